From an optimization exercise on the open Yosys and OpenROAD flow, aimed at small area, a short achievable clock period and few clock cycles per item; shortcuts taken in it are not production practice. At most, simulation tests tie the RTL to the original design; equivalence was not proved. Order is by start time. A run may have started before the one above it ended, and the first run may already hold edits. The series may have gaps, and a smaller design here may also do less where the tests do not look. The RTL of runs 1 to 6, 15, 17 to 21, 27, 29, 30, 32 and 33 was laid out without a check of its function. No activity file was given, so power comes from the tool's default toggle rates.

File: design/flow/run.sh
#!/bin/bash
# synth_recipe.tcl (not shown) runs the flow's synth.tcl, then flattens the netlist and writes it again
# the make line also repeats each setting of config.mk as NAME=value (left out here)
make -C /OpenROAD-flow-scripts/flow DESIGN_CONFIG=/design/flow/config.mk WORK_HOME=/design/flow/orfs CLKGATE_MAP_FILE= SYNTH_SCRIPT=/design/flow/synth_recipe.tcl finish
File: design/flow/config.mk
export PLATFORM = sky130hd
export DESIGN_NAME = muldiv_seq
export DESIGN_NICKNAME = muldiv_seq
export VERILOG_FILES = /design/flow/design.v
export SDC_FILE = /design/flow/constraint.sdc
export NUM_CORES = 4
export LEC_CHECK = 0
export CAP_MARGIN = 20
export CORE_MARGIN = 2
export CORE_UTILIZATION = 40
export PLACE_DENSITY = 0.6
export SLEW_MARGIN = 20
File: design/flow/constraint.sdc
create_clock -name core_clock -period 10.0 [get_ports {clock}]
set_input_delay 2.0000 -clock core_clock [delete_from_list [all_inputs] [get_ports {clock}]]
set_output_delay 2.0000 -clock core_clock [all_outputs]
set_load 0.01 [all_outputs]
File: design/flow/design.v
package muldiv_pkg;
  typedef enum logic [2:0] {
    MD_MUL    = 3'b000,
    MD_MULH   = 3'b001,
    MD_MULHSU = 3'b010,
    MD_MULHU  = 3'b011,
    MD_DIV    = 3'b100,
    MD_DIVU   = 3'b101,
    MD_REM    = 3'b110,
    MD_REMU   = 3'b111
  } md_func_t;
  typedef enum logic [2:0] {
    ST_IDLE = 3'd0,
    ST_MUL  = 3'd1,
    ST_DIV  = 3'd2,
    ST_FIX  = 3'd3,
    ST_DONE = 3'd4
  } md_state_t;
  function automatic logic is_div(input md_func_t f);
    is_div = (f == muldiv_pkg::MD_DIV) || (f == muldiv_pkg::MD_DIVU) || (f == muldiv_pkg::MD_REM) || (f == muldiv_pkg::MD_REMU);
  endfunction
endpackage
module div_iter #(
  parameter int DWIDTH = 32
) (
  input  logic              clock,
  input  logic              reset,
  input  logic              load,
  input  logic [DWIDTH-1:0] dividend,
  input  logic [DWIDTH-1:0] divisor,
  output logic [DWIDTH-1:0] quotient,
  output logic [DWIDTH-1:0] remainder,
  output logic              last
);
  localparam int CW = $clog2(DWIDTH + 1);
  logic [DWIDTH-1:0] r_rem;
  logic [DWIDTH-1:0] r_quo;
  logic [DWIDTH-1:0] r_dvs;
  logic [CW-1:0]     r_cnt;
  logic [DWIDTH:0]   w_shift;
  logic [DWIDTH:0]   w_trial;
  assign w_shift = {r_rem, r_quo[DWIDTH-1]};
  assign w_trial = w_shift - {1'b0, r_dvs};
  always_ff @(posedge clock) begin
    if (reset) begin
      r_rem <= '0;
      r_quo <= '0;
      r_dvs <= '0;
      r_cnt <= '0;
    end else if (load) begin
      r_rem <= '0;
      r_quo <= dividend;
      r_dvs <= divisor;
      r_cnt <= CW'(DWIDTH);
    end else if (r_cnt != '0) begin
      if (!w_trial[DWIDTH]) begin
        r_rem <= w_trial[DWIDTH-1:0];
        r_quo <= {r_quo[DWIDTH-2:0], 1'b1};
      end else begin
        r_rem <= w_shift[DWIDTH-1:0];
        r_quo <= {r_quo[DWIDTH-2:0], 1'b0};
      end
      r_cnt <= r_cnt - CW'(1);
    end
  end
  assign quotient  = r_quo;
  assign remainder = r_rem;
  assign last      = (r_cnt == CW'(1));
endmodule
module muldiv_seq #(
  parameter int DWIDTH    = 32,
  parameter int FRAC_BITS = 29
) (
  input  logic              clock,
  input  logic              reset,
  input  logic              start,
  input  logic              kill,
  input  logic [2:0]        MDFunc,
  input  logic [DWIDTH-1:0] A,
  input  logic [DWIDTH-1:0] B,
  output logic [DWIDTH-1:0] MDOut,
  output logic              busy,
  output logic              done
);
  localparam int W = 46;   
  logic [31:0]  r_a;       
  logic [31:0]  r_b;       
  logic [2:0]   r_f;
  logic [W-1:0] r_s;       
  logic [W-1:0] r_c;       
  logic         r_cy;      
  logic         r_bp;      
  logic [31:0]  r_out;
  logic         r_busy, r_done;
  logic         st_m, st_fin, st_da, st_ds, st_di;
  logic [4:0]   r_cnt;
  logic [5:0]   r_ca, r_cb;
  logic         r_nq, r_nr;
  wire rk  = reset | kill;
  wire acc = start & ~r_busy & ~rk;
  wire        sgn_a = ~(r_f[1] & r_f[0]);
  wire        sgn_b = ~r_f[1];
  wire [34:0] ax    = {{3{sgn_a & r_a[31]}}, r_a};
  wire [8:0]  bb    = {r_b[7:0], r_bp};
  logic [W-1:0] pp [4];
  logic [3:0]   bneg;
  always_comb begin
    for (int t = 0; t < 4; t++) begin
      logic one, two, ng;
      logic [34:0] m;
      ng  = bb[2*t+2];
      one = bb[2*t+1] ^ bb[2*t];
      two = (bb[2*t+2] & ~bb[2*t+1] & ~bb[2*t]) | (~bb[2*t+2] & bb[2*t+1] & bb[2*t]);
      m   = ({35{one}} & ax) | ({35{two}} & {ax[33:0], 1'b0});
      m   = m ^ {35{ng}};
      pp[t]   = {{(W-35){m[34]}}, m} << (2*t);
      bneg[t] = ng;
    end
  end
  wire [W-1:0] x0 = pp[0];
  wire [W-1:0] x1 = pp[1] | {{(W-1){1'b0}}, bneg[0]};
  wire [W-1:0] x2 = pp[2] | {{(W-3){1'b0}}, bneg[1], 2'b0};
  wire [W-1:0] x3 = pp[3] | {{(W-5){1'b0}}, bneg[2], 4'b0};
  wire [W-1:0] x4 = {{8{r_s[W-1]}}, r_s[W-1:8]};
  wire [W-1:0] x5 = {{8{r_c[W-1]}}, r_c[W-1:8]};
  wire [W-1:0] s1 = x0 ^ x1 ^ x2;
  wire [W-1:0] c1 = {((x0 & x1) | (x0 & x2) | (x1 & x2)), 1'b0};
  wire [W-1:0] s2 = x3 ^ x4 ^ x5;
  wire [W-1:0] c2 = {((x3 & x4) | (x3 & x5) | (x4 & x5)), 1'b0};
  wire [W-1:0] s3 = s1 ^ c1 ^ s2;
  wire [W-1:0] c3 = {((s1 & c1) | (s1 & s2) | (c1 & s2)), 1'b0};
  wire [W-1:0] ts = s3 ^ c3 ^ c2;
  wire [W-1:0] tc = {((s3 & c3) | (s3 & c2) | (c3 & c2)), 1'b0};
  wire [8:0]  chunk = {1'b0, r_s[7:0]} + {1'b0, r_c[7:1], r_cy};
  wire [39:0] fin   = r_s[39:0] + {r_c[39:1], r_cy};
  wire        m_last = st_m & (r_cnt == (sgn_b ? 5'd3 : 5'd4));
  logic [31:0] mres;
  always_comb begin
    case (r_f[1:0])
      2'd0:    mres = {fin[7:0], r_b[31:8]};
      2'd1:    mres = fin[FRAC_BITS-24 +: 32];
      default: mres = fin[31:0];
    endcase
  end
  wire [W-1:0] s_init = ({{(W-1){1'b0}}, B[7]}  << 14) | ({{(W-1){1'b0}}, B[15]} << 22) |
                        ({{(W-1){1'b0}}, B[23]} << 30) | ({{(W-1){1'b0}}, B[31]} << 38);
  function automatic logic [2:0] lz8(input logic [7:0] x);
    casez (x)
      8'b1???????: lz8 = 3'd0;
      8'b01??????: lz8 = 3'd1;
      8'b001?????: lz8 = 3'd2;
      8'b0001????: lz8 = 3'd3;
      8'b00001???: lz8 = 3'd4;
      8'b000001??: lz8 = 3'd5;
      8'b0000001?: lz8 = 3'd6;
      default:     lz8 = 3'd7;
    endcase
  endfunction
  function automatic logic [5:0] clz32(input logic [31:0] x);
    logic z3, z2, z1, z0;
    z3 = (x[31:24] == 8'd0);
    z2 = (x[23:16] == 8'd0);
    z1 = (x[15:8]  == 8'd0);
    z0 = (x[7:0]   == 8'd0);
    if (!z3)      clz32 = {3'b000, lz8(x[31:24])};
    else if (!z2) clz32 = {3'b001, lz8(x[23:16])};
    else if (!z1) clz32 = {3'b010, lz8(x[15:8])};
    else if (!z0) clz32 = {3'b011, lz8(x[7:0])};
    else          clz32 = 6'd32;
  endfunction
  wire        na = ~r_f[0] & r_a[31];
  wire        nb = ~r_f[0] & r_b[31];
  wire [31:0] ua = na ? -r_a : r_a;
  wire [31:0] ub = nb ? -r_b : r_b;
  wire [6:0]  sd      = {1'b0, r_cb} - {1'b0, r_ca};
  wire        dz      = r_cb[5];
  wire        ds_skip = st_ds & (sd[6] | dz);
  wire [32:0] trial   = {1'b0, r_a} - {1'b0, r_b};
  wire        qb      = ~trial[32];
  wire        di_last = st_di & (r_cnt == 5'd0);
  wire        isrem = r_f[1];
  wire [31:0] dsel  = isrem ? r_a : r_c[31:0];
  wire        dng   = isrem ? r_nr : r_nq;
  wire [31:0] dneg  = (dsel ^ {32{dng}}) + {31'd0, dng};
  wire [31:0] dres  = (dz & ~isrem) ? 32'hFFFF_FFFF : dneg;
  wire fin_next = m_last | ds_skip | di_last;
  wire m_next   = (acc & ~MDFunc[2]) | (st_m & ~m_last);
  wire da_next  = acc & MDFunc[2];
  wire ds_next  = st_da;
  wire di_next  = (st_ds & ~ds_skip) | (st_di & ~di_last);
  always_ff @(posedge clock) begin
    if (rk) begin
      st_m   <= 1'b0;
      st_da  <= 1'b0;
      st_ds  <= 1'b0;
      st_di  <= 1'b0;
      st_fin <= 1'b0;
      r_busy <= 1'b0;
      r_done <= 1'b0;
    end else begin
      st_m   <= m_next;
      st_da  <= da_next;
      st_ds  <= ds_next;
      st_di  <= di_next;
      st_fin <= fin_next;
      r_busy <= m_next | da_next | ds_next | di_next;
      r_done <= st_fin;
    end
  end
  always_ff @(posedge clock) begin
    if (!r_busy) begin
      r_a <= A;
      r_b <= B;
      r_f <= MDFunc;
    end else if (st_m) begin
      r_b <= {chunk[7:0], r_b[31:8]};
    end else if (st_da) begin
      r_a <= ua;
      r_b <= ub;
    end else if (st_ds) begin
      r_b <= r_b << sd[4:0];
    end else if (st_di) begin
      if (qb) r_a <= trial[31:0];
      r_b <= r_b >> 1;
    end
    r_s <= r_busy ? ts : s_init;
    if (st_m)       r_c <= tc;
    else if (st_di) r_c <= {r_c[W-2:0], qb};
    else            r_c <= '0;
    if (!r_busy) begin
      r_cy <= 1'b0;
      r_bp <= 1'b0;
    end else if (st_m) begin
      r_cy <= chunk[8];
      r_bp <= r_b[7];
    end
    if (!r_busy)     r_cnt <= 5'd0;
    else if (st_m)   r_cnt <= r_cnt + 5'd1;
    else if (st_ds)  r_cnt <= sd[4:0];
    else if (st_di)  r_cnt <= r_cnt - 5'd1;
    if (st_da) begin
      r_ca <= clz32(ua);
      r_cb <= clz32(ub);
      r_nq <= na ^ nb;
      r_nr <= na;
    end
    r_out <= r_f[2] ? dres : mres;
  end
  assign MDOut = r_out;
  assign busy  = r_busy;
  assign done  = r_done;
endmodule
==> results of run 1 <==
-- placed cells by master, fill, tap and decap left out, drive strengths merged, types with 81 or more instances in the layout --
cell             n
clkdlybuf4s50  104
a21oi          186
mux2i           95
a22oi          138
o21ai          143
fa             150
nand2          238
inv            322
nor2           221
ha              90
dfxtp          133
edfxtp          81
xnor2          269
-- cells in the mapped netlist (all sizes together) (8+ instances only) --
cell,number,area [sq um]
clkbuf,187,703
nand2b,18,113
and3,15,93.8
o21ai,143,716
ha,90,1130
mux4,13,293
a211oi,33,248
a22oi,138,1040
nand3,43,220
nand2,238,893
or2,8,52.6
a22o,13,114
a221oi,20,175
a21boi,11,82.6
nor4,18,140
or3,11,68.8
a222oi,11,110
nor3,64,345
and2,47,294
a31oi,21,131
mux2,35,394
mux2i,95,963
xnor2,269,2360
inv,318,1190
o221ai,9,78.8
nand4,24,171
a21o,47,353
fa,150,3000
o21a,20,150
o31ai,15,118
dfxtp,133,2660
a21oi,186,931
buf,38,173
nor2b,15,93.8
nor2,221,830
o211ai,21,158
o21bai,13,97.6
edfxtp,81,2430
o41ai,8,88.8
xor2,65,577
o22ai,14,87.6
o32ai,9,78.8
-- power breakdown --
group | total (uW) | internal [uW] | switching, uW
Clock | 1020 | 577 | 443
Combinational | 3940 | 1560 | 2380
Sequential | 1350 | 1090 | 263
-- metrics by stage --
step                cell area (sq um)  worst slack, ns  hold slack (ns)
floorplan                       25100             3.18            0.406
global placement                26700             5.39            0.426
detailed placement              26700             5.31            0.428
CTS                             27600             5.29            0.450
global route                    27600             4.98            0.462
finish                          27600             5.25            0.447
-- critical path: stages, from the launching register on --
cell,delay [ns]
edfxtp_1,0.36
buf_4,0.33
inv_1,0.33
ha_1,0.20
mux2_2,0.65
o21ai_0,0.21
xnor2_1,0.62
fa_1,0.53
inv_1,0.15
fa_1,0.44
inv_1,0.08
fa_1,0.40
mux2_2,0.26
-- registers in the layout, summed over array words and instances, names as in the netlist, 3 cells and up --
| register | cells |
|---|---|
| r_cnt | 5 |
| r_f | 3 |
| r_cb | 6 |
| r_ca | 6 |
| r_c | 46 |
| r_out | 32 |
| r_a | 32 |
| r_b | 32 |
| r_s | 41 |
-- kinds of logic after synthesis --
| logic type | Yosys count | synth area share [%] |
|---|---|---|
| xor gates and xnor gates | 334 | 11.7 |
| adders and majority gates | 240 | 16.4 |
| and+or+nand+nor | 759 | 14.5 |
| muxes | 143 | 6.57 |
| DFF | 214 | 20.3 |
| AOI/OAI and AO/OA | 820 | 22.2 |
| buffers and inverters | 546 | 8.29 |
-- final cells by class --
cell class | instances | area share [%]
multi-input cells | 2296 | 65.1
flip-flops and latches | 214 | 18.5
repair buffers | 151 | 5.04
inverters | 321 | 4.36
well taps | 837 | 3.79
clock buffers | 42 | 3.03
clock inverters | 10 | 0.208
diodes | 1 | 0.00905
-- routing by layer --
metal / share of wire (%) / global-route usage [%]
met5: 0 / 0
met4: 3.9 / 11.2
met3: 9.7 / 5.98
met2: 43 / 46.0
met1: 44 / 43.7
-- how the worst min path moves through the flow --
stage / slack (ns) / from / depth (start not counted) / end
global placement: 0.43 / st_fin$_SDFF_PP0_ / 1 / r_done$_SDFF_PP0_
finish: 0.45 / st_fin$_SDFF_PP0_ / 1 / r_done$_SDFF_PP0_
CTS: 0.45 / st_fin$_SDFF_PP0_ / 1 / r_done$_SDFF_PP0_
global route: 0.46 / st_fin$_SDFF_PP0_ / 1 / r_done$_SDFF_PP0_
floorplan: 0.41 / st_fin$_SDFF_PP0_ / 1 / r_done$_SDFF_PP0_
detailed placement: 0.43 / st_fin$_SDFF_PP0_ / 1 / r_done$_SDFF_PP0_
==> summary.md, run 1 <==
| Metric | Value |
|---|---|
| Maximum vdd drop | 0.139 mV |
| Synth Warn # | 2 |
| Syn Nets | 3367 |
| Cells after Synth | 3056 |
| Clock skew | 0.0280 ns |
| CTS tree | done |
| Fin. Hold Viols | 0 |
| Tmin final | 4.75 ns |
| Overflow after GRT | 0 |
| Post-route setup TNS | 0 ns |
| Worst r2r path cells | 12 |
| Hold Path Class | reg -> reg |
| Origin of the critical flop-to-flop path | r_b[1]$_DFFE_PP_ |
| Residual DRC | 0 |
| CTS buffer count | 29 |
| Reg-to-reg slack, setup | 5.25 ns |
| Initial antenna violation count | 1 |
| Slew at the pin with the worst max-slew slack | 1.10 ns |
| Die H | 255 microns |
| CP Capture Point | r_s[38]$_DFF_P_ |
| Post-synth EDFFs | 81 |
| Filler cell count | 6200 |
| Post-CTS Setup Repair Bufs | 0 |
| Top-Level Pins | 105 |
| Setup CP Type | reg -> reg |
| Nature of the critical path startpoint | flip-flop |
| CTS Hold Buffers Added | 0 |
| Worst-Skew Late Latency | 0.60 ns |
| Worst Path Max Fanout | 43 |
| CP Launch Point | r_b[1]$_DFFE_PP_ |
| Final Slew Violations | 0 |
| Status | finished clean |
| Final Util | 44.7% |
| Post-Route WL | 101000 microns |
| Lkg Pwr | 0.0111 uW |
| Fmax | 211 MHz |
| Total number of vias | 23700 |
| H-tree levels | 1 |
| Async SR Flop Fraction | 0% |
| Area delta synth->final | 10.1% |
| DR iter-0 viols | 2604 |
| Final setup viols | 0 |
| Mapped Avg Cell Area | 8.22 sq um |
| Root Buffer | clkbuf_16 |
| Cell Area, Synth | 0.0251 sq mm |
| Non-filler cells, final | 3872 |
| Cell row count | 91 |
| Largest net degree at the start of global routing | 65 |
| Buffers on Ports | 104 |
| Core ar. | 0.0618 sq mm |
| Placed insts | 3819 |
| Number of gates resized after CTS | 0 |
| Total track usage | 30.7% |
| #FFs+latches synth | 214 |
| Die area | 0.0648 sq mm |
| Crit end category | flip-flop |
| Final Total Pwr | 6310 uW |
| PwrDens | 228 mW/mm^2 |
| RSZ-0062 raised after global routing | no |
| First-pass GRT wire length | 150000 microns |
| Max clock buf depth | 3 |
| Fin nets | 3324 |
| Sequential-to-total area share from yosys stat | 20.3% |
| Die W | 255 microns |
| Worst slew margin | 26.4% |
| WP data required | 10.48 ns |
| Worst reg2reg path endpoint | r_s[38]$_DFF_P_ |
| Fraction of layout cells with a size suffix above 1 | 6.36% |
| DP HPWL | 76100 microns |
| Reg area | 0.00510 sq mm |
| Area of the multi-input gates | 0.0180 sq mm |
| Distinct cell type count after synthesis | 99 |
| Initial cell density of the core | 40.6% |
| Wire length per cell | 26.0 microns |
| Final GP Congestion | 0.974 |
| Avg Vias per Cell | 6.13 |
| WP data arrival | 5.22 ns |
| Ys flop type | dfxtp_1 |
| Clk sinks | 214 |
| Router iterations before antenna repair | 6 |
| Tcrit/Tclk final | 47.5% |
| Vias in the first global route | 23000 |
| Remaining antenna violation count after routing | 0 |
| Clock slew at reported path FFs | 0.06 ns |
| MaxCap Viol Count | 0 |
==> inputs of run 2 (changes only) <==
--- a/design/flow/config.mk
+++ b/design/flow/config.mk
@@ -7,2 +7,3 @@
 export LEC_CHECK = 0
+export ABC_CLOCK_PERIOD_IN_PS = 3000
 export CAP_MARGIN = 20
==> summary.md, run 2 <==
| Metric | Value |
|---|---|
| Status | finished clean |
| Largest net degree at the start of global routing | 65 |
| Crit path cell chain | buf_4, inv_1, ha_1, mux2_2, o21ai_0, xnor2_1, fa_1, inv_1, fa_1, inv_1, fa_1, mux2_2 |
| Distinct cell type count after synthesis | 99 |
| Slew at the pin with the worst max-slew slack | 1.10 ns |
| CTS tree | done |
| Top-count cell post-synth | inv_1 |
| Final Slew Violations | 0 |
| Commonest non-fill, non-tap cell in the layout | inv_1 |
| Die H | 255 microns |
| Top-Level Pins | 105 |
| Post-Route WL | 101000 microns |
| Overflow after GRT | 0 |
| Die W | 255 microns |
| Tcrit/Tclk final | 47.5% |
| Max clock buf depth | 3 |
| Area delta synth->final | 10.1% |
| Initial antenna violation count | 1 |
| WHS Path Cells | 1 |
| Vias in the first global route | 23000 |
| CTS Hold Buffers Added | 0 |
| #FFs+latches synth | 214 |
| Worst r2r path cells | 12 |
| Commonest cells in the netlist | 317 x inv_1, 269 x xnor2_1, 238 x nand2_1, 221 x nor2_1 |
| Cell taking the most area after synthesis | fa_1 |
| Total track usage | 30.7% |
| Critical path's top delay family | adder cells |
| CTS buffer count | 29 |
| MaxCap Viol Count | 0 |
| Buffers on Ports | 104 |
| Wire length per cell | 26.0 microns |
| Final GP Congestion | 0.974 |
| Avg Vias per Cell | 6.13 |
| Syn Nets | 3367 |
| Clock slew at reported path FFs | 0.06 ns |
| Worst-Skew Late Latency | 0.60 ns |
| Nature of the critical path startpoint | flip-flop |
| Post-CTS Setup Repair Bufs | 0 |
| WP data arrival | 5.22 ns |
| Synth area leaders | fa_1 12%, dfxtp_1 11%, edfxtp_1 9.7% |
| Synth Warn # | 2 |
| Sequential-to-total area share from yosys stat | 20.3% |
| Number of gates resized after CTS | 0 |
| Initial cell density of the core | 40.6% |
| Max FFs per register | 46 |
| RSZ-0062 raised after global routing | no |
| Fmax | 211 MHz |
| DP HPWL | 76100 microns |
| Setup CP Type | reg -> reg |
| Worst slew margin | 26.4% |
| Final instance area | 0.0276 sq mm |
| Critical path depth | 12 |
| Root Buffer | clkbuf_16 |
| H-tree levels | 1 |
| Final setup viols | 0 |
| Placed Area | 0.0267 sq mm |
| Ys flop type | dfxtp_1 |
| Clk sinks | 214 |
| Core ar. | 0.0618 sq mm |
| Largest regs | r_c (46), r_s (41) |
| Cells after Synth | 3056 |
| Post-synth EDFFs | 81 |
| Fraction of layout cells with a size suffix above 1 | 6.36% |
| Filler cell count | 6200 |
| Post-route setup TNS | 0 ns |
| Remaining antenna violation count after routing | 0 |
| Biggest register | r_c |
| Hold Path Class | reg -> reg |
| Async SR Flop Fraction | 0% |
| DR iter-0 viols | 2604 |
| Mapped Avg Cell Area | 8.22 sq um |
| Die area | 0.0648 sq mm |
| Worst Path Max Fanout | 43 |
| Router iterations before antenna repair | 6 |
| Slowest CP cell | mux2_2 |
| Crit end category | flip-flop |
| Lkg Pwr | 0.0111 uW |
| Worst path max stage delay | 0.65 ns |
| First-pass GRT wire length | 150000 microns |
| Fin nets | 3324 |
| Maximum vdd drop | 0.139 mV |
| Worst Path Buf+Inv | 4 |
| Most frequent cells in the layout | 316 x inv_1, 266 x xnor2_1, 237 x nand2_1 |
| Cell Area, Synth | 0.0251 sq mm |
| Share of the synthesized area in the top cell type | 12.0% |
| Residual DRC | 0 |
| Cell row count | 91 |
| Total number of vias | 23700 |
| Clock skew | 0.0280 ns |
| WP data required | 10.48 ns |
| Fin. Hold Viols | 0 |
| PwrDens | 228 mW/mm^2 |
| Tmin final | 4.75 ns |
run 2: final timing paths:
check                                        from  slack (ns)                end
worst max register to register   r_b[1]$_DFFE_PP_        5.25    r_s[38]$_DFF_P_
worst min-delay path            st_fin$_SDFF_PP0_        0.45  r_done$_SDFF_PP0_
worst max-delay path             r_b[1]$_DFFE_PP_        5.25    r_s[38]$_DFF_P_
worst min register to register  st_fin$_SDFF_PP0_        0.45  r_done$_SDFF_PP0_
run 2: final cells by class:
type                    instances  area, sq um  share of cell area (%)
multi-input cells            2296        18000                    65.1
flip-flops and latches        214         5100                    18.5
repair buffers                151         1390                    5.04
inverters                     321         1200                    4.36
well taps                     837         1050                    3.79
clock buffers                  42          837                    3.03
clock inverters                10         57.6                   0.208
diodes                          1         2.50                 0.00905
run 2: routing by layer:
layer	global-route usage, %	vias up	part of all wire (%)
met1	43.7	11700	44
met5	0	-	0
met3	5.98	194	9.7
li1	-	10600	-
met2	46.0	1300	43
met4	11.2	0	3.9
run 2: power breakdown:
| part | switching [uW] | total [uW] | internal [uW] |
|---|---|---|---|
| clock | 443 | 1020 | 577 |
| sequential | 263 | 1350 | 1090 |
| combinational | 2380 | 3940 | 1560 |
| total | 3090 | 6310 | 3220 |
run 2: stage by stage:
step,std cells,hold WS (ns),total power [uW],setup slack (ns),utilization [%]
floorplan,3056,0.406,3900,3.18,-
global placement,3819,0.426,5160,5.39,43.2
detailed placement,3819,0.428,5230,5.31,43.3
CTS,3871,0.450,6280,5.29,44.7
global route,3871,0.462,6850,4.98,44.7
finish,3872,0.447,6310,5.25,44.7
run 2: cells by family after synthesis:
group	after synthesis	share of synthesized area (%)
DFF	214	20.3
AOI/OAI and AO/OA	820	22.2
xor gates and xnor gates	334	11.7
buffers and inverters	546	8.29
adders and majority gates	240	16.4
muxes	143	6.57
and+or+nand+nor	759	14.5
==> inputs of run 3 (changes only) <==
--- a/design/flow/design.v
+++ b/design/flow/design.v
@@ -87,2 +87,3 @@
   logic [31:0]  r_b;       
+  logic         r_bx;      
   logic [2:0]   r_f;
@@ -91,3 +92,4 @@
   logic         r_cy;      
-  logic         r_bp;      
+  logic         r_first;   
+  logic [3:0]   r_p1, r_p2, r_n1, r_n2;   
   logic [31:0]  r_out;
@@ -103,17 +105,18 @@
   wire [34:0] ax    = {{3{sgn_a & r_a[31]}}, r_a};
-  wire [8:0]  bb    = {r_b[7:0], r_bp};
+  wire [34:0] ax2   = {ax[33:0], 1'b0};
   logic [W-1:0] pp [4];
-  logic [3:0]   bneg;
   always_comb begin
     for (int t = 0; t < 4; t++) begin
-      logic one, two, ng;
       logic [34:0] m;
-      ng  = bb[2*t+2];
-      one = bb[2*t+1] ^ bb[2*t];
-      two = (bb[2*t+2] & ~bb[2*t+1] & ~bb[2*t]) | (~bb[2*t+2] & bb[2*t+1] & bb[2*t]);
-      m   = ({35{one}} & ax) | ({35{two}} & {ax[33:0], 1'b0});
-      m   = m ^ {35{ng}};
-      pp[t]   = {{(W-35){m[34]}}, m} << (2*t);
-      bneg[t] = ng;
-    end
+      m     = ({35{r_p1[t]}} & ax) | ({35{r_p2[t]}} & ax2) |
+              ({35{r_n1[t]}} & ~ax) | ({35{r_n2[t]}} & ~ax2);
+      pp[t] = {{(W-35){m[34]}}, m} << (2*t);
+    end
+  end
+  wire [3:0] bneg = r_n1 | r_n2;
+  logic [W-1:0] kconst;
+  always_comb begin
+    kconst = '0;
+    for (int j = 0; j < 4; j++)
+      kconst[8*j+6] = r_b[8*j+7] & ~(r_b[8*j+6] & r_b[8*j+5]);
   end
@@ -123,4 +126,4 @@
   wire [W-1:0] x3 = pp[3] | {{(W-5){1'b0}}, bneg[2], 4'b0};
-  wire [W-1:0] x4 = {{8{r_s[W-1]}}, r_s[W-1:8]};
-  wire [W-1:0] x5 = {{8{r_c[W-1]}}, r_c[W-1:8]};
+  wire [W-1:0] x4 = r_first ? kconst : {{8{r_s[W-1]}}, r_s[W-1:8]};
+  wire [W-1:0] x5 = r_first ? '0     : {{8{r_c[W-1]}}, r_c[W-1:8]};
   wire [W-1:0] s1 = x0 ^ x1 ^ x2;
@@ -133,3 +136,3 @@
   wire [W-1:0] tc = {((s3 & c3) | (s3 & c2) | (c3 & c2)), 1'b0};
-  wire [8:0]  chunk = {1'b0, r_s[7:0]} + {1'b0, r_c[7:1], r_cy};
+  wire [8:0]  chunk = r_first ? 9'd0 : ({1'b0, r_s[7:0]} + {1'b0, r_c[7:1], r_cy});
   wire [39:0] fin   = r_s[39:0] + {r_c[39:1], r_cy};
@@ -144,4 +147,16 @@
   end
-  wire [W-1:0] s_init = ({{(W-1){1'b0}}, B[7]}  << 14) | ({{(W-1){1'b0}}, B[15]} << 22) |
-                        ({{(W-1){1'b0}}, B[23]} << 30) | ({{(W-1){1'b0}}, B[31]} << 38);
+  wire [8:0] nbits = r_busy ? {r_b[15:8], r_b[7]} : {B[7:0], 1'b0};
+  logic [3:0] e_p1, e_p2, e_n1, e_n2;
+  always_comb begin
+    for (int t = 0; t < 4; t++) begin
+      logic b2, b1, b0;
+      b2 = nbits[2*t+2];
+      b1 = nbits[2*t+1];
+      b0 = nbits[2*t];
+      e_p1[t] = ~b2 & (b1 ^ b0);
+      e_p2[t] = ~b2 & b1 & b0;
+      e_n1[t] = b2 & (b1 ^ b0);
+      e_n2[t] = b2 & ~b1 & ~b0;
+    end
+  end
   function automatic logic [2:0] lz8(input logic [7:0] x);
@@ -177,4 +192,22 @@
   wire        ds_skip = st_ds & (sd[6] | dz);
-  wire [32:0] trial   = {1'b0, r_a} - {1'b0, r_b};
-  wire        qb      = ~trial[32];
+  wire [32:0] dalign  = {r_b, 1'b0} << {sd[4:1], 1'b0};
+  wire [34:0] rem = {3'b000, r_a};
+  wire [34:0] d0  = {2'b00, r_bx, r_b};
+  wire [34:0] d1  = {3'b000, r_bx, r_b[31:1]};
+  wire [34:0] tA  = rem - d0;
+  wire [34:0] tB  = rem - d1;
+  wire [34:0] u0  = rem ^ ~d0 ^ ~d1;
+  wire [34:0] u1  = {((rem & ~d0) | (rem & ~d1) | (~d0 & ~d1)), 1'b0};
+  wire [34:0] tC  = u0 + u1 + 35'd2;
+  wire        q1  = ~tA[34];
+  wire        q2  = q1 ? ~tC[34] : ~tB[34];
+  logic [31:0] rem2;
+  always_comb begin
+    case ({q1, q2})
+      2'b11:   rem2 = tC[31:0];
+      2'b10:   rem2 = tA[31:0];
+      2'b01:   rem2 = tB[31:0];
+      default: rem2 = r_a;
+    endcase
+  end
   wire        di_last = st_di & (r_cnt == 5'd0);
@@ -220,21 +253,20 @@
     end else if (st_ds) begin
-      r_b <= r_b << sd[4:0];
+      {r_bx, r_b} <= dalign;
     end else if (st_di) begin
-      if (qb) r_a <= trial[31:0];
-      r_b <= r_b >> 1;
-    end
-    r_s <= r_busy ? ts : s_init;
-    if (st_m)       r_c <= tc;
-    else if (st_di) r_c <= {r_c[W-2:0], qb};
-    else            r_c <= '0;
-    if (!r_busy) begin
-      r_cy <= 1'b0;
-      r_bp <= 1'b0;
-    end else if (st_m) begin
-      r_cy <= chunk[8];
-      r_bp <= r_b[7];
-    end
+      r_a <= rem2;
+      {r_bx, r_b} <= {2'b00, r_bx, r_b[31:2]};
+    end
+    r_first <= ~r_busy;
+    r_p1 <= e_p1;
+    r_p2 <= e_p2;
+    r_n1 <= e_n1;
+    r_n2 <= e_n2;
+    r_s <= ts;
+    if (st_di)      r_c <= {r_c[W-3:0], q1, q2};
+    else if (st_ds) r_c <= '0;
+    else            r_c <= tc;
+    if (st_m) r_cy <= chunk[8];
     if (!r_busy)     r_cnt <= 5'd0;
     else if (st_m)   r_cnt <= r_cnt + 5'd1;
-    else if (st_ds)  r_cnt <= sd[4:0];
+    else if (st_ds)  r_cnt <= {1'b0, sd[4:1]};
     else if (st_di)  r_cnt <= r_cnt - 5'd1;
--- a/design/flow/config.mk
+++ b/design/flow/config.mk
@@ -7,3 +7,2 @@
 export LEC_CHECK = 0
-export ABC_CLOCK_PERIOD_IN_PS = 3000
 export CAP_MARGIN = 20
==> summary.md, run 3 <==
| Metric | Value |
|---|---|
| Fmax | 125 MHz |
| Router iterations before antenna repair | 7 |
| Post-synth EDFFs | 83 |
| Cell row count | 101 |
| CTS buffer count | 28 |
| Vias in the first global route | 28800 |
| Top-Level Pins | 105 |
| Fin. Hold Viols | 0 |
| H-tree levels | 1 |
| Buffers on Ports | 104 |
| Die H | 282 microns |
| Die W | 282 microns |
| Distinct cell type count after synthesis | 108 |
| Syn Nets | 4226 |
| WP data required | 10.24 ns |
| Mapped Avg Cell Area | 8.17 sq um |
| Largest regs | r_c (46), r_s (41) |
| Lkg Pwr | 0.0141 uW |
| Post-Route WL | 132000 microns |
| Sequential-to-total area share from yosys stat | 17.7% |
| Final setup viols | 0 |
| Initial cell density of the core | 40.6% |
| Placed insts | 4735 |
| Post-CTS Setup Repair Bufs | 0 |
| Async SR Flop Fraction | 0% |
| Number of gates resized after CTS | 0 |
| Total track usage | 32.6% |
| Initial antenna violation count | 4 |
| Remaining antenna violation count after routing | 0 |
| Die area | 0.0795 sq mm |
| Synth Warn # | 2 |
| Max clock buf depth | 3 |
| Worst-Skew Late Latency | 0.60 ns |
| Nature of the critical path startpoint | flip-flop |
| Root Buffer | clkbuf_16 |
| Avg Vias per Cell | 6.34 |
| Core ar. | 0.0762 sq mm |
| Clock skew | 0.0357 ns |
| Biggest register | r_c |
| Max FFs per register | 46 |
| RSZ-0062 raised after global routing | no |
| First-pass GRT wire length | 193000 microns |
| Worst Path Max Fanout | 38 |
| Wire length per cell | 27.6 microns |
| WP data arrival | 8.25 ns |
| Largest net degree at the start of global routing | 78 |
| Residual DRC | 0 |
| Overflow after GRT | 0 |
| Commonest cells in the netlist | 299 x inv_1, 255 x nor2_1, 244 x a21oi_1, 233 x nand2_1, 205 x clkbuf_1 |
| Cell Area, Synth | 0.0309 sq mm |
| Post-route setup TNS | 0 ns |
| Non-filler cells, final | 4788 |
| Status | finished clean |
| Synth area leaders | fa_1 12%, dfxtp_1 9.6%, edfxtp_1 8.1% |
| #FFs+latches synth | 231 |
| CTS tree | done |
| Clk sinks | 231 |
| Total number of vias | 30400 |
| Most frequent cells in the layout | 298 x inv_1, 253 x nor2_1, 244 x a21oi_1 |
| Final GP Congestion | 1.03 |
| Hold Path Class | reg -> reg |
| Setup CP Type | reg -> reg |
| Cell taking the most area after synthesis | fa_1 |
| Tmin final | 8.01 ns |
| Share of the synthesized area in the top cell type | 12.0% |
| Clock slew at reported path FFs | 0.07 ns |
| PwrDens | 260 mW/mm^2 |
| Commonest non-fill, non-tap cell in the layout | inv_1 |
| Cells after Synth | 3783 |
| Ys flop type | dfxtp_1 |
| Area delta synth->final | 9.64% |
| Maximum vdd drop | 0.128 mV |
| Fin nets | 4178 |
| Final Slew Violations | 0 |
| Crit end category | flip-flop |
| Fraction of layout cells with a size suffix above 1 | 6.25% |
| Final Total Pwr | 8810 uW |
| MaxCap Viol Count | 0 |
| Top-count cell post-synth | inv_1 |
| Worst slew margin | 20.6% |
| CTS Hold Buffers Added | 0 |
| Tcrit/Tclk final | 80.1% |
| DP HPWL | 101000 microns |
| DR iter-0 viols | 4150 |
| Slew at the pin with the worst max-slew slack | 1.19 ns |
[run 3: cell count changes in the layout (fill, tap and decap cells not counted), moves of 30 or more]
| cell | before | now |
|---|---|---|
| a22oi_1 | 138 | 26 |
| nand2b_1 | 18 | 86 |
| fa_1 | 149 | 185 |
| a211oi_1 | 33 | 158 |
| a21oi_1 | 186 | 244 |
| nor2_1 | 220 | 253 |
| a21o_1 | 47 | 77 |
| nor2b_1 | 15 | 165 |
| ha_1 | 90 | 187 |
| buf_4 | 47 | 91 |
| xnor2_1 | 266 | 185 |
| a22o_1 | 13 | 157 |
[run 3: routing by layer]
metal	GRT usage, %	vias up	wire length (microns)
li1	-	13500	-
met1	42.3	14600	51600
met5	0	-	40
met3	6.09	399	13500
met2	50.4	1840	57300
met4	19.4	6	9670
[run 3: final cells by class]
cell class,count,area [sq um]
timing repair buffer,195,1720
fill,7640,42300
clock inverter,14,144
inverter,314,1180
multi-input combinational,2965,23200
sequential,231,5480
clock buffer,38,866
antenna,1,2.50
tap,1030,1290
[run 3: kinds of logic after synthesis]
| kind of cell | share of synthesized area (%) |
|---|---|
| AOI/OAI and AO/OA | 27.3 |
| and+or+nand+nor | 17.3 |
| buffers and inverters | 7.39 |
| adders and majority gates | 19.6 |
| xor gates and xnor gates | 7.68 |
| DFF | 17.7 |
| muxes | 3.11 |
[run 3: final timing paths]
check,startpoint,end,slack [ns],cells after the start
worst max-delay path,r_a[2]$_DFFE_PP_,r_a[19]$_DFFE_PP_,1.99,22
worst min-delay path,st_fin$_SDFF_PP0_,r_done$_SDFF_PP0_,0.46,1
worst max register to register,r_a[2]$_DFFE_PP_,r_a[19]$_DFFE_PP_,1.99,22
worst min register to register,st_fin$_SDFF_PP0_,r_done$_SDFF_PP0_,0.46,1
[run 3: through the flow]
stage                     hold slack [ns]  utilization [%]  cell area (sq um)  setup slack, ns
after detailed placement            0.441             43.1              32900             2.15
after CTS                           0.461             44.5              33900             2.12
after floorplan                     0.406                -              30900             3.75
after global routing                0.473             44.5              33900             1.67
after global placement              0.413             43.1              32900             2.32
final                               0.456             44.5              33900             1.99
[run 3: worst max-delay path: stages (launching register included)]
cell and delay, ns:
edfxtp_1 0.91, clkinv_1 0.53, fa_1 0.66, inv_1 0.04, ha_1 0.27, ha_1 0.23, fa_1 0.49, a211o_1 0.32
a211oi_2 0.21, nor2_1 0.12, a211o_1 0.40, a41oi_2 0.36, o31ai_1 0.27, a311oi_1 0.44, nor4_1 0.10, o31ai_1 0.41
ha_1 0.30, buf_4 0.27, inv_1 0.41, o21ai_0 0.15, a21o_1 0.22, nand2_1 0.06, buf_4 0.43
[run 3: power by group]
| group | internal [uW] | switching, uW | leakage (uW) |
|---|---|---|---|
| clock | 664 | 483 | 0.000495 |
| combinational | 2330 | 3710 | 0.0116 |
| sequential | 1290 | 342 | 0.00209 |
==> inputs of run 4 (changes only) <==
--- a/design/flow/config.mk
+++ b/design/flow/config.mk
@@ -9,4 +9,4 @@
 export CORE_MARGIN = 2
-export CORE_UTILIZATION = 40
-export PLACE_DENSITY = 0.6
+export CORE_UTILIZATION = 60
+export PLACE_DENSITY = 0.75
 export SLEW_MARGIN = 20
==> summary.md, run 4 <==
| Metric | Value |
|---|---|
| Wire length per cell | 30.0 microns |
| Worst reg2reg path endpoint | r_a[11]$_DFFE_PP_ |
| Share of the synthesized area in the top cell type | 12.0% |
| Overflow after GRT | 0 |
| Initial antenna violation count | 15 |
| Post-CTS Setup Repair Bufs | 0 |
| WP data arrival | 8.76 ns |
| MaxCap Viol Count | 0 |
| Remaining antenna violation count after routing | 0 |
| Initial cell density of the core | 60.5% |
| Fin nets | 4177 |
| Clock slew at reported path FFs | 0.07 ns |
| CTS buffer count | 28 |
| Fraction of layout cells with a size suffix above 1 | 6.02% |
| RSZ-0062 raised after global routing | no |
| WP data required | 10.27 ns |
| Worst hold margin | 0.434 ns |
| Syn Nets | 4226 |
| Synth Warn # | 2 |
| Clock skew | 0.0604 ns |
| Worst slew margin | 11.8% |
| DP HPWL | 99200 microns |
| Final Util | 65.4% |
| Total track usage | 49.3% |
| Biggest register | r_c |
| Lkg Pwr | 0.0141 uW |
| Distinct cell type count after synthesis | 108 |
| Setup CP Type | reg -> reg |
| Die H | 231 microns |
| #FFs+latches synth | 231 |
| DR iter-0 viols | 5406 |
| Router iterations before antenna repair | 9 |
| Hold Path Sink | r_done$_SDFF_PP0_ |
| Top-count cell post-synth | inv_1 |
| CTS Hold Buffers Added | 0 |
| Final setup viols | 0 |
| Worst Path Max Fanout | 38 |
| WHS Path Cells | 1 |
| Maximum vdd drop | 0.170 mV |
| Non-filler cells, final | 4443 |
| Vias in the first global route | 31200 |
| Final Slew Violations | 0 |
| Buffers on Ports | 104 |
| Mapped Avg Cell Area | 8.17 sq um |
| Top-Level Pins | 105 |
| Avg Vias per Cell | 7.29 |
| Commonest non-fill, non-tap cell in the layout | inv_1 |
| Root Buffer | clkbuf_16 |
| Residual DRC | 0 |
| Most frequent cells in the layout | 298 x inv_1, 251 x nor2_1, 244 x a21oi_1 |
| Fin. Hold Viols | 0 |
| Nature of the critical path startpoint | flip-flop |
| Number of gates resized after CTS | 0 |
| Worst r2r path cells | 22 |
| Total number of vias | 32400 |
| Crit end category | flip-flop |
| Die W | 231 microns |
| Clk sinks | 231 |
| Placed insts | 4382 |
| Reg-to-reg slack, setup | 1.50 ns |
| Worst-Skew Late Latency | 0.63 ns |
| Post-Route WL | 133000 microns |
| Area delta synth->final | 8.09% |
| Origin of the critical flop-to-flop path | r_a[2]$_DFFE_PP_ |
| Final GP Congestion | 1.11 |
| PwrDens | 267 mW/mm^2 |
| Largest regs | r_c (46), r_s (41) |
| Max FFs per register | 46 |
| Tcrit/Tclk final | 85.0% |
| First-pass GRT wire length | 197000 microns |
| Sequential-to-total area share from yosys stat | 17.7% |
| Max clock buf depth | 3 |
| Cell Area, Synth | 0.0309 sq mm |
| Commonest cells in the netlist | 299 x inv_1, 255 x nor2_1, 244 x a21oi_1, 233 x nand2_1, 205 x clkbuf_1 |
| CTS tree | done |
| Cell row count | 83 |
| Final Total Pwr | 8910 uW |
| Fmax | 118 MHz |
| Cell taking the most area after synthesis | fa_1 |
| Status | finished clean |
| Largest net degree at the start of global routing | 79 |
| Core ar. | 0.0511 sq mm |
| Cells after Synth | 3783 |
| Hold path startpoint | st_fin$_SDFF_PP0_ |
| Tmin final | 8.50 ns |
| Synth area leaders | fa_1 12%, dfxtp_1 9.6%, edfxtp_1 8.1% |
| Die area | 0.0533 sq mm |
| Hold Path Class | reg -> reg |
| Ys flop type | dfxtp_1 |
| Slew at the pin with the worst max-slew slack | 1.31 ns |
| Post-synth EDFFs | 83 |
| Post-route setup TNS | 0 ns |
| Async SR Flop Fraction | 0% |
| H-tree levels | 1 |
==> run 4: cell counts after synthesis <==
Identical to the previous run, type by type.
==> run 4: worst max-delay path by stage <==
stage | start | end | slack, ns
2_1_floorplan | r_a[2]$_DFFE_PP_ | r_a[10]$_DFFE_PP_ | 3.75
3_3_place_gp | r_a[2]$_DFFE_PP_ | r_a[15]$_DFFE_PP_ | 2.02
6_report | r_a[2]$_DFFE_PP_ | r_a[11]$_DFFE_PP_ | 1.50
5_1_grt | r_a[2]$_DFFE_PP_ | r_a[13]$_DFFE_PP_ | 1.15
4_1_cts | r_a[2]$_DFFE_PP_ | r_a[14]$_DFFE_PP_ | 1.68
3_5_place_dp | r_a[2]$_DFFE_PP_ | r_a[12]$_DFFE_PP_ | 1.77
==> run 4: layer usage <==
metal / vias to the layer above / share of wire, % / routed length, microns / track usage (%)
met5: - / 0.093 / 124 / 0
met4: 14 / 10 / 13400 / 39.4
met3: 837 / 14 / 18900 / 16.8
met2: 2787 / 41 / 55200 / 72.2
met1: 15200 / 34 / 45600 / 58.9
li1: 13500 / - / - / -
==> run 4: cell families after synthesis <==
| kind of cell | after synthesis | share of synthesized area, % |
|---|---|---|
| fa+ha+maj | 372 | 19.6 |
| xor+xnor | 271 | 7.68 |
| mux | 90 | 3.11 |
| buf+inv | 587 | 7.39 |
| simple gates | 1032 | 17.3 |
| compound gates | 1200 | 27.3 |
| flops | 231 | 17.7 |
==> run 4: worst max-delay path, stage by stage (launching register included) <==
cell and delay (ns):
edfxtp_1 0.90, clkinv_1 0.52, fa_1 0.66, inv_1 0.05, ha_1 0.27, ha_1 0.23
fa_1 0.50, a211o_1 0.32, a211oi_2 0.22, nor2_1 0.15, a211o_1 0.39, a41oi_2 0.42
o31ai_1 0.27, a311oi_1 0.37, nor4_1 0.10, o31ai_1 0.46, ha_1 0.31, buf_4 0.28
inv_1 0.45, o21ai_0 0.15, a21o_1 0.22, nand2_1 0.45, buf_4 0.40
==> run 4: layout make-up <==
cell class | instances | area [sq um]
Antenna cell | 7 | 17.5
Clock inverter | 16 | 149
Multi-Input combinational cell | 2965 | 23200
Clock buffer | 36 | 813
Inverter | 314 | 1180
Tap cell | 680 | 851
Fill cell | 4237 | 17700
Sequential cell | 231 | 5460
Timing Repair Buffer | 194 | 1730
==> run 4: where the power goes <==
group / leakage (uW) / total (uW) / internal (uW) / switching, uW
clock network: 0.000484 / 1090 / 606 / 480
registers: 0.00209 / 1710 / 1290 / 427
logic: 0.0116 / 6110 / 2340 / 3770
==> run 4: stage by stage <==
stage	setup WS [ns]	area [sq um]
after floorplan	3.75	30900
after global placement	2.02	32400
after detailed placement	1.77	32400
after CTS	1.68	33400
after global routing	1.15	33400
final	1.50	33400
==> inputs of run 5 (changes only) <==
--- a/design/flow/design.v
+++ b/design/flow/design.v
@@ -87,4 +87,6 @@
   logic [31:0]  r_b;       
-  logic         r_bx;      
+  logic [2:0]   r_bx;      
   logic [2:0]   r_f;
+  logic [2:0]   r_ff;      
+  logic [23:0]  r_plo;     
   logic [W-1:0] r_s;       
@@ -93,9 +95,10 @@
   logic         r_first;   
-  logic [3:0]   r_p1, r_p2, r_n1, r_n2;   
+  logic [3:0]   r_one, r_two, r_neg;   
   logic [31:0]  r_out;
   logic         r_busy, r_done;
-  logic         st_m, st_fin, st_da, st_ds, st_di;
+  logic         st_m, st_fin, st_dx, st_di;
   logic [4:0]   r_cnt;
-  logic [5:0]   r_ca, r_cb;
-  logic         r_nq, r_nr;
+  logic [5:0]   r_ca, r_cb;   
+  logic         r_fa, r_fb;   
+  logic         r_na, r_nb;   
   wire rk  = reset | kill;
@@ -110,4 +113,3 @@
       logic [34:0] m;
-      m     = ({35{r_p1[t]}} & ax) | ({35{r_p2[t]}} & ax2) |
-              ({35{r_n1[t]}} & ~ax) | ({35{r_n2[t]}} & ~ax2);
+      m     = (({35{r_one[t]}} & ax) | ({35{r_two[t]}} & ax2)) ^ {35{r_neg[t]}};
       pp[t] = {{(W-35){m[34]}}, m} << (2*t);
@@ -115,3 +117,2 @@
   end
-  wire [3:0] bneg = r_n1 | r_n2;
   logic [W-1:0] kconst;
@@ -119,9 +120,8 @@
     kconst = '0;
-    for (int j = 0; j < 4; j++)
-      kconst[8*j+6] = r_b[8*j+7] & ~(r_b[8*j+6] & r_b[8*j+5]);
+    for (int j = 0; j < 4; j++) kconst[8*j+6] = r_b[8*j+7];
   end
   wire [W-1:0] x0 = pp[0];
-  wire [W-1:0] x1 = pp[1] | {{(W-1){1'b0}}, bneg[0]};
-  wire [W-1:0] x2 = pp[2] | {{(W-3){1'b0}}, bneg[1], 2'b0};
-  wire [W-1:0] x3 = pp[3] | {{(W-5){1'b0}}, bneg[2], 4'b0};
+  wire [W-1:0] x1 = pp[1] | {{(W-1){1'b0}}, r_neg[0]};
+  wire [W-1:0] x2 = pp[2] | {{(W-3){1'b0}}, r_neg[1], 2'b0};
+  wire [W-1:0] x3 = pp[3] | {{(W-5){1'b0}}, r_neg[2], 4'b0};
   wire [W-1:0] x4 = r_first ? kconst : {{8{r_s[W-1]}}, r_s[W-1:8]};
@@ -138,7 +138,8 @@
   wire [39:0] fin   = r_s[39:0] + {r_c[39:1], r_cy};
-  wire        m_last = st_m & (r_cnt == (sgn_b ? 5'd3 : 5'd4));
+  wire        m_last    = st_m & (r_cnt == (sgn_b ? 5'd3 : 5'd4));
+  wire        m_prelast = st_m & (r_cnt == (sgn_b ? 5'd2 : 5'd3));
   logic [31:0] mres;
   always_comb begin
-    case (r_f[1:0])
-      2'd0:    mres = {fin[7:0], r_b[31:8]};
+    case (r_ff[1:0])
+      2'd0:    mres = {fin[7:0], r_plo};
       2'd1:    mres = fin[FRAC_BITS-24 +: 32];
@@ -148,3 +149,3 @@
   wire [8:0] nbits = r_busy ? {r_b[15:8], r_b[7]} : {B[7:0], 1'b0};
-  logic [3:0] e_p1, e_p2, e_n1, e_n2;
+  logic [3:0] e_one, e_two, e_neg;
   always_comb begin
@@ -155,6 +156,5 @@
       b0 = nbits[2*t];
-      e_p1[t] = ~b2 & (b1 ^ b0);
-      e_p2[t] = ~b2 & b1 & b0;
-      e_n1[t] = b2 & (b1 ^ b0);
-      e_n2[t] = b2 & ~b1 & ~b0;
+      e_one[t] = b1 ^ b0;
+      e_two[t] = (b2 & ~b1 & ~b0) | (~b2 & b1 & b0);
+      e_neg[t] = b2;
     end
@@ -185,20 +185,24 @@
   endfunction
-  wire        na = ~r_f[0] & r_a[31];
-  wire        nb = ~r_f[0] & r_b[31];
-  wire [31:0] ua = na ? -r_a : r_a;
-  wire [31:0] ub = nb ? -r_b : r_b;
-  wire [6:0]  sd      = {1'b0, r_cb} - {1'b0, r_ca};
-  wire        dz      = r_cb[5];
-  wire        ds_skip = st_ds & (sd[6] | dz);
-  wire [32:0] dalign  = {r_b, 1'b0} << {sd[4:1], 1'b0};
-  wire [34:0] rem = {3'b000, r_a};
-  wire [34:0] d0  = {2'b00, r_bx, r_b};
-  wire [34:0] d1  = {3'b000, r_bx, r_b[31:1]};
-  wire [34:0] tA  = rem - d0;
-  wire [34:0] tB  = rem - d1;
-  wire [34:0] u0  = rem ^ ~d0 ^ ~d1;
-  wire [34:0] u1  = {((rem & ~d0) | (rem & ~d1) | (~d0 & ~d1)), 1'b0};
-  wire [34:0] tC  = u0 + u1 + 35'd2;
-  wire        q1  = ~tA[34];
-  wire        q2  = q1 ? ~tC[34] : ~tB[34];
+  function automatic logic ones_tail(input logic [31:0] x);
+    ones_tail = &(x[31:1] | ~x[30:0]);
+  endfunction
+  wire in_sa = ~MDFunc[0] & A[31];
+  wire in_sb = ~MDFunc[0] & B[31];
+  wire [6:0]  sd      = {1'b0, r_cb} - {1'b0, r_ca} - {6'd0, r_fb} + {6'd0, r_fa};
+  wire        dz      = r_cb[5] & ~r_nb;
+  wire        dx_skip = st_dx & (sd[6] | dz);
+  wire [31:0] ua      = r_na ? -r_a : r_a;
+  wire [34:0] bx      = {{3{r_nb}}, r_b};
+  wire [34:0] nbx     = (bx ^ {35{~r_nb}}) + {34'd0, ~r_nb};      
+  wire [34:0] dalign  = {nbx[33:0], 1'b0} << {sd[4:1], 1'b0};     
+  wire [35:0] rem = {4'b0000, r_a};
+  wire [35:0] e0  = {r_bx[2], r_bx, r_b};
+  wire [35:0] e1  = {e0[35], e0[35:1]};
+  wire [35:0] tA  = rem + e0;
+  wire [35:0] tB  = rem + e1;
+  wire [35:0] u0  = rem ^ e0 ^ e1;
+  wire [35:0] u1  = {((rem & e0) | (rem & e1) | (e0 & e1)), 1'b0};
+  wire [35:0] tC  = u0 + u1;
+  wire        q1  = ~tA[35];
+  wire        q2  = q1 ? ~tC[35] : ~tB[35];
   logic [31:0] rem2;
@@ -213,12 +217,11 @@
   wire        di_last = st_di & (r_cnt == 5'd0);
-  wire        isrem = r_f[1];
+  wire        isrem = r_ff[1];
   wire [31:0] dsel  = isrem ? r_a : r_c[31:0];
-  wire        dng   = isrem ? r_nr : r_nq;
+  wire        dng   = isrem ? r_na : (r_na ^ r_nb);
   wire [31:0] dneg  = (dsel ^ {32{dng}}) + {31'd0, dng};
   wire [31:0] dres  = (dz & ~isrem) ? 32'hFFFF_FFFF : dneg;
-  wire fin_next = m_last | ds_skip | di_last;
+  wire fin_next = m_last | dx_skip | di_last;
   wire m_next   = (acc & ~MDFunc[2]) | (st_m & ~m_last);
-  wire da_next  = acc & MDFunc[2];
-  wire ds_next  = st_da;
-  wire di_next  = (st_ds & ~ds_skip) | (st_di & ~di_last);
+  wire dx_next  = acc & MDFunc[2];
+  wire di_next  = (st_dx & ~dx_skip) | (st_di & ~di_last);
   always_ff @(posedge clock) begin
@@ -226,4 +229,3 @@
       st_m   <= 1'b0;
-      st_da  <= 1'b0;
-      st_ds  <= 1'b0;
+      st_dx  <= 1'b0;
       st_di  <= 1'b0;
@@ -234,7 +236,6 @@
       st_m   <= m_next;
-      st_da  <= da_next;
-      st_ds  <= ds_next;
+      st_dx  <= dx_next;
       st_di  <= di_next;
       st_fin <= fin_next;
-      r_busy <= m_next | da_next | ds_next | di_next;
+      r_busy <= (m_next & ~m_prelast) | dx_next | di_next;
       r_done <= st_fin;
@@ -244,11 +245,15 @@
     if (!r_busy) begin
-      r_a <= A;
-      r_b <= B;
-      r_f <= MDFunc;
+      r_a  <= A;
+      r_b  <= B;
+      r_f  <= MDFunc;
+      r_ca <= clz32(A ^ {32{in_sa}});
+      r_cb <= clz32(B ^ {32{in_sb}});
+      r_fa <= in_sa & ones_tail(A);
+      r_fb <= in_sb & ones_tail(B);
+      r_na <= in_sa;
+      r_nb <= in_sb;
     end else if (st_m) begin
-      r_b <= {chunk[7:0], r_b[31:8]};
-    end else if (st_da) begin
+      r_b <= {8'd0, r_b[31:8]};
+    end else if (st_dx) begin
       r_a <= ua;
-      r_b <= ub;
-    end else if (st_ds) begin
       {r_bx, r_b} <= dalign;
@@ -256,25 +261,22 @@
       r_a <= rem2;
-      {r_bx, r_b} <= {2'b00, r_bx, r_b[31:2]};
+      {r_bx, r_b} <= {r_bx[2], r_bx[2], r_bx, r_b[31:2]};
     end
     r_first <= ~r_busy;
-    r_p1 <= e_p1;
-    r_p2 <= e_p2;
-    r_n1 <= e_n1;
-    r_n2 <= e_n2;
+    r_one   <= e_one;
+    r_two   <= e_two;
+    r_neg   <= e_neg;
     r_s <= ts;
     if (st_di)      r_c <= {r_c[W-3:0], q1, q2};
-    else if (st_ds) r_c <= '0;
+    else if (st_dx) r_c <= '0;
     else            r_c <= tc;
-    if (st_m) r_cy <= chunk[8];
+    if (st_m) begin
+      r_cy  <= chunk[8];
+      r_plo <= {chunk[7:0], r_plo[23:8]};
+    end
+    if (fin_next) r_ff <= r_f;
     if (!r_busy)     r_cnt <= 5'd0;
     else if (st_m)   r_cnt <= r_cnt + 5'd1;
-    else if (st_ds)  r_cnt <= {1'b0, sd[4:1]};
+    else if (st_dx)  r_cnt <= {1'b0, sd[4:1]};
     else if (st_di)  r_cnt <= r_cnt - 5'd1;
-    if (st_da) begin
-      r_ca <= clz32(ua);
-      r_cb <= clz32(ub);
-      r_nq <= na ^ nb;
-      r_nr <= na;
-    end
-    r_out <= r_f[2] ? dres : mres;
+    r_out <= r_ff[2] ? dres : mres;
   end
--- a/design/flow/config.mk
+++ b/design/flow/config.mk
@@ -9,4 +9,4 @@
 export CORE_MARGIN = 2
-export CORE_UTILIZATION = 60
-export PLACE_DENSITY = 0.75
+export CORE_UTILIZATION = 40
+export PLACE_DENSITY = 0.6
 export SLEW_MARGIN = 20
==> summary.md, run 5 <==
| Metric | Value |
|---|---|
| Status | finished clean |
| Buffers on Ports | 104 |
| Share of the synthesized area in the top cell type | 11.6% |
| CP Capture Point | r_a[0]$_DFFE_PP_ |
| Tmin final | 6.58 ns |
| DP HPWL | 95700 microns |
| Sequential-to-total area share from yosys stat | 19.6% |
| Commonest non-fill, non-tap cell in the layout | nand2_1 |
| CTS tree | done |
| Cell Area, Synth | 0.0321 sq mm |
| Die W | 287 microns |
| Commonest cells in the netlist | 305 x nand2_1, 268 x xnor2_1, 243 x nor2_1, 242 x clkbuf_1, 224 x a21oi_1 |
| Max clock buf depth | 3 |
| Critical path's top delay family | adder cells |
| Residual DRC | 0 |
| Largest net degree at the start of global routing | 135 |
| PwrDens | 225 mW/mm^2 |
| Async SR Flop Fraction | 0% |
| Worst hold margin | 0.433 ns |
| Max FFs per register | 46 |
| Root Buffer | clkbuf_16 |
| Reg-to-reg slack, setup | 3.42 ns |
| Hold path startpoint | r_f[2]$_DFFE_PN_ |
| First-pass GRT wire length | 187000 microns |
| Remaining antenna violation count after routing | 0 |
| Clock slew at reported path FFs | 0.06 ns |
| Biggest register | r_c |
| Mapped Avg Cell Area | 8.25 sq um |
| Avg Vias per Cell | 6.33 |
| Crit end category | flip-flop |
| Crit path top cell by count | buf_4 |
| Critical path depth | 22 |
| Cells after Synth | 3896 |
| Synth Warn # | 2 |
| Post-route setup TNS | 0 ns |
| Clk sinks | 257 |
| Final setup viols | 0 |
| Number of gates resized after CTS | 0 |
| Maximum vdd drop | 0.123 mV |
| Slowest CP cell | edfxtp_1 |
| Most frequent cells in the layout | 305 x nand2_1, 267 x xnor2_1, 242 x nor2_1 |
| WP data required | 10.27 ns |
| Post-synth EDFFs | 114 |
| H-tree levels | 2 |
| Crit path cell chain | fa_1, ha_1, inv_1, fa_1, nor2b_1, o31a_1, a31oi_1, a211oi_1, o31ai_1, a21o_1, mux2i_2, buf_4, and2_1, nor2_1, ha_1, inv_1, buf_4, nor2_1, or3_1, nand4_1, buf_4, and2_1 |
| Worst slew margin | 20.7% |
| Worst path max stage delay | 0.69 ns |
| Initial cell density of the core | 40.6% |
| Initial antenna violation count | 4 |
| Hold Path Class | reg -> reg |
| Lkg Pwr | 0.0136 uW |
| Wire length per cell | 25.5 microns |
| Worst reg2reg path endpoint | r_a[0]$_DFFE_PP_ |
| Die area | 0.0827 sq mm |
| Nature of the critical path startpoint | flip-flop |
| WP data arrival | 6.85 ns |
| CTS Hold Buffers Added | 0 |
| Core ar. | 0.0793 sq mm |
| Fmax | 152 MHz |
| Setup CP Type | reg -> reg |
| CP Launch Point | r_b[2]$_DFFE_PP_ |
| Area delta synth->final | 9.23% |
| Worst r2r path cells | 22 |
| Router iterations before antenna repair | 10 |
| Fraction of layout cells with a size suffix above 1 | 5.13% |
| RSZ-0062 raised after global routing | no |
| Origin of the critical flop-to-flop path | r_b[2]$_DFFE_PP_ |
| Largest regs | r_c (46), r_s (41) |
| Total number of vias | 31000 |
| Vias in the first global route | 29700 |
| Tcrit/Tclk final | 65.8% |
| Placed Area | 0.0340 sq mm |
| Cell row count | 103 |
| Worst-Skew Late Latency | 0.58 ns |
| DR iter-0 viols | 3336 |
| Clock skew | 0.0264 ns |
| Worst Path Max Fanout | 31 |
| Synth area leaders | fa_1 12%, edfxtp_1 11%, dfxtp_1 8.9% |
| Top-count cell post-synth | nand2_1 |
| CTS buffer count | 35 |
| Post-Route WL | 125000 microns |
| Cell taking the most area after synthesis | fa_1 |
| Worst Path Buf+Inv | 5 |
| Ys flop type | dfxtp_1 |
| Slew at the pin with the worst max-slew slack | 1.19 ns |
| Total track usage | 29.5% |
| Ant diodes | 0 |
| Post-CTS Setup Repair Bufs | 0 |
| Distinct cell type count after synthesis | 89 |
| Overflow after GRT | 0 |
| Final Slew Violations | 0 |
| Top-Level Pins | 105 |
| Die H | 287 microns |
| Fin. Hold Viols | 0 |
| Final GP Congestion | 0.970 |
| MaxCap Viol Count | 0 |
| Final instance area | 0.0351 sq mm |
| #FFs+latches synth | 257 |
| Syn Nets | 4317 |
| Fin nets | 4238 |
## run 5: changes by cell type after synthesis, moves of 51 or more
cell	change
a211oi_1	-114
a22o_1	-113
a22oi_1	+131
inv_1	-112
nand2_1	+72
nand3_1	+51
nor2b_1	-113
xnor2_1	+82
## run 5: routing by layer
metal,global-route usage [%],up-vias,share of wire [%]
met5,0,-,0.030
met4,17.5,6,6.8
met3,3.84,374,7.8
met2,46.8,1611,45
met1,38.4,14800,41
li1,-,14100,-
## run 5: cell type report
cell class | instances | area (sq um)
repair buffers | 174 | 1590
fillers | 7901 | 44100
clock inverters | 14 | 128
well taps | 1050 | 1310
inverters | 190 | 713
multi-input cells | 3159 | 24100
flip-flops and latches | 257 | 6300
clock buffers | 48 | 1020
## run 5: how the worst min path moves through the flow
stage	to	slack [ns]	depth (start not counted)
2_1_floorplan	r_ff[2]$_DFFE_PP_	0.40	0
3_3_place_gp	r_ff[2]$_DFFE_PP_	0.41	0
3_5_place_dp	r_ff[2]$_DFFE_PP_	0.42	0
4_1_cts	r_ff[2]$_DFFE_PP_	0.43	0
5_1_grt	r_ff[2]$_DFFE_PP_	0.46	0
6_report	r_ff[2]$_DFFE_PP_	0.43	0
## run 5: per-stage QoR
step / power (uW) / worst slack, ns / std cells / utilization (%)
final: 7900 / 3.42 / 4892 / 44.3
after global routing: 8460 / 3.20 / 4892 / 44.3
after CTS: 7840 / 3.52 / 4892 / 44.3
after detailed placement: 6540 / 3.54 / 4830 / 42.9
after global placement: 6530 / 3.55 / 4829 / 42.8
after floorplan: 5040 / 4.12 / 3896 / -
## run 5: kinds of logic after synthesis
kind of cell               Yosys count  share of synthesized area [%]
DFF                                257                           19.6
buffers and inverters              480                           5.72
xor gates and xnor gates           387                           10.6
AOI/OAI and AO/OA                 1192                           25.5
muxes                               91                           3.00
adders and majority gates          350                           18.0
and+or+nand+nor                   1139                           17.7
## run 5: power breakdown
part           internal [uW]  switching (uW)
Clock                    743             544
Sequential              1390             345
Combinational           1990            2890
Total                   4130            3780
==> inputs of run 6 (changes only) <==
==> design/flow/flow/run.sh (new file) <==
#!/bin/bash
# Standard ORFS layout, with timing repair aimed at a tighter target than the
# 10 ns constraint (the constraint itself is unchanged) and strong port buffers.
set -euo pipefail
bash standard.sh finish \
  "SETUP_SLACK_MARGIN=6.8" \
  "BUFFER_PORTS_ARGS=-buffer_cell sky130_fd_sc_hd__buf_4" \
  > standard_flow.log 2>&1
==> design/flow/standard.sh (new file) <==
#!/bin/bash
# synth_recipe.tcl (not shown) runs the flow's synth.tcl, then flattens the netlist and writes it again
# the make line also repeats each setting of config.mk as NAME=value (left out here)
make -C /OpenROAD-flow-scripts/flow DESIGN_CONFIG=/design/flow/config.mk WORK_HOME=/design/flow/orfs CLKGATE_MAP_FILE= SYNTH_SCRIPT=/design/flow/synth_recipe.tcl "${@:-finish}"
removed: design/flow/run.sh
==> summary.md, run 6 <==
| Metric | Value |
|---|---|
| Crit end category | flip-flop |
| Mapped Avg Cell Area | 8.25 sq um |
| Clock skew | 0.0239 ns |
| Die H | 287 microns |
| Worst Path Max Fanout | 8 |
| WP data arrival | 5.24 ns |
| MaxCap Viol Count | 0 |
| Cells after Synth | 3896 |
| H-tree levels | 2 |
| DP HPWL | 95400 microns |
| Most frequent cells in the layout | 402 x buf_4, 288 x nand2_1, 242 x xnor2_1 |
| Setup CP Type | reg -> reg |
| Synth Warn # | 2 |
| Vias in the first global route | 31700 |
| RSZ-0062 raised after global routing | yes |
| Hold Path Class | reg -> reg |
| Async SR Flop Fraction | 0% |
| Post-Route WL | 139000 microns |
| Post-synth EDFFs | 114 |
| Root Buffer | clkbuf_16 |
| WP data required | 10.29 ns |
| Max FFs per register | 46 |
| Placed insts | 4811 |
| Total number of vias | 33400 |
| Cell Area, Synth | 0.0321 sq mm |
| Sequential-to-total area share from yosys stat | 19.6% |
| Distinct cell type count after synthesis | 89 |
| Commonest cells in the netlist | 305 x nand2_1, 268 x xnor2_1, 243 x nor2_1, 242 x clkbuf_1, 224 x a21oi_1 |
| Tcrit/Tclk final | 49.5% |
| Biggest register | r_c |
| Core ar. | 0.0793 sq mm |
| Ys flop type | dfxtp_1 |
| Worst-Skew Late Latency | 0.59 ns |
| Commonest non-fill, non-tap cell in the layout | buf_4 |
| Slew at the pin with the worst max-slew slack | 1.21 ns |
| Share of the synthesized area in the top cell type | 11.6% |
| #FFs+latches synth | 257 |
| Wire length per cell | 26.6 microns |
| Fin. Hold Viols | 0 |
| Die W | 287 microns |
| DR iter-0 viols | 4342 |
| Final setup viols | 0 |
| Nature of the critical path startpoint | flip-flop |
| Total track usage | 32.2% |
| Initial cell density of the core | 40.6% |
| Overflow after GRT | 0 |
| Top-count cell post-synth | nand2_1 |
| Avg Vias per Cell | 6.38 |
| Max clock buf depth | 3 |
| Buffers on Ports | 104 |
| First-pass GRT wire length | 202000 microns |
| Cell row count | 103 |
| Clk sinks | 257 |
| Fmax | 202 MHz |
| Final GP Congestion | 1.05 |
| Residual DRC | 0 |
| Filler cell count | 7320 |
| Remaining antenna violation count after routing | 0 |
| Post-route setup TNS | 0 ns |
| Top-Level Pins | 105 |
| Maximum vdd drop | 0.107 mV |
| Fraction of layout cells with a size suffix above 1 | 23.8% |
| Lkg Pwr | 0.0164 uW |
| Final Slew Violations | 0 |
| Worst slew margin | 18.9% |
| Initial antenna violation count | 1 |
| Tmin final | 4.95 ns |
| Largest regs | r_c (46), r_s (41) |
| Fin nets | 4578 |
| Clock slew at reported path FFs | 0.06 ns |
| Area delta synth->final | 27.1% |
| Router iterations before antenna repair | 9 |
| Non-filler cells, final | 5235 |
| Cell taking the most area after synthesis | fa_1 |
| Synth area leaders | fa_1 12%, edfxtp_1 11%, dfxtp_1 8.9% |
| Status | finished clean |
| Syn Nets | 4317 |
| Final Total Pwr | 8930 uW |
| Die area | 0.0827 sq mm |
| PwrDens | 218 mW/mm^2 |
| CTS buffer count | 36 |
| Largest net degree at the start of global routing | 81 |
| CTS tree | done |
-- run 6: cell counts after synthesis --
No cell type changed its count.
-- run 6: area by class of cell --
| class | count | area (sq um) | area share, % |
|---|---|---|---|
| well taps | 1050 | 1310 | 3.22 |
| flip-flops and latches | 257 | 6310 | 15.5 |
| repair inverters | 2 | 32.5 | 0.0796 |
| repair buffers | 506 | 4780 | 11.7 |
| clock inverters | 23 | 275 | 0.674 |
| inverters | 190 | 751 | 1.84 |
| clock buffers | 42 | 976 | 2.39 |
| diodes | 1 | 2.50 | 0.00612 |
| multi-input cells | 3164 | 26400 | 64.7 |
-- run 6: stage by stage --
| stage | worst slack, ns | hold slack [ns] | utilization (%) | area (sq um) |
|---|---|---|---|---|
| after global routing | 4.89 | 0.435 | 51.6 | 40900 |
| after global placement | 3.54 | 0.404 | 42.8 | 34000 |
| after CTS | 5.02 | 0.425 | 49.4 | 39100 |
| after floorplan | 4.58 | 0.400 | - | 33000 |
| final | 5.05 | 0.429 | 51.6 | 40900 |
| after detailed placement | 3.47 | 0.411 | 42.8 | 34000 |
-- run 6: kinds of logic (layout without fill, tap and decap cells) --
kind of cell	count (synthesis)	in the layout	synth area share (%)
compound gates	1192	1192	25.5
simple gates	1139	1144	17.7
buf+inv	480	763	5.72
xor+xnor	387	387	10.6
fa+ha+maj	350	350	18.0
flops	257	257	19.6
mux	91	91	3.00
other cells	0	1	0
-- run 6: critical path: stages, from the launching register on --
cell and delay [ns]:
edfxtp_1 0.49, fa_1 0.63, ha_4 0.15, inv_2 0.03, fa_2 0.34, nor2b_2 0.13
o31a_1 0.23, a31oi_4 0.14, a211oi_4 0.34, o31ai_4 0.09, a21o_1 0.20, mux2i_4 0.17
buf_6 0.13, and2_4 0.16, nor2_4 0.04, ha_4 0.24, buf_12 0.14, inv_16 0.05
nor2_4 0.03, or3_1 0.33, nand4_1 0.21, buf_6 0.16, buf_12 0.10, buf_16 0.12
-- run 6: routing by layer --
layer | track usage (%) | vias up | wire (microns)
met5 | 0 | - | 0
met1 | 41.9 | 16200 | 55400
met2 | 50.7 | 1921 | 61600
met3 | 4.84 | 471 | 12500
met4 | 19.0 | 0 | 9910
li1 | - | 14800 | -
-- run 6: final timing paths --
path | startpoint | slack [ns] | depth (start not counted) | to
setup / recovery | r_b[1]$_DFFE_PP_ | 5.05 | 23 | r_a[18]$_DFFE_PP_
hold / removal | r_f[2]$_DFFE_PN_ | 0.43 | 0 | r_ff[2]$_DFFE_PP_
setup reg to reg | r_b[1]$_DFFE_PP_ | 5.05 | 23 | r_a[18]$_DFFE_PP_
hold reg to reg | r_f[2]$_DFFE_PN_ | 0.43 | 0 | r_ff[2]$_DFFE_PP_
-- run 6: report_power, final --
part / total [uW] / internal, uW / switching (uW)
registers: 1650 / 1390 / 256
logic: 5860 / 2470 / 3390
clock network: 1410 / 834 / 580
total: 8930 / 4700 / 4220
-- run 6: what timing repair did --
item | in CTS | in global routing
cloned | 22 | 2
pin swaps | 140 | 122
endpoints found under the setup margin | 167 | 180
resized for setup | 400 | 176
setup buffers | 214 | 120
hold buffers | 0 | 0
==> inputs of run 7 (changes only) <==
--- a/design/flow/design.v
+++ b/design/flow/design.v
@@ -84,3 +84,3 @@
 );
-  localparam int W = 46;   
+  localparam int W = 50;   
   logic [31:0]  r_a;       
@@ -95,3 +95,3 @@
   logic         r_first;   
-  logic [3:0]   r_one, r_two, r_neg;   
+  logic [5:0]   r_one, r_two, r_neg;   
   logic [31:0]  r_out;
@@ -109,5 +109,5 @@
   wire [34:0] ax2   = {ax[33:0], 1'b0};
-  logic [W-1:0] pp [4];
-  always_comb begin
-    for (int t = 0; t < 4; t++) begin
+  logic [W-1:0] pp [6];
+  always_comb begin
+    for (int t = 0; t < 6; t++) begin
       logic [34:0] m;
@@ -117,2 +117,3 @@
   end
+  wire bfill = sgn_b & r_b[31];
   logic [W-1:0] kconst;
@@ -120,22 +121,31 @@
     kconst = '0;
-    for (int j = 0; j < 4; j++) kconst[8*j+6] = r_b[8*j+7];
-  end
-  wire [W-1:0] x0 = pp[0];
-  wire [W-1:0] x1 = pp[1] | {{(W-1){1'b0}}, r_neg[0]};
-  wire [W-1:0] x2 = pp[2] | {{(W-3){1'b0}}, r_neg[1], 2'b0};
-  wire [W-1:0] x3 = pp[3] | {{(W-5){1'b0}}, r_neg[2], 4'b0};
-  wire [W-1:0] x4 = r_first ? kconst : {{8{r_s[W-1]}}, r_s[W-1:8]};
-  wire [W-1:0] x5 = r_first ? '0     : {{8{r_c[W-1]}}, r_c[W-1:8]};
-  wire [W-1:0] s1 = x0 ^ x1 ^ x2;
-  wire [W-1:0] c1 = {((x0 & x1) | (x0 & x2) | (x1 & x2)), 1'b0};
-  wire [W-1:0] s2 = x3 ^ x4 ^ x5;
-  wire [W-1:0] c2 = {((x3 & x4) | (x3 & x5) | (x4 & x5)), 1'b0};
-  wire [W-1:0] s3 = s1 ^ c1 ^ s2;
-  wire [W-1:0] c3 = {((s1 & c1) | (s1 & s2) | (c1 & s2)), 1'b0};
-  wire [W-1:0] ts = s3 ^ c3 ^ c2;
-  wire [W-1:0] tc = {((s3 & c3) | (s3 & c2) | (c3 & c2)), 1'b0};
-  wire [8:0]  chunk = r_first ? 9'd0 : ({1'b0, r_s[7:0]} + {1'b0, r_c[7:1], r_cy});
+    kconst[10] = r_b[11];
+    kconst[22] = r_b[23];
+    kconst[34] = bfill;
+  end
+  logic [W-1:0] xr [6];
+  always_comb begin
+    xr[0] = pp[0];
+    for (int t = 1; t < 6; t++) xr[t] = pp[t] | ({{(W-1){1'b0}}, r_neg[t-1]} << (2*t-2));
+  end
+  wire [W-1:0] xs = r_first ? kconst : {{12{r_s[W-1]}}, r_s[W-1:12]};
+  wire [W-1:0] xc = r_first ? '0     : {{12{r_c[W-1]}}, r_c[W-1:12]};
+  function automatic logic [2*W-1:0] csa(input logic [W-1:0] a, input logic [W-1:0] b,
+                                         input logic [W-1:0] c);
+    csa = {a ^ b ^ c, (a & b) | (a & c) | (b & c)};
+  endfunction
+  logic [W-1:0] l1s0, l1c0, l1s1, l1c1, l2s0, l2c0, l2s1, l2c1, l3s, l3c, ts, tc;
+  always_comb begin
+    logic [2*W-1:0] r;
+    r = csa(xr[0], xr[1], xr[2]); l1s0 = r[2*W-1:W]; l1c0 = {r[W-2:0], 1'b0};
+    r = csa(xr[3], xr[4], xr[5]); l1s1 = r[2*W-1:W]; l1c1 = {r[W-2:0], 1'b0};
+    r = csa(l1s0, l1c0, l1s1);    l2s0 = r[2*W-1:W]; l2c0 = {r[W-2:0], 1'b0};
+    r = csa(l1c1, xs, xc);        l2s1 = r[2*W-1:W]; l2c1 = {r[W-2:0], 1'b0};
+    r = csa(l2s0, l2c0, l2s1);    l3s  = r[2*W-1:W]; l3c  = {r[W-2:0], 1'b0};
+    r = csa(l3s, l3c, l2c1);      ts   = r[2*W-1:W]; tc   = {r[W-2:0], 1'b0};
+  end
+  wire [12:0] chunk = r_first ? 13'd0 : ({1'b0, r_s[11:0]} + {1'b0, r_c[11:1], r_cy});
   wire [39:0] fin   = r_s[39:0] + {r_c[39:1], r_cy};
-  wire        m_last    = st_m & (r_cnt == (sgn_b ? 5'd3 : 5'd4));
-  wire        m_prelast = st_m & (r_cnt == (sgn_b ? 5'd2 : 5'd3));
+  wire        m_last    = st_m & (r_cnt == 5'd2);
+  wire        m_prelast = st_m & (r_cnt == 5'd1);
   logic [31:0] mres;
@@ -145,9 +155,9 @@
       2'd1:    mres = fin[FRAC_BITS-24 +: 32];
-      default: mres = fin[31:0];
+      default: mres = fin[39:8];
     endcase
   end
-  wire [8:0] nbits = r_busy ? {r_b[15:8], r_b[7]} : {B[7:0], 1'b0};
-  logic [3:0] e_one, e_two, e_neg;
-  always_comb begin
-    for (int t = 0; t < 4; t++) begin
+  wire [12:0] nbits = r_busy ? {r_b[23:12], r_b[11]} : {B[11:0], 1'b0};
+  logic [5:0] e_one, e_two, e_neg;
+  always_comb begin
+    for (int t = 0; t < 6; t++) begin
       logic b2, b1, b0;
@@ -255,3 +265,3 @@
     end else if (st_m) begin
-      r_b <= {8'd0, r_b[31:8]};
+      r_b <= {{12{bfill}}, r_b[31:12]};
     end else if (st_dx) begin
@@ -272,4 +282,4 @@
     if (st_m) begin
-      r_cy  <= chunk[8];
-      r_plo <= {chunk[7:0], r_plo[23:8]};
+      r_cy  <= chunk[12];
+      r_plo <= {chunk[11:0], r_plo[23:12]};
     end
==> design/flow/run.sh (new file) <==
#!/bin/bash
# synth_recipe.tcl (not shown) runs the flow's synth.tcl, then flattens the netlist and writes it again
# the make line also repeats each setting of config.mk as NAME=value (left out here)
make -C /OpenROAD-flow-scripts/flow DESIGN_CONFIG=/design/flow/config.mk WORK_HOME=/design/flow/orfs CLKGATE_MAP_FILE= SYNTH_SCRIPT=/design/flow/synth_recipe.tcl finish
removed: design/flow/flow/run.sh
removed: design/flow/standard.sh
==> summary.md, run 7 <==
| Metric | Value |
|---|---|
| Cells after Synth | 4303 |
| Number of gates resized after CTS | 0 |
| Biggest register | r_c |
| Commonest cells in the netlist | 354 x inv_1, 270 x fa_1, 268 x clkbuf_1, 268 x nand2_1, 267 x nor2_1 |
| Worst reg2reg path endpoint | r_a[23]$_DFFE_PP_ |
| Distinct cell type count after synthesis | 108 |
| Reg-to-reg slack, setup | 2.91 ns |
| Root Buffer | clkbuf_16 |
| RSZ-0062 raised after global routing | no |
| Crit end category | flip-flop |
| Fin. Hold Viols | 0 |
| Post-route setup TNS | 0 ns |
| Ys flop type | dfxtp_1 |
| WP data required | 10.23 ns |
| Router iterations before antenna repair | 6 |
| Post-Route WL | 139000 microns |
| First-pass GRT wire length | 209000 microns |
| Clock skew | 0.0462 ns |
| Total number of vias | 34100 |
| Largest net degree at the start of global routing | 77 |
| Worst Slack Setup Final | 2.91 ns |
| Slew at the pin with the worst max-slew slack | 1.14 ns |
| Final setup viols | 0 |
| Share of the synthesized area in the top cell type | 15.0% |
| Avg Vias per Cell | 6.30 |
| Origin of the critical flop-to-flop path | r_b[2]$_DFFE_PP_ |
| Remaining antenna violation count after routing | 0 |
| Area delta synth->final | 8.55% |
| Initial antenna violation count | 3 |
| Top-Level Pins | 105 |
| Largest regs | r_c (50), r_s (46) |
| Vias in the first global route | 31800 |
| Post-Place Setup Slack | 3.08 ns |
| Residual DRC | 0 |
| CP Launch Point | r_b[2]$_DFFE_PP_ |
| Fraction of layout cells with a size suffix above 1 | 5.18% |
| Placed Area | 0.0379 sq mm |
| Tmin final | 7.09 ns |
| Commonest non-fill, non-tap cell in the layout | inv_1 |
| Total track usage | 29.4% |
| Sequential-to-total area share from yosys stat | 18.2% |
| Top-count cell post-synth | inv_1 |
| Synth Warn # | 3 |
| CTS tree | done |
| CTS buffer count | 37 |
| Cell Area, Synth | 0.0361 sq mm |
| Clock slew at reported path FFs | 0.06 ns |
| H-tree levels | 2 |
| Setup CP Type | reg -> reg |
| Synth area leaders | fa_1 15%, edfxtp_1 9.5%, dfxtp_1 8.8% |
| Post-CTS Setup Repair Bufs | 0 |
| Clk sinks | 272 |
| Post-synth EDFFs | 114 |
| Async SR Flop Fraction | 0% |
| Final instance area | 0.0392 sq mm |
| Fmax | 141 MHz |
| Max FFs per register | 50 |
| CP Capture Point | r_a[23]$_DFFE_PP_ |
| Worst slew margin | 23.4% |
| DP HPWL | 107000 microns |
| WP data arrival | 7.32 ns |
| #FFs+latches synth | 272 |
| PwrDens | 260 mW/mm^2 |
| Worst r2r path cells | 19 |
| Lkg Pwr | 0.0158 uW |
| Hold Path Class | reg -> reg |
| Die W | 304 microns |
| Worst Path Max Fanout | 43 |
| Overflow after GRT | 0 |
| CTS Hold Buffers Added | 0 |
| Final Util | 43.7% |
| Buffers on Ports | 104 |
| MaxCap Viol Count | 0 |
| Die area | 0.0927 sq mm |
| DR iter-0 viols | 4336 |
| Max clock buf depth | 3 |
| Most frequent cells in the layout | 354 x inv_1, 270 x fa_1, 268 x nand2_1 |
| Core ar. | 0.0897 sq mm |
| Wire length per cell | 25.7 microns |
| Syn Nets | 4821 |
| Cell taking the most area after synthesis | fa_1 |
| Worst hold margin | 0.420 ns |
| Worst-Skew Late Latency | 0.60 ns |
| Status | finished clean |
| Mapped Avg Cell Area | 8.39 sq um |
| Initial cell density of the core | 40.2% |
| Tcrit/Tclk final | 70.9% |
| Final Slew Violations | 0 |
| Maximum vdd drop | 0.137 mV |
| Fin nets | 4718 |
| Final GP Congestion | 0.992 |
| Cell row count | 110 |
| Die H | 304 microns |
| Nature of the critical path startpoint | flip-flop |
==> run 7: cell types whose count changed after synthesis, sizes merged, moves of 19 or more <==
| cell | previous run | this run |
|---|---|---|
| a21oi | 225 | 266 |
| a22oi | 157 | 213 |
| clkbuf | 242 | 269 |
| fa | 186 | 270 |
| inv | 189 | 356 |
| nand2 | 305 | 270 |
| nand3 | 107 | 71 |
| nor2 | 243 | 269 |
| o22ai | 33 | 52 |
| xor2 | 118 | 192 |
==> run 7: routing by layer <==
layer	part of all wire [%]	GRT usage, %	vias up	wire length (microns)
li1	-	-	15200	-
met1	42	40.2	16800	58400
met2	43	44.7	1808	60000
met3	11	6.88	311	14700
met4	4.4	11.5	4	6180
met5	0.019	0	-	27
==> run 7: critical path, stage by stage (launching register included) <==
cell       delay, ns
edfxtp_1        0.66
fa_1            0.60
ha_1            0.19
inv_1           0.07
fa_1            0.44
nand2b_1        0.18
a21oi_1         0.22
o41ai_1         0.11
buf_4           0.16
o21ai_1         0.49
a21oi_1         0.32
o31ai_4         0.50
mux2_2          0.38
o2bb2ai_1       0.24
ha_1            0.28
buf_4           0.28
inv_1           0.69
o211ai_1        0.25
o211ai_1        0.16
buf_4           0.45
==> run 7: worst min-delay path by stage <==
stage | from | endpoint | slack, ns | cells after the start
floorplan | r_f[2]$_DFFE_PN_ | r_ff[2]$_DFFE_PP_ | 0.40 | 0
global placement | r_f[2]$_DFFE_PN_ | r_ff[2]$_DFFE_PP_ | 0.40 | 0
detailed placement | r_f[2]$_DFFE_PN_ | r_ff[2]$_DFFE_PP_ | 0.41 | 0
CTS | r_f[2]$_DFFE_PN_ | r_ff[2]$_DFFE_PP_ | 0.42 | 0
global route | r_f[2]$_DFFE_PN_ | r_ff[2]$_DFFE_PP_ | 0.44 | 0
finish | st_fin$_SDFF_PP0_ | r_done$_SDFF_PP0_ | 0.42 | 1
==> run 7: kinds of logic after synthesis <==
| family | after synthesis | synth area share (%) |
|---|---|---|
| flip-flops | 272 | 18.2 |
| XOR/XNOR | 458 | 11.3 |
| AND/OR/NAND/NOR | 1053 | 14.5 |
| AO/OA/AOI/OAI | 1310 | 25.0 |
| adder cells (fa/ha/maj) | 447 | 21.1 |
| multiplexers | 85 | 2.69 |
| buffers and inverters | 678 | 7.19 |
==> run 7: per-stage QoR <==
stage / std cells / total power, uW
2_1_floorplan: 4303 / 6450
3_3_place_gp: 5336 / 8650
3_5_place_dp: 5336 / 8720
4_1_cts: 5403 / 10100
5_1_grt: 5404 / 11000
6_report: 5407 / 10200
==> run 7: layout make-up <==
class | count | area [sq um]
fill | 9031 | 50500
multi-input combinational | 3353 | 27000
sequential | 272 | 6600
timing repair buffer | 175 | 1570
tap | 1176 | 1470
inverter | 361 | 1360
clock buffer | 46 | 1020
clock inverter | 21 | 200
antenna | 3 | 7.51
==> run 7: power by group <==
part / switching [uW] / internal (uW) / total, uW
combinational: 4070 / 2880 / 6950
clock: 600 / 765 / 1360
sequential: 339 / 1530 / 1870
Testbench counts for the RTL of run 7, summed over its fixed seeds: cycles 11,729, ops 3,200.
==> inputs of run 8 (changes only) <==
--- a/design/flow/design.v
+++ b/design/flow/design.v
@@ -86,2 +86,3 @@
   logic [31:0]  r_a;       
+  logic [3:0]   r_ax;      
   logic [31:0]  r_b;       
@@ -98,3 +99,3 @@
   logic         r_busy, r_done;
-  logic         st_m, st_fin, st_dx, st_di;
+  logic         st_m, st_fin, st_dx, st_di, st_dc;
   logic [4:0]   r_cnt;
@@ -205,23 +206,19 @@
   wire [34:0] bx      = {{3{r_nb}}, r_b};
-  wire [34:0] nbx     = (bx ^ {35{~r_nb}}) + {34'd0, ~r_nb};      
-  wire [34:0] dalign  = {nbx[33:0], 1'b0} << {sd[4:1], 1'b0};     
-  wire [35:0] rem = {4'b0000, r_a};
-  wire [35:0] e0  = {r_bx[2], r_bx, r_b};
-  wire [35:0] e1  = {e0[35], e0[35:1]};
-  wire [35:0] tA  = rem + e0;
-  wire [35:0] tB  = rem + e1;
-  wire [35:0] u0  = rem ^ e0 ^ e1;
-  wire [35:0] u1  = {((rem & e0) | (rem & e1) | (e0 & e1)), 1'b0};
-  wire [35:0] tC  = u0 + u1;
-  wire        q1  = ~tA[35];
-  wire        q2  = q1 ? ~tC[35] : ~tB[35];
-  logic [31:0] rem2;
-  always_comb begin
-    case ({q1, q2})
-      2'b11:   rem2 = tC[31:0];
-      2'b10:   rem2 = tA[31:0];
-      2'b01:   rem2 = tB[31:0];
-      default: rem2 = r_a;
-    endcase
-  end
+  wire [34:0] pbx     = (bx ^ {35{r_nb}}) + {34'd0, r_nb};        
+  wire [34:0] dalign  = {pbx[33:0], 1'b0} << {sd[4:1], 1'b0};     
+  wire [35:0] rem = {r_ax, r_a};
+  wire        s0  = r_ax[3];
+  wire [35:0] d0  = {1'b0, r_bx, r_b};
+  wire [35:0] d1  = {2'b00, r_bx, r_b[31:1]};
+  wire [35:0] g0  = d0 ^ {36{~s0}};           
+  wire [35:0] tX  = rem + g0 + {35'd0, ~s0};
+  wire [35:0] ua0 = rem ^ g0 ^ ~d1;
+  wire [35:0] va0 = {((rem & g0) | (rem & ~d1) | (g0 & ~d1)), ~s0};
+  wire [35:0] tYa = ua0 + va0 + 36'd1;        
+  wire [35:0] ub0 = rem ^ g0 ^ d1;
+  wire [35:0] vb0 = {((rem & g0) | (rem & d1) | (g0 & d1)), ~s0};
+  wire [35:0] tYb = ub0 + vb0;                
+  wire        q1  = ~tX[35];
+  wire [35:0] tY  = q1 ? tYa : tYb;
+  wire        q2  = ~tY[35];
   wire        di_last = st_di & (r_cnt == 5'd0);
@@ -232,3 +229,4 @@
   wire [31:0] dres  = (dz & ~isrem) ? 32'hFFFF_FFFF : dneg;
-  wire fin_next = m_last | dx_skip | di_last;
+  wire dc_next  = di_last & r_f[1] & tY[35];    
+  wire fin_next = m_last | dx_skip | (di_last & ~dc_next) | st_dc;
   wire m_next   = (acc & ~MDFunc[2]) | (st_m & ~m_last);
@@ -241,2 +239,3 @@
       st_di  <= 1'b0;
+      st_dc  <= 1'b0;
       st_fin <= 1'b0;
@@ -248,4 +247,5 @@
       st_di  <= di_next;
+      st_dc  <= dc_next;
       st_fin <= fin_next;
-      r_busy <= (m_next & ~m_prelast) | dx_next | di_next;
+      r_busy <= (m_next & ~m_prelast) | dx_next | di_next | dc_next;
       r_done <= st_fin;
@@ -258,4 +258,4 @@
       r_f  <= MDFunc;
-      r_ca <= clz32(A ^ {32{in_sa}});
-      r_cb <= clz32(B ^ {32{in_sb}});
+      r_ca <= in_sa ? clz32(~A) : clz32(A);
+      r_cb <= in_sb ? clz32(~B) : clz32(B);
       r_fa <= in_sa & ones_tail(A);
@@ -267,7 +267,10 @@
     end else if (st_dx) begin
-      r_a <= ua;
+      r_a  <= ua;
+      r_ax <= 4'd0;
       {r_bx, r_b} <= dalign;
     end else if (st_di) begin
-      r_a <= rem2;
-      {r_bx, r_b} <= {r_bx[2], r_bx[2], r_bx, r_b[31:2]};
+      {r_ax, r_a} <= tY;
+      {r_bx, r_b} <= di_last ? {1'b0, r_bx, r_b[31:1]} : {2'b00, r_bx, r_b[31:2]};
+    end else if (st_dc) begin
+      {r_ax, r_a} <= tX;                       
     end
--- a/design/flow/config.mk
+++ b/design/flow/config.mk
@@ -7,2 +7,3 @@
 export LEC_CHECK = 0
+export ABC_AREA = 1
 export CAP_MARGIN = 20
==> summary.md, run 8 <==
| Metric | Value |
|---|---|
| Remaining antenna violation count after routing | 0 |
| Setup CP Type | reg -> reg |
| Vias in the first global route | 41000 |
| Post-Route WL | 185000 microns |
| Final instance area | 0.0437 sq mm |
| Cell Area, Synth | 0.0401 sq mm |
| Fin. Hold Viols | 0 |
| Slew at the pin with the worst max-slew slack | 1.15 ns |
| Clk sinks | 277 |
| Sequential-to-total area share from yosys stat | 16.8% |
| Placed insts | 7318 |
| Post-Place Setup Slack | 5.07 ns |
| H-tree levels | 2 |
| Post-CTS Setup Repair Bufs | 0 |
| Tcrit/Tclk final | 51.3% |
| Top-count cell post-synth | nand2_1 |
| Buffers on Ports | 104 |
| Final Slew Violations | 0 |
| Wire length per cell | 25.1 microns |
| Clock slew at reported path FFs | 0.06 ns |
| Post-route setup TNS | 0 ns |
| Hold Path Class | reg -> reg |
| Internal power | 5310 uW |
| Part of the power in combinational logic | 70.7% |
| Mapped Avg Cell Area | 6.61 sq um |
| Distinct cell type count after synthesis | 62 |
| Total number of vias | 42300 |
| First-pass GRT wire length | 270000 microns |
| Async SR Flop Fraction | 0% |
| Commonest cells in the netlist | 1393 x nand2_1, 982 x inv_1, 558 x nor2_1, 530 x nand3_1, 327 x o21ai_0 |
| Fraction of layout cells with a size suffix above 1 | 2.87% |
| Worst Slack Setup Final | 4.87 ns |
| Largest net degree at the start of global routing | 91 |
| Placed Area | 0.0424 sq mm |
| Area delta synth->final | 9.06% |
| Non-filler cells, final | 7395 |
| Register share of total power | 16.4% |
| Max FFs per register | 50 |
| Clock skew | 0.0297 ns |
| CTS tree | done |
| Final GP Congestion | 1.03 |
| Synth Warn # | 3 |
| Clock power frac | 12.9% |
| CTS buffer count | 38 |
| Net load switching power | 6230 uW |
| Final Util | 43.9% |
| Biggest register | r_c |
| Most frequent cells in the layout | 1393 x nand2_1, 979 x inv_1, 555 x nor2_1 |
| Die W | 321 microns |
| Tmin final | 5.13 ns |
| Core ar. | 0.0997 sq mm |
| Avg Vias per Cell | 5.73 |
| WP data arrival | 5.49 ns |
| #FFs+latches synth | 277 |
| WP data required | 10.36 ns |
| Nature of the critical path startpoint | flip-flop |
| Initial cell density of the core | 40.2% |
| Router iterations before antenna repair | 7 |
| Ys flop type | dfxtp_1 |
| Crit end category | flip-flop |
| Share of the synthesized area in the top cell type | 15.3% |
| Lkg Pwr | 0.0208 uW |
| Number of gates resized after CTS | 0 |
| Initial antenna violation count | 11 |
| MaxCap Viol Count | 0 |
| Status | finished clean |
| DR iter-0 viols | 5045 |
| Commonest non-fill, non-tap cell in the layout | nand2_1 |
| Worst-Skew Late Latency | 0.63 ns |
| Syn Nets | 6631 |
| Sw Share | 54.0% |
| Maximum vdd drop | 0.200 mV |
| CTS Hold Buffers Added | 0 |
| Fmax | 195 MHz |
| DP HPWL | 149000 microns |
| Final setup viols | 0 |
| Top-Level Pins | 105 |
| Fin nets | 6620 |
| Root Buffer | clkbuf_16 |
| Cell taking the most area after synthesis | fa_1 |
| Largest regs | r_c (50), r_s (46) |
| Max clock buf depth | 3 |
| PwrDens | 264 mW/mm^2 |
| Residual DRC | 0 |
| Worst slew margin | 22.6% |
| RSZ-0062 raised after global routing | no |
| Die H | 321 microns |
| Total track usage | 35.6% |
| Cells after Synth | 6073 |
| Reg-to-reg slack, setup | 4.87 ns |
| Post-synth EDFFs | 118 |
| Worst Path Max Fanout | 10 |
| Synth area leaders | fa_1 15%, nand2_1 13%, inv_1 9.2% |
| Cell row count | 116 |
| Die area | 0.103 sq mm |
| Overflow after GRT | 0 |
run 8: cell types whose count changed in the layout (fill, tap and decap cells not counted), moves of 161 or more:
cell     before   now
inv_1       354   979
xnor2_1     260    64
nor2_1      265   555
nand2_1     268  1393
a22oi_1     213     4
o22ai_1      49   210
nand3_1      71   530
run 8: worst paths after layout:
check,to,startpoint,cells after the start
worst min register to register,r_ff[2]$_DFFE_PP_,r_f[2]$_DFFE_PN_,0
worst min-delay path,r_ff[2]$_DFFE_PP_,r_f[2]$_DFFE_PN_,0
worst max-delay path,r_a[22]$_DFFE_PP_,r_a[0]$_DFFE_PP_,18
worst max register to register,r_a[22]$_DFFE_PP_,r_a[0]$_DFFE_PP_,18
run 8: metrics by stage:
stage,total power (uW),hold WS (ns)
floorplan,6980,0.394
global placement,9810,0.409
detailed placement,9870,0.421
CTS,11400,0.421
global route,12500,0.432
finish,11500,0.433
run 8: power by group through the flow:
stage | sequential [uW] | clock (uW) | combinational (uW)
floorplan | 1730 | 0 | 5250
global placement | 1910 | 0 | 7900
detailed placement | 1910 | 0 | 7960
CTS | 1890 | 1500 | 7990
global route | 1900 | 1540 | 9100
finish | 1890 | 1490 | 8150
run 8: cell type report:
| cell class | instances | area [sq um] |
|---|---|---|
| Inverter | 1009 | 3790 |
| Antenna cell | 5 | 12.5 |
| Fill cell | 10700 | 56000 |
| Sequential cell | 277 | 6740 |
| Multi-Input combinational cell | 4575 | 28800 |
| Tap cell | 1298 | 1620 |
| Timing Repair Buffer | 161 | 1510 |
| Clock inverter | 23 | 254 |
| Clock buffer | 47 | 1050 |
run 8: routing by layer:
layer | track usage, % | vias to the layer above | share of wire (%)
met1 | 43.3 | 19900 | 39
met4 | 25.6 | 2 | 8.4
met3 | 7.25 | 548 | 9.1
met2 | 56.0 | 2296 | 44
li1 | - | 19600 | -
met5 | 0 | - | 0.0070
run 8: kinds of logic after synthesis:
kind of cell | Yosys count | share of synthesized area [%]
flops | 277 | 16.8
xor+xnor | 361 | 7.99
compound gates | 1045 | 14.9
mux | 2 | 0.0530
fa+ha+maj | 487 | 20.9
simple gates | 2680 | 27.8
buf+inv | 1221 | 11.6
run 8: worst max-delay path, stage by stage, from the launching register on:
cell,delay [ns]
edfxtp_1,0.66
clkinv_1,0.57
fa_1,0.64
inv_1,0.09
ha_1,0.34
inv_1,0.11
fa_1,0.46
inv_1,0.17
nand3_1,0.09
nand2_1,0.14
a21boi_0,0.22
o21ai_0,0.70
nand3_1,0.15
nand3_1,0.12
nand3_1,0.07
nand3_1,0.08
nand3_1,0.08
nand2_1,0.09
nand2_1,0.05
Testbench counts for the RTL of run 8, summed over its fixed seeds: cycles 11,851, ops 3,200.
==> inputs of run 9 (changes only) <==
==> design/flow/flow/run.sh (new file) <==
#!/bin/bash
# Standard ORFS layout, with timing repair aimed at a tighter target than the
# 10 ns constraint (the constraint itself is unchanged) and strong port buffers.
set -euo pipefail
bash standard.sh finish \
  "SETUP_SLACK_MARGIN=6.5" \
  "BUFFER_PORTS_ARGS=-buffer_cell sky130_fd_sc_hd__buf_4" \
  > standard_flow.log 2>&1
==> design/flow/standard.sh (new file) <==
#!/bin/bash
# synth_recipe.tcl (not shown) runs the flow's synth.tcl, then flattens the netlist and writes it again
# the make line also repeats each setting of config.mk as NAME=value (left out here)
make -C /OpenROAD-flow-scripts/flow DESIGN_CONFIG=/design/flow/config.mk WORK_HOME=/design/flow/orfs CLKGATE_MAP_FILE= SYNTH_SCRIPT=/design/flow/synth_recipe.tcl "${@:-finish}"
removed: design/flow/run.sh
==> summary.md, run 9 <==
| Metric | Value |
|---|---|
| Cell taking the most area after synthesis | fa_1 |
| Filler cell count | 9835 |
| CP Launch Point | r_ax[3]$_SDFFCE_PP0P_ |
| DP HPWL | 157000 microns |
| Post-route setup TNS | 0 ns |
| Slowest CP cell | fa_2 |
| Worst Path Buf+Inv | 4 |
| Internal power | 6260 uW |
| Synth area leaders | fa_1 15%, nand2_1 13%, inv_1 9.2% |
| MaxCap Viol Count | 0 |
| Fin. Hold Viols | 0 |
| Post-Route WL | 209000 microns |
| Largest regs | r_c (50), r_s (46) |
| Total track usage | 38.9% |
| Worst slew margin | 21.9% |
| Root Buffer | clkbuf_16 |
| Final setup viols | 0 |
| Sw Share | 53.5% |
| Lkg Pwr | 0.0234 uW |
| Hold Path Class | reg -> reg |
| Worst Path Max Fanout | 5 |
| DR iter-0 viols | 6287 |
| Synth Warn # | 3 |
| H-tree levels | 2 |
| Share of the synthesized area in the top cell type | 15.3% |
| Post-Place Setup Slack | 5.22 ns |
| Worst reg2reg path endpoint | r_ax[1]$_SDFFCE_PP0P_ |
| Crit path top cell by count | nand2_1 |
| Sequential-to-total area share from yosys stat | 16.8% |
| Total number of vias | 45600 |
| Die H | 321 microns |
| WP data arrival | 4.14 ns |
| Crit path cell chain | buf_12, buf_12, buf_16, xor2_4, fa_2, ha_4, a21oi_4, o21ai_0, inv_1, nand2_1, nand2_2, nand2_1, nand2_2, nand4_1, nand3_2, nand3_1, nand2_1, nor2_1 |
| Top-Level Pins | 105 |
| Non-filler cells, final | 7704 |
| Clock power frac | 11.2% |
| Placed insts | 7332 |
| Area delta synth->final | 28.9% |
| Cells after Synth | 6073 |
| Critical path depth | 18 |
| PwrDens | 260 mW/mm^2 |
| Async SR Flop Fraction | 0% |
| Setup CP Type | reg -> reg |
| Syn Nets | 6631 |
| Clock slew at reported path FFs | 0.06 ns |
| Worst path max stage delay | 0.65 ns |
| Reg-to-reg slack, setup | 6.21 ns |
| Ys flop type | dfxtp_1 |
| Overflow after GRT | 0 |
| Crit end category | flip-flop |
| Top-count cell post-synth | nand2_1 |
| Final Slew Violations | 0 |
| Slew at the pin with the worst max-slew slack | 1.16 ns |
| CTS Hold Buffers Added | 0 |
| Mapped Avg Cell Area | 6.61 sq um |
| CTS buffer count | 39 |
| Clk sinks | 277 |
| Buffers on Ports | 104 |
| Net load switching power | 7210 uW |
| Vias in the first global route | 43500 |
| CTS tree | done |
| Fin nets | 6926 |
| Clock skew | 0.0326 ns |
| Critical path's top delay family | simple AND/OR/NAND/NOR gates |
| #FFs+latches synth | 277 |
| Remaining antenna violation count after routing | 0 |
| Part of the power in combinational logic | 74.9% |
| Final instance area | 0.0517 sq mm |
| Die area | 0.103 sq mm |
| Commonest non-fill, non-tap cell in the layout | nand2_1 |
| Max FFs per register | 50 |
| Status | finished clean |
| Biggest register | r_c |
| Register share of total power | 14.0% |
| Placed Area | 0.0422 sq mm |
| WP data required | 10.35 ns |
| Commonest cells in the netlist | 1393 x nand2_1, 982 x inv_1, 558 x nor2_1, 530 x nand3_1, 327 x o21ai_0 |
| Fmax | 264 MHz |
| RSZ-0062 raised after global routing | yes |
| Fraction of layout cells with a size suffix above 1 | 21.2% |
| Origin of the critical flop-to-flop path | r_ax[3]$_SDFFCE_PP0P_ |
| Initial antenna violation count | 13 |
| Maximum vdd drop | 0.228 mV |
| Hold path startpoint | st_fin$_SDFF_PP0_ |
| Tcrit/Tclk final | 37.9% |
| Reg area | 0.00675 sq mm |
| Worst r2r path cells | 18 |
| Tmin final | 3.79 ns |
| Largest net degree at the start of global routing | 82 |
| Router iterations before antenna repair | 8 |
| Worst Slack Setup Final | 6.21 ns |
| Die W | 321 microns |
| Most frequent cells in the layout | 1256 x nand2_1, 905 x inv_1, 483 x nand3_1 |
| Worst-Skew Late Latency | 0.63 ns |
| Max clock buf depth | 3 |
| Area of the multi-input gates | 0.0334 sq mm |
| Initial cell density of the core | 40.2% |
| First-pass GRT wire length | 293000 microns |
| Cell Area, Synth | 0.0401 sq mm |
| Final GP Congestion | 1.11 |
| Avg Vias per Cell | 5.92 |
| Distinct cell type count after synthesis | 62 |
| Residual DRC | 0 |
| Post-synth EDFFs | 118 |
| Core ar. | 0.0997 sq mm |
| Wire length per cell | 27.1 microns |
| Nature of the critical path startpoint | flip-flop |
| Cell row count | 116 |
| CP Capture Point | r_ax[1]$_SDFFCE_PP0P_ |
[run 9: cell counts after synthesis]
No cell type changed its count.
[run 9: logic make-up after synthesis]
group	after synthesis	synth area share, %
mux	2	0.0530
flops	277	16.8
xor+xnor	361	7.99
fa+ha+maj	487	20.9
buf+inv	1221	11.6
compound gates	1045	14.9
simple gates	2680	27.8
[run 9: what timing repair did]
item / CTS / global route
pin swaps: 110 / 229
gates resized for setup: 715 / 539
cloned: 11 / 12
setup buffers: 150 / 120
endpoints found under the setup margin: 184 / 166
[run 9: power groups by stage]
stage / Clock, uW / Sequential (uW) / Combinational [uW]
floorplan: 0 / 1730 / 5250
CTS: 1510 / 1870 / 8990
global placement: 0 / 1900 / 8040
global route: 1550 / 1880 / 10900
finish: 1500 / 1880 / 10100
detailed placement: 0 / 1900 / 8120
[run 9: worst min path at each step]
| stage | endpoint | slack, ns | depth (start not counted) |
|---|---|---|---|
| CTS | r_done$_SDFF_PP0_ | 0.42 | 2 |
| global route | r_done$_SDFF_PP0_ | 0.44 | 2 |
| finish | r_done$_SDFF_PP0_ | 0.42 | 2 |
| floorplan | r_done$_SDFF_PP0_ | 0.39 | 2 |
| detailed placement | r_done$_SDFF_PP0_ | 0.41 | 2 |
| global placement | r_done$_SDFF_PP0_ | 0.42 | 2 |
[run 9: per-stage QoR]
stage               hold slack, ns  util, %  power (uW)
floorplan                    0.394        -        6980
global placement             0.416     42.3        9930
detailed placement           0.409     42.4       10000
CTS                          0.423     48.4       12400
global route                 0.440     51.9       14400
finish                       0.423     51.9       13500
[run 9: routing by layer]
| metal | vias to the layer above | global-route usage (%) | part of all wire [%] |
|---|---|---|---|
| met4 | 8 | 29.0 | 9.6 |
| li1 | 20200 | - | - |
| met5 | - | 0 | 0.023 |
| met1 | 21500 | 47.2 | 37 |
| met3 | 823 | 8.42 | 11 |
| met2 | 3021 | 60.6 | 43 |
[run 9: layout make-up]
type                            count  area share [%]
Timing Repair Buffer              460            9.03
Clock buffer                       52            2.22
Sequential cell                   277            13.0
Inverter                         1009            7.60
Multi-Input combinational cell   4576            64.5
Tap cell                         1298            3.14
Clock inverter                     20           0.358
Timing Repair inverter              5          0.0653
Antenna cell                        7          0.0339
[run 9: tightest hold or removal path, cell delays in order (launching register included)]
cell	delay, ns
dfxtp_1	0.30
inv_1	0.04
nor2_1	0.04
==> inputs of run 10 (changes only) <==
==> design/flow/design.v: back to that of run 7 <==
==> design/flow/run.sh (new file) <==
#!/bin/bash
# synth_recipe.tcl (not shown) runs the flow's synth.tcl, then flattens the netlist and writes it again
# the make line also repeats each setting of config.mk as NAME=value (left out here)
make -C /OpenROAD-flow-scripts/flow DESIGN_CONFIG=/design/flow/config.mk WORK_HOME=/design/flow/orfs CLKGATE_MAP_FILE= SYNTH_SCRIPT=/design/flow/synth_recipe.tcl finish
removed: design/flow/flow/run.sh
removed: design/flow/standard.sh
==> summary.md, run 10 <==
| Metric | Value |
|---|---|
| Crit end category | flip-flop |
| Total track usage | 33.8% |
| Remaining antenna violation count after routing | 0 |
| Top-count cell post-synth | nand2_1 |
| Post-CTS Setup Repair Bufs | 0 |
| Crit path cell chain | fa_1, ha_1, inv_1, fa_1, inv_1, nand3_1, nand3_1, nand2_1, nand2_1, nand2_1, nand3_1, nand3_1, nand2_1, ha_1, inv_1, a21oi_1, o21ai_0, nand2_1, o21bai_1, nand3_1, a21oi_1 |
| Sequential-to-total area share from yosys stat | 17.8% |
| Cell Area, Synth | 0.0370 sq mm |
| Nature of the critical path startpoint | flip-flop |
| Final GP Congestion | 1.05 |
| Maximum vdd drop | 0.192 mV |
| Most frequent cells in the layout | 1229 x nand2_1, 791 x inv_1, 490 x nor2_1 |
| Hold Path Sink | r_ff[2]$_DFFE_PP_ |
| Commonest cells in the netlist | 1229 x nand2_1, 794 x inv_1, 494 x nor2_1, 431 x nand3_1, 307 x a21oi_1 |
| Post-Route WL | 163000 microns |
| Reg-to-reg slack, setup | 4.66 ns |
| Residual DRC | 0 |
| Cells after Synth | 5451 |
| WP data arrival | 5.74 ns |
| Buffers on Ports | 104 |
| Worst reg2reg path endpoint | r_a[8]$_DFFE_PP_ |
| Lkg Pwr | 0.0189 uW |
| Die area | 0.0949 sq mm |
| Fin. Hold Viols | 0 |
| Worst Path Max Fanout | 17 |
| Area of the multi-input gates | 0.0266 sq mm |
| Mapped Avg Cell Area | 6.79 sq um |
| Overflow after GRT | 0 |
| Worst path max stage delay | 0.65 ns |
| DR iter-0 viols | 4550 |
| Avg Vias per Cell | 5.72 |
| Async SR Flop Fraction | 0% |
| Wire length per cell | 24.6 microns |
| Final Slew Violations | 0 |
| Root Buffer | clkbuf_16 |
| Post-route setup TNS | 0 ns |
| Hold path startpoint | r_f[2]$_DFFE_PN_ |
| Slowest CP cell | ha_1 |
| Vias in the first global route | 36600 |
| Total number of vias | 38000 |
| Clock slew at reported path FFs | 0.07 ns |
| Initial antenna violation count | 10 |
| Filler cell count | 9687 |
| H-tree levels | 2 |
| PwrDens | 286 mW/mm^2 |
| Fmax | 187 MHz |
| Top-Level Pins | 105 |
| Clock skew | 0.0232 ns |
| WHS Path Cells | 0 |
| Hold Path Class | reg -> reg |
| Largest net degree at the start of global routing | 69 |
| Die H | 308 microns |
| DP HPWL | 130000 microns |
| Area delta synth->final | 9.19% |
| Ys flop type | dfxtp_1 |
| Max clock buf depth | 3 |
| Syn Nets | 5969 |
| WP data required | 10.40 ns |
| Origin of the critical flop-to-flop path | r_a[1]$_DFFE_PP_ |
| CTS tree | done |
| Synth area leaders | fa_1 15%, nand2_1 12%, edfxtp_1 9.3% |
| Critical path's top delay family | adder cells |
| Biggest register | r_c |
| Final setup viols | 0 |
| Cell taking the most area after synthesis | fa_1 |
| Tcrit/Tclk final | 53.4% |
| Share of the synthesized area in the top cell type | 14.6% |
| Commonest non-fill, non-tap cell in the layout | nand2_1 |
| Status | finished clean |
| CTS buffer count | 37 |
| First-pass GRT wire length | 238000 microns |
| Fin nets | 5956 |
| #FFs+latches synth | 272 |
| Cell row count | 111 |
| CTS Hold Buffers Added | 0 |
| Worst-Skew Late Latency | 0.58 ns |
| Slew at the pin with the worst max-slew slack | 1.12 ns |
| Max FFs per register | 50 |
| Core ar. | 0.0917 sq mm |
| Setup CP Type | reg -> reg |
| Clk sinks | 272 |
| Router iterations before antenna repair | 8 |
| Worst slew margin | 24.6% |
| Reg area | 0.00660 sq mm |
| Worst Path Buf+Inv | 3 |
| Distinct cell type count after synthesis | 63 |
| Worst r2r path cells | 21 |
| Synth Warn # | 3 |
| Number of gates resized after CTS | 0 |
| Largest regs | r_c (50), r_s (46) |
| Post-synth EDFFs | 114 |
| RSZ-0062 raised after global routing | no |
| Final Total Pwr | 11600 uW |
| Placed Area | 0.0391 sq mm |
| Fraction of layout cells with a size suffix above 1 | 3.17% |
| Die W | 308 microns |
| Initial cell density of the core | 40.4% |
| Tmin final | 5.34 ns |
| MaxCap Viol Count | 0 |
| Final instance area | 0.0404 sq mm |
[run 10: metal layers]
metal	part of all wire (%)	wire length [microns]	up-vias	track usage, %
met5	0.016	26	-	0
met4	6.1	10000	4	17.8
met3	8.1	13300	412	5.06
met2	46	75400	1919	56.0
met1	40	64700	17900	42.5
li1	-	-	17800	-
[run 10: how the worst max path moves through the flow]
stage	slack, ns	start	cells past startpoint	endpoint
2_1_floorplan	5.47	r_a[1]$_DFFE_PP_	20	r_a[10]$_DFFE_PP_
3_3_place_gp	4.84	r_a[1]$_DFFE_PP_	21	r_a[8]$_DFFE_PP_
3_5_place_dp	4.77	r_a[1]$_DFFE_PP_	21	r_a[8]$_DFFE_PP_
4_1_cts	4.73	r_a[1]$_DFFE_PP_	21	r_a[8]$_DFFE_PP_
5_1_grt	4.34	r_b[11]$_DFFE_PP_	22	r_a[7]$_DFFE_PP_
6_report	4.66	r_a[1]$_DFFE_PP_	21	r_a[8]$_DFFE_PP_
[run 10: final cells by class]
type / count / share of cell area, %
Clock inverter: 13 / 0.400
Tap cell: 1186 / 3.67
Clock buffer: 53 / 2.75
Multi-Input combinational cell: 4166 / 65.8
Sequential cell: 272 / 16.3
Antenna cell: 3 / 0.0186
Timing Repair Buffer: 148 / 3.49
Inverter: 813 / 7.55
[run 10: kinds of logic after synthesis]
| family | synth area share, % |
|---|---|
| and+or+nand+nor | 26.7 |
| buffers and inverters | 10.4 |
| xor gates and xnor gates | 9.14 |
| muxes | 0.0609 |
| AOI/OAI and AO/OA | 15.2 |
| adders and majority gates | 20.6 |
| DFF | 17.8 |
[run 10: through the flow]
stage	hold slack (ns)	setup WS, ns	cells	utilization [%]
finish	0.421	4.66	6654	44.1
global route	0.426	4.34	6651	44.1
CTS	0.422	4.73	6650	44.0
detailed placement	0.408	4.77	6584	42.6
global placement	0.407	4.84	6583	42.6
floorplan	0.394	5.47	5451	-
[run 10: power by group]
part / switching (uW) / internal, uW
sequential: 310 / 1540
combinational: 5310 / 2960
clock: 590 / 856
total: 6210 / 5350
[run 10: worst reg2reg max path: stages, from the launching register on]
cell and delay [ns]:
edfxtp_1 0.55, fa_1 0.60, ha_1 0.19, inv_1 0.07, fa_1 0.49, inv_1 0.12
nand3_1 0.08, nand3_1 0.25, nand2_1 0.08, nand2_1 0.15, nand2_1 0.11, nand3_1 0.11
nand3_1 0.17, nand2_1 0.14, ha_1 0.65, inv_1 0.59, a21oi_1 0.25, o21ai_0 0.10
nand2_1 0.06, o21bai_1 0.13, nand3_1 0.10, a21oi_1 0.17
Testbench counts for the RTL of run 10, summed over its fixed seeds: cycles 11,729, ops 3,200.
==> inputs of run 11 (changes only) <==
==> design/flow/design.v: back to that of run 8 <==
==> design/flow/flow/run.sh (new file) <==
#!/bin/bash
# Standard ORFS layout, with timing repair aimed at a tighter target than the
# 10 ns constraint (the constraint itself is unchanged) and strong port buffers.
set -euo pipefail
bash standard.sh finish \
  "SETUP_SLACK_MARGIN=6.5" \
  "TNS_END_PERCENT=5" \
  "BUFFER_PORTS_ARGS=-buffer_cell sky130_fd_sc_hd__buf_4" \
  > standard_flow.log 2>&1
==> design/flow/standard.sh (new file) <==
#!/bin/bash
# synth_recipe.tcl (not shown) runs the flow's synth.tcl, then flattens the netlist and writes it again
# the make line also repeats each setting of config.mk as NAME=value (left out here)
make -C /OpenROAD-flow-scripts/flow DESIGN_CONFIG=/design/flow/config.mk WORK_HOME=/design/flow/orfs CLKGATE_MAP_FILE= SYNTH_SCRIPT=/design/flow/synth_recipe.tcl "${@:-finish}"
removed: design/flow/run.sh
==> summary.md, run 11 <==
| Metric | Value |
|---|---|
| Status | finished clean |
| Root Buffer | clkbuf_16 |
| Total track usage | 37.3% |
| Filler cell count | 10100 |
| Wire length per cell | 26.1 microns |
| H-tree levels | 2 |
| Initial antenna violation count | 8 |
| Met2 routed WL | 86300 microns |
| Vias in the first global route | 42400 |
| Final GP Congestion | 1.05 |
| Synth area leaders | fa_1 15%, nand2_1 13%, inv_1 9.2% |
| Max FFs per register | 50 |
| Die area | 0.103 sq mm |
| Router iterations before antenna repair | 8 |
| Commonest non-fill, non-tap cell in the layout | nand2_1 |
| DR iter-0 viols | 5033 |
| First-pass GRT wire length | 282000 microns |
| CTS tree | done |
| WHS Path Cells | 2 |
| Fmax | 271 MHz |
| Worst slew margin | 32.8% |
| Final instance area | 0.0482 sq mm |
| WP data required | 10.35 ns |
| Setup CP Type | reg -> reg |
| #FFs+latches synth | 277 |
| Non-filler cells, final | 7590 |
| Crit path top cell by count | nand2_1 |
| Worst path max stage delay | 0.54 ns |
| RSZ-0062 raised after global routing | yes |
| WP data arrival | 4.04 ns |
| Max clock buf depth | 3 |
| Lkg Pwr | 0.0223 uW |
| Slowest CP cell | fa_1 |
| Top-count cell post-synth | nand2_1 |
| Post-synth EDFFs | 118 |
| Hold Path Class | reg -> reg |
| Tmin final | 3.69 ns |
| Worst reg2reg path endpoint | r_a[30]$_DFFE_PP_ |
| Syn Nets | 6631 |
| Clock slew at reported path FFs | 0.06 ns |
| Cell Area, Synth | 0.0401 sq mm |
| Cell taking the most area after synthesis | fa_1 |
| Mapped Avg Cell Area | 6.61 sq um |
| Tcrit/Tclk final | 36.9% |
| Nature of the critical path startpoint | flip-flop |
| Die W | 321 microns |
| Total number of vias | 44100 |
| Most frequent cells in the layout | 1322 x nand2_1, 937 x inv_1, 498 x nand3_1 |
| CTS Hold Buffers Added | 0 |
| Overflow after GRT | 0 |
| Cells after Synth | 6073 |
| Distinct cell type count after synthesis | 62 |
| Crit path cell chain | buf_6, buf_16, xor2_4, fa_1, ha_1, inv_1, o21bai_1, nor2_2, nand2_4, nand2_2, nand2_4, nand2_4, nand2_1, nand2_1, nand3_2, nand3_2, nand2_1, nand2_1, nor2_1 |
| Maximum vdd drop | 0.164 mV |
| Avg Vias per Cell | 5.81 |
| Die H | 321 microns |
| Synth Warn # | 3 |
| Reg-to-reg slack, setup | 6.31 ns |
| Cell row count | 116 |
| Final Slew Violations | 0 |
| Largest regs | r_c (50), r_s (46) |
| Critical path's top delay family | simple AND/OR/NAND/NOR gates |
| Placed insts | 7325 |
| Met1 WL | 74400 microns |
| Hold path startpoint | st_fin$_SDFF_PP0_ |
| Ys flop type | dfxtp_1 |
| Share of the synthesized area in the top cell type | 15.3% |
| Post-Place Setup Slack | 5.11 ns |
| Top-Level Pins | 105 |
| Largest net degree at the start of global routing | 56 |
| Placed Area | 0.0422 sq mm |
| Remaining antenna violation count after routing | 0 |
| Commonest cells in the netlist | 1393 x nand2_1, 982 x inv_1, 558 x nor2_1, 530 x nand3_1, 327 x o21ai_0 |
| Top sig layer | met5 |
| MaxCap Viol Count | 0 |
| Area delta synth->final | 20.2% |
| Fin. Hold Viols | 0 |
| Clock skew | 0.0504 ns |
| Slew at the pin with the worst max-slew slack | 0.998 ns |
| Post-route setup TNS | 0 ns |
| PwrDens | 261 mW/mm^2 |
| Initial cell density of the core | 40.2% |
| Residual DRC | 0 |
| Worst Path Buf+Inv | 3 |
| Buffers on Ports | 104 |
| Async SR Flop Fraction | 0% |
| DP HPWL | 153000 microns |
| Final Util | 48.4% |
| Worst-Skew Late Latency | 0.63 ns |
| Final setup viols | 0 |
| Worst Slack Setup Final | 6.31 ns |
| Post-Route WL | 198000 microns |
| CTS buffer count | 40 |
| Worst Path Max Fanout | 5 |
| Hold Path Sink | r_done$_SDFF_PP0_ |
| Biggest register | r_c |
| Fin nets | 6814 |
| Met3 wire len | 19400 microns |
| Worst r2r path cells | 19 |
| Sequential-to-total area share from yosys stat | 16.8% |
| Crit end category | flip-flop |
| Fraction of layout cells with a size suffix above 1 | 14.8% |
| Core ar. | 0.0997 sq mm |
| Origin of the critical flop-to-flop path | r_ax[3]$_SDFFCE_PP0P_ |
| Clk sinks | 277 |
run 11: cell count changes after synthesis, sizes merged, moves of 36 or more:
cell	before	now
nand2	1235	1395
nand3	431	530
o21ai	299	345
fa	270	306
nor2	496	563
inv	804	994
run 11: worst min-delay path, stage by stage, from the launching register on:
cell and delay (ns):
dfxtp_1 0.29, inv_1 0.04, nor2_1 0.04
run 11: stage by stage:
step                      power (uW)  hold WS [ns]
after floorplan                 6980         0.394
after global placement          9860         0.408
after detailed placement        9940         0.407
after CTS                      11900         0.421
after global routing           13500         0.437
final                          12600         0.418
run 11: timing repair:
| action | CTS | global route |
|---|---|---|
| gates resized for setup | 354 | 350 |
| pin swaps | 41 | 96 |
| setup buffers | 100 | 75 |
| gates cloned | 7 | 5 |
| endpoints found under the setup margin | 198 | 197 |
| endpoints found under the hold margin | 0 | 0 |
run 11: area by class of cell:
cell class,count,area [sq um],area share [%]
clock buffers,52,1180,2.45
flip-flops and latches,277,6740,14.0
inverters,1009,3930,8.16
repair buffers,347,3110,6.44
multi-input cells,4576,31400,65.0
repair inverters,5,35.0,0.0727
clock inverters,22,233,0.483
well taps,1298,1620,3.37
diodes,4,10.0,0.0208
run 11: power breakdown:
group / switching [uW] / internal [uW] / leakage, uW
Clock: 658 / 902 / 0.000693
Sequential: 325 / 1560 / 0.00255
Combinational: 5790 / 3380 / 0.0190
Total: 6770 / 5830 / 0.0223
run 11: routing by layer:
layer  global-route usage (%)  vias to the layer above
li1                         -                    20000
met5                        0                        -
met4                     27.4                        6
met3                     8.31                      660
met2                     58.7                     2569
met1                     44.9                    20900
run 11: worst max-delay path by stage:
| stage | startpoint | end | cells past startpoint |
|---|---|---|---|
| global route | r_ax[3]$_SDFFCE_PP0P_ | r_a[31]$_DFFE_PP_ | 17 |
| global placement | r_ax[3]$_SDFFCE_PP0P_ | r_a[26]$_DFFE_PP_ | 21 |
| detailed placement | r_ax[3]$_SDFFCE_PP0P_ | r_a[26]$_DFFE_PP_ | 21 |
| floorplan | r_ax[3]$_SDFFCE_PP0P_ | r_a[10]$_DFFE_PP_ | 16 |
| finish | r_ax[3]$_SDFFCE_PP0P_ | r_a[30]$_DFFE_PP_ | 19 |
| CTS | r_a[22]$_DFFE_PP_ | r_c[34]$_DFF_P_ | 10 |
run 11: cells by family after synthesis:
group,synth area share [%]
simple gates,27.8
buf+inv,11.6
compound gates,14.9
fa+ha+maj,20.9
xor+xnor,7.99
flops,16.8
mux,0.0530
Testbench counts for the RTL of run 11, summed over its fixed seeds: cycles 11,851, ops 3,200.
==> inputs of run 12 (changes only) <==
--- a/design/flow/flow/run.sh
+++ b/design/flow/flow/run.sh
@@ -5,4 +5,4 @@
 bash standard.sh finish \
-  "SETUP_SLACK_MARGIN=6.5" \
-  "TNS_END_PERCENT=5" \
+  "SETUP_SLACK_MARGIN=7.0" \
+  "TNS_END_PERCENT=10" \
   "BUFFER_PORTS_ARGS=-buffer_cell sky130_fd_sc_hd__buf_4" \
==> summary.md, run 12 <==
| Metric | Value |
|---|---|
| CTS buffer count | 39 |
| Buffers on Ports | 104 |
| Cell taking the most area after synthesis | fa_1 |
| Overflow after GRT | 0 |
| Worst-Skew Late Latency | 0.63 ns |
| Status | finished clean |
| Worst slew margin | 24.3% |
| Worst hold margin | 0.442 ns |
| Post-route setup TNS | 0 ns |
| Lkg Pwr | 0.0227 uW |
| Internal power | 5940 uW |
| Post-synthesis adder-cell area fraction | 20.9% |
| Clock skew | 0.0578 ns |
| Die W | 321 microns |
| Crit path cell chain | buf_12, buf_16, xor2_4, fa_2, inv_2, ha_4, a21oi_2, nand2_2, nand3_1, nand3_4, buf_4, xnor2_4, nand2_1, nand3_1, nand3_1, nand3_1, o21ai_0 |
| Placed Area | 0.0427 sq mm |
| Clock slew at reported path FFs | 0.08 ns |
| Largest family of logic cells by synthesized area | simple AND/OR/NAND/NOR gates |
| Post-synthesis simple-gate area fraction | 27.8% |
| Synth Warn # | 3 |
| Met1 WL | 75900 microns |
| Most frequent cells in the layout | 1287 x nand2_1, 917 x inv_1, 479 x nor2_1 |
| Final setup viols | 0 |
| Biggest register | r_c |
| Total track usage | 37.5% |
| H-tree levels | 2 |
| Fin. Hold Viols | 0 |
| Met3 wire len | 20500 microns |
| Post-synth EDFFs | 118 |
| #FFs+latches synth | 277 |
| Synth area leaders | fa_1 15%, nand2_1 13%, inv_1 9.2% |
| Top-count cell post-synth | nand2_1 |
| Mapped Avg Cell Area | 6.61 sq um |
| Residual DRC | 0 |
| Die H | 321 microns |
| Commonest cells in the netlist | 1393 x nand2_1, 982 x inv_1, 558 x nor2_1, 530 x nand3_1, 327 x o21ai_0 |
| Root Buffer | clkbuf_16 |
| Final instance area | 0.0497 sq mm |
| Setup CP Type | reg -> reg |
| Remaining antenna violation count after routing | 0 |
| Max FFs per register | 50 |
| RSZ-0062 raised after global routing | yes |
| Nature of the critical path startpoint | flip-flop |
| Fin nets | 6832 |
| First-pass GRT wire length | 282000 microns |
| Cell Area, Synth | 0.0401 sq mm |
| PwrDens | 260 mW/mm^2 |
| DP HPWL | 155000 microns |
| WP data arrival | 4.13 ns |
| Sequential-to-total area share from yosys stat | 16.8% |
| Part of the power in combinational logic | 73.9% |
| Worst Path Max Fanout | 8 |
| Worst path max stage delay | 0.60 ns |
| Largest net degree at the start of global routing | 74 |
| Fraction of layout cells with a size suffix above 1 | 17.6% |
| MaxCap Viol Count | 0 |
| Distinct cell type count after synthesis | 62 |
| Top-Level Pins | 105 |
| DR iter-0 viols | 5460 |
| Share of the synthesized area in the top cell type | 15.3% |
| Initial antenna violation count | 8 |
| Clk sinks | 277 |
| Area delta synth->final | 23.9% |
| Maximum vdd drop | 0.168 mV |
| Final Slew Violations | 0 |
| Top sig layer | met5 |
| Final GP Congestion | 1.03 |
| Commonest non-fill, non-tap cell in the layout | nand2_1 |
| Cell row count | 116 |
| Max clock buf depth | 3 |
| CTS tree | done |
| Initial cell density of the core | 40.2% |
| Tcrit/Tclk final | 37.6% |
| Total number of vias | 44600 |
| Crit path top cell by count | nand3_1 |
| Crit end category | flip-flop |
| Avg Vias per Cell | 5.86 |
| Fmax | 266 MHz |
| Router iterations before antenna repair | 8 |
| Met2 routed WL | 88800 microns |
| Register share of total power | 14.6% |
| Wire length per cell | 26.6 microns |
| Slowest CP cell | fa_2 |
| Compound-Gate Fraction of Synth Area | 14.9% |
| Die area | 0.103 sq mm |
| Xor/xnor cell area share of the yosys netlist | 7.99% |
| Sw Share | 54.0% |
| Net load switching power | 6970 uW |
| WP data required | 10.37 ns |
| Syn Nets | 6631 |
| Final Util | 49.8% |
| Slew at the pin with the worst max-slew slack | 1.12 ns |
| Hold Path Class | reg -> reg |
| Mux cell area share after synthesis | 0.0530% |
| Cells after Synth | 6073 |
| Core ar. | 0.0997 sq mm |
| Clock power frac | 11.4% |
| Post-Route WL | 203000 microns |
| Tmin final | 3.76 ns |
| Async SR Flop Fraction | 0% |
| Ys flop type | dfxtp_1 |
| CTS Hold Buffers Added | 0 |
| Final Total Pwr | 12900 uW |
| Reg-to-reg slack, setup | 6.24 ns |
| Largest regs | r_c (50), r_s (46) |
| Vias in the first global route | 42000 |
## run 12: cell counts after synthesis
No cell type changed its count.
## run 12: kinds of logic (layout without fill, tap and decap cells)
group	Yosys count	after routing
and+or+nand+nor	2680	2681
AOI/OAI and AO/OA	1045	1045
buffers and inverters	1221	1451
DFF	277	277
xor gates and xnor gates	361	361
adders and majority gates	487	487
other	0	5
muxes	2	2
## run 12: power groups by stage
stage	registers (uW)	clock network [uW]	logic, uW
after global placement	1910	0	8170
after floorplan	1730	0	5360
after global routing	1890	1520	10400
final	1880	1480	9540
after CTS	1880	1480	8510
after detailed placement	1910	0	8220
## run 12: cell type report
type	instances	area (sq um)
antenna	5	12.5
clock buffer	58	1200
clock inverter	13	119
fill	10100	50000
inverter	1009	4050
multi-input combinational	4576	32400
sequential	277	6740
tap	1298	1620
timing repair buffer	368	3540
timing repair inverter	3	30.0
## run 12: worst max-delay path, delay by kind of cell, from the launching register on
family                     cells  cell delay (ns)
AOI/OAI and AO/OA              2             0.29
xor gates and xnor gates       2             0.54
adders and majority gates      2             0.87
buffers and inverters          4             0.64
DFF                            1             0.43
and+or+nand+nor                7             0.76
## run 12: worst paths after layout
path | from | endpoint | depth (start not counted)
setup / recovery | r_ax[3]$_SDFFCE_PP0P_ | r_a[12]$_DFFE_PP_ | 17
hold / removal | r_plo[14]$_SDFFCE_PP0P_ | r_plo[2]$_DFFE_PP_ | 0
setup reg to reg | r_ax[3]$_SDFFCE_PP0P_ | r_a[12]$_DFFE_PP_ | 17
hold reg to reg | r_plo[14]$_SDFFCE_PP0P_ | r_plo[2]$_DFFE_PP_ | 0
## run 12: routing by layer
layer / track usage (%) / vias up
met4: 25.7 / 4
met3: 7.98 / 639
met1: 46.0 / 21200
li1: - / 20100
met2: 58.9 / 2713
met5: 0 / -
## run 12: what timing repair did
item	in CTS	in global routing
setup buffers	81	114
pin swaps	27	133
cloned	5	16
endpoints found under the setup margin	251	253
resized for setup	262	583
## run 12: metrics by stage
stage               setup slack [ns]  std cells
floorplan                       6.56       6073
global placement                5.11       7315
detailed placement              5.10       7315
CTS                             6.36       7472
global route                    6.20       7604
finish                          6.24       7607
==> inputs of run 13 (changes only) <==
--- a/design/flow/flow/run.sh
+++ b/design/flow/flow/run.sh
@@ -5,4 +5,4 @@
 bash standard.sh finish \
-  "SETUP_SLACK_MARGIN=7.0" \
-  "TNS_END_PERCENT=10" \
+  "SETUP_SLACK_MARGIN=6.2" \
+  "TNS_END_PERCENT=1" \
   "BUFFER_PORTS_ARGS=-buffer_cell sky130_fd_sc_hd__buf_4" \
==> summary.md, run 13 <==
| Metric | Value |
|---|---|
| Sequential-to-total area share from yosys stat | 16.8% |
| Ys flop type | dfxtp_1 |
| Root Buffer | clkbuf_16 |
| Buffers on Ports | 104 |
| Final GP Congestion | 1.05 |
| Top-Level Pins | 105 |
| Max clock buf depth | 3 |
| Commonest non-fill, non-tap cell in the layout | nand2_1 |
| Biggest register | r_c |
| Hold Path Sink | r_ff[2]$_DFFE_PP_ |
| Share of the synthesized area in the top cell type | 15.3% |
| Crit end category | flip-flop |
| Hold path startpoint | r_f[2]$_DFFE_PN_ |
| Fraction of layout cells with a size suffix above 1 | 6.92% |
| Maximum vdd drop | 0.145 mV |
| Fin. Hold Viols | 0 |
| Max FFs per register | 50 |
| Tcrit/Tclk final | 40.3% |
| WP data arrival | 4.39 ns |
| Distinct cell type count after synthesis | 62 |
| Die area | 0.103 sq mm |
| RSZ-0062 raised after global routing | yes |
| Fmax | 248 MHz |
| Placed Area | 0.0422 sq mm |
| H-tree levels | 2 |
| Reg-to-reg slack, setup | 5.97 ns |
| Post-Route WL | 198000 microns |
| Initial cell density of the core | 40.2% |
| Async SR Flop Fraction | 0% |
| Largest regs | r_c (50), r_s (46) |
| Synth area leaders | fa_1 15%, nand2_1 13%, inv_1 9.2% |
| Overflow after GRT | 0 |
| Most frequent cells in the layout | 1383 x nand2_1, 963 x inv_1, 555 x nor2_1 |
| Hold Path Class | reg -> reg |
| Worst Path Max Fanout | 18 |
| Fin nets | 6686 |
| Tmin final | 4.03 ns |
| Lkg Pwr | 0.0213 uW |
| Final Util | 44.7% |
| CTS buffer count | 39 |
| Core ar. | 0.0997 sq mm |
| Worst r2r path cells | 16 |
| Post-route setup TNS | 0 ns |
| Worst-Skew Late Latency | 0.65 ns |
| Status | finished clean |
| Cell Area, Synth | 0.0401 sq mm |
| Router iterations before antenna repair | 6 |
| Clock slew at reported path FFs | 0.07 ns |
| Worst slew margin | 28.2% |
| Slew at the pin with the worst max-slew slack | 1.07 ns |
| Total number of vias | 43200 |
| PwrDens | 268 mW/mm^2 |
| Clock skew | 0.0459 ns |
| Die H | 321 microns |
| Avg Vias per Cell | 5.80 |
| Initial antenna violation count | 6 |
| DR iter-0 viols | 5093 |
| MaxCap Viol Count | 0 |
| Cells after Synth | 6073 |
| DP HPWL | 158000 microns |
| Origin of the critical flop-to-flop path | r_ax[3]$_SDFFCE_PP0P_ |
| #FFs+latches synth | 277 |
| Final setup viols | 0 |
| Remaining antenna violation count after routing | 0 |
| Vias in the first global route | 41500 |
| Cell row count | 116 |
| Synth Warn # | 3 |
| Nature of the critical path startpoint | flip-flop |
| Non-filler cells, final | 7457 |
| Largest net degree at the start of global routing | 84 |
| Commonest cells in the netlist | 1393 x nand2_1, 982 x inv_1, 558 x nor2_1, 530 x nand3_1, 327 x o21ai_0 |
| Placed insts | 7325 |
| First-pass GRT wire length | 283000 microns |
| Worst reg2reg path endpoint | r_ax[2]$_SDFFCE_PP0P_ |
| Final Slew Violations | 0 |
| Top-count cell post-synth | nand2_1 |
| WP data required | 10.36 ns |
| Syn Nets | 6631 |
| Setup CP Type | reg -> reg |
| Cell taking the most area after synthesis | fa_1 |
| Area delta synth->final | 11.2% |
| Residual DRC | 0 |
| WHS Path Cells | 0 |
| CTS tree | done |
| Total track usage | 37.8% |
| Post-synth EDFFs | 118 |
| Worst hold margin | 0.417 ns |
| Clk sinks | 277 |
| Mapped Avg Cell Area | 6.61 sq um |
| Die W | 321 microns |
| Final instance area | 0.0446 sq mm |
| Wire length per cell | 26.6 microns |
==> run 13: cell counts after synthesis <==
No cell type changed its count.
==> run 13: how the worst max path moves through the flow <==
| stage | endpoint | start |
|---|---|---|
| floorplan | r_a[22]$_DFFE_PP_ | r_a[0]$_DFFE_PP_ |
| global placement | r_a[30]$_DFFE_PP_ | r_a[0]$_DFFE_PP_ |
| detailed placement | r_a[30]$_DFFE_PP_ | r_a[0]$_DFFE_PP_ |
| CTS | r_c[19]$_DFF_P_ | r_one[0]$_DFF_P_ |
| global route | r_ff[0]$_DFFE_PP_ | r_ax[3]$_SDFFCE_PP0P_ |
| finish | r_ax[2]$_SDFFCE_PP0P_ | r_ax[3]$_SDFFCE_PP0P_ |
==> run 13: stage by stage <==
stage / setup slack, ns / total power [uW]
final: 5.97 / 11900
after global routing: 5.87 / 12800
after CTS: 6.00 / 11700
after detailed placement: 5.00 / 10100
after global placement: 4.97 / 10000
after floorplan: 6.31 / 6980
==> run 13: metal layers <==
metal	track usage, %	vias up	wire [microns]
met4	27.2	2	16800
met3	7.48	589	18000
met2	60.8	2430	88700
li1	-	19700	-
met5	0	-	13
met1	45.1	20500	74700
==> run 13: what timing repair did <==
item | CTS | global route
hold buffers | 0 | 0
setup buffers | 33 | 22
resized for setup | 62 | 55
setup endpoints to repair | 145 | 187
pin swaps | 3 | 4
gates cloned | 3 | 2
==> run 13: logic make-up (layout without fill, tap and decap cells) <==
group | count (synthesis) | in the layout | synth area share [%]
AOI/OAI and AO/OA | 1045 | 1045 | 14.9
adders and majority gates | 487 | 487 | 20.9
DFF | 277 | 277 | 16.8
muxes | 2 | 2 | 0.0530
buffers and inverters | 1221 | 1306 | 11.6
and+or+nand+nor | 2680 | 2680 | 27.8
xor gates and xnor gates | 361 | 361 | 7.99
other | 0 | 1 | 0
==> run 13: critical path, stage by stage (launching register included) <==
cell and delay [ns]:
edfxtp_1 0.44, bufbuf_16 0.35, xor2_2 0.24, fa_1 0.60, inv_1 0.07, ha_1 0.35
inv_1 0.14, nor3_1 0.37, nand2_1 0.20, nor2_1 0.19, nand4_1 0.28, nand3_1 0.18
nand2_1 0.06, nand3_1 0.07, nand2_1 0.07, nand2_1 0.06, a21oi_1 0.07
==> run 13: layout make-up <==
class | count | area [sq um]
Multi-Input combinational cell | 4575 | 29100
Clock buffer | 47 | 1060
Timing Repair Buffer | 222 | 1830
Clock inverter | 24 | 323
Antenna cell | 1 | 2.50
Fill cell | 10600 | 55100
Tap cell | 1298 | 1620
Timing Repair inverter | 4 | 30.0
Inverter | 1009 | 3850
Sequential cell | 277 | 6740
==> run 13: power breakdown <==
| group | total [uW] | internal (uW) | leakage (uW) | switching [uW] |
|---|---|---|---|---|
| Sequential | 1890 | 1560 | 0.00255 | 338 |
| Combinational | 8480 | 2970 | 0.0181 | 5510 |
| Clock | 1570 | 900 | 0.000672 | 669 |
| Total | 11900 | 5420 | 0.0213 | 6520 |
==> inputs of run 14 (changes only) <==
--- a/design/flow/flow/run.sh
+++ b/design/flow/flow/run.sh
@@ -5,3 +5,3 @@
 bash standard.sh finish \
-  "SETUP_SLACK_MARGIN=6.2" \
+  "SETUP_SLACK_MARGIN=6.5" \
   "TNS_END_PERCENT=1" \
==> summary.md, run 14 <==
| Metric | Value |
|---|---|
| Vias in the first global route | 42400 |
| Die area | 0.103 sq mm |
| Synth area leaders | fa_1 15%, nand2_1 13%, inv_1 9.2% |
| Async SR Flop Fraction | 0% |
| Top-Level Pins | 105 |
| Distinct cell type count after synthesis | 62 |
| Tmin final | 3.74 ns |
| Met1 WL | 73900 microns |
| Most frequent cells in the layout | 1341 x nand2_1, 943 x inv_1, 507 x nor2_1 |
| CTS Hold Buffers Added | 0 |
| Post-synth EDFFs | 118 |
| Synth Warn # | 3 |
| H-tree levels | 2 |
| Worst slew margin | 33.2% |
| Worst path max stage delay | 0.56 ns |
| Slew at the pin with the worst max-slew slack | 0.992 ns |
| Die H | 321 microns |
| DR iter-0 viols | 4957 |
| Die W | 321 microns |
| Residual DRC | 0 |
| Clock skew | 0.0572 ns |
| Post-route setup TNS | 0 ns |
| Lkg Pwr | 0.0220 uW |
| WHS Path Cells | 2 |
| Final GP Congestion | 1.05 |
| Share of the synthesized area in the top cell type | 15.3% |
| Nature of the critical path startpoint | flip-flop |
| Top-count cell post-synth | nand2_1 |
| Crit path cell chain | inv_2, buf_8, o22ai_1, xor2_1, fa_1, fa_1, inv_1, fa_1, fa_1, a22o_1 |
| Cell row count | 116 |
| Ys flop type | dfxtp_1 |
| Post-synthesis adder-cell area fraction | 20.9% |
| Syn Nets | 6631 |
| Slowest CP cell | fa_1 |
| Tcrit/Tclk final | 37.4% |
| Buffers on Ports | 104 |
| Post-Route WL | 197000 microns |
| Sequential-to-total area share from yosys stat | 16.8% |
| Compound-Gate Fraction of Synth Area | 14.9% |
| Cell Area, Synth | 0.0401 sq mm |
| First-pass GRT wire length | 282000 microns |
| RSZ-0062 raised after global routing | yes |
| Maximum vdd drop | 0.162 mV |
| Remaining antenna violation count after routing | 0 |
| Max FFs per register | 50 |
| Mux cell area share after synthesis | 0.0530% |
| Xor/xnor cell area share of the yosys netlist | 7.99% |
| Hold Path Class | reg -> reg |
| Area delta synth->final | 17.8% |
| Clk sinks | 277 |
| WP data arrival | 4.24 ns |
| Worst Path Buf+Inv | 3 |
| DP HPWL | 153000 microns |
| Commonest cells in the netlist | 1393 x nand2_1, 982 x inv_1, 558 x nor2_1, 530 x nand3_1, 327 x o21ai_0 |
| Fmax | 267 MHz |
| Initial antenna violation count | 10 |
| PwrDens | 262 mW/mm^2 |
| Worst Path Max Fanout | 15 |
| Status | finished clean |
| Overflow after GRT | 0 |
| Fin nets | 6774 |
| Crit end category | flip-flop |
| Final setup viols | 0 |
| Met2 routed WL | 86400 microns |
| Biggest register | r_c |
| Clock slew at reported path FFs | 0.06 ns |
| Router iterations before antenna repair | 8 |
| Mapped Avg Cell Area | 6.61 sq um |
| WP data required | 10.50 ns |
| Avg Vias per Cell | 5.81 |
| Commonest non-fill, non-tap cell in the layout | nand2_1 |
| Setup CP Type | reg -> reg |
| Met3 wire len | 19400 microns |
| Wire length per cell | 26.0 microns |
| Core ar. | 0.0997 sq mm |
| Top sig layer | met5 |
| Max clock buf depth | 3 |
| Initial cell density of the core | 40.2% |
| Largest net degree at the start of global routing | 56 |
| Cells after Synth | 6073 |
| Total number of vias | 43900 |
| Post-synthesis simple-gate area fraction | 27.8% |
| CTS tree | done |
| Fraction of layout cells with a size suffix above 1 | 12.6% |
| Worst-Skew Late Latency | 0.64 ns |
| Crit path top cell by count | fa_1 |
| Root Buffer | clkbuf_16 |
| Cell taking the most area after synthesis | fa_1 |
| CTS buffer count | 40 |
| Total track usage | 37.3% |
| Fin. Hold Viols | 0 |
| Worst r2r path cells | 10 |
| Worst hold margin | 0.418 ns |
| Final Slew Violations | 0 |
| Critical path depth | 10 |
| Largest family of logic cells by synthesized area | simple AND/OR/NAND/NOR gates |
| Largest regs | r_c (50), r_s (46) |
| MaxCap Viol Count | 0 |
| Critical path's top delay family | adder cells |
| Final Total Pwr | 12400 uW |
| #FFs+latches synth | 277 |
-- run 14: cell count changes in the layout (fill, tap and decap cells not counted), moves of 25 or more --
cell	previous run	this run
a21oi_2	7	34
ha_2	3	28
buf_4	209	261
nor2_2	7	44
ha_4	2	29
nand2_2	10	43
nand2_1	1383	1341
o21ai_0	319	291
a21oi_1	313	279
ha_1	176	124
nor2_1	555	507
-- run 14: final timing paths --
path                      from                 to  slack (ns)
min          st_fin$_SDFF_PP0_  r_done$_SDFF_PP0_        0.42
max reg2reg  r_a[22]$_DFFE_PP_    r_c[34]$_DFF_P_        6.26
max          r_a[22]$_DFFE_PP_    r_c[34]$_DFF_P_        6.26
min reg2reg  st_fin$_SDFF_PP0_  r_done$_SDFF_PP0_        0.42
-- run 14: stage by stage --
stage	util [%]	cell area [sq um]	worst slack (ns)	instances
finish	47.4	47300	6.26	7553
detailed placement	42.3	42200	5.11	7325
global placement	42.3	42200	5.07	7324
global route	47.4	47200	6.17	7548
floorplan	-	40100	6.43	6073
CTS	46.1	46000	6.35	7498
-- run 14: worst reg2reg max path, stage by stage (launching register included) --
cell and delay (ns):
edfxtp_1 0.53, inv_2 0.21, buf_8 0.27, o22ai_1 0.17, xor2_1 0.19, fa_1 0.56
fa_1 0.55, inv_1 0.05, fa_1 0.45, fa_1 0.45, a22o_1 0.23
-- run 14: final cells by class --
type	count	area, sq um
Antenna cell	7	17.5
Clock buffer	52	1180
Clock inverter	22	233
Fill cell	10200	52500
Inverter	1009	3920
Multi-Input combinational cell	4576	30700
Sequential cell	277	6740
Tap cell	1298	1620
Timing Repair Buffer	308	2770
Timing Repair inverter	4	30.0
-- run 14: kinds of logic after synthesis --
kind of cell,Yosys count
simple gates,2680
buf+inv,1221
compound gates,1045
fa+ha+maj,487
xor+xnor,361
flops,277
mux,2
-- run 14: metal layers --
layer	global-route usage, %	vias to the layer above
met5	0	-
met4	26.7	8
met3	8.15	654
met2	58.9	2508
met1	45.0	20800
li1	-	19900
-- run 14: where the power goes --
part | internal (uW) | total (uW) | switching (uW)
logic | 3250 | 8920 | 5680
registers | 1560 | 1880 | 326
clock network | 901 | 1560 | 656
total | 5700 | 12400 | 6660
-- run 14: what timing repair did --
action,4_1_cts,5_1_grt
resized for setup,346,197
endpoints found under the setup margin,198,198
cloned,7,4
setup buffers,92,44
pin swaps,38,42
==> inputs of run 15 (changes only) <==
--- a/design/flow/design.v
+++ b/design/flow/design.v
@@ -90,2 +90,3 @@
   logic [2:0]   r_f;
+  logic         r_asg;     
   logic [2:0]   r_ff;      
@@ -99,2 +100,3 @@
   logic         r_busy, r_done;
+  logic         r_free;    
   logic         st_m, st_fin, st_dx, st_di, st_dc;
@@ -105,6 +107,5 @@
   wire rk  = reset | kill;
-  wire acc = start & ~r_busy & ~rk;
-  wire        sgn_a = ~(r_f[1] & r_f[0]);
+  wire acc = start & r_free & ~rk;
   wire        sgn_b = ~r_f[1];
-  wire [34:0] ax    = {{3{sgn_a & r_a[31]}}, r_a};
+  wire [34:0] ax    = {{3{r_asg}}, r_a};
   wire [34:0] ax2   = {ax[33:0], 1'b0};
@@ -159,3 +160,3 @@
   end
-  wire [12:0] nbits = r_busy ? {r_b[23:12], r_b[11]} : {B[11:0], 1'b0};
+  wire [12:0] nbits = r_free ? {B[11:0], 1'b0} : {r_b[23:12], r_b[11]};
   logic [5:0] e_one, e_two, e_neg;
@@ -229,3 +230,3 @@
   wire [31:0] dres  = (dz & ~isrem) ? 32'hFFFF_FFFF : dneg;
-  wire dc_next  = di_last & r_f[1] & tY[35];    
+  wire dc_next  = di_last & r_f[1];             
   wire fin_next = m_last | dx_skip | (di_last & ~dc_next) | st_dc;
@@ -242,2 +243,3 @@
       r_busy <= 1'b0;
+      r_free <= 1'b1;
       r_done <= 1'b0;
@@ -250,2 +252,3 @@
       r_busy <= (m_next & ~m_prelast) | dx_next | di_next | dc_next;
+      r_free <= ~((m_next & ~m_prelast) | dx_next | di_next | dc_next);
       r_done <= st_fin;
@@ -254,3 +257,3 @@
   always_ff @(posedge clock) begin
-    if (!r_busy) begin
+    if (r_free) begin
       r_a  <= A;
@@ -258,2 +261,3 @@
       r_f  <= MDFunc;
+      r_asg <= ~(MDFunc[1] & MDFunc[0]) & A[31];
       r_ca <= in_sa ? clz32(~A) : clz32(A);
@@ -272,7 +276,7 @@
       {r_ax, r_a} <= tY;
-      {r_bx, r_b} <= di_last ? {1'b0, r_bx, r_b[31:1]} : {2'b00, r_bx, r_b[31:2]};
+      if (!di_last) {r_bx, r_b} <= {2'b00, r_bx, r_b[31:2]};
     end else if (st_dc) begin
-      {r_ax, r_a} <= tX;                       
+      if (s0) {r_ax, r_a} <= tYa;              
     end
-    r_first <= ~r_busy;
+    r_first <= r_free;
     r_one   <= e_one;
@@ -288,4 +292,4 @@
     end
-    if (fin_next) r_ff <= r_f;
-    if (!r_busy)     r_cnt <= 5'd0;
+    r_ff <= r_f;
+    if (r_free)      r_cnt <= 5'd0;
     else if (st_m)   r_cnt <= r_cnt + 5'd1;
==> summary.md, run 15 <==
| Metric | Value |
|---|---|
| Fin. Hold Viols | 0 |
| MaxCap Viol Count | 0 |
| Worst-Skew Late Latency | 0.60 ns |
| Avg Vias per Cell | 5.83 |
| Clock slew at reported path FFs | 0.07 ns |
| Post-synthesis adder-cell area fraction | 22.1% |
| Fin nets | 6267 |
| Commonest cells in the netlist | 1188 x nand2_1, 897 x inv_1, 483 x nor2_1, 455 x nand3_1, 315 x xor2_1 |
| #FFs+latches synth | 279 |
| Clk sinks | 279 |
| Tcrit/Tclk final | 38.0% |
| Cell Area, Synth | 0.0379 sq mm |
| Die area | 0.0973 sq mm |
| Async SR Flop Fraction | 0% |
| Residual DRC | 0 |
| Setup CP Type | reg -> reg |
| CTS tree | done |
| Placed Area | 0.0399 sq mm |
| RSZ-0062 raised after global routing | yes |
| Fmax | 263 MHz |
| Post-synthesis simple-gate area fraction | 25.8% |
| PwrDens | 272 mW/mm^2 |
| Mux cell area share after synthesis | 0.0561% |
| Largest net degree at the start of global routing | 54 |
| Top-count cell post-synth | nand2_1 |
| Initial antenna violation count | 7 |
| Die W | 312 microns |
| Root Buffer | clkbuf_16 |
| Die H | 312 microns |
| Largest regs | r_c (50), r_s (46) |
| Most frequent cells in the layout | 1150 x nand2_1, 852 x inv_1, 442 x nor2_1 |
| Distinct cell type count after synthesis | 64 |
| Area of the multi-input gates | 0.0292 sq mm |
| Post-route setup TNS | 0 ns |
| Post-Place Setup Slack | 5.15 ns |
| Status | finished clean |
| Post-synth EDFFs | 116 |
| Synth area leaders | fa_1 16%, nand2_1 12%, edfxtp_1 9.2% |
| Clock skew | 0.0314 ns |
| Final GP Congestion | 1.05 |
| Wire length per cell | 25.8 microns |
| Initial cell density of the core | 40.5% |
| Tmin final | 3.80 ns |
| Post-Route WL | 180000 microns |
| Lkg Pwr | 0.0208 uW |
| WP data required | 10.32 ns |
| WP data arrival | 4.12 ns |
| Worst Slack Setup Final | 6.20 ns |
| Max clock buf depth | 3 |
| Vias in the first global route | 39200 |
| Remaining antenna violation count after routing | 0 |
| First-pass GRT wire length | 261000 microns |
| Slew at the pin with the worst max-slew slack | 1.11 ns |
| CTS buffer count | 36 |
| Mapped Avg Cell Area | 6.86 sq um |
| Worst slew margin | 26.2% |
| H-tree levels | 2 |
| Xor/xnor cell area share of the yosys netlist | 8.62% |
| Total track usage | 36.0% |
| Overflow after GRT | 0 |
| Filler cell count | 9645 |
| Final Util | 48.5% |
| Share of the synthesized area in the top cell type | 16.1% |
| Crit end category | flip-flop |
| Fraction of layout cells with a size suffix above 1 | 14.9% |
| Total number of vias | 40800 |
| Core ar. | 0.0936 sq mm |
| Biggest register | r_c |
| Hold Path Class | reg -> reg |
| Buffers on Ports | 104 |
| Final Total Pwr | 12400 uW |
| Syn Nets | 6087 |
| DP HPWL | 140000 microns |
| Ys flop type | dfxtp_1 |
| Area delta synth->final | 19.6% |
| Reg area | 0.00676 sq mm |
| Worst Path Max Fanout | 5 |
| Final Slew Violations | 0 |
| Commonest non-fill, non-tap cell in the layout | nand2_1 |
| Final setup viols | 0 |
| Cell row count | 112 |
| DR iter-0 viols | 5110 |
| Final instance area | 0.0454 sq mm |
| Cell taking the most area after synthesis | fa_1 |
| Largest family of logic cells by synthesized area | simple AND/OR/NAND/NOR gates |
| Top-Level Pins | 105 |
| Compound-Gate Fraction of Synth Area | 14.4% |
| Synth Warn # | 3 |
| Max FFs per register | 50 |
| Router iterations before antenna repair | 8 |
| Nature of the critical path startpoint | flip-flop |
| Sequential-to-total area share from yosys stat | 17.8% |
| Maximum vdd drop | 0.175 mV |
| Cells after Synth | 5530 |
-- run 15: per-layer routing --
metal / global-route usage (%) / part of all wire [%] / up-vias
li1: - / - / 18300
met1: 49.6 / 41 / 19500
met2: 53.2 / 41 / 2492
met3: 8.21 / 12 / 495
met4: 17.7 / 6.0 / 2
met5: 0 / 0.0072 / -
-- run 15: worst paths after layout --
check                   start           endpoint  slack, ns  depth (start not counted)
max          r_b[8]$_DFFE_PP_  r_a[13]$_DFFE_PP_       6.20                         14
min          r_f[2]$_DFFE_PP_    r_ff[2]$_DFF_P_       0.35                          0
max reg2reg  r_b[8]$_DFFE_PP_  r_a[13]$_DFFE_PP_       6.20                         14
min reg2reg  r_f[2]$_DFFE_PP_    r_ff[2]$_DFF_P_       0.35                          0
-- run 15: final cells by class --
class	instances	area share [%]
sequential	279	14.9
inverter	914	7.91
clock buffer	46	2.28
antenna	1	0.00551
timing repair buffer	345	6.83
tap	1254	3.46
multi-input combinational	4134	64.3
clock inverter	19	0.356
-- run 15: kinds of logic (layout without fill, tap and decap cells) --
logic type	after synthesis	count (layout)
AND/OR/NAND/NOR	2325	2325
other	0	1
adder cells (fa/ha/maj)	486	486
flip-flops	279	279
AO/OA/AOI/OAI	952	952
multiplexers	2	2
XOR/XNOR	369	369
buffers and inverters	1117	1324
-- run 15: what timing repair did --
action	in CTS	in global routing
setup buffers	142	36
endpoints found under the setup margin	202	186
hold buffers	0	0
resized for setup	379	198
gates cloned	5	2
pin swaps	61	60
-- run 15: critical path: stages, from the launching register on --
cell	delay, ns
edfxtp_1	0.73
inv_1	0.36
fa_2	0.68
inv_1	0.13
ha_4	0.28
nand2_2	0.11
inv_1	0.06
a21oi_2	0.16
nand3_2	0.13
a21o_1	0.25
buf_4	0.15
xnor2_2	0.18
nand2_1	0.10
nand3_2	0.12
a22oi_1	0.08
-- run 15: where the power goes --
| group | internal (uW) | switching, uW | total, uW |
|---|---|---|---|
| clock | 771 | 618 | 1390 |
| sequential | 1570 | 286 | 1860 |
| combinational | 3380 | 5740 | 9110 |
-- run 15: per-stage QoR --
step           hold slack (ns)  std cells
2_1_floorplan            0.323       5530
3_3_place_gp             0.330       6740
3_5_place_dp             0.335       6740
4_1_cts                  0.350       6952
5_1_grt                  0.376       6991
6_report                 0.346       6992
==> inputs of run 16 (changes only) <==
--- a/design/flow/design.v
+++ b/design/flow/design.v
@@ -100,3 +100,2 @@
   logic         r_busy, r_done;
-  logic         r_free;    
   logic         st_m, st_fin, st_dx, st_di, st_dc;
@@ -107,3 +106,3 @@
   wire rk  = reset | kill;
-  wire acc = start & r_free & ~rk;
+  wire acc = start & ~r_busy & ~rk;
   wire        sgn_b = ~r_f[1];
@@ -160,3 +159,3 @@
   end
-  wire [12:0] nbits = r_free ? {B[11:0], 1'b0} : {r_b[23:12], r_b[11]};
+  wire [12:0] nbits = r_busy ? {r_b[23:12], r_b[11]} : {B[11:0], 1'b0};
   logic [5:0] e_one, e_two, e_neg;
@@ -230,3 +229,3 @@
   wire [31:0] dres  = (dz & ~isrem) ? 32'hFFFF_FFFF : dneg;
-  wire dc_next  = di_last & r_f[1];             
+  wire dc_next  = di_last & r_f[1] & tY[35];    
   wire fin_next = m_last | dx_skip | (di_last & ~dc_next) | st_dc;
@@ -243,3 +242,2 @@
       r_busy <= 1'b0;
-      r_free <= 1'b1;
       r_done <= 1'b0;
@@ -252,3 +250,2 @@
       r_busy <= (m_next & ~m_prelast) | dx_next | di_next | dc_next;
-      r_free <= ~((m_next & ~m_prelast) | dx_next | di_next | dc_next);
       r_done <= st_fin;
@@ -257,3 +254,3 @@
   always_ff @(posedge clock) begin
-    if (r_free) begin
+    if (!r_busy) begin
       r_a  <= A;
@@ -278,5 +275,5 @@
     end else if (st_dc) begin
-      if (s0) {r_ax, r_a} <= tYa;              
+      {r_ax, r_a} <= tYa;                      
     end
-    r_first <= r_free;
+    r_first <= ~r_busy;
     r_one   <= e_one;
@@ -292,4 +289,4 @@
     end
-    r_ff <= r_f;
-    if (r_free)      r_cnt <= 5'd0;
+    if (fin_next) r_ff <= r_f;
+    if (!r_busy)     r_cnt <= 5'd0;
     else if (st_m)   r_cnt <= r_cnt + 5'd1;
--- a/design/flow/flow/run.sh
+++ b/design/flow/flow/run.sh
@@ -6,3 +6,3 @@
   "SETUP_SLACK_MARGIN=6.5" \
-  "TNS_END_PERCENT=1" \
+  "TNS_END_PERCENT=5" \
   "BUFFER_PORTS_ARGS=-buffer_cell sky130_fd_sc_hd__buf_4" \
==> summary.md, run 16 <==
| Metric | Value |
|---|---|
| Fmax | 260 MHz |
| Async SR Flop Fraction | 0% |
| Worst-Skew Late Latency | 0.59 ns |
| Slowest CP cell | fa_1 |
| Crit end category | flip-flop |
| PwrDens | 258 mW/mm^2 |
| Commonest non-fill, non-tap cell in the layout | nand2_1 |
| Initial cell density of the core | 40.4% |
| Nature of the critical path startpoint | flip-flop |
| MaxCap Viol Count | 0 |
| Lkg Pwr | 0.0199 uW |
| Die W | 311 microns |
| Ys flop type | dfxtp_1 |
| First-pass GRT wire length | 246000 microns |
| Clock skew | 0.0287 ns |
| Largest regs | r_c (50), r_s (46) |
| Area delta synth->final | 13.4% |
| CTS buffer count | 35 |
| Remaining antenna violation count after routing | 0 |
| RSZ-0062 raised after global routing | yes |
| WP data arrival | 4.35 ns |
| Placed Area | 0.0395 sq mm |
| Post-synth EDFFs | 119 |
| Overflow after GRT | 0 |
| Final Slew Violations | 0 |
| Final GP Congestion | 1.04 |
| Tmin final | 3.85 ns |
| Router iterations before antenna repair | 6 |
| Fraction of layout cells with a size suffix above 1 | 10.4% |
| Synth area leaders | fa_1 16%, nand2_1 11%, edfxtp_1 9.5% |
| Tcrit/Tclk final | 38.5% |
| Post-Route WL | 167000 microns |
| Clock slew at reported path FFs | 0.07 ns |
| Setup CP Type | reg -> reg |
| Max clock buf depth | 3 |
| Cell Area, Synth | 0.0376 sq mm |
| Post-route setup TNS | 0 ns |
| Cell row count | 112 |
| Status | finished clean |
| Origin of the critical flop-to-flop path | r_b[27]$_DFFE_PP_ |
| Commonest cells in the netlist | 1124 x nand2_1, 881 x inv_1, 487 x nor2_1, 447 x nand3_1, 305 x fa_1 |
| Die H | 311 microns |
| Fin nets | 6081 |
| Worst path max stage delay | 0.65 ns |
| Maximum vdd drop | 0.175 mV |
| Total number of vias | 39100 |
| Vias in the first global route | 38000 |
| Largest net degree at the start of global routing | 97 |
| DR iter-0 viols | 4588 |
| Final Total Pwr | 11000 uW |
| Biggest register | r_c |
| WP data required | 10.51 ns |
| Die area | 0.0965 sq mm |
| CTS Hold Buffers Added | 0 |
| Worst Path Max Fanout | 6 |
| Root Buffer | clkbuf_16 |
| Synth Warn # | 3 |
| Sequential-to-total area share from yosys stat | 18.0% |
| Cell taking the most area after synthesis | fa_1 |
| Wire length per cell | 24.6 microns |
| Slew at the pin with the worst max-slew slack | 1.08 ns |
| H-tree levels | 2 |
| Final Util | 45.8% |
| Buffers on Ports | 104 |
| CP Launch Point | r_b[27]$_DFFE_PP_ |
| Residual DRC | 0 |
| Fin. Hold Viols | 0 |
| Distinct cell type count after synthesis | 65 |
| Mapped Avg Cell Area | 6.92 sq um |
| Final setup viols | 0 |
| Avg Vias per Cell | 5.74 |
| Hold Path Class | reg -> reg |
| Reg-to-reg slack, setup | 6.15 ns |
| Cells after Synth | 5432 |
| Total track usage | 33.8% |
| Initial antenna violation count | 4 |
| Syn Nets | 5989 |
| #FFs+latches synth | 278 |
| Hold path startpoint | st_fin$_SDFF_PP0_ |
| Most frequent cells in the layout | 1110 x nand2_1, 849 x inv_1, 448 x nor2_1 |
| CTS tree | done |
| Crit path top cell by count | inv_1 |
| Worst slew margin | 27.7% |
| Top-count cell post-synth | nand2_1 |
| Final instance area | 0.0427 sq mm |
| Share of the synthesized area in the top cell type | 16.2% |
| Crit path cell chain | inv_1, fa_1, inv_1, ha_1, a21oi_1, o21ai_0, a21oi_1, nor2_2, nor2_4, nand3_1, nand3_1, nand3_4, buf_4, nor2_1, inv_1, nand2_1 |
| DP HPWL | 131000 microns |
| Clk sinks | 278 |
| Core ar. | 0.0932 sq mm |
| Top-Level Pins | 105 |
| Max FFs per register | 50 |
==> run 16: cell count changes after synthesis, moves of 6 or more <==
| cell | delta |
|---|---|
| a21oi_1 | +13 |
| o21ai_1 | +11 |
| nand2_1 | -64 |
| buf_1 | -6 |
| o211ai_1 | -8 |
| xor2_1 | -14 |
| nand4_1 | -14 |
| o21ai_0 | -14 |
| xnor2_2 | +8 |
| o221ai_1 | +9 |
| or2_2 | -11 |
| inv_1 | -16 |
| inv_2 | +9 |
| nand3_1 | -8 |
==> run 16: layer usage <==
layer	wire (microns)	GRT usage [%]	part of all wire, %
met5	94	0.445	0.056
met4	13000	22.0	7.8
met3	16000	6.82	9.6
met2	74200	53.5	44
met1	64200	42.0	38
==> run 16: cell families (layout without fill, tap and decap cells) <==
| family | after synthesis | count (layout) | synth area share (%) |
|---|---|---|---|
| flip-flops | 278 | 278 | 18.0 |
| buffers and inverters | 1106 | 1222 | 11.3 |
| other | 0 | 1 | 0 |
| XOR/XNOR | 360 | 360 | 8.60 |
| AO/OA/AOI/OAI | 966 | 966 | 14.9 |
| multiplexers | 2 | 2 | 0.0565 |
| adder cells (fa/ha/maj) | 486 | 486 | 22.3 |
| AND/OR/NAND/NOR | 2234 | 2236 | 25.0 |
==> run 16: worst max-delay path: cells and delay by family (launching register included) <==
| family | cells | cell delay, ns |
|---|---|---|
| AO/OA/AOI/OAI | 3 | 0.68 |
| adder cells (fa/ha/maj) | 2 | 1.03 |
| buffers and inverters | 4 | 0.64 |
| flip-flops | 1 | 0.61 |
| AND/OR/NAND/NOR | 7 | 0.81 |
==> run 16: what timing repair did <==
item / CTS / global route
gates cloned: 4 / 0
pin swaps: 23 / 5
setup buffers: 103 / 0
endpoints found under the setup margin: 197 / 199
gates resized for setup: 202 / 72
==> run 16: area by class of cell <==
cell class                      count  area (sq um)
Fill cell                        9669         50500
Multi-Input combinational cell   4050         27500
Sequential cell                   278          6770
Inverter                          906          3530
Timing Repair Buffer              252          2110
Tap cell                         1254          1570
Clock buffer                       50          1070
Clock inverter                     13           103
Timing Repair inverter              1          7.51
Antenna cell                        1          2.50
==> run 16: metrics by stage <==
step | hold WS, ns | worst slack (ns) | std cells
finish | 0.422 | 6.15 | 6805
CTS | 0.428 | 6.28 | 6803
global route | 0.435 | 6.03 | 6804
floorplan | 0.394 | 6.40 | 5432
global placement | 0.418 | 5.44 | 6633
detailed placement | 0.416 | 5.40 | 6633
==> run 16: path summary, 6_finish.rpt <==
check,endpoint,cells after the start
worst min register to register,r_done$_SDFF_PP0_,2
worst min-delay path,r_done$_SDFF_PP0_,2
worst max register to register,r_busy$_SDFF_PP0_,16
worst max-delay path,r_busy$_SDFF_PP0_,16
==> run 16: where the power goes <==
part	internal [uW]	switching, uW
Sequential	1560	296
Clock	774	582
Combinational	2870	4940
Total	5200	5820
Testbench counts for the RTL of run 16, summed over its fixed seeds: cycles 11,851, ops 3,200.
==> inputs of run 17 (changes only) <==
--- a/design/flow/design.v
+++ b/design/flow/design.v
@@ -100,2 +100,3 @@
   logic         r_busy, r_done;
+  logic         r_free;    
   logic         st_m, st_fin, st_dx, st_di, st_dc;
@@ -106,3 +107,3 @@
   wire rk  = reset | kill;
-  wire acc = start & ~r_busy & ~rk;
+  wire acc = start & r_free & ~rk;
   wire        sgn_b = ~r_f[1];
@@ -159,3 +160,3 @@
   end
-  wire [12:0] nbits = r_busy ? {r_b[23:12], r_b[11]} : {B[11:0], 1'b0};
+  wire [12:0] nbits = r_free ? {B[11:0], 1'b0} : {r_b[23:12], r_b[11]};
   logic [5:0] e_one, e_two, e_neg;
@@ -229,3 +230,3 @@
   wire [31:0] dres  = (dz & ~isrem) ? 32'hFFFF_FFFF : dneg;
-  wire dc_next  = di_last & r_f[1] & tY[35];    
+  wire dc_next  = di_last & r_f[1];             
   wire fin_next = m_last | dx_skip | (di_last & ~dc_next) | st_dc;
@@ -242,2 +243,3 @@
       r_busy <= 1'b0;
+      r_free <= 1'b1;
       r_done <= 1'b0;
@@ -250,2 +252,3 @@
       r_busy <= (m_next & ~m_prelast) | dx_next | di_next | dc_next;
+      r_free <= ~((m_next & ~m_prelast) | dx_next | di_next | dc_next);
       r_done <= st_fin;
@@ -254,3 +257,3 @@
   always_ff @(posedge clock) begin
-    if (!r_busy) begin
+    if (r_free) begin
       r_a  <= A;
@@ -275,5 +278,5 @@
     end else if (st_dc) begin
-      {r_ax, r_a} <= tYa;                      
+      if (s0) {r_ax, r_a} <= tYa;              
     end
-    r_first <= ~r_busy;
+    r_first <= r_free;
     r_one   <= e_one;
@@ -285,11 +288,9 @@
     else            r_c <= tc;
-    if (st_m) begin
-      r_cy  <= chunk[12];
-      r_plo <= {chunk[11:0], r_plo[23:12]};
-    end
-    if (fin_next) r_ff <= r_f;
-    if (!r_busy)     r_cnt <= 5'd0;
+    r_cy  <= chunk[12];
+    r_plo <= {chunk[11:0], r_plo[23:12]};
+    r_ff <= r_f;
+    if (r_free)      r_cnt <= 5'd0;
     else if (st_m)   r_cnt <= r_cnt + 5'd1;
     else if (st_dx)  r_cnt <= {1'b0, sd[4:1]};
-    else if (st_di)  r_cnt <= r_cnt - 5'd1;
+    else             r_cnt <= r_cnt - 5'd1;
     r_out <= r_ff[2] ? dres : mres;
==> summary.md, run 17 <==
| Metric | Value |
|---|---|
| Status | finished clean |
| Ys flop type | dfxtp_1 |
| Remaining antenna violation count after routing | 0 |
| DR iter-0 viols | 4463 |
| Synth Warn # | 3 |
| CTS Hold Buffers Added | 0 |
| Hold path startpoint | r_plo[20]$_SDFF_PP0_ |
| Origin of the critical flop-to-flop path | r_ax[3]$_SDFFCE_PP0P_ |
| Die H | 311 microns |
| Area of the multi-input gates | 0.0289 sq mm |
| Die area | 0.0966 sq mm |
| WHS Path Cells | 0 |
| RSZ-0062 raised after global routing | yes |
| Worst slew margin | 29.5% |
| Residual DRC | 0 |
| MaxCap Viol Count | 0 |
| Non-filler cells, final | 7006 |
| Overflow after GRT | 0 |
| Total track usage | 33.5% |
| Avg Vias per Cell | 5.68 |
| CTS buffer count | 36 |
| Clock slew at reported path FFs | 0.07 ns |
| Cell taking the most area after synthesis | fa_1 |
| Biggest register | r_c |
| DP HPWL | 132000 microns |
| Fin. Hold Viols | 0 |
| Placed Area | 0.0396 sq mm |
| Post-route setup TNS | 0 ns |
| Vias in the first global route | 37700 |
| Initial antenna violation count | 4 |
| Mapped Avg Cell Area | 6.80 sq um |
| Total number of vias | 39800 |
| Buffers on Ports | 104 |
| Fin nets | 6281 |
| #FFs+latches synth | 279 |
| Worst Path Max Fanout | 21 |
| PwrDens | 275 mW/mm^2 |
| Worst-Skew Late Latency | 0.60 ns |
| Share of the synthesized area in the top cell type | 16.2% |
| Largest net degree at the start of global routing | 80 |
| Final Slew Violations | 0 |
| Hold Path Class | reg -> reg |
| Commonest cells in the netlist | 1194 x nand2_1, 931 x inv_1, 495 x nor2_1, 432 x nand3_1, 314 x xor2_1 |
| Slew at the pin with the worst max-slew slack | 1.05 ns |
| Syn Nets | 6095 |
| Area delta synth->final | 20.1% |
| WP data required | 10.31 ns |
| Clock skew | 0.0417 ns |
| Root Buffer | clkbuf_16 |
| Crit end category | flip-flop |
| Reg area | 0.00652 sq mm |
| Placed insts | 6738 |
| Final instance area | 0.0452 sq mm |
| Setup CP Type | reg -> reg |
| Post-Route WL | 171000 microns |
| Wire length per cell | 24.3 microns |
| Commonest non-fill, non-tap cell in the layout | nand2_1 |
| Post-Place Setup Slack | 5.28 ns |
| Final setup viols | 0 |
| Synth area leaders | fa_1 16%, nand2_1 12%, dfxtp_1 10% |
| Async SR Flop Fraction | 0% |
| CTS tree | done |
| Fraction of layout cells with a size suffix above 1 | 14.4% |
| H-tree levels | 2 |
| Initial cell density of the core | 40.3% |
| Cell Area, Synth | 0.0376 sq mm |
| Cells after Synth | 5538 |
| WP data arrival | 4.09 ns |
| Nature of the critical path startpoint | flip-flop |
| Most frequent cells in the layout | 1156 x nand2_1, 882 x inv_1, 447 x nor2_1 |
| Max clock buf depth | 3 |
| Worst r2r path cells | 14 |
| Worst Slack Setup Final | 6.23 ns |
| Ant diodes | 0 |
| Maximum vdd drop | 0.156 mV |
| Tmin final | 3.77 ns |
| Largest regs | r_c (50), r_s (46) |
| Hold Path Sink | r_plo[8]$_DFF_P_ |
| Clk sinks | 279 |
| Distinct cell type count after synthesis | 65 |
| Die W | 311 microns |
| Worst reg2reg path endpoint | r_a[9]$_DFFE_PP_ |
| Fmax | 265 MHz |
| Router iterations before antenna repair | 6 |
| First-pass GRT wire length | 243000 microns |
| Post-synth EDFFs | 91 |
| Top-Level Pins | 105 |
| Sequential-to-total area share from yosys stat | 17.3% |
| Max FFs per register | 50 |
| Cell row count | 112 |
| Core ar. | 0.0933 sq mm |
| Lkg Pwr | 0.0209 uW |
| Final GP Congestion | 1.01 |
| Filler cell count | 9633 |
| Top-count cell post-synth | nand2_1 |
| Reg-to-reg slack, setup | 6.23 ns |
| Tcrit/Tclk final | 37.7% |
-- run 17: changes by cell type after synthesis, sizes merged, moves of 10 or more --
cell,delta
a21oi,-32
buf,-10
clkbuf,+18
dfxtp,+29
edfxtp,-28
inv,+43
nand2,+67
nand3,-18
o21a,-12
xor2,+13
-- run 17: area by class of cell --
cell class                      count  share of cell area, %
Clock inverter                     19                  0.545
Multi-Input combinational cell   4103                   63.9
Timing Repair Buffer              350                   7.16
Clock buffer                       47                   2.24
Inverter                          948                   8.22
Tap cell                         1254                   3.47
Sequential cell                   279                   14.4
Timing Repair inverter              6                 0.0941
-- run 17: logic make-up after synthesis --
kind of cell | after synthesis | synth area share, %
AO/OA/AOI/OAI | 933 | 14.3
XOR/XNOR | 373 | 8.70
adder cells (fa/ha/maj) | 486 | 22.2
buffers and inverters | 1156 | 11.7
flip-flops | 279 | 17.3
multiplexers | 2 | 0.0565
AND/OR/NAND/NOR | 2309 | 25.7
-- run 17: how the worst max path moves through the flow --
stage / from / to / slack, ns / cells past startpoint
CTS: r_ax[3]$_SDFFCE_PP0P_ / r_a[25]$_DFFE_PP_ / 6.34 / 18
global placement: r_ax[3]$_SDFFCE_PP0P_ / r_a[24]$_DFFE_PP_ / 5.28 / 16
global route: r_ax[3]$_SDFFCE_PP0P_ / r_ax[0]$_SDFFCE_PP0P_ / 6.22 / 23
finish: r_ax[3]$_SDFFCE_PP0P_ / r_a[9]$_DFFE_PP_ / 6.23 / 14
detailed placement: r_ax[3]$_SDFFCE_PP0P_ / r_a[24]$_DFFE_PP_ / 5.28 / 16
floorplan: r_ax[3]$_SDFFCE_PP0P_ / r_ax[1]$_SDFFCE_PP0P_ / 6.32 / 15
-- run 17: timing repair --
item,in CTS,in global routing
gates cloned,8,10
endpoints found under the setup margin,174,184
gates resized for setup,324,259
pin swaps,37,66
setup buffers,119,65
-- run 17: report_power, final --
group | leakage (uW) | total [uW] | internal [uW] | switching, uW
clock network | 0.000618 | 1420 | 830 | 594
logic | 0.0178 | 9160 | 3450 | 5720
registers | 0.00253 | 1820 | 1570 | 254
total | 0.0209 | 12400 | 5840 | 6570
-- run 17: through the flow --
step | power [uW] | utilization, % | hold WS [ns]
5_1_grt | 13300 | 48.4 | 0.354
2_1_floorplan | 7080 | - | 0.323
3_5_place_dp | 10000 | 42.4 | 0.329
3_3_place_gp | 9920 | 42.4 | 0.331
6_report | 12400 | 48.4 | 0.354
4_1_cts | 11900 | 46.5 | 0.343
-- run 17: routing by layer --
| metal | wire, microns | GRT usage [%] | vias to the layer above | share of wire (%) |
|---|---|---|---|---|
| met4 | 12300 | 19.2 | 4 | 7.2 |
| li1 | - | - | 18200 | - |
| met3 | 15200 | 5.41 | 472 | 8.9 |
| met5 | 34 | 0 | - | 0.020 |
| met1 | 67000 | 42.7 | 18900 | 39 |
| met2 | 76000 | 53.8 | 2190 | 45 |
-- run 17: critical path, cell delays in order, from the launching register on --
cell,delay [ns]
edfxtp_1,0.43
buf_6,0.18
clkbuf_16,0.20
xor2_4,0.21
inv_1,0.06
ha_1,0.32
a21oi_2,0.15
o21ai_1,0.11
nand2_1,0.08
o211ai_1,0.20
a21oi_4,0.27
nand4_1,0.36
buf_6,0.35
o211ai_1,0.44
a21oi_1,0.12
==> inputs of run 18 (changes only) <==
--- a/design/flow/design.v
+++ b/design/flow/design.v
@@ -87,2 +87,3 @@
   logic [3:0]   r_ax;      
+  logic         r_ns0;     
   logic [31:0]  r_b;       
@@ -210,12 +211,12 @@
   wire [35:0] rem = {r_ax, r_a};
-  wire        s0  = r_ax[3];
+  wire        ns0 = r_ns0;                    
   wire [35:0] d0  = {1'b0, r_bx, r_b};
   wire [35:0] d1  = {2'b00, r_bx, r_b[31:1]};
-  wire [35:0] g0  = d0 ^ {36{~s0}};           
-  wire [35:0] tX  = rem + g0 + {35'd0, ~s0};
+  wire [35:0] g0  = d0 ^ {36{ns0}};           
+  wire [35:0] tX  = rem + g0 + {35'd0, ns0};
   wire [35:0] ua0 = rem ^ g0 ^ ~d1;
-  wire [35:0] va0 = {((rem & g0) | (rem & ~d1) | (g0 & ~d1)), ~s0};
+  wire [35:0] va0 = {((rem & g0) | (rem & ~d1) | (g0 & ~d1)), ns0};
   wire [35:0] tYa = ua0 + va0 + 36'd1;        
   wire [35:0] ub0 = rem ^ g0 ^ d1;
-  wire [35:0] vb0 = {((rem & g0) | (rem & d1) | (g0 & d1)), ~s0};
+  wire [35:0] vb0 = {((rem & g0) | (rem & d1) | (g0 & d1)), ns0};
   wire [35:0] tYb = ub0 + vb0;                
@@ -278,4 +279,8 @@
     end else if (st_dc) begin
-      if (s0) {r_ax, r_a} <= tYa;              
+      if (!ns0) {r_ax, r_a} <= tYa;              
     end
+    if (st_di)                r_ns0 <= ~tY[35];
+    else if (st_dc && !ns0)   r_ns0 <= ~tYa[35];
+    else if (st_dx)           r_ns0 <= 1'b1;
+    else                      r_ns0 <= ~r_ax[3];
     r_first <= r_free;
==> summary.md, run 18 <==
| Metric | Value |
|---|---|
| Status | finished clean |
| Async SR Flop Fraction | 0% |
| Fmax | 276 MHz |
| Buffers on Ports | 104 |
| Max clock buf depth | 3 |
| Synth Warn # | 3 |
| Ant diodes | 0 |
| CTS Hold Buffers Added | 0 |
| Tcrit/Tclk final | 36.2% |
| DP HPWL | 135000 microns |
| Top-count cell post-synth | nand2_1 |
| Worst Path Max Fanout | 6 |
| Share of the synthesized area in the top cell type | 16.2% |
| First-pass GRT wire length | 250000 microns |
| Worst slew margin | 24.1% |
| Post-synthesis adder-cell area fraction | 22.3% |
| Distinct cell type count after synthesis | 66 |
| Clock power frac | 10.9% |
| Crit end category | flip-flop |
| Final Total Pwr | 13500 uW |
| Mux cell area share after synthesis | 0.0299% |
| CTS buffer count | 39 |
| Lkg Pwr | 0.0217 uW |
| Remaining antenna violation count after routing | 0 |
| Final setup viols | 0 |
| Vias in the first global route | 38700 |
| Fraction of layout cells with a size suffix above 1 | 18.7% |
| H-tree levels | 2 |
| Clk sinks | 280 |
| Setup CP Type | reg -> reg |
| Cell taking the most area after synthesis | fa_1 |
| Most frequent cells in the layout | 1081 x nand2_1, 877 x inv_1, 442 x nor2_1 |
| Largest net degree at the start of global routing | 84 |
| Die W | 311 microns |
| Internal power | 6360 uW |
| Clock slew at reported path FFs | 0.07 ns |
| Residual DRC | 0 |
| Cell row count | 112 |
| Die H | 311 microns |
| Wire length per cell | 24.9 microns |
| Overflow after GRT | 0 |
| Part of the power in combinational logic | 75.6% |
| #FFs+latches synth | 280 |
| Cells after Synth | 5524 |
| Commonest cells in the netlist | 1152 x nand2_1, 936 x inv_1, 498 x nor2_1, 456 x nand3_1, 305 x fa_1 |
| Final Slew Violations | 0 |
| Die area | 0.0965 sq mm |
| Fin. Hold Viols | 0 |
| Top-Level Pins | 105 |
| Hold Path Class | reg -> reg |
| Tmin final | 3.62 ns |
| Worst-Skew Late Latency | 0.64 ns |
| Mapped Avg Cell Area | 6.81 sq um |
| DR iter-0 viols | 4286 |
| Fin nets | 6350 |
| Max FFs per register | 50 |
| Biggest register | r_c |
| Ys flop type | dfxtp_1 |
| WP data required | 10.47 ns |
| Avg Vias per Cell | 5.73 |
| Area delta synth->final | 24.6% |
| Net load switching power | 7160 uW |
| PwrDens | 288 mW/mm^2 |
| Final GP Congestion | 1.03 |
| Clock skew | 0.0489 ns |
| WP data arrival | 4.09 ns |
| MaxCap Viol Count | 0 |
| Cell Area, Synth | 0.0376 sq mm |
| Post-route setup TNS | 0 ns |
| CTS tree | done |
| Post-synth EDFFs | 91 |
| Synth area leaders | fa_1 16%, nand2_1 11%, dfxtp_1 10% |
| Post-Route WL | 176000 microns |
| Sw Share | 53.0% |
| Largest family of logic cells by synthesized area | simple AND/OR/NAND/NOR gates |
| Router iterations before antenna repair | 6 |
| Root Buffer | clkbuf_16 |
| Nature of the critical path startpoint | flip-flop |
| Initial antenna violation count | 2 |
| Maximum vdd drop | 0.212 mV |
| Sequential-to-total area share from yosys stat | 17.3% |
| Total number of vias | 40500 |
| Register share of total power | 13.5% |
| Slew at the pin with the worst max-slew slack | 1.14 ns |
| Commonest non-fill, non-tap cell in the layout | nand2_1 |
| Syn Nets | 6081 |
| Largest regs | r_c (50), r_s (46) |
| Post-synthesis simple-gate area fraction | 25.7% |
| Total track usage | 34.5% |
| Xor/xnor cell area share of the yosys netlist | 8.59% |
| RSZ-0062 raised after global routing | yes |
| Compound-Gate Fraction of Synth Area | 14.5% |
| Core ar. | 0.0933 sq mm |
| Initial cell density of the core | 40.3% |
run 18: cell types whose count changed in the layout (fill, tap and decap cells not counted), moves of 16 or more:
cell / before / now
buf_4: 290 / 356
fa_1: 286 / 261
nand2_1: 1156 / 1081
o22ai_1: 206 / 179
nand3_2: 21 / 45
o22ai_2: 4 / 23
nand2_2: 32 / 57
xor2_4: 20 / 4
fa_2: 19 / 44
xnor2_2: 3 / 27
run 18: cell type report:
| class | count | area [sq um] |
|---|---|---|
| repair buffers | 429 | 4080 |
| flip-flops and latches | 280 | 6540 |
| multi-input cells | 4091 | 29700 |
| clock buffers | 49 | 1090 |
| repair inverters | 3 | 22.5 |
| fillers | 9373 | 46400 |
| inverters | 949 | 3720 |
| well taps | 1254 | 1570 |
| clock inverters | 21 | 221 |
run 18: worst max-delay path, stage by stage, from the launching register on:
cell and delay (ns):
edfxtp_1 0.54, clkinvlp_4 0.18, buf_12 0.17, buf_8 0.14, o22ai_2 0.21, xor2_2 0.19
fa_1 0.46, fa_1 0.54, inv_1 0.07, fa_2 0.54, fa_1 0.42
run 18: worst paths after layout:
| check | startpoint | to | slack [ns] | cells after the start |
|---|---|---|---|---|
| min reg2reg | r_f[2]$_DFFE_PP_ | r_ff[2]$_DFF_P_ | 0.33 | 0 |
| max reg2reg | r_a[16]$_DFFE_PP_ | r_s[27]$_DFF_P_ | 6.38 | 10 |
| max | r_a[16]$_DFFE_PP_ | r_s[27]$_DFF_P_ | 6.38 | 10 |
| min | r_f[2]$_DFFE_PP_ | r_ff[2]$_DFF_P_ | 0.33 | 0 |
run 18: routing by layer:
layer	GRT usage, %	wire length [microns]	up-vias	share of wire, %
met2	57.3	80900	2273	46
li1	-	-	18400	-
met1	41.4	66100	19300	38
met4	22.5	14400	2	8.2
met5	0	13	-	0.0074
met3	5.55	14800	597	8.4
run 18: power groups by stage:
| stage | Combinational (uW) | Sequential [uW] | Clock, uW |
|---|---|---|---|
| finish | 10200 | 1820 | 1480 |
| global route | 11000 | 1840 | 1530 |
| CTS | 9250 | 1820 | 1500 |
| detailed placement | 8740 | 1850 | 0 |
| global placement | 8660 | 1840 | 0 |
| floorplan | 5540 | 1760 | 0 |
run 18: cell families (layout without fill, tap and decap cells):
family,count (synthesis),count (layout)
mux,1,1
flops,280,280
simple gates,2301,2302
fa+ha+maj,486,486
buf+inv,1154,1451
compound gates,939,939
xor+xnor,363,363
run 18: timing repair:
action	4_1_cts	5_1_grt
gates resized for setup	288	514
gates cloned	8	9
setup endpoints to repair	189	183
pin swaps	36	116
hold endpoints to repair	0	0
setup buffers	161	99
run 18: per-stage QoR:
step | util, % | setup WS (ns) | hold slack, ns | instance area [sq um] | std cells
2_1_floorplan | - | 6.38 | 0.323 | 37600 | 5524
3_3_place_gp | 42.4 | 5.45 | 0.331 | 39600 | 6729
3_5_place_dp | 42.4 | 5.57 | 0.329 | 39600 | 6729
4_1_cts | 46.9 | 6.32 | 0.331 | 43700 | 6968
5_1_grt | 50.2 | 6.30 | 0.351 | 46900 | 7076
6_report | 50.2 | 6.38 | 0.329 | 46900 | 7076
==> inputs of run 19 (changes only) <==
--- a/design/flow/config.mk
+++ b/design/flow/config.mk
@@ -7,3 +7,2 @@
 export LEC_CHECK = 0
-export ABC_AREA = 1
 export CAP_MARGIN = 20
==> summary.md, run 19 <==
| Metric | Value |
|---|---|
| Top-Level Pins | 105 |
| Buffers on Ports | 104 |
| Die W | 304 microns |
| Syn Nets | 4889 |
| CP Capture Point | r_ns0$_DFF_P_ |
| Final Util | 46.6% |
| Die area | 0.0927 sq mm |
| WP data required | 10.51 ns |
| Router iterations before antenna repair | 6 |
| Sequential-to-total area share from yosys stat | 18.0% |
| H-tree levels | 2 |
| Fmax | 237 MHz |
| Area delta synth->final | 15.8% |
| CTS tree | done |
| First-pass GRT wire length | 204000 microns |
| PwrDens | 266 mW/mm^2 |
| Post-Route WL | 138000 microns |
| Slew at the pin with the worst max-slew slack | 1.18 ns |
| Overflow after GRT | 0 |
| DR iter-0 viols | 3467 |
| Origin of the critical flop-to-flop path | r_ns0$_DFF_P_ |
| Reg-to-reg slack, setup | 5.78 ns |
| Hold Path Class | reg -> reg |
| Post-synthesis simple-gate area fraction | 14.0% |
| Share of the synthesized area in the top cell type | 16.9% |
| DP HPWL | 97600 microns |
| Post-Place Setup Slack | 4.39 ns |
| Ys flop type | dfxtp_1 |
| Final setup viols | 0 |
| Post-route setup TNS | 0 ns |
| Worst-Skew Late Latency | 0.61 ns |
| Fin nets | 4945 |
| Max FFs per register | 50 |
| Vias in the first global route | 32600 |
| Cell taking the most area after synthesis | fa_1 |
| Total number of vias | 33400 |
| Commonest cells in the netlist | 490 x inv_1, 305 x fa_1, 295 x xnor2_1, 283 x nand2_1, 250 x a21oi_1 |
| Worst path max stage delay | 0.58 ns |
| Biggest register | r_c |
| Mux cell area share after synthesis | 2.92% |
| Fraction of layout cells with a size suffix above 1 | 14.4% |
| Compound-Gate Fraction of Synth Area | 20.9% |
| Core ar. | 0.0897 sq mm |
| Initial antenna violation count | 0 |
| Nature of the critical path startpoint | flip-flop |
| Wire length per cell | 24.6 microns |
| Xor/xnor cell area share of the yosys netlist | 12.4% |
| Worst r2r path cells | 15 |
| Maximum vdd drop | 0.133 mV |
| Avg Vias per Cell | 5.97 |
| Post-synthesis adder-cell area fraction | 23.2% |
| Worst Slack Setup Final | 5.78 ns |
| Slowest CP cell | fa_2 |
| Lkg Pwr | 0.0176 uW |
| Crit path cell chain | buf_12, xor2_2, inv_1, fa_2, ha_4, and3_4, a221o_1, a2111o_1, nor2_2, o31a_1, o21ai_4, a311o_1, nand3_1, mux2_4, mux2_4 |
| RSZ-0062 raised after global routing | yes |
| Distinct cell type count after synthesis | 92 |
| CP Launch Point | r_ns0$_DFF_P_ |
| Synth area leaders | fa_1 17%, dfxtp_1 10%, edfxtp_1 7.6% |
| Cell row count | 110 |
| Residual DRC | 0 |
| WP data arrival | 4.73 ns |
| MaxCap Viol Count | 0 |
| Crit path top cell by count | mux2_4 |
| Total track usage | 28.4% |
| Commonest non-fill, non-tap cell in the layout | inv_1 |
| Worst reg2reg path endpoint | r_ns0$_DFF_P_ |
| Largest regs | r_c (50), r_s (46) |
| Final Total Pwr | 11100 uW |
| Crit end category | flip-flop |
| Clk sinks | 280 |
| Initial cell density of the core | 40.2% |
| Post-synth EDFFs | 91 |
| Clock slew at reported path FFs | 0.07 ns |
| Max clock buf depth | 3 |
| Status | finished clean |
| Clock skew | 0.0430 ns |
| Root Buffer | clkbuf_16 |
| Worst slew margin | 21.1% |
| Worst Path Max Fanout | 5 |
| Largest family of logic cells by synthesized area | adder cells |
| Remaining antenna violation count after routing | 0 |
| #FFs+latches synth | 280 |
| Die H | 304 microns |
| Most frequent cells in the layout | 473 x inv_1, 293 x fa_1, 293 x buf_4 |
| Final GP Congestion | 0.958 |
| CTS buffer count | 38 |
| Cells after Synth | 4332 |
| Async SR Flop Fraction | 0% |
| Setup CP Type | reg -> reg |
| Fin. Hold Viols | 0 |
| Largest net degree at the start of global routing | 87 |
| Mapped Avg Cell Area | 8.34 sq um |
| Top-count cell post-synth | inv_1 |
| Synth Warn # | 3 |
| Tcrit/Tclk final | 42.2% |
| Final Slew Violations | 0 |
| Tmin final | 4.22 ns |
| Cell Area, Synth | 0.0361 sq mm |
==> run 19: critical path: cells and delay by family, from the launching register on <==
family                   cells  cell delay (ns)
AO/OA/AOI/OAI                5             1.41
XOR/XNOR                     1             0.18
adder cells (fa/ha/maj)      2             0.79
buffers and inverters        2             0.29
flip-flops                   1             0.44
multiplexers                 2             0.55
AND/OR/NAND/NOR              3             0.44
==> run 19: cell type report <==
| cell class | count | area (sq um) |
|---|---|---|
| repair buffers | 325 | 2850 |
| clock buffers | 53 | 1120 |
| diodes | 3 | 7.51 |
| inverters | 497 | 1870 |
| multi-input cells | 3246 | 27800 |
| fillers | 8752 | 47900 |
| well taps | 1176 | 1470 |
| clock inverters | 16 | 134 |
| flip-flops and latches | 280 | 6540 |
==> run 19: what timing repair did <==
| action | CTS | global route |
|---|---|---|
| pin swaps | 48 | 56 |
| gates cloned | 6 | 5 |
| gates resized for setup | 131 | 121 |
| endpoints found under the setup margin | 181 | 179 |
| hold buffers | 0 | 0 |
| setup buffers | 88 | 57 |
==> run 19: where the power goes <==
part,total (uW),internal [uW],switching (uW)
Combinational,7810,3350,4460
Sequential,1880,1560,316
Clock,1430,814,616
==> run 19: worst min path at each step <==
stage,from,to,slack (ns),cells after the start
after global placement,r_f[0]$_DFFE_PP_,r_ff[0]$_DFF_P_,0.33,0
final,r_f[0]$_DFFE_PP_,r_ff[0]$_DFF_P_,0.36,0
after detailed placement,r_f[0]$_DFFE_PP_,r_ff[0]$_DFF_P_,0.34,0
after floorplan,r_f[0]$_DFFE_PP_,r_ff[0]$_DFF_P_,0.32,0
after global routing,r_plo[18]$_SDFF_PP0_,r_plo[6]$_DFF_P_,0.37,0
after CTS,r_f[0]$_DFFE_PP_,r_ff[0]$_DFF_P_,0.35,0
==> run 19: metal layers <==
layer	wire length [microns]	up-vias	global-route usage [%]
li1	-	15000	-
met1	55600	16300	37.0
met2	61800	1691	45.1
met3	12500	390	5.52
met4	7900	0	13.9
met5	0	-	0
==> run 19: per-stage QoR <==
step	instance area [sq um]	hold WS (ns)	instances
after global placement	37900	0.328	5368
after global routing	41800	0.370	5593
after CTS	40700	0.352	5531
final	41800	0.358	5596
after floorplan	36300	0.323	4332
after detailed placement	37900	0.339	5368
==> run 19: cell families after synthesis <==
family | Yosys count
AOI/OAI and AO/OA | 1123
xor gates and xnor gates | 510
adders and majority gates | 486
buffers and inverters | 806
DFF | 280
muxes | 100
and+or+nand+nor | 1027
==> inputs of run 20 (changes only) <==
--- a/design/flow/design.v
+++ b/design/flow/design.v
@@ -84,3 +84,3 @@
 );
-  localparam int W = 50;   
+  localparam int W = 56;   
   logic [31:0]  r_a;       
@@ -92,4 +92,5 @@
   logic         r_asg;     
+  logic [34:0]  r_a3;      
   logic [2:0]   r_ff;      
-  logic [23:0]  r_plo;     
+  logic [17:0]  r_plo;     
   logic [W-1:0] r_s;       
@@ -98,3 +99,3 @@
   logic         r_first;   
-  logic [5:0]   r_one, r_two, r_neg;   
+  logic [5:0]   r_m1, r_m2, r_m3, r_m4, r_neg;   
   logic [31:0]  r_out;
@@ -110,4 +111,6 @@
   wire        sgn_b = ~r_f[1];
-  wire [34:0] ax    = {{3{r_asg}}, r_a};
-  wire [34:0] ax2   = {ax[33:0], 1'b0};
+  wire [35:0] ax1   = {{4{r_asg}}, r_a};
+  wire [35:0] ax2   = {ax1[34:0], 1'b0};
+  wire [35:0] ax3   = {r_a3[34], r_a3};
+  wire [35:0] ax4   = {ax1[33:0], 2'b00};
   logic [W-1:0] pp [6];
@@ -115,5 +118,6 @@
     for (int t = 0; t < 6; t++) begin
-      logic [34:0] m;
-      m     = (({35{r_one[t]}} & ax) | ({35{r_two[t]}} & ax2)) ^ {35{r_neg[t]}};
-      pp[t] = {{(W-35){m[34]}}, m} << (2*t);
+      logic [35:0] m;
+      m     = (({36{r_m1[t]}} & ax1) | ({36{r_m2[t]}} & ax2) |
+               ({36{r_m3[t]}} & ax3) | ({36{r_m4[t]}} & ax4)) ^ {36{r_neg[t]}};
+      pp[t] = {{(W-36){m[35]}}, m} << (3*t);
     end
@@ -124,5 +128,4 @@
     kconst = '0;
-    kconst[10] = r_b[11];
-    kconst[22] = r_b[23];
-    kconst[34] = bfill;
+    kconst[15] = r_b[17];
+    kconst[33] = bfill;
   end
@@ -131,6 +134,6 @@
     xr[0] = pp[0];
-    for (int t = 1; t < 6; t++) xr[t] = pp[t] | ({{(W-1){1'b0}}, r_neg[t-1]} << (2*t-2));
+    for (int t = 1; t < 6; t++) xr[t] = pp[t] | ({{(W-1){1'b0}}, r_neg[t-1]} << (3*t-3));
   end
-  wire [W-1:0] xs = r_first ? kconst : {{12{r_s[W-1]}}, r_s[W-1:12]};
-  wire [W-1:0] xc = r_first ? '0     : {{12{r_c[W-1]}}, r_c[W-1:12]};
+  wire [W-1:0] xs = r_first ? kconst : {{18{r_s[W-1]}}, r_s[W-1:18]};
+  wire [W-1:0] xc = r_first ? '0     : {{18{r_c[W-1]}}, r_c[W-1:18]};
   function automatic logic [2*W-1:0] csa(input logic [W-1:0] a, input logic [W-1:0] b,
@@ -149,6 +152,6 @@
   end
-  wire [12:0] chunk = r_first ? 13'd0 : ({1'b0, r_s[11:0]} + {1'b0, r_c[11:1], r_cy});
-  wire [39:0] fin   = r_s[39:0] + {r_c[39:1], r_cy};
-  wire        m_last    = st_m & (r_cnt == 5'd2);
-  wire        m_prelast = st_m & (r_cnt == 5'd1);
+  wire [18:0] chunk = r_first ? 19'd0 : ({1'b0, r_s[17:0]} + {1'b0, r_c[17:1], r_cy});
+  wire [45:0] fin   = r_s[45:0] + {r_c[45:1], r_cy};
+  wire        m_last    = st_m & (r_cnt == 5'd1);
+  wire        m_prelast = st_m & (r_cnt == 5'd0);
   logic [31:0] mres;
@@ -156,20 +159,24 @@
     case (r_ff[1:0])
-      2'd0:    mres = {fin[7:0], r_plo};
-      2'd1:    mres = fin[FRAC_BITS-24 +: 32];
-      default: mres = fin[39:8];
+      2'd0:    mres = {fin[13:0], r_plo};
+      2'd1:    mres = fin[FRAC_BITS-18 +: 32];
+      default: mres = fin[45:14];
     endcase
   end
-  wire [12:0] nbits = r_free ? {B[11:0], 1'b0} : {r_b[23:12], r_b[11]};
-  logic [5:0] e_one, e_two, e_neg;
+  wire [18:0] nbits = r_free ? {B[17:0], 1'b0} : {{4{bfill}}, r_b[31:17]};
+  logic [5:0] e_m1, e_m2, e_m3, e_m4, e_neg;
   always_comb begin
     for (int t = 0; t < 6; t++) begin
-      logic b2, b1, b0;
-      b2 = nbits[2*t+2];
-      b1 = nbits[2*t+1];
-      b0 = nbits[2*t];
-      e_one[t] = b1 ^ b0;
-      e_two[t] = (b2 & ~b1 & ~b0) | (~b2 & b1 & b0);
-      e_neg[t] = b2;
+      logic [2:0] mag;
+      logic [2:0] e;
+      mag = {1'b0, nbits[3*t+2], 1'b0} + {2'b00, nbits[3*t+1]} + {2'b00, nbits[3*t]};
+      e   = nbits[3*t+3] ? (3'd4 - mag) : mag;
+      e_m1[t]  = (e == 3'd1);
+      e_m2[t]  = (e == 3'd2);
+      e_m3[t]  = (e == 3'd3);
+      e_m4[t]  = (e == 3'd4);
+      e_neg[t] = nbits[3*t+3];
     end
   end
+  wire        in_asg = ~(MDFunc[1] & MDFunc[0]) & A[31];
+  wire [34:0] a3_in  = {{3{in_asg}}, A} + {{2{in_asg}}, A, 1'b0};
   function automatic logic [2:0] lz8(input logic [7:0] x);
@@ -262,3 +269,4 @@
       r_f  <= MDFunc;
-      r_asg <= ~(MDFunc[1] & MDFunc[0]) & A[31];
+      r_asg <= in_asg;
+      r_a3  <= a3_in;
       r_ca <= in_sa ? clz32(~A) : clz32(A);
@@ -269,4 +277,2 @@
       r_nb <= in_sb;
-    end else if (st_m) begin
-      r_b <= {{12{bfill}}, r_b[31:12]};
     end else if (st_dx) begin
@@ -286,4 +292,6 @@
     r_first <= r_free;
-    r_one   <= e_one;
-    r_two   <= e_two;
+    r_m1    <= e_m1;
+    r_m2    <= e_m2;
+    r_m3    <= e_m3;
+    r_m4    <= e_m4;
     r_neg   <= e_neg;
@@ -293,4 +301,4 @@
     else            r_c <= tc;
-    r_cy  <= chunk[12];
-    r_plo <= {chunk[11:0], r_plo[23:12]};
+    r_cy  <= chunk[18];
+    r_plo <= chunk[17:0];
     r_ff <= r_f;
--- a/design/flow/config.mk
+++ b/design/flow/config.mk
@@ -7,2 +7,3 @@
 export LEC_CHECK = 0
+export ABC_AREA = 1
 export CAP_MARGIN = 20
==> summary.md, run 20 <==
| Metric | Value |
|---|---|
| Status | finished clean |
| Area delta synth->final | 17.7% |
| Ys flop type | dfxtp_1 |
| Compound-Gate Fraction of Synth Area | 16.7% |
| Hold Path Class | reg -> reg |
| Fmax | 259 MHz |
| MaxCap Viol Count | 0 |
| Part of the power in combinational logic | 75.0% |
| Commonest cells in the netlist | 1391 x nand2_1, 975 x inv_1, 524 x nor2_1, 438 x nand3_1, 326 x a21oi_1 |
| Post-synthesis simple-gate area fraction | 24.5% |
| Overflow after GRT | 0 |
| Slowest CP cell | edfxtp_1 |
| Top-count cell post-synth | nand2_1 |
| Internal power | 7550 uW |
| Crit path cell chain | clkinvlp_4, buf_12, buf_8, o22ai_4, a221oi_4, xor2_2, fa_1, fa_1, inv_2, fa_1, fa_2, a22o_1 |
| Async SR Flop Fraction | 0% |
| Fin. Hold Viols | 0 |
| Cell Area, Synth | 0.0458 sq mm |
| Max clock buf depth | 3 |
| RSZ-0062 raised after global routing | yes |
| Distinct cell type count after synthesis | 70 |
| WP data required | 10.53 ns |
| Largest regs | r_c (56), r_s (52), r_a3 (35) |
| Root Buffer | clkbuf_16 |
| Syn Nets | 7255 |
| Die W | 343 microns |
| Cell taking the most area after synthesis | fa_1 |
| Initial cell density of the core | 40.2% |
| Worst-Skew Late Latency | 0.66 ns |
| First-pass GRT wire length | 318000 microns |
| Synth Warn # | 3 |
| Largest family of logic cells by synthesized area | simple AND/OR/NAND/NOR gates |
| Post-route setup TNS | 0 ns |
| Wire length per cell | 27.4 microns |
| Max FFs per register | 56 |
| Register share of total power | 14.6% |
| Post-Route WL | 227000 microns |
| CTS tree | done |
| Worst path max stage delay | 0.54 ns |
| Fin nets | 7422 |
| Vias in the first global route | 46300 |
| Fraction of layout cells with a size suffix above 1 | 13.7% |
| Clock power frac | 10.4% |
| Tmin final | 3.86 ns |
| Maximum vdd drop | 0.205 mV |
| Total number of vias | 49800 |
| Tcrit/Tclk final | 38.6% |
| Mux cell area share after synthesis | 0.0437% |
| Cells after Synth | 6554 |
| #FFs+latches synth | 332 |
| DP HPWL | 174000 microns |
| Crit path top cell by count | fa_1 |
| Filler cell count | 11600 |
| Crit end category | flip-flop |
| Router iterations before antenna repair | 9 |
| DR iter-0 viols | 7262 |
| PwrDens | 302 mW/mm^2 |
| Total track usage | 36.8% |
| Synth area leaders | fa_1 13%, nand2_1 11%, dfxtp_1 9.0% |
| Lkg Pwr | 0.0247 uW |
| Initial antenna violation count | 6 |
| Post-synthesis adder-cell area fraction | 22.2% |
| H-tree levels | 2 |
| Die H | 343 microns |
| Xor/xnor cell area share of the yosys netlist | 8.51% |
| Nature of the critical path startpoint | flip-flop |
| Setup CP Type | reg -> reg |
| Slew at the pin with the worst max-slew slack | 0.989 ns |
| Core ar. | 0.114 sq mm |
| Commonest non-fill, non-tap cell in the layout | nand2_1 |
| Worst slew margin | 33.9% |
| Final Slew Violations | 0 |
| Biggest register | r_c |
| Sw Share | 53.7% |
| Sequential-to-total area share from yosys stat | 17.2% |
| Most frequent cells in the layout | 1357 x nand2_1, 918 x inv_1, 500 x nor2_1 |
| Final setup viols | 0 |
| Avg Vias per Cell | 6.01 |
| Remaining antenna violation count after routing | 0 |
| Clock slew at reported path FFs | 0.07 ns |
| CTS buffer count | 44 |
| Cell row count | 124 |
| Mapped Avg Cell Area | 6.99 sq um |
| Worst Path Max Fanout | 7 |
| Top-Level Pins | 105 |
| Share of the synthesized area in the top cell type | 13.4% |
| Residual DRC | 0 |
| CTS Hold Buffers Added | 0 |
| Net load switching power | 8760 uW |
| Final GP Congestion | 1.10 |
| Clk sinks | 332 |
| Clock skew | 0.0560 ns |
| Final Total Pwr | 16300 uW |
| Largest net degree at the start of global routing | 73 |
| WP data arrival | 4.40 ns |
| Die area | 0.117 sq mm |
| Post-synth EDFFs | 125 |
| Buffers on Ports | 104 |
==> run 20: cell types whose count changed in the layout (fill, tap and decap cells not counted), moves of 122 or more <==
cell     previous run  this run
inv_1             473       918
ha_1              143       292
xnor2_1           288        73
a22oi_1           196        15
o22ai_1            29       187
nor2_1            231       500
nand2_1           280      1357
nand3_1            72       431
xor2_1            190       312
==> run 20: logic make-up (layout without fill, tap and decap cells) <==
logic type      Yosys count  in the layout
other cells               0              6
xor+xnor                437            437
buf+inv                1283           1485
flops                   332            332
mux                       2              2
simple gates           2650           2650
fa+ha+maj               630            630
compound gates         1220           1220
==> run 20: path summary, 6_finish.rpt <==
kind	to	cells past startpoint	from	slack [ns]
min	r_ff[0]$_DFF_P_	0	r_f[0]$_DFFE_PP_	0.34
min reg2reg	r_ff[0]$_DFF_P_	0	r_f[0]$_DFFE_PP_	0.34
max	r_c[38]$_DFF_P_	12	r_a[24]$_DFFE_PP_	6.14
max reg2reg	r_c[38]$_DFF_P_	12	r_a[24]$_DFFE_PP_	6.14
==> run 20: repair_timing <==
action,in CTS,in global routing
resized for setup,287,240
endpoints found under the setup margin,229,272
setup buffers,186,50
gates cloned,4,7
pin swaps,32,51
==> run 20: critical path: cells and delay by family, from the launching register on <==
kind / cells / cell delay (ns)
xor+xnor: 1 / 0.20
compound gates: 3 / 0.60
fa+ha+maj: 4 / 1.91
buf+inv: 4 / 0.49
flops: 1 / 0.54
==> run 20: final cells by class <==
class / instances / area (sq um) / area share (%)
multi-input combinational: 4939 / 34900 / 64.7
inverter: 999 / 3980 / 7.37
clock inverter: 22 / 289 / 0.536
tap: 1512 / 1890 / 3.51
timing repair buffer: 403 / 3730 / 6.92
timing repair inverter: 2 / 15.0 / 0.0278
clock buffer: 59 / 1200 / 2.22
antenna: 6 / 15.0 / 0.0278
sequential: 332 / 7950 / 14.7
==> run 20: per-stage QoR <==
| stage | hold WS [ns] | util [%] | instances | cell area (sq um) | setup WS, ns |
|---|---|---|---|---|---|
| global route | 0.349 | 47.3 | 8271 | 54000 | 6.08 |
| CTS | 0.342 | 45.8 | 8211 | 52200 | 6.23 |
| finish | 0.340 | 47.3 | 8274 | 54000 | 6.14 |
| floorplan | 0.323 | - | 6554 | 46000 | 6.23 |
| global placement | 0.327 | 42.0 | 7939 | 47800 | 5.35 |
| detailed placement | 0.329 | 42.0 | 7940 | 47900 | 5.27 |
==> run 20: layer usage <==
metal | vias up | part of all wire [%] | GRT usage, % | wire length, microns
li1 | 22000 | - | - | -
met1 | 23700 | 40 | 50.0 | 91100
met2 | 3236 | 41 | 53.5 | 92500
met3 | 766 | 12 | 8.55 | 26300
met4 | 4 | 7.3 | 21.1 | 16600
met5 | - | 0.011 | 0.0401 | 26
==> run 20: power groups by stage <==
stage               combinational, uW  sequential, uW  clock (uW)
floorplan                        7270            2150           0
global placement                10900            2440           0
detailed placement              11000            2440           0
CTS                             11500            2350        1710
global route                    13200            2400        1740
finish                          12200            2390        1690
==> inputs of run 21 (changes only) <==
==> design/flow/design.v: back to that of run 18 <==
==> design/flow/flow/run.sh (replaced) <==
#!/bin/bash
# Standard ORFS layout, with timing repair aimed at a tighter target than the
# 10 ns constraint (the constraint itself is unchanged) and strong port buffers;
# setup repair only after global routing.
set -euo pipefail
bash standard.sh finish \
  "SETUP_SLACK_MARGIN=6.5" \
  "TNS_END_PERCENT=5" \
  "SKIP_CTS_REPAIR_TIMING=1" \
  "BUFFER_PORTS_ARGS=-buffer_cell sky130_fd_sc_hd__buf_4" \
  > standard_flow.log 2>&1
==> summary.md, run 21 <==
| Metric | Value |
|---|---|
| Cell row count | 112 |
| Status | finished clean |
| Post-synth EDFFs | 91 |
| Tmin final | 3.72 ns |
| Die area | 0.0965 sq mm |
| Sw Share | 53.0% |
| Origin of the critical flop-to-flop path | r_a[21]$_DFFE_PP_ |
| Register share of total power | 13.8% |
| Residual DRC | 0 |
| #FFs+latches synth | 280 |
| Final instance area | 0.0455 sq mm |
| Worst slew margin | 30.5% |
| Final setup viols | 0 |
| CP Launch Point | r_a[21]$_DFFE_PP_ |
| Slew at the pin with the worst max-slew slack | 1.04 ns |
| Buffers on Ports | 104 |
| CTS buffer count | 39 |
| Remaining antenna violation count after routing | 0 |
| Placed Area | 0.0396 sq mm |
| CTS tree | done |
| Internal power | 6180 uW |
| Distinct cell type count after synthesis | 66 |
| Nature of the critical path startpoint | flip-flop |
| Fmax | 269 MHz |
| Ant diodes | 0 |
| WP data arrival | 4.19 ns |
| Initial antenna violation count | 3 |
| Root Buffer | clkbuf_16 |
| Lkg Pwr | 0.0212 uW |
| Synth area leaders | fa_1 16%, nand2_1 11%, dfxtp_1 10% |
| Commonest cells in the netlist | 1152 x nand2_1, 936 x inv_1, 498 x nor2_1, 456 x nand3_1, 305 x fa_1 |
| Die H | 311 microns |
| Router iterations before antenna repair | 7 |
| Top-count cell post-synth | nand2_1 |
| Tcrit/Tclk final | 37.2% |
| Filler cell count | 9559 |
| Area delta synth->final | 20.9% |
| Worst reg2reg path endpoint | r_c[23]$_DFF_P_ |
| Total track usage | 33.5% |
| Worst r2r path cells | 13 |
| Sequential-to-total area share from yosys stat | 17.3% |
| Synth Warn # | 3 |
| Largest regs | r_c (50), r_s (46) |
| Post-route setup TNS | 0 ns |
| WP data required | 10.47 ns |
| Worst Slack Setup Final | 6.28 ns |
| Commonest non-fill, non-tap cell in the layout | nand2_1 |
| Reg-to-reg slack, setup | 6.28 ns |
| Cells after Synth | 5524 |
| First-pass GRT wire length | 243000 microns |
| Biggest register | r_c |
| Fin. Hold Viols | 0 |
| Top-Level Pins | 105 |
| Fin nets | 6302 |
| Clock skew | 0.0571 ns |
| Share of the synthesized area in the top cell type | 16.2% |
| Mapped Avg Cell Area | 6.81 sq um |
| PwrDens | 289 mW/mm^2 |
| Cell Area, Synth | 0.0376 sq mm |
| Non-filler cells, final | 7028 |
| Avg Vias per Cell | 5.67 |
| Maximum vdd drop | 0.219 mV |
| Die W | 311 microns |
| Final Slew Violations | 0 |
| CP Capture Point | r_c[23]$_DFF_P_ |
| Setup CP Type | reg -> reg |
| Final GP Congestion | 1.03 |
| Syn Nets | 6081 |
| MaxCap Viol Count | 0 |
| Initial cell density of the core | 40.3% |
| Largest net degree at the start of global routing | 84 |
| Placed insts | 6729 |
| Wire length per cell | 24.5 microns |
| Clock slew at reported path FFs | 0.07 ns |
| Cell taking the most area after synthesis | fa_1 |
| Clock power frac | 11.3% |
| H-tree levels | 2 |
| Max FFs per register | 50 |
| Ys flop type | dfxtp_1 |
| Hold Path Class | reg -> reg |
| Worst Path Max Fanout | 6 |
| Part of the power in combinational logic | 75.0% |
| DP HPWL | 135000 microns |
| Vias in the first global route | 37500 |
| Most frequent cells in the layout | 1095 x nand2_1, 886 x inv_1, 458 x nor2_1 |
| Worst-Skew Late Latency | 0.65 ns |
| Clk sinks | 280 |
| DR iter-0 viols | 4319 |
| Post-Place Setup Slack | 5.57 ns |
| Crit end category | flip-flop |
| RSZ-0062 raised after global routing | yes |
| Net load switching power | 6980 uW |
| Max clock buf depth | 3 |
| Total number of vias | 39900 |
| Core ar. | 0.0933 sq mm |
| Fraction of layout cells with a size suffix above 1 | 15.5% |
| Async SR Flop Fraction | 0% |
| Overflow after GRT | 0 |
| Post-Route WL | 172000 microns |
[run 21: cell count changes in the layout (fill, tap and decap cells not counted), moves of 50 or more]
cell	delta
ha_1	-154
a221oi_1	-119
xor2_1	-50
nand2_1	-262
a221oi_2	-62
a21oi_1	-76
[run 21: cell type report]
type                    count  area, sq um  area share [%]
well taps                1254         1570            3.45
repair buffers            384         3590            7.90
multi-input cells        4090        28800            63.2
clock inverters            21          221           0.487
inverters                 949         3710            8.16
clock buffers              49         1090            2.39
flip-flops and latches    280         6530            14.4
repair inverters            1         5.00          0.0110
[run 21: worst max-delay path, stage by stage (launching register included)]
cell and delay [ns]:
edfxtp_1 0.52, clkinvlp_4 0.24, buf_6 0.18, clkbuf_16 0.16
o22ai_4 0.11, xor2_2 0.10, fa_1 0.58, inv_2 0.05
fa_2 0.55, inv_1 0.05, fa_1 0.48, fa_2 0.39
nand2_1 0.07, o21ai_1 0.06
[run 21: power by group through the flow]
stage | clock (uW) | sequential, uW | combinational, uW
4_1_cts | 1500 | 1830 | 8770
6_report | 1480 | 1810 | 9860
3_3_place_gp | 0 | 1840 | 8660
2_1_floorplan | 0 | 1760 | 5540
3_5_place_dp | 0 | 1850 | 8740
5_1_grt | 1530 | 1840 | 10700
[run 21: worst min-delay path by stage]
stage,from,to,slack [ns],cells after the start
after floorplan,r_f[0]$_DFFE_PP_,r_ff[0]$_DFF_P_,0.32,0
after global placement,r_f[2]$_DFFE_PP_,r_ff[2]$_DFF_P_,0.33,0
after detailed placement,r_f[2]$_DFFE_PP_,r_ff[2]$_DFF_P_,0.33,0
after CTS,r_f[2]$_DFFE_PP_,r_ff[2]$_DFF_P_,0.33,0
after global routing,r_f[2]$_DFFE_PP_,r_ff[2]$_DFF_P_,0.35,0
final,r_f[2]$_DFFE_PP_,r_ff[2]$_DFF_P_,0.33,0
[run 21: layer usage]
layer | wire length (microns) | up-vias | global-route usage [%]
li1 | - | 18300 | -
met1 | 65800 | 18900 | 40.7
met2 | 79400 | 2115 | 55.8
met3 | 14100 | 542 | 5.53
met4 | 13000 | 2 | 20.3
met5 | 20 | - | 0
[run 21: logic make-up after synthesis]
logic type | synth area share [%]
flip-flops | 17.3
adder cells (fa/ha/maj) | 22.3
XOR/XNOR | 8.59
buffers and inverters | 11.7
AO/OA/AOI/OAI | 14.5
AND/OR/NAND/NOR | 25.7
multiplexers | 0.0299
[run 21: metrics by stage]
step                total power [uW]  utilization, %  hold slack [ns]
floorplan                       7310               -            0.323
global placement               10500            42.4            0.331
detailed placement             10600            42.4            0.329
CTS                            12100            43.8            0.331
global route                   14100            48.7            0.352
finish                         13200            48.7            0.328
==> inputs of run 22 (changes only) <==
==> design/flow/design.v: back to that of run 16 <==
==> design/flow/flow/run.sh (replaced) <==
#!/bin/bash
# Standard ORFS layout, with timing repair aimed at a tighter target than the
# 10 ns constraint (the constraint itself is unchanged) and strong port buffers.
set -euo pipefail
bash standard.sh finish \
  "SETUP_SLACK_MARGIN=6.4" \
  "TNS_END_PERCENT=5" \
  "BUFFER_PORTS_ARGS=-buffer_cell sky130_fd_sc_hd__buf_4" \
  > standard_flow.log 2>&1
==> summary.md, run 22 <==
| Metric | Value |
|---|---|
| Ys flop type | dfxtp_1 |
| Syn Nets | 5989 |
| PwrDens | 260 mW/mm^2 |
| Cell Area, Synth | 0.0376 sq mm |
| Fin. Hold Viols | 0 |
| Core ar. | 0.0932 sq mm |
| Register share of total power | 16.3% |
| CTS Hold Buffers Added | 0 |
| Clock power frac | 11.7% |
| Status | finished clean |
| Biggest register | r_c |
| Worst-Skew Late Latency | 0.58 ns |
| Post-Route WL | 169000 microns |
| Tcrit/Tclk final | 37.9% |
| Commonest cells in the netlist | 1124 x nand2_1, 881 x inv_1, 487 x nor2_1, 447 x nand3_1, 305 x fa_1 |
| RSZ-0062 raised after global routing | yes |
| Reg-to-reg slack, setup | 6.21 ns |
| WP data arrival | 4.10 ns |
| Vias in the first global route | 38100 |
| Largest regs | r_c (50), r_s (46) |
| Setup CP Type | reg -> reg |
| #FFs+latches synth | 278 |
| Async SR Flop Fraction | 0% |
| Internal power | 5410 uW |
| Commonest non-fill, non-tap cell in the layout | nand2_1 |
| Final Slew Violations | 0 |
| DP HPWL | 132000 microns |
| WHS Path Cells | 0 |
| Nature of the critical path startpoint | flip-flop |
| Synth Warn # | 3 |
| Hold Path Class | reg -> reg |
| Slowest CP cell | fa_2 |
| Fmax | 264 MHz |
| Worst Path Buf+Inv | 4 |
| Crit path cell chain | buf_6, clkbuf_16, xor2_2, fa_2, inv_4, fa_2, nand3b_1, nor2_2, o21ai_0, nand2_1, buf_4, xor2_1, o211ai_1, a21oi_1 |
| Origin of the critical flop-to-flop path | r_ax[3]$_SDFFCE_PP0P_ |
| Hold path startpoint | r_f[2]$_DFFE_PN_ |
| Clock skew | 0.0224 ns |
| Top-count cell post-synth | nand2_1 |
| Wire length per cell | 24.7 microns |
| Top-Level Pins | 105 |
| Clock slew at reported path FFs | 0.07 ns |
| Area delta synth->final | 16.6% |
| Avg Vias per Cell | 5.79 |
| Worst hold margin | 0.419 ns |
| Worst reg2reg path endpoint | r_a[10]$_DFFE_PP_ |
| Worst slew margin | 28.0% |
| Slew at the pin with the worst max-slew slack | 1.08 ns |
| DR iter-0 viols | 4895 |
| Die area | 0.0965 sq mm |
| Max clock buf depth | 3 |
| Ant diodes | 0 |
| Die W | 311 microns |
| Most frequent cells in the layout | 1098 x nand2_1, 849 x inv_1, 439 x nor2_1 |
| Synth area leaders | fa_1 16%, nand2_1 11%, edfxtp_1 9.5% |
| Total number of vias | 39500 |
| Largest net degree at the start of global routing | 72 |
| Final setup viols | 0 |
| Part of the power in combinational logic | 72.0% |
| Cells after Synth | 5432 |
| Maximum vdd drop | 0.186 mV |
| Overflow after GRT | 0 |
| Hold Path Sink | r_ff[2]$_DFFE_PP_ |
| MaxCap Viol Count | 0 |
| WP data required | 10.31 ns |
| Worst path max stage delay | 0.68 ns |
| Crit path top cell by count | fa_2 |
| Critical path's top delay family | adder cells |
| Root Buffer | clkbuf_16 |
| H-tree levels | 2 |
| First-pass GRT wire length | 245000 microns |
| Sequential-to-total area share from yosys stat | 18.0% |
| Critical path depth | 14 |
| Fin nets | 6099 |
| Fraction of layout cells with a size suffix above 1 | 12.9% |
| CTS buffer count | 35 |
| Residual DRC | 0 |
| Lkg Pwr | 0.0201 uW |
| Router iterations before antenna repair | 6 |
| Worst r2r path cells | 14 |
| Tmin final | 3.79 ns |
| Final GP Congestion | 1.04 |
| CTS tree | done |
| Max FFs per register | 50 |
| Die H | 311 microns |
| Buffers on Ports | 104 |
| Clk sinks | 278 |
| Worst Path Max Fanout | 5 |
| Sw Share | 52.6% |
| Mapped Avg Cell Area | 6.92 sq um |
| Post-synth EDFFs | 119 |
| Cell taking the most area after synthesis | fa_1 |
| Initial cell density of the core | 40.4% |
| Cell row count | 112 |
| Distinct cell type count after synthesis | 65 |
| Total track usage | 33.7% |
| Initial antenna violation count | 4 |
| Remaining antenna violation count after routing | 0 |
| Crit end category | flip-flop |
| Share of the synthesized area in the top cell type | 16.2% |
| Post-route setup TNS | 0 ns |
| Net load switching power | 5990 uW |
run 22: power by group through the flow:
stage          Clock, uW  Sequential, uW  Combinational (uW)
3_3_place_gp           0            1870                7430
4_1_cts             1340            1850                7880
2_1_floorplan          0            1740                5090
3_5_place_dp           0            1870                7490
5_1_grt             1380            1870                9080
6_report            1330            1860                8210
run 22: worst max path at each step:
| stage | startpoint | end |
|---|---|---|
| finish | r_ax[3]$_SDFFCE_PP0P_ | r_a[10]$_DFFE_PP_ |
| global route | r_b[5]$_DFFE_PP_ | r_a[29]$_DFFE_PP_ |
| CTS | r_ax[3]$_SDFFCE_PP0P_ | r_a[25]$_DFFE_PP_ |
| detailed placement | r_ax[3]$_SDFFCE_PP0P_ | r_a[30]$_DFFE_PP_ |
| global placement | r_ax[3]$_SDFFCE_PP0P_ | r_a[30]$_DFFE_PP_ |
| floorplan | r_a[13]$_DFFE_PP_ | r_c[14]$_DFF_P_ |
run 22: layout make-up:
class                   count  area (sq um)
fillers                  9514         49300
multi-input cells        4049         28400
flip-flops and latches    278          6770
inverters                 906          3530
repair buffers            271          2360
well taps                1254          1570
clock buffers              50          1090
clock inverters            13          86.3
repair inverters            1          7.51
run 22: layer usage:
layer	track usage (%)	vias to the layer above	wire length [microns]
li1	-	17800	-
met1	42.2	18600	63900
met2	52.9	2435	74100
met3	6.35	625	16700
met4	22.7	4	13900
met5	0	-	27
run 22: per-stage QoR:
stage | cells | instance area [sq um] | utilization [%] | worst slack, ns | total power (uW)
floorplan | 5432 | 37600 | - | 6.38 | 6830
global placement | 6639 | 39500 | 42.4 | 5.44 | 9300
detailed placement | 6639 | 39500 | 42.4 | 5.39 | 9360
CTS | 6792 | 42800 | 45.9 | 6.32 | 11100
global route | 6822 | 43900 | 47.1 | 6.17 | 12300
finish | 6822 | 43900 | 47.1 | 6.21 | 11400
run 22: kinds of logic after synthesis:
group                    synth area share (%)
AO/OA/AOI/OAI                            14.9
XOR/XNOR                                 8.60
adder cells (fa/ha/maj)                  22.3
buffers and inverters                    11.3
flip-flops                               18.0
multiplexers                           0.0565
AND/OR/NAND/NOR                          25.0
run 22: timing repair:
item                       CTS  global route
setup buffers               85            27
setup endpoints to repair  192           190
pin swaps                   61            19
gates resized for setup    304           163
gates cloned                 5             3
Testbench counts for the RTL of run 22, summed over its fixed seeds: cycles 11,851, ops 3,200.
==> inputs of run 23 (changes only) <==
--- a/design/flow/flow/run.sh
+++ b/design/flow/flow/run.sh
@@ -5,4 +5,4 @@
 bash standard.sh finish \
-  "SETUP_SLACK_MARGIN=6.4" \
-  "TNS_END_PERCENT=5" \
+  "SETUP_SLACK_MARGIN=6.6" \
+  "TNS_END_PERCENT=3" \
   "BUFFER_PORTS_ARGS=-buffer_cell sky130_fd_sc_hd__buf_4" \
==> summary.md, run 23 <==
| Metric | Value |
|---|---|
| Internal power | 5420 uW |
| Filler cell count | 9539 |
| Area delta synth->final | 17.8% |
| Top-count cell post-synth | nand2_1 |
| Lkg Pwr | 0.0203 uW |
| Die W | 311 microns |
| Cell row count | 112 |
| Register share of total power | 16.4% |
| Router iterations before antenna repair | 7 |
| WP data arrival | 4.07 ns |
| H-tree levels | 2 |
| Most frequent cells in the layout | 1079 x nand2_1, 846 x inv_1, 434 x nor2_1 |
| First-pass GRT wire length | 245000 microns |
| Commonest non-fill, non-tap cell in the layout | nand2_1 |
| Clock slew at reported path FFs | 0.06 ns |
| Tmin final | 3.77 ns |
| Total track usage | 33.6% |
| Initial cell density of the core | 40.4% |
| Commonest cells in the netlist | 1124 x nand2_1, 881 x inv_1, 487 x nor2_1, 447 x nand3_1, 305 x fa_1 |
| Placed insts | 6639 |
| Worst Path Max Fanout | 5 |
| Largest net degree at the start of global routing | 93 |
| Ys flop type | dfxtp_1 |
| Core ar. | 0.0932 sq mm |
| Largest regs | r_c (50), r_s (46) |
| Buffers on Ports | 104 |
| Post-route setup TNS | 0 ns |
| Top-Level Pins | 105 |
| Nature of the critical path startpoint | flip-flop |
| Share of the synthesized area in the top cell type | 16.2% |
| WP data required | 10.30 ns |
| Max FFs per register | 50 |
| Worst slew margin | 12.6% |
| Fmax | 265 MHz |
| Tcrit/Tclk final | 37.7% |
| Root Buffer | clkbuf_16 |
| Crit end category | flip-flop |
| Slew at the pin with the worst max-slew slack | 1.30 ns |
| Synth area leaders | fa_1 16%, nand2_1 11%, edfxtp_1 9.5% |
| Syn Nets | 5989 |
| Sequential-to-total area share from yosys stat | 18.0% |
| Post-Route WL | 168000 microns |
| Fraction of layout cells with a size suffix above 1 | 14.0% |
| Net load switching power | 5950 uW |
| Hold Path Class | reg -> reg |
| Vias in the first global route | 37900 |
| MaxCap Viol Count | 0 |
| Setup CP Type | reg -> reg |
| Final Total Pwr | 11400 uW |
| Wire length per cell | 24.7 microns |
| Final setup viols | 0 |
| Remaining antenna violation count after routing | 0 |
| Total number of vias | 39400 |
| #FFs+latches synth | 278 |
| Post-synth EDFFs | 119 |
| Synth Warn # | 3 |
| Maximum vdd drop | 0.127 mV |
| Overflow after GRT | 0 |
| Initial antenna violation count | 3 |
| Die area | 0.0965 sq mm |
| Residual DRC | 0 |
| Non-filler cells, final | 6827 |
| Max clock buf depth | 3 |
| Async SR Flop Fraction | 0% |
| Clock skew | 0.0178 ns |
| DP HPWL | 131000 microns |
| Final GP Congestion | 1.01 |
| Cells after Synth | 5432 |
| Sw Share | 52.3% |
| Clk sinks | 278 |
| PwrDens | 257 mW/mm^2 |
| Die H | 311 microns |
| Clock power frac | 11.9% |
| Biggest register | r_c |
| CTS Hold Buffers Added | 0 |
| Avg Vias per Cell | 5.77 |
| Part of the power in combinational logic | 71.7% |
| Fin. Hold Viols | 0 |
| Fin nets | 6105 |
| Cell Area, Synth | 0.0376 sq mm |
| Mapped Avg Cell Area | 6.92 sq um |
| RSZ-0062 raised after global routing | yes |
| Status | finished clean |
| CTS tree | done |
| Worst-Skew Late Latency | 0.57 ns |
| Final Slew Violations | 0 |
| Distinct cell type count after synthesis | 65 |
| CTS buffer count | 35 |
| Cell taking the most area after synthesis | fa_1 |
| DR iter-0 viols | 4483 |
==> run 23: layout make-up <==
class                           count  area [sq um]  share of cell area [%]
Clock buffer                       47          1050                    2.36
Timing Repair inverter              2          12.5                  0.0282
Antenna cell                        1          2.50                 0.00565
Sequential cell                   278          6770                    15.3
Inverter                          906          3510                    7.93
Multi-Input combinational cell   4051         28800                    65.0
Tap cell                         1254          1570                    3.54
Clock inverter                     14           139                   0.314
Timing Repair Buffer              274          2440                    5.51
==> run 23: cells by family (layout without fill, tap and decap cells) <==
family / count (synthesis) / after routing / synth area share, %
AOI/OAI and AO/OA: 966 / 966 / 14.9
other: 0 / 1 / 0
muxes: 2 / 2 / 0.0565
DFF: 278 / 278 / 18.0
xor gates and xnor gates: 360 / 360 / 8.60
adders and majority gates: 486 / 486 / 22.3
and+or+nand+nor: 2234 / 2237 / 25.0
buffers and inverters: 1106 / 1243 / 11.3
==> run 23: power groups by stage <==
stage / Clock (uW) / Sequential (uW) / Combinational [uW]
detailed placement: 0 / 1870 / 7390
global placement: 0 / 1870 / 7310
floorplan: 0 / 1740 / 5100
finish: 1360 / 1860 / 8160
global route: 1400 / 1870 / 9050
CTS: 1370 / 1850 / 7820
==> run 23: per-stage QoR <==
stage                     instance area (sq um)  hold slack [ns]  utilization [%]  setup WS (ns)
after floorplan                           37600            0.394                -           6.47
after global placement                    39500            0.414             42.4           5.59
after detailed placement                  39500            0.407             42.4           5.58
after CTS                                 43200            0.423             46.3           6.34
after global routing                      44300            0.423             47.5           6.15
final                                     44300            0.421             47.5           6.23
==> run 23: routing by layer <==
metal	vias to the layer above	GRT usage (%)	part of all wire [%]
met5	-	0	0.021
met4	6	20.6	7.6
met3	544	5.05	8.7
met2	2240	54.7	45
met1	18800	42.1	38
li1	17800	-	-
==> run 23: path summary, 6_finish.rpt <==
kind / start / endpoint / slack, ns / cells past startpoint
hold / removal: r_f[2]$_DFFE_PN_ / r_ff[2]$_DFFE_PP_ / 0.42 / 0
hold reg to reg: r_f[2]$_DFFE_PN_ / r_ff[2]$_DFFE_PP_ / 0.42 / 0
setup reg to reg: r_ax[3]$_SDFFCE_PP0P_ / r_a[16]$_DFFE_PP_ / 6.23 / 20
setup / recovery: r_ax[3]$_SDFFCE_PP0P_ / r_a[16]$_DFFE_PP_ / 6.23 / 20
==> run 23: repair_timing <==
action                     CTS  global route
gates resized for setup    388           165
setup buffers               83            31
setup endpoints to repair  201           195
pin swaps                   72            66
cloned                       9             2
hold endpoints to repair     0             0
==> run 23: worst max-delay path, cell delays in order, from the launching register on <==
cell      delay, ns
edfxtp_1       0.46
buf_6          0.16
buf_12         0.12
buf_12         0.15
nand2_8        0.08
nand2_4        0.05
fa_1           0.44
inv_2          0.10
ha_4           0.18
inv_4          0.05
fa_2           0.38
nand3b_1       0.21
nand2_1        0.13
nand3_1        0.10
nand3_2        0.14
nand2_1        0.08
nand2_2        0.11
xnor2_1        0.18
a21oi_1        0.15
o21ai_2        0.15
a21oi_1        0.09
==> inputs of run 24 (changes only) <==
--- a/design/flow/flow/run.sh
+++ b/design/flow/flow/run.sh
@@ -5,4 +5,4 @@
 bash standard.sh finish \
-  "SETUP_SLACK_MARGIN=6.6" \
-  "TNS_END_PERCENT=3" \
+  "SETUP_SLACK_MARGIN=6.5" \
+  "TNS_END_PERCENT=5" \
   "BUFFER_PORTS_ARGS=-buffer_cell sky130_fd_sc_hd__buf_4" \
--- a/design/flow/config.mk
+++ b/design/flow/config.mk
@@ -11,2 +11,3 @@
 export CORE_UTILIZATION = 40
+export GPL_TIMING_DRIVEN = 1
 export PLACE_DENSITY = 0.6
==> summary.md, run 24 <==
| Metric | Value |
|---|---|
| Worst slew margin | 27.7% |
| Cell taking the most area after synthesis | fa_1 |
| Register share of total power | 16.8% |
| MaxCap Viol Count | 0 |
| CTS buffer count | 35 |
| Fmax | 260 MHz |
| Post-Place Setup Slack | 5.40 ns |
| Final Slew Violations | 0 |
| Mapped Avg Cell Area | 6.92 sq um |
| Clock power frac | 12.3% |
| Lkg Pwr | 0.0199 uW |
| Cells after Synth | 5432 |
| Ys flop type | dfxtp_1 |
| Overflow after GRT | 0 |
| Top-Level Pins | 105 |
| WP data required | 10.51 ns |
| CTS Hold Buffers Added | 0 |
| Origin of the critical flop-to-flop path | r_b[27]$_DFFE_PP_ |
| Filler cell count | 9669 |
| Post-synth EDFFs | 119 |
| Final setup viols | 0 |
| Sequential-to-total area share from yosys stat | 18.0% |
| Area of the multi-input gates | 0.0275 sq mm |
| Crit path top cell by count | inv_1 |
| Async SR Flop Fraction | 0% |
| Clock slew at reported path FFs | 0.07 ns |
| Crit path cell chain | inv_1, fa_1, inv_1, ha_1, a21oi_1, o21ai_0, a21oi_1, nor2_2, nor2_4, nand3_1, nand3_1, nand3_4, buf_4, nor2_1, inv_1, nand2_1 |
| Clock skew | 0.0287 ns |
| Slowest CP cell | fa_1 |
| H-tree levels | 2 |
| Final GP Congestion | 1.04 |
| Synth area leaders | fa_1 16%, nand2_1 11%, edfxtp_1 9.5% |
| Commonest cells in the netlist | 1124 x nand2_1, 881 x inv_1, 487 x nor2_1, 447 x nand3_1, 305 x fa_1 |
| Nature of the critical path startpoint | flip-flop |
| Status | finished clean |
| Max clock buf depth | 3 |
| Initial cell density of the core | 40.4% |
| Share of the synthesized area in the top cell type | 16.2% |
| Max FFs per register | 50 |
| Core ar. | 0.0932 sq mm |
| Post-route setup TNS | 0 ns |
| Hold Path Sink | r_done$_SDFF_PP0_ |
| Residual DRC | 0 |
| Total track usage | 33.8% |
| Cell row count | 112 |
| Hold path startpoint | st_fin$_SDFF_PP0_ |
| Initial antenna violation count | 4 |
| Vias in the first global route | 38000 |
| DR iter-0 viols | 4588 |
| Non-filler cells, final | 6805 |
| Wire length per cell | 24.6 microns |
| Worst hold margin | 0.422 ns |
| Crit end category | flip-flop |
| Net load switching power | 5820 uW |
| Largest net degree at the start of global routing | 97 |
| RSZ-0062 raised after global routing | yes |
| Fraction of layout cells with a size suffix above 1 | 10.4% |
| Final instance area | 0.0427 sq mm |
| Distinct cell type count after synthesis | 65 |
| PwrDens | 258 mW/mm^2 |
| Internal power | 5200 uW |
| Worst path max stage delay | 0.65 ns |
| Top-count cell post-synth | nand2_1 |
| Biggest register | r_c |
| Fin nets | 6081 |
| Reg-to-reg slack, setup | 6.15 ns |
| Total number of vias | 39100 |
| Worst Path Max Fanout | 6 |
| Maximum vdd drop | 0.175 mV |
| Part of the power in combinational logic | 70.8% |
| Die W | 311 microns |
| Fin. Hold Viols | 0 |
| Cell Area, Synth | 0.0376 sq mm |
| #FFs+latches synth | 278 |
| DP HPWL | 131000 microns |
| First-pass GRT wire length | 246000 microns |
| Area delta synth->final | 13.4% |
| Slew at the pin with the worst max-slew slack | 1.08 ns |
| Worst r2r path cells | 16 |
| Hold Path Class | reg -> reg |
| Placed Area | 0.0395 sq mm |
| Commonest non-fill, non-tap cell in the layout | nand2_1 |
| Most frequent cells in the layout | 1110 x nand2_1, 849 x inv_1, 448 x nor2_1 |
| Post-Route WL | 167000 microns |
| WP data arrival | 4.35 ns |
| Die H | 311 microns |
| Die area | 0.0965 sq mm |
| Synth Warn # | 3 |
| Worst-Skew Late Latency | 0.59 ns |
| Avg Vias per Cell | 5.74 |
| Sw Share | 52.8% |
| Root Buffer | clkbuf_16 |
| Worst reg2reg path endpoint | r_busy$_SDFF_PP0_ |
| Setup CP Type | reg -> reg |
| CTS tree | done |
| Placed insts | 6633 |
| WHS Path Cells | 2 |
| Clk sinks | 278 |
| Remaining antenna violation count after routing | 0 |
| Worst Slack Setup Final | 6.15 ns |
| Syn Nets | 5989 |
| Largest regs | r_c (50), r_s (46) |
| Tcrit/Tclk final | 38.5% |
| Reg area | 0.00677 sq mm |
| Router iterations before antenna repair | 6 |
| Tmin final | 3.85 ns |
| Buffers on Ports | 104 |
## run 24: changes by cell type in the layout (fill, tap and decap cells not counted), moves of 14 or more
| cell | previous run | this run |
|---|---|---|
| a21oi_1 | 243 | 278 |
| a21oi_2 | 48 | 20 |
| fa_1 | 282 | 301 |
| fa_2 | 23 | 4 |
| ha_1 | 133 | 170 |
| ha_4 | 36 | 7 |
| nand2_1 | 1079 | 1110 |
| nand2_2 | 43 | 16 |
| nand3_1 | 411 | 426 |
| nand3_2 | 38 | 21 |
| nor2_1 | 434 | 448 |
| o21ai_0 | 213 | 233 |
| xor2_4 | 20 | 3 |
## run 24: worst max path at each step
stage | startpoint | slack (ns) | end | depth (start not counted)
6_report | r_b[27]$_DFFE_PP_ | 6.15 | r_busy$_SDFF_PP0_ | 16
2_1_floorplan | r_a[3]$_DFFE_PP_ | 6.40 | r_s[4]$_DFF_P_ | 12
5_1_grt | r_ax[3]$_SDFFCE_PP0P_ | 6.03 | r_ax[0]$_SDFFCE_PP0P_ | 16
4_1_cts | r_ax[3]$_SDFFCE_PP0P_ | 6.28 | r_busy$_SDFF_PP0_ | 19
3_5_place_dp | r_ax[3]$_SDFFCE_PP0P_ | 5.40 | r_a[8]$_DFFE_PP_ | 13
3_3_place_gp | r_ax[3]$_SDFFCE_PP0P_ | 5.44 | r_a[8]$_DFFE_PP_ | 13
## run 24: critical path: cells and delay by family, from the launching register on
kind,cells,cell delay [ns]
AOI/OAI and AO/OA,3,0.68
adders and majority gates,2,1.03
buffers and inverters,4,0.64
DFF,1,0.61
and+or+nand+nor,7,0.81
## run 24: cell families after synthesis
logic type | Yosys count | synth area share (%)
compound gates | 966 | 14.9
flops | 278 | 18.0
xor+xnor | 360 | 8.60
buf+inv | 1106 | 11.3
fa+ha+maj | 486 | 22.3
mux | 2 | 0.0565
simple gates | 2234 | 25.0
## run 24: what timing repair did
item,in CTS,in global routing
setup buffers,103,0
gates resized for setup,202,72
gates cloned,4,0
setup endpoints to repair,197,199
pin swaps,23,5
## run 24: final cells by class
| type | instances | share of cell area, % |
|---|---|---|
| diodes | 1 | 0.00587 |
| clock buffers | 50 | 2.50 |
| clock inverters | 13 | 0.240 |
| inverters | 906 | 8.27 |
| multi-input cells | 4050 | 64.5 |
| flip-flops and latches | 278 | 15.9 |
| well taps | 1254 | 3.68 |
| repair buffers | 252 | 4.94 |
| repair inverters | 1 | 0.0176 |
## run 24: power by group through the flow
stage / sequential [uW] / combinational [uW] / clock, uW
3_3_place_gp: 1870 / 7320 / 0
6_report: 1860 / 7810 / 1360
4_1_cts: 1850 / 7620 / 1360
5_1_grt: 1870 / 8710 / 1400
2_1_floorplan: 1740 / 5090 / 0
3_5_place_dp: 1870 / 7380 / 0
## run 24: per-stage QoR
| step | utilization (%) | total power [uW] |
|---|---|---|
| CTS | 45.5 | 10800 |
| floorplan | - | 6830 |
| global route | 45.8 | 12000 |
| finish | 45.8 | 11000 |
| detailed placement | 42.4 | 9250 |
| global placement | 42.4 | 9190 |
## run 24: layer usage
metal / part of all wire, % / track usage [%]
met4: 7.8 / 22.0
met2: 44 / 53.5
met1: 38 / 42.0
met5: 0.056 / 0.445
met3: 9.6 / 6.82
==> inputs of run 25 (changes only) <==
--- a/design/flow/flow/run.sh
+++ b/design/flow/flow/run.sh
@@ -5,3 +5,3 @@
 bash standard.sh finish \
-  "SETUP_SLACK_MARGIN=6.5" \
+  "SETUP_SLACK_MARGIN=6.4" \
   "TNS_END_PERCENT=5" \
--- a/design/flow/config.mk
+++ b/design/flow/config.mk
@@ -10,5 +10,4 @@
 export CORE_MARGIN = 2
-export CORE_UTILIZATION = 40
-export GPL_TIMING_DRIVEN = 1
-export PLACE_DENSITY = 0.6
+export CORE_UTILIZATION = 50
+export PLACE_DENSITY = 0.65
 export SLEW_MARGIN = 20
==> summary.md, run 25 <==
| Metric | Value |
|---|---|
| Async SR Flop Fraction | 0% |
| Critical path's top delay family | adder cells |
| Total number of vias | 40100 |
| Worst r2r path cells | 14 |
| Final Util | 58.5% |
| Worst Path Max Fanout | 4 |
| CTS Hold Buffers Added | 0 |
| Total track usage | 42.6% |
| Worst slew margin | 9.14% |
| Share of the synthesized area in the top cell type | 16.2% |
| Clk sinks | 278 |
| Most frequent cells in the layout | 1092 x nand2_1, 853 x inv_1, 446 x nor2_1 |
| Top-Level Pins | 105 |
| H-tree levels | 2 |
| DP HPWL | 129000 microns |
| Max FFs per register | 50 |
| #FFs+latches synth | 278 |
| Avg Vias per Cell | 6.10 |
| Buffers on Ports | 104 |
| Vias in the first global route | 38500 |
| WHS Path Cells | 0 |
| Worst-Skew Late Latency | 0.60 ns |
| Final setup viols | 0 |
| Worst reg2reg path endpoint | r_a[9]$_DFFE_PP_ |
| Worst Path Buf+Inv | 4 |
| Synth area leaders | fa_1 16%, nand2_1 11%, edfxtp_1 9.5% |
| Setup CP Type | reg -> reg |
| Commonest cells in the netlist | 1124 x nand2_1, 881 x inv_1, 487 x nor2_1, 447 x nand3_1, 305 x fa_1 |
| DR iter-0 viols | 5003 |
| Maximum vdd drop | 0.142 mV |
| Commonest non-fill, non-tap cell in the layout | nand2_1 |
| Worst path max stage delay | 0.66 ns |
| Post-route setup TNS | 0 ns |
| Die W | 278 microns |
| Internal power | 5480 uW |
| Sw Share | 53.0% |
| Largest net degree at the start of global routing | 66 |
| Reg-to-reg slack, setup | 6.18 ns |
| Lkg Pwr | 0.0204 uW |
| Overflow after GRT | 0 |
| Largest regs | r_c (50), r_s (46) |
| Net load switching power | 6180 uW |
| Area delta synth->final | 15.9% |
| CP Launch Point | r_ax[3]$_SDFFCE_PP0P_ |
| Part of the power in combinational logic | 71.4% |
| Fin. Hold Viols | 0 |
| Ys flop type | dfxtp_1 |
| First-pass GRT wire length | 245000 microns |
| Initial cell density of the core | 50.5% |
| Status | finished clean |
| Slew at the pin with the worst max-slew slack | 1.35 ns |
| Tmin final | 3.82 ns |
| Clock skew | 0.0264 ns |
| Cell taking the most area after synthesis | fa_1 |
| Distinct cell type count after synthesis | 65 |
| Wire length per cell | 25.7 microns |
| Root Buffer | clkbuf_16 |
| PwrDens | 268 mW/mm^2 |
| Cell row count | 100 |
| Router iterations before antenna repair | 9 |
| Tcrit/Tclk final | 38.2% |
| Cells after Synth | 5432 |
| Origin of the critical flop-to-flop path | r_ax[3]$_SDFFCE_PP0P_ |
| Slowest CP cell | fa_1 |
| Top-count cell post-synth | nand2_1 |
| Hold Path Class | reg -> reg |
| Biggest register | r_c |
| Post-synth EDFFs | 119 |
| Remaining antenna violation count after routing | 0 |
| Core ar. | 0.0744 sq mm |
| Fmax | 262 MHz |
| RSZ-0062 raised after global routing | yes |
| Final Slew Violations | 0 |
| Residual DRC | 0 |
| Max clock buf depth | 3 |
| Initial antenna violation count | 6 |
| Register share of total power | 16.0% |
| CTS buffer count | 38 |
| Crit path cell chain | buf_6, clkbuf_16, xor2_2, fa_1, inv_2, ha_4, nand2_4, nor2_4, nand4_1, o21ai_2, buf_4, xor2_1, o211ai_1, a21oi_1 |
| Fin nets | 6129 |
| Synth Warn # | 3 |
| Clock power frac | 12.6% |
| Final GP Congestion | 1.11 |
| Cell Area, Synth | 0.0376 sq mm |
| Die H | 278 microns |
| Nature of the critical path startpoint | flip-flop |
| CP Capture Point | r_a[9]$_DFFE_PP_ |
| Sequential-to-total area share from yosys stat | 18.0% |
| Mapped Avg Cell Area | 6.92 sq um |
| Post-Route WL | 169000 microns |
| Crit end category | flip-flop |
| Syn Nets | 5989 |
| Die area | 0.0774 sq mm |
| Fraction of layout cells with a size suffix above 1 | 12.8% |
| CTS tree | done |
| WP data required | 10.31 ns |
| Critical path depth | 14 |
| Clock slew at reported path FFs | 0.06 ns |
| WP data arrival | 4.13 ns |
| MaxCap Viol Count | 0 |
## run 25: cell counts after synthesis
No cell type changed its count.
## run 25: cell type report
class | instances | area (sq um)
diodes | 4 | 10.0
clock buffers | 53 | 1130
clock inverters | 17 | 174
fillers | 7193 | 30900
inverters | 906 | 3490
multi-input cells | 4049 | 28100
flip-flops and latches | 278 | 6770
well taps | 969 | 1210
repair buffers | 298 | 2710
repair inverters | 1 | 7.51
## run 25: power by group through the flow
| stage | sequential [uW] | combinational, uW | clock (uW) |
|---|---|---|---|
| after detailed placement | 1880 | 7570 | 0 |
| after global placement | 1880 | 7520 | 0 |
| after floorplan | 1740 | 5090 | 0 |
| after global routing | 1870 | 9140 | 1510 |
| after CTS | 1850 | 7870 | 1470 |
| final | 1870 | 8330 | 1470 |
## run 25: per-stage QoR
stage          setup slack, ns  hold slack (ns)  total power [uW]  cell area, sq um  cells
2_1_floorplan             6.38            0.394              6830             37600   5432
3_3_place_gp              5.29            0.406              9390             39300   6369
3_5_place_dp              5.29            0.411              9440             39300   6369
4_1_cts                   6.27            0.424             11200             42100   6513
5_1_grt                   6.18            0.442             12500             43600   6572
6_report                  6.18            0.428             11700             43600   6575
## run 25: kinds of logic (layout without fill, tap and decap cells)
logic type      Yosys count  after routing  share of synthesized area [%]
other cells               0              4                              0
buf+inv                1106           1275                           11.3
fa+ha+maj               486            486                           22.3
xor+xnor                360            360                           8.60
compound gates          966            966                           14.9
flops                   278            278                           18.0
simple gates           2234           2235                           25.0
mux                       2              2                         0.0565
## run 25: worst min path at each step
stage / startpoint / to / slack (ns)
global placement: r_f[0]$_DFFE_PN_ / r_ff[0]$_DFFE_PP_ / 0.41
floorplan: st_fin$_SDFF_PP0_ / r_done$_SDFF_PP0_ / 0.39
CTS: r_f[0]$_DFFE_PN_ / r_ff[0]$_DFFE_PP_ / 0.42
detailed placement: r_f[0]$_DFFE_PN_ / r_ff[0]$_DFFE_PP_ / 0.41
global route: r_f[0]$_DFFE_PN_ / r_ff[0]$_DFFE_PP_ / 0.44
finish: r_f[0]$_DFFE_PN_ / r_ff[0]$_DFFE_PP_ / 0.43
## run 25: what timing repair did
action                                  CTS  global route
endpoints found under the setup margin  188           192
pin swaps                                45            59
setup buffers                            69            55
resized for setup                       219           220
hold endpoints to repair                  0             0
cloned                                    5             2
## run 25: layer usage
| layer | track usage [%] | vias up | share of wire (%) |
|---|---|---|---|
| li1 | - | 17900 | - |
| met1 | 52.1 | 18800 | 37 |
| met2 | 66.1 | 2641 | 44 |
| met3 | 10.1 | 704 | 11 |
| met4 | 30.4 | 4 | 8.6 |
| met5 | 0 | - | 0.017 |
==> inputs of run 26 (changes only) <==
--- a/design/flow/config.mk
+++ b/design/flow/config.mk
@@ -8,6 +8,6 @@
 export ABC_AREA = 1
-export CAP_MARGIN = 20
+export CAP_MARGIN = 5
 export CORE_MARGIN = 2
-export CORE_UTILIZATION = 50
-export PLACE_DENSITY = 0.65
-export SLEW_MARGIN = 20
+export CORE_UTILIZATION = 40
+export PLACE_DENSITY = 0.6
+export SLEW_MARGIN = 5
==> summary.md, run 26 <==
| Metric | Value |
|---|---|
| Status | finished clean |
| DR iter-0 viols | 4733 |
| Gr busiest metal | met2 |
| Die H | 311 microns |
| Worst r2r path cells | 13 |
| Xor/xnor cell area share of the yosys netlist | 8.60% |
| Crit end category | flip-flop |
| Die W | 311 microns |
| Largest family of logic cells by synthesized area | simple AND/OR/NAND/NOR gates |
| Reg-to-reg slack, setup | 6.24 ns |
| Cells after Synth | 5432 |
| DP HPWL | 132000 microns |
| WHS Path Cells | 0 |
| Die area | 0.0965 sq mm |
| Cell row count | 112 |
| Router iterations before antenna repair | 8 |
| Nature of the critical path startpoint | flip-flop |
| Largest net degree at the start of global routing | 72 |
| Post-route setup TNS | 0 ns |
| CTS Hold Buffers Added | 0 |
| Final instance area | 0.0440 sq mm |
| Fin. Hold Viols | 0 |
| Cell Area, Synth | 0.0376 sq mm |
| Filler cell count | 9512 |
| WP data arrival | 4.03 ns |
| Initial cell density of the core | 40.4% |
| Synth area leaders | fa_1 16%, nand2_1 11%, edfxtp_1 9.5% |
| Placed Area | 0.0395 sq mm |
| Slew at the pin with the worst max-slew slack | 1.28 ns |
| Fmax | 266 MHz |
| Worst slew margin | 14.5% |
| M2 GR Usage | 52.9% |
| RSZ-0062 raised after global routing | yes |
| Post-synthesis adder-cell area fraction | 22.3% |
| Final GP Congestion | 1.04 |
| Fin nets | 6113 |
| Core ar. | 0.0932 sq mm |
| Remaining antenna violation count after routing | 0 |
| Worst-Skew Late Latency | 0.58 ns |
| Maximum vdd drop | 0.190 mV |
| Cell taking the most area after synthesis | fa_1 |
| Top-Level Pins | 105 |
| Tmin final | 3.76 ns |
| Worst Path Max Fanout | 5 |
| Synth Warn # | 3 |
| Top-count cell post-synth | nand2_1 |
| Post-Route WL | 169000 microns |
| Max FFs per register | 50 |
| Most frequent cells in the layout | 1095 x nand2_1, 845 x inv_1, 433 x nor2_1 |
| Post-synth EDFFs | 119 |
| M3 GR Usage | 6.35% |
| Hold Path Class | reg -> reg |
| MaxCap Viol Count | 0 |
| Tcrit/Tclk final | 37.6% |
| Share of the synthesized area in the top cell type | 16.2% |
| Ys flop type | dfxtp_1 |
| Mapped Avg Cell Area | 6.92 sq um |
| Syn Nets | 5989 |
| Biggest register | r_c |
| Compound-Gate Fraction of Synth Area | 14.9% |
| WP data required | 10.28 ns |
| PwrDens | 260 mW/mm^2 |
| Commonest non-fill, non-tap cell in the layout | nand2_1 |
| Root Buffer | clkbuf_16 |
| Buffers on Ports | 104 |
| Lkg Pwr | 0.0202 uW |
| Max clock buf depth | 3 |
| Fraction of layout cells with a size suffix above 1 | 13.3% |
| Final setup viols | 0 |
| Hold path startpoint | r_f[2]$_DFFE_PN_ |
| Final Slew Violations | 0 |
| Clk sinks | 278 |
| H-tree levels | 2 |
| Clock slew at reported path FFs | 0.07 ns |
| Sequential-to-total area share from yosys stat | 18.0% |
| CTS buffer count | 35 |
| Largest regs | r_c (50), r_s (46) |
| Avg Vias per Cell | 5.77 |
| Async SR Flop Fraction | 0% |
| Mux cell area share after synthesis | 0.0565% |
| Clock skew | 0.0201 ns |
| Overflow after GRT | 0 |
| Commonest cells in the netlist | 1124 x nand2_1, 881 x inv_1, 487 x nor2_1, 447 x nand3_1, 305 x fa_1 |
| Post-synthesis simple-gate area fraction | 25.0% |
| CTS tree | done |
| Total number of vias | 39500 |
| CP Launch Point | r_b[27]$_DFFE_PP_ |
| Distinct cell type count after synthesis | 65 |
| Origin of the critical flop-to-flop path | r_b[27]$_DFFE_PP_ |
| First-pass GRT wire length | 245000 microns |
| Residual DRC | 0 |
| Wire length per cell | 24.7 microns |
| Ant diodes | 0 |
| Initial antenna violation count | 4 |
| Met1 global-route usage | 42.2% |
| #FFs+latches synth | 278 |
| Total track usage | 33.7% |
| Vias in the first global route | 38100 |
| Setup CP Type | reg -> reg |
| Area delta synth->final | 17.1% |
run 26: cell counts after synthesis:
Identical to the previous run, type by type.
run 26: metal layers:
layer,share of wire [%],vias to the layer above
li1,-,17900
met1,38,18500
met2,44,2425
met3,9.8,624
met4,8.4,4
met5,0.016,-
run 26: cells by family (layout without fill, tap and decap cells):
family / Yosys count / in the layout
AO/OA/AOI/OAI: 966 / 966
XOR/XNOR: 360 / 360
adder cells (fa/ha/maj): 486 / 486
buffers and inverters: 1106 / 1255
flip-flops: 278 / 278
multiplexers: 2 / 2
AND/OR/NAND/NOR: 2234 / 2235
run 26: metrics by stage:
stage	util [%]	setup WS (ns)	hold WS [ns]	total power, uW	std cells
final	47.2	6.24	0.420	11400	6836
after global routing	47.2	6.17	0.425	12400	6836
after CTS	45.9	6.32	0.421	11100	6792
after detailed placement	42.4	5.39	0.407	9360	6639
after global placement	42.4	5.44	0.403	9300	6639
after floorplan	-	6.38	0.394	6830	5432
run 26: area by class of cell:
type	instances	area, sq um	area share [%]
clock buffer	50	1090	2.47
clock inverter	13	86.3	0.196
inverter	906	3530	8.03
multi-input combinational	4049	28500	64.8
sequential	278	6770	15.4
tap	1254	1570	3.56
timing repair buffer	284	2460	5.58
timing repair inverter	2	12.5	0.0284
run 26: critical path: stages, from the launching register on:
cell	delay, ns
edfxtp_1	0.73
inv_1	0.30
fa_2	0.57
ha_2	0.41
nand2_1	0.13
nor2_2	0.22
inv_1	0.14
nor3_2	0.25
nand2_1	0.11
nand3b_1	0.11
nand3_1	0.12
nand3_4	0.18
nand2_2	0.08
nand2_2	0.09
run 26: path summary, 6_finish.rpt:
kind,end
worst max register to register,r_ff[0]$_DFFE_PP_
worst min register to register,r_ff[2]$_DFFE_PP_
worst min-delay path,r_ff[2]$_DFFE_PP_
worst max-delay path,r_ff[0]$_DFFE_PP_
run 26: report_power, final:
part	switching [uW]	internal [uW]
Combinational	5150	3100
Clock	565	763
Sequential	300	1560
run 26: what timing repair did:
| action | 4_1_cts | 5_1_grt |
|---|---|---|
| cloned | 5 | 3 |
| resized for setup | 304 | 191 |
| setup buffers | 85 | 41 |
| setup endpoints to repair | 192 | 190 |
| pin swaps | 61 | 24 |
==> inputs of run 27 (changes only) <==
--- a/design/flow/design.v
+++ b/design/flow/design.v
@@ -92,2 +92,4 @@
   logic [2:0]   r_ff;      
+  logic [1:0]   r_fk;      
+  logic         r_fit1, r_fit2;   
   logic [23:0]  r_plo;     
@@ -122,5 +124,4 @@
     kconst = '0;
-    kconst[10] = r_b[11];
-    kconst[22] = r_b[23];
-    kconst[34] = bfill;
+    kconst[10] = r_b[11] & ~(r_b[10] & r_b[9]);
+    kconst[22] = r_b[23] & ~(r_b[22] & r_b[21]);
   end
@@ -148,5 +149,11 @@
   wire [12:0] chunk = r_first ? 13'd0 : ({1'b0, r_s[11:0]} + {1'b0, r_c[11:1], r_cy});
-  wire [39:0] fin   = r_s[39:0] + {r_c[39:1], r_cy};
-  wire        m_last    = st_m & (r_cnt == 5'd2);
-  wire        m_prelast = st_m & (r_cnt == 5'd1);
+  wire [49:0] fin   = r_s[49:0] + {r_c[49:1], r_cy};
+  wire        m_last = st_m & (((r_cnt == 5'd0) & r_fit1) | ((r_cnt == 5'd1) & r_fit2) |
+                               (r_cnt == 5'd2));
+  logic [63:0] prod;
+  always_comb begin
+    if (r_fk[0])      prod = {{14{fin[49]}}, fin};
+    else if (r_fk[1]) prod = {{2{fin[49]}}, fin, r_plo[23:12]};
+    else              prod = {fin[39:0], r_plo};
+  end
   logic [31:0] mres;
@@ -154,5 +161,5 @@
     case (r_ff[1:0])
-      2'd0:    mres = {fin[7:0], r_plo};
-      2'd1:    mres = fin[FRAC_BITS-24 +: 32];
-      default: mres = fin[39:8];
+      2'd0:    mres = prod[31:0];
+      2'd1:    mres = prod[FRAC_BITS +: 32];
+      default: mres = prod[63:32];
     endcase
@@ -169,3 +176,3 @@
       e_two[t] = (b2 & ~b1 & ~b0) | (~b2 & b1 & b0);
-      e_neg[t] = b2;
+      e_neg[t] = b2 & ~(b1 & b0);    
     end
@@ -231,3 +238,9 @@
   wire fin_next = m_last | dx_skip | (di_last & ~dc_next) | st_dc;
-  wire m_next   = (acc & ~MDFunc[2]) | (st_m & ~m_last);
+  wire m_acc    = acc & ~MDFunc[2];
+  wire m_cont   = st_m & ~m_last;
+  wire m_next   = m_acc | m_cont;
+  wire in_bx    = ~MDFunc[1] & B[31];
+  wire in_fit1  = (B[31:11] == {21{in_bx}});
+  wire in_fit2  = (B[31:23] == {9{in_bx}});
+  wire m_stay   = m_acc ? ~in_fit1 : (m_cont & ~(((r_cnt == 5'd0) & r_fit2) | (r_cnt == 5'd1)));
   wire dx_next  = acc & MDFunc[2];
@@ -249,3 +262,3 @@
       st_fin <= fin_next;
-      r_busy <= (m_next & ~m_prelast) | dx_next | di_next | dc_next;
+      r_busy <= m_stay | dx_next | di_next | dc_next;
       r_done <= st_fin;
@@ -259,2 +272,4 @@
       r_asg <= ~(MDFunc[1] & MDFunc[0]) & A[31];
+      r_fit1 <= in_fit1;
+      r_fit2 <= in_fit2;
       r_ca <= in_sa ? clz32(~A) : clz32(A);
@@ -289,3 +304,6 @@
     end
-    if (fin_next) r_ff <= r_f;
+    if (fin_next) begin
+      r_ff <= r_f;
+      r_fk <= {r_cnt == 5'd1, r_cnt == 5'd0};
+    end
     if (!r_busy)     r_cnt <= 5'd0;
--- a/design/flow/config.mk
+++ b/design/flow/config.mk
@@ -8,3 +8,3 @@
 export ABC_AREA = 1
-export CAP_MARGIN = 5
+export CAP_MARGIN = 20
 export CORE_MARGIN = 2
@@ -12,2 +12,2 @@
 export PLACE_DENSITY = 0.6
-export SLEW_MARGIN = 5
+export SLEW_MARGIN = 20
==> summary.md, run 27 <==
| Metric | Value |
|---|---|
| Net load switching power | 7450 uW |
| Cells after Synth | 6133 |
| Internal power | 6220 uW |
| Critical path depth | 16 |
| Share of the synthesized area in the top cell type | 15.0% |
| Fin nets | 6875 |
| RSZ-0062 raised after global routing | yes |
| Area of the multi-input gates | 0.0311 sq mm |
| Fin. Hold Viols | 0 |
| Synth area leaders | fa_1 15%, nand2_1 14%, inv_1 9.9% |
| Final Slew Violations | 0 |
| Top-count cell post-synth | nand2_1 |
| Worst slew margin | 20.7% |
| CP Capture Point | r_a[22]$_DFFE_PP_ |
| Post-synth EDFFs | 123 |
| Remaining antenna violation count after routing | 0 |
| Biggest register | r_c |
| Wire length per cell | 24.7 microns |
| Clock skew | 0.0392 ns |
| Compound-Gate Fraction of Synth Area | 13.1% |
| Top-Level Pins | 105 |
| H-tree levels | 2 |
| Post-Place Setup Slack | 5.05 ns |
| CTS buffer count | 39 |
| Reg area | 0.00689 sq mm |
| Nature of the critical path startpoint | flip-flop |
| Lkg Pwr | 0.0229 uW |
| Max clock buf depth | 3 |
| Origin of the critical flop-to-flop path | r_ax[3]$_SDFFCE_PP0P_ |
| Hold Path Class | reg -> reg |
| Placed Area | 0.0426 sq mm |
| Residual DRC | 0 |
| Ant diodes | 0 |
| Post-route setup TNS | 0 ns |
| DP HPWL | 149000 microns |
| Worst r2r path cells | 16 |
| Sequential-to-total area share from yosys stat | 16.9% |
| Setup CP Type | reg -> reg |
| Initial antenna violation count | 5 |
| Overflow after GRT | 0 |
| Tcrit/Tclk final | 38.0% |
| Total track usage | 35.4% |
| Non-filler cells, final | 7690 |
| Clock power frac | 11.2% |
| PwrDens | 283 mW/mm^2 |
| Buffers on Ports | 104 |
| Total number of vias | 43500 |
| CP Launch Point | r_ax[3]$_SDFFCE_PP0P_ |
| Fmax | 263 MHz |
| Critical path's top delay family | simple AND/OR/NAND/NOR gates |
| Area delta synth->final | 19.1% |
| Filler cell count | 10400 |
| Post-synthesis simple-gate area fraction | 28.6% |
| Die area | 0.104 sq mm |
| #FFs+latches synth | 282 |
| Largest family of logic cells by synthesized area | simple AND/OR/NAND/NOR gates |
| Post-synthesis adder-cell area fraction | 21.1% |
| Commonest cells in the netlist | 1477 x nand2_1, 1070 x inv_1, 543 x nand3_1, 528 x nor2_1, 305 x fa_1 |
| Worst Path Max Fanout | 6 |
| Sw Share | 54.5% |
| Vias in the first global route | 41500 |
| Worst Slack Setup Final | 6.20 ns |
| Final Total Pwr | 13700 uW |
| WP data arrival | 4.24 ns |
| Most frequent cells in the layout | 1421 x nand2_1, 1025 x inv_1, 515 x nand3_1 |
| Maximum vdd drop | 0.144 mV |
| Worst-Skew Late Latency | 0.60 ns |
| MaxCap Viol Count | 0 |
| Root Buffer | clkbuf_16 |
| Ys flop type | dfxtp_1 |
| Core ar. | 0.100 sq mm |
| Xor/xnor cell area share of the yosys netlist | 7.89% |
| Crit end category | flip-flop |
| Status | finished clean |
| Placed insts | 7436 |
| CTS tree | done |
| Slew at the pin with the worst max-slew slack | 1.19 ns |
| Cell Area, Synth | 0.0406 sq mm |
| Worst reg2reg path endpoint | r_a[22]$_DFFE_PP_ |
| Final setup viols | 0 |
| Initial cell density of the core | 40.5% |
| Worst path max stage delay | 0.49 ns |
| Largest net degree at the start of global routing | 59 |
| Async SR Flop Fraction | 0% |
| Synth Warn # | 3 |
| Die W | 323 microns |
| Clock slew at reported path FFs | 0.06 ns |
| Tmin final | 3.80 ns |
| Part of the power in combinational logic | 75.2% |
| Crit path cell chain | buf_6, clkbuf_16, xor2_4, fa_2, buf_4, ha_4, nand2_2, nor2_1, inv_1, nor2_2, nand4_1, nand3_1, nor2_1, o21ai_0, nand3_1, a21oi_1 |
| DR iter-0 viols | 4858 |
| Slowest CP cell | fa_2 |
| Reg-to-reg slack, setup | 6.20 ns |
| Syn Nets | 6706 |
| Largest regs | r_c (50), r_s (46) |
| WP data required | 10.44 ns |
| Register share of total power | 13.6% |
| Mux cell area share after synthesis | 0.0524% |
| Clk sinks | 282 |
| Max FFs per register | 50 |
| Final GP Congestion | 1.05 |
| Worst Path Buf+Inv | 4 |
| Final instance area | 0.0483 sq mm |
| First-pass GRT wire length | 272000 microns |
| Distinct cell type count after synthesis | 65 |
| Cell taking the most area after synthesis | fa_1 |
| Router iterations before antenna repair | 6 |
| Fraction of layout cells with a size suffix above 1 | 13.5% |
| Avg Vias per Cell | 5.65 |
| Commonest non-fill, non-tap cell in the layout | nand2_1 |
| Cell row count | 116 |
| Post-Route WL | 190000 microns |
| Die H | 323 microns |
| Mapped Avg Cell Area | 6.62 sq um |
-- run 27: cell types whose count changed after synthesis, sizes merged, moves of 16 or more --
cell,change
nand4,+24
nand3,+94
a21oi,-17
o21ai,-38
clkbuf,+23
ha,+16
nand2,+350
nor2,+35
inv,+185
-- run 27: worst min-delay path by stage --
stage / start / to / slack, ns / depth (start not counted)
finish: r_f[2]$_DFFE_PN_ / r_ff[2]$_DFFE_PP_ / 0.42 / 0
global route: r_f[2]$_DFFE_PN_ / r_ff[2]$_DFFE_PP_ / 0.42 / 0
CTS: r_f[2]$_DFFE_PN_ / r_ff[2]$_DFFE_PP_ / 0.42 / 0
detailed placement: r_f[2]$_DFFE_PN_ / r_ff[2]$_DFFE_PP_ / 0.40 / 0
global placement: r_f[0]$_DFFE_PN_ / r_ff[0]$_DFFE_PP_ / 0.41 / 0
floorplan: st_fin$_SDFF_PP0_ / r_done$_SDFF_PP0_ / 0.39 / 2
-- run 27: cell families (layout without fill, tap and decap cells) --
kind of cell	after synthesis	after routing
adder cells (fa/ha/maj)	502	502
AND/OR/NAND/NOR	2769	2769
AO/OA/AOI/OAI	914	914
multiplexers	2	2
flip-flops	282	282
XOR/XNOR	358	358
buffers and inverters	1306	1506
-- run 27: final cells by class --
cell class,instances,area share (%)
multi-input cells,4545,64.3
flip-flops and latches,282,14.2
inverters,1095,8.84
repair buffers,336,6.19
well taps,1357,3.51
clock buffers,52,2.35
clock inverters,20,0.512
repair inverters,3,0.0414
-- run 27: repair_timing --
item                       CTS  global route
cloned                       4             8
gates resized for setup    312           298
setup endpoints to repair  163           191
setup buffers              114            55
hold buffers                 0             0
pin swaps                   22            77
-- run 27: power by group through the flow --
stage	Clock (uW)	Combinational [uW]	Sequential, uW
2_1_floorplan	0	6010	1770
3_3_place_gp	0	9060	1880
3_5_place_dp	0	9160	1880
4_1_cts	1550	9620	1850
5_1_grt	1580	11200	1870
6_report	1530	10300	1860
-- run 27: through the flow --
| step | util, % | hold slack [ns] |
|---|---|---|
| floorplan | - | 0.394 |
| global placement | 42.5 | 0.413 |
| detailed placement | 42.5 | 0.405 |
| CTS | 46.2 | 0.418 |
| global route | 48.2 | 0.425 |
| finish | 48.2 | 0.417 |
-- run 27: per-layer routing --
layer	vias to the layer above	GRT usage, %	wire length (microns)
met1	20700	43.9	73500
li1	20000	-	-
met2	2196	57.4	86000
met4	4	23.2	15100
met5	-	0	23
met3	559	5.08	15400
==> inputs of run 28 (changes only) <==
--- a/design/flow/design.v
+++ b/design/flow/design.v
@@ -166,3 +166,3 @@
   end
-  wire [12:0] nbits = r_busy ? {r_b[23:12], r_b[11]} : {B[11:0], 1'b0};
+  wire [12:0] nbits = r_busy ? {r_b[23:12], r_b[11]} : {in_mp[11:0], 1'b0};
   logic [5:0] e_one, e_two, e_neg;
@@ -207,2 +207,12 @@
   wire in_sa = ~MDFunc[0] & A[31];
+  wire in_ax    = ~MDFunc[1] & A[31];
+  wire in_bx    = ~MDFunc[1] & B[31];
+  wire in_afit1 = (A[31:11] == {21{in_ax}});
+  wire in_afit2 = (A[31:23] == {9{in_ax}});
+  wire in_bfit1 = (B[31:11] == {21{in_bx}});
+  wire in_bfit2 = (B[31:23] == {9{in_bx}});
+  wire in_swap  = ~MDFunc[2] & (MDFunc[1:0] != 2'd2) &
+                  ((in_afit1 & ~in_bfit1) | (in_afit2 & ~in_bfit2));
+  wire [31:0] in_mc = in_swap ? B : A;    
+  wire [31:0] in_mp = in_swap ? A : B;    
   wire in_sb = ~MDFunc[0] & B[31];
@@ -241,5 +251,3 @@
   wire m_next   = m_acc | m_cont;
-  wire in_bx    = ~MDFunc[1] & B[31];
-  wire in_fit1  = (B[31:11] == {21{in_bx}});
-  wire in_fit2  = (B[31:23] == {9{in_bx}});
+  wire in_fit1  = in_swap ? in_afit1 : in_bfit1;
   wire m_stay   = m_acc ? ~in_fit1 : (m_cont & ~(((r_cnt == 5'd0) & r_fit2) | (r_cnt == 5'd1)));
@@ -268,8 +276,8 @@
     if (!r_busy) begin
-      r_a  <= A;
-      r_b  <= B;
+      r_a  <= in_mc;
+      r_b  <= in_mp;
       r_f  <= MDFunc;
-      r_asg <= ~(MDFunc[1] & MDFunc[0]) & A[31];
+      r_asg <= ~(MDFunc[1] & MDFunc[0]) & in_mc[31];
       r_fit1 <= in_fit1;
-      r_fit2 <= in_fit2;
+      r_fit2 <= in_swap ? in_afit2 : in_bfit2;
       r_ca <= in_sa ? clz32(~A) : clz32(A);
==> summary.md, run 28 <==
| Metric | Value |
|---|---|
| Distinct cell type count after synthesis | 73 |
| Cells after Synth | 6436 |
| Largest family of logic cells by synthesized area | simple AND/OR/NAND/NOR gates |
| Final Slew Violations | 0 |
| Post-synthesis simple-gate area fraction | 29.0% |
| Area delta synth->final | 16.3% |
| Compound-Gate Fraction of Synth Area | 14.0% |
| Commonest cells in the netlist | 1538 x nand2_1, 1123 x inv_1, 587 x nand3_1, 496 x nor2_1, 305 x fa_1 |
| Max clock buf depth | 3 |
| Syn Nets | 7009 |
| Slew at the pin with the worst max-slew slack | 1.12 ns |
| Worst Path Buf+Inv | 5 |
| Clock skew | 0.0276 ns |
| Cell Area, Synth | 0.0421 sq mm |
| Remaining antenna violation count after routing | 0 |
| Post-synthesis adder-cell area fraction | 20.3% |
| Most frequent cells in the layout | 1502 x nand2_1, 1085 x inv_1, 561 x nand3_1 |
| Status | finished clean |
| Clk sinks | 282 |
| Slowest CP cell | o211ai_1 |
| RSZ-0062 raised after global routing | yes |
| Tcrit/Tclk final | 39.3% |
| DR iter-0 viols | 6281 |
| Worst-Skew Late Latency | 0.63 ns |
| M2 GR Usage | 52.3% |
| Die H | 329 microns |
| Final setup viols | 0 |
| First-pass GRT wire length | 282000 microns |
| Hold Path Class | reg -> reg |
| Fin nets | 7122 |
| Async SR Flop Fraction | 0% |
| Die area | 0.108 sq mm |
| Cell taking the most area after synthesis | fa_1 |
| Final GP Congestion | 1.09 |
| Nature of the critical path startpoint | flip-flop |
| CTS buffer count | 38 |
| Largest regs | r_c (50), r_s (46) |
| Critical path's top delay family | simple AND/OR/NAND/NOR gates |
| CTS tree | done |
| Post-synth EDFFs | 123 |
| Residual DRC | 0 |
| Total number of vias | 46500 |
| Filler cell count | 10800 |
| Mux cell area share after synthesis | 0.0505% |
| #FFs+latches synth | 282 |
| Worst path max stage delay | 0.71 ns |
| Top-count cell post-synth | nand2_1 |
| Ys flop type | dfxtp_1 |
| Cell row count | 119 |
| Fraction of layout cells with a size suffix above 1 | 11.8% |
| Synth area leaders | fa_1 14%, nand2_1 14%, inv_1 10% |
| Ant diodes | 0 |
| Tmin final | 3.93 ns |
| Crit path cell chain | buf_6, buf_16, xor2_2, inv_1, ha_1, nand2_1, nor2_1, nand2_1, nor2_2, nand3_1, inv_1, nor2_4, nand2_4, buf_12, o211ai_1, a21oi_1 |
| Worst Path Max Fanout | 9 |
| Fin. Hold Viols | 0 |
| Post-Route WL | 196000 microns |
| Non-filler cells, final | 7969 |
| Mapped Avg Cell Area | 6.55 sq um |
| Largest net degree at the start of global routing | 78 |
| Maximum vdd drop | 0.155 mV |
| M3 GR Usage | 7.33% |
| Crit end category | flip-flop |
| Core ar. | 0.105 sq mm |
| Setup CP Type | reg -> reg |
| Worst slew margin | 24.5% |
| Share of the synthesized area in the top cell type | 14.5% |
| Placed insts | 7740 |
| Gr busiest metal | met2 |
| Initial cell density of the core | 40.2% |
| Final Total Pwr | 12400 uW |
| Biggest register | r_c |
| Avg Vias per Cell | 5.84 |
| Top-Level Pins | 105 |
| Placed Area | 0.0442 sq mm |
| WP data required | 10.35 ns |
| Met1 global-route usage | 46.1% |
| Final instance area | 0.0490 sq mm |
| Sequential-to-total area share from yosys stat | 16.3% |
| Synth Warn # | 3 |
| H-tree levels | 2 |
| Die W | 329 microns |
| Overflow after GRT | 0 |
| Buffers on Ports | 104 |
| MaxCap Viol Count | 0 |
| Root Buffer | clkbuf_16 |
| Post-route setup TNS | 0 ns |
| CTS Hold Buffers Added | 0 |
| PwrDens | 254 mW/mm^2 |
| Xor/xnor cell area share of the yosys netlist | 7.62% |
| Max FFs per register | 50 |
| Commonest non-fill, non-tap cell in the layout | nand2_1 |
| Wire length per cell | 24.5 microns |
| Vias in the first global route | 43100 |
| Lkg Pwr | 0.0235 uW |
| Fmax | 255 MHz |
| Total track usage | 35.0% |
| WP data arrival | 4.27 ns |
| Clock slew at reported path FFs | 0.07 ns |
| DP HPWL | 153000 microns |
| Initial antenna violation count | 5 |
| Router iterations before antenna repair | 7 |
[run 28: what timing repair did]
action / in CTS / in global routing
setup buffers: 87 / 59
gates cloned: 5 / 9
pin swaps: 13 / 66
endpoints found under the setup margin: 208 / 206
gates resized for setup: 185 / 278
[run 28: per-stage QoR]
| step | utilization [%] | hold slack (ns) | setup WS (ns) |
|---|---|---|---|
| after floorplan | - | 0.394 | 6.31 |
| after global placement | 42.1 | 0.422 | 4.53 |
| after detailed placement | 42.1 | 0.405 | 4.45 |
| after CTS | 44.9 | 0.427 | 6.20 |
| after global routing | 46.7 | 0.467 | 6.09 |
| final | 46.7 | 0.430 | 6.07 |
[run 28: cells by family (layout without fill, tap and decap cells)]
kind of cell             after synthesis  in the layout
AO/OA/AOI/OAI                       1015           1015
buffers and inverters               1397           1535
adder cells (fa/ha/maj)              502            502
XOR/XNOR                             357            357
AND/OR/NAND/NOR                     2881           2885
flip-flops                           282            282
multiplexers                           2              2
[run 28: metal layers]
metal / vias up / share of wire [%]
met4: 4 / 7.6
met2: 2936 / 42
met1: 22000 / 39
li1: 21000 / -
met5: - / 0.0092
met3: 619 / 11
[run 28: area by class of cell]
class                           instances  area (sq um)  area share, %
Timing Repair Buffer                  315          2760           5.63
Sequential cell                       282          6880           14.1
Tap cell                             1391          1740           3.55
Multi-Input combinational cell       4761         31800           64.9
Clock inverter                         17           210          0.429
Inverter                             1151          4490           9.16
Clock buffer                           52          1120           2.28
[run 28: final timing paths]
kind,from,depth (start not counted),endpoint,slack [ns]
hold reg to reg,st_fin$_SDFF_PP0_,2,r_done$_SDFF_PP0_,0.43
setup reg to reg,r_ax[3]$_SDFFCE_PP0P_,16,r_a[12]$_DFFE_PP_,6.07
setup / recovery,r_ax[3]$_SDFFCE_PP0P_,16,r_a[12]$_DFFE_PP_,6.07
hold / removal,st_fin$_SDFF_PP0_,2,r_done$_SDFF_PP0_,0.43
[run 28: worst register-to-register path: stages, from the launching register on]
cell and delay (ns):
edfxtp_1 0.47, buf_6 0.19, buf_16 0.19, xor2_2 0.26, inv_1 0.08, ha_1 0.30, nand2_1 0.08, nor2_1 0.05
nand2_1 0.18, nor2_2 0.11, nand3_1 0.21, inv_1 0.12, nor2_4 0.20, nand2_4 0.13, buf_12 0.20, o211ai_1 0.72
a21oi_1 0.16
[run 28: where the power goes]
part | total (uW) | switching [uW] | internal (uW)
logic | 9020 | 5790 | 3230
clock network | 1500 | 628 | 873
registers | 1900 | 335 | 1560
Testbench counts for the RTL of run 28, summed over its fixed seeds: cycles 9,179, ops 3,200.
==> inputs of run 29 (changes only) <==
--- a/design/flow/design.v
+++ b/design/flow/design.v
@@ -93,2 +93,5 @@
   logic [1:0]   r_fk;      
+  logic         r_fsk;     
+  logic         r_fdz;     
+  logic         r_fdng;    
   logic         r_fit1, r_fit2;   
@@ -207,2 +210,12 @@
   wire in_sa = ~MDFunc[0] & A[31];
+  wire in_sb = ~MDFunc[0] & B[31];
+  wire [31:0] in_ac = A ^ {32{in_sa}};
+  wire [31:0] in_bc = B ^ {32{in_sb}};
+  wire [31:0] in_am = in_sa ? {in_ac[30:0], 1'b1} : in_ac;
+  logic [31:0] in_above;    
+  always_comb begin
+    in_above[31] = ~in_am[31];
+    for (int i = 30; i >= 0; i--) in_above[i] = in_above[i+1] & ~in_am[i];
+  end
+  wire in_dskip = |(in_bc & in_above);
   wire in_ax    = ~MDFunc[1] & A[31];
@@ -217,3 +230,2 @@
   wire [31:0] in_mp = in_swap ? A : B;    
-  wire in_sb = ~MDFunc[0] & B[31];
   wire [6:0]  sd      = {1'b0, r_cb} - {1'b0, r_ca} - {6'd0, r_fb} + {6'd0, r_fa};
@@ -242,6 +254,6 @@
   wire        isrem = r_ff[1];
-  wire [31:0] dsel  = isrem ? r_a : r_c[31:0];
-  wire        dng   = isrem ? r_na : (r_na ^ r_nb);
-  wire [31:0] dneg  = (dsel ^ {32{dng}}) + {31'd0, dng};
-  wire [31:0] dres  = (dz & ~isrem) ? 32'hFFFF_FFFF : dneg;
+  wire        dng   = r_f[1] ? r_na : (r_na ^ r_nb);
+  wire [31:0] dsel  = (isrem & ~r_fsk) ? r_a : r_c[31:0];
+  wire [31:0] dneg  = (dsel ^ {32{r_fdng}}) + {31'd0, r_fdng};
+  wire [31:0] dres  = (r_fdz & ~isrem) ? 32'hFFFF_FFFF : dneg;
   wire dc_next  = di_last & r_f[1] & tY[35];    
@@ -270,3 +282,3 @@
       st_fin <= fin_next;
-      r_busy <= m_stay | dx_next | di_next | dc_next;
+      r_busy <= m_stay | (dx_next & ~in_dskip) | di_next | dc_next;
       r_done <= st_fin;
@@ -306,3 +318,3 @@
     if (st_di)      r_c <= {r_c[W-3:0], q1, q2};
-    else if (st_dx) r_c <= '0;
+    else if (st_dx) r_c <= (dx_skip & r_f[1]) ? {{(W-32){1'b0}}, r_a} : '0;
     else            r_c <= tc;
@@ -313,3 +325,6 @@
     if (fin_next) begin
-      r_ff <= r_f;
+      r_ff   <= r_f;
+      r_fsk  <= st_dx;
+      r_fdz  <= dz;
+      r_fdng <= dng & ~st_dx;
       r_fk <= {r_cnt == 5'd1, r_cnt == 5'd0};
==> summary.md, run 29 <==
| Metric | Value |
|---|---|
| Status | finished clean |
| Top-count cell post-synth | inv_1 |
| Cell Area, Synth | 0.0397 sq mm |
| Residual DRC | 0 |
| WP data arrival | 4.68 ns |
| Post-route setup TNS | 0 ns |
| Core ar. | 0.0984 sq mm |
| Slew at the pin with the worst max-slew slack | 1.07 ns |
| H-tree levels | 2 |
| Die area | 0.102 sq mm |
| Cell taking the most area after synthesis | fa_1 |
| Syn Nets | 6127 |
| Root Buffer | clkbuf_16 |
| Reg area | 0.00698 sq mm |
| #FFs+latches synth | 285 |
| Fin. Hold Viols | 0 |
| Total track usage | 35.8% |
| Initial antenna violation count | 6 |
| Synth area leaders | fa_1 15%, edfxtp_1 9.5%, inv_1 8.5% |
| Nature of the critical path startpoint | flip-flop |
| Largest regs | r_c (50), r_s (46) |
| Final Slew Violations | 0 |
| Max clock buf depth | 3 |
| Crit end category | flip-flop |
| Mapped Avg Cell Area | 7.15 sq um |
| MaxCap Viol Count | 0 |
| DR iter-0 viols | 4851 |
| Share of the synthesized area in the top cell type | 15.4% |
| Distinct cell type count after synthesis | 76 |
| Vias in the first global route | 40600 |
| Max FFs per register | 50 |
| Worst reg2reg path endpoint | r_a[9]$_DFFE_PP_ |
| Worst-Skew Late Latency | 0.59 ns |
| Post-synth EDFFs | 126 |
| Setup CP Type | reg -> reg |
| Worst Path Max Fanout | 5 |
| Die W | 319 microns |
| Placed insts | 6745 |
| Largest net degree at the start of global routing | 84 |
| Final GP Congestion | 1.02 |
| Area delta synth->final | 18.2% |
| Top-Level Pins | 105 |
| Router iterations before antenna repair | 8 |
| Filler cell count | 10000 |
| Area of the multi-input gates | 0.0303 sq mm |
| Cell row count | 115 |
| Sequential-to-total area share from yosys stat | 17.5% |
| Fin nets | 6255 |
| Fmax | 231 MHz |
| Die H | 319 microns |
| Clk sinks | 285 |
| Buffers on Ports | 104 |
| Synth Warn # | 3 |
| Origin of the critical flop-to-flop path | r_ax[3]$_SDFFCE_PP0P_ |
| Fraction of layout cells with a size suffix above 1 | 14.9% |
| Final setup viols | 0 |
| PwrDens | 294 mW/mm^2 |
| RSZ-0062 raised after global routing | yes |
| Hold Path Class | reg -> reg |
| Commonest cells in the netlist | 896 x inv_1, 868 x nand2_1, 453 x nor2_1, 408 x o21ai_0, 389 x a21oi_1 |
| Tcrit/Tclk final | 43.4% |
| Final instance area | 0.0469 sq mm |
| Placed Area | 0.0417 sq mm |
| Reg-to-reg slack, setup | 5.66 ns |
| Avg Vias per Cell | 5.93 |
| Worst r2r path cells | 25 |
| Remaining antenna violation count after routing | 0 |
| Most frequent cells in the layout | 859 x inv_1, 828 x nand2_1, 421 x nor2_1 |
| Overflow after GRT | 0 |
| Maximum vdd drop | 0.164 mV |
| Post-Route WL | 188000 microns |
| CTS tree | done |
| CTS Hold Buffers Added | 0 |
| Worst slew margin | 28.5% |
| WP data required | 10.34 ns |
| Wire length per cell | 26.9 microns |
| DP HPWL | 145000 microns |
| WHS Path Cells | 0 |
| Biggest register | r_c |
| Hold path startpoint | r_f[2]$_DFFE_PN_ |
| First-pass GRT wire length | 271000 microns |
| Clock slew at reported path FFs | 0.06 ns |
| Lkg Pwr | 0.0209 uW |
| Cells after Synth | 5553 |
| Async SR Flop Fraction | 0% |
| Total number of vias | 41500 |
| Commonest non-fill, non-tap cell in the layout | inv_1 |
| Clock skew | 0.0324 ns |
| Ys flop type | dfxtp_1 |
| Tmin final | 4.34 ns |
| Initial cell density of the core | 40.3% |
| Hold Path Sink | r_ff[2]$_DFFE_PP_ |
| CTS buffer count | 39 |
| Non-filler cells, final | 6999 |
[run 29: per-stage QoR]
| step | power (uW) | worst slack, ns | hold WS [ns] | utilization, % |
|---|---|---|---|---|
| 4_1_cts | 13200 | 5.93 | 0.390 | 46.1 |
| 3_3_place_gp | 11100 | 4.80 | 0.408 | 42.3 |
| 5_1_grt | 14800 | 5.57 | 0.400 | 47.7 |
| 6_report | 13800 | 5.66 | 0.391 | 47.7 |
| 2_1_floorplan | 7840 | 6.00 | 0.394 | - |
| 3_5_place_dp | 11200 | 4.72 | 0.409 | 42.3 |
[run 29: cell families after synthesis]
family	Yosys count	synth area share (%)
AO/OA/AOI/OAI	1381	20.5
flip-flops	285	17.5
buffers and inverters	1188	11.4
multiplexers	9	0.230
adder cells (fa/ha/maj)	503	21.6
AND/OR/NAND/NOR	1720	18.3
XOR/XNOR	467	10.4
[run 29: layer usage]
| metal | global-route usage [%] | share of wire (%) | up-vias |
|---|---|---|---|
| met2 | 58.4 | 45 | 2364 |
| li1 | - | - | 18600 |
| met3 | 6.20 | 9.1 | 649 |
| met1 | 44.0 | 38 | 19900 |
| met5 | 0 | 0.038 | - |
| met4 | 22.1 | 7.8 | 10 |
[run 29: power breakdown]
group          internal [uW]  total (uW)  switching [uW]  leakage [uW]
clock                    993        1590             601      0.000699
combinational           3800       10300            6460        0.0176
sequential              1620        1950             334       0.00264
[run 29: cell type report]
type	count	area share, %
tap	1287	3.43
inverter	929	7.69
sequential	285	14.9
multi-input combinational	4085	64.6
clock buffer	50	2.37
timing repair buffer	335	6.22
clock inverter	21	0.680
antenna	1	0.00533
timing repair inverter	6	0.0960
[run 29: worst max-delay path, cell delays in order (launching register included)]
cell and delay (ns):
edfxtp_1 0.40, buf_6 0.15, buf_12 0.13, buf_16 0.16, xor2_4 0.20, buf_4 0.16
fa_1 0.37, inv_2 0.08, ha_4 0.22, a21oi_2 0.17, nand2_2 0.10, a21oi_4 0.17
o21ai_2 0.09, a21oi_2 0.21, buf_4 0.15, buf_6 0.09, buf_6 0.08, buf_4 0.09
buf_4 0.10, buf_6 0.08, xor2_1 0.19, nand2_1 0.11, o211ai_1 0.29, o31ai_2 0.17
nand2_1 0.10, nand2_1 0.05
[run 29: how the worst max path moves through the flow]
| stage | start | end | cells past startpoint |
|---|---|---|---|
| floorplan | A[31] | r_busy$_SDFF_PP0_ | 19 |
| global placement | B[30] | r_one[5]$_DFF_P_ | 14 |
| detailed placement | B[30] | r_one[5]$_DFF_P_ | 14 |
| CTS | r_ax[3]$_SDFFCE_PP0P_ | r_a[12]$_DFFE_PP_ | 22 |
| global route | r_ax[3]$_SDFFCE_PP0P_ | r_a[9]$_DFFE_PP_ | 25 |
| finish | r_ax[3]$_SDFFCE_PP0P_ | r_a[9]$_DFFE_PP_ | 25 |
[run 29: timing repair]
item | 4_1_cts | 5_1_grt
setup endpoints to repair | 230 | 233
gates resized for setup | 322 | 223
pin swaps | 76 | 84
setup buffers | 102 | 62
cloned | 13 | 5
==> inputs of run 30 (changes only) <==
--- a/design/flow/design.v
+++ b/design/flow/design.v
@@ -87,2 +87,3 @@
   logic [3:0]   r_ax;      
+  logic         r_ns0;     
   logic [31:0]  r_b;       
@@ -169,15 +170,20 @@
   end
-  wire [12:0] nbits = r_busy ? {r_b[23:12], r_b[11]} : {in_mp[11:0], 1'b0};
-  logic [5:0] e_one, e_two, e_neg;
-  always_comb begin
+  function automatic logic [17:0] booth6(input logic [12:0] nb);
     for (int t = 0; t < 6; t++) begin
       logic b2, b1, b0;
-      b2 = nbits[2*t+2];
-      b1 = nbits[2*t+1];
-      b0 = nbits[2*t];
-      e_one[t] = b1 ^ b0;
-      e_two[t] = (b2 & ~b1 & ~b0) | (~b2 & b1 & b0);
-      e_neg[t] = b2 & ~(b1 & b0);    
+      b2 = nb[2*t+2];
+      b1 = nb[2*t+1];
+      b0 = nb[2*t];
+      booth6[t]      = b1 ^ b0;
+      booth6[6 + t]  = (b2 & ~b1 & ~b0) | (~b2 & b1 & b0);
+      booth6[12 + t] = b2 & ~(b1 & b0);
     end
-  end
+  endfunction
+  wire [17:0] enc_r = booth6({r_b[23:12], r_b[11]});
+  wire [17:0] enc_a = booth6({A[11:0], 1'b0});
+  wire [17:0] enc_b = booth6({B[11:0], 1'b0});
+  wire [17:0] enc   = r_busy ? enc_r : (in_swap ? enc_a : enc_b);
+  wire [5:0]  e_one = enc[5:0];
+  wire [5:0]  e_two = enc[11:6];
+  wire [5:0]  e_neg = enc[17:12];
   function automatic logic [2:0] lz8(input logic [7:0] x);
@@ -238,12 +244,12 @@
   wire [35:0] rem = {r_ax, r_a};
-  wire        s0  = r_ax[3];
+  wire        ns0 = r_ns0;                    
   wire [35:0] d0  = {1'b0, r_bx, r_b};
   wire [35:0] d1  = {2'b00, r_bx, r_b[31:1]};
-  wire [35:0] g0  = d0 ^ {36{~s0}};           
-  wire [35:0] tX  = rem + g0 + {35'd0, ~s0};
+  wire [35:0] g0  = d0 ^ {36{ns0}};           
+  wire [35:0] tX  = rem + g0 + {35'd0, ns0};
   wire [35:0] ua0 = rem ^ g0 ^ ~d1;
-  wire [35:0] va0 = {((rem & g0) | (rem & ~d1) | (g0 & ~d1)), ~s0};
+  wire [35:0] va0 = {((rem & g0) | (rem & ~d1) | (g0 & ~d1)), ns0};
   wire [35:0] tYa = ua0 + va0 + 36'd1;        
   wire [35:0] ub0 = rem ^ g0 ^ d1;
-  wire [35:0] vb0 = {((rem & g0) | (rem & d1) | (g0 & d1)), ~s0};
+  wire [35:0] vb0 = {((rem & g0) | (rem & d1) | (g0 & d1)), ns0};
   wire [35:0] tYb = ub0 + vb0;                
@@ -267,2 +273,3 @@
   wire di_next  = (st_dx & ~dx_skip) | (st_di & ~di_last);
+  wire di_free  = ~r_f[1] & ((st_dx & (sd[4:1] == 4'd0)) | (st_di & (r_cnt == 5'd1)));
   always_ff @(posedge clock) begin
@@ -282,3 +289,3 @@
       st_fin <= fin_next;
-      r_busy <= m_stay | (dx_next & ~in_dskip) | di_next | dc_next;
+      r_busy <= m_stay | (dx_next & ~in_dskip) | (di_next & ~di_free) | dc_next;
       r_done <= st_fin;
@@ -312,2 +319,8 @@
     end
+    if (!r_busy)      r_ns0 <= ~r_ax[3];
+    else if (st_m)    r_ns0 <= ~r_ax[3];
+    else if (st_dx)   r_ns0 <= 1'b1;
+    else if (st_di)   r_ns0 <= ~tY[35];
+    else if (st_dc)   r_ns0 <= ~tYa[35];
+    else              r_ns0 <= ~r_ax[3];
     r_first <= ~r_busy;
==> summary.md, run 30 <==
| Metric | Value |
|---|---|
| Placed insts | 6826 |
| Top-count cell post-synth | nand2_1 |
| Crit end category | flip-flop |
| Final Slew Violations | 0 |
| Worst-Skew Late Latency | 0.61 ns |
| Cell taking the most area after synthesis | fa_1 |
| Max FFs per register | 50 |
| #FFs+latches synth | 286 |
| Slowest CP cell | o21ai_0 |
| CTS Hold Buffers Added | 0 |
| Core ar. | 0.0999 sq mm |
| Critical path depth | 12 |
| Async SR Flop Fraction | 0% |
| Most frequent cells in the layout | 845 x nand2_1, 817 x inv_1, 431 x nor2_1 |
| DP HPWL | 148000 microns |
| First-pass GRT wire length | 281000 microns |
| Die H | 321 microns |
| Fmax | 244 MHz |
| Post-Place Setup Slack | 4.23 ns |
| Setup CP Type | in -> reg |
| WHS Path Cells | 2 |
| Commonest cells in the netlist | 885 x nand2_1, 858 x inv_1, 474 x nor2_1, 444 x o21ai_0, 356 x a21oi_1 |
| Non-filler cells, final | 7133 |
| Lkg Pwr | 0.0216 uW |
| Distinct cell type count after synthesis | 70 |
| Post-synth EDFFs | 126 |
| Maximum vdd drop | 0.161 mV |
| Fraction of layout cells with a size suffix above 1 | 16.3% |
| WP data required | 10.34 ns |
| Top-Level Pins | 105 |
| Cell Area, Synth | 0.0402 sq mm |
| Wire length per cell | 27.4 microns |
| Clk sinks | 286 |
| Synth area leaders | fa_1 15%, edfxtp_1 9.4%, nand2_1 8.3% |
| Crit path top cell by count | nand2_1 |
| Cells after Synth | 5610 |
| Worst reg2reg path endpoint | r_a[27]$_DFFE_PP_ |
| Router iterations before antenna repair | 9 |
| Status | finished clean |
| Max clock buf depth | 3 |
| Hold Path Sink | r_done$_SDFF_PP0_ |
| Largest regs | r_c (50), r_s (46) |
| Nature of the critical path startpoint | input port |
| Initial cell density of the core | 40.2% |
| Tcrit/Tclk final | 40.9% |
| Origin of the critical flop-to-flop path | r_ns0$_DFF_P_ |
| Final GP Congestion | 1.12 |
| Area delta synth->final | 21.0% |
| Die area | 0.103 sq mm |
| Tmin final | 4.09 ns |
| Fin nets | 6407 |
| Synth Warn # | 3 |
| Worst path max stage delay | 0.52 ns |
| Hold Path Class | reg -> reg |
| CP Launch Point | A[12] |
| Worst slew margin | 29.1% |
| Residual DRC | 0 |
| Biggest register | r_c |
| RSZ-0062 raised after global routing | yes |
| Syn Nets | 6214 |
| Fin. Hold Viols | 0 |
| Worst Path Max Fanout | 20 |
| Critical path's top delay family | simple AND/OR/NAND/NOR gates |
| Root Buffer | clkbuf_16 |
| Vias in the first global route | 42000 |
| Clock skew | 0.0333 ns |
| PwrDens | 272 mW/mm^2 |
| Slew at the pin with the worst max-slew slack | 1.06 ns |
| Sequential-to-total area share from yosys stat | 17.4% |
| Buffers on Ports | 104 |
| Total number of vias | 43300 |
| MaxCap Viol Count | 0 |
| Total track usage | 36.8% |
| Final setup viols | 0 |
| Largest net degree at the start of global routing | 60 |
| WP data arrival | 4.43 ns |
| Cell row count | 116 |
| Overflow after GRT | 0 |
| Worst r2r path cells | 22 |
| Initial antenna violation count | 7 |
| Share of the synthesized area in the top cell type | 15.2% |
| Worst Slack Setup Final | 5.91 ns |
| Crit path cell chain | buf_4, inv_1, nand2_1, nor3_2, nand3_1, a21oi_2, nand2_1, nand2_4, buf_4, nand3_2, o21ai_0, nand2_1 |
| Reg-to-reg slack, setup | 5.91 ns |
| Avg Vias per Cell | 6.07 |
| Post-Route WL | 196000 microns |
| H-tree levels | 2 |
| Hold path startpoint | st_fin$_SDFF_PP0_ |
| Filler cell count | 9976 |
| Die W | 321 microns |
| Post-route setup TNS | 0 ns |
| DR iter-0 viols | 5126 |
| Worst Path Buf+Inv | 3 |
| Remaining antenna violation count after routing | 0 |
| Clock slew at reported path FFs | 0.06 ns |
| Ys flop type | dfxtp_1 |
| Mapped Avg Cell Area | 7.16 sq um |
| CTS buffer count | 42 |
| Commonest non-fill, non-tap cell in the layout | nand2_1 |
| CTS tree | done |
## run 30: per-stage QoR
step / util, % / area, sq um / hold slack (ns) / power (uW)
floorplan: - / 40400 / 0.394 / 7580
global placement: 42.3 / 42200 / 0.400 / 10500
detailed placement: 42.3 / 42200 / 0.410 / 10600
CTS: 47.0 / 47000 / 0.416 / 12700
global route: 48.6 / 48600 / 0.433 / 14200
finish: 48.7 / 48600 / 0.416 / 13200
## run 30: repair_timing
| action | in CTS | in global routing |
|---|---|---|
| cloned | 15 | 10 |
| pin swaps | 60 | 79 |
| setup endpoints to repair | 238 | 234 |
| resized for setup | 457 | 193 |
| setup buffers | 131 | 75 |
## run 30: worst max-delay path by stage
stage / to / slack, ns
2_1_floorplan: r_busy$_SDFF_PP0_ / 6.19
3_3_place_gp: r_ff[2]$_DFFE_PP_ / 4.12
3_5_place_dp: r_fsk$_DFFE_PP_ / 4.23
4_1_cts: r_a[28]$_DFFE_PP_ / 6.07
5_1_grt: r_a[25]$_DFFE_PP_ / 5.82
6_report: r_a[14]$_DFFE_PP_ / 5.91
## run 30: final cells by class
class,instances,area [sq um],area share (%)
multi-input combinational,4164,31200,64.2
sequential,286,7000,14.4
timing repair buffer,411,3830,7.89
inverter,897,3590,7.39
tap,1298,1620,3.34
clock buffer,60,1190,2.45
clock inverter,15,158,0.325
timing repair inverter,1,7.51,0.0155
antenna,1,2.50,0.00515
## run 30: logic make-up (layout without fill, tap and decap cells)
group / count (synthesis) / in the layout / synth area share (%)
simple gates: 1761 / 1765 / 18.3
other cells: 0 / 1 / 0
mux: 5 / 5 / 0.128
compound gates: 1396 / 1396 / 20.6
fa+ha+maj: 533 / 533 / 22.3
flops: 286 / 286 / 17.4
xor+xnor: 465 / 465 / 10.2
buf+inv: 1164 / 1384 / 11.0
## run 30: metal layers
metal	routed length [microns]	GRT usage [%]	up-vias	part of all wire, %
li1	-	-	19100	-
met3	18300	7.33	854	9.4
met5	34	0	-	0.017
met2	87200	59.0	2713	45
met1	70800	43.4	20700	36
met4	19400	28.1	6	9.9
## run 30: tightest hold or removal path, delay by kind of cell, from the launching register on
family / cells / cell delay [ns]
buffers and inverters: 1 / 0.04
DFF: 1 / 0.29
and+or+nand+nor: 1 / 0.04
## run 30: power by group
part / internal [uW] / switching, uW
Sequential: 1610 / 278
Clock: 881 / 617
Combinational: 3650 / 6200
==> inputs of run 31 (changes only) <==
--- a/design/flow/design.v
+++ b/design/flow/design.v
@@ -87,3 +87,2 @@
   logic [3:0]   r_ax;      
-  logic         r_ns0;     
   logic [31:0]  r_b;       
@@ -170,20 +169,15 @@
   end
-  function automatic logic [17:0] booth6(input logic [12:0] nb);
+  wire [12:0] nbits = r_busy ? {r_b[23:12], r_b[11]} : {in_mp[11:0], 1'b0};
+  logic [5:0] e_one, e_two, e_neg;
+  always_comb begin
     for (int t = 0; t < 6; t++) begin
       logic b2, b1, b0;
-      b2 = nb[2*t+2];
-      b1 = nb[2*t+1];
-      b0 = nb[2*t];
-      booth6[t]      = b1 ^ b0;
-      booth6[6 + t]  = (b2 & ~b1 & ~b0) | (~b2 & b1 & b0);
-      booth6[12 + t] = b2 & ~(b1 & b0);
+      b2 = nbits[2*t+2];
+      b1 = nbits[2*t+1];
+      b0 = nbits[2*t];
+      e_one[t] = b1 ^ b0;
+      e_two[t] = (b2 & ~b1 & ~b0) | (~b2 & b1 & b0);
+      e_neg[t] = b2 & ~(b1 & b0);    
     end
-  endfunction
-  wire [17:0] enc_r = booth6({r_b[23:12], r_b[11]});
-  wire [17:0] enc_a = booth6({A[11:0], 1'b0});
-  wire [17:0] enc_b = booth6({B[11:0], 1'b0});
-  wire [17:0] enc   = r_busy ? enc_r : (in_swap ? enc_a : enc_b);
-  wire [5:0]  e_one = enc[5:0];
-  wire [5:0]  e_two = enc[11:6];
-  wire [5:0]  e_neg = enc[17:12];
+  end
   function automatic logic [2:0] lz8(input logic [7:0] x);
@@ -244,12 +238,12 @@
   wire [35:0] rem = {r_ax, r_a};
-  wire        ns0 = r_ns0;                    
+  wire        s0  = r_ax[3];
   wire [35:0] d0  = {1'b0, r_bx, r_b};
   wire [35:0] d1  = {2'b00, r_bx, r_b[31:1]};
-  wire [35:0] g0  = d0 ^ {36{ns0}};           
-  wire [35:0] tX  = rem + g0 + {35'd0, ns0};
+  wire [35:0] g0  = d0 ^ {36{~s0}};           
+  wire [35:0] tX  = rem + g0 + {35'd0, ~s0};
   wire [35:0] ua0 = rem ^ g0 ^ ~d1;
-  wire [35:0] va0 = {((rem & g0) | (rem & ~d1) | (g0 & ~d1)), ns0};
+  wire [35:0] va0 = {((rem & g0) | (rem & ~d1) | (g0 & ~d1)), ~s0};
   wire [35:0] tYa = ua0 + va0 + 36'd1;        
   wire [35:0] ub0 = rem ^ g0 ^ d1;
-  wire [35:0] vb0 = {((rem & g0) | (rem & d1) | (g0 & d1)), ns0};
+  wire [35:0] vb0 = {((rem & g0) | (rem & d1) | (g0 & d1)), ~s0};
   wire [35:0] tYb = ub0 + vb0;                
@@ -319,8 +313,2 @@
     end
-    if (!r_busy)      r_ns0 <= ~r_ax[3];
-    else if (st_m)    r_ns0 <= ~r_ax[3];
-    else if (st_dx)   r_ns0 <= 1'b1;
-    else if (st_di)   r_ns0 <= ~tY[35];
-    else if (st_dc)   r_ns0 <= ~tYa[35];
-    else              r_ns0 <= ~r_ax[3];
     r_first <= ~r_busy;
==> summary.md, run 31 <==
| Metric | Value |
|---|---|
| Avg Vias per Cell | 5.95 |
| Residual DRC | 0 |
| Max clock buf depth | 3 |
| Initial cell density of the core | 40.1% |
| Cell row count | 115 |
| MaxCap Viol Count | 0 |
| H-tree levels | 2 |
| Reg-to-reg slack, setup | 5.82 ns |
| Filler cell count | 9827 |
| Root Buffer | clkbuf_16 |
| Tmin final | 4.18 ns |
| Clock skew | 0.0304 ns |
| #FFs+latches synth | 285 |
| Sequential-to-total area share from yosys stat | 17.7% |
| Synth Warn # | 3 |
| Hold Path Class | reg -> reg |
| Distinct cell type count after synthesis | 73 |
| Overflow after GRT | 0 |
| DR iter-0 viols | 4492 |
| Router iterations before antenna repair | 8 |
| WP data arrival | 4.50 ns |
| Final instance area | 0.0466 sq mm |
| Worst-Skew Late Latency | 0.60 ns |
| Post-synth EDFFs | 126 |
| Hold path startpoint | st_fin$_SDFF_PP0_ |
| Fin. Hold Viols | 0 |
| Final Slew Violations | 0 |
| Commonest non-fill, non-tap cell in the layout | nand2_1 |
| Vias in the first global route | 39400 |
| Top-Level Pins | 105 |
| CTS tree | done |
| Nature of the critical path startpoint | flip-flop |
| Die H | 318 microns |
| Max FFs per register | 50 |
| Worst Path Max Fanout | 8 |
| Fin nets | 6144 |
| Most frequent cells in the layout | 814 x nand2_1, 802 x inv_1, 408 x nor2_1 |
| Die W | 318 microns |
| Post-Route WL | 187000 microns |
| Final setup viols | 0 |
| Wire length per cell | 27.1 microns |
| Mapped Avg Cell Area | 7.22 sq um |
| Commonest cells in the netlist | 862 x nand2_1, 841 x inv_1, 442 x nor2_1, 403 x o21ai_0, 375 x xor2_1 |
| Post-route setup TNS | 0 ns |
| Remaining antenna violation count after routing | 0 |
| Worst r2r path cells | 16 |
| PwrDens | 276 mW/mm^2 |
| Total track usage | 35.1% |
| DP HPWL | 141000 microns |
| Total number of vias | 41000 |
| Cell taking the most area after synthesis | fa_1 |
| Buffers on Ports | 104 |
| First-pass GRT wire length | 265000 microns |
| Maximum vdd drop | 0.151 mV |
| Cell Area, Synth | 0.0393 sq mm |
| Top-count cell post-synth | nand2_1 |
| Die area | 0.101 sq mm |
| Cells after Synth | 5445 |
| Slew at the pin with the worst max-slew slack | 1.03 ns |
| RSZ-0062 raised after global routing | yes |
| Ys flop type | dfxtp_1 |
| Fmax | 239 MHz |
| Biggest register | r_c |
| Final GP Congestion | 1.02 |
| Synth area leaders | fa_1 16%, edfxtp_1 9.6%, xor2_1 8.3% |
| Crit end category | flip-flop |
| Setup CP Type | reg -> reg |
| Origin of the critical flop-to-flop path | r_ax[3]$_SDFFCE_PP0P_ |
| Syn Nets | 6019 |
| Lkg Pwr | 0.0207 uW |
| Largest regs | r_c (50), r_s (46) |
| Fraction of layout cells with a size suffix above 1 | 15.2% |
| Initial antenna violation count | 10 |
| Worst reg2reg path endpoint | r_a[18]$_DFFE_PP_ |
| CTS buffer count | 38 |
| Post-Place Setup Slack | 4.58 ns |
| Hold Path Sink | r_done$_SDFF_PP0_ |
| Area delta synth->final | 18.6% |
| Status | finished clean |
| Tcrit/Tclk final | 41.8% |
| Async SR Flop Fraction | 0% |
| Placed Area | 0.0412 sq mm |
| WHS Path Cells | 2 |
| Worst Slack Setup Final | 5.82 ns |
| Clk sinks | 285 |
| WP data required | 10.32 ns |
| Worst slew margin | 31.3% |
| Core ar. | 0.0980 sq mm |
| Largest net degree at the start of global routing | 62 |
| Clock slew at reported path FFs | 0.06 ns |
| Share of the synthesized area in the top cell type | 15.5% |
==> run 31: cell types whose count changed after synthesis, moves of 11 or more <==
| cell | previous run | this run |
|---|---|---|
| a31oi_1 | 51 | 40 |
| nor2_1 | 474 | 442 |
| o31ai_1 | 19 | 40 |
| ha_1 | 228 | 198 |
| nand4_1 | 61 | 47 |
| inv_1 | 858 | 841 |
| nand3_1 | 188 | 177 |
| xor2_1 | 351 | 375 |
| nand2_1 | 885 | 862 |
| o21ai_0 | 444 | 403 |
| xnor2_1 | 113 | 92 |
| a21oi_1 | 356 | 339 |
==> run 31: worst max-delay path, stage by stage, from the launching register on <==
cell and delay [ns]:
edfxtp_1 0.47, buf_12 0.21, buf_4 0.16, xor2_4 0.20, fa_1 0.59, inv_1 0.09, ha_4 0.32, nand2_1 0.11
nor4_4 0.40, a21oi_4 0.11, o21a_1 0.24, o21ai_0 0.26, xor2_1 0.10, a21oi_1 0.18, o21ai_1 0.22, o211ai_1 0.17
nand2_1 0.08
==> run 31: final cells by class <==
cell class                 count  area [sq um]  area share (%)
timing repair inverter         3          28.8          0.0617
inverter                     872          3410            7.31
sequential                   285          6980            15.0
clock inverter                13           135           0.290
antenna                        5          12.5          0.0268
timing repair buffer         350          3180            6.82
tap                         1287          1610            3.45
multi-input combinational   4020         30100            64.6
clock buffer                  55          1140            2.44
==> run 31: per-layer routing <==
layer	track usage (%)	share of wire, %	vias up
met3	5.87	8.6	640
met1	42.4	37	19700
met4	22.3	8.3	6
met5	0	0.022	-
met2	58.0	46	2280
li1	-	-	18400
==> run 31: how the worst max path moves through the flow <==
stage / depth (start not counted) / slack [ns] / endpoint / start
floorplan: 14 / 5.86 / r_one[2]$_DFF_P_ / B[11]
global placement: 14 / 4.53 / r_one[3]$_DFF_P_ / B[12]
detailed placement: 14 / 4.58 / r_one[3]$_DFF_P_ / B[11]
CTS: 16 / 5.88 / r_ff[1]$_DFFE_PP_ / r_a[26]$_DFFE_PP_
global route: 16 / 5.73 / r_a[18]$_DFFE_PP_ / r_ax[3]$_SDFFCE_PP0P_
finish: 16 / 5.82 / r_a[18]$_DFFE_PP_ / r_ax[3]$_SDFFCE_PP0P_
==> run 31: metrics by stage <==
stage          cells  total power, uW  hold WS [ns]  utilization [%]
6_report        6890            12900         0.408             47.6
5_1_grt         6886            13900         0.433             47.6
4_1_cts         6777            12400         0.414             45.4
3_5_place_dp    6638            10600         0.406             42.1
3_3_place_gp    6638            10500         0.403             42.1
2_1_floorplan   5445             7770         0.394                -
==> run 31: cells by family after synthesis <==
logic type,Yosys count,synth area share [%]
and+or+nand+nor,1697,18.2
adders and majority gates,503,21.8
DFF,285,17.7
xor gates and xnor gates,471,10.6
buffers and inverters,1140,11.1
AOI/OAI and AO/OA,1342,20.4
muxes,7,0.181
==> run 31: power breakdown <==
part / internal, uW / switching, uW
registers: 1620 / 310
logic: 3580 / 5930
clock network: 845 / 589
==> run 31: what timing repair did <==
| item | in CTS | in global routing |
|---|---|---|
| pin swaps | 63 | 97 |
| setup buffers | 64 | 92 |
| hold buffers | 0 | 0 |
| resized for setup | 292 | 284 |
| gates cloned | 7 | 16 |
| endpoints found under the setup margin | 234 | 236 |
Testbench counts for the RTL of run 31, summed over its fixed seeds: cycles 8,442, ops 3,200.
==> inputs of run 32 (changes only) <==
--- a/design/flow/design.v
+++ b/design/flow/design.v
@@ -87,2 +87,3 @@
   logic [3:0]   r_ax;      
+  logic         r_ns0;     
   logic [31:0]  r_b;       
@@ -169,15 +170,20 @@
   end
-  wire [12:0] nbits = r_busy ? {r_b[23:12], r_b[11]} : {in_mp[11:0], 1'b0};
-  logic [5:0] e_one, e_two, e_neg;
-  always_comb begin
+  function automatic logic [17:0] booth6(input logic [12:0] nb);
     for (int t = 0; t < 6; t++) begin
       logic b2, b1, b0;
-      b2 = nbits[2*t+2];
-      b1 = nbits[2*t+1];
-      b0 = nbits[2*t];
-      e_one[t] = b1 ^ b0;
-      e_two[t] = (b2 & ~b1 & ~b0) | (~b2 & b1 & b0);
-      e_neg[t] = b2 & ~(b1 & b0);    
+      b2 = nb[2*t+2];
+      b1 = nb[2*t+1];
+      b0 = nb[2*t];
+      booth6[t]      = b1 ^ b0;
+      booth6[6 + t]  = (b2 & ~b1 & ~b0) | (~b2 & b1 & b0);
+      booth6[12 + t] = b2 & ~(b1 & b0);
     end
-  end
+  endfunction
+  wire [17:0] enc_r = booth6({r_b[23:12], r_b[11]});
+  wire [17:0] enc_a = booth6({A[11:0], 1'b0});
+  wire [17:0] enc_b = booth6({B[11:0], 1'b0});
+  wire [17:0] enc   = r_busy ? enc_r : (in_swap ? enc_a : enc_b);
+  wire [5:0]  e_one = enc[5:0];
+  wire [5:0]  e_two = enc[11:6];
+  wire [5:0]  e_neg = enc[17:12];
   function automatic logic [2:0] lz8(input logic [7:0] x);
@@ -238,12 +244,12 @@
   wire [35:0] rem = {r_ax, r_a};
-  wire        s0  = r_ax[3];
+  wire        ns0 = r_ns0;                    
   wire [35:0] d0  = {1'b0, r_bx, r_b};
   wire [35:0] d1  = {2'b00, r_bx, r_b[31:1]};
-  wire [35:0] g0  = d0 ^ {36{~s0}};           
-  wire [35:0] tX  = rem + g0 + {35'd0, ~s0};
+  wire [35:0] g0  = d0 ^ {36{ns0}};           
+  wire [35:0] tX  = rem + g0 + {35'd0, ns0};
   wire [35:0] ua0 = rem ^ g0 ^ ~d1;
-  wire [35:0] va0 = {((rem & g0) | (rem & ~d1) | (g0 & ~d1)), ~s0};
+  wire [35:0] va0 = {((rem & g0) | (rem & ~d1) | (g0 & ~d1)), ns0};
   wire [35:0] tYa = ua0 + va0 + 36'd1;        
   wire [35:0] ub0 = rem ^ g0 ^ d1;
-  wire [35:0] vb0 = {((rem & g0) | (rem & d1) | (g0 & d1)), ~s0};
+  wire [35:0] vb0 = {((rem & g0) | (rem & d1) | (g0 & d1)), ns0};
   wire [35:0] tYb = ub0 + vb0;                
@@ -313,2 +319,8 @@
     end
+    if (!r_busy)      r_ns0 <= ~r_ax[3];
+    else if (st_m)    r_ns0 <= ~r_ax[3];
+    else if (st_dx)   r_ns0 <= 1'b1;
+    else if (st_di)   r_ns0 <= ~tY[35];
+    else if (st_dc)   r_ns0 <= ~tYa[35];
+    else              r_ns0 <= ~r_ax[3];
     r_first <= ~r_busy;
--- a/design/flow/flow/run.sh
+++ b/design/flow/flow/run.sh
@@ -5,4 +5,4 @@
 bash standard.sh finish \
-  "SETUP_SLACK_MARGIN=6.4" \
-  "TNS_END_PERCENT=5" \
+  "SETUP_SLACK_MARGIN=6.6" \
+  "TNS_END_PERCENT=10" \
   "BUFFER_PORTS_ARGS=-buffer_cell sky130_fd_sc_hd__buf_4" \
==> summary.md, run 32 <==
| Metric | Value |
|---|---|
| Status | finished clean |
| Distinct cell type count after synthesis | 70 |
| CP Launch Point | r_ns0$_DFF_P_ |
| Placed Area | 0.0422 sq mm |
| Nature of the critical path startpoint | flip-flop |
| Met3 wire len | 17300 microns |
| Worst slew margin | 28.3% |
| Top-count cell post-synth | nand2_1 |
| Fin nets | 6452 |
| Max FFs per register | 50 |
| Fmax | 243 MHz |
| Vias in the first global route | 42100 |
| PwrDens | 270 mW/mm^2 |
| Met2 routed WL | 89400 microns |
| Tmin final | 4.11 ns |
| Clock power frac | 11.2% |
| Part of the power in combinational logic | 74.6% |
| CP Capture Point | r_a[16]$_DFFE_PP_ |
| Internal power | 6210 uW |
| Final instance area | 0.0493 sq mm |
| Post-Route WL | 196000 microns |
| MaxCap Viol Count | 0 |
| Post-synth EDFFs | 126 |
| Lkg Pwr | 0.0219 uW |
| DR iter-0 viols | 5107 |
| Hold Path Class | reg -> reg |
| Synth Warn # | 3 |
| Buffers on Ports | 104 |
| Mux cell area share after synthesis | 0.128% |
| Maximum vdd drop | 0.128 mV |
| Post-route setup TNS | 0 ns |
| Cells after Synth | 5610 |
| CTS tree | done |
| Wire length per cell | 27.2 microns |
| Overflow after GRT | 0 |
| #FFs+latches synth | 286 |
| Residual DRC | 0 |
| Share of the synthesized area in the top cell type | 15.2% |
| Ys flop type | dfxtp_1 |
| Cell Area, Synth | 0.0402 sq mm |
| Origin of the critical flop-to-flop path | r_ns0$_DFF_P_ |
| Final Slew Violations | 0 |
| Critical path's top delay family | simple AND/OR/NAND/NOR gates |
| Non-filler cells, final | 7178 |
| CTS Hold Buffers Added | 0 |
| Tcrit/Tclk final | 41.1% |
| Sw Share | 53.4% |
| Worst Path Max Fanout | 8 |
| Largest regs | r_c (50), r_s (46) |
| Final setup viols | 0 |
| Largest family of logic cells by synthesized area | adder cells |
| Fraction of layout cells with a size suffix above 1 | 17.7% |
| Largest net degree at the start of global routing | 65 |
| Post-Place Setup Slack | 4.63 ns |
| Net load switching power | 7100 uW |
| Clock slew at reported path FFs | 0.06 ns |
| Initial antenna violation count | 4 |
| Root Buffer | clkbuf_16 |
| Max clock buf depth | 3 |
| Top-Level Pins | 105 |
| Xor/xnor cell area share of the yosys netlist | 10.2% |
| Clock skew | 0.0262 ns |
| Die H | 321 microns |
| Reg-to-reg slack, setup | 5.89 ns |
| Slew at the pin with the worst max-slew slack | 1.08 ns |
| Post-synthesis adder-cell area fraction | 22.3% |
| Total track usage | 36.5% |
| Cell taking the most area after synthesis | fa_1 |
| Synth area leaders | fa_1 15%, edfxtp_1 9.4%, nand2_1 8.3% |
| Critical path depth | 22 |
| Met1 WL | 69000 microns |
| Worst Path Buf+Inv | 7 |
| Crit path cell chain | buf_12, buf_12, buf_16, xnor2_4, inv_1, ha_4, nand2_1, nor4b_2, nand2_2, nand2_4, nand2_2, nand2_2, a21o_1, xnor2_1, buf_4, nand2_8, buf_12, buf_12, o21ai_0, nand2_1, nand2_1, nand2_1 |
| Compound-Gate Fraction of Synth Area | 20.6% |
| Syn Nets | 6214 |
| Crit end category | flip-flop |
| Slowest CP cell | o21ai_0 |
| Placed insts | 6823 |
| Most frequent cells in the layout | 840 x nand2_1, 818 x inv_1, 429 x nor2_1 |
| RSZ-0062 raised after global routing | yes |
| CTS buffer count | 40 |
| Biggest register | r_c |
| Area delta synth->final | 22.9% |
| Worst path max stage delay | 0.43 ns |
| Worst r2r path cells | 22 |
| Clk sinks | 286 |
| First-pass GRT wire length | 280000 microns |
| Commonest cells in the netlist | 885 x nand2_1, 858 x inv_1, 474 x nor2_1, 444 x o21ai_0, 356 x a21oi_1 |
| Avg Vias per Cell | 6.05 |
| Cell row count | 116 |
| Router iterations before antenna repair | 8 |
| Final GP Congestion | 1.05 |
| Top sig layer | met5 |
| Worst-Skew Late Latency | 0.60 ns |
| WP data required | 10.33 ns |
| Worst Slack Setup Final | 5.89 ns |
| Total number of vias | 43400 |
| H-tree levels | 2 |
| DP HPWL | 147000 microns |
| Core ar. | 0.0999 sq mm |
| Worst hold margin | 0.407 ns |
| Die W | 321 microns |
| Initial cell density of the core | 40.2% |
| Remaining antenna violation count after routing | 0 |
| Fin. Hold Viols | 0 |
| Die area | 0.103 sq mm |
| Async SR Flop Fraction | 0% |
| Setup CP Type | reg -> reg |
| Commonest non-fill, non-tap cell in the layout | nand2_1 |
| Worst reg2reg path endpoint | r_a[16]$_DFFE_PP_ |
| Mapped Avg Cell Area | 7.16 sq um |
| Register share of total power | 14.2% |
| Sequential-to-total area share from yosys stat | 17.4% |
| WP data arrival | 4.44 ns |
| Post-synthesis simple-gate area fraction | 18.3% |
run 32: cell types whose count changed in the layout (fill, tap and decap cells not counted), sizes merged, moves of 11 or more:
| cell | change |
|---|---|
| a21oi | +14 |
| nor2 | +40 |
| o31ai | -21 |
| nand2 | +24 |
| xor2 | -27 |
| nand4 | +12 |
| o21ai | +39 |
| clkinv | +23 |
| buf | +105 |
| nor4 | -11 |
| xnor2 | +21 |
| a31oi | +11 |
| ha | +30 |
| nand3 | +11 |
run 32: cell type report:
class | instances | area (sq um)
fill | 9848 | 50500
multi-input combinational | 4161 | 31500
sequential | 286 | 7000
timing repair buffer | 459 | 4290
inverter | 897 | 3580
tap | 1298 | 1620
clock buffer | 53 | 1140
clock inverter | 20 | 185
timing repair inverter | 3 | 21.3
antenna | 1 | 2.50
run 32: kinds of logic after synthesis:
group / count (synthesis)
AOI/OAI and AO/OA: 1396
DFF: 286
buffers and inverters: 1164
adders and majority gates: 533
xor gates and xnor gates: 465
muxes: 5
and+or+nand+nor: 1761
run 32: how the worst min path moves through the flow:
stage / endpoint / from / cells past startpoint
6_report: r_done$_SDFF_PP0_ / st_fin$_SDFF_PP0_ / 2
4_1_cts: r_done$_SDFF_PP0_ / st_fin$_SDFF_PP0_ / 2
5_1_grt: r_done$_SDFF_PP0_ / st_fin$_SDFF_PP0_ / 2
3_5_place_dp: r_done$_SDFF_PP0_ / st_fin$_SDFF_PP0_ / 2
2_1_floorplan: r_done$_SDFF_PP0_ / st_fin$_SDFF_PP0_ / 2
3_3_place_gp: r_done$_SDFF_PP0_ / st_fin$_SDFF_PP0_ / 2
run 32: worst reg2reg max path, stage by stage, from the launching register on:
cell and delay, ns:
dfxtp_4 0.37, buf_12 0.15, buf_12 0.13, buf_16 0.17
xnor2_4 0.23, inv_1 0.11, ha_4 0.28, nand2_1 0.08
nor4b_2 0.33, nand2_2 0.11, nand2_4 0.11, nand2_2 0.06
nand2_2 0.09, a21o_1 0.17, xnor2_1 0.15, buf_4 0.22
nand2_8 0.10, buf_12 0.17, buf_12 0.13, o21ai_0 0.43
nand2_1 0.12, nand2_1 0.10, nand2_1 0.07
run 32: layer usage:
layer | track usage [%] | vias to the layer above
met5 | 0 | -
met4 | 28.4 | 6
met3 | 6.77 | 854
met2 | 60.3 | 2628
met1 | 41.7 | 20800
li1 | - | 19100
run 32: power groups by stage:
stage	logic (uW)	clock network, uW	registers, uW
after floorplan	5790	0	1790
after global placement	8500	0	1920
after detailed placement	8570	0	1920
after CTS	9190	1490	1880
after global routing	10800	1530	1900
final	9930	1490	1890
run 32: what timing repair did:
| item | CTS | global route |
|---|---|---|
| cloned | 12 | 14 |
| setup buffers | 174 | 80 |
| endpoints found under the setup margin | 240 | 240 |
| pin swaps | 83 | 111 |
| resized for setup | 445 | 261 |
run 32: metrics by stage:
step           power (uW)  utilization (%)
2_1_floorplan        7580                -
3_3_place_gp        10400             42.3
3_5_place_dp        10500             42.3
4_1_cts             12600             47.3
5_1_grt             14300             49.4
6_report            13300             49.4
==> inputs of run 33 (changes only) <==
--- a/design/flow/design.v
+++ b/design/flow/design.v
@@ -232,4 +232,3 @@
   wire in_bfit2 = (B[31:23] == {9{in_bx}});
-  wire in_swap  = ~MDFunc[2] & (MDFunc[1:0] != 2'd2) &
-                  ((in_afit1 & ~in_bfit1) | (in_afit2 & ~in_bfit2));
+  wire in_swap  = ~MDFunc[2] & (MDFunc[1:0] != 2'd2) & in_afit2 & ~in_bfit2;
   wire [31:0] in_mc = in_swap ? B : A;    
--- a/design/flow/flow/run.sh
+++ b/design/flow/flow/run.sh
@@ -5,4 +5,4 @@
 bash standard.sh finish \
-  "SETUP_SLACK_MARGIN=6.6" \
-  "TNS_END_PERCENT=10" \
+  "SETUP_SLACK_MARGIN=6.4" \
+  "TNS_END_PERCENT=5" \
   "BUFFER_PORTS_ARGS=-buffer_cell sky130_fd_sc_hd__buf_4" \
==> summary.md, run 33 <==
| Metric | Value |
|---|---|
| Setup CP Type | reg -> reg |
| Initial antenna violation count | 5 |
| Tmin final | 4.20 ns |
| Overflow after GRT | 0 |
| Clk sinks | 286 |
| Clock slew at reported path FFs | 0.06 ns |
| Wire length per cell | 25.7 microns |
| Tcrit/Tclk final | 42.0% |
| Initial cell density of the core | 40.5% |
| Lkg Pwr | 0.0211 uW |
| Die H | 323 microns |
| Most frequent cells in the layout | 921 x nand2_1, 856 x inv_1, 419 x nor2_1 |
| Final Slew Violations | 0 |
| Router iterations before antenna repair | 6 |
| Top-Level Pins | 105 |
| Area delta synth->final | 15.8% |
| Fmax | 238 MHz |
| Final GP Congestion | 1.07 |
| Residual DRC | 0 |
| Mapped Avg Cell Area | 7.15 sq um |
| Largest regs | r_c (50), r_s (46) |
| Fin. Hold Viols | 0 |
| Remaining antenna violation count after routing | 0 |
| Filler cell count | 10300 |
| Commonest non-fill, non-tap cell in the layout | nand2_1 |
| CTS tree | done |
| PwrDens | 290 mW/mm^2 |
| Hold Path Class | reg -> reg |
| Worst Path Max Fanout | 3 |
| Root Buffer | clkbuf_16 |
| Fraction of layout cells with a size suffix above 1 | 12.9% |
| Synth area leaders | fa_1 15%, edfxtp_1 9.3%, nand2_1 8.7% |
| MaxCap Viol Count | 0 |
| Biggest register | r_c |
| Post-route setup TNS | 0 ns |
| Post-Route WL | 185000 microns |
| Final Total Pwr | 13700 uW |
| Share of the synthesized area in the top cell type | 15.0% |
| Synth Warn # | 3 |
| CP Launch Point | r_b[0]$_DFFE_PP_ |
| Die area | 0.104 sq mm |
| Non-filler cells, final | 7186 |
| #FFs+latches synth | 286 |
| Placed insts | 6941 |
| Final Util | 46.8% |
| Max FFs per register | 50 |
| Buffers on Ports | 104 |
| WP data arrival | 4.51 ns |
| RSZ-0062 raised after global routing | yes |
| Total track usage | 34.9% |
| Final setup viols | 0 |
| Reg area | 0.00700 sq mm |
| Cell Area, Synth | 0.0406 sq mm |
| Crit end category | flip-flop |
| First-pass GRT wire length | 271000 microns |
| Async SR Flop Fraction | 0% |
| Worst slew margin | 28.1% |
| Fin nets | 6402 |
| Vias in the first global route | 41400 |
| Cell row count | 116 |
| Cell taking the most area after synthesis | fa_1 |
| Origin of the critical flop-to-flop path | r_b[0]$_DFFE_PP_ |
| Hold path startpoint | r_f[0]$_DFFE_PN_ |
| Total number of vias | 42900 |
| Slew at the pin with the worst max-slew slack | 1.08 ns |
| DR iter-0 viols | 5301 |
| Area of the multi-input gates | 0.0305 sq mm |
| Max clock buf depth | 3 |
| Distinct cell type count after synthesis | 83 |
| Die W | 323 microns |
| CTS buffer count | 36 |
| Worst-Skew Late Latency | 0.61 ns |
| Core ar. | 0.100 sq mm |
| WP data required | 10.31 ns |
| Largest net degree at the start of global routing | 69 |
| Maximum vdd drop | 0.175 mV |
| H-tree levels | 2 |
| Cells after Synth | 5688 |
| Nature of the critical path startpoint | flip-flop |
| Top-count cell post-synth | nand2_1 |
| Syn Nets | 6292 |
| Sequential-to-total area share from yosys stat | 17.2% |
| Ys flop type | dfxtp_1 |
| Post-synth EDFFs | 126 |
| Commonest cells in the netlist | 944 x nand2_1, 881 x inv_1, 445 x nor2_1, 348 x o21ai_0, 343 x a21oi_1 |
| Clock skew | 0.0271 ns |
| Status | finished clean |
| Avg Vias per Cell | 5.97 |
| DP HPWL | 141000 microns |
==> run 33: cell count changes after synthesis, sizes merged, moves of 7 or more <==
| cell | change |
|---|---|
| nor2 | -21 |
| nor3 | +12 |
| inv | +38 |
| clkinv | -10 |
| nand3 | +49 |
| o211ai | -13 |
| buf | -7 |
| o221ai | -9 |
| nand2 | +60 |
| nor4 | +7 |
| clkbuf | +11 |
| a21oi | -11 |
| xnor2 | +12 |
| o21ai | -37 |
==> run 33: per-layer routing <==
metal  vias up  part of all wire [%]  GRT usage [%]
li1      19100                     -              -
met1     20300                    37           42.4
met2      2808                    44           55.1
met3       757                    10           7.57
met4         4                   8.6           24.2
met5         -                 0.014              0
==> run 33: timing repair <==
item / in CTS / in global routing
resized for setup: 283 / 86
cloned: 9 / 2
endpoints found under the setup margin: 227 / 231
hold buffers: 0 / 0
pin swaps: 44 / 37
setup buffers: 130 / 35
==> run 33: cell type report <==
cell class | instances | area share, %
clock inverters | 19 | 0.308
flip-flops and latches | 286 | 14.9
inverters | 925 | 7.76
diodes | 3 | 0.0160
well taps | 1357 | 3.61
multi-input cells | 4210 | 64.9
clock buffers | 47 | 2.25
repair buffers | 339 | 6.27
==> run 33: logic make-up after synthesis <==
group                    Yosys count  synth area share (%)
AO/OA/AOI/OAI                   1327                  19.4
XOR/XNOR                         471                  10.3
adder cells (fa/ha/maj)          533                  22.0
buffers and inverters           1196                  11.2
flip-flops                       286                  17.2
multiplexers                       5                 0.126
AND/OR/NAND/NOR                 1870                  19.7
==> run 33: worst paths after layout <==
| path | end | slack (ns) | cells after the start |
|---|---|---|---|
| setup / recovery | r_a[24]$_DFFE_PP_ | 5.80 | 21 |
| setup reg to reg | r_a[24]$_DFFE_PP_ | 5.80 | 21 |
| hold reg to reg | r_ff[0]$_DFFE_PP_ | 0.42 | 0 |
| hold / removal | r_ff[0]$_DFFE_PP_ | 0.42 | 0 |
==> run 33: critical path, stage by stage, from the launching register on <==
cell and delay (ns):
edfxtp_1 0.54, buf_6 0.19, nand2_2 0.06, nand2_2 0.06, fa_1 0.44, inv_1 0.09, ha_2 0.17, inv_2 0.05
fa_2 0.35, nand3_2 0.09, nand2_4 0.06, a21oi_4 0.16, o21ai_2 0.08, a21boi_2 0.24, o21bai_2 0.13, a21oi_2 0.22
o21bai_4 0.11, a21oi_4 0.19, o21bai_1 0.10, xor2_1 0.15, o21ai_2 0.31, nand3_1 0.13
==> run 33: stage by stage <==
stage                     setup WS, ns  hold WS, ns  area [sq um]
final                             5.80        0.420         47100
after global placement            4.60        0.404         42600
after global routing              5.71        0.436         47000
after detailed placement          4.52        0.410         42600
after CTS                         5.93        0.424         46400
after floorplan                   6.00        0.394         40800
==> run 33: where the power goes <==
part | total, uW | switching [uW] | internal (uW)
Combinational | 10300 | 6470 | 3870
Sequential | 1920 | 277 | 1640
Clock | 1390 | 613 | 781
==> inputs of run 34 (changes only) <==
==> design/flow/design.v: back to that of run 31 <==
--- a/design/flow/flow/run.sh
+++ b/design/flow/flow/run.sh
@@ -5,3 +5,3 @@
 bash standard.sh finish \
-  "SETUP_SLACK_MARGIN=6.4" \
+  "SETUP_SLACK_MARGIN=6.7" \
   "TNS_END_PERCENT=5" \
==> summary.md, run 34 <==
| Metric | Value |
|---|---|
| Initial antenna violation count | 11 |
| Slowest CP cell | o211ai_1 |
| Sw Share | 52.9% |
| Total track usage | 34.9% |
| Worst Path Buf+Inv | 5 |
| Wire length per cell | 26.6 microns |
| RSZ-0062 raised after global routing | yes |
| MaxCap Viol Count | 0 |
| Lkg Pwr | 0.0208 uW |
| Cells after Synth | 5445 |
| Critical path depth | 15 |
| WP data required | 10.30 ns |
| Tcrit/Tclk final | 41.7% |
| Avg Vias per Cell | 5.95 |
| Origin of the critical flop-to-flop path | r_ax[3]$_SDFFCE_PP0P_ |
| PwrDens | 277 mW/mm^2 |
| Post-synth EDFFs | 126 |
| Most frequent cells in the layout | 814 x nand2_1, 796 x inv_1, 407 x nor2_1 |
| Nature of the critical path startpoint | flip-flop |
| Cell row count | 115 |
| CP Launch Point | r_ax[3]$_SDFFCE_PP0P_ |
| Worst Path Max Fanout | 20 |
| Buffers on Ports | 104 |
| Async SR Flop Fraction | 0% |
| Tmin final | 4.17 ns |
| Cell taking the most area after synthesis | fa_1 |
| Biggest register | r_c |
| Final GP Congestion | 1.01 |
| Register share of total power | 14.9% |
| DR iter-0 viols | 4188 |
| H-tree levels | 2 |
| Maximum vdd drop | 0.173 mV |
| Fmax | 240 MHz |
| Die H | 318 microns |
| Largest regs | r_c (50), r_s (46) |
| Cell Area, Synth | 0.0393 sq mm |
| Remaining antenna violation count after routing | 0 |
| Worst slew margin | 21.0% |
| Final setup viols | 0 |
| Distinct cell type count after synthesis | 73 |
| Syn Nets | 6019 |
| Crit path cell chain | buf_8, bufbuf_16, xor2_4, inv_1, ha_1, nand4_1, nor3_4, nand4_1, nand3b_1, nand2_2, nor2_4, buf_12, clkbuf_16, o211ai_1, nand3_1 |
| Crit path top cell by count | nand4_1 |
| Initial cell density of the core | 40.1% |
| Net load switching power | 6850 uW |
| Final Slew Violations | 0 |
| WHS Path Cells | 2 |
| Worst path max stage delay | 0.54 ns |
| Share of the synthesized area in the top cell type | 15.5% |
| Clock slew at reported path FFs | 0.06 ns |
| Root Buffer | clkbuf_16 |
| Placed Area | 0.0413 sq mm |
| Hold path startpoint | st_fin$_SDFF_PP0_ |
| Part of the power in combinational logic | 74.1% |
| Top-count cell post-synth | nand2_1 |
| Router iterations before antenna repair | 6 |
| Filler cell count | 9750 |
| Ys flop type | dfxtp_1 |
| Max clock buf depth | 3 |
| Clock power frac | 11.0% |
| WP data arrival | 4.48 ns |
| Final instance area | 0.0468 sq mm |
| Crit end category | flip-flop |
| Post-Route WL | 183000 microns |
| Worst r2r path cells | 15 |
| DP HPWL | 141000 microns |
| Core ar. | 0.0980 sq mm |
| Largest net degree at the start of global routing | 77 |
| Total number of vias | 41000 |
| Sequential-to-total area share from yosys stat | 17.7% |
| Die area | 0.101 sq mm |
| Top-Level Pins | 105 |
| Status | finished clean |
| Mapped Avg Cell Area | 7.22 sq um |
| CTS tree | done |
| Internal power | 6090 uW |
| CTS buffer count | 37 |
| Synth Warn # | 3 |
| Commonest non-fill, non-tap cell in the layout | nand2_1 |
| Area delta synth->final | 18.9% |
| Fin. Hold Viols | 0 |
| Max FFs per register | 50 |
| Slew at the pin with the worst max-slew slack | 1.17 ns |
| First-pass GRT wire length | 264000 microns |
| Vias in the first global route | 39900 |
| Clock skew | 0.0255 ns |
| Die W | 318 microns |
| Fin nets | 6149 |
| Residual DRC | 0 |
| Clk sinks | 285 |
| CTS Hold Buffers Added | 0 |
| Overflow after GRT | 0 |
| Commonest cells in the netlist | 862 x nand2_1, 841 x inv_1, 442 x nor2_1, 403 x o21ai_0, 375 x xor2_1 |
| Synth area leaders | fa_1 16%, edfxtp_1 9.6%, xor2_1 8.3% |
| #FFs+latches synth | 285 |
| Post-route setup TNS | 0 ns |
| Worst-Skew Late Latency | 0.59 ns |
| Hold Path Class | reg -> reg |
| Critical path's top delay family | simple AND/OR/NAND/NOR gates |
| Setup CP Type | reg -> reg |
| Fraction of layout cells with a size suffix above 1 | 15.2% |
[run 34: cell type report]
type                       instances  area, sq um  area share (%)
sequential                       285         6980            14.9
antenna                            5         12.5          0.0267
timing repair inverter             1         7.51          0.0160
inverter                         872         3420            7.31
clock inverter                    17          181           0.388
multi-input combinational       4020        30100            64.4
timing repair buffer             358         3350            7.16
tap                             1287         1610            3.44
clock buffer                      50         1090            2.33
[run 34: worst register-to-register path: stages, from the launching register on]
cell	delay, ns
edfxtp_1	0.43
buf_8	0.20
bufbuf_16	0.33
xor2_4	0.20
inv_1	0.07
ha_1	0.29
nand4_1	0.23
nor3_4	0.26
nand4_1	0.34
nand3b_1	0.29
nand2_2	0.14
nor2_4	0.09
buf_12	0.17
clkbuf_16	0.20
o211ai_1	0.54
nand3_1	0.13
[run 34: power groups by stage]
stage	sequential (uW)	combinational, uW	clock, uW
after floorplan	1810	5970	0
after global placement	1940	8580	0
after detailed placement	1940	8660	0
after CTS	1920	9060	1430
after global routing	1940	10600	1480
final	1930	9580	1430
[run 34: routing by layer]
metal,global-route usage (%),wire length [microns],vias to the layer above
met5,0,44,-
met4,24.4,15900,6
met3,6.50,15700,696
met2,57.1,83800,2322
met1,41.4,68000,19600
li1,-,-,18400
[run 34: kinds of logic after synthesis]
group / count (synthesis) / share of synthesized area (%)
xor+xnor: 471 / 10.6
simple gates: 1697 / 18.2
mux: 7 / 0.181
flops: 285 / 17.7
compound gates: 1342 / 20.4
fa+ha+maj: 503 / 21.8
buf+inv: 1140 / 11.1
[run 34: worst paths after layout]
kind,to,slack (ns)
worst max register to register,r_a[14]$_DFFE_PP_,5.83
worst max-delay path,r_a[14]$_DFFE_PP_,5.83
worst min-delay path,r_done$_SDFF_PP0_,0.41
worst min register to register,r_done$_SDFF_PP0_,0.41
[run 34: through the flow]
step | hold slack (ns) | utilization, % | total power [uW] | std cells | setup WS, ns
detailed placement | 0.413 | 42.1 | 10600 | 6640 | 4.55
floorplan | 0.394 | - | 7770 | 5445 | 5.86
CTS | 0.421 | 45.7 | 12400 | 6790 | 5.93
global placement | 0.396 | 42.1 | 10500 | 6640 | 4.54
finish | 0.415 | 47.7 | 12900 | 6895 | 5.83
global route | 0.446 | 47.7 | 14000 | 6892 | 5.75
[run 34: timing repair]
item | 4_1_cts | 5_1_grt
endpoints found under the setup margin | 240 | 241
gates cloned | 12 | 8
hold endpoints to repair | 0 | 0
resized for setup | 317 | 250
pin swaps | 67 | 131
setup buffers | 71 | 92
Testbench counts for the RTL of run 34, summed over its fixed seeds: cycles 8,442, ops 3,200.
==> inputs of run 35 (changes only) <==
--- a/design/flow/flow/run.sh
+++ b/design/flow/flow/run.sh
@@ -5,3 +5,3 @@
 bash standard.sh finish \
-  "SETUP_SLACK_MARGIN=6.7" \
+  "SETUP_SLACK_MARGIN=6.4" \
   "TNS_END_PERCENT=5" \
--- a/design/flow/config.mk
+++ b/design/flow/config.mk
@@ -11,2 +11,3 @@
 export CORE_UTILIZATION = 40
+export CTS_BUF_LIST = sky130_fd_sc_hd__clkbuf_8
 export PLACE_DENSITY = 0.6
==> summary.md, run 35 <==
| Metric | Value |
|---|---|
| Status | finished clean |
| Fmax | 241 MHz |
| Cell Area, Synth | 0.0393 sq mm |
| Remaining antenna violation count after routing | 0 |
| Crit path cell chain | buf_4, clkbuf_16, xor2_4, fa_1, inv_1, ha_4, nand2_1, nor2_4, nand2_2, o211ai_1, nand2_1, o2111ai_4, nand3_1, nand3_1, nand2_2, nand3_2, nand2_2, nand2_4 |
| Worst Path Buf+Inv | 3 |
| CTS tree | done |
| WP data arrival | 4.54 ns |
| Reg-to-reg slack, setup | 5.84 ns |
| PwrDens | 274 mW/mm^2 |
| DP HPWL | 141000 microns |
| Area delta synth->final | 17.0% |
| Clock skew | 0.0362 ns |
| DR iter-0 viols | 4702 |
| Gr busiest metal | met2 |
| Sequential-to-total area share from yosys stat | 17.7% |
| Non-filler cells, final | 6911 |
| Final GP Congestion | 1.02 |
| Slew at the pin with the worst max-slew slack | 1.23 ns |
| Max clock buf depth | 3 |
| Biggest register | r_c |
| Synth Warn # | 3 |
| Worst path max stage delay | 0.63 ns |
| Cell taking the most area after synthesis | fa_1 |
| Placed insts | 6638 |
| MaxCap Viol Count | 0 |
| Die H | 318 microns |
| Most frequent cells in the layout | 823 x inv_1, 821 x nand2_1, 412 x nor2_1 |
| H-tree levels | 2 |
| Die W | 318 microns |
| M3 GR Usage | 6.07% |
| Cells after Synth | 5445 |
| WP data required | 10.38 ns |
| Fin. Hold Viols | 0 |
| Worst slew margin | 17.6% |
| Tmin final | 4.16 ns |
| Ys flop type | dfxtp_1 |
| Root Buffer | clkbuf_8 |
| Avg Vias per Cell | 5.92 |
| Crit end category | flip-flop |
| Post-synth EDFFs | 126 |
| Largest regs | r_c (50), r_s (46) |
| Hold Path Sink | r_done$_SDFF_PP0_ |
| Share of the synthesized area in the top cell type | 15.5% |
| Cell row count | 115 |
| M2 GR Usage | 57.9% |
| Initial cell density of the core | 40.1% |
| First-pass GRT wire length | 265000 microns |
| Maximum vdd drop | 0.154 mV |
| Clock slew at reported path FFs | 0.08 ns |
| Core ar. | 0.0980 sq mm |
| Post-Route WL | 184000 microns |
| Final Util | 47.0% |
| WHS Path Cells | 2 |
| Top-count cell post-synth | nand2_1 |
| Final Slew Violations | 0 |
| Worst hold margin | 0.410 ns |
| Filler cell count | 9942 |
| Overflow after GRT | 0 |
| Router iterations before antenna repair | 6 |
| Fin nets | 6148 |
| Worst-Skew Late Latency | 0.71 ns |
| Clk sinks | 285 |
| Commonest non-fill, non-tap cell in the layout | inv_1 |
| Commonest cells in the netlist | 862 x nand2_1, 841 x inv_1, 442 x nor2_1, 403 x o21ai_0, 375 x xor2_1 |
| Crit path top cell by count | nand2_2 |
| Reg area | 0.00698 sq mm |
| Setup CP Type | reg -> reg |
| Tcrit/Tclk final | 41.6% |
| Initial antenna violation count | 11 |
| Critical path's top delay family | simple AND/OR/NAND/NOR gates |
| Total number of vias | 40900 |
| Synth area leaders | fa_1 16%, edfxtp_1 9.6%, xor2_1 8.3% |
| Die area | 0.101 sq mm |
| Syn Nets | 6019 |
| Post-Place Setup Slack | 4.58 ns |
| Mapped Avg Cell Area | 7.22 sq um |
| Origin of the critical flop-to-flop path | r_ax[3]$_SDFFCE_PP0P_ |
| Fraction of layout cells with a size suffix above 1 | 14.6% |
| CTS buffer count | 55 |
| Top-Level Pins | 105 |
| Worst Path Max Fanout | 9 |
| Worst Slack Setup Final | 5.84 ns |
| #FFs+latches synth | 285 |
| Total track usage | 35.2% |
| Post-route setup TNS | 0 ns |
| Hold path startpoint | st_fin$_SDFF_PP0_ |
| Async SR Flop Fraction | 0% |
| Hold Path Class | reg -> reg |
| Final setup viols | 0 |
| Worst reg2reg path endpoint | r_fdng$_DFFE_PP_ |
| Slowest CP cell | fa_1 |
| Met1 global-route usage | 42.4% |
| Buffers on Ports | 104 |
| Largest net degree at the start of global routing | 62 |
| Lkg Pwr | 0.0206 uW |
| RSZ-0062 raised after global routing | yes |
| Vias in the first global route | 39500 |
| Residual DRC | 0 |
| Max FFs per register | 50 |
| Area of the multi-input gates | 0.0299 sq mm |
| Worst r2r path cells | 18 |
| Wire length per cell | 26.7 microns |
| Distinct cell type count after synthesis | 73 |
| Nature of the critical path startpoint | flip-flop |
[run 35: cell counts after synthesis]
Identical to the previous run, type by type.
[run 35: logic make-up (layout without fill, tap and decap cells)]
logic type | count (synthesis) | in the layout | share of synthesized area [%]
xor gates and xnor gates | 471 | 471 | 10.6
DFF | 285 | 285 | 17.7
and+or+nand+nor | 1697 | 1697 | 18.2
buffers and inverters | 1140 | 1312 | 11.1
muxes | 7 | 7 | 0.181
other | 0 | 7 | 0
AOI/OAI and AO/OA | 1342 | 1342 | 20.4
adders and majority gates | 503 | 503 | 21.8
[run 35: worst max-delay path by stage]
| stage | startpoint | endpoint | slack, ns | cells after the start |
|---|---|---|---|---|
| finish | r_ax[3]$_SDFFCE_PP0P_ | r_fdng$_DFFE_PP_ | 5.84 | 18 |
| global route | r_ax[3]$_SDFFCE_PP0P_ | r_ax[2]$_SDFFCE_PP0P_ | 5.74 | 19 |
| CTS | r_ax[3]$_SDFFCE_PP0P_ | r_a[27]$_DFFE_PP_ | 5.80 | 22 |
| detailed placement | B[11] | r_one[3]$_DFF_P_ | 4.58 | 14 |
| global placement | B[12] | r_one[3]$_DFF_P_ | 4.53 | 14 |
| floorplan | B[11] | r_one[2]$_DFF_P_ | 5.86 | 14 |
[run 35: what timing repair did]
item	4_1_cts	5_1_grt
endpoints found under the setup margin	232	233
cloned	7	6
pin swaps	61	74
setup buffers	89	64
gates resized for setup	296	218
hold buffers	0	0
hold endpoints to repair	0	0
[run 35: power breakdown]
group | total [uW] | internal (uW) | switching, uW
Combinational | 9490 | 3570 | 5920
Clock | 1220 | 638 | 579
Sequential | 1920 | 1620 | 308
Total | 12600 | 5820 | 6800
[run 35: metrics by stage]
stage / total power (uW) / area [sq um]
floorplan: 7770 / 39500
global placement: 10500 / 41200
detailed placement: 10600 / 41200
CTS: 12100 / 44400
global route: 13700 / 46000
finish: 12600 / 46000
[run 35: worst register-to-register path: stages, from the launching register on]
cell and delay (ns):
edfxtp_1 0.44, buf_4 0.20, clkbuf_16 0.21, xor2_4 0.21, fa_1 0.63, inv_1 0.11
ha_4 0.31, nand2_1 0.12, nor2_4 0.18, nand2_2 0.12, o211ai_1 0.33, nand2_1 0.20
o2111ai_4 0.13, nand3_1 0.11, nand3_1 0.12, nand2_2 0.10, nand3_2 0.11, nand2_2 0.09
nand2_4 0.13
[run 35: layer usage]
metal	wire, microns	share of wire, %
met5	67	0.036
met3	15600	8.4
met1	69600	38
met4	14700	8.0
met2	84500	46
[run 35: area by class of cell]
type / count / share of cell area (%)
Inverter: 872 / 7.44
Sequential cell: 285 / 15.2
Timing Repair Buffer: 338 / 6.49
Antenna cell: 7 / 0.0381
Multi-Input combinational cell: 4020 / 65.0
Timing Repair inverter: 2 / 0.0272
Clock inverter: 35 / 0.443
Tap cell: 1287 / 3.50
Clock buffer: 65 / 1.94
==> inputs of run 36 (changes only) <==
--- a/design/flow/config.mk
+++ b/design/flow/config.mk
@@ -11,3 +11,3 @@
 export CORE_UTILIZATION = 40
-export CTS_BUF_LIST = sky130_fd_sc_hd__clkbuf_8
+export CTS_BUF_LIST = sky130_fd_sc_hd__clkbuf_4 sky130_fd_sc_hd__clkbuf_8
 export PLACE_DENSITY = 0.6
==> summary.md, run 36 <==
| Metric | Value |
|---|---|
| Status | finished clean |
| Maximum vdd drop | 0.149 mV |
| H-tree levels | 2 |
| Final Total Pwr | 12700 uW |
| Final GP Congestion | 1.02 |
| Worst slew margin | 23.1% |
| Cell taking the most area after synthesis | fa_1 |
| WP data arrival | 4.83 ns |
| DR iter-0 viols | 4547 |
| CTS Hold Buffers Added | 0 |
| Worst path max stage delay | 0.58 ns |
| Fin. Hold Viols | 0 |
| Syn Nets | 6019 |
| WP data required | 10.63 ns |
| Initial antenna violation count | 10 |
| Crit path cell chain | buf_4, nor2_4, inv_1, nor2_2, nand2_2, o21ai_1, nand2_1, or4_4, nand3_4, buf_16, buf_4, a21oi_1, o21ai_1, o21ai_0, inv_1, nand3_1, nand2_1 |
| Distinct cell type count after synthesis | 73 |
| Max clock buf depth | 3 |
| Synth area leaders | fa_1 16%, edfxtp_1 9.6%, xor2_1 8.3% |
| Mapped Avg Cell Area | 7.22 sq um |
| Clock slew at reported path FFs | 0.06 ns |
| Core ar. | 0.0980 sq mm |
| Buffers on Ports | 104 |
| CTS buffer count | 55 |
| Post-route setup TNS | 0 ns |
| Die W | 318 microns |
| Register share of total power | 15.2% |
| Net load switching power | 6790 uW |
| Most frequent cells in the layout | 823 x nand2_1, 804 x inv_1, 414 x nor2_1 |
| Crit end category | flip-flop |
| Wire length per cell | 26.8 microns |
| Share of the synthesized area in the top cell type | 15.5% |
| Biggest register | r_c |
| Router iterations before antenna repair | 6 |
| Nature of the critical path startpoint | input port |
| Worst Path Buf+Inv | 5 |
| PwrDens | 276 mW/mm^2 |
| Non-filler cells, final | 6896 |
| Slowest CP cell | or4_4 |
| Clk sinks | 285 |
| Lkg Pwr | 0.0205 uW |
| Total number of vias | 40700 |
| Die H | 318 microns |
| Final Slew Violations | 0 |
| Root Buffer | clkbuf_8 |
| Ys flop type | dfxtp_1 |
| Commonest cells in the netlist | 862 x nand2_1, 841 x inv_1, 442 x nor2_1, 403 x o21ai_0, 375 x xor2_1 |
| Overflow after GRT | 0 |
| Critical path's top delay family | simple AND/OR/NAND/NOR gates |
| Residual DRC | 0 |
| Largest net degree at the start of global routing | 62 |
| Internal power | 5890 uW |
| Cells after Synth | 5445 |
| Largest regs | r_c (50), r_s (46) |
| Cell Area, Synth | 0.0393 sq mm |
| Total track usage | 35.3% |
| Max FFs per register | 50 |
| Fin nets | 6133 |
| Post-synth EDFFs | 126 |
| Remaining antenna violation count after routing | 0 |
| CTS tree | done |
| Tmin final | 4.20 ns |
| Commonest non-fill, non-tap cell in the layout | nand2_1 |
| Die area | 0.101 sq mm |
| Cell row count | 115 |
| Placed insts | 6638 |
| Setup CP Type | in -> reg |
| Clock skew | 0.0344 ns |
| Worst Path Max Fanout | 9 |
| Fmax | 238 MHz |
| Worst hold margin | 0.410 ns |
| MaxCap Viol Count | 0 |
| Async SR Flop Fraction | 0% |
| Top-Level Pins | 105 |
| Vias in the first global route | 39600 |
| Part of the power in combinational logic | 74.6% |
| Initial cell density of the core | 40.1% |
| Post-Route WL | 185000 microns |
| Clock power frac | 10.2% |
| Avg Vias per Cell | 5.90 |
| Sequential-to-total area share from yosys stat | 17.7% |
| DP HPWL | 141000 microns |
| First-pass GRT wire length | 266000 microns |
| #FFs+latches synth | 285 |
| RSZ-0062 raised after global routing | yes |
| Sw Share | 53.6% |
| Worst-Skew Late Latency | 0.71 ns |
| Top-count cell post-synth | nand2_1 |
| Hold Path Class | reg -> reg |
| Tcrit/Tclk final | 42.0% |
| Final setup viols | 0 |
| Slew at the pin with the worst max-slew slack | 1.14 ns |
| Synth Warn # | 3 |
| Area delta synth->final | 16.7% |
| Fraction of layout cells with a size suffix above 1 | 14.5% |
[run 36: logic make-up after synthesis]
kind of cell               after synthesis  share of synthesized area [%]
and+or+nand+nor                       1697                           18.2
AOI/OAI and AO/OA                     1342                           20.4
buffers and inverters                 1140                           11.1
adders and majority gates              503                           21.8
xor gates and xnor gates               471                           10.6
DFF                                    285                           17.7
muxes                                    7                          0.181
[run 36: worst min-delay path, stage by stage, from the launching register on]
cell     delay [ns]
dfxtp_1        0.30
inv_1          0.04
nor2_1         0.03
[run 36: layout make-up]
class,instances,area [sq um]
inverter,872,3410
timing repair buffer,322,2850
multi-input combinational,4020,29900
clock inverter,13,121
antenna,7,17.5
sequential,285,6980
tap,1287,1610
clock buffer,87,1060
timing repair inverter,3,21.3
fill,9923,52100
[run 36: power by group through the flow]
| stage | Clock [uW] | Combinational, uW | Sequential (uW) |
|---|---|---|---|
| finish | 1300 | 9460 | 1920 |
| global placement | 0 | 8560 | 1930 |
| global route | 1350 | 10500 | 1940 |
| CTS | 1310 | 9050 | 1910 |
| floorplan | 0 | 5970 | 1810 |
| detailed placement | 0 | 8630 | 1930 |
[run 36: worst paths after layout]
check                        start                end  slack (ns)  cells past startpoint
max reg2reg  r_ax[3]$_SDFFCE_PP0P_  r_a[25]$_DFFE_PP_        5.85                     17
max                          B[30]   r_two[5]$_DFF_P_        5.80                     17
min              st_fin$_SDFF_PP0_  r_done$_SDFF_PP0_        0.41                      2
min reg2reg      st_fin$_SDFF_PP0_  r_done$_SDFF_PP0_        0.41                      2
[run 36: layer usage]
metal  global-route usage, %  vias to the layer above  share of wire, %
li1                        -                    18400                 -
met1                    42.3                    19600                38
met2                    58.0                     2175                46
met3                    6.59                      635               8.6
met4                    23.1                        4               8.1
met5                       0                        -             0.013
[run 36: per-stage QoR]
stage | worst slack (ns) | utilization, % | cell area, sq um
after CTS | 5.78 | 45.5 | 44600
final | 5.80 | 46.9 | 45900
after global routing | 5.75 | 46.9 | 45900
after detailed placement | 4.58 | 42.1 | 41200
after floorplan | 5.86 | - | 39500
after global placement | 4.53 | 42.1 | 41200
[run 36: timing repair]
action	4_1_cts	5_1_grt
gates resized for setup	311	185
cloned	8	5
pin swaps	64	52
setup buffers	93	45
endpoints found under the setup margin	232	234
==> inputs of run 37 (changes only) <==
--- a/design/flow/flow/run.sh
+++ b/design/flow/flow/run.sh
@@ -5,3 +5,3 @@
 bash standard.sh finish \
-  "SETUP_SLACK_MARGIN=6.4" \
+  "SETUP_SLACK_MARGIN=6.3" \
   "TNS_END_PERCENT=5" \
==> summary.md, run 37 <==
| Metric | Value |
|---|---|
| CTS Hold Buffers Added | 0 |
| Worst hold margin | 0.410 ns |
| Max FFs per register | 50 |
| Final GP Congestion | 1.02 |
| Largest regs | r_c (50), r_s (46) |
| Root Buffer | clkbuf_8 |
| Placed Area | 0.0412 sq mm |
| First-pass GRT wire length | 266000 microns |
| Most frequent cells in the layout | 823 x nand2_1, 804 x inv_1, 414 x nor2_1 |
| Hold Path Class | reg -> reg |
| Crit end category | flip-flop |
| Commonest non-fill, non-tap cell in the layout | nand2_1 |
| Fin. Hold Viols | 0 |
| PwrDens | 276 mW/mm^2 |
| Top-Level Pins | 105 |
| Slowest CP cell | o31ai_1 |
| WP data arrival | 4.55 ns |
| Sequential-to-total area share from yosys stat | 17.7% |
| Buffers on Ports | 104 |
| Maximum vdd drop | 0.149 mV |
| Post-Route WL | 185000 microns |
| Tcrit/Tclk final | 42.4% |
| Share of the synthesized area in the top cell type | 15.5% |
| Worst r2r path cells | 17 |
| Cell row count | 115 |
| WHS Path Cells | 2 |
| CTS tree | done |
| Tmin final | 4.24 ns |
| Crit path cell chain | buf_4, inv_1, nor4_1, nand2_1, nor2_1, nand2_1, o31ai_1 |
| Remaining antenna violation count after routing | 0 |
| Synth area leaders | fa_1 16%, edfxtp_1 9.6%, xor2_1 8.3% |
| Total track usage | 35.3% |
| #FFs+latches synth | 285 |
| Filler cell count | 9930 |
| Cells after Synth | 5445 |
| Final Slew Violations | 0 |
| Nature of the critical path startpoint | input port |
| Area delta synth->final | 16.7% |
| Worst slew margin | 16.0% |
| DR iter-0 viols | 4660 |
| CTS buffer count | 55 |
| Biggest register | r_c |
| Wire length per cell | 26.8 microns |
| Commonest cells in the netlist | 862 x nand2_1, 841 x inv_1, 442 x nor2_1, 403 x o21ai_0, 375 x xor2_1 |
| Distinct cell type count after synthesis | 73 |
| Worst-Skew Late Latency | 0.71 ns |
| Async SR Flop Fraction | 0% |
| Slew at the pin with the worst max-slew slack | 1.25 ns |
| Clk sinks | 285 |
| MaxCap Viol Count | 0 |
| Fraction of layout cells with a size suffix above 1 | 14.5% |
| Post-route setup TNS | 0 ns |
| Crit path top cell by count | nand2_1 |
| Max clock buf depth | 3 |
| DP HPWL | 141000 microns |
| Fin nets | 6133 |
| Initial antenna violation count | 10 |
| Worst path max stage delay | 1.00 ns |
| Setup CP Type | in -> reg |
| Avg Vias per Cell | 5.90 |
| Syn Nets | 6019 |
| Top-count cell post-synth | nand2_1 |
| Router iterations before antenna repair | 8 |
| WP data required | 10.31 ns |
| Lkg Pwr | 0.0205 uW |
| Fmax | 236 MHz |
| Status | finished clean |
| Core ar. | 0.0980 sq mm |
| Vias in the first global route | 39600 |
| Worst Path Max Fanout | 10 |
| Clock slew at reported path FFs | 0.06 ns |
| Final instance area | 0.0459 sq mm |
| Total number of vias | 40700 |
| RSZ-0062 raised after global routing | yes |
| Cell Area, Synth | 0.0393 sq mm |
| H-tree levels | 2 |
| Final Util | 46.8% |
| Clock skew | 0.0325 ns |
| Die H | 318 microns |
| Die area | 0.101 sq mm |
| Post-synth EDFFs | 126 |
| Residual DRC | 0 |
| Synth Warn # | 3 |
| Initial cell density of the core | 40.1% |
| Mapped Avg Cell Area | 7.22 sq um |
| Overflow after GRT | 0 |
| Largest net degree at the start of global routing | 62 |
| Ys flop type | dfxtp_1 |
| Die W | 318 microns |
| Cell taking the most area after synthesis | fa_1 |
| Final setup viols | 0 |
==> run 37: critical path: cells and delay by family <==
kind,cells,cell delay [ns]
buffers and inverters,2,0.39
AOI/OAI and AO/OA,1,1.00
and+or+nand+nor,4,1.15
==> run 37: cell type report <==
| type | count | area, sq um | share of cell area [%] |
|---|---|---|---|
| Tap cell | 1287 | 1610 | 3.51 |
| Clock buffer | 87 | 1060 | 2.31 |
| Sequential cell | 285 | 6980 | 15.2 |
| Inverter | 872 | 3400 | 7.42 |
| Timing Repair Buffer | 322 | 2850 | 6.21 |
| Antenna cell | 9 | 22.5 | 0.0491 |
| Multi-Input combinational cell | 4020 | 29800 | 65.0 |
| Timing Repair inverter | 3 | 21.3 | 0.0463 |
| Clock inverter | 13 | 121 | 0.264 |
==> run 37: stage by stage <==
step | instances | total power (uW) | setup slack, ns
6_report | 6898 | 12700 | 5.76
5_1_grt | 6891 | 13800 | 5.75
4_1_cts | 6839 | 12300 | 5.78
3_5_place_dp | 6638 | 10600 | 4.58
3_3_place_gp | 6638 | 10500 | 4.53
2_1_floorplan | 5445 | 7770 | 5.86
==> run 37: cells by family after synthesis <==
kind of cell / Yosys count / share of synthesized area, %
simple gates: 1697 / 18.2
compound gates: 1342 / 20.4
buf+inv: 1140 / 11.1
fa+ha+maj: 503 / 21.8
xor+xnor: 471 / 10.6
flops: 285 / 17.7
mux: 7 / 0.181
==> run 37: what timing repair did <==
item                       in CTS  in global routing
pin swaps                      64                 52
resized for setup             311                178
setup buffers                  93                 45
setup endpoints to repair     228                225
cloned                          8                  5
==> run 37: routing by layer <==
metal	vias up	routed length, microns	GRT usage [%]
li1	18300	-	-
met3	631	16300	6.59
met4	10	15000	23.1
met2	2186	84400	58.0
met1	19500	69000	42.3
met5	-	64	0
==> run 37: report_power, final <==
| part | internal [uW] | switching [uW] |
|---|---|---|
| clock | 720 | 575 |
| sequential | 1620 | 307 |
| combinational | 3550 | 5910 |
| total | 5890 | 6790 |
==> run 37: worst paths after layout <==
| check | from | endpoint | slack (ns) |
|---|---|---|---|
| setup reg to reg | r_ax[3]$_SDFFCE_PP0P_ | r_a[25]$_DFFE_PP_ | 5.83 |
| hold / removal | st_fin$_SDFF_PP0_ | r_done$_SDFF_PP0_ | 0.41 |
| setup / recovery | B[27] | r_cb[5]$_DFFE_PN_ | 5.76 |
| hold reg to reg | st_fin$_SDFF_PP0_ | r_done$_SDFF_PP0_ | 0.41 |
==> inputs of run 38 (changes only) <==
--- a/design/flow/flow/run.sh
+++ b/design/flow/flow/run.sh
@@ -5,4 +5,4 @@
 bash standard.sh finish \
-  "SETUP_SLACK_MARGIN=6.3" \
-  "TNS_END_PERCENT=5" \
+  "SETUP_SLACK_MARGIN=6.5" \
+  "TNS_END_PERCENT=3" \
   "BUFFER_PORTS_ARGS=-buffer_cell sky130_fd_sc_hd__buf_4" \
==> summary.md, run 38 <==
| Metric | Value |
|---|---|
| Status | finished clean |
| Area delta synth->final | 15.4% |
| Maximum vdd drop | 0.131 mV |
| Async SR Flop Fraction | 0% |
| Clock slew at reported path FFs | 0.07 ns |
| Cell row count | 115 |
| Largest family of logic cells by synthesized area | adder cells |
| Die W | 318 microns |
| Fmax | 235 MHz |
| Cell taking the most area after synthesis | fa_1 |
| MaxCap Viol Count | 0 |
| Max FFs per register | 50 |
| Post-synthesis adder-cell area fraction | 21.8% |
| Core ar. | 0.0980 sq mm |
| Tcrit/Tclk final | 42.6% |
| M2 GR Usage | 55.6% |
| Residual DRC | 0 |
| Worst slew margin | 30.0% |
| Share of the synthesized area in the top cell type | 15.5% |
| Compound-Gate Fraction of Synth Area | 20.4% |
| Sequential-to-total area share from yosys stat | 17.7% |
| Largest regs | r_c (50), r_s (46) |
| Post-synthesis simple-gate area fraction | 18.2% |
| Cell Area, Synth | 0.0393 sq mm |
| Commonest non-fill, non-tap cell in the layout | nand2_1 |
| Final Slew Violations | 0 |
| Fin nets | 6101 |
| DP HPWL | 139000 microns |
| Largest net degree at the start of global routing | 65 |
| Vias in the first global route | 39700 |
| Nature of the critical path startpoint | input port |
| Clock skew | 0.0496 ns |
| H-tree levels | 2 |
| Top-count cell post-synth | nand2_1 |
| Most frequent cells in the layout | 833 x nand2_1, 814 x inv_1, 420 x nor2_1 |
| Gr busiest metal | met2 |
| Filler cell count | 9989 |
| M3 GR Usage | 5.94% |
| Die area | 0.101 sq mm |
| WP data arrival | 4.82 ns |
| Initial antenna violation count | 10 |
| Mapped Avg Cell Area | 7.22 sq um |
| Die H | 318 microns |
| Final setup viols | 0 |
| Top-Level Pins | 105 |
| Slowest CP cell | a21oi_1 |
| Fin. Hold Viols | 0 |
| RSZ-0062 raised after global routing | yes |
| Crit path cell chain | buf_4, inv_1, nor2_4, nor2_1, nor3_2, a21boi_0, nand4_1, nand2_1, nand3_4, buf_4, a21oi_1, o21ai_1, nand2_1 |
| CTS buffer count | 57 |
| Syn Nets | 6019 |
| CTS tree | done |
| Fraction of layout cells with a size suffix above 1 | 12.8% |
| Initial cell density of the core | 40.1% |
| PwrDens | 282 mW/mm^2 |
| Ys flop type | dfxtp_1 |
| Cells after Synth | 5445 |
| Overflow after GRT | 0 |
| DR iter-0 viols | 4539 |
| Setup CP Type | in -> reg |
| Post-Route WL | 180000 microns |
| Hold Path Class | reg -> reg |
| #FFs+latches synth | 285 |
| Wire length per cell | 26.3 microns |
| Mux cell area share after synthesis | 0.181% |
| Synth area leaders | fa_1 16%, edfxtp_1 9.6%, xor2_1 8.3% |
| WP data required | 10.56 ns |
| Commonest cells in the netlist | 862 x nand2_1, 841 x inv_1, 442 x nor2_1, 403 x o21ai_0, 375 x xor2_1 |
| Crit end category | flip-flop |
| Post-route setup TNS | 0 ns |
| Remaining antenna violation count after routing | 0 |
| Biggest register | r_c |
| Worst Slack Setup Final | 5.74 ns |
| Synth Warn # | 3 |
| Xor/xnor cell area share of the yosys netlist | 10.6% |
| Lkg Pwr | 0.0203 uW |
| Worst-Skew Late Latency | 0.71 ns |
| Router iterations before antenna repair | 9 |
| Root Buffer | clkbuf_8 |
| Total number of vias | 40700 |
| Worst Path Buf+Inv | 3 |
| Tmin final | 4.26 ns |
| Post-synth EDFFs | 126 |
| Slew at the pin with the worst max-slew slack | 1.05 ns |
| Post-Place Setup Slack | 4.54 ns |
| Total track usage | 34.3% |
| Worst path max stage delay | 0.51 ns |
| Critical path's top delay family | simple AND/OR/NAND/NOR gates |
| Met1 global-route usage | 41.7% |
| First-pass GRT wire length | 260000 microns |
| Buffers on Ports | 104 |
| Worst Path Max Fanout | 11 |
| Avg Vias per Cell | 5.92 |
| Clk sinks | 285 |
| Final GP Congestion | 1.04 |
| Distinct cell type count after synthesis | 73 |
| Max clock buf depth | 3 |
## run 38: cell types whose count changed in the layout (fill, tap and decap cells not counted), sizes merged
| cell | delta |
|---|---|
| bufbuf | -3 |
| clkinv | +1 |
| buf | -32 |
| nand3 | +1 |
| inv | +6 |
| bufinv | +7 |
| clkbuf | -1 |
| clkinvlp | -8 |
| diode | -3 |
## run 38: cell families after synthesis
group                      after synthesis
muxes                                    7
and+or+nand+nor                       1697
xor gates and xnor gates               471
adders and majority gates              503
buffers and inverters                 1140
AOI/OAI and AO/OA                     1342
DFF                                    285
## run 38: path summary, 6_finish.rpt
check | cells past startpoint | slack [ns] | from | to
worst min-delay path | 2 | 0.41 | st_fin$_SDFF_PP0_ | r_done$_SDFF_PP0_
worst max register to register | 24 | 5.75 | r_ax[3]$_SDFFCE_PP0P_ | r_a[23]$_DFFE_PP_
worst min register to register | 2 | 0.41 | st_fin$_SDFF_PP0_ | r_done$_SDFF_PP0_
worst max-delay path | 13 | 5.74 | A[31] | r_a[11]$_DFFE_PP_
## run 38: metal layers
layer / part of all wire (%) / vias to the layer above
met5: 0.015 / -
met4: 8.7 / 4
met3: 8.9 / 683
met2: 45 / 2299
met1: 37 / 19400
li1: - / 18300
## run 38: layout make-up
cell class | count | area [sq um] | area share, %
clock inverter | 21 | 337 | 0.742
clock buffer | 84 | 1060 | 2.33
inverter | 872 | 3390 | 7.46
timing repair buffer | 289 | 2550 | 5.62
sequential | 285 | 6980 | 15.4
timing repair inverter | 1 | 7.51 | 0.0165
antenna | 6 | 15.0 | 0.0331
tap | 1287 | 1610 | 3.55
multi-input combinational | 4021 | 29400 | 64.9
## run 38: timing repair
action	CTS	global route
setup buffers	56	47
gates cloned	6	7
resized for setup	208	167
pin swaps	43	65
hold buffers	0	0
setup endpoints to repair	231	235
## run 38: worst min-delay path, stage by stage, from the launching register on
cell and delay (ns):
dfxtp_1 0.29, inv_1 0.04, nor2_1 0.04
## run 38: stage by stage
step | util [%] | hold WS [ns] | power [uW] | instance area [sq um] | std cells
floorplan | - | 0.394 | 7770 | 39500 | 5445
global placement | 42.1 | 0.404 | 10500 | 41200 | 6638
detailed placement | 42.1 | 0.404 | 10600 | 41300 | 6639
CTS | 45.0 | 0.413 | 12400 | 44100 | 6806
global route | 46.3 | 0.424 | 13900 | 45400 | 6863
finish | 46.3 | 0.412 | 12800 | 45400 | 6866
## run 38: power breakdown
group	internal (uW)	switching, uW	leakage, uW
registers	1620	318	0.00263
clock network	909	591	0.000735
logic	3530	5840	0.0170

static timing again, ports no longer ideal:
In the flow no input, the clock included, has a driving cell. The finished layouts below were timed again as built, in two steps.
Step 1 assumes that a clkbuf_16 drives the clock port and a buf_2 every other input.
Step 2, shift: input delay + t, output delay - t, t = (earliest + latest rising clock arrival at the registers) / 2. This alone moves slack from input paths to output paths.
Three values: ideal ports, drivers, drivers and shift; two values: the first two.
| run | t, ns | setup WS [ns] | hold WS [ns] | cell pins on the clock port's net |
|---|---|---|---|---|
| run 1 | 0.646 | 5.255 / 5.255 / 5.255 | 0.447 / 0.447 / 0.447 | 1 |
| run 2 | 0.646 | 5.255 / 5.255 / 5.255 | 0.447 / 0.447 / 0.447 | 1 |
| run 3 | 0.651 | 1.986 / 1.986 / 1.986 | 0.456 / 0.456 / 0.456 | 1 |
| run 4 | 0.676 | 1.504 / 1.504 / 1.504 | 0.434 / 0.434 / 0.434 | 1 |
| run 5 | 0.628 | 3.418 / 3.418 / 3.418 | 0.433 / 0.433 / 0.433 | 1 |
| run 6 | 0.647 | 5.049 / 5.049 / 5.049 | 0.429 / 0.429 / 0.429 | 1 |
| run 7 | 0.648 | 2.914 / 2.914 / 2.914 | 0.420 / 0.420 / 0.420 | 1 |
| run 8 | 0.698 | 4.871 / 4.871 / 4.871 | 0.433 / 0.433 / 0.433 | 1 |
| run 9 | 0.692 | 6.206 / 6.206 / 5.881 | 0.423 / 0.423 / 0.423 | 1 |
| run 10 | 0.642 | 4.663 / 4.663 / 4.663 | 0.421 / 0.421 / 0.421 | 1 |
| run 11 | 0.692 | 6.310 / 6.310 / 5.751 | 0.418 / 0.418 / 0.418 | 1 |
| run 12 | 0.687 | 6.236 / 6.236 / 5.901 | 0.442 / 0.442 / 0.442 | 1 |
| run 13 | 0.710 | 5.971 / 5.971 / 5.835 | 0.417 / 0.417 / 0.417 | 1 |
| run 14 | 0.692 | 6.259 / 6.259 / 5.768 | 0.418 / 0.418 / 0.418 | 1 |
| run 15 | 0.650 | 6.200 / 6.200 / 5.863 | 0.346 / 0.346 / 0.346 | 1 |
| run 16 | 0.639 | 6.153 / 6.153 / 5.715 | 0.422 / 0.422 / 0.422 | 1 |
| run 17 | 0.644 | 6.225 / 6.225 / 5.896 | 0.354 / 0.354 / 0.354 | 1 |
| run 18 | 0.689 | 6.379 / 6.379 / 6.153 | 0.329 / 0.329 / 0.329 | 1 |
| run 19 | 0.660 | 5.776 / 5.776 / 5.453 | 0.358 / 0.358 / 0.358 | 1 |
| run 20 | 0.708 | 6.138 / 6.138 / 5.536 | 0.340 / 0.340 / 0.340 | 1 |
| run 21 | 0.694 | 6.282 / 6.282 / 6.158 | 0.328 / 0.328 / 0.328 | 1 |
| run 22 | 0.630 | 6.212 / 6.212 / 5.813 | 0.419 / 0.419 / 0.419 | 1 |
| run 23 | 0.623 | 6.228 / 6.228 / 5.740 | 0.421 / 0.421 / 0.421 | 1 |
| run 24 | 0.639 | 6.153 / 6.153 / 5.715 | 0.422 / 0.422 / 0.422 | 1 |
| run 25 | 0.663 | 6.179 / 6.179 / 5.810 | 0.428 / 0.428 / 0.428 | 1 |
| run 26 | 0.629 | 6.242 / 6.242 / 5.810 | 0.420 / 0.420 / 0.420 | 1 |
| run 27 | 0.657 | 6.195 / 6.195 / 5.774 | 0.417 / 0.417 / 0.417 | 1 |
| run 28 | 0.692 | 6.072 / 6.072 / 5.479 | 0.430 / 0.430 / 0.430 | 1 |
| run 29 | 0.645 | 5.664 / 5.664 / 5.346 | 0.391 / 0.391 / 0.391 | 1 |
| run 30 | 0.669 | 5.907 / 5.912 / 5.268 | 0.416 / 0.416 / 0.416 | 1 |
| run 31 | 0.657 | 5.815 / 5.815 / 5.278 | 0.408 / 0.408 / 0.408 | 1 |
| run 32 | 0.669 | 5.890 / 5.890 / 5.381 | 0.407 / 0.407 / 0.407 | 1 |
| run 33 | 0.660 | 5.802 / 5.802 / 5.381 | 0.420 / 0.420 / 0.420 | 1 |
| run 34 | 0.641 | 5.826 / 5.826 / 5.255 | 0.415 / 0.415 / 0.415 | 1 |
| run 35 | 0.760 | 5.844 / 5.844 / 5.136 | 0.410 / 0.410 / 0.410 | 1 |
| run 36 | 0.762 | 5.795 / 5.844 / 5.083 | 0.410 / 0.410 / 0.410 | 1 |
| run 37 | 0.766 | 5.757 / 5.799 / 5.033 | 0.410 / 0.410 / 0.410 | 1 |
| run 38 | 0.749 | 5.742 / 5.750 / 5.033 | 0.412 / 0.412 / 0.412 | 1 |
After both steps every run listed still meets setup and hold. The setup slack of run 37, which loses most, moves by +0.042 ns with the drivers and by -0.724 ns with both steps.
